Context: an optimization exercise on an open-source flow, tuned for small area, a short achievable clock period and few clock cycles per item. The choices shown serve that exercise and are no tape-out recipe.
RTL that was checked went through simulation tests only; none was proved equivalent to the original.
The runs stand in the order in which they began. Some may have run side by side, so a run need not build on the results above it, and the first need not be the original design.
Some runs may be left out. An edit can pass the tests and still lose a function that they never use.
The RTL of runs 2, 4 to 7, 9 and 10 was laid out without a check of its function.

==> design/flow/design.v <==
package cnn_pkg;
    localparam int IMG_DIM     = 6;
    localparam int KER_DIM     = 3;
    localparam int NUM_KERNELS = 2;
    localparam int MAP_DIM     = IMG_DIM - KER_DIM + 1;
    localparam int NUM_FEATURES = NUM_KERNELS * (MAP_DIM / 2) * (MAP_DIM / 2);
    localparam int NUM_CLASSES  = 4;
    localparam int CONV_WEIGHTS  = NUM_KERNELS * KER_DIM * KER_DIM;
    localparam int TOTAL_WEIGHTS = CONV_WEIGHTS + NUM_CLASSES * NUM_FEATURES;
    localparam int WADDR_W       = $clog2(TOTAL_WEIGHTS);
    typedef logic signed [7:0]  pixel_t;
    typedef logic signed [31:0] acc_t;
    typedef struct packed {
        logic               valid;
        logic [WADDR_W-1:0] addr;
    } wt_req_t;
    typedef struct packed {
        logic [$clog2(NUM_KERNELS)-1:0] kernel;
        logic [$clog2(MAP_DIM)-1:0]     row;
        logic [$clog2(MAP_DIM)-1:0]     col;
        acc_t                           sum;
    } map_px_t;
    typedef pixel_t [NUM_FEATURES-1:0] feature_vec_t;
    typedef enum logic [1:0] {
        C_IDLE,
        C_LOAD,
        C_COMPUTE,
        C_EMIT
    } conv_state_t;
    typedef enum logic [1:0] {
        F_IDLE,
        F_COMPUTE,
        F_OUTPUT
    } fc_state_t;
endpackage
`timescale 1ns/1ps
module weight_store
(
    input  logic             clk,
    input  logic             resetn,
    input  logic             weight_tvalid,
    output logic             weight_tready,
    input  cnn_pkg::pixel_t  weight_tdata,
    output logic             weights_loaded,
    input  cnn_pkg::wt_req_t conv_req,
    output logic             conv_grant,
    input  cnn_pkg::wt_req_t fc_req,
    output logic             fc_grant,
    output cnn_pkg::pixel_t  rd_data
);
    localparam int NWORDS = cnn_pkg::TOTAL_WEIGHTS;
    localparam int WAW    = cnn_pkg::WADDR_W;
    cnn_pkg::pixel_t             mem [0:NWORDS-1];
    logic [cnn_pkg::WADDR_W-1:0] wr_cnt;
    logic [cnn_pkg::WADDR_W-1:0] rd_addr;
    logic               wr_fire;
    logic               conflict;
    logic               prio_fc;
    assign wr_fire = weight_tvalid && weight_tready;
    assign conflict   = weights_loaded && conv_req.valid && fc_req.valid;
    assign conv_grant = weights_loaded && conv_req.valid && (!fc_req.valid || !prio_fc);
    assign fc_grant   = weights_loaded && fc_req.valid && (!conv_req.valid || prio_fc);
    assign rd_addr    = fc_grant ? fc_req.addr : conv_req.addr;
    always_ff @(posedge clk or negedge resetn)
    begin
        if (!resetn)
        begin
            wr_cnt         <= '0;
            weights_loaded <= 1'b0;
            weight_tready  <= 1'b0;
        end
        else if (wr_fire)
        begin
            wr_cnt <= wr_cnt + 1'b1;
            if (wr_cnt == WAW'(cnn_pkg::TOTAL_WEIGHTS - 1))
            begin
                weights_loaded <= 1'b1;
                weight_tready  <= 1'b0;
            end
        end
        else if (!weights_loaded)
        begin
            weight_tready <= 1'b1;
        end
    end
    always_ff @(posedge clk or negedge resetn)
    begin
        if (!resetn)
            prio_fc <= 1'b0;
        else if (conflict)
            prio_fc <= !prio_fc;
    end
    always_ff @(posedge clk)
    begin
        if (wr_fire)
            mem[wr_cnt] <= weight_tdata;
        if (conv_grant || fc_grant)
            rd_data <= mem[rd_addr];
    end
endmodule
`timescale 1ns/1ps
module conv_engine
(
    input  logic             clk,
    input  logic             resetn,
    input  logic             weights_loaded,
    input  logic             image_tvalid,
    output logic             image_tready,
    input  cnn_pkg::pixel_t  image_tdata,
    output cnn_pkg::wt_req_t wt_req,
    input  logic             wt_grant,
    input  cnn_pkg::pixel_t  wt_data,
    output cnn_pkg::map_px_t map_px,
    output logic             map_valid,
    input  logic             map_ready
);
    localparam int NPIX    = cnn_pkg::IMG_DIM * cnn_pkg::IMG_DIM;
    localparam int WAW     = cnn_pkg::WADDR_W;
    localparam int PIX_AW  = $clog2(cnn_pkg::IMG_DIM * cnn_pkg::IMG_DIM);
    localparam int TAP_MAX = cnn_pkg::KER_DIM - 1;
    localparam int POS_MAX = cnn_pkg::MAP_DIM - 1;
    cnn_pkg::conv_state_t       state;
    cnn_pkg::pixel_t            img [0:NPIX-1];
    logic [PIX_AW-1:0] pix_cnt;
    logic [PIX_AW-1:0] px_idx;
    logic              kern;
    logic [1:0]        row;
    logic [1:0]        col;
    logic [1:0]        kr;
    logic [1:0]        kc;
    logic              mac_en;
    cnn_pkg::pixel_t            pix_d;
    cnn_pkg::acc_t              acc;
    cnn_pkg::acc_t              sum_now;
    logic              img_fire;
    logic              load_done;
    logic              last_tap;
    logic              last_px;
    logic              emit;
    logic              clear_acc;
    assign image_tready = weights_loaded && (state == cnn_pkg::C_IDLE || state == cnn_pkg::C_LOAD);
    assign img_fire     = image_tvalid && image_tready;
    assign load_done    = img_fire && (pix_cnt == PIX_AW'(cnn_pkg::IMG_DIM * cnn_pkg::IMG_DIM - 1));
    assign last_tap  = (kr == TAP_MAX) && (kc == TAP_MAX);
    assign last_px   = kern && (row == POS_MAX) && (col == POS_MAX);
    assign emit      = (state == cnn_pkg::C_EMIT) && map_ready;
    assign clear_acc = load_done || (emit && !last_px);
    assign px_idx = PIX_AW'((row + kr) * cnn_pkg::IMG_DIM + (col + kc));
    assign wt_req.valid = (state == cnn_pkg::C_COMPUTE);
    assign wt_req.addr  = WAW'(kern * cnn_pkg::KER_DIM * cnn_pkg::KER_DIM + kr * cnn_pkg::KER_DIM + kc);
    assign sum_now   = mac_en ? acc + wt_data * pix_d : acc;
    assign map_px    = {kern, row, col, sum_now};
    assign map_valid = emit;
    always_ff @(posedge clk)
    begin
        if (img_fire)
            img[pix_cnt] <= image_tdata;
        if (wt_grant)
            pix_d <= img[px_idx];
        if (clear_acc)
            acc <= '0;
        else if (mac_en)
            acc <= sum_now;
    end
    always_ff @(posedge clk or negedge resetn)
    begin
        if (!resetn)
        begin
            state   <= cnn_pkg::C_IDLE;
            pix_cnt <= '0;
            kern    <= 1'b0;
            row     <= '0;
            col     <= '0;
            kr      <= '0;
            kc      <= '0;
            mac_en  <= 1'b0;
        end
        else
        begin
            mac_en <= wt_grant;
            case (state)
                cnn_pkg::C_IDLE, cnn_pkg::C_LOAD:
                begin
                    if (img_fire)
                    begin
                        pix_cnt <= pix_cnt + 1'b1;
                        state   <= cnn_pkg::C_LOAD;
                    end
                    if (load_done)
                    begin
                        pix_cnt           <= '0;
                        {kern, row, col}  <= '0;
                        {kr, kc}          <= '0;
                        state             <= cnn_pkg::C_COMPUTE;
                    end
                end
                cnn_pkg::C_COMPUTE:
                begin
                    if (wt_grant)
                    begin
                        if (kc == TAP_MAX)
                        begin
                            kc <= '0;
                            kr <= (kr == TAP_MAX) ? 2'd0 : kr + 1'b1;
                        end
                        else
                        begin
                            kc <= kc + 1'b1;
                        end
                        if (last_tap)
                            state <= cnn_pkg::C_EMIT;
                    end
                end
                cnn_pkg::C_EMIT:
                begin
                    if (emit)
                    begin
                        {kern, row, col} <= {kern, row, col} + 1'b1;
                        state            <= last_px ? cnn_pkg::C_IDLE : cnn_pkg::C_COMPUTE;
                    end
                end
                default:
                begin
                    state <= cnn_pkg::C_IDLE;
                end
            endcase
        end
    end
endmodule
`timescale 1ns/1ps
module relu_pool
#(
    parameter int RELU_SHIFT = 4
)
(
    input  logic                  clk,
    input  logic                  resetn,
    input  cnn_pkg::map_px_t      map_px,
    input  logic                  map_valid,
    output logic                  map_ready,
    output cnn_pkg::feature_vec_t feat,
    output logic                  feat_valid,
    input  logic                  feat_ready
);
    localparam cnn_pkg::acc_t SAT_MAX = 127;
    cnn_pkg::acc_t                            shifted;
    cnn_pkg::pixel_t                          relu_val;
    logic [$clog2(cnn_pkg::NUM_FEATURES)-1:0] win;
    logic                            first_px;
    logic                            last_px;
    logic [8*cnn_pkg::NUM_FEATURES-1:0]       work;
    logic [8*cnn_pkg::NUM_FEATURES-1:0]       work_nxt;
    assign shifted = map_px.sum >>> RELU_SHIFT;
    always_comb
    begin
        if (map_px.sum < 0)
            relu_val = '0;
        else if (shifted > SAT_MAX)
            relu_val = 8'(SAT_MAX);
        else
            relu_val = 8'(shifted);
    end
    assign win      = {map_px.kernel, map_px.row[1], map_px.col[1]};
    assign first_px = !map_px.row[0] && !map_px.col[0];
    assign last_px  = map_px.kernel && (&map_px.row) && (&map_px.col);
    always_comb
    begin
        work_nxt = work;
        if (first_px || relu_val > $signed(work[8*win +: 8]))
            work_nxt[8*win +: 8] = relu_val;
    end
    assign map_ready = !feat_valid || feat_ready;
    always_ff @(posedge clk)
    begin
        if (map_valid)
            work <= work_nxt;
        if (map_valid && last_px)
            feat <= work_nxt;
    end
    always_ff @(posedge clk or negedge resetn)
    begin
        if (!resetn)
            feat_valid <= 1'b0;
        else if (map_valid && last_px)
            feat_valid <= 1'b1;
        else if (feat_ready)
            feat_valid <= 1'b0;
    end
endmodule
`timescale 1ns/1ps
module fc_engine
(
    input  logic                  clk,
    input  logic                  resetn,
    input  cnn_pkg::feature_vec_t feat,
    input  logic                  feat_valid,
    output logic                  feat_ready,
    output cnn_pkg::wt_req_t      wt_req,
    input  logic                  wt_grant,
    input  cnn_pkg::pixel_t       wt_data,
    output logic                  result_tvalid,
    input  logic                  result_tready,
    output cnn_pkg::acc_t         result_tdata,
    output logic                  result_tlast
);
    localparam int WAW      = cnn_pkg::WADDR_W;
    localparam int FEAT_AW  = $clog2(cnn_pkg::NUM_FEATURES);
    localparam int CLASS_AW = $clog2(cnn_pkg::NUM_CLASSES);
    cnn_pkg::fc_state_t           state;
    logic [8*cnn_pkg::NUM_FEATURES-1:0] feat_q;
    logic [CLASS_AW-1:0] cls;
    logic [FEAT_AW-1:0]  fidx;
    logic                mac_en;
    cnn_pkg::pixel_t              feat_d;
    cnn_pkg::acc_t                acc;
    cnn_pkg::acc_t                sum_now;
    logic                accept;
    logic                out_fire;
    logic                last_cls;
    assign feat_ready = (state == cnn_pkg::F_IDLE);
    assign accept     = feat_valid && feat_ready;
    assign out_fire   = result_tvalid && result_tready;
    assign last_cls   = (cls == CLASS_AW'(cnn_pkg::NUM_CLASSES - 1));
    assign wt_req.valid = (state == cnn_pkg::F_COMPUTE);
    assign wt_req.addr  = WAW'(cnn_pkg::CONV_WEIGHTS + cls * cnn_pkg::NUM_FEATURES + fidx);
    assign sum_now       = mac_en ? acc + wt_data * feat_d : acc;
    assign result_tvalid = (state == cnn_pkg::F_OUTPUT);
    assign result_tdata  = sum_now;
    assign result_tlast  = result_tvalid && last_cls;
    always_ff @(posedge clk)
    begin
        if (accept)
            feat_q <= feat;
        if (wt_grant)
            feat_d <= feat_q[8*fidx +: 8];
        if (accept || (out_fire && !last_cls))
            acc <= '0;
        else if (mac_en)
            acc <= sum_now;
    end
    always_ff @(posedge clk or negedge resetn)
    begin
        if (!resetn)
        begin
            state  <= cnn_pkg::F_IDLE;
            cls    <= '0;
            fidx   <= '0;
            mac_en <= 1'b0;
        end
        else
        begin
            mac_en <= wt_grant;
            case (state)
                cnn_pkg::F_IDLE:
                begin
                    if (accept)
                    begin
                        cls   <= '0;
                        fidx  <= '0;
                        state <= cnn_pkg::F_COMPUTE;
                    end
                end
                cnn_pkg::F_COMPUTE:
                begin
                    if (wt_grant)
                    begin
                        fidx <= fidx + 1'b1;
                        if (fidx == FEAT_AW'(cnn_pkg::NUM_FEATURES - 1))
                            state <= cnn_pkg::F_OUTPUT;
                    end
                end
                cnn_pkg::F_OUTPUT:
                begin
                    if (out_fire)
                    begin
                        cls   <= cls + 1'b1;
                        state <= last_cls ? cnn_pkg::F_IDLE : cnn_pkg::F_COMPUTE;
                    end
                end
                default:
                begin
                    state <= cnn_pkg::F_IDLE;
                end
            endcase
        end
    end
endmodule
`timescale 1ns/1ps
module cnn_top
#(
    parameter int RELU_SHIFT = 4
)
(
    input  logic            clk,
    input  logic            resetn,
    input  logic            weight_tvalid,
    output logic            weight_tready,
    input  cnn_pkg::pixel_t weight_tdata,
    input  logic            image_tvalid,
    output logic            image_tready,
    input  cnn_pkg::pixel_t image_tdata,
    output logic            result_tvalid,
    input  logic            result_tready,
    output cnn_pkg::acc_t   result_tdata,
    output logic            result_tlast
);
    logic         weights_loaded;
    cnn_pkg::wt_req_t      conv_req;
    cnn_pkg::wt_req_t      fc_req;
    logic         conv_grant;
    logic         fc_grant;
    cnn_pkg::pixel_t       rd_data;
    cnn_pkg::map_px_t      map_px;
    logic         map_valid;
    logic         map_ready;
    cnn_pkg::feature_vec_t feat;
    logic         feat_valid;
    logic         feat_ready;
    weight_store u_weight_store (
        .clk            (clk),
        .resetn         (resetn),
        .weight_tvalid  (weight_tvalid),
        .weight_tready  (weight_tready),
        .weight_tdata   (weight_tdata),
        .weights_loaded (weights_loaded),
        .conv_req       (conv_req),
        .conv_grant     (conv_grant),
        .fc_req         (fc_req),
        .fc_grant       (fc_grant),
        .rd_data        (rd_data)
    );
    conv_engine u_conv_engine (
        .clk            (clk),
        .resetn         (resetn),
        .weights_loaded (weights_loaded),
        .image_tvalid   (image_tvalid),
        .image_tready   (image_tready),
        .image_tdata    (image_tdata),
        .wt_req         (conv_req),
        .wt_grant       (conv_grant),
        .wt_data        (rd_data),
        .map_px         (map_px),
        .map_valid      (map_valid),
        .map_ready      (map_ready)
    );
    relu_pool #(
        .RELU_SHIFT (RELU_SHIFT)
    ) u_relu_pool (
        .clk        (clk),
        .resetn     (resetn),
        .map_px     (map_px),
        .map_valid  (map_valid),
        .map_ready  (map_ready),
        .feat       (feat),
        .feat_valid (feat_valid),
        .feat_ready (feat_ready)
    );
    fc_engine u_fc_engine (
        .clk           (clk),
        .resetn        (resetn),
        .feat          (feat),
        .feat_valid    (feat_valid),
        .feat_ready    (feat_ready),
        .wt_req        (fc_req),
        .wt_grant      (fc_grant),
        .wt_data       (rd_data),
        .result_tvalid (result_tvalid),
        .result_tready (result_tready),
        .result_tdata  (result_tdata),
        .result_tlast  (result_tlast)
    );
endmodule
==> design/flow/run.sh <==
#!/bin/bash
# synth_recipe.tcl (not shown) runs the flow's synth.tcl, then flattens the netlist and writes it again
# the make line also repeats each setting of config.mk as NAME=value (left out here)
make -C /OpenROAD-flow-scripts/flow DESIGN_CONFIG=/design/flow/config.mk WORK_HOME=/design/flow/orfs CLKGATE_MAP_FILE= SYNTH_SCRIPT=/design/flow/synth_recipe.tcl finish
==> design/flow/config.mk <==
export PLATFORM = sky130hd
export DESIGN_NAME = cnn_top
export DESIGN_NICKNAME = cnn_top
export VERILOG_FILES = /design/flow/design.v
export SDC_FILE = /design/flow/constraint.sdc
export NUM_CORES = 4
export LEC_CHECK = 0
export CAP_MARGIN = 20
export CORE_MARGIN = 2
export CORE_UTILIZATION = 40
export SLEW_MARGIN = 20
==> design/flow/constraint.sdc <==
create_clock -name core_clock -period 11.0 [get_ports {clk}]
set_input_delay 2.2000 -clock core_clock [delete_from_list [all_inputs] [get_ports {clk}]]
set_output_delay 2.2000 -clock core_clock [all_outputs]
set_load 0.01 [all_outputs]
==> notes.md, run 1 <==
clock buffer depth=3; standard cell with the maximum stage delay on the critical path=sky130_fd_sc_hd__edfxtp_1; level count of the clock H-tree=3; reg-to-reg startpoint=u_weight_store.rd_data[5]$_DFFE_PP_; Design Area, Final=54,700 µm²; count of non-filler cells in the finished layout=around 5,500; Worst Setup Start Kind=flip-flop; Least-Margin Pin Slew=1.07 ns; endpoints failing hold=0; Post-Syn Area=48,700 µm²; Pre-antenna DRT Iters=7; most frequent cell on the critical path=sky130_fd_sc_hd__fa_1; max-slew violations=0; Total Nets Final=between 4,000 and 5,000; highest achievable clock rate=94.9 MHz; initial antenna violation count=1; Synth-to-Final Area Change=12.2%; FF-to-FF setup slack=0.62 ns; GR Util met2=roughly 28%; sequential cell area fraction in the yosys report=60.2%; mux share of post-synthesis cell area=6.99%; Die Ht=roughly 350 µm; number of clock buffers inserted by TritonCTS=106; floorplan die area=approximately 120,000 µm²; wire length per cell=approximately 20 µm; post-layout minimum cycle time=10.53 ns; count of different cell masters after synthesis=83; CTS clock-pin slew for the worst setup and hold paths=0.06 ns; share of the core filled with cells in the final layout=45.0%; flop and latch count out of synthesis=between 1,000 and 1,500; Simple-Gate Fraction of Synth Area=11.2%; most congested layer reported by global routing=met2; hold-fix buffer count after cts=0; number of port buffers=56; headroom to the max-slew limit=between 20% and 30%; parity-gate share of the synthesized area counting xor and xnor cells=1.81%; highest-count cells in the layout ignoring fill and taps=sky130_fd_sc_hd__edfxtp_1 (904), sky130_fd_sc_hd__nand2_1 (554), sky130_fd_sc_hd__inv_1 (237); clock root buffer master=sky130_fd_sc_hd__clkbuf_16; worst stage delay on the critical path=0.52 ns; Compound-Gate Fraction of Synth Area=7.64%; met3 Usage GRT=2.65%; min-delay src=u_relu_pool.feat[9]$_DFFE_PP_; # fillers=10,900; combinational family with the most area after synthesis=simple AND/OR/NAND/NOR gates; global-route total usage across every layer=17.3%; total gr overflow=0; result of the run=finished clean; last weighted congestion value of the routability-driven placer=0.862; average size of a mapped cell=13.1 µm²; worst hold endpoint=u_fc_engine.feat_q[9]$_DFFE_PP_; pin count of the biggest net entering global routing=138; count of flip-flops with a built-in enable after synthesis=904; number of nets with antenna violations after detailed routing=0; via count of the first global-routing pass=between 20,000 and 30,000; die extent in x=353 µm; adder and majority cell fraction of the synthesized area=8.98%; CTS tree=done; cell count of the worst hold path=0; most common cell after layout, fill and taps aside=sky130_fd_sc_hd__edfxtp_1; critical register-to-register path endpoint=u_relu_pool.feat[37]$_DFFE_PP_; crit end category=output port; total wire length=~110 mm; initial detailed-routing violation count=about 2,600; Register-to-Register Path Depth=44; Std-Cell Rows=128; Diodes inserted=0; sinks on the clock net=about 1,000; setup violation total in the final timing report=0; Post-Synthesis Net Count=4,008; instance count of the mapped netlist=3,708; detailed-route vias per instance=around 5.4; global-route wire length before repair=170 mm; count of vias placed by the detailed router=around 29,000; warnings from Yosys=4; instance count after placement with tap cells included=5,271; CP Data Required Time=slightly below 9 ns; Cell Area, Placed=about 51,000 µm²; prevailing post-synth register cell=sky130_fd_sc_hd__edfxtp_1; maximum fanout along the worst path=18; half-perimeter wire length after placement=68.9 mm; clock network latency to the later pin of the worst-skew pair=around 0.72 ns; Clock Skews=0.0327 ns; Std-Cell Core Area=121,000 µm²; fraction of the cycle the final worst path needs=a little over nine tenths; max-capacitance violation count=0; io pins=57; starting utilization of the core area=between 40% and 50%; async set-or-reset flop fraction in the synthesized netlist=~3.6%; CP Class=reg2out; worst endpoint data arrival time=8.33 ns; DRC violations left=0; setup TNS after final layout=0 ns; worst min-delay path class=reg2reg; grt met1 use=24.5%; proportion of layout cells with a drive suffix above 1=11.0%
## critical path, delay by kind of cell (launching register included)
family / cells / cell delay [ns]
simple gates: 4 / 0.71
flops: 1 / 0.52
xor+xnor: 1 / 0.20
mux: 1 / 0.15
buf+inv: 6 / 1.11
fa+ha+maj: 6 / 2.61
compound gates: 11 / 2.29
## flip-flops by register name, indices dropped and copies added, names as in the netlist, 2 cells and up
name	count
u_conv_engine.state	2
u_fc_engine.acc	32
u_conv_engine.pix_d	8
u_weight_store.mem	400
u_conv_engine.kc	2
u_weight_store.wr_cnt	6
u_relu_pool.work	64
u_conv_engine.row	2
u_conv_engine.kr	2
u_relu_pool.feat	64
u_fc_engine.state	2
u_weight_store.rd_data	8
u_fc_engine.fidx	3
u_fc_engine.feat_d	8
u_conv_engine.img	288
u_conv_engine.col	2
u_fc_engine.feat_q	64
u_fc_engine.cls	2
u_conv_engine.pix_cnt	6
u_conv_engine.acc	32
## cell usage after synthesis (6+ instances only)
| cell type | n | share of area, % |
|---|---|---|
| sky130_fd_sc_hd__mux4_2 | 120 | 5.5 |
| sky130_fd_sc_hd__ha_1 | 161 | 4.1 |
| sky130_fd_sc_hd__a31oi_1 | 41 | 0.53 |
| sky130_fd_sc_hd__a22o_1 | 13 | 0.23 |
| sky130_fd_sc_hd__o31ai_1 | 14 | 0.22 |
| sky130_fd_sc_hd__fa_1 | 118 | 4.8 |
| sky130_fd_sc_hd__edfxtp_1 | 904 | 56 |
| sky130_fd_sc_hd__inv_1 | 238 | 1.8 |
| sky130_fd_sc_hd__a211oi_1 | 24 | 0.37 |
| sky130_fd_sc_hd__and2_1 | 87 | 1.1 |
| sky130_fd_sc_hd__o21bai_1 | 9 | 0.14 |
| sky130_fd_sc_hd__nand2_1 | 555 | 4.3 |
| sky130_fd_sc_hd__nor2b_1 | 36 | 0.46 |
| sky130_fd_sc_hd__nand2b_1 | 23 | 0.30 |
| sky130_fd_sc_hd__o22ai_1 | 6 | 0.077 |
| sky130_fd_sc_hd__xor2_1 | 32 | 0.58 |
| sky130_fd_sc_hd__nor2_1 | 215 | 1.7 |
| sky130_fd_sc_hd__mux2_2 | 12 | 0.28 |
| sky130_fd_sc_hd__a21oi_1 | 131 | 1.3 |
| sky130_fd_sc_hd__and3_1 | 58 | 0.74 |
| sky130_fd_sc_hd__o2bb2ai_1 | 8 | 0.14 |
| sky130_fd_sc_hd__nand3b_1 | 6 | 0.092 |
| sky130_fd_sc_hd__dfrtp_1 | 36 | 1.8 |
| sky130_fd_sc_hd__xnor2_1 | 67 | 1.2 |
| sky130_fd_sc_hd__nand3_1 | 133 | 1.4 |
| sky130_fd_sc_hd__or2_2 | 6 | 0.077 |
| sky130_fd_sc_hd__o21a_1 | 19 | 0.29 |
| sky130_fd_sc_hd__clkbuf_1 | 126 | 0.97 |
| sky130_fd_sc_hd__buf_2 | 18 | 0.18 |
| sky130_fd_sc_hd__o32ai_1 | 33 | 0.59 |
| sky130_fd_sc_hd__buf_1 | 28 | 0.22 |
| sky130_fd_sc_hd__nor3_1 | 18 | 0.18 |
| sky130_fd_sc_hd__mux2i_1 | 57 | 1.2 |
| sky130_fd_sc_hd__o21ai_0 | 73 | 0.75 |
| sky130_fd_sc_hd__o21ai_1 | 7 | 0.072 |
| sky130_fd_sc_hd__dfxtp_1 | 64 | 2.6 |
| sky130_fd_sc_hd__or3_1 | 13 | 0.17 |
| sky130_fd_sc_hd__a21o_1 | 26 | 0.40 |
| sky130_fd_sc_hd__o211ai_1 | 8 | 0.12 |
| sky130_fd_sc_hd__nand4_1 | 16 | 0.21 |
| sky130_fd_sc_hd__a311oi_1 | 73 | 1.3 |
## layer usage
layer,part of all wire (%),vias up
met4,2.1,2
li1,-,13800
met3,5.7,150
met1,45,14600
met2,47,824
met5,0.017,-
## cells by family (layout without fill, tap and decap cells)
logic type,after synthesis,after routing
buffers and inverters,412,563
XOR/XNOR,100,100
multiplexers,189,189
adder cells (fa/ha/maj),279,279
AO/OA/AOI/OAI,531,531
other,1,1
flip-flops,1004,1004
AND/OR/NAND/NOR,1192,1192
## cell type report
class | instances | area (µm²) | area share, %
flip-flops and latches | 1004 | 29300 | 53.7
multi-input cells | 2292 | 18000 | 32.8
clock buffers | 123 | 2780 | 5.09
well taps | 1625 | 2030 | 3.72
repair buffers | 127 | 1100 | 2.02
inverters | 239 | 897 | 1.64
clock inverters | 74 | 571 | 1.04
## stage by stage
step           hold slack, ns  setup WS [ns]
6_report                0.399          0.467
5_1_grt                 0.421        -0.0315
4_1_cts                 0.410          0.108
3_5_place_dp            0.405          0.672
3_3_place_gp            0.401          0.881
2_1_floorplan           0.400           1.11
## what timing repair did
action,in CTS,in global routing
setup endpoints to repair,0,22
setup buffers,0,15
resized for setup,0,6
## worst max path at each step
stage               cells after the start                              to                                 from
floorplan                              37  u_relu_pool.feat[25]$_DFFE_PP_  u_weight_store.rd_data[7]$_DFFE_PP_
global placement                       43  u_relu_pool.feat[37]$_DFFE_PP_  u_weight_store.rd_data[3]$_DFFE_PP_
detailed placement                     43  u_relu_pool.feat[37]$_DFFE_PP_  u_weight_store.rd_data[3]$_DFFE_PP_
CTS                                    28                result_tdata[29]  u_weight_store.rd_data[1]$_DFFE_PP_
global route                           29                result_tdata[29]  u_weight_store.rd_data[7]$_DFFE_PP_
finish                                 29                result_tdata[29]  u_weight_store.rd_data[7]$_DFFE_PP_
Testbench counts, summed over its fixed seeds: cycles 23,488, images 64.
Power of run 1 is not shown: default switching activity piles up to over one toggle a cycle in this logic, so the estimate is an artifact.
--- run 2: outline of the changes from run 1 ---
design/flow/design.v: 472 -> 3793 lines; modules unchanged: 0
  dot9: new, 3503 lines, shown in part
  cnn_top: edited, 84 -> 253 lines
  removed: weight_store, conv_engine, relu_pool, fc_engine
  code outside the modules changed too, not shown
==> module dot9 as of run 2, first 111 of 3503 lines <==
module dot9
(
    input  logic        clk,
    input  logic [71:0] a,
    input  logic [71:0] b,
    output logic [18:0] s
);
    logic pp1;
    logic pp2;
    logic pp3;
    logic pp4;
    logic pp5;
    logic pp6;
    logic pp7;
    logic pp8;
    logic pp9;
    logic pp10;
    logic pp11;
    logic pp12;
    logic pp13;
    logic pp14;
    logic pp15;
    logic pp16;
    logic pp17;
    logic pp18;
    logic pp19;
    logic pp20;
    logic pp21;
    logic pp22;
    logic pp23;
    logic pp24;
    logic pp25;
    logic pp26;
    logic pp27;
    logic pp28;
    logic pp29;
    logic pp30;
    logic pp31;
    logic pp32;
    logic pp33;
    logic pp34;
    logic pp35;
    logic pp36;
    logic pp37;
    logic pp38;
    logic pp39;
    logic pp40;
    logic pp41;
    logic pp42;
    logic pp43;
    logic pp44;
    logic pp45;
    logic pp46;
    logic pp47;
    logic pp48;
    logic pp49;
    logic pp50;
    logic pp51;
    logic pp52;
    logic pp53;
    logic pp54;
    logic pp55;
    logic pp56;
    logic pp57;
    logic pp58;
    logic pp59;
    logic pp60;
    logic pp61;
    logic pp62;
    logic pp63;
    logic pp64;
    logic pp65;
    logic pp66;
    logic pp67;
    logic pp68;
    logic pp69;
    logic pp70;
    logic pp71;
    logic pp72;
    logic pp73;
    logic pp74;
    logic pp75;
    logic pp76;
    logic pp77;
    logic pp78;
    logic pp79;
    logic pp80;
    logic pp81;
    logic pp82;
    logic pp83;
    logic pp84;
    logic pp85;
    logic pp86;
    logic pp87;
    logic pp88;
    logic pp89;
    logic pp90;
    logic pp91;
    logic pp92;
    logic pp93;
    logic pp94;
    logic pp95;
    logic pp96;
    logic pp97;
    logic pp98;
    logic pp99;
    logic pp100;
    logic pp101;
    logic pp102;
    logic pp103;
    logic pp104;
==> module cnn_top as of run 2 <==
module cnn_top
#(
    parameter int RELU_SHIFT = 4
)
(
    input  logic            clk,
    input  logic            resetn,
    input  logic            weight_tvalid,
    output logic            weight_tready,
    input  cnn_pkg::pixel_t weight_tdata,
    input  logic            image_tvalid,
    output logic            image_tready,
    input  cnn_pkg::pixel_t image_tdata,
    output logic            result_tvalid,
    input  logic            result_tready,
    output cnn_pkg::acc_t   result_tdata,
    output logic            result_tlast
);
    logic [5:0]        wcnt;
    logic              wrdy;
    logic              cwok;       
    logic              wfire;
    logic signed [7:0] cw [0:17];  
    logic signed [7:0] ln [0:7][0:3];  
    logic              fc_issue;
    assign weight_tready = wrdy;
    assign wfire         = weight_tvalid && wrdy;
    always_ff @(posedge clk or negedge resetn)
    begin
        if (!resetn)
        begin
            wcnt <= '0;
            wrdy <= 1'b1;
            cwok <= 1'b0;
        end
        else if (wfire)
        begin
            wcnt <= wcnt + 1'b1;
            if (wcnt == 6'd17)
                cwok <= 1'b1;
            if (wcnt == 6'd49)
                wrdy <= 1'b0;
        end
    end
    always_ff @(posedge clk)
    begin
        if (wfire && !cwok)
        begin
            for (int k = 0; k < 17; k++)
                cw[k] <= cw[k + 1];
            cw[17] <= weight_tdata;
        end
    end
    genvar gm;
    generate
        for (gm = 0; gm < 8; gm++)
        begin : g_lane
            logic lane_ld;
            assign lane_ld = wfire && cwok && (wcnt[2:0] == 3'(gm + 2));
            always_ff @(posedge clk)
            begin
                if (lane_ld || fc_issue)
                begin
                    ln[gm][0] <= wrdy ? weight_tdata : ln[gm][3];
                    ln[gm][1] <= ln[gm][0];
                    ln[gm][2] <= ln[gm][1];
                    ln[gm][3] <= ln[gm][2];
                end
            end
        end
    endgenerate
    logic [2:0]        prow, pcol;
    logic [2:0]        prow_n, pcol_n;
    logic              itr;
    logic              pfire;
    logic              win_fire;
    logic              last_fire;
    logic signed [7:0] sr [0:14];
    logic              pend, pend_n;
    logic              cwok_n;
    assign image_tready = itr;
    assign pfire        = image_tvalid && itr;
    assign win_fire     = pfire && (prow >= 3'd2) && (pcol >= 3'd2);
    assign last_fire    = pfire && (prow == 3'd5) && (pcol == 3'd5);
    always_comb
    begin
        prow_n = prow;
        pcol_n = pcol;
        if (pfire)
        begin
            if (pcol == 3'd5)
            begin
                pcol_n = '0;
                prow_n = (prow == 3'd5) ? 3'd0 : prow + 1'b1;
            end
            else
                pcol_n = pcol + 1'b1;
        end
        cwok_n = cwok || (wfire && wcnt == 6'd17);
    end
    always_ff @(posedge clk)
    begin
        if (pfire)
        begin
            for (int k = 14; k > 0; k--)
                sr[k] <= sr[k - 1];
            sr[0] <= image_tdata;
        end
    end
    logic              cv;          
    logic              cv_first, cv_last;
    logic [1:0]        cv_win;
    logic [1:0]        ci;          
    logic              fc_act;      
    logic [1:0]        need;        
    logic [6:0]        feat [0:7];
    assign fc_issue = !cv && ((fc_act && !wrdy) || (ci != 2'd0));
    logic [71:0]        a0, b0, a1, b1;
    logic [18:0]        dsum0, dsum1;
    always_comb
    begin
        for (int kr = 0; kr < 3; kr++)
            for (int kc = 0; kc < 3; kc++)
            begin
                a1[8 * (kr * 3 + kc) +: 8] = sr[(2 - kr) * 6 + (2 - kc)];
                b1[8 * (kr * 3 + kc) +: 8] = cw[9 + kr * 3 + kc];
            end
        for (int m = 0; m < 9; m++)
        begin
            if (cv)
            begin
                a0[8 * m +: 8] = a1[8 * m +: 8];
                b0[8 * m +: 8] = cw[m];
            end
            else if (m < 8)
            begin
                a0[8 * m +: 8] = {1'b0, feat[m]};
                b0[8 * m +: 8] = ln[m][3];
            end
            else
            begin
                a0[8 * m +: 8] = 8'd0;
                b0[8 * m +: 8] = 8'd0;
            end
        end
    end
    dot9 u_dot0 (.clk(clk), .a(a0), .b(b0), .s(dsum0));
    dot9 u_dot1 (.clk(clk), .a(a1), .b(b1), .s(dsum1));
    logic               p1_cv, p1_first, p1_last, p1_fc;
    logic [1:0]         p1_win, p1_cls;
    logic               s1_cv, s1_first, s1_last, s1_fc;
    logic [1:0]         s1_win, s1_cls;
    logic signed [18:0] s1_sum0, s1_sum1;
    always_ff @(posedge clk)
    begin
        cv_first <= !prow[0] && !pcol[0];
        cv_last  <= (prow == 3'd5) && (pcol == 3'd5);
        cv_win   <= {prow >= 3'd4, pcol >= 3'd4};
        p1_first <= cv_first;
        p1_last  <= cv_last;
        p1_win   <= cv_win;
        p1_cls   <= ci;
        s1_sum0  <= dsum0;
        s1_sum1  <= dsum1;
        s1_first <= p1_first;
        s1_last  <= p1_last;
        s1_win   <= p1_win;
        s1_cls   <= p1_cls;
    end
    logic signed [18:0] sh0, sh1;
    logic [6:0]         q0, q1, old0, old1;
    logic               racc;
    logic               rv, rlast;
    logic signed [17:0] rdata;
    assign sh0 = s1_sum0 >>> RELU_SHIFT;
    assign sh1 = s1_sum1 >>> RELU_SHIFT;
    assign q0  = s1_sum0[18] ? 7'd0 : (sh0 > 19'sd127) ? 7'd127 : sh0[6:0];
    assign q1  = s1_sum1[18] ? 7'd0 : (sh1 > 19'sd127) ? 7'd127 : sh1[6:0];
    assign old0 = feat[{1'b0, s1_win}];
    assign old1 = feat[{1'b1, s1_win}];
    assign racc = s1_fc && fc_act && (s1_cls == need) && (!rv || result_tready);
    always_ff @(posedge clk)
    begin
        if (s1_cv)
        begin
            if (s1_first || q0 > old0)
                feat[{1'b0, s1_win}] <= q0;
            if (s1_first || q1 > old1)
                feat[{1'b1, s1_win}] <= q1;
        end
        if (racc)
        begin
            rdata <= s1_sum0[17:0];
            rlast <= (need == 2'd3);
        end
    end
    assign result_tvalid = rv;
    assign result_tdata  = {{14{rdata[17]}}, rdata};
    assign result_tlast  = rlast;
    always_comb
    begin
        pend_n = pend;
        if (last_fire)
            pend_n = 1'b1;
        if (racc && need == 2'd3)
            pend_n = 1'b0;
    end
    always_ff @(posedge clk or negedge resetn)
    begin
        if (!resetn)
        begin
            prow   <= '0;
            pcol   <= '0;
            itr    <= 1'b0;
            pend   <= 1'b0;
            cv     <= 1'b0;
            ci     <= '0;
            fc_act <= 1'b0;
            need   <= '0;
            p1_cv  <= 1'b0;
            p1_fc  <= 1'b0;
            s1_cv  <= 1'b0;
            s1_fc  <= 1'b0;
            rv     <= 1'b0;
        end
        else
        begin
            prow  <= prow_n;
            pcol  <= pcol_n;
            pend  <= pend_n;
            itr   <= !((prow_n >= 3'd2) && (pcol_n >= 3'd2) && (pend_n || !cwok_n));
            cv    <= win_fire;
            p1_cv <= cv;
            p1_fc <= fc_issue && fc_act;
            s1_cv <= p1_cv;
            s1_fc <= p1_fc;
            if (fc_issue)
                ci <= ci + 1'b1;
            if (s1_cv && s1_last)
                fc_act <= 1'b1;
            if (racc)
            begin
                need <= need + 1'b1;
                if (need == 2'd3)
                    fc_act <= 1'b0;
            end
            if (racc)
                rv <= 1'b1;
            else if (result_tready)
                rv <= 1'b0;
        end
    end
endmodule
==> run 2 against run 1 <==
  * Maximum frequency up 35%
  * First-iteration DRC count up 33%
  * Worst hold slack worse by 0.074 ns
  * Clock-buffer cell count down 3
  * Sequential cell count down 256
  * Routed wire length up 68%
  * Cell count up 29%
  * Critical path type is now reg2reg
  * Register-to-register slack better by 2.6 ns
  * Die area up 21%
==> notes.md, run 2 <==
Worst Setup Start Kind=flip-flop; Post-CTS Resized=0; largest registers=ln (256), cw (144), sr (120); Cell Area, Placed=61,900 µm²; CP Data Required Time=11.60 ns; initial detailed-routing violation count=3,471; instance count of the mapped netlist=4,993; Pre-antenna DRT Iters=5; flop and latch count out of synthesis=around 750; highest achievable clock rate=128 MHz; CP Class=reg2reg; most frequent cell on the critical path=sky130_fd_sc_hd__fa_1; floorplan die area=between 150,000 and 200,000 µm²; WP buf/inv=5; DRT met1 WL=75.9 mm; hold-fix buffer count after cts=0; pin count of the biggest net entering global routing=179; warnings from Yosys=5; max-slew violations=0; main area contributors after synthesis=sky130_fd_sc_hd__fa_1 (37%), sky130_fd_sc_hd__edfxtp_1 (30%), sky130_fd_sc_hd__inv_1 (7.8%); # fillers=about 13,000; Std-Cell Core Area=146,000 µm²; top-count cell post-synth=sky130_fd_sc_hd__inv_1; count of vias placed by the detailed router=36,200; Synth-to-Final Area Change=10.3%; total wire length=183 mm; count of flip-flops with a built-in enable after synthesis=about 600; global-route total usage across every layer=25.2%; biggest area consumer among synthesized cells=sky130_fd_sc_hd__fa_1; starting utilization of the core area=40.4%; fraction of the cycle the final worst path needs=71.0%; top routing layer in use=met4; maximum fanout along the worst path=178; last weighted congestion value of the routability-driven placer=roughly 1; result of the run=finished clean; most frequent cells after synthesis=sky130_fd_sc_hd__inv_1 (1,217), sky130_fd_sc_hd__fa_1 (1,079), sky130_fd_sc_hd__edfxtp_1 (595), sky130_fd_sc_hd__nand2_1 (394), sky130_fd_sc_hd__and2_1 (351); Least-Margin Pin Slew=about 1.2 ns; global-route wire length before repair=between 200 and 300 mm; standard cell with the maximum stage delay on the critical path=sky130_fd_sc_hd__mux2i_1; max-capacitance violation count=0; top cell type's share of synthesized area=36.7%; Met3 Routed Length=18.7 mm; clock buffer depth=3; sequential cell area fraction in the yosys report=35.8%; worst min-delay path class=reg2reg; Die Ht=388 µm; async set-or-reset flop fraction in the synthesized netlist=3.61%; initial antenna violation count=7; level count of the clock H-tree=3; register ranked first by flip-flop count=ln; io pins=57; average size of a mapped cell=about 12 µm²; prevailing post-synth register cell=sky130_fd_sc_hd__edfxtp_1; RSZ-0062 raised after global routing=false; setup TNS after final layout=0 ns; proportion of layout cells with a drive suffix above 1=6.83%; post-layout minimum cycle time=~7.8 ns; headroom to the max-slew limit=16.5%; met2 routed wirelength=slightly above 80 mm; most common cell after layout, fill and taps aside=sky130_fd_sc_hd__inv_1; DRC violations left=0; count of different cell masters after synthesis=62; worst stage delay on the critical path=roughly 1.1 ns; highest-count cells in the layout ignoring fill and taps=sky130_fd_sc_hd__inv_1 (1,216), sky130_fd_sc_hd__fa_1 (1,079), sky130_fd_sc_hd__edfxtp_1 (595); wire length per cell=25.8 µm; detailed-route vias per instance=approximately 5.1; sinks on the clock net=748; CTS tree=done; number of clock buffers inserted by TritonCTS=87; Clock Skews=0.0622 ns; Post-Syn Area=58,900 µm²; half-perimeter wire length after placement=147 mm; gate family responsible for the most delay along the worst path=adder cells; number of flip-flops under the largest register name=256; number of nets with antenna violations after detailed routing=0; critical path cell sequence=buf_12 > mux2i_1 > nor2_1 > fa_1 > fa_1 > inv_1 > fa_1 > fa_1 > inv_1 > fa_1 > inv_1 > fa_1 > fa_1 > fa_1 > inv_1 > fa_1; clock network latency to the later pin of the worst-skew pair=roughly 0.75 ns; Std-Cell Rows=140; crit end category=flip-flop; Post-Synthesis Net Count=6,200; endpoints failing hold=0; total gr overflow=0; Total Nets Final=around 6,300; Design Area, Final=approximately 65,000 µm²; die extent in x=a little under 400 µm; worst endpoint data arrival time=~8.4 ns; number of port buffers=56; CTS clock-pin slew for the worst setup and hold paths=0.06 ns; post-CTS repair timing setup buffer count=0; via count of the first global-routing pass=approximately 39,000; clock root buffer master=sky130_fd_sc_hd__clkbuf_16; setup violation total in the final timing report=0
[run 2: worst register-to-register path, stage by stage, from the launching register on]
cell and delay, ns:
sky130_fd_sc_hd__dfrtp_4 0.82, sky130_fd_sc_hd__buf_12 0.49, sky130_fd_sc_hd__mux2i_1 1.48, sky130_fd_sc_hd__nor2_1 0.18, sky130_fd_sc_hd__fa_1 0.56, sky130_fd_sc_hd__fa_1 0.52, sky130_fd_sc_hd__inv_1 0.05, sky130_fd_sc_hd__fa_1 0.55
sky130_fd_sc_hd__fa_1 0.53, sky130_fd_sc_hd__inv_1 0.05, sky130_fd_sc_hd__fa_1 0.48, sky130_fd_sc_hd__inv_1 0.06, sky130_fd_sc_hd__fa_1 0.47, sky130_fd_sc_hd__fa_1 0.40, sky130_fd_sc_hd__fa_1 0.53, sky130_fd_sc_hd__inv_1 0.06
sky130_fd_sc_hd__fa_1 0.44
[run 2: layer usage]
| layer | vias up | track usage, % |
|---|---|---|
| li1 | 15300 | - |
| met1 | 19000 | 35.0 |
| met2 | 1641 | 38.0 |
| met3 | 246 | 7.30 |
| met4 | 0 | 8.22 |
| met5 | - | 0 |
[run 2: cell type report]
type / instances / area, µm² / share of cell area [%]
Antenna cell: 6 / 15.0 / 0.0231
Clock buffer: 120 / 2400 / 3.70
Clock inverter: 42 / 576 / 0.886
Inverter: 1217 / 4570 / 7.04
Multi-Input combinational cell: 2916 / 32800 / 50.5
Sequential cell: 748 / 21100 / 32.5
Tap cell: 1917 / 2400 / 3.69
Timing Repair Buffer: 122 / 1080 / 1.66
[run 2: cells by family (layout without fill, tap and decap cells)]
group / count (synthesis) / count (layout) / synth area share, %
buffers and inverters: 1329 / 1501 / 8.59
and+or+nand+nor: 1319 / 1319 / 11.0
adders and majority gates: 1186 / 1186 / 39.0
DFF: 748 / 748 / 35.8
AOI/OAI and AO/OA: 238 / 238 / 2.46
muxes: 135 / 135 / 2.65
xor gates and xnor gates: 38 / 38 / 0.565
other: 0 / 6 / 0
[run 2: through the flow]
| step | setup slack (ns) | hold slack [ns] | cells | util, % |
|---|---|---|---|---|
| 2_1_floorplan | 2.08 | 0.310 | 4993 | - |
| 3_3_place_gp | 3.29 | 0.311 | 6920 | 42.4 |
| 3_5_place_dp | 3.37 | 0.312 | 6920 | 42.4 |
| 4_1_cts | 3.34 | 0.328 | 7082 | 44.5 |
| 5_1_grt | 2.99 | 0.332 | 7082 | 44.5 |
| 6_report | 3.19 | 0.324 | 7088 | 44.5 |
[run 2: worst paths after layout]
check	startpoint	cells after the start	slack [ns]	to
max in group asynchronous	resetn	2	8.86	wrdy$_DFFE_PN1P_
max	cv$_DFF_PN0_	16	3.19	u_dot0.r1724$_DFF_P_
min reg2reg	p1_last$_DFF_P_	0	0.32	s1_last$_DFF_P_
max reg2reg	cv$_DFF_PN0_	16	3.19	u_dot0.r1724$_DFF_P_
min in group asynchronous	resetn	2	1.83	wcnt[0]$_DFFE_PN0P_
min	p1_last$_DFF_P_	0	0.32	s1_last$_DFF_P_
Power of run 2 is left out for the same reason.
==> run 3, diff against run 2 <==
--- a/design/flow/design.v
+++ b/design/flow/design.v
@@ -1609,106 +1609,106 @@
     logic c1566;
     logic s1567;
     logic c1568;
-    logic s1569;
-    logic c1570;
-    logic s1571;
-    logic c1572;
-    logic s1573;
-    logic c1574;
-    logic s1575;
-    logic c1576;
-    logic s1577;
-    logic c1578;
-    logic s1579;
-    logic c1580;
-    logic s1581;
-    logic c1582;
-    logic s1583;
-    logic c1584;
-    logic s1585;
-    logic c1586;
-    logic s1587;
-    logic c1588;
-    logic s1589;
-    logic c1590;
-    logic s1591;
-    logic c1592;
-    logic s1593;
-    logic c1594;
-    logic s1595;
-    logic c1596;
-    logic s1597;
-    logic c1598;
-    logic s1599;
-    logic c1600;
-    logic s1601;
-    logic c1602;
-    logic s1603;
-    logic c1604;
-    logic s1605;
-    logic c1606;
-    logic s1607;
-    logic c1608;
-    logic s1609;
-    logic c1610;
-    logic s1611;
-    logic c1612;
-    logic s1613;
-    logic c1614;
-    logic s1615;
-    logic c1616;
-    logic s1617;
-    logic c1618;
-    logic s1619;
-    logic c1620;
-    logic s1621;
-    logic c1622;
-    logic s1623;
-    logic c1624;
-    logic s1625;
-    logic c1626;
-    logic s1627;
-    logic c1628;
-    logic s1629;
-    logic c1630;
-    logic s1631;
-    logic c1632;
-    logic s1633;
-    logic c1634;
-    logic s1635;
-    logic c1636;
-    logic s1637;
-    logic c1638;
-    logic s1639;
-    logic c1640;
-    logic s1641;
-    logic c1642;
-    logic s1643;
-    logic c1644;
-    logic s1645;
-    logic c1646;
-    logic s1647;
-    logic c1648;
-    logic s1649;
-    logic c1650;
-    logic s1651;
-    logic c1652;
-    logic s1653;
-    logic c1654;
-    logic s1655;
-    logic c1656;
-    logic s1657;
-    logic c1658;
-    logic s1659;
-    logic c1660;
-    logic s1661;
-    logic c1662;
-    logic s1663;
-    logic c1664;
-    logic s1665;
-    logic c1666;
-    logic s1667;
-    logic c1668;
+    logic r1569;
+    logic r1570;
+    logic r1571;
+    logic r1572;
+    logic r1573;
+    logic r1574;
+    logic r1575;
+    logic r1576;
+    logic r1577;
+    logic r1578;
+    logic r1579;
+    logic r1580;
+    logic r1581;
+    logic r1582;
+    logic r1583;
+    logic r1584;
+    logic r1585;
+    logic r1586;
+    logic r1587;
+    logic r1588;
+    logic r1589;
+    logic r1590;
+    logic r1591;
+    logic r1592;
+    logic r1593;
+    logic r1594;
+    logic r1595;
+    logic r1596;
+    logic r1597;
+    logic r1598;
+    logic r1599;
+    logic r1600;
+    logic r1601;
+    logic r1602;
+    logic r1603;
+    logic r1604;
+    logic r1605;
+    logic r1606;
+    logic r1607;
+    logic r1608;
+    logic r1609;
+    logic r1610;
+    logic r1611;
+    logic r1612;
+    logic r1613;
+    logic r1614;
+    logic r1615;
+    logic r1616;
+    logic r1617;
+    logic r1618;
+    logic r1619;
+    logic r1620;
+    logic r1621;
+    logic r1622;
+    logic r1623;
+    logic r1624;
+    logic r1625;
+    logic r1626;
+    logic r1627;
+    logic r1628;
+    logic r1629;
+    logic r1630;
+    logic r1631;
+    logic r1632;
+    logic r1633;
+    logic r1634;
+    logic r1635;
+    logic r1636;
+    logic r1637;
+    logic r1638;
+    logic r1639;
+    logic r1640;
+    logic r1641;
+    logic r1642;
+    logic r1643;
+    logic r1644;
+    logic r1645;
+    logic r1646;
+    logic r1647;
+    logic r1648;
+    logic r1649;
+    logic r1650;
+    logic r1651;
+    logic r1652;
+    logic r1653;
+    logic r1654;
+    logic r1655;
+    logic r1656;
+    logic r1657;
+    logic r1658;
+    logic r1659;
+    logic r1660;
+    logic r1661;
+    logic r1662;
+    logic r1663;
+    logic r1664;
+    logic r1665;
+    logic r1666;
+    logic r1667;
+    logic r1668;
     logic s1669;
     logic c1670;
     logic s1671;
@@ -1747,44 +1747,106 @@
     logic c1704;
     logic s1705;
     logic c1706;
-    logic r1707;
-    logic r1708;
-    logic r1709;
-    logic r1710;
-    logic r1711;
-    logic r1712;
-    logic r1713;
-    logic r1714;
-    logic r1715;
-    logic r1716;
-    logic r1717;
-    logic r1718;
-    logic r1719;
-    logic r1720;
-    logic r1721;
-    logic r1722;
-    logic r1723;
-    logic r1724;
-    logic r1725;
-    logic r1726;
-    logic r1727;
-    logic r1728;
-    logic r1729;
-    logic r1730;
-    logic r1731;
-    logic r1732;
-    logic r1733;
-    logic r1734;
-    logic r1735;
-    logic r1736;
-    logic r1737;
-    logic r1738;
-    logic r1739;
-    logic r1740;
-    logic r1741;
-    logic r1742;
-    logic r1743;
-    logic r1744;
+    logic s1707;
+    logic c1708;
+    logic s1709;
+    logic c1710;
+    logic s1711;
+    logic c1712;
+    logic s1713;
+    logic c1714;
+    logic s1715;
+    logic c1716;
+    logic s1717;
+    logic c1718;
+    logic s1719;
+    logic c1720;
+    logic s1721;
+    logic c1722;
+    logic s1723;
+    logic c1724;
+    logic s1725;
+    logic c1726;
+    logic s1727;
+    logic c1728;
+    logic s1729;
+    logic c1730;
+    logic s1731;
+    logic c1732;
+    logic s1733;
+    logic c1734;
+    logic s1735;
+    logic c1736;
+    logic s1737;
+    logic c1738;
+    logic s1739;
+    logic c1740;
+    logic s1741;
+    logic c1742;
+    logic s1743;
+    logic c1744;
+    logic s1745;
+    logic c1746;
+    logic s1747;
+    logic c1748;
+    logic s1749;
+    logic c1750;
+    logic s1751;
+    logic c1752;
+    logic s1753;
+    logic c1754;
+    logic s1755;
+    logic c1756;
+    logic s1757;
+    logic c1758;
+    logic s1759;
+    logic c1760;
+    logic s1761;
+    logic c1762;
+    logic s1763;
+    logic c1764;
+    logic s1765;
+    logic c1766;
+    logic s1767;
+    logic c1768;
+    logic s1769;
+    logic c1770;
+    logic s1771;
+    logic c1772;
+    logic s1773;
+    logic c1774;
+    logic s1775;
+    logic c1776;
+    logic s1777;
+    logic c1778;
+    logic s1779;
+    logic c1780;
+    logic s1781;
+    logic c1782;
+    logic s1783;
+    logic c1784;
+    logic s1785;
+    logic c1786;
+    logic s1787;
+    logic c1788;
+    logic s1789;
+    logic c1790;
+    logic s1791;
+    logic c1792;
+    logic s1793;
+    logic c1794;
+    logic s1795;
+    logic c1796;
+    logic s1797;
+    logic c1798;
+    logic s1799;
+    logic c1800;
+    logic s1801;
+    logic c1802;
+    logic s1803;
+    logic c1804;
+    logic s1805;
+    logic c1806;
     logic [18:0] ra, rb;
     assign pp1 = a[0] & b[0];
     assign pp2 = a[0] & b[1];
@@ -3354,187 +3416,249 @@
     assign c1566 = (c1472 & s1473) | (c1472 & c1362) | (s1473 & c1362);
     assign s1567 = c1364 ^ c1366 ^ 1'b1;
     assign c1568 = (c1364 & c1366) | (c1364 & 1'b1) | (c1366 & 1'b1);
-    assign s1569 = s1475 ^ s1477 ^ pp321;
-    assign c1570 = (s1475 & s1477) | (s1475 & pp321) | (s1477 & pp321);
-    assign s1571 = c1476 ^ c1478 ^ s1479;
-    assign c1572 = (c1476 & c1478) | (c1476 & s1479) | (c1478 & s1479);
-    assign s1573 = s1481 ^ s1483;
-    assign c1574 = s1481 & s1483;
-    assign s1575 = c1480 ^ c1482 ^ c1484;
-    assign c1576 = (c1480 & c1482) | (c1480 & c1484) | (c1482 & c1484);
-    assign s1577 = s1485 ^ s1487 ^ s1489;
-    assign c1578 = (s1485 & s1487) | (s1485 & s1489) | (s1487 & s1489);
-    assign s1579 = c1486 ^ c1488 ^ c1490;
-    assign c1580 = (c1486 & c1488) | (c1486 & c1490) | (c1488 & c1490);
-    assign s1581 = s1491 ^ s1493 ^ s1495;
-    assign c1582 = (s1491 & s1493) | (s1491 & s1495) | (s1493 & s1495);
-    assign s1583 = c1492 ^ c1494 ^ c1496;
-    assign c1584 = (c1492 & c1494) | (c1492 & c1496) | (c1494 & c1496);
-    assign s1585 = s1497 ^ s1499 ^ s1501;
-    assign c1586 = (s1497 & s1499) | (s1497 & s1501) | (s1499 & s1501);
-    assign s1587 = c1498 ^ c1500 ^ c1502;
-    assign c1588 = (c1498 & c1500) | (c1498 & c1502) | (c1500 & c1502);
-    assign s1589 = s1503 ^ s1505 ^ s1507;
-    assign c1590 = (s1503 & s1505) | (s1503 & s1507) | (s1505 & s1507);
-    assign s1591 = c1504 ^ c1506 ^ c1508;
-    assign c1592 = (c1504 & c1506) | (c1504 & c1508) | (c1506 & c1508);
-    assign s1593 = s1509 ^ s1511 ^ s1513;
-    assign c1594 = (s1509 & s1511) | (s1509 & s1513) | (s1511 & s1513);
-    assign s1595 = c1510 ^ c1512 ^ c1514;
-    assign c1596 = (c1510 & c1512) | (c1510 & c1514) | (c1512 & c1514);
-    assign s1597 = s1515 ^ s1517 ^ s1519;
-    assign c1598 = (s1515 & s1517) | (s1515 & s1519) | (s1517 & s1519);
-    assign s1599 = c1516 ^ c1518 ^ c1520;
-    assign c1600 = (c1516 & c1518) | (c1516 & c1520) | (c1518 & c1520);
-    assign s1601 = s1521 ^ s1523 ^ s1525;
-    assign c1602 = (s1521 & s1523) | (s1521 & s1525) | (s1523 & s1525);
-    assign s1603 = c1522 ^ c1524 ^ c1526;
-    assign c1604 = (c1522 & c1524) | (c1522 & c1526) | (c1524 & c1526);
-    assign s1605 = s1527 ^ s1529 ^ s1531;
-    assign c1606 = (s1527 & s1529) | (s1527 & s1531) | (s1529 & s1531);
-    assign s1607 = c1528 ^ c1530 ^ c1532;
-    assign c1608 = (c1528 & c1530) | (c1528 & c1532) | (c1530 & c1532);
-    assign s1609 = s1533 ^ s1535 ^ s1537;
-    assign c1610 = (s1533 & s1535) | (s1533 & s1537) | (s1535 & s1537);
-    assign s1611 = c1534 ^ c1536 ^ c1538;
-    assign c1612 = (c1534 & c1536) | (c1534 & c1538) | (c1536 & c1538);
-    assign s1613 = s1539 ^ s1541 ^ s1543;
-    assign c1614 = (s1539 & s1541) | (s1539 & s1543) | (s1541 & s1543);
-    assign s1615 = c1540 ^ c1542 ^ c1544;
-    assign c1616 = (c1540 & c1542) | (c1540 & c1544) | (c1542 & c1544);
-    assign s1617 = s1545 ^ s1547 ^ s1549;
-    assign c1618 = (s1545 & s1547) | (s1545 & s1549) | (s1547 & s1549);
-    assign s1619 = c1546 ^ c1548 ^ c1550;
-    assign c1620 = (c1546 & c1548) | (c1546 & c1550) | (c1548 & c1550);
-    assign s1621 = s1551 ^ s1553 ^ s1555;
-    assign c1622 = (s1551 & s1553) | (s1551 & s1555) | (s1553 & s1555);
-    assign s1623 = c1552 ^ c1554 ^ c1556;
-    assign c1624 = (c1552 & c1554) | (c1552 & c1556) | (c1554 & c1556);
-    assign s1625 = s1557 ^ s1559 ^ s1561;
-    assign c1626 = (s1557 & s1559) | (s1557 & s1561) | (s1559 & s1561);
-    assign s1627 = c1558 ^ c1560 ^ c1562;
-    assign c1628 = (c1558 & c1560) | (c1558 & c1562) | (c1560 & c1562);
-    assign s1629 = s1563 ^ s1565 ^ s1567;
-    assign c1630 = (s1563 & s1565) | (s1563 & s1567) | (s1565 & s1567);
-    assign s1631 = c1564 ^ c1566 ^ c1568;
-    assign c1632 = (c1564 & c1566) | (c1564 & c1568) | (c1566 & c1568);
-    assign s1633 = c1474 ^ 1'b1;
-    assign c1634 = c1474 & 1'b1;
-    assign s1635 = s1569 ^ pp385;
-    assign c1636 = s1569 & pp385;
-    assign s1637 = c1570 ^ s1571 ^ s1573;
-    assign c1638 = (c1570 & s1571) | (c1570 & s1573) | (s1571 & s1573);
-    assign s1639 = c1572 ^ c1574 ^ s1575;
-    assign c1640 = (c1572 & c1574) | (c1572 & s1575) | (c1574 & s1575);
-    assign s1641 = c1576 ^ c1578 ^ s1579;
-    assign c1642 = (c1576 & c1578) | (c1576 & s1579) | (c1578 & s1579);
-    assign s1643 = c1580 ^ c1582 ^ s1583;
-    assign c1644 = (c1580 & c1582) | (c1580 & s1583) | (c1582 & s1583);
-    assign s1645 = c1584 ^ c1586 ^ s1587;
-    assign c1646 = (c1584 & c1586) | (c1584 & s1587) | (c1586 & s1587);
-    assign s1647 = c1588 ^ c1590 ^ s1591;
-    assign c1648 = (c1588 & c1590) | (c1588 & s1591) | (c1590 & s1591);
-    assign s1649 = c1592 ^ c1594 ^ s1595;
-    assign c1650 = (c1592 & c1594) | (c1592 & s1595) | (c1594 & s1595);
-    assign s1651 = c1596 ^ c1598 ^ s1599;
-    assign c1652 = (c1596 & c1598) | (c1596 & s1599) | (c1598 & s1599);
-    assign s1653 = c1600 ^ c1602 ^ s1603;
-    assign c1654 = (c1600 & c1602) | (c1600 & s1603) | (c1602 & s1603);
-    assign s1655 = c1604 ^ c1606 ^ s1607;
-    assign c1656 = (c1604 & c1606) | (c1604 & s1607) | (c1606 & s1607);
-    assign s1657 = c1608 ^ c1610 ^ s1611;
-    assign c1658 = (c1608 & c1610) | (c1608 & s1611) | (c1610 & s1611);
-    assign s1659 = c1612 ^ c1614 ^ s1615;
-    assign c1660 = (c1612 & c1614) | (c1612 & s1615) | (c1614 & s1615);
-    assign s1661 = c1616 ^ c1618 ^ s1619;
-    assign c1662 = (c1616 & c1618) | (c1616 & s1619) | (c1618 & s1619);
-    assign s1663 = c1620 ^ c1622 ^ s1623;
-    assign c1664 = (c1620 & c1622) | (c1620 & s1623) | (c1622 & s1623);
-    assign s1665 = c1624 ^ c1626 ^ s1627;
-    assign c1666 = (c1624 & c1626) | (c1624 & s1627) | (c1626 & s1627);
-    assign s1667 = c1628 ^ c1630 ^ s1631;
-    assign c1668 = (c1628 & c1630) | (c1628 & s1631) | (c1630 & s1631);
-    assign s1669 = c1632 ^ c1634;
-    assign c1670 = c1632 & c1634;
-    assign s1671 = s1635 ^ pp449;
-    assign c1672 = s1635 & pp449;
-    assign s1673 = c1636 ^ s1637 ^ pp521;
-    assign c1674 = (c1636 & s1637) | (c1636 & pp521) | (s1637 & pp521);
-    assign s1675 = c1638 ^ s1639 ^ s1577;
-    assign c1676 = (c1638 & s1639) | (c1638 & s1577) | (s1639 & s1577);
-    assign s1677 = c1640 ^ s1641 ^ s1581;
-    assign c1678 = (c1640 & s1641) | (c1640 & s1581) | (s1641 & s1581);
-    assign s1679 = c1642 ^ s1643 ^ s1585;
-    assign c1680 = (c1642 & s1643) | (c1642 & s1585) | (s1643 & s1585);
-    assign s1681 = c1644 ^ s1645 ^ s1589;
-    assign c1682 = (c1644 & s1645) | (c1644 & s1589) | (s1645 & s1589);
-    assign s1683 = c1646 ^ s1647 ^ s1593;
-    assign c1684 = (c1646 & s1647) | (c1646 & s1593) | (s1647 & s1593);
-    assign s1685 = c1648 ^ s1649 ^ s1597;
-    assign c1686 = (c1648 & s1649) | (c1648 & s1597) | (s1649 & s1597);
-    assign s1687 = c1650 ^ s1651 ^ s1601;
-    assign c1688 = (c1650 & s1651) | (c1650 & s1601) | (s1651 & s1601);
-    assign s1689 = c1652 ^ s1653 ^ s1605;
-    assign c1690 = (c1652 & s1653) | (c1652 & s1605) | (s1653 & s1605);
-    assign s1691 = c1654 ^ s1655 ^ s1609;
-    assign c1692 = (c1654 & s1655) | (c1654 & s1609) | (s1655 & s1609);
-    assign s1693 = c1656 ^ s1657 ^ s1613;
-    assign c1694 = (c1656 & s1657) | (c1656 & s1613) | (s1657 & s1613);
-    assign s1695 = c1658 ^ s1659 ^ s1617;
-    assign c1696 = (c1658 & s1659) | (c1658 & s1617) | (s1659 & s1617);
-    assign s1697 = c1660 ^ s1661 ^ s1621;
-    assign c1698 = (c1660 & s1661) | (c1660 & s1621) | (s1661 & s1621);
-    assign s1699 = c1662 ^ s1663 ^ s1625;
-    assign c1700 = (c1662 & s1663) | (c1662 & s1625) | (s1663 & s1625);
-    assign s1701 = c1664 ^ s1665 ^ s1629;
-    assign c1702 = (c1664 & s1665) | (c1664 & s1629) | (s1665 & s1629);
-    assign s1703 = c1666 ^ s1667 ^ s1633;
-    assign c1704 = (c1666 & s1667) | (c1666 & s1633) | (s1667 & s1633);
-    assign s1705 = c1668 ^ s1669 ^ 1'b1;
-    assign c1706 = (c1668 & s1669) | (c1668 & 1'b1) | (s1669 & 1'b1);
+    assign s1669 = r1569 ^ r1570 ^ r1571;
+    assign c1670 = (r1569 & r1570) | (r1569 & r1571) | (r1570 & r1571);
+    assign s1671 = r1575 ^ r1576 ^ r1577;
+    assign c1672 = (r1575 & r1576) | (r1575 & r1577) | (r1576 & r1577);
+    assign s1673 = r1578 ^ r1579;
+    assign c1674 = r1578 & r1579;
+    assign s1675 = r1581 ^ r1582 ^ r1583;
+    assign c1676 = (r1581 & r1582) | (r1581 & r1583) | (r1582 & r1583);
+    assign s1677 = r1584 ^ r1585 ^ r1586;
+    assign c1678 = (r1584 & r1585) | (r1584 & r1586) | (r1585 & r1586);
+    assign s1679 = r1587 ^ r1588 ^ r1589;
+    assign c1680 = (r1587 & r1588) | (r1587 & r1589) | (r1588 & r1589);
+    assign s1681 = r1590 ^ r1591 ^ r1592;
+    assign c1682 = (r1590 & r1591) | (r1590 & r1592) | (r1591 & r1592);
+    assign s1683 = r1593 ^ r1594 ^ r1595;
+    assign c1684 = (r1593 & r1594) | (r1593 & r1595) | (r1594 & r1595);
+    assign s1685 = r1596 ^ r1597 ^ r1598;
+    assign c1686 = (r1596 & r1597) | (r1596 & r1598) | (r1597 & r1598);
+    assign s1687 = r1599 ^ r1600 ^ r1601;
+    assign c1688 = (r1599 & r1600) | (r1599 & r1601) | (r1600 & r1601);
+    assign s1689 = r1602 ^ r1603 ^ r1604;
+    assign c1690 = (r1602 & r1603) | (r1602 & r1604) | (r1603 & r1604);
+    assign s1691 = r1605 ^ r1606 ^ r1607;
+    assign c1692 = (r1605 & r1606) | (r1605 & r1607) | (r1606 & r1607);
+    assign s1693 = r1608 ^ r1609 ^ r1610;
+    assign c1694 = (r1608 & r1609) | (r1608 & r1610) | (r1609 & r1610);
+    assign s1695 = r1611 ^ r1612 ^ r1613;
+    assign c1696 = (r1611 & r1612) | (r1611 & r1613) | (r1612 & r1613);
+    assign s1697 = r1614 ^ r1615 ^ r1616;
+    assign c1698 = (r1614 & r1615) | (r1614 & r1616) | (r1615 & r1616);
+    assign s1699 = r1617 ^ r1618 ^ r1619;
+    assign c1700 = (r1617 & r1618) | (r1617 & r1619) | (r1618 & r1619);
+    assign s1701 = r1620 ^ r1621 ^ r1622;
+    assign c1702 = (r1620 & r1621) | (r1620 & r1622) | (r1621 & r1622);
+    assign s1703 = r1623 ^ r1624 ^ r1625;
+    assign c1704 = (r1623 & r1624) | (r1623 & r1625) | (r1624 & r1625);
+    assign s1705 = r1626 ^ r1627 ^ r1628;
+    assign c1706 = (r1626 & r1627) | (r1626 & r1628) | (r1627 & r1628);
+    assign s1707 = r1629 ^ r1630 ^ r1631;
+    assign c1708 = (r1629 & r1630) | (r1629 & r1631) | (r1630 & r1631);
+    assign s1709 = r1632 ^ r1633 ^ r1634;
+    assign c1710 = (r1632 & r1633) | (r1632 & r1634) | (r1633 & r1634);
+    assign s1711 = r1635 ^ r1636 ^ r1637;
+    assign c1712 = (r1635 & r1636) | (r1635 & r1637) | (r1636 & r1637);
+    assign s1713 = r1638 ^ r1639 ^ r1640;
+    assign c1714 = (r1638 & r1639) | (r1638 & r1640) | (r1639 & r1640);
+    assign s1715 = r1641 ^ r1642 ^ r1643;
+    assign c1716 = (r1641 & r1642) | (r1641 & r1643) | (r1642 & r1643);
+    assign s1717 = r1644 ^ r1645 ^ r1646;
+    assign c1718 = (r1644 & r1645) | (r1644 & r1646) | (r1645 & r1646);
+    assign s1719 = r1647 ^ r1648 ^ r1649;
+    assign c1720 = (r1647 & r1648) | (r1647 & r1649) | (r1648 & r1649);
+    assign s1721 = r1650 ^ r1651 ^ r1652;
+    assign c1722 = (r1650 & r1651) | (r1650 & r1652) | (r1651 & r1652);
+    assign s1723 = r1653 ^ r1654 ^ r1655;
+    assign c1724 = (r1653 & r1654) | (r1653 & r1655) | (r1654 & r1655);
+    assign s1725 = r1656 ^ r1657 ^ r1658;
+    assign c1726 = (r1656 & r1657) | (r1656 & r1658) | (r1657 & r1658);
+    assign s1727 = r1659 ^ r1660 ^ r1661;
+    assign c1728 = (r1659 & r1660) | (r1659 & r1661) | (r1660 & r1661);
+    assign s1729 = r1662 ^ r1663 ^ r1664;
+    assign c1730 = (r1662 & r1663) | (r1662 & r1664) | (r1663 & r1664);
+    assign s1731 = r1665 ^ r1666 ^ r1667;
+    assign c1732 = (r1665 & r1666) | (r1665 & r1667) | (r1666 & r1667);
+    assign s1733 = r1668 ^ 1'b1;
+    assign c1734 = r1668 & 1'b1;
+    assign s1735 = s1669 ^ r1572;
+    assign c1736 = s1669 & r1572;
+    assign s1737 = c1670 ^ s1671 ^ s1673;
+    assign c1738 = (c1670 & s1671) | (c1670 & s1673) | (s1671 & s1673);
+    assign s1739 = c1672 ^ c1674 ^ s1675;
+    assign c1740 = (c1672 & c1674) | (c1672 & s1675) | (c1674 & s1675);
+    assign s1741 = c1676 ^ c1678 ^ s1679;
+    assign c1742 = (c1676 & c1678) | (c1676 & s1679) | (c1678 & s1679);
+    assign s1743 = c1680 ^ c1682 ^ s1683;
+    assign c1744 = (c1680 & c1682) | (c1680 & s1683) | (c1682 & s1683);
+    assign s1745 = c1684 ^ c1686 ^ s1687;
+    assign c1746 = (c1684 & c1686) | (c1684 & s1687) | (c1686 & s1687);
+    assign s1747 = c1688 ^ c1690 ^ s1691;
+    assign c1748 = (c1688 & c1690) | (c1688 & s1691) | (c1690 & s1691);
+    assign s1749 = c1692 ^ c1694 ^ s1695;
+    assign c1750 = (c1692 & c1694) | (c1692 & s1695) | (c1694 & s1695);
+    assign s1751 = c1696 ^ c1698 ^ s1699;
+    assign c1752 = (c1696 & c1698) | (c1696 & s1699) | (c1698 & s1699);
+    assign s1753 = c1700 ^ c1702 ^ s1703;
+    assign c1754 = (c1700 & c1702) | (c1700 & s1703) | (c1702 & s1703);
+    assign s1755 = c1704 ^ c1706 ^ s1707;
+    assign c1756 = (c1704 & c1706) | (c1704 & s1707) | (c1706 & s1707);
+    assign s1757 = c1708 ^ c1710 ^ s1711;
+    assign c1758 = (c1708 & c1710) | (c1708 & s1711) | (c1710 & s1711);
+    assign s1759 = c1712 ^ c1714 ^ s1715;
+    assign c1760 = (c1712 & c1714) | (c1712 & s1715) | (c1714 & s1715);
+    assign s1761 = c1716 ^ c1718 ^ s1719;
+    assign c1762 = (c1716 & c1718) | (c1716 & s1719) | (c1718 & s1719);
+    assign s1763 = c1720 ^ c1722 ^ s1723;
+    assign c1764 = (c1720 & c1722) | (c1720 & s1723) | (c1722 & s1723);
+    assign s1765 = c1724 ^ c1726 ^ s1727;
+    assign c1766 = (c1724 & c1726) | (c1724 & s1727) | (c1726 & s1727);
+    assign s1767 = c1728 ^ c1730 ^ s1731;
+    assign c1768 = (c1728 & c1730) | (c1728 & s1731) | (c1730 & s1731);
+    assign s1769 = c1732 ^ c1734;
+    assign c1770 = c1732 & c1734;
+    assign s1771 = s1735 ^ r1573;
+    assign c1772 = s1735 & r1573;
+    assign s1773 = c1736 ^ s1737 ^ r1580;
+    assign c1774 = (c1736 & s1737) | (c1736 & r1580) | (s1737 & r1580);
+    assign s1775 = c1738 ^ s1739 ^ s1677;
+    assign c1776 = (c1738 & s1739) | (c1738 & s1677) | (s1739 & s1677);
+    assign s1777 = c1740 ^ s1741 ^ s1681;
+    assign c1778 = (c1740 & s1741) | (c1740 & s1681) | (s1741 & s1681);
+    assign s1779 = c1742 ^ s1743 ^ s1685;
+    assign c1780 = (c1742 & s1743) | (c1742 & s1685) | (s1743 & s1685);
+    assign s1781 = c1744 ^ s1745 ^ s1689;
+    assign c1782 = (c1744 & s1745) | (c1744 & s1689) | (s1745 & s1689);
+    assign s1783 = c1746 ^ s1747 ^ s1693;
+    assign c1784 = (c1746 & s1747) | (c1746 & s1693) | (s1747 & s1693);
+    assign s1785 = c1748 ^ s1749 ^ s1697;
+    assign c1786 = (c1748 & s1749) | (c1748 & s1697) | (s1749 & s1697);
+    assign s1787 = c1750 ^ s1751 ^ s1701;
+    assign c1788 = (c1750 & s1751) | (c1750 & s1701) | (s1751 & s1701);
+    assign s1789 = c1752 ^ s1753 ^ s1705;
+    assign c1790 = (c1752 & s1753) | (c1752 & s1705) | (s1753 & s1705);
+    assign s1791 = c1754 ^ s1755 ^ s1709;
+    assign c1792 = (c1754 & s1755) | (c1754 & s1709) | (s1755 & s1709);
+    assign s1793 = c1756 ^ s1757 ^ s1713;
+    assign c1794 = (c1756 & s1757) | (c1756 & s1713) | (s1757 & s1713);
+    assign s1795 = c1758 ^ s1759 ^ s1717;
+    assign c1796 = (c1758 & s1759) | (c1758 & s1717) | (s1759 & s1717);
+    assign s1797 = c1760 ^ s1761 ^ s1721;
+    assign c1798 = (c1760 & s1761) | (c1760 & s1721) | (s1761 & s1721);
+    assign s1799 = c1762 ^ s1763 ^ s1725;
+    assign c1800 = (c1762 & s1763) | (c1762 & s1725) | (s1763 & s1725);
+    assign s1801 = c1764 ^ s1765 ^ s1729;
+    assign c1802 = (c1764 & s1765) | (c1764 & s1729) | (s1765 & s1729);
+    assign s1803 = c1766 ^ s1767 ^ s1733;
+    assign c1804 = (c1766 & s1767) | (c1766 & s1733) | (s1767 & s1733);
+    assign s1805 = c1768 ^ s1769 ^ 1'b1;
+    assign c1806 = (c1768 & s1769) | (c1768 & 1'b1) | (s1769 & 1'b1);
     always_ff @(posedge clk)
     begin
-        r1707 <= s1671;
-        r1708 <= pp513;
-        r1709 <= c1672;
-        r1710 <= s1673;
-        r1711 <= c1674;
-        r1712 <= s1675;
-        r1713 <= c1676;
-        r1714 <= s1677;
-        r1715 <= c1678;
-        r1716 <= s1679;
-        r1717 <= c1680;
-        r1718 <= s1681;
-        r1719 <= c1682;
-        r1720 <= s1683;
-        r1721 <= c1684;
-        r1722 <= s1685;
-        r1723 <= c1686;
-        r1724 <= s1687;
-        r1725 <= c1688;
-        r1726 <= s1689;
-        r1727 <= c1690;
-        r1728 <= s1691;
-        r1729 <= c1692;
-        r1730 <= s1693;
-        r1731 <= c1694;
-        r1732 <= s1695;
-        r1733 <= c1696;
-        r1734 <= s1697;
-        r1735 <= c1698;
-        r1736 <= s1699;
-        r1737 <= c1700;
-        r1738 <= s1701;
-        r1739 <= c1702;
-        r1740 <= s1703;
-        r1741 <= c1704;
-        r1742 <= s1705;
-        r1743 <= c1706;
-        r1744 <= c1670;
+        r1569 <= s1475;
+        r1570 <= s1477;
+        r1571 <= pp321;
+        r1572 <= pp385;
+        r1573 <= pp449;
+        r1574 <= pp513;
+        r1575 <= c1476;
+        r1576 <= c1478;
+        r1577 <= s1479;
+        r1578 <= s1481;
+        r1579 <= s1483;
+        r1580 <= pp521;
+        r1581 <= c1480;
+        r1582 <= c1482;
+        r1583 <= c1484;
+        r1584 <= s1485;
+        r1585 <= s1487;
+        r1586 <= s1489;
+        r1587 <= c1486;
+        r1588 <= c1488;
+        r1589 <= c1490;
+        r1590 <= s1491;
+        r1591 <= s1493;
+        r1592 <= s1495;
+        r1593 <= c1492;
+        r1594 <= c1494;
+        r1595 <= c1496;
+        r1596 <= s1497;
+        r1597 <= s1499;
+        r1598 <= s1501;
+        r1599 <= c1498;
+        r1600 <= c1500;
+        r1601 <= c1502;
+        r1602 <= s1503;
+        r1603 <= s1505;
+        r1604 <= s1507;
+        r1605 <= c1504;
+        r1606 <= c1506;
+        r1607 <= c1508;
+        r1608 <= s1509;
+        r1609 <= s1511;
+        r1610 <= s1513;
+        r1611 <= c1510;
+        r1612 <= c1512;
+        r1613 <= c1514;
+        r1614 <= s1515;
+        r1615 <= s1517;
+        r1616 <= s1519;
+        r1617 <= c1516;
+        r1618 <= c1518;
+        r1619 <= c1520;
+        r1620 <= s1521;
+        r1621 <= s1523;
+        r1622 <= s1525;
+        r1623 <= c1522;
+        r1624 <= c1524;
+        r1625 <= c1526;
+        r1626 <= s1527;
+        r1627 <= s1529;
+        r1628 <= s1531;
+        r1629 <= c1528;
+        r1630 <= c1530;
+        r1631 <= c1532;
+        r1632 <= s1533;
+        r1633 <= s1535;
+        r1634 <= s1537;
+        r1635 <= c1534;
+        r1636 <= c1536;
+        r1637 <= c1538;
+        r1638 <= s1539;
+        r1639 <= s1541;
+        r1640 <= s1543;
+        r1641 <= c1540;
+        r1642 <= c1542;
+        r1643 <= c1544;
+        r1644 <= s1545;
+        r1645 <= s1547;
+        r1646 <= s1549;
+        r1647 <= c1546;
+        r1648 <= c1548;
+        r1649 <= c1550;
+        r1650 <= s1551;
+        r1651 <= s1553;
+        r1652 <= s1555;
+        r1653 <= c1552;
+        r1654 <= c1554;
+        r1655 <= c1556;
+        r1656 <= s1557;
+        r1657 <= s1559;
+        r1658 <= s1561;
+        r1659 <= c1558;
+        r1660 <= c1560;
+        r1661 <= c1562;
+        r1662 <= s1563;
+        r1663 <= s1565;
+        r1664 <= s1567;
+        r1665 <= c1564;
+        r1666 <= c1566;
+        r1667 <= c1568;
+        r1668 <= c1474;
     end
-    assign ra = {r1743, r1741, r1739, r1737, r1735, r1733, r1731, r1729, r1727, r1725, r1723, r1721, r1719, r1717, r1715, r1713, r1711, r1709, r1707};
-    assign rb = {r1744, r1742, r1740, r1738, r1736, r1734, r1732, r1730, r1728, r1726, r1724, r1722, r1720, r1718, r1716, r1714, r1712, r1710, r1708};
+    assign ra = {c1806, c1804, c1802, c1800, c1798, c1796, c1794, c1792, c1790, c1788, c1786, c1784, c1782, c1780, c1778, c1776, c1774, c1772, s1771};
+    assign rb = {c1770, s1805, s1803, s1801, s1799, s1797, s1795, s1793, s1791, s1789, s1787, s1785, s1783, s1781, s1779, s1777, s1775, s1773, r1574};
     assign s = ra + rb;
 endmodule
 `timescale 1ns/1ps
==> run 3 against run 2 <==
  * Worst setup slack better by 1.7 ns
  * Clock skew down 0.032 ns
  * Cell area rose by 4.2%
  * Synthesized area rose by 4.3%
  * Critical endpoint is now u_dot0.r1616$_DFF_P_
  * Clock-buffer cell count up 2
  * Still clean on timing, DRC and antenna
  * Maximum frequency rose by 28%
  * Die area up 4.2%
  * Non-clock buffer count is 11 lower
  * Synthesized cell count grew 3.0%
==> notes.md, run 3 <==
worst min-delay path class=reg2reg; warnings from Yosys=5; average size of a mapped cell=11.9 µm²; max-capacitance violation count=0; Post-CTS Resized=0; headroom to the max-slew limit=approximately 16%; top cell type's share of synthesized area=about a third; hold-fix buffer count after cts=0; sequential cell area fraction in the yosys report=around two fifths; number of port buffers=56; parity-gate share of the synthesized area counting xor and xnor cells=less than 1%; instance count of the mapped netlist=5,142; setup TNS after final layout=0 ns; Pre-antenna DRT Iters=6; DRC violations left=0; combinational family with the most area after synthesis=adder cells; global-route wire length before repair=approximately 280 mm; setup violation total in the final timing report=0; total wire length=194 mm; largest registers=ln (256), cw (144), sr (120); total gr overflow=0; result of the run=finished clean; floorplan die area=157,000 µm²; main area contributors after synthesis=sky130_fd_sc_hd__fa_1 (35%), sky130_fd_sc_hd__edfxtp_1 (29%), sky130_fd_sc_hd__dfxtp_1 (8.2%); fraction of the cycle the final worst path needs=55.5%; Synth-to-Final Area Change=10.2%; via count of the first global-routing pass=40,900; worst endpoint data arrival time=6.72 ns; wire length per cell=26.4 µm; top-count cell post-synth=sky130_fd_sc_hd__inv_1; # fillers=14,100; Total Nets Final=6,447; CTS tree=done; register ranked first by flip-flop count=ln; highest-count cells in the layout ignoring fill and taps=sky130_fd_sc_hd__inv_1 (1,249), sky130_fd_sc_hd__fa_1 (1,079), sky130_fd_sc_hd__edfxtp_1 (595); clock root buffer master=sky130_fd_sc_hd__clkbuf_16; sinks on the clock net=872; clock buffer depth=3; most common cell after layout, fill and taps aside=sky130_fd_sc_hd__inv_1; Std-Cell Core Area=approximately 150,000 µm²; post-CTS repair timing setup buffer count=0; level count of the clock H-tree=3; half-perimeter wire length after placement=about 160 mm; Compound-Gate Fraction of Synth Area=2.51%; Post-Syn Area=61,400 µm²; count of flip-flops with a built-in enable after synthesis=595; maximum fanout along the worst path=around 140; pin count of the biggest net entering global routing=approximately 140; Post-Synthesis Net Count=6,349; CP Class=reg2reg; highest achievable clock rate=164 MHz; Std-Cell Rows=143; count of vias placed by the detailed router=37,700; detailed-route vias per instance=5.13; initial detailed-routing violation count=3,736; post-layout minimum cycle time=6.10 ns; prevailing post-synth register cell=sky130_fd_sc_hd__edfxtp_1; number of flip-flops under the largest register name=~260; biggest area consumer among synthesized cells=sky130_fd_sc_hd__fa_1; Simple-Gate Fraction of Synth Area=around a tenth; io pins=between 50 and 60; crit end category=flip-flop; Least-Margin Pin Slew=1.23 ns; adder and majority cell fraction of the synthesized area=between 30% and 40%; Clock Skews=0.0305 ns; initial antenna violation count=13; max-slew violations=0; count of different cell masters after synthesis=56; clock network latency to the later pin of the worst-skew pair=~0.73 ns; proportion of layout cells with a drive suffix above 1=under 10%; most frequent cells after synthesis=sky130_fd_sc_hd__inv_1 (1,250), sky130_fd_sc_hd__fa_1 (1,079), sky130_fd_sc_hd__edfxtp_1 (595), sky130_fd_sc_hd__nand2_1 (412), sky130_fd_sc_hd__and2_1 (360); mux share of post-synthesis cell area=2.39%; CP Data Required Time=around 12 ns; Die Ht=396 µm; RSZ-0062 raised after global routing=false; number of clock buffers inserted by TritonCTS=92; starting utilization of the core area=40.3%; CTS clock-pin slew for the worst setup and hold paths=approximately 0.07 ns; async set-or-reset flop fraction in the synthesized netlist=3.10%; number of nets with antenna violations after detailed routing=0; flop and latch count out of synthesis=~870; Worst Setup Start Kind=flip-flop; last weighted congestion value of the routability-driven placer=0.982; endpoints failing hold=0; global-route total usage across every layer=25.4%; die extent in x=396 µm
[run 3: cell types whose count changed after synthesis, sizes merged, moves of 9 or more]
cell	before	now
dfxtp	126	250
inv	1217	1250
nor2	295	268
nand2	394	412
or2	89	71
a21oi	47	63
o21ai	106	122
mux2i	96	85
nand2b	20	10
and2	351	360
clkbuf	78	69
[run 3: layout make-up]
class                      count  area (µm²)  area share, %
clock buffer                 122        2600           3.84
clock inverter                51         544          0.804
multi-input combinational   2913       32700           48.3
sequential                   872       23600           34.8
timing repair buffer         111        1020           1.51
tap                         2030        2540           3.75
antenna                        1        2.50        0.00370
inverter                    1250        4700           6.94
[run 3: worst max-delay path, cell delays in order (launching register included)]
cell	delay [ns]
sky130_fd_sc_hd__dfrtp_4	0.72
sky130_fd_sc_hd__buf_12	0.46
sky130_fd_sc_hd__mux2i_1	0.74
sky130_fd_sc_hd__nor2_1	0.15
sky130_fd_sc_hd__fa_1	0.54
sky130_fd_sc_hd__inv_1	0.06
sky130_fd_sc_hd__fa_1	0.51
sky130_fd_sc_hd__fa_1	0.54
sky130_fd_sc_hd__fa_1	0.52
sky130_fd_sc_hd__fa_1	0.56
sky130_fd_sc_hd__inv_1	0.05
sky130_fd_sc_hd__fa_1	0.50
sky130_fd_sc_hd__fa_1	0.41
[run 3: final timing paths]
kind	start	depth (start not counted)	slack [ns]	endpoint
worst max-delay path	cv$_DFF_PN0_	12	4.90	u_dot0.r1616$_DFF_P_
worst min-delay path	p1_win[1]$_DFF_P_	0	0.32	s1_win[1]$_DFF_P_
worst max register to register	cv$_DFF_PN0_	12	4.90	u_dot0.r1616$_DFF_P_
worst min register to register	p1_win[1]$_DFF_P_	0	0.32	s1_win[1]$_DFF_P_
max in group asynchronous	resetn	2	8.81	wrdy$_DFFE_PN1P_
min in group asynchronous	resetn	2	1.87	wcnt[0]$_DFFE_PN0P_
[run 3: cells by family (layout without fill, tap and decap cells)]
group / count (synthesis) / after routing
multiplexers: 126 / 126
AND/OR/NAND/NOR: 1296 / 1296
flip-flops: 872 / 872
adder cells (fa/ha/maj): 1186 / 1186
AO/OA/AOI/OAI: 264 / 264
buffers and inverters: 1357 / 1534
XOR/XNOR: 41 / 41
other: 0 / 1
[run 3: layer usage]
| metal | GRT usage (%) | wire length [µm] | vias up |
|---|---|---|---|
| met2 | 40.2 | 89900 | 1671 |
| li1 | - | - | 15700 |
| met5 | 0 | 13 | - |
| met4 | 14.6 | 13700 | 2 |
| met1 | 32.5 | 75600 | 19900 |
| met3 | 4.94 | 15100 | 478 |
[run 3: stage by stage]
stage / utilization (%) / instances / cell area (µm²) / setup WS, ns / hold slack (ns)
6_report: 44.4 / 7350 / 67700 / 4.90 / 0.320
3_3_place_gp: 42.4 / 7175 / 64500 / 5.10 / 0.313
3_5_place_dp: 42.4 / 7175 / 64500 / 5.00 / 0.312
5_1_grt: 44.4 / 7349 / 67700 / 4.67 / 0.329
4_1_cts: 44.4 / 7348 / 67600 / 5.01 / 0.323
2_1_floorplan: - / 5142 / 61400 / 2.07 / 0.310
Testbench counts for the RTL of run 3, summed over its fixed seeds: cycles 2,432, images 64.
Power of run 3 is left out for the same reason.
==> run 4, diff against run 3 <==
--- a/design/flow/design.v
+++ b/design/flow/design.v
@@ -1407,308 +1407,308 @@
     logic c1364;
     logic s1365;
     logic c1366;
-    logic s1367;
-    logic c1368;
-    logic s1369;
-    logic c1370;
-    logic s1371;
-    logic c1372;
-    logic s1373;
-    logic c1374;
-    logic s1375;
-    logic c1376;
-    logic s1377;
-    logic c1378;
-    logic s1379;
-    logic c1380;
-    logic s1381;
-    logic c1382;
-    logic s1383;
-    logic c1384;
-    logic s1385;
-    logic c1386;
-    logic s1387;
-    logic c1388;
-    logic s1389;
-    logic c1390;
-    logic s1391;
-    logic c1392;
-    logic s1393;
-    logic c1394;
-    logic s1395;
-    logic c1396;
-    logic s1397;
-    logic c1398;
-    logic s1399;
-    logic c1400;
-    logic s1401;
-    logic c1402;
-    logic s1403;
-    logic c1404;
-    logic s1405;
-    logic c1406;
-    logic s1407;
-    logic c1408;
-    logic s1409;
-    logic c1410;
-    logic s1411;
-    logic c1412;
-    logic s1413;
-    logic c1414;
-    logic s1415;
-    logic c1416;
-    logic s1417;
-    logic c1418;
-    logic s1419;
-    logic c1420;
-    logic s1421;
-    logic c1422;
-    logic s1423;
-    logic c1424;
-    logic s1425;
-    logic c1426;
-    logic s1427;
-    logic c1428;
-    logic s1429;
-    logic c1430;
-    logic s1431;
-    logic c1432;
-    logic s1433;
-    logic c1434;
-    logic s1435;
-    logic c1436;
-    logic s1437;
-    logic c1438;
-    logic s1439;
-    logic c1440;
-    logic s1441;
-    logic c1442;
-    logic s1443;
-    logic c1444;
-    logic s1445;
-    logic c1446;
-    logic s1447;
-    logic c1448;
-    logic s1449;
-    logic c1450;
-    logic s1451;
-    logic c1452;
-    logic s1453;
-    logic c1454;
-    logic s1455;
-    logic c1456;
-    logic s1457;
-    logic c1458;
-    logic s1459;
-    logic c1460;
-    logic s1461;
-    logic c1462;
-    logic s1463;
-    logic c1464;
-    logic s1465;
-    logic c1466;
-    logic s1467;
-    logic c1468;
-    logic s1469;
-    logic c1470;
-    logic s1471;
-    logic c1472;
-    logic s1473;
-    logic c1474;
-    logic s1475;
-    logic c1476;
-    logic s1477;
-    logic c1478;
-    logic s1479;
-    logic c1480;
-    logic s1481;
-    logic c1482;
-    logic s1483;
-    logic c1484;
-    logic s1485;
-    logic c1486;
-    logic s1487;
-    logic c1488;
-    logic s1489;
-    logic c1490;
-    logic s1491;
-    logic c1492;
-    logic s1493;
-    logic c1494;
-    logic s1495;
-    logic c1496;
-    logic s1497;
-    logic c1498;
-    logic s1499;
-    logic c1500;
-    logic s1501;
-    logic c1502;
-    logic s1503;
-    logic c1504;
-    logic s1505;
-    logic c1506;
-    logic s1507;
-    logic c1508;
-    logic s1509;
-    logic c1510;
-    logic s1511;
-    logic c1512;
-    logic s1513;
-    logic c1514;
-    logic s1515;
-    logic c1516;
-    logic s1517;
-    logic c1518;
-    logic s1519;
-    logic c1520;
-    logic s1521;
-    logic c1522;
-    logic s1523;
-    logic c1524;
-    logic s1525;
-    logic c1526;
-    logic s1527;
-    logic c1528;
-    logic s1529;
-    logic c1530;
-    logic s1531;
-    logic c1532;
-    logic s1533;
-    logic c1534;
-    logic s1535;
-    logic c1536;
-    logic s1537;
-    logic c1538;
-    logic s1539;
-    logic c1540;
-    logic s1541;
-    logic c1542;
-    logic s1543;
-    logic c1544;
-    logic s1545;
-    logic c1546;
-    logic s1547;
-    logic c1548;
-    logic s1549;
-    logic c1550;
-    logic s1551;
-    logic c1552;
-    logic s1553;
-    logic c1554;
-    logic s1555;
-    logic c1556;
-    logic s1557;
-    logic c1558;
-    logic s1559;
-    logic c1560;
-    logic s1561;
-    logic c1562;
+    logic r1367;
+    logic r1368;
+    logic r1369;
+    logic r1370;
+    logic r1371;
+    logic r1372;
+    logic r1373;
+    logic r1374;
+    logic r1375;
+    logic r1376;
+    logic r1377;
+    logic r1378;
+    logic r1379;
+    logic r1380;
+    logic r1381;
+    logic r1382;
+    logic r1383;
+    logic r1384;
+    logic r1385;
+    logic r1386;
+    logic r1387;
+    logic r1388;
+    logic r1389;
+    logic r1390;
+    logic r1391;
+    logic r1392;
+    logic r1393;
+    logic r1394;
+    logic r1395;
+    logic r1396;
+    logic r1397;
+    logic r1398;
+    logic r1399;
+    logic r1400;
+    logic r1401;
+    logic r1402;
+    logic r1403;
+    logic r1404;
+    logic r1405;
+    logic r1406;
+    logic r1407;
+    logic r1408;
+    logic r1409;
+    logic r1410;
+    logic r1411;
+    logic r1412;
+    logic r1413;
+    logic r1414;
+    logic r1415;
+    logic r1416;
+    logic r1417;
+    logic r1418;
+    logic r1419;
+    logic r1420;
+    logic r1421;
+    logic r1422;
+    logic r1423;
+    logic r1424;
+    logic r1425;
+    logic r1426;
+    logic r1427;
+    logic r1428;
+    logic r1429;
+    logic r1430;
+    logic r1431;
+    logic r1432;
+    logic r1433;
+    logic r1434;
+    logic r1435;
+    logic r1436;
+    logic r1437;
+    logic r1438;
+    logic r1439;
+    logic r1440;
+    logic r1441;
+    logic r1442;
+    logic r1443;
+    logic r1444;
+    logic r1445;
+    logic r1446;
+    logic r1447;
+    logic r1448;
+    logic r1449;
+    logic r1450;
+    logic r1451;
+    logic r1452;
+    logic r1453;
+    logic r1454;
+    logic r1455;
+    logic r1456;
+    logic r1457;
+    logic r1458;
+    logic r1459;
+    logic r1460;
+    logic r1461;
+    logic r1462;
+    logic r1463;
+    logic r1464;
+    logic r1465;
+    logic r1466;
+    logic r1467;
+    logic r1468;
+    logic r1469;
+    logic r1470;
+    logic r1471;
+    logic r1472;
+    logic r1473;
+    logic r1474;
+    logic r1475;
+    logic r1476;
+    logic r1477;
+    logic r1478;
+    logic r1479;
+    logic r1480;
+    logic r1481;
+    logic r1482;
+    logic r1483;
+    logic r1484;
+    logic r1485;
+    logic r1486;
+    logic r1487;
+    logic r1488;
+    logic r1489;
+    logic r1490;
+    logic r1491;
+    logic r1492;
+    logic r1493;
+    logic r1494;
+    logic r1495;
+    logic r1496;
+    logic r1497;
+    logic r1498;
+    logic r1499;
+    logic r1500;
+    logic r1501;
+    logic r1502;
+    logic r1503;
+    logic r1504;
+    logic r1505;
+    logic r1506;
+    logic r1507;
+    logic r1508;
+    logic r1509;
+    logic r1510;
+    logic r1511;
+    logic r1512;
+    logic r1513;
+    logic r1514;
+    logic r1515;
+    logic r1516;
+    logic r1517;
+    logic r1518;
+    logic r1519;
+    logic r1520;
+    logic r1521;
+    logic r1522;
+    logic r1523;
+    logic r1524;
+    logic r1525;
+    logic r1526;
+    logic r1527;
+    logic r1528;
+    logic r1529;
+    logic r1530;
+    logic r1531;
+    logic r1532;
+    logic r1533;
+    logic r1534;
+    logic r1535;
+    logic r1536;
+    logic r1537;
+    logic r1538;
+    logic r1539;
+    logic r1540;
+    logic r1541;
+    logic r1542;
+    logic r1543;
+    logic r1544;
+    logic r1545;
+    logic r1546;
+    logic r1547;
+    logic r1548;
+    logic r1549;
+    logic r1550;
+    logic r1551;
+    logic r1552;
+    logic r1553;
+    logic r1554;
+    logic r1555;
+    logic r1556;
+    logic r1557;
+    logic r1558;
+    logic r1559;
+    logic r1560;
+    logic r1561;
+    logic r1562;
     logic s1563;
     logic c1564;
     logic s1565;
     logic c1566;
     logic s1567;
     logic c1568;
-    logic r1569;
-    logic r1570;
-    logic r1571;
-    logic r1572;
-    logic r1573;
-    logic r1574;
-    logic r1575;
-    logic r1576;
-    logic r1577;
-    logic r1578;
-    logic r1579;
-    logic r1580;
-    logic r1581;
-    logic r1582;
-    logic r1583;
-    logic r1584;
-    logic r1585;
-    logic r1586;
-    logic r1587;
-    logic r1588;
-    logic r1589;
-    logic r1590;
-    logic r1591;
-    logic r1592;
-    logic r1593;
-    logic r1594;
-    logic r1595;
-    logic r1596;
-    logic r1597;
-    logic r1598;
-    logic r1599;
-    logic r1600;
-    logic r1601;
-    logic r1602;
-    logic r1603;
-    logic r1604;
-    logic r1605;
-    logic r1606;
-    logic r1607;
-    logic r1608;
-    logic r1609;
-    logic r1610;
-    logic r1611;
-    logic r1612;
-    logic r1613;
-    logic r1614;
-    logic r1615;
-    logic r1616;
-    logic r1617;
-    logic r1618;
-    logic r1619;
-    logic r1620;
-    logic r1621;
-    logic r1622;
-    logic r1623;
-    logic r1624;
-    logic r1625;
-    logic r1626;
-    logic r1627;
-    logic r1628;
-    logic r1629;
-    logic r1630;
-    logic r1631;
-    logic r1632;
-    logic r1633;
-    logic r1634;
-    logic r1635;
-    logic r1636;
-    logic r1637;
-    logic r1638;
-    logic r1639;
-    logic r1640;
-    logic r1641;
-    logic r1642;
-    logic r1643;
-    logic r1644;
-    logic r1645;
-    logic r1646;
-    logic r1647;
-    logic r1648;
-    logic r1649;
-    logic r1650;
-    logic r1651;
-    logic r1652;
-    logic r1653;
-    logic r1654;
-    logic r1655;
-    logic r1656;
-    logic r1657;
-    logic r1658;
-    logic r1659;
-    logic r1660;
-    logic r1661;
-    logic r1662;
-    logic r1663;
-    logic r1664;
-    logic r1665;
-    logic r1666;
-    logic r1667;
-    logic r1668;
+    logic s1569;
+    logic c1570;
+    logic s1571;
+    logic c1572;
+    logic s1573;
+    logic c1574;
+    logic s1575;
+    logic c1576;
+    logic s1577;
+    logic c1578;
+    logic s1579;
+    logic c1580;
+    logic s1581;
+    logic c1582;
+    logic s1583;
+    logic c1584;
+    logic s1585;
+    logic c1586;
+    logic s1587;
+    logic c1588;
+    logic s1589;
+    logic c1590;
+    logic s1591;
+    logic c1592;
+    logic s1593;
+    logic c1594;
+    logic s1595;
+    logic c1596;
+    logic s1597;
+    logic c1598;
+    logic s1599;
+    logic c1600;
+    logic s1601;
+    logic c1602;
+    logic s1603;
+    logic c1604;
+    logic s1605;
+    logic c1606;
+    logic s1607;
+    logic c1608;
+    logic s1609;
+    logic c1610;
+    logic s1611;
+    logic c1612;
+    logic s1613;
+    logic c1614;
+    logic s1615;
+    logic c1616;
+    logic s1617;
+    logic c1618;
+    logic s1619;
+    logic c1620;
+    logic s1621;
+    logic c1622;
+    logic s1623;
+    logic c1624;
+    logic s1625;
+    logic c1626;
+    logic s1627;
+    logic c1628;
+    logic s1629;
+    logic c1630;
+    logic s1631;
+    logic c1632;
+    logic s1633;
+    logic c1634;
+    logic s1635;
+    logic c1636;
+    logic s1637;
+    logic c1638;
+    logic s1639;
+    logic c1640;
+    logic s1641;
+    logic c1642;
+    logic s1643;
+    logic c1644;
+    logic s1645;
+    logic c1646;
+    logic s1647;
+    logic c1648;
+    logic s1649;
+    logic c1650;
+    logic s1651;
+    logic c1652;
+    logic s1653;
+    logic c1654;
+    logic s1655;
+    logic c1656;
+    logic s1657;
+    logic c1658;
+    logic s1659;
+    logic c1660;
+    logic s1661;
+    logic c1662;
+    logic s1663;
+    logic c1664;
+    logic s1665;
+    logic c1666;
+    logic s1667;
+    logic c1668;
     logic s1669;
     logic c1670;
     logic s1671;
@@ -1847,6 +1847,140 @@
     logic c1804;
     logic s1805;
     logic c1806;
+    logic s1807;
+    logic c1808;
+    logic s1809;
+    logic c1810;
+    logic s1811;
+    logic c1812;
+    logic s1813;
+    logic c1814;
+    logic s1815;
+    logic c1816;
+    logic s1817;
+    logic c1818;
+    logic s1819;
+    logic c1820;
+    logic s1821;
+    logic c1822;
+    logic s1823;
+    logic c1824;
+    logic s1825;
+    logic c1826;
+    logic s1827;
+    logic c1828;
+    logic s1829;
+    logic c1830;
+    logic s1831;
+    logic c1832;
+    logic s1833;
+    logic c1834;
+    logic s1835;
+    logic c1836;
+    logic s1837;
+    logic c1838;
+    logic s1839;
+    logic c1840;
+    logic s1841;
+    logic c1842;
+    logic s1843;
+    logic c1844;
+    logic s1845;
+    logic c1846;
+    logic s1847;
+    logic c1848;
+    logic s1849;
+    logic c1850;
+    logic s1851;
+    logic c1852;
+    logic s1853;
+    logic c1854;
+    logic s1855;
+    logic c1856;
+    logic s1857;
+    logic c1858;
+    logic s1859;
+    logic c1860;
+    logic s1861;
+    logic c1862;
+    logic s1863;
+    logic c1864;
+    logic s1865;
+    logic c1866;
+    logic s1867;
+    logic c1868;
+    logic s1869;
+    logic c1870;
+    logic s1871;
+    logic c1872;
+    logic s1873;
+    logic c1874;
+    logic s1875;
+    logic c1876;
+    logic s1877;
+    logic c1878;
+    logic s1879;
+    logic c1880;
+    logic s1881;
+    logic c1882;
+    logic s1883;
+    logic c1884;
+    logic s1885;
+    logic c1886;
+    logic s1887;
+    logic c1888;
+    logic s1889;
+    logic c1890;
+    logic s1891;
+    logic c1892;
+    logic s1893;
+    logic c1894;
+    logic s1895;
+    logic c1896;
+    logic s1897;
+    logic c1898;
+    logic s1899;
+    logic c1900;
+    logic s1901;
+    logic c1902;
+    logic r1903;
+    logic r1904;
+    logic r1905;
+    logic r1906;
+    logic r1907;
+    logic r1908;
+    logic r1909;
+    logic r1910;
+    logic r1911;
+    logic r1912;
+    logic r1913;
+    logic r1914;
+    logic r1915;
+    logic r1916;
+    logic r1917;
+    logic r1918;
+    logic r1919;
+    logic r1920;
+    logic r1921;
+    logic r1922;
+    logic r1923;
+    logic r1924;
+    logic r1925;
+    logic r1926;
+    logic r1927;
+    logic r1928;
+    logic r1929;
+    logic r1930;
+    logic r1931;
+    logic r1932;
+    logic r1933;
+    logic r1934;
+    logic r1935;
+    logic r1936;
+    logic r1937;
+    logic r1938;
+    logic r1939;
+    logic r1940;
     logic [18:0] ra, rb;
     assign pp1 = a[0] & b[0];
     assign pp2 = a[0] & b[1];
@@ -3214,451 +3348,585 @@
     assign c1364 = (pp128 & pp192) | (pp128 & pp256) | (pp192 & pp256);
     assign s1365 = pp320 ^ pp384 ^ pp448;
     assign c1366 = (pp320 & pp384) | (pp320 & pp448) | (pp384 & pp448);
-    assign s1367 = s1209 ^ s1211 ^ s1213;
-    assign c1368 = (s1209 & s1211) | (s1209 & s1213) | (s1211 & s1213);
-    assign s1369 = pp258 ^ pp265 ^ pp322;
-    assign c1370 = (pp258 & pp265) | (pp258 & pp322) | (pp265 & pp322);
-    assign s1371 = c1210 ^ c1212 ^ c1214;
-    assign c1372 = (c1210 & c1212) | (c1210 & c1214) | (c1212 & c1214);
-    assign s1373 = s1215 ^ s1217 ^ s1219;
-    assign c1374 = (s1215 & s1217) | (s1215 & s1219) | (s1217 & s1219);
-    assign s1375 = s1221 ^ s1223 ^ pp458;
-    assign c1376 = (s1221 & s1223) | (s1221 & pp458) | (s1223 & pp458);
-    assign s1377 = c1216 ^ c1218 ^ c1220;
-    assign c1378 = (c1216 & c1218) | (c1216 & c1220) | (c1218 & c1220);
-    assign s1379 = c1222 ^ c1224 ^ s1225;
-    assign c1380 = (c1222 & c1224) | (c1222 & s1225) | (c1224 & s1225);
-    assign s1381 = s1227 ^ s1229 ^ s1231;
-    assign c1382 = (s1227 & s1229) | (s1227 & s1231) | (s1229 & s1231);
-    assign s1383 = s1233 ^ s1235;
-    assign c1384 = s1233 & s1235;
-    assign s1385 = c1226 ^ c1228 ^ c1230;
-    assign c1386 = (c1226 & c1228) | (c1226 & c1230) | (c1228 & c1230);
-    assign s1387 = c1232 ^ c1234 ^ c1236;
-    assign c1388 = (c1232 & c1234) | (c1232 & c1236) | (c1234 & c1236);
-    assign s1389 = s1237 ^ s1239 ^ s1241;
-    assign c1390 = (s1237 & s1239) | (s1237 & s1241) | (s1239 & s1241);
-    assign s1391 = s1243 ^ s1245 ^ s1247;
-    assign c1392 = (s1243 & s1245) | (s1243 & s1247) | (s1245 & s1247);
-    assign s1393 = c1238 ^ c1240 ^ c1242;
-    assign c1394 = (c1238 & c1240) | (c1238 & c1242) | (c1240 & c1242);
-    assign s1395 = c1244 ^ c1246 ^ c1248;
-    assign c1396 = (c1244 & c1246) | (c1244 & c1248) | (c1246 & c1248);
-    assign s1397 = s1249 ^ s1251 ^ s1253;
-    assign c1398 = (s1249 & s1251) | (s1249 & s1253) | (s1251 & s1253);
-    assign s1399 = s1255 ^ s1257 ^ s1259;
-    assign c1400 = (s1255 & s1257) | (s1255 & s1259) | (s1257 & s1259);
-    assign s1401 = c1250 ^ c1252 ^ c1254;
-    assign c1402 = (c1250 & c1252) | (c1250 & c1254) | (c1252 & c1254);
-    assign s1403 = c1256 ^ c1258 ^ c1260;
-    assign c1404 = (c1256 & c1258) | (c1256 & c1260) | (c1258 & c1260);
-    assign s1405 = s1261 ^ s1263 ^ s1265;
-    assign c1406 = (s1261 & s1263) | (s1261 & s1265) | (s1263 & s1265);
-    assign s1407 = s1267 ^ s1269 ^ s1271;
-    assign c1408 = (s1267 & s1269) | (s1267 & s1271) | (s1269 & s1271);
-    assign s1409 = c1262 ^ c1264 ^ c1266;
-    assign c1410 = (c1262 & c1264) | (c1262 & c1266) | (c1264 & c1266);
-    assign s1411 = c1268 ^ c1270 ^ c1272;
-    assign c1412 = (c1268 & c1270) | (c1268 & c1272) | (c1270 & c1272);
-    assign s1413 = s1273 ^ s1275 ^ s1277;
-    assign c1414 = (s1273 & s1275) | (s1273 & s1277) | (s1275 & s1277);
-    assign s1415 = s1279 ^ s1281 ^ s1283;
-    assign c1416 = (s1279 & s1281) | (s1279 & s1283) | (s1281 & s1283);
-    assign s1417 = c1274 ^ c1276 ^ c1278;
-    assign c1418 = (c1274 & c1276) | (c1274 & c1278) | (c1276 & c1278);
-    assign s1419 = c1280 ^ c1282 ^ c1284;
-    assign c1420 = (c1280 & c1282) | (c1280 & c1284) | (c1282 & c1284);
-    assign s1421 = s1285 ^ s1287 ^ s1289;
-    assign c1422 = (s1285 & s1287) | (s1285 & s1289) | (s1287 & s1289);
-    assign s1423 = s1291 ^ s1293 ^ s1295;
-    assign c1424 = (s1291 & s1293) | (s1291 & s1295) | (s1293 & s1295);
-    assign s1425 = c1286 ^ c1288 ^ c1290;
-    assign c1426 = (c1286 & c1288) | (c1286 & c1290) | (c1288 & c1290);
-    assign s1427 = c1292 ^ c1294 ^ c1296;
-    assign c1428 = (c1292 & c1294) | (c1292 & c1296) | (c1294 & c1296);
-    assign s1429 = s1297 ^ s1299 ^ s1301;
-    assign c1430 = (s1297 & s1299) | (s1297 & s1301) | (s1299 & s1301);
-    assign s1431 = s1303 ^ s1305 ^ s1307;
-    assign c1432 = (s1303 & s1305) | (s1303 & s1307) | (s1305 & s1307);
-    assign s1433 = c1298 ^ c1300 ^ c1302;
-    assign c1434 = (c1298 & c1300) | (c1298 & c1302) | (c1300 & c1302);
-    assign s1435 = c1304 ^ c1306 ^ c1308;
-    assign c1436 = (c1304 & c1306) | (c1304 & c1308) | (c1306 & c1308);
-    assign s1437 = s1309 ^ s1311 ^ s1313;
-    assign c1438 = (s1309 & s1311) | (s1309 & s1313) | (s1311 & s1313);
-    assign s1439 = s1315 ^ s1317 ^ s1319;
-    assign c1440 = (s1315 & s1317) | (s1315 & s1319) | (s1317 & s1319);
-    assign s1441 = c1310 ^ c1312 ^ c1314;
-    assign c1442 = (c1310 & c1312) | (c1310 & c1314) | (c1312 & c1314);
-    assign s1443 = c1316 ^ c1318 ^ c1320;
-    assign c1444 = (c1316 & c1318) | (c1316 & c1320) | (c1318 & c1320);
-    assign s1445 = s1321 ^ s1323 ^ s1325;
-    assign c1446 = (s1321 & s1323) | (s1321 & s1325) | (s1323 & s1325);
-    assign s1447 = s1327 ^ s1329 ^ s1331;
-    assign c1448 = (s1327 & s1329) | (s1327 & s1331) | (s1329 & s1331);
-    assign s1449 = c1322 ^ c1324 ^ c1326;
-    assign c1450 = (c1322 & c1324) | (c1322 & c1326) | (c1324 & c1326);
-    assign s1451 = c1328 ^ c1330 ^ c1332;
-    assign c1452 = (c1328 & c1330) | (c1328 & c1332) | (c1330 & c1332);
-    assign s1453 = s1333 ^ s1335 ^ s1337;
-    assign c1454 = (s1333 & s1335) | (s1333 & s1337) | (s1335 & s1337);
-    assign s1455 = s1339 ^ s1341 ^ s1343;
-    assign c1456 = (s1339 & s1341) | (s1339 & s1343) | (s1341 & s1343);
-    assign s1457 = c1334 ^ c1336 ^ c1338;
-    assign c1458 = (c1334 & c1336) | (c1334 & c1338) | (c1336 & c1338);
-    assign s1459 = c1340 ^ c1342 ^ c1344;
-    assign c1460 = (c1340 & c1342) | (c1340 & c1344) | (c1342 & c1344);
-    assign s1461 = s1345 ^ s1347 ^ s1349;
-    assign c1462 = (s1345 & s1347) | (s1345 & s1349) | (s1347 & s1349);
-    assign s1463 = s1351 ^ s1353 ^ s1355;
-    assign c1464 = (s1351 & s1353) | (s1351 & s1355) | (s1353 & s1355);
-    assign s1465 = c1346 ^ c1348 ^ c1350;
-    assign c1466 = (c1346 & c1348) | (c1346 & c1350) | (c1348 & c1350);
-    assign s1467 = c1352 ^ c1354 ^ c1356;
-    assign c1468 = (c1352 & c1354) | (c1352 & c1356) | (c1354 & c1356);
-    assign s1469 = s1357 ^ s1359 ^ s1361;
-    assign c1470 = (s1357 & s1359) | (s1357 & s1361) | (s1359 & s1361);
-    assign s1471 = s1363 ^ s1365 ^ pp512;
-    assign c1472 = (s1363 & s1365) | (s1363 & pp512) | (s1365 & pp512);
-    assign s1473 = c1358 ^ c1360;
-    assign c1474 = c1358 & c1360;
-    assign s1475 = pp1 ^ pp65 ^ pp129;
-    assign c1476 = (pp1 & pp65) | (pp1 & pp129) | (pp65 & pp129);
-    assign s1477 = pp193 ^ pp257;
-    assign c1478 = pp193 & pp257;
-    assign s1479 = s1367 ^ s1369 ^ pp329;
-    assign c1480 = (s1367 & s1369) | (s1367 & pp329) | (s1369 & pp329);
-    assign s1481 = pp386 ^ pp393 ^ pp450;
-    assign c1482 = (pp386 & pp393) | (pp386 & pp450) | (pp393 & pp450);
-    assign s1483 = pp457 ^ pp514;
-    assign c1484 = pp457 & pp514;
-    assign s1485 = c1368 ^ c1370 ^ s1371;
-    assign c1486 = (c1368 & c1370) | (c1368 & s1371) | (c1370 & s1371);
-    assign s1487 = s1373 ^ s1375 ^ pp465;
-    assign c1488 = (s1373 & s1375) | (s1373 & pp465) | (s1375 & pp465);
-    assign s1489 = pp515 ^ pp522 ^ pp529;
-    assign c1490 = (pp515 & pp522) | (pp515 & pp529) | (pp522 & pp529);
-    assign s1491 = c1372 ^ c1374 ^ c1376;
-    assign c1492 = (c1372 & c1374) | (c1372 & c1376) | (c1374 & c1376);
-    assign s1493 = s1377 ^ s1379 ^ s1381;
-    assign c1494 = (s1377 & s1379) | (s1377 & s1381) | (s1379 & s1381);
-    assign s1495 = s1383 ^ pp530 ^ pp537;
-    assign c1496 = (s1383 & pp530) | (s1383 & pp537) | (pp530 & pp537);
-    assign s1497 = c1378 ^ c1380 ^ c1382;
-    assign c1498 = (c1378 & c1380) | (c1378 & c1382) | (c1380 & c1382);
-    assign s1499 = c1384 ^ s1385 ^ s1387;
-    assign c1500 = (c1384 & s1385) | (c1384 & s1387) | (s1385 & s1387);
-    assign s1501 = s1389 ^ s1391 ^ pp545;
-    assign c1502 = (s1389 & s1391) | (s1389 & pp545) | (s1391 & pp545);
-    assign s1503 = c1386 ^ c1388 ^ c1390;
-    assign c1504 = (c1386 & c1388) | (c1386 & c1390) | (c1388 & c1390);
-    assign s1505 = c1392 ^ s1393 ^ s1395;
-    assign c1506 = (c1392 & s1393) | (c1392 & s1395) | (s1393 & s1395);
-    assign s1507 = s1397 ^ s1399 ^ pp553;
-    assign c1508 = (s1397 & s1399) | (s1397 & pp553) | (s1399 & pp553);
-    assign s1509 = c1394 ^ c1396 ^ c1398;
-    assign c1510 = (c1394 & c1396) | (c1394 & c1398) | (c1396 & c1398);
-    assign s1511 = c1400 ^ s1401 ^ s1403;
-    assign c1512 = (c1400 & s1401) | (c1400 & s1403) | (s1401 & s1403);
-    assign s1513 = s1405 ^ s1407 ^ pp561;
-    assign c1514 = (s1405 & s1407) | (s1405 & pp561) | (s1407 & pp561);
-    assign s1515 = c1402 ^ c1404 ^ c1406;
-    assign c1516 = (c1402 & c1404) | (c1402 & c1406) | (c1404 & c1406);
-    assign s1517 = c1408 ^ s1409 ^ s1411;
-    assign c1518 = (c1408 & s1409) | (c1408 & s1411) | (s1409 & s1411);
-    assign s1519 = s1413 ^ s1415 ^ pp569;
-    assign c1520 = (s1413 & s1415) | (s1413 & pp569) | (s1415 & pp569);
-    assign s1521 = c1410 ^ c1412 ^ c1414;
-    assign c1522 = (c1410 & c1412) | (c1410 & c1414) | (c1412 & c1414);
-    assign s1523 = c1416 ^ s1417 ^ s1419;
-    assign c1524 = (c1416 & s1417) | (c1416 & s1419) | (s1417 & s1419);
-    assign s1525 = s1421 ^ s1423 ^ s909;
-    assign c1526 = (s1421 & s1423) | (s1421 & s909) | (s1423 & s909);
-    assign s1527 = c1418 ^ c1420 ^ c1422;
-    assign c1528 = (c1418 & c1420) | (c1418 & c1422) | (c1420 & c1422);
-    assign s1529 = c1424 ^ s1425 ^ s1427;
-    assign c1530 = (c1424 & s1425) | (c1424 & s1427) | (s1425 & s1427);
-    assign s1531 = s1429 ^ s1431 ^ s937;
-    assign c1532 = (s1429 & s1431) | (s1429 & s937) | (s1431 & s937);
-    assign s1533 = c1426 ^ c1428 ^ c1430;
-    assign c1534 = (c1426 & c1428) | (c1426 & c1430) | (c1428 & c1430);
-    assign s1535 = c1432 ^ s1433 ^ s1435;
-    assign c1536 = (c1432 & s1433) | (c1432 & s1435) | (s1433 & s1435);
-    assign s1537 = s1437 ^ s1439 ^ s965;
-    assign c1538 = (s1437 & s1439) | (s1437 & s965) | (s1439 & s965);
-    assign s1539 = c1434 ^ c1436 ^ c1438;
-    assign c1540 = (c1434 & c1436) | (c1434 & c1438) | (c1436 & c1438);
-    assign s1541 = c1440 ^ s1441 ^ s1443;
-    assign c1542 = (c1440 & s1441) | (c1440 & s1443) | (s1441 & s1443);
-    assign s1543 = s1445 ^ s1447 ^ s993;
-    assign c1544 = (s1445 & s1447) | (s1445 & s993) | (s1447 & s993);
-    assign s1545 = c1442 ^ c1444 ^ c1446;
-    assign c1546 = (c1442 & c1444) | (c1442 & c1446) | (c1444 & c1446);
-    assign s1547 = c1448 ^ s1449 ^ s1451;
-    assign c1548 = (c1448 & s1449) | (c1448 & s1451) | (s1449 & s1451);
-    assign s1549 = s1453 ^ s1455 ^ pp574;
-    assign c1550 = (s1453 & s1455) | (s1453 & pp574) | (s1455 & pp574);
-    assign s1551 = c1450 ^ c1452 ^ c1454;
-    assign c1552 = (c1450 & c1452) | (c1450 & c1454) | (c1452 & c1454);
-    assign s1553 = c1456 ^ s1457 ^ s1459;
-    assign c1554 = (c1456 & s1457) | (c1456 & s1459) | (s1457 & s1459);
-    assign s1555 = s1461 ^ s1463 ^ pp575;
-    assign c1556 = (s1461 & s1463) | (s1461 & pp575) | (s1463 & pp575);
-    assign s1557 = c1458 ^ c1460 ^ c1462;
-    assign c1558 = (c1458 & c1460) | (c1458 & c1462) | (c1460 & c1462);
-    assign s1559 = c1464 ^ s1465 ^ s1467;
-    assign c1560 = (c1464 & s1465) | (c1464 & s1467) | (s1465 & s1467);
-    assign s1561 = s1469 ^ s1471 ^ pp576;
-    assign c1562 = (s1469 & s1471) | (s1469 & pp576) | (s1471 & pp576);
-    assign s1563 = c1466 ^ c1468 ^ c1470;
-    assign c1564 = (c1466 & c1468) | (c1466 & c1470) | (c1468 & c1470);
-    assign s1565 = c1472 ^ s1473 ^ c1362;
-    assign c1566 = (c1472 & s1473) | (c1472 & c1362) | (s1473 & c1362);
-    assign s1567 = c1364 ^ c1366 ^ 1'b1;
-    assign c1568 = (c1364 & c1366) | (c1364 & 1'b1) | (c1366 & 1'b1);
-    assign s1669 = r1569 ^ r1570 ^ r1571;
-    assign c1670 = (r1569 & r1570) | (r1569 & r1571) | (r1570 & r1571);
-    assign s1671 = r1575 ^ r1576 ^ r1577;
-    assign c1672 = (r1575 & r1576) | (r1575 & r1577) | (r1576 & r1577);
-    assign s1673 = r1578 ^ r1579;
-    assign c1674 = r1578 & r1579;
-    assign s1675 = r1581 ^ r1582 ^ r1583;
-    assign c1676 = (r1581 & r1582) | (r1581 & r1583) | (r1582 & r1583);
-    assign s1677 = r1584 ^ r1585 ^ r1586;
-    assign c1678 = (r1584 & r1585) | (r1584 & r1586) | (r1585 & r1586);
-    assign s1679 = r1587 ^ r1588 ^ r1589;
-    assign c1680 = (r1587 & r1588) | (r1587 & r1589) | (r1588 & r1589);
-    assign s1681 = r1590 ^ r1591 ^ r1592;
-    assign c1682 = (r1590 & r1591) | (r1590 & r1592) | (r1591 & r1592);
-    assign s1683 = r1593 ^ r1594 ^ r1595;
-    assign c1684 = (r1593 & r1594) | (r1593 & r1595) | (r1594 & r1595);
-    assign s1685 = r1596 ^ r1597 ^ r1598;
-    assign c1686 = (r1596 & r1597) | (r1596 & r1598) | (r1597 & r1598);
-    assign s1687 = r1599 ^ r1600 ^ r1601;
-    assign c1688 = (r1599 & r1600) | (r1599 & r1601) | (r1600 & r1601);
-    assign s1689 = r1602 ^ r1603 ^ r1604;
-    assign c1690 = (r1602 & r1603) | (r1602 & r1604) | (r1603 & r1604);
-    assign s1691 = r1605 ^ r1606 ^ r1607;
-    assign c1692 = (r1605 & r1606) | (r1605 & r1607) | (r1606 & r1607);
-    assign s1693 = r1608 ^ r1609 ^ r1610;
-    assign c1694 = (r1608 & r1609) | (r1608 & r1610) | (r1609 & r1610);
-    assign s1695 = r1611 ^ r1612 ^ r1613;
-    assign c1696 = (r1611 & r1612) | (r1611 & r1613) | (r1612 & r1613);
-    assign s1697 = r1614 ^ r1615 ^ r1616;
-    assign c1698 = (r1614 & r1615) | (r1614 & r1616) | (r1615 & r1616);
-    assign s1699 = r1617 ^ r1618 ^ r1619;
-    assign c1700 = (r1617 & r1618) | (r1617 & r1619) | (r1618 & r1619);
-    assign s1701 = r1620 ^ r1621 ^ r1622;
-    assign c1702 = (r1620 & r1621) | (r1620 & r1622) | (r1621 & r1622);
-    assign s1703 = r1623 ^ r1624 ^ r1625;
-    assign c1704 = (r1623 & r1624) | (r1623 & r1625) | (r1624 & r1625);
-    assign s1705 = r1626 ^ r1627 ^ r1628;
-    assign c1706 = (r1626 & r1627) | (r1626 & r1628) | (r1627 & r1628);
-    assign s1707 = r1629 ^ r1630 ^ r1631;
-    assign c1708 = (r1629 & r1630) | (r1629 & r1631) | (r1630 & r1631);
-    assign s1709 = r1632 ^ r1633 ^ r1634;
-    assign c1710 = (r1632 & r1633) | (r1632 & r1634) | (r1633 & r1634);
-    assign s1711 = r1635 ^ r1636 ^ r1637;
-    assign c1712 = (r1635 & r1636) | (r1635 & r1637) | (r1636 & r1637);
-    assign s1713 = r1638 ^ r1639 ^ r1640;
-    assign c1714 = (r1638 & r1639) | (r1638 & r1640) | (r1639 & r1640);
-    assign s1715 = r1641 ^ r1642 ^ r1643;
-    assign c1716 = (r1641 & r1642) | (r1641 & r1643) | (r1642 & r1643);
-    assign s1717 = r1644 ^ r1645 ^ r1646;
-    assign c1718 = (r1644 & r1645) | (r1644 & r1646) | (r1645 & r1646);
-    assign s1719 = r1647 ^ r1648 ^ r1649;
-    assign c1720 = (r1647 & r1648) | (r1647 & r1649) | (r1648 & r1649);
-    assign s1721 = r1650 ^ r1651 ^ r1652;
-    assign c1722 = (r1650 & r1651) | (r1650 & r1652) | (r1651 & r1652);
-    assign s1723 = r1653 ^ r1654 ^ r1655;
-    assign c1724 = (r1653 & r1654) | (r1653 & r1655) | (r1654 & r1655);
-    assign s1725 = r1656 ^ r1657 ^ r1658;
-    assign c1726 = (r1656 & r1657) | (r1656 & r1658) | (r1657 & r1658);
-    assign s1727 = r1659 ^ r1660 ^ r1661;
-    assign c1728 = (r1659 & r1660) | (r1659 & r1661) | (r1660 & r1661);
-    assign s1729 = r1662 ^ r1663 ^ r1664;
-    assign c1730 = (r1662 & r1663) | (r1662 & r1664) | (r1663 & r1664);
-    assign s1731 = r1665 ^ r1666 ^ r1667;
-    assign c1732 = (r1665 & r1666) | (r1665 & r1667) | (r1666 & r1667);
-    assign s1733 = r1668 ^ 1'b1;
-    assign c1734 = r1668 & 1'b1;
-    assign s1735 = s1669 ^ r1572;
-    assign c1736 = s1669 & r1572;
-    assign s1737 = c1670 ^ s1671 ^ s1673;
-    assign c1738 = (c1670 & s1671) | (c1670 & s1673) | (s1671 & s1673);
-    assign s1739 = c1672 ^ c1674 ^ s1675;
-    assign c1740 = (c1672 & c1674) | (c1672 & s1675) | (c1674 & s1675);
-    assign s1741 = c1676 ^ c1678 ^ s1679;
-    assign c1742 = (c1676 & c1678) | (c1676 & s1679) | (c1678 & s1679);
-    assign s1743 = c1680 ^ c1682 ^ s1683;
-    assign c1744 = (c1680 & c1682) | (c1680 & s1683) | (c1682 & s1683);
-    assign s1745 = c1684 ^ c1686 ^ s1687;
-    assign c1746 = (c1684 & c1686) | (c1684 & s1687) | (c1686 & s1687);
-    assign s1747 = c1688 ^ c1690 ^ s1691;
-    assign c1748 = (c1688 & c1690) | (c1688 & s1691) | (c1690 & s1691);
-    assign s1749 = c1692 ^ c1694 ^ s1695;
-    assign c1750 = (c1692 & c1694) | (c1692 & s1695) | (c1694 & s1695);
-    assign s1751 = c1696 ^ c1698 ^ s1699;
-    assign c1752 = (c1696 & c1698) | (c1696 & s1699) | (c1698 & s1699);
-    assign s1753 = c1700 ^ c1702 ^ s1703;
-    assign c1754 = (c1700 & c1702) | (c1700 & s1703) | (c1702 & s1703);
-    assign s1755 = c1704 ^ c1706 ^ s1707;
-    assign c1756 = (c1704 & c1706) | (c1704 & s1707) | (c1706 & s1707);
-    assign s1757 = c1708 ^ c1710 ^ s1711;
-    assign c1758 = (c1708 & c1710) | (c1708 & s1711) | (c1710 & s1711);
-    assign s1759 = c1712 ^ c1714 ^ s1715;
-    assign c1760 = (c1712 & c1714) | (c1712 & s1715) | (c1714 & s1715);
-    assign s1761 = c1716 ^ c1718 ^ s1719;
-    assign c1762 = (c1716 & c1718) | (c1716 & s1719) | (c1718 & s1719);
-    assign s1763 = c1720 ^ c1722 ^ s1723;
-    assign c1764 = (c1720 & c1722) | (c1720 & s1723) | (c1722 & s1723);
-    assign s1765 = c1724 ^ c1726 ^ s1727;
-    assign c1766 = (c1724 & c1726) | (c1724 & s1727) | (c1726 & s1727);
-    assign s1767 = c1728 ^ c1730 ^ s1731;
-    assign c1768 = (c1728 & c1730) | (c1728 & s1731) | (c1730 & s1731);
-    assign s1769 = c1732 ^ c1734;
-    assign c1770 = c1732 & c1734;
-    assign s1771 = s1735 ^ r1573;
-    assign c1772 = s1735 & r1573;
-    assign s1773 = c1736 ^ s1737 ^ r1580;
-    assign c1774 = (c1736 & s1737) | (c1736 & r1580) | (s1737 & r1580);
-    assign s1775 = c1738 ^ s1739 ^ s1677;
-    assign c1776 = (c1738 & s1739) | (c1738 & s1677) | (s1739 & s1677);
-    assign s1777 = c1740 ^ s1741 ^ s1681;
-    assign c1778 = (c1740 & s1741) | (c1740 & s1681) | (s1741 & s1681);
-    assign s1779 = c1742 ^ s1743 ^ s1685;
-    assign c1780 = (c1742 & s1743) | (c1742 & s1685) | (s1743 & s1685);
-    assign s1781 = c1744 ^ s1745 ^ s1689;
-    assign c1782 = (c1744 & s1745) | (c1744 & s1689) | (s1745 & s1689);
-    assign s1783 = c1746 ^ s1747 ^ s1693;
-    assign c1784 = (c1746 & s1747) | (c1746 & s1693) | (s1747 & s1693);
-    assign s1785 = c1748 ^ s1749 ^ s1697;
-    assign c1786 = (c1748 & s1749) | (c1748 & s1697) | (s1749 & s1697);
-    assign s1787 = c1750 ^ s1751 ^ s1701;
-    assign c1788 = (c1750 & s1751) | (c1750 & s1701) | (s1751 & s1701);
-    assign s1789 = c1752 ^ s1753 ^ s1705;
-    assign c1790 = (c1752 & s1753) | (c1752 & s1705) | (s1753 & s1705);
-    assign s1791 = c1754 ^ s1755 ^ s1709;
-    assign c1792 = (c1754 & s1755) | (c1754 & s1709) | (s1755 & s1709);
-    assign s1793 = c1756 ^ s1757 ^ s1713;
-    assign c1794 = (c1756 & s1757) | (c1756 & s1713) | (s1757 & s1713);
-    assign s1795 = c1758 ^ s1759 ^ s1717;
-    assign c1796 = (c1758 & s1759) | (c1758 & s1717) | (s1759 & s1717);
-    assign s1797 = c1760 ^ s1761 ^ s1721;
-    assign c1798 = (c1760 & s1761) | (c1760 & s1721) | (s1761 & s1721);
-    assign s1799 = c1762 ^ s1763 ^ s1725;
-    assign c1800 = (c1762 & s1763) | (c1762 & s1725) | (s1763 & s1725);
-    assign s1801 = c1764 ^ s1765 ^ s1729;
-    assign c1802 = (c1764 & s1765) | (c1764 & s1729) | (s1765 & s1729);
-    assign s1803 = c1766 ^ s1767 ^ s1733;
-    assign c1804 = (c1766 & s1767) | (c1766 & s1733) | (s1767 & s1733);
-    assign s1805 = c1768 ^ s1769 ^ 1'b1;
-    assign c1806 = (c1768 & s1769) | (c1768 & 1'b1) | (s1769 & 1'b1);
+    assign s1563 = r1376 ^ r1377 ^ r1378;
+    assign c1564 = (r1376 & r1377) | (r1376 & r1378) | (r1377 & r1378);
+    assign s1565 = r1379 ^ r1380 ^ r1381;
+    assign c1566 = (r1379 & r1380) | (r1379 & r1381) | (r1380 & r1381);
+    assign s1567 = r1389 ^ r1390 ^ r1391;
+    assign c1568 = (r1389 & r1390) | (r1389 & r1391) | (r1390 & r1391);
+    assign s1569 = r1392 ^ r1393 ^ r1394;
+    assign c1570 = (r1392 & r1393) | (r1392 & r1394) | (r1393 & r1394);
+    assign s1571 = r1395 ^ r1396 ^ r1397;
+    assign c1572 = (r1395 & r1396) | (r1395 & r1397) | (r1396 & r1397);
+    assign s1573 = r1402 ^ r1403 ^ r1404;
+    assign c1574 = (r1402 & r1403) | (r1402 & r1404) | (r1403 & r1404);
+    assign s1575 = r1405 ^ r1406 ^ r1407;
+    assign c1576 = (r1405 & r1406) | (r1405 & r1407) | (r1406 & r1407);
+    assign s1577 = r1408 ^ r1409 ^ r1410;
+    assign c1578 = (r1408 & r1409) | (r1408 & r1410) | (r1409 & r1410);
+    assign s1579 = r1411 ^ r1412;
+    assign c1580 = r1411 & r1412;
+    assign s1581 = r1415 ^ r1416 ^ r1417;
+    assign c1582 = (r1415 & r1416) | (r1415 & r1417) | (r1416 & r1417);
+    assign s1583 = r1418 ^ r1419 ^ r1420;
+    assign c1584 = (r1418 & r1419) | (r1418 & r1420) | (r1419 & r1420);
+    assign s1585 = r1421 ^ r1422 ^ r1423;
+    assign c1586 = (r1421 & r1422) | (r1421 & r1423) | (r1422 & r1423);
+    assign s1587 = r1424 ^ r1425 ^ r1426;
+    assign c1588 = (r1424 & r1425) | (r1424 & r1426) | (r1425 & r1426);
+    assign s1589 = r1428 ^ r1429 ^ r1430;
+    assign c1590 = (r1428 & r1429) | (r1428 & r1430) | (r1429 & r1430);
+    assign s1591 = r1431 ^ r1432 ^ r1433;
+    assign c1592 = (r1431 & r1432) | (r1431 & r1433) | (r1432 & r1433);
+    assign s1593 = r1434 ^ r1435 ^ r1436;
+    assign c1594 = (r1434 & r1435) | (r1434 & r1436) | (r1435 & r1436);
+    assign s1595 = r1437 ^ r1438 ^ r1439;
+    assign c1596 = (r1437 & r1438) | (r1437 & r1439) | (r1438 & r1439);
+    assign s1597 = r1441 ^ r1442 ^ r1443;
+    assign c1598 = (r1441 & r1442) | (r1441 & r1443) | (r1442 & r1443);
+    assign s1599 = r1444 ^ r1445 ^ r1446;
+    assign c1600 = (r1444 & r1445) | (r1444 & r1446) | (r1445 & r1446);
+    assign s1601 = r1447 ^ r1448 ^ r1449;
+    assign c1602 = (r1447 & r1448) | (r1447 & r1449) | (r1448 & r1449);
+    assign s1603 = r1450 ^ r1451 ^ r1452;
+    assign c1604 = (r1450 & r1451) | (r1450 & r1452) | (r1451 & r1452);
+    assign s1605 = r1454 ^ r1455 ^ r1456;
+    assign c1606 = (r1454 & r1455) | (r1454 & r1456) | (r1455 & r1456);
+    assign s1607 = r1457 ^ r1458 ^ r1459;
+    assign c1608 = (r1457 & r1458) | (r1457 & r1459) | (r1458 & r1459);
+    assign s1609 = r1460 ^ r1461 ^ r1462;
+    assign c1610 = (r1460 & r1461) | (r1460 & r1462) | (r1461 & r1462);
+    assign s1611 = r1463 ^ r1464 ^ r1465;
+    assign c1612 = (r1463 & r1464) | (r1463 & r1465) | (r1464 & r1465);
+    assign s1613 = r1467 ^ r1468 ^ r1469;
+    assign c1614 = (r1467 & r1468) | (r1467 & r1469) | (r1468 & r1469);
+    assign s1615 = r1470 ^ r1471 ^ r1472;
+    assign c1616 = (r1470 & r1471) | (r1470 & r1472) | (r1471 & r1472);
+    assign s1617 = r1473 ^ r1474 ^ r1475;
+    assign c1618 = (r1473 & r1474) | (r1473 & r1475) | (r1474 & r1475);
+    assign s1619 = r1476 ^ r1477 ^ r1478;
+    assign c1620 = (r1476 & r1477) | (r1476 & r1478) | (r1477 & r1478);
+    assign s1621 = r1480 ^ r1481 ^ r1482;
+    assign c1622 = (r1480 & r1481) | (r1480 & r1482) | (r1481 & r1482);
+    assign s1623 = r1483 ^ r1484 ^ r1485;
+    assign c1624 = (r1483 & r1484) | (r1483 & r1485) | (r1484 & r1485);
+    assign s1625 = r1486 ^ r1487 ^ r1488;
+    assign c1626 = (r1486 & r1487) | (r1486 & r1488) | (r1487 & r1488);
+    assign s1627 = r1489 ^ r1490 ^ r1491;
+    assign c1628 = (r1489 & r1490) | (r1489 & r1491) | (r1490 & r1491);
+    assign s1629 = r1493 ^ r1494 ^ r1495;
+    assign c1630 = (r1493 & r1494) | (r1493 & r1495) | (r1494 & r1495);
+    assign s1631 = r1496 ^ r1497 ^ r1498;
+    assign c1632 = (r1496 & r1497) | (r1496 & r1498) | (r1497 & r1498);
+    assign s1633 = r1499 ^ r1500 ^ r1501;
+    assign c1634 = (r1499 & r1500) | (r1499 & r1501) | (r1500 & r1501);
+    assign s1635 = r1502 ^ r1503 ^ r1504;
+    assign c1636 = (r1502 & r1503) | (r1502 & r1504) | (r1503 & r1504);
+    assign s1637 = r1506 ^ r1507 ^ r1508;
+    assign c1638 = (r1506 & r1507) | (r1506 & r1508) | (r1507 & r1508);
+    assign s1639 = r1509 ^ r1510 ^ r1511;
+    assign c1640 = (r1509 & r1510) | (r1509 & r1511) | (r1510 & r1511);
+    assign s1641 = r1512 ^ r1513 ^ r1514;
+    assign c1642 = (r1512 & r1513) | (r1512 & r1514) | (r1513 & r1514);
+    assign s1643 = r1515 ^ r1516 ^ r1517;
+    assign c1644 = (r1515 & r1516) | (r1515 & r1517) | (r1516 & r1517);
+    assign s1645 = r1519 ^ r1520 ^ r1521;
+    assign c1646 = (r1519 & r1520) | (r1519 & r1521) | (r1520 & r1521);
+    assign s1647 = r1522 ^ r1523 ^ r1524;
+    assign c1648 = (r1522 & r1523) | (r1522 & r1524) | (r1523 & r1524);
+    assign s1649 = r1525 ^ r1526 ^ r1527;
+    assign c1650 = (r1525 & r1526) | (r1525 & r1527) | (r1526 & r1527);
+    assign s1651 = r1528 ^ r1529 ^ r1530;
+    assign c1652 = (r1528 & r1529) | (r1528 & r1530) | (r1529 & r1530);
+    assign s1653 = r1532 ^ r1533 ^ r1534;
+    assign c1654 = (r1532 & r1533) | (r1532 & r1534) | (r1533 & r1534);
+    assign s1655 = r1535 ^ r1536 ^ r1537;
+    assign c1656 = (r1535 & r1536) | (r1535 & r1537) | (r1536 & r1537);
+    assign s1657 = r1538 ^ r1539 ^ r1540;
+    assign c1658 = (r1538 & r1539) | (r1538 & r1540) | (r1539 & r1540);
+    assign s1659 = r1541 ^ r1542 ^ r1543;
+    assign c1660 = (r1541 & r1542) | (r1541 & r1543) | (r1542 & r1543);
+    assign s1661 = r1545 ^ r1546 ^ r1547;
+    assign c1662 = (r1545 & r1546) | (r1545 & r1547) | (r1546 & r1547);
+    assign s1663 = r1548 ^ r1549 ^ r1550;
+    assign c1664 = (r1548 & r1549) | (r1548 & r1550) | (r1549 & r1550);
+    assign s1665 = r1551 ^ r1552 ^ r1553;
+    assign c1666 = (r1551 & r1552) | (r1551 & r1553) | (r1552 & r1553);
+    assign s1667 = r1554 ^ r1555 ^ r1556;
+    assign c1668 = (r1554 & r1555) | (r1554 & r1556) | (r1555 & r1556);
+    assign s1669 = r1558 ^ r1559;
+    assign c1670 = r1558 & r1559;
+    assign s1671 = r1367 ^ r1368 ^ r1369;
+    assign c1672 = (r1367 & r1368) | (r1367 & r1369) | (r1368 & r1369);
+    assign s1673 = r1370 ^ r1371;
+    assign c1674 = r1370 & r1371;
+    assign s1675 = s1563 ^ s1565 ^ r1382;
+    assign c1676 = (s1563 & s1565) | (s1563 & r1382) | (s1565 & r1382);
+    assign s1677 = r1383 ^ r1384 ^ r1385;
+    assign c1678 = (r1383 & r1384) | (r1383 & r1385) | (r1384 & r1385);
+    assign s1679 = r1386 ^ r1387;
+    assign c1680 = r1386 & r1387;
+    assign s1681 = c1564 ^ c1566 ^ s1567;
+    assign c1682 = (c1564 & c1566) | (c1564 & s1567) | (c1566 & s1567);
+    assign s1683 = s1569 ^ s1571 ^ r1398;
+    assign c1684 = (s1569 & s1571) | (s1569 & r1398) | (s1571 & r1398);
+    assign s1685 = r1399 ^ r1400 ^ r1401;
+    assign c1686 = (r1399 & r1400) | (r1399 & r1401) | (r1400 & r1401);
+    assign s1687 = c1568 ^ c1570 ^ c1572;
+    assign c1688 = (c1568 & c1570) | (c1568 & c1572) | (c1570 & c1572);
+    assign s1689 = s1573 ^ s1575 ^ s1577;
+    assign c1690 = (s1573 & s1575) | (s1573 & s1577) | (s1575 & s1577);
+    assign s1691 = s1579 ^ r1413 ^ r1414;
+    assign c1692 = (s1579 & r1413) | (s1579 & r1414) | (r1413 & r1414);
+    assign s1693 = c1574 ^ c1576 ^ c1578;
+    assign c1694 = (c1574 & c1576) | (c1574 & c1578) | (c1576 & c1578);
+    assign s1695 = c1580 ^ s1581 ^ s1583;
+    assign c1696 = (c1580 & s1581) | (c1580 & s1583) | (s1581 & s1583);
+    assign s1697 = s1585 ^ s1587 ^ r1427;
+    assign c1698 = (s1585 & s1587) | (s1585 & r1427) | (s1587 & r1427);
+    assign s1699 = c1582 ^ c1584 ^ c1586;
+    assign c1700 = (c1582 & c1584) | (c1582 & c1586) | (c1584 & c1586);
+    assign s1701 = c1588 ^ s1589 ^ s1591;
+    assign c1702 = (c1588 & s1589) | (c1588 & s1591) | (s1589 & s1591);
+    assign s1703 = s1593 ^ s1595 ^ r1440;
+    assign c1704 = (s1593 & s1595) | (s1593 & r1440) | (s1595 & r1440);
+    assign s1705 = c1590 ^ c1592 ^ c1594;
+    assign c1706 = (c1590 & c1592) | (c1590 & c1594) | (c1592 & c1594);
+    assign s1707 = c1596 ^ s1597 ^ s1599;
+    assign c1708 = (c1596 & s1597) | (c1596 & s1599) | (s1597 & s1599);
+    assign s1709 = s1601 ^ s1603 ^ r1453;
+    assign c1710 = (s1601 & s1603) | (s1601 & r1453) | (s1603 & r1453);
+    assign s1711 = c1598 ^ c1600 ^ c1602;
+    assign c1712 = (c1598 & c1600) | (c1598 & c1602) | (c1600 & c1602);
+    assign s1713 = c1604 ^ s1605 ^ s1607;
+    assign c1714 = (c1604 & s1605) | (c1604 & s1607) | (s1605 & s1607);
+    assign s1715 = s1609 ^ s1611 ^ r1466;
+    assign c1716 = (s1609 & s1611) | (s1609 & r1466) | (s1611 & r1466);
+    assign s1717 = c1606 ^ c1608 ^ c1610;
+    assign c1718 = (c1606 & c1608) | (c1606 & c1610) | (c1608 & c1610);
+    assign s1719 = c1612 ^ s1613 ^ s1615;
+    assign c1720 = (c1612 & s1613) | (c1612 & s1615) | (s1613 & s1615);
+    assign s1721 = s1617 ^ s1619 ^ r1479;
+    assign c1722 = (s1617 & s1619) | (s1617 & r1479) | (s1619 & r1479);
+    assign s1723 = c1614 ^ c1616 ^ c1618;
+    assign c1724 = (c1614 & c1616) | (c1614 & c1618) | (c1616 & c1618);
+    assign s1725 = c1620 ^ s1621 ^ s1623;
+    assign c1726 = (c1620 & s1621) | (c1620 & s1623) | (s1621 & s1623);
+    assign s1727 = s1625 ^ s1627 ^ r1492;
+    assign c1728 = (s1625 & s1627) | (s1625 & r1492) | (s1627 & r1492);
+    assign s1729 = c1622 ^ c1624 ^ c1626;
+    assign c1730 = (c1622 & c1624) | (c1622 & c1626) | (c1624 & c1626);
+    assign s1731 = c1628 ^ s1629 ^ s1631;
+    assign c1732 = (c1628 & s1629) | (c1628 & s1631) | (s1629 & s1631);
+    assign s1733 = s1633 ^ s1635 ^ r1505;
+    assign c1734 = (s1633 & s1635) | (s1633 & r1505) | (s1635 & r1505);
+    assign s1735 = c1630 ^ c1632 ^ c1634;
+    assign c1736 = (c1630 & c1632) | (c1630 & c1634) | (c1632 & c1634);
+    assign s1737 = c1636 ^ s1637 ^ s1639;
+    assign c1738 = (c1636 & s1637) | (c1636 & s1639) | (s1637 & s1639);
+    assign s1739 = s1641 ^ s1643 ^ r1518;
+    assign c1740 = (s1641 & s1643) | (s1641 & r1518) | (s1643 & r1518);
+    assign s1741 = c1638 ^ c1640 ^ c1642;
+    assign c1742 = (c1638 & c1640) | (c1638 & c1642) | (c1640 & c1642);
+    assign s1743 = c1644 ^ s1645 ^ s1647;
+    assign c1744 = (c1644 & s1645) | (c1644 & s1647) | (s1645 & s1647);
+    assign s1745 = s1649 ^ s1651 ^ r1531;
+    assign c1746 = (s1649 & s1651) | (s1649 & r1531) | (s1651 & r1531);
+    assign s1747 = c1646 ^ c1648 ^ c1650;
+    assign c1748 = (c1646 & c1648) | (c1646 & c1650) | (c1648 & c1650);
+    assign s1749 = c1652 ^ s1653 ^ s1655;
+    assign c1750 = (c1652 & s1653) | (c1652 & s1655) | (s1653 & s1655);
+    assign s1751 = s1657 ^ s1659 ^ r1544;
+    assign c1752 = (s1657 & s1659) | (s1657 & r1544) | (s1659 & r1544);
+    assign s1753 = c1654 ^ c1656 ^ c1658;
+    assign c1754 = (c1654 & c1656) | (c1654 & c1658) | (c1656 & c1658);
+    assign s1755 = c1660 ^ s1661 ^ s1663;
+    assign c1756 = (c1660 & s1661) | (c1660 & s1663) | (s1661 & s1663);
+    assign s1757 = s1665 ^ s1667 ^ r1557;
+    assign c1758 = (s1665 & s1667) | (s1665 & r1557) | (s1667 & r1557);
+    assign s1759 = c1662 ^ c1664 ^ c1666;
+    assign c1760 = (c1662 & c1664) | (c1662 & c1666) | (c1664 & c1666);
+    assign s1761 = c1668 ^ s1669 ^ r1560;
+    assign c1762 = (c1668 & s1669) | (c1668 & r1560) | (s1669 & r1560);
+    assign s1763 = r1561 ^ r1562 ^ 1'b1;
+    assign c1764 = (r1561 & r1562) | (r1561 & 1'b1) | (r1562 & 1'b1);
+    assign s1765 = s1671 ^ s1673 ^ r1372;
+    assign c1766 = (s1671 & s1673) | (s1671 & r1372) | (s1673 & r1372);
+    assign s1767 = c1672 ^ c1674 ^ s1675;
+    assign c1768 = (c1672 & c1674) | (c1672 & s1675) | (c1674 & s1675);
+    assign s1769 = s1677 ^ s1679;
+    assign c1770 = s1677 & s1679;
+    assign s1771 = c1676 ^ c1678 ^ c1680;
+    assign c1772 = (c1676 & c1678) | (c1676 & c1680) | (c1678 & c1680);
+    assign s1773 = s1681 ^ s1683 ^ s1685;
+    assign c1774 = (s1681 & s1683) | (s1681 & s1685) | (s1683 & s1685);
+    assign s1775 = c1682 ^ c1684 ^ c1686;
+    assign c1776 = (c1682 & c1684) | (c1682 & c1686) | (c1684 & c1686);
+    assign s1777 = s1687 ^ s1689 ^ s1691;
+    assign c1778 = (s1687 & s1689) | (s1687 & s1691) | (s1689 & s1691);
+    assign s1779 = c1688 ^ c1690 ^ c1692;
+    assign c1780 = (c1688 & c1690) | (c1688 & c1692) | (c1690 & c1692);
+    assign s1781 = s1693 ^ s1695 ^ s1697;
+    assign c1782 = (s1693 & s1695) | (s1693 & s1697) | (s1695 & s1697);
+    assign s1783 = c1694 ^ c1696 ^ c1698;
+    assign c1784 = (c1694 & c1696) | (c1694 & c1698) | (c1696 & c1698);
+    assign s1785 = s1699 ^ s1701 ^ s1703;
+    assign c1786 = (s1699 & s1701) | (s1699 & s1703) | (s1701 & s1703);
+    assign s1787 = c1700 ^ c1702 ^ c1704;
+    assign c1788 = (c1700 & c1702) | (c1700 & c1704) | (c1702 & c1704);
+    assign s1789 = s1705 ^ s1707 ^ s1709;
+    assign c1790 = (s1705 & s1707) | (s1705 & s1709) | (s1707 & s1709);
+    assign s1791 = c1706 ^ c1708 ^ c1710;
+    assign c1792 = (c1706 & c1708) | (c1706 & c1710) | (c1708 & c1710);
+    assign s1793 = s1711 ^ s1713 ^ s1715;
+    assign c1794 = (s1711 & s1713) | (s1711 & s1715) | (s1713 & s1715);
+    assign s1795 = c1712 ^ c1714 ^ c1716;
+    assign c1796 = (c1712 & c1714) | (c1712 & c1716) | (c1714 & c1716);
+    assign s1797 = s1717 ^ s1719 ^ s1721;
+    assign c1798 = (s1717 & s1719) | (s1717 & s1721) | (s1719 & s1721);
+    assign s1799 = c1718 ^ c1720 ^ c1722;
+    assign c1800 = (c1718 & c1720) | (c1718 & c1722) | (c1720 & c1722);
+    assign s1801 = s1723 ^ s1725 ^ s1727;
+    assign c1802 = (s1723 & s1725) | (s1723 & s1727) | (s1725 & s1727);
+    assign s1803 = c1724 ^ c1726 ^ c1728;
+    assign c1804 = (c1724 & c1726) | (c1724 & c1728) | (c1726 & c1728);
+    assign s1805 = s1729 ^ s1731 ^ s1733;
+    assign c1806 = (s1729 & s1731) | (s1729 & s1733) | (s1731 & s1733);
+    assign s1807 = c1730 ^ c1732 ^ c1734;
+    assign c1808 = (c1730 & c1732) | (c1730 & c1734) | (c1732 & c1734);
+    assign s1809 = s1735 ^ s1737 ^ s1739;
+    assign c1810 = (s1735 & s1737) | (s1735 & s1739) | (s1737 & s1739);
+    assign s1811 = c1736 ^ c1738 ^ c1740;
+    assign c1812 = (c1736 & c1738) | (c1736 & c1740) | (c1738 & c1740);
+    assign s1813 = s1741 ^ s1743 ^ s1745;
+    assign c1814 = (s1741 & s1743) | (s1741 & s1745) | (s1743 & s1745);
+    assign s1815 = c1742 ^ c1744 ^ c1746;
+    assign c1816 = (c1742 & c1744) | (c1742 & c1746) | (c1744 & c1746);
+    assign s1817 = s1747 ^ s1749 ^ s1751;
+    assign c1818 = (s1747 & s1749) | (s1747 & s1751) | (s1749 & s1751);
+    assign s1819 = c1748 ^ c1750 ^ c1752;
+    assign c1820 = (c1748 & c1750) | (c1748 & c1752) | (c1750 & c1752);
+    assign s1821 = s1753 ^ s1755 ^ s1757;
+    assign c1822 = (s1753 & s1755) | (s1753 & s1757) | (s1755 & s1757);
+    assign s1823 = c1754 ^ c1756 ^ c1758;
+    assign c1824 = (c1754 & c1756) | (c1754 & c1758) | (c1756 & c1758);
+    assign s1825 = s1759 ^ s1761 ^ s1763;
+    assign c1826 = (s1759 & s1761) | (s1759 & s1763) | (s1761 & s1763);
+    assign s1827 = c1760 ^ c1762 ^ c1764;
+    assign c1828 = (c1760 & c1762) | (c1760 & c1764) | (c1762 & c1764);
+    assign s1829 = c1670 ^ 1'b1;
+    assign c1830 = c1670 & 1'b1;
+    assign s1831 = s1765 ^ r1373;
+    assign c1832 = s1765 & r1373;
+    assign s1833 = c1766 ^ s1767 ^ s1769;
+    assign c1834 = (c1766 & s1767) | (c1766 & s1769) | (s1767 & s1769);
+    assign s1835 = c1768 ^ c1770 ^ s1771;
+    assign c1836 = (c1768 & c1770) | (c1768 & s1771) | (c1770 & s1771);
+    assign s1837 = c1772 ^ c1774 ^ s1775;
+    assign c1838 = (c1772 & c1774) | (c1772 & s1775) | (c1774 & s1775);
+    assign s1839 = c1776 ^ c1778 ^ s1779;
+    assign c1840 = (c1776 & c1778) | (c1776 & s1779) | (c1778 & s1779);
+    assign s1841 = c1780 ^ c1782 ^ s1783;
+    assign c1842 = (c1780 & c1782) | (c1780 & s1783) | (c1782 & s1783);
+    assign s1843 = c1784 ^ c1786 ^ s1787;
+    assign c1844 = (c1784 & c1786) | (c1784 & s1787) | (c1786 & s1787);
+    assign s1845 = c1788 ^ c1790 ^ s1791;
+    assign c1846 = (c1788 & c1790) | (c1788 & s1791) | (c1790 & s1791);
+    assign s1847 = c1792 ^ c1794 ^ s1795;
+    assign c1848 = (c1792 & c1794) | (c1792 & s1795) | (c1794 & s1795);
+    assign s1849 = c1796 ^ c1798 ^ s1799;
+    assign c1850 = (c1796 & c1798) | (c1796 & s1799) | (c1798 & s1799);
+    assign s1851 = c1800 ^ c1802 ^ s1803;
+    assign c1852 = (c1800 & c1802) | (c1800 & s1803) | (c1802 & s1803);
+    assign s1853 = c1804 ^ c1806 ^ s1807;
+    assign c1854 = (c1804 & c1806) | (c1804 & s1807) | (c1806 & s1807);
+    assign s1855 = c1808 ^ c1810 ^ s1811;
+    assign c1856 = (c1808 & c1810) | (c1808 & s1811) | (c1810 & s1811);
+    assign s1857 = c1812 ^ c1814 ^ s1815;
+    assign c1858 = (c1812 & c1814) | (c1812 & s1815) | (c1814 & s1815);
+    assign s1859 = c1816 ^ c1818 ^ s1819;
+    assign c1860 = (c1816 & c1818) | (c1816 & s1819) | (c1818 & s1819);
+    assign s1861 = c1820 ^ c1822 ^ s1823;
+    assign c1862 = (c1820 & c1822) | (c1820 & s1823) | (c1822 & s1823);
+    assign s1863 = c1824 ^ c1826 ^ s1827;
+    assign c1864 = (c1824 & c1826) | (c1824 & s1827) | (c1826 & s1827);
+    assign s1865 = c1828 ^ c1830;
+    assign c1866 = c1828 & c1830;
+    assign s1867 = s1831 ^ r1374;
+    assign c1868 = s1831 & r1374;
+    assign s1869 = c1832 ^ s1833 ^ r1388;
+    assign c1870 = (c1832 & s1833) | (c1832 & r1388) | (s1833 & r1388);
+    assign s1871 = c1834 ^ s1835 ^ s1773;
+    assign c1872 = (c1834 & s1835) | (c1834 & s1773) | (s1835 & s1773);
+    assign s1873 = c1836 ^ s1837 ^ s1777;
+    assign c1874 = (c1836 & s1837) | (c1836 & s1777) | (s1837 & s1777);
+    assign s1875 = c1838 ^ s1839 ^ s1781;
+    assign c1876 = (c1838 & s1839) | (c1838 & s1781) | (s1839 & s1781);
+    assign s1877 = c1840 ^ s1841 ^ s1785;
+    assign c1878 = (c1840 & s1841) | (c1840 & s1785) | (s1841 & s1785);
+    assign s1879 = c1842 ^ s1843 ^ s1789;
+    assign c1880 = (c1842 & s1843) | (c1842 & s1789) | (s1843 & s1789);
+    assign s1881 = c1844 ^ s1845 ^ s1793;
+    assign c1882 = (c1844 & s1845) | (c1844 & s1793) | (s1845 & s1793);
+    assign s1883 = c1846 ^ s1847 ^ s1797;
+    assign c1884 = (c1846 & s1847) | (c1846 & s1797) | (s1847 & s1797);
+    assign s1885 = c1848 ^ s1849 ^ s1801;
+    assign c1886 = (c1848 & s1849) | (c1848 & s1801) | (s1849 & s1801);
+    assign s1887 = c1850 ^ s1851 ^ s1805;
+    assign c1888 = (c1850 & s1851) | (c1850 & s1805) | (s1851 & s1805);
+    assign s1889 = c1852 ^ s1853 ^ s1809;
+    assign c1890 = (c1852 & s1853) | (c1852 & s1809) | (s1853 & s1809);
+    assign s1891 = c1854 ^ s1855 ^ s1813;
+    assign c1892 = (c1854 & s1855) | (c1854 & s1813) | (s1855 & s1813);
+    assign s1893 = c1856 ^ s1857 ^ s1817;
+    assign c1894 = (c1856 & s1857) | (c1856 & s1817) | (s1857 & s1817);
+    assign s1895 = c1858 ^ s1859 ^ s1821;
+    assign c1896 = (c1858 & s1859) | (c1858 & s1821) | (s1859 & s1821);
+    assign s1897 = c1860 ^ s1861 ^ s1825;
+    assign c1898 = (c1860 & s1861) | (c1860 & s1825) | (s1861 & s1825);
+    assign s1899 = c1862 ^ s1863 ^ s1829;
+    assign c1900 = (c1862 & s1863) | (c1862 & s1829) | (s1863 & s1829);
+    assign s1901 = c1864 ^ s1865 ^ 1'b1;
+    assign c1902 = (c1864 & s1865) | (c1864 & 1'b1) | (s1865 & 1'b1);
     always_ff @(posedge clk)
     begin
-        r1569 <= s1475;
-        r1570 <= s1477;
-        r1571 <= pp321;
-        r1572 <= pp385;
-        r1573 <= pp449;
-        r1574 <= pp513;
-        r1575 <= c1476;
-        r1576 <= c1478;
-        r1577 <= s1479;
-        r1578 <= s1481;
-        r1579 <= s1483;
-        r1580 <= pp521;
-        r1581 <= c1480;
-        r1582 <= c1482;
-        r1583 <= c1484;
-        r1584 <= s1485;
-        r1585 <= s1487;
-        r1586 <= s1489;
-        r1587 <= c1486;
-        r1588 <= c1488;
-        r1589 <= c1490;
-        r1590 <= s1491;
-        r1591 <= s1493;
-        r1592 <= s1495;
-        r1593 <= c1492;
-        r1594 <= c1494;
-        r1595 <= c1496;
-        r1596 <= s1497;
-        r1597 <= s1499;
-        r1598 <= s1501;
-        r1599 <= c1498;
-        r1600 <= c1500;
-        r1601 <= c1502;
-        r1602 <= s1503;
-        r1603 <= s1505;
-        r1604 <= s1507;
-        r1605 <= c1504;
-        r1606 <= c1506;
-        r1607 <= c1508;
-        r1608 <= s1509;
-        r1609 <= s1511;
-        r1610 <= s1513;
-        r1611 <= c1510;
-        r1612 <= c1512;
-        r1613 <= c1514;
-        r1614 <= s1515;
-        r1615 <= s1517;
-        r1616 <= s1519;
-        r1617 <= c1516;
-        r1618 <= c1518;
-        r1619 <= c1520;
-        r1620 <= s1521;
-        r1621 <= s1523;
-        r1622 <= s1525;
-        r1623 <= c1522;
-        r1624 <= c1524;
-        r1625 <= c1526;
-        r1626 <= s1527;
-        r1627 <= s1529;
-        r1628 <= s1531;
-        r1629 <= c1528;
-        r1630 <= c1530;
-        r1631 <= c1532;
-        r1632 <= s1533;
-        r1633 <= s1535;
-        r1634 <= s1537;
-        r1635 <= c1534;
-        r1636 <= c1536;
-        r1637 <= c1538;
-        r1638 <= s1539;
-        r1639 <= s1541;
-        r1640 <= s1543;
-        r1641 <= c1540;
-        r1642 <= c1542;
-        r1643 <= c1544;
-        r1644 <= s1545;
-        r1645 <= s1547;
-        r1646 <= s1549;
-        r1647 <= c1546;
-        r1648 <= c1548;
-        r1649 <= c1550;
-        r1650 <= s1551;
-        r1651 <= s1553;
-        r1652 <= s1555;
-        r1653 <= c1552;
-        r1654 <= c1554;
-        r1655 <= c1556;
-        r1656 <= s1557;
-        r1657 <= s1559;
-        r1658 <= s1561;
-        r1659 <= c1558;
-        r1660 <= c1560;
-        r1661 <= c1562;
-        r1662 <= s1563;
-        r1663 <= s1565;
-        r1664 <= s1567;
-        r1665 <= c1564;
-        r1666 <= c1566;
-        r1667 <= c1568;
-        r1668 <= c1474;
+        r1367 <= pp1;
+        r1368 <= pp65;
+        r1369 <= pp129;
+        r1370 <= pp193;
+        r1371 <= pp257;
+        r1372 <= pp321;
+        r1373 <= pp385;
+        r1374 <= pp449;
+        r1375 <= pp513;
+        r1376 <= s1209;
+        r1377 <= s1211;
+        r1378 <= s1213;
+        r1379 <= pp258;
+        r1380 <= pp265;
+        r1381 <= pp322;
+        r1382 <= pp329;
+        r1383 <= pp386;
+        r1384 <= pp393;
+        r1385 <= pp450;
+        r1386 <= pp457;
+        r1387 <= pp514;
+        r1388 <= pp521;
+        r1389 <= c1210;
+        r1390 <= c1212;
+        r1391 <= c1214;
+        r1392 <= s1215;
+        r1393 <= s1217;
+        r1394 <= s1219;
+        r1395 <= s1221;
+        r1396 <= s1223;
+        r1397 <= pp458;
+        r1398 <= pp465;
+        r1399 <= pp515;
+        r1400 <= pp522;
+        r1401 <= pp529;
+        r1402 <= c1216;
+        r1403 <= c1218;
+        r1404 <= c1220;
+        r1405 <= c1222;
+        r1406 <= c1224;
+        r1407 <= s1225;
+        r1408 <= s1227;
+        r1409 <= s1229;
+        r1410 <= s1231;
+        r1411 <= s1233;
+        r1412 <= s1235;
+        r1413 <= pp530;
+        r1414 <= pp537;
+        r1415 <= c1226;
+        r1416 <= c1228;
+        r1417 <= c1230;
+        r1418 <= c1232;
+        r1419 <= c1234;
+        r1420 <= c1236;
+        r1421 <= s1237;
+        r1422 <= s1239;
+        r1423 <= s1241;
+        r1424 <= s1243;
+        r1425 <= s1245;
+        r1426 <= s1247;
+        r1427 <= pp545;
+        r1428 <= c1238;
+        r1429 <= c1240;
+        r1430 <= c1242;
+        r1431 <= c1244;
+        r1432 <= c1246;
+        r1433 <= c1248;
+        r1434 <= s1249;
+        r1435 <= s1251;
+        r1436 <= s1253;
+        r1437 <= s1255;
+        r1438 <= s1257;
+        r1439 <= s1259;
+        r1440 <= pp553;
+        r1441 <= c1250;
+        r1442 <= c1252;
+        r1443 <= c1254;
+        r1444 <= c1256;
+        r1445 <= c1258;
+        r1446 <= c1260;
+        r1447 <= s1261;
+        r1448 <= s1263;
+        r1449 <= s1265;
+        r1450 <= s1267;
+        r1451 <= s1269;
+        r1452 <= s1271;
+        r1453 <= pp561;
+        r1454 <= c1262;
+        r1455 <= c1264;
+        r1456 <= c1266;
+        r1457 <= c1268;
+        r1458 <= c1270;
+        r1459 <= c1272;
+        r1460 <= s1273;
+        r1461 <= s1275;
+        r1462 <= s1277;
+        r1463 <= s1279;
+        r1464 <= s1281;
+        r1465 <= s1283;
+        r1466 <= pp569;
+        r1467 <= c1274;
+        r1468 <= c1276;
+        r1469 <= c1278;
+        r1470 <= c1280;
+        r1471 <= c1282;
+        r1472 <= c1284;
+        r1473 <= s1285;
+        r1474 <= s1287;
+        r1475 <= s1289;
+        r1476 <= s1291;
+        r1477 <= s1293;
+        r1478 <= s1295;
+        r1479 <= s909;
+        r1480 <= c1286;
+        r1481 <= c1288;
+        r1482 <= c1290;
+        r1483 <= c1292;
+        r1484 <= c1294;
+        r1485 <= c1296;
+        r1486 <= s1297;
+        r1487 <= s1299;
+        r1488 <= s1301;
+        r1489 <= s1303;
+        r1490 <= s1305;
+        r1491 <= s1307;
+        r1492 <= s937;
+        r1493 <= c1298;
+        r1494 <= c1300;
+        r1495 <= c1302;
+        r1496 <= c1304;
+        r1497 <= c1306;
+        r1498 <= c1308;
+        r1499 <= s1309;
+        r1500 <= s1311;
+        r1501 <= s1313;
+        r1502 <= s1315;
+        r1503 <= s1317;
+        r1504 <= s1319;
+        r1505 <= s965;
+        r1506 <= c1310;
+        r1507 <= c1312;
+        r1508 <= c1314;
+        r1509 <= c1316;
+        r1510 <= c1318;
+        r1511 <= c1320;
+        r1512 <= s1321;
+        r1513 <= s1323;
+        r1514 <= s1325;
+        r1515 <= s1327;
+        r1516 <= s1329;
+        r1517 <= s1331;
+        r1518 <= s993;
+        r1519 <= c1322;
+        r1520 <= c1324;
+        r1521 <= c1326;
+        r1522 <= c1328;
+        r1523 <= c1330;
+        r1524 <= c1332;
+        r1525 <= s1333;
+        r1526 <= s1335;
+        r1527 <= s1337;
+        r1528 <= s1339;
+        r1529 <= s1341;
+        r1530 <= s1343;
+        r1531 <= pp574;
+        r1532 <= c1334;
+        r1533 <= c1336;
+        r1534 <= c1338;
+        r1535 <= c1340;
+        r1536 <= c1342;
+        r1537 <= c1344;
+        r1538 <= s1345;
+        r1539 <= s1347;
+        r1540 <= s1349;
+        r1541 <= s1351;
+        r1542 <= s1353;
+        r1543 <= s1355;
+        r1544 <= pp575;
+        r1545 <= c1346;
+        r1546 <= c1348;
+        r1547 <= c1350;
+        r1548 <= c1352;
+        r1549 <= c1354;
+        r1550 <= c1356;
+        r1551 <= s1357;
+        r1552 <= s1359;
+        r1553 <= s1361;
+        r1554 <= s1363;
+        r1555 <= s1365;
+        r1556 <= pp512;
+        r1557 <= pp576;
+        r1558 <= c1358;
+        r1559 <= c1360;
+        r1560 <= c1362;
+        r1561 <= c1364;
+        r1562 <= c1366;
+        r1903 <= s1867;
+        r1904 <= r1375;
+        r1905 <= c1868;
+        r1906 <= s1869;
+        r1907 <= c1870;
+        r1908 <= s1871;
+        r1909 <= c1872;
+        r1910 <= s1873;
+        r1911 <= c1874;
+        r1912 <= s1875;
+        r1913 <= c1876;
+        r1914 <= s1877;
+        r1915 <= c1878;
+        r1916 <= s1879;
+        r1917 <= c1880;
+        r1918 <= s1881;
+        r1919 <= c1882;
+        r1920 <= s1883;
+        r1921 <= c1884;
+        r1922 <= s1885;
+        r1923 <= c1886;
+        r1924 <= s1887;
+        r1925 <= c1888;
+        r1926 <= s1889;
+        r1927 <= c1890;
+        r1928 <= s1891;
+        r1929 <= c1892;
+        r1930 <= s1893;
+        r1931 <= c1894;
+        r1932 <= s1895;
+        r1933 <= c1896;
+        r1934 <= s1897;
+        r1935 <= c1898;
+        r1936 <= s1899;
+        r1937 <= c1900;
+        r1938 <= s1901;
+        r1939 <= c1902;
+        r1940 <= c1866;
     end
-    assign ra = {c1806, c1804, c1802, c1800, c1798, c1796, c1794, c1792, c1790, c1788, c1786, c1784, c1782, c1780, c1778, c1776, c1774, c1772, s1771};
-    assign rb = {c1770, s1805, s1803, s1801, s1799, s1797, s1795, s1793, s1791, s1789, s1787, s1785, s1783, s1781, s1779, s1777, s1775, s1773, r1574};
+    assign ra = {r1939, r1937, r1935, r1933, r1931, r1929, r1927, r1925, r1923, r1921, r1919, r1917, r1915, r1913, r1911, r1909, r1907, r1905, r1903};
+    assign rb = {r1940, r1938, r1936, r1934, r1932, r1930, r1928, r1926, r1924, r1922, r1920, r1918, r1916, r1914, r1912, r1910, r1908, r1906, r1904};
     assign s = ra + rb;
 endmodule
 `timescale 1ns/1ps
@@ -3812,6 +4080,8 @@
     dot9 u_dot1 (.clk(clk), .a(a1), .b(b1), .s(dsum1));
     logic               p1_cv, p1_first, p1_last, p1_fc;
     logic [1:0]         p1_win, p1_cls;
+    logic               p2_cv, p2_first, p2_last, p2_fc;
+    logic [1:0]         p2_win, p2_cls;
     logic               s1_cv, s1_first, s1_last, s1_fc;
     logic [1:0]         s1_win, s1_cls;
     logic signed [18:0] s1_sum0, s1_sum1;
@@ -3826,10 +4096,14 @@
         p1_cls   <= ci;
         s1_sum0  <= dsum0;
         s1_sum1  <= dsum1;
-        s1_first <= p1_first;
-        s1_last  <= p1_last;
-        s1_win   <= p1_win;
-        s1_cls   <= p1_cls;
+        p2_first <= p1_first;
+        p2_last  <= p1_last;
+        p2_win   <= p1_win;
+        p2_cls   <= p1_cls;
+        s1_first <= p2_first;
+        s1_last  <= p2_last;
+        s1_win   <= p2_win;
+        s1_cls   <= p2_cls;
     end
     logic signed [18:0] sh0, sh1;
     logic [6:0]         q0, q1, old0, old1;
@@ -3883,6 +4157,8 @@
             need   <= '0;
             p1_cv  <= 1'b0;
             p1_fc  <= 1'b0;
+            p2_cv  <= 1'b0;
+            p2_fc  <= 1'b0;
             s1_cv  <= 1'b0;
             s1_fc  <= 1'b0;
             rv     <= 1'b0;
@@ -3896,8 +4172,10 @@
             cv    <= win_fire;
             p1_cv <= cv;
             p1_fc <= fc_issue && fc_act;
-            s1_cv <= p1_cv;
-            s1_fc <= p1_fc;
+            p2_cv <= p1_cv;
+            p2_fc <= p1_fc;
+            s1_cv <= p2_cv;
+            s1_fc <= p2_fc;
             if (fc_issue)
                 ci <= ci + 1'b1;
             if (s1_cv && s1_last)
--- a/design/flow/config.mk
+++ b/design/flow/config.mk
@@ -5,7 +5,9 @@
 export SDC_FILE = /design/flow/constraint.sdc
 export NUM_CORES = 4
 export LEC_CHECK = 0
+export ABC_CLOCK_PERIOD_IN_PS = 4400
 export CAP_MARGIN = 20
 export CORE_MARGIN = 2
-export CORE_UTILIZATION = 40
+export CORE_UTILIZATION = 55
+export SETUP_SLACK_MARGIN = 5
 export SLEW_MARGIN = 20
==> run 4 against run 3 <==
  * Still clean
  * Maximum frequency increased by 19%
  * Critical path depth decreased by 3
  * Synthesized cell count is 5.0% higher
  * Sequential cell count is 276 higher
  * Worst setup slack improved by 1.0 ns
  * Global-route usage up 7.0 points
  * Cell count is 0.98% lower
  * Sequential share of layout area grew 4.7 points
  * Via count rose by 4.0%
  * Routed wire length hardly changed
  * Cell area up 8.8%
  * Critical endpoint is now u_dot0.r1478$_DFF_P_
  * Largest cell class unchanged
==> notes.md, run 4 <==
result of the run=finished clean; post-layout minimum cycle time=5.11 ns; pin count of the biggest net entering global routing=187; Clock Skews=~0.06 ns; number of nets with antenna violations after detailed routing=0; prevailing post-synth register cell=sky130_fd_sc_hd__edfxtp_1; initial detailed-routing violation count=4,440; Synth-to-Final Area Change=10.2%; highest achievable clock rate=196 MHz; most common cell after layout, fill and taps aside=sky130_fd_sc_hd__inv_1; Total Nets Final=6,761; number of clock buffers inserted by TritonCTS=121; DRC violations left=0; wire length per cell=26.7 µm; number of port buffers=56; instance count of the mapped netlist=5,398; total wire length=195 mm; count of different cell masters after synthesis=between 50 and 60; fraction of the cycle the final worst path needs=46.4%; Placement Setup Slack=6.06 ns; via count of the first global-routing pass=41,300; Post-Syn Area=about 67,000 µm²; Die Ht=353 µm; half-perimeter wire length after placement=155 mm; headroom to the max-slew limit=18.8%; die extent in x=353 µm; worst endpoint data arrival time=5.73 ns; last weighted congestion value of the routability-driven placer=0.994; crit end category=flip-flop; max-slew violations=0; average size of a mapped cell=~12 µm²; io pins=57; flop and latch count out of synthesis=1,148; Least-Margin Pin Slew=1.18 ns; post-CTS repair timing setup buffer count=0; register ranked first by flip-flop count=ln; most frequent cell on the critical path=sky130_fd_sc_hd__fa_1; floorplan die area=124,000 µm²; endpoints failing hold=0; gate family responsible for the most delay along the worst path=adder cells; starting utilization of the core area=55.5%; largest registers=ln (256), cw (144), sr (120); share of the core filled with cells in the final layout=61.2%; WP buf/inv=2; initial antenna violation count=8; number of flip-flops under the largest register name=about 260; clock root buffer master=sky130_fd_sc_hd__clkbuf_16; async set-or-reset flop fraction in the synthesized netlist=2.53%; setup TNS after final layout=0 ns; detailed-route vias per instance=5.39; Pre-antenna DRT Iters=5; sequential cell area fraction in the yosys report=43.5%; Std-Cell Core Area=around 120,000 µm²; maximum fanout along the worst path=186; top cell type's share of synthesized area=32.3%; standard cell with the maximum stage delay on the critical path=sky130_fd_sc_hd__mux2i_1; highest-count cells in the layout ignoring fill and taps=sky130_fd_sc_hd__inv_1 (1,272), sky130_fd_sc_hd__fa_1 (1,079), sky130_fd_sc_hd__edfxtp_1 (595); sinks on the clock net=1,148; Worst Hold Margin=roughly 0.32 ns; CTS clock-pin slew for the worst setup and hold paths=0.07 ns; hold-fix buffer count after cts=0; Post-CTS Resized=0; worst stage delay on the critical path=0.79 ns; clock buffer depth=3; CP Class=reg2reg; critical path cell sequence=buf_12 > mux2i_1 > nor2b_1 > fa_1 > fa_1 > fa_1 > inv_1 > fa_1 > fa_1; CP Data Required Time=11.62 ns; total gr overflow=0; warnings from Yosys=5; max-capacitance violation count=0; setup violation total in the final timing report=0; Post-Synthesis Net Count=6,605; level count of the clock H-tree=3; clock network latency to the later pin of the worst-skew pair=0.78 ns; CTS tree=done; post-layout worst setup margin=5.89 ns; count of vias placed by the detailed router=~39,000; global-route wire length before repair=284 mm; worst min-delay path class=reg2reg; biggest area consumer among synthesized cells=sky130_fd_sc_hd__fa_1; main area contributors after synthesis=sky130_fd_sc_hd__fa_1 (32%), sky130_fd_sc_hd__edfxtp_1 (27%), sky130_fd_sc_hd__dfxtp_1 (16%); global-route total usage across every layer=32.3%; count of flip-flops with a built-in enable after synthesis=595; Worst Setup Start Kind=flip-flop; RSZ-0062 raised after global routing=false; proportion of layout cells with a drive suffix above 1=about 7%; most frequent cells after synthesis=sky130_fd_sc_hd__inv_1 (1,273), sky130_fd_sc_hd__fa_1 (1,079), sky130_fd_sc_hd__edfxtp_1 (595), sky130_fd_sc_hd__dfxtp_1 (524), sky130_fd_sc_hd__nand2_1 (387); Std-Cell Rows=127; top-count cell post-synth=sky130_fd_sc_hd__inv_1
[run 4: changes by cell type after synthesis, sizes merged, moves of 15 or more]
cell,delta
buf,-16
dfxtp,+274
inv,+23
nand2,-25
nand2b,+31
nand3,-15
nor2,+17
o21ai,-16
[run 4: logic make-up (layout without fill, tap and decap cells)]
logic type	Yosys count	count (layout)	share of synthesized area (%)
xor+xnor	42	42	0.551
compound gates	217	217	1.90
mux	134	134	2.31
other cells	0	5	0
buf+inv	1377	1640	7.83
simple gates	1294	1294	9.55
fa+ha+maj	1186	1186	34.3
flops	1148	1148	43.5
[run 4: routing by layer]
layer | vias up | routed length, µm | global-route usage [%]
met5 | - | 0 | 0
met4 | 0 | 6600 | 9.54
met3 | 294 | 20000 | 7.57
met2 | 1891 | 82900 | 46.3
met1 | 20500 | 85000 | 49.4
li1 | 16600 | - | -
[run 4: per-stage QoR]
stage,instance area [µm²],std cells
global placement,69600,7042
global route,73600,7273
detailed placement,69600,7042
floorplan,66800,5398
CTS,73600,7272
finish,73600,7278
[run 4: cell type report]
type | instances | area, µm²
Timing Repair Buffer | 137 | 1190
Antenna cell | 5 | 12.5
Clock buffer | 177 | 3370
Sequential cell | 1148 | 29100
Inverter | 1273 | 4780
Fill cell | 9702 | 46700
Multi-Input combinational cell | 2873 | 32500
Clock inverter | 53 | 597
Tap cell | 1612 | 2020
[run 4: worst paths after layout]
check                      depth (start not counted)       startpoint                    to  slack [ns]
max                                                9     cv$_DFF_PN0_  u_dot0.r1478$_DFF_P_        5.89
min                                                0  p1_last$_DFF_P_       p2_last$_DFF_P_        0.32
max reg2reg                                        9     cv$_DFF_PN0_  u_dot0.r1478$_DFF_P_        5.89
min reg2reg                                        0  p1_last$_DFF_P_       p2_last$_DFF_P_        0.32
max in group asynchronous                          2           resetn          cv$_DFF_PN0_        8.84
min in group asynchronous                          2           resetn   wcnt[4]$_DFFE_PN0P_        1.82
Power of run 4 is left out for the same reason.
## Run 5: large edit since run 4, in outline
design/flow/design.v: 4195 -> 3941 lines; modules unchanged: 0
  dot9: edited, 3895 -> 3637 lines, shown in part
  cnn_top: edited, 263 -> 267 lines
==> module dot9 as of run 5, first 111 of 3637 lines <==
module dot9
(
    input  logic        clk,
    input  logic [71:0] a,
    input  logic [71:0] b,
    output logic [18:0] s
);
    logic pp1;
    logic pp2;
    logic pp3;
    logic pp4;
    logic pp5;
    logic pp6;
    logic pp7;
    logic pp8;
    logic pp9;
    logic pp10;
    logic pp11;
    logic pp12;
    logic pp13;
    logic pp14;
    logic pp15;
    logic pp16;
    logic pp17;
    logic pp18;
    logic pp19;
    logic pp20;
    logic pp21;
    logic pp22;
    logic pp23;
    logic pp24;
    logic pp25;
    logic pp26;
    logic pp27;
    logic pp28;
    logic pp29;
    logic pp30;
    logic pp31;
    logic pp32;
    logic pp33;
    logic pp34;
    logic pp35;
    logic pp36;
    logic pp37;
    logic pp38;
    logic pp39;
    logic pp40;
    logic pp41;
    logic pp42;
    logic pp43;
    logic pp44;
    logic pp45;
    logic pp46;
    logic pp47;
    logic pp48;
    logic pp49;
    logic pp50;
    logic pp51;
    logic pp52;
    logic pp53;
    logic pp54;
    logic pp55;
    logic pp56;
    logic pp57;
    logic pp58;
    logic pp59;
    logic pp60;
    logic pp61;
    logic pp62;
    logic pp63;
    logic pp64;
    logic pp65;
    logic pp66;
    logic pp67;
    logic pp68;
    logic pp69;
    logic pp70;
    logic pp71;
    logic pp72;
    logic pp73;
    logic pp74;
    logic pp75;
    logic pp76;
    logic pp77;
    logic pp78;
    logic pp79;
    logic pp80;
    logic pp81;
    logic pp82;
    logic pp83;
    logic pp84;
    logic pp85;
    logic pp86;
    logic pp87;
    logic pp88;
    logic pp89;
    logic pp90;
    logic pp91;
    logic pp92;
    logic pp93;
    logic pp94;
    logic pp95;
    logic pp96;
    logic pp97;
    logic pp98;
    logic pp99;
    logic pp100;
    logic pp101;
    logic pp102;
    logic pp103;
    logic pp104;
==> module cnn_top, changes in run 5 <==
@@ -20,9 +20,11 @@
     logic              wrdy;
     logic              cwok;       
     logic              wfire;
-    logic signed [7:0] cw [0:17];  
-    logic signed [7:0] ln [0:7][0:3];  
-    logic              fc_issue;
+    logic signed [7:0] ln [0:7][0:4];  
+    logic signed [7:0] cw8;            
+    logic signed [7:0] cw1 [0:8];      
+    logic              fc_rot;
+    logic              p1_fc, p2_fc, s1_fc;
     assign weight_tready = wrdy;
     assign wfire         = weight_tvalid && wrdy;
     always_ff @(posedge clk or negedge resetn)
@@ -44,24 +46,29 @@
     end
     always_ff @(posedge clk)
     begin
-        if (wfire && !cwok)
-        begin
-            for (int k = 0; k < 17; k++)
-                cw[k] <= cw[k + 1];
-            cw[17] <= weight_tdata;
+        if (wfire && wcnt == 6'd8)
+            cw8 <= weight_tdata;
+        if (wfire && wcnt >= 6'd9 && !cwok)
+        begin
+            for (int k = 0; k < 8; k++)
+                cw1[k] <= cw1[k + 1];
+            cw1[8] <= weight_tdata;
         end
     end
     genvar gm;
     generate
         for (gm = 0; gm < 8; gm++)
         begin : g_lane
-            logic lane_ld;
-            assign lane_ld = wfire && cwok && (wcnt[2:0] == 3'(gm + 2));
+            logic home_ld, fc_ld;
+            assign home_ld = wfire && (wcnt == 6'(gm));
+            assign fc_ld   = wfire && cwok && (wcnt[2:0] == 3'(gm + 2));
             always_ff @(posedge clk)
             begin
-                if (lane_ld || fc_issue)
+                if (home_ld || fc_rot)
+                    ln[gm][4] <= wrdy ? weight_tdata : ln[gm][3];
+                if (fc_ld || fc_rot)
                 begin
-                    ln[gm][0] <= wrdy ? weight_tdata : ln[gm][3];
+                    ln[gm][0] <= wrdy ? weight_tdata : ln[gm][4];
                     ln[gm][1] <= ln[gm][0];
                     ln[gm][2] <= ln[gm][1];
                     ln[gm][3] <= ln[gm][2];
@@ -110,11 +117,18 @@
     logic              cv;          
     logic              cv_first, cv_last;
     logic [1:0]        cv_win;
-    logic [1:0]        ci;          
+    logic [2:0]        ci, ci_n;    
+    logic              sel_a;       
     logic              fc_act;      
     logic [1:0]        need;        
     logic [6:0]        feat [0:7];
-    assign fc_issue = !cv && ((fc_act && !wrdy) || (ci != 2'd0));
+    assign fc_rot = (fc_act && !wrdy && !p1_fc && !p2_fc && !s1_fc) || (ci != 3'd0);
+    always_comb
+    begin
+        ci_n = ci;
+        if (fc_rot)
+            ci_n = (ci == 3'd4) ? 3'd0 : ci + 1'b1;
+    end
     logic [71:0]        a0, b0, a1, b1;
     logic [18:0]        dsum0, dsum1;
     always_comb
@@ -123,34 +137,23 @@
             for (int kc = 0; kc < 3; kc++)
             begin
                 a1[8 * (kr * 3 + kc) +: 8] = sr[(2 - kr) * 6 + (2 - kc)];
-                b1[8 * (kr * 3 + kc) +: 8] = cw[9 + kr * 3 + kc];
-            end
-        for (int m = 0; m < 9; m++)
-        begin
-            if (cv)
-            begin
-                a0[8 * m +: 8] = a1[8 * m +: 8];
-                b0[8 * m +: 8] = cw[m];
-            end
-            else if (m < 8)
-            begin
-                a0[8 * m +: 8] = {1'b0, feat[m]};
-                b0[8 * m +: 8] = ln[m][3];
-            end
-            else
-            begin
-                a0[8 * m +: 8] = 8'd0;
-                b0[8 * m +: 8] = 8'd0;
-            end
-        end
+                b1[8 * (kr * 3 + kc) +: 8] = cw1[kr * 3 + kc];
+            end
+        for (int m = 0; m < 8; m++)
+        begin
+            a0[8 * m +: 8] = sel_a ? a1[8 * m +: 8] : {1'b0, feat[m]};
+            b0[8 * m +: 8] = ln[m][4];
+        end
+        a0[71:64] = sel_a ? a1[71:64] : 8'd0;
+        b0[71:64] = cw8;
     end
     dot9 u_dot0 (.clk(clk), .a(a0), .b(b0), .s(dsum0));
     dot9 u_dot1 (.clk(clk), .a(a1), .b(b1), .s(dsum1));
-    logic               p1_cv, p1_first, p1_last, p1_fc;
+    logic               p1_cv, p1_first, p1_last;
     logic [1:0]         p1_win, p1_cls;
-    logic               p2_cv, p2_first, p2_last, p2_fc;
+    logic               p2_cv, p2_first, p2_last;
     logic [1:0]         p2_win, p2_cls;
-    logic               s1_cv, s1_first, s1_last, s1_fc;
+    logic               s1_cv, s1_first, s1_last;
     logic [1:0]         s1_win, s1_cls;
     logic signed [18:0] s1_sum0, s1_sum1;
     always_ff @(posedge clk)
@@ -161,7 +164,7 @@
         p1_first <= cv_first;
         p1_last  <= cv_last;
         p1_win   <= cv_win;
-        p1_cls   <= ci;
+        p1_cls   <= 2'(ci - 3'd1);
         s1_sum0  <= dsum0;
         s1_sum1  <= dsum1;
         p2_first <= p1_first;
@@ -218,6 +221,7 @@
             prow   <= '0;
             pcol   <= '0;
             itr    <= 1'b0;
+            sel_a  <= 1'b1;
             pend   <= 1'b0;
             cv     <= 1'b0;
             ci     <= '0;
@@ -236,16 +240,16 @@
             prow  <= prow_n;
             pcol  <= pcol_n;
             pend  <= pend_n;
-            itr   <= !((prow_n >= 3'd2) && (pcol_n >= 3'd2) && (pend_n || !cwok_n));
+            itr   <= !((prow_n >= 3'd2) && (pcol_n >= 3'd2) && (pend_n || !cwok_n || ci_n != 3'd0));
+            sel_a <= (ci_n == 3'd0);
             cv    <= win_fire;
             p1_cv <= cv;
-            p1_fc <= fc_issue && fc_act;
+            p1_fc <= (ci != 3'd0) && fc_act;
             p2_cv <= p1_cv;
             p2_fc <= p1_fc;
             s1_cv <= p2_cv;
             s1_fc <= p2_fc;
-            if (fc_issue)
-                ci <= ci + 1'b1;
+            ci    <= ci_n;
             if (s1_cv && s1_last)
                 fc_act <= 1'b1;
             if (racc)
==> run 5 against run 4 <==
  * Still clean
  * Synthesized cell count fell by 5.1%
  * Worst hold slack got worse by 0.0019 ns
  * Global-route usage rose by 2.0 points
  * Critical path type unchanged
  * Largest cell class unchanged
==> notes.md, run 5 <==
detailed-route vias per instance=5.62; number of port buffers=56; die extent in x=339 µm; Pre-antenna DRT Iters=6; wire length per cell=28.3 µm; post-CTS repair timing setup buffer count=0; floorplan die area=115,000 µm²; average size of a mapped cell=between 10 and 15 µm²; critical path cell sequence=buf_4 > mux2i_2 > nor2_1 > fa_1 > inv_1 > fa_1 > inv_1 > fa_1 > inv_1 > fa_1 > inv_1 > fa_1; Post-Syn Area=61,800 µm²; total gr overflow=0; level count of the clock H-tree=3; most common cell after layout, fill and taps aside=sky130_fd_sc_hd__inv_1; Register-to-Register Path Depth=12; most frequent cell on the critical path=sky130_fd_sc_hd__fa_1; top-count cell post-synth=sky130_fd_sc_hd__inv_1; clock network latency to the later pin of the worst-skew pair=0.74 ns; crit end category=flip-flop; sinks on the clock net=930; fraction of the cycle the final worst path needs=49.8%; via count of the first global-routing pass=39,600; total wire length=191 mm; prevailing post-synth register cell=sky130_fd_sc_hd__edfxtp_1; initial detailed-routing violation count=4,359; main area contributors after synthesis=sky130_fd_sc_hd__fa_1 (35%), sky130_fd_sc_hd__edfxtp_1 (29%), sky130_fd_sc_hd__dfxtp_1 (9.9%); biggest area consumer among synthesized cells=sky130_fd_sc_hd__fa_1; count of different cell masters after synthesis=70; top cell type's share of synthesized area=a little over a third; Post-Synthesis Net Count=6,309; count of non-filler cells in the finished layout=6,753; count of vias placed by the detailed router=37,900; # fillers=about 9,000; cell count of the worst hold path=0; io pins=57; max-slew violations=0; RSZ-0062 raised after global routing=false; initial antenna violation count=10; pin count of the biggest net entering global routing=104; Synth-to-Final Area Change=9.13%; count of flip-flops with a built-in enable after synthesis=595; Least-Margin Pin Slew=1.21 ns; endpoints failing hold=0; global-route wire length before repair=278 mm; Placement Setup Slack=5.36 ns; hold-fix buffer count after cts=0; post-layout minimum cycle time=5.48 ns; worst min-delay path class=reg2reg; max-capacitance violation count=0; global-route total usage across every layer=around a third; highest achievable clock rate=182 MHz; headroom to the max-slew limit=19.6%; setup violation total in the final timing report=0; Critical Path Start=sel_a$_DFF_PN1_; standard cell with the maximum stage delay on the critical path=sky130_fd_sc_hd__dfstp_4; starting utilization of the core area=55.7%; Post-CTS Resized=0; post-layout worst setup margin=5.52 ns; Clock Skews=0.0747 ns; async set-or-reset flop fraction in the synthesized netlist=3.33%; share of the core filled with cells in the final layout=60.7%; CP Data Required Time=11.59 ns; instance count after placement with tap cells included=6,551; CTS tree=done; flop and latch count out of synthesis=930; highest-count cells in the layout ignoring fill and taps=sky130_fd_sc_hd__inv_1 (1,191), sky130_fd_sc_hd__fa_1 (1,081), sky130_fd_sc_hd__edfxtp_1 (595); Worst Setup Start Kind=flip-flop; setup TNS after final layout=0 ns; CTS clock-pin slew for the worst setup and hold paths=0.06 ns; DRC violations left=0; number of clock buffers inserted by TritonCTS=around 100; register ranked first by flip-flop count=ln; half-perimeter wire length after placement=153 mm; clock root buffer master=sky130_fd_sc_hd__clkbuf_16; warnings from Yosys=5; worst stage delay on the critical path=0.97 ns; Die Ht=339 µm; clock buffer depth=3; min-delay src=p1_win[1]$_DFF_P_; last weighted congestion value of the routability-driven placer=1.07; number of flip-flops under the largest register name=320; worst endpoint data arrival time=a little over 6 ns; number of nets with antenna violations after detailed routing=0; sequential cell area fraction in the yosys report=between 40% and 50%; instance count of the mapped netlist=about 5,100; result of the run=finished clean; CP Class=reg2reg; Std-Cell Core Area=about 110,000 µm²; Total Nets Final=6,348; most frequent cells after synthesis=sky130_fd_sc_hd__inv_1 (1,192), sky130_fd_sc_hd__fa_1 (1,081), sky130_fd_sc_hd__edfxtp_1 (595), sky130_fd_sc_hd__nand2_1 (573), sky130_fd_sc_hd__and2_1 (327); Std-Cell Rows=about 120; largest registers=ln (320), sr (120), cw1 (72); reg-to-reg startpoint=sel_a$_DFF_PN1_; proportion of layout cells with a drive suffix above 1=5.60%; maximum fanout along the worst path=between 60 and 70
## run 5: cell count changes after synthesis, moves of 42 or more
cell / delta
sky130_fd_sc_hd__dfxtp_1: -220
sky130_fd_sc_hd__nand2_1: +186
sky130_fd_sc_hd__nor2_1: -96
sky130_fd_sc_hd__or2_2: -85
sky130_fd_sc_hd__inv_1: -81
sky130_fd_sc_hd__mux2i_1: -64
sky130_fd_sc_hd__o21ai_0: +42
## run 5: through the flow
stage,hold slack (ns),instance area [µm²]
floorplan,0.310,61800
global placement,0.310,63800
detailed placement,0.312,63900
CTS,0.325,67400
global route,0.335,67400
finish,0.321,67400
## run 5: cell families (layout without fill, tap and decap cells)
family,after synthesis,after routing,synth area share [%]
buf+inv,1342,1467,8.25
fa+ha+maj,1164,1164,36.7
compound gates,266,266,2.57
mux,104,104,2.08
xor+xnor,36,36,0.510
simple gates,1283,1283,9.84
other cells,0,15,0
flops,930,930,40.0
## run 5: final timing paths
kind	endpoint	slack (ns)
worst max-delay path	u_dot0.r1560$_DFF_P_	5.52
worst min-delay path	p2_win[1]$_DFF_P_	0.32
worst max register to register	u_dot0.r1560$_DFF_P_	5.52
worst min register to register	p2_win[1]$_DFF_P_	0.32
max in group asynchronous	wrdy$_DFFE_PN1P_	8.75
min in group asynchronous	wcnt[0]$_DFFE_PN0P_	1.91
## run 5: area by class of cell
type | instances | area (µm²) | share of cell area (%)
diodes | 15 | 37.5 | 0.0557
well taps | 1488 | 1860 | 2.76
repair buffers | 86 | 786 | 1.17
clock inverters | 60 | 723 | 1.07
clock buffers | 127 | 2780 | 4.13
inverters | 1194 | 4490 | 6.66
multi-input cells | 2853 | 32000 | 47.5
flip-flops and latches | 930 | 24700 | 36.7
## run 5: per-layer routing
layer  share of wire (%)  wire (µm)  global-route usage, %  up-vias
met4                 3.7       7010                   11.6        0
met1                  42      80300                   51.4    19700
met3                  13      24700                   11.2      329
li1                    -          -                      -    15600
met5                   0          0                   1.27        -
met2                  41      79100                   47.3     2332
## run 5: worst max-delay path: cells and delay by family, from the launching register on
| family | cells | cell delay (ns) |
|---|---|---|
| buffers and inverters | 5 | 0.89 |
| adders and majority gates | 5 | 2.44 |
| DFF | 1 | 0.97 |
| muxes | 1 | 0.80 |
| and+or+nand+nor | 1 | 0.14 |
Power of run 5 is left out for the same reason.
==> run 6, diff against run 5 <==
--- a/design/flow/design.v
+++ b/design/flow/design.v
@@ -3792,7 +3792,8 @@
     logic              cv_first, cv_last;
     logic [1:0]        cv_win;
     logic [2:0]        ci, ci_n;    
-    logic              sel_a;       
+    logic signed [7:0] a0r [0:8];   
+    logic              fc_load;
     logic              fc_act;      
     logic [1:0]        need;        
     logic [6:0]        feat [0:7];
@@ -3815,12 +3816,24 @@
             end
         for (int m = 0; m < 8; m++)
         begin
-            a0[8 * m +: 8] = sel_a ? a1[8 * m +: 8] : {1'b0, feat[m]};
+            a0[8 * m +: 8] = a0r[m];
             b0[8 * m +: 8] = ln[m][4];
         end
-        a0[71:64] = sel_a ? a1[71:64] : 8'd0;
+        a0[71:64] = a0r[8];
         b0[71:64] = cw8;
     end
+    assign fc_load = fc_rot && (ci == 3'd0);
+    always_ff @(posedge clk)
+    begin
+        for (int kr = 0; kr < 3; kr++)
+            for (int kc = 0; kc < 3; kc++)
+            begin
+                if (fc_load)
+                    a0r[kr * 3 + kc] <= (kr * 3 + kc < 8) ? $signed({1'b0, feat[(kr * 3 + kc) & 7]}) : 8'sd0;
+                else if (win_fire)
+                    a0r[kr * 3 + kc] <= (kr == 2 && kc == 2) ? image_tdata : sr[(2 - kr) * 6 + (2 - kc) - 1];
+            end
+    end
     dot9 u_dot0 (.clk(clk), .a(a0), .b(b0), .s(dsum0));
     dot9 u_dot1 (.clk(clk), .a(a1), .b(b1), .s(dsum1));
     logic               p1_cv, p1_first, p1_last;
@@ -3829,7 +3842,10 @@
     logic [1:0]         p2_win, p2_cls;
     logic               s1_cv, s1_first, s1_last;
     logic [1:0]         s1_win, s1_cls;
-    logic signed [18:0] s1_sum0, s1_sum1;
+    logic signed [17:0] s1_sum0;
+    logic [6:0]         s1_q0, s1_q1;
+    logic signed [18:0] sh0, sh1;
+    logic [6:0]         q0, q1;
     always_ff @(posedge clk)
     begin
         cv_first <= !prow[0] && !pcol[0];
@@ -3839,8 +3855,9 @@
         p1_last  <= cv_last;
         p1_win   <= cv_win;
         p1_cls   <= 2'(ci - 3'd1);
-        s1_sum0  <= dsum0;
-        s1_sum1  <= dsum1;
+        s1_sum0  <= dsum0[17:0];
+        s1_q0    <= q0;
+        s1_q1    <= q1;
         p2_first <= p1_first;
         p2_last  <= p1_last;
         p2_win   <= p1_win;
@@ -3850,15 +3867,14 @@
         s1_win   <= p2_win;
         s1_cls   <= p2_cls;
     end
-    logic signed [18:0] sh0, sh1;
-    logic [6:0]         q0, q1, old0, old1;
+    logic [6:0]         old0, old1;
     logic               racc;
     logic               rv, rlast;
     logic signed [17:0] rdata;
-    assign sh0 = s1_sum0 >>> RELU_SHIFT;
-    assign sh1 = s1_sum1 >>> RELU_SHIFT;
-    assign q0  = s1_sum0[18] ? 7'd0 : (sh0 > 19'sd127) ? 7'd127 : sh0[6:0];
-    assign q1  = s1_sum1[18] ? 7'd0 : (sh1 > 19'sd127) ? 7'd127 : sh1[6:0];
+    assign sh0 = $signed(dsum0) >>> RELU_SHIFT;
+    assign sh1 = $signed(dsum1) >>> RELU_SHIFT;
+    assign q0  = dsum0[18] ? 7'd0 : (sh0 > 19'sd127) ? 7'd127 : sh0[6:0];
+    assign q1  = dsum1[18] ? 7'd0 : (sh1 > 19'sd127) ? 7'd127 : sh1[6:0];
     assign old0 = feat[{1'b0, s1_win}];
     assign old1 = feat[{1'b1, s1_win}];
     assign racc = s1_fc && fc_act && (s1_cls == need) && (!rv || result_tready);
@@ -3866,14 +3882,14 @@
     begin
         if (s1_cv)
         begin
-            if (s1_first || q0 > old0)
-                feat[{1'b0, s1_win}] <= q0;
-            if (s1_first || q1 > old1)
-                feat[{1'b1, s1_win}] <= q1;
+            if (s1_first || s1_q0 > old0)
+                feat[{1'b0, s1_win}] <= s1_q0;
+            if (s1_first || s1_q1 > old1)
+                feat[{1'b1, s1_win}] <= s1_q1;
         end
         if (racc)
         begin
-            rdata <= s1_sum0[17:0];
+            rdata <= s1_sum0;
             rlast <= (need == 2'd3);
         end
     end
@@ -3895,7 +3911,6 @@
             prow   <= '0;
             pcol   <= '0;
             itr    <= 1'b0;
-            sel_a  <= 1'b1;
             pend   <= 1'b0;
             cv     <= 1'b0;
             ci     <= '0;
@@ -3915,7 +3930,6 @@
             pcol  <= pcol_n;
             pend  <= pend_n;
             itr   <= !((prow_n >= 3'd2) && (pcol_n >= 3'd2) && (pend_n || !cwok_n || ci_n != 3'd0));
-            sel_a <= (ci_n == 3'd0);
             cv    <= win_fire;
             p1_cv <= cv;
             p1_fc <= (ci != 3'd0) && fc_act;
==> run 6 against run 5 <==
  * Cell count rose by 1.1%
  * Utilization down 0.31 points
  * Clock-buffer cell count grew 1
  * Worst setup slack improved by 0.86 ns
  * Non-clock buffer count is 12 lower
  * Sequential share of layout area up 1.8 points
  * Register-to-register slack gained 1.6 ns
  * Critical path type is now reg2out
  * Critical endpoint is now weight_tready
==> notes.md, run 6 <==
Worst Setup Start Kind=flip-flop; starting utilization of the core area=55.6%; initial antenna violation count=9; crit end category=output port; Die Ht=344 µm; die extent in x=344 µm; Clock Skews=0.0445 ns; most common cell after layout, fill and taps aside=sky130_fd_sc_hd__inv_1; via count of the first global-routing pass=between 30,000 and 40,000; wire length per cell=25.8 µm; total wire length=176 mm; CTS tree=done; post-layout minimum cycle time=4.62 ns; io pins=57; prevailing post-synth register cell=sky130_fd_sc_hd__edfxtp_1; number of nets with antenna violations after detailed routing=0; count of flip-flops with a built-in enable after synthesis=roughly 650; detailed-route vias per instance=between 5 and 6; clock root buffer master=sky130_fd_sc_hd__clkbuf_16; half-perimeter wire length after placement=between 100 and 150 mm; number of clock buffers inserted by TritonCTS=103; average size of a mapped cell=12.2 µm²; highest-count cells in the layout ignoring fill and taps=sky130_fd_sc_hd__inv_1 (1,146), sky130_fd_sc_hd__fa_1 (1,081), sky130_fd_sc_hd__nand2_1 (788); largest registers=ln (320), sr (120); worst stage delay on the critical path=1.00 ns; sinks on the clock net=999; level count of the clock H-tree=3; Synth-to-Final Area Change=8.68%; async set-or-reset flop fraction in the synthesized netlist=under 10%; register ranked first by flip-flop count=ln; maximum fanout along the worst path=52; setup TNS after final layout=0 ns; top cell type's share of synthesized area=roughly a third; top-count cell post-synth=sky130_fd_sc_hd__inv_1; proportion of layout cells with a drive suffix above 1=5.31%; floorplan die area=118,000 µm²; Post-CTS Resized=0; flop and latch count out of synthesis=~1,000; total gr overflow=0; main area contributors after synthesis=sky130_fd_sc_hd__fa_1 (34%), sky130_fd_sc_hd__edfxtp_1 (31%), sky130_fd_sc_hd__dfxtp_1 (10%); worst min-delay path class=reg2reg; count of vias placed by the detailed router=37,500; number of flip-flops under the largest register name=320; pin count of the biggest net entering global routing=93; result of the run=finished clean; Total Nets Final=about 6,400; Post-Syn Area=63,700 µm²; sequential cell area fraction in the yosys report=41.9%; Pre-antenna DRT Iters=5; hold-fix buffer count after cts=0; standard cell with the maximum stage delay on the critical path=sky130_fd_sc_hd__dfstp_4; gate family responsible for the most delay along the worst path=flip-flops; DRC violations left=0; WP buf/inv=1; clock buffer depth=3; most frequent cells after synthesis=sky130_fd_sc_hd__inv_1 (1,147), sky130_fd_sc_hd__fa_1 (1,081), sky130_fd_sc_hd__nand2_1 (789), sky130_fd_sc_hd__edfxtp_1 (651), sky130_fd_sc_hd__and2_1 (466); biggest area consumer among synthesized cells=sky130_fd_sc_hd__fa_1; clock network latency to the later pin of the worst-skew pair=0.72 ns; Least-Margin Pin Slew=between 1 and 1.5 ns; max-capacitance violation count=0; headroom to the max-slew limit=a little under a third; warnings from Yosys=6; global-route total usage across every layer=between 30% and 40%; initial detailed-routing violation count=4,011; count of different cell masters after synthesis=68; Std-Cell Rows=124; CP Data Required Time=about 9 ns; fraction of the cycle the final worst path needs=a little over two fifths; Placement Setup Slack=between 6 and 7 ns; post-CTS repair timing setup buffer count=0; Post-Synthesis Net Count=6,403; number of port buffers=56; Worst Hold Margin=0.302 ns; max-slew violations=0; setup violation total in the final timing report=0; post-layout worst setup margin=approximately 6.4 ns; highest achievable clock rate=about 220 MHz; critical path cell sequence=clkdlybuf4s50_1; RSZ-0062 raised after global routing=false; worst endpoint data arrival time=around 2.4 ns; instance count of the mapped netlist=5,219; endpoints failing hold=0; Std-Cell Core Area=115,000 µm²; global-route wire length before repair=261 mm; CP Class=reg2out; last weighted congestion value of the routability-driven placer=0.980; CTS clock-pin slew for the worst setup and hold paths=0.06 ns
==> run 6: cell types whose count changed in the layout (fill, tap and decap cells not counted), moves of 15 or more <==
cell | previous run | this run
sky130_fd_sc_hd__dfxtp_1 | 303 | 318
sky130_fd_sc_hd__nand2_1 | 573 | 788
sky130_fd_sc_hd__mux2i_1 | 32 | 0
sky130_fd_sc_hd__and2_1 | 327 | 466
sky130_fd_sc_hd__nor2_1 | 189 | 35
sky130_fd_sc_hd__edfxtp_1 | 595 | 651
sky130_fd_sc_hd__inv_1 | 1191 | 1146
sky130_fd_sc_hd__nand2b_1 | 21 | 5
sky130_fd_sc_hd__and3_1 | 78 | 4
sky130_fd_sc_hd__nand3_1 | 53 | 18
==> run 6: logic make-up (layout without fill, tap and decap cells) <==
kind of cell,Yosys count,count (layout),share of synthesized area [%]
xor+xnor,33,33,0.454
other cells,0,6,0
mux,73,73,1.54
simple gates,1358,1358,10.1
buf+inv,1326,1417,7.92
flops,999,999,41.9
fa+ha+maj,1163,1163,35.6
compound gates,267,267,2.48
==> run 6: final timing paths <==
path | slack (ns) | depth (start not counted) | from | end
min reg2reg | 0.30 | 0 | cv_first$_DFF_P_ | p1_first$_DFF_P_
max reg2reg | 7.11 | 7 | ln[4][6]$_DFFE_PP_ | u_dot0.r1574$_DFF_P_
max | 6.38 | 1 | wrdy$_DFFE_PN1P_ | weight_tready
max in group asynchronous | 8.84 | 1 | resetn | wcnt[0]$_DFFE_PN0P_
min | 0.30 | 0 | cv_first$_DFF_P_ | p1_first$_DFF_P_
min in group asynchronous | 1.59 | 1 | resetn | pcol[1]$_DFF_PN0_
==> run 6: worst register-to-register path, stage by stage (launching register included) <==
cell and delay, ns:
sky130_fd_sc_hd__edfxtp_1 0.87, sky130_fd_sc_hd__nand2_1 0.21, sky130_fd_sc_hd__fa_1 0.56, sky130_fd_sc_hd__fa_1 0.60
sky130_fd_sc_hd__fa_1 0.45, sky130_fd_sc_hd__fa_1 0.54, sky130_fd_sc_hd__inv_1 0.07, sky130_fd_sc_hd__fa_1 0.45
==> run 6: metal layers <==
metal	part of all wire (%)	GRT usage (%)	up-vias
li1	-	-	15700
met1	39	42.7	19600
met5	0.014	0	-
met3	8.1	5.46	428
met2	47	49.0	1732
met4	5.3	14.8	4
==> run 6: per-stage QoR <==
step / instances / cell area, µm² / utilization (%)
final: 6828 / 69200 / 60.4
after global routing: 6822 / 69200 / 60.4
after detailed placement: 6627 / 65600 / 57.3
after CTS: 6822 / 69200 / 60.4
after floorplan: 5219 / 63700 / -
after global placement: 6627 / 65600 / 57.3
==> run 6: final cells by class <==
cell class,instances,area (µm²)
fill,9254,45300
multi-input combinational,2894,32000
sequential,999,26700
inverter,1148,4310
clock buffer,128,2800
tap,1512,1890
clock inverter,67,798
timing repair buffer,74,691
antenna,6,15.0
Power of run 6 is left out for the same reason.
==> run 7, diff against run 6 <==
--- a/design/flow/design.v
+++ b/design/flow/design.v
@@ -3691,21 +3691,27 @@
     output logic            result_tlast
 );
     logic [5:0]        wcnt;
-    logic              wrdy;
+    logic              wfull;      
+    logic              wrdy;       
     logic              cwok;       
     logic              wfire;
     logic signed [7:0] ln [0:7][0:4];  
     logic signed [7:0] cw8;            
     logic signed [7:0] cw1 [0:8];      
     logic              fc_rot;
-    logic              p1_fc, p2_fc, s1_fc;
+    logic              p1_fc, p2_fc;
+    logic              wv_r;       
+    logic [5:0]        wi_r;
+    logic signed [7:0] wd_r;
+    logic              lfull;      
     assign weight_tready = wrdy;
-    assign wfire         = weight_tvalid && wrdy;
+    assign wfire         = weight_tvalid && !wfull;
     always_ff @(posedge clk or negedge resetn)
     begin
         if (!resetn)
         begin
             wcnt <= '0;
+            wfull <= 1'b0;
             wrdy <= 1'b1;
             cwok <= 1'b0;
         end
@@ -3715,18 +3721,36 @@
             if (wcnt == 6'd17)
                 cwok <= 1'b1;
             if (wcnt == 6'd49)
+            begin
+                wfull <= 1'b1;
                 wrdy <= 1'b0;
+            end
+        end
+    end
+    always_ff @(posedge clk or negedge resetn)
+    begin
+        if (!resetn)
+        begin
+            wv_r  <= 1'b0;
+            lfull <= 1'b0;
+        end
+        else
+        begin
+            wv_r  <= wfire;
+            lfull <= wfull;
         end
     end
     always_ff @(posedge clk)
     begin
-        if (wfire && wcnt == 6'd8)
-            cw8 <= weight_tdata;
-        if (wfire && wcnt >= 6'd9 && !cwok)
+        wi_r <= wcnt;
+        wd_r <= weight_tdata;
+        if (wv_r && wi_r == 6'd8)
+            cw8 <= wd_r;
+        if (wv_r && wi_r >= 6'd9 && wi_r <= 6'd17)
         begin
             for (int k = 0; k < 8; k++)
                 cw1[k] <= cw1[k + 1];
-            cw1[8] <= weight_tdata;
+            cw1[8] <= wd_r;
         end
     end
     genvar gm;
@@ -3734,15 +3758,15 @@
         for (gm = 0; gm < 8; gm++)
         begin : g_lane
             logic home_ld, fc_ld;
-            assign home_ld = wfire && (wcnt == 6'(gm));
-            assign fc_ld   = wfire && cwok && (wcnt[2:0] == 3'(gm + 2));
+            assign home_ld = wv_r && (wi_r == 6'(gm));
+            assign fc_ld   = wv_r && (wi_r >= 6'd18) && (wi_r[2:0] == 3'(gm + 2));
             always_ff @(posedge clk)
             begin
                 if (home_ld || fc_rot)
-                    ln[gm][4] <= wrdy ? weight_tdata : ln[gm][3];
+                    ln[gm][4] <= !lfull ? wd_r : ln[gm][3];
                 if (fc_ld || fc_rot)
                 begin
-                    ln[gm][0] <= wrdy ? weight_tdata : ln[gm][4];
+                    ln[gm][0] <= !lfull ? wd_r : ln[gm][4];
                     ln[gm][1] <= ln[gm][0];
                     ln[gm][2] <= ln[gm][1];
                     ln[gm][3] <= ln[gm][2];
@@ -3779,25 +3803,29 @@
         end
         cwok_n = cwok || (wfire && wcnt == 6'd17);
     end
+    logic              pv_r, wf_r;
+    logic signed [7:0] pd_r;
     always_ff @(posedge clk)
     begin
-        if (pfire)
+        pd_r <= image_tdata;
+        if (pv_r)
         begin
             for (int k = 14; k > 0; k--)
                 sr[k] <= sr[k - 1];
-            sr[0] <= image_tdata;
+            sr[0] <= pd_r;
         end
     end
     logic              cv;          
-    logic              cv_first, cv_last;
-    logic [1:0]        cv_win;
+    logic              cv_first, cv_last, f0_first, f0_last;
+    logic [1:0]        cv_win, f0_win;
     logic [2:0]        ci, ci_n;    
     logic signed [7:0] a0r [0:8];   
     logic              fc_load;
     logic              fc_act;      
     logic [1:0]        need;        
     logic [6:0]        feat [0:7];
-    assign fc_rot = (fc_act && !wrdy && !p1_fc && !p2_fc && !s1_fc) || (ci != 3'd0);
+    logic [6:0]        feat_nx [0:7];
+    assign fc_rot = ((fc_act || (s1_cv && s1_last)) && lfull && !p1_fc && !p2_fc) || (ci != 3'd0);
     always_comb
     begin
         ci_n = ci;
@@ -3829,9 +3857,9 @@
             for (int kc = 0; kc < 3; kc++)
             begin
                 if (fc_load)
-                    a0r[kr * 3 + kc] <= (kr * 3 + kc < 8) ? $signed({1'b0, feat[(kr * 3 + kc) & 7]}) : 8'sd0;
-                else if (win_fire)
-                    a0r[kr * 3 + kc] <= (kr == 2 && kc == 2) ? image_tdata : sr[(2 - kr) * 6 + (2 - kc) - 1];
+                    a0r[kr * 3 + kc] <= (kr * 3 + kc < 8) ? $signed({1'b0, feat_nx[(kr * 3 + kc) & 7]}) : 8'sd0;
+                else if (wf_r)
+                    a0r[kr * 3 + kc] <= (kr == 2 && kc == 2) ? pd_r : sr[(2 - kr) * 6 + (2 - kc) - 1];
             end
     end
     dot9 u_dot0 (.clk(clk), .a(a0), .b(b0), .s(dsum0));
@@ -3841,21 +3869,22 @@
     logic               p2_cv, p2_first, p2_last;
     logic [1:0]         p2_win, p2_cls;
     logic               s1_cv, s1_first, s1_last;
-    logic [1:0]         s1_win, s1_cls;
-    logic signed [17:0] s1_sum0;
+    logic [1:0]         s1_win;
     logic [6:0]         s1_q0, s1_q1;
     logic signed [18:0] sh0, sh1;
     logic [6:0]         q0, q1;
     always_ff @(posedge clk)
     begin
-        cv_first <= !prow[0] && !pcol[0];
-        cv_last  <= (prow == 3'd5) && (pcol == 3'd5);
-        cv_win   <= {prow >= 3'd4, pcol >= 3'd4};
+        f0_first <= !prow[0] && !pcol[0];
+        f0_last  <= (prow == 3'd5) && (pcol == 3'd5);
+        f0_win   <= {prow >= 3'd4, pcol >= 3'd4};
+        cv_first <= f0_first;
+        cv_last  <= f0_last;
+        cv_win   <= f0_win;
         p1_first <= cv_first;
         p1_last  <= cv_last;
         p1_win   <= cv_win;
         p1_cls   <= 2'(ci - 3'd1);
-        s1_sum0  <= dsum0[17:0];
         s1_q0    <= q0;
         s1_q1    <= q1;
         p2_first <= p1_first;
@@ -3865,36 +3894,44 @@
         s1_first <= p2_first;
         s1_last  <= p2_last;
         s1_win   <= p2_win;
-        s1_cls   <= p2_cls;
     end
     logic [6:0]         old0, old1;
     logic               racc;
     logic               rv, rlast;
     logic signed [17:0] rdata;
+    logic               rsign;     
     assign sh0 = $signed(dsum0) >>> RELU_SHIFT;
     assign sh1 = $signed(dsum1) >>> RELU_SHIFT;
     assign q0  = dsum0[18] ? 7'd0 : (sh0 > 19'sd127) ? 7'd127 : sh0[6:0];
     assign q1  = dsum1[18] ? 7'd0 : (sh1 > 19'sd127) ? 7'd127 : sh1[6:0];
     assign old0 = feat[{1'b0, s1_win}];
     assign old1 = feat[{1'b1, s1_win}];
-    assign racc = s1_fc && fc_act && (s1_cls == need) && (!rv || result_tready);
-    always_ff @(posedge clk)
+    assign racc = p2_fc && fc_act && (p2_cls == need) && (!rv || result_tready);
+    always_comb
     begin
+        for (int i = 0; i < 8; i++)
+            feat_nx[i] = feat[i];
         if (s1_cv)
         begin
             if (s1_first || s1_q0 > old0)
-                feat[{1'b0, s1_win}] <= s1_q0;
+                feat_nx[{1'b0, s1_win}] = s1_q0;
             if (s1_first || s1_q1 > old1)
-                feat[{1'b1, s1_win}] <= s1_q1;
+                feat_nx[{1'b1, s1_win}] = s1_q1;
         end
+    end
+    always_ff @(posedge clk)
+    begin
+        for (int i = 0; i < 8; i++)
+            feat[i] <= feat_nx[i];
         if (racc)
         begin
-            rdata <= s1_sum0;
+            rdata <= dsum0[17:0];
+            rsign <= dsum0[18];
             rlast <= (need == 2'd3);
         end
     end
     assign result_tvalid = rv;
-    assign result_tdata  = {{14{rdata[17]}}, rdata};
+    assign result_tdata  = {{7{rsign}}, {7{rdata[17]}}, rdata};
     assign result_tlast  = rlast;
     always_comb
     begin
@@ -3913,6 +3950,8 @@
             itr    <= 1'b0;
             pend   <= 1'b0;
             cv     <= 1'b0;
+            pv_r   <= 1'b0;
+            wf_r   <= 1'b0;
             ci     <= '0;
             fc_act <= 1'b0;
             need   <= '0;
@@ -3921,7 +3960,6 @@
             p2_cv  <= 1'b0;
             p2_fc  <= 1'b0;
             s1_cv  <= 1'b0;
-            s1_fc  <= 1'b0;
             rv     <= 1'b0;
         end
         else
@@ -3930,13 +3968,14 @@
             pcol  <= pcol_n;
             pend  <= pend_n;
             itr   <= !((prow_n >= 3'd2) && (pcol_n >= 3'd2) && (pend_n || !cwok_n || ci_n != 3'd0));
-            cv    <= win_fire;
+            pv_r  <= pfire;
+            wf_r  <= win_fire;
+            cv    <= wf_r;
             p1_cv <= cv;
             p1_fc <= (ci != 3'd0) && fc_act;
             p2_cv <= p1_cv;
             p2_fc <= p1_fc;
             s1_cv <= p2_cv;
-            s1_fc <= p2_fc;
             ci    <= ci_n;
             if (s1_cv && s1_last)
                 fc_act <= 1'b1;
==> run 7 against run 6 <==
  * Cell count grew 1.1%
  * Maximum frequency grew 15%
  * Sequential cell count grew 11
  * Global-route usage grew 1.2 points
  * Synthesized area grew 0.36%
==> notes.md, run 7 <==
Std-Cell Core Area=116,000 µm²; highest-count cells in the layout ignoring fill and taps=sky130_fd_sc_hd__fa_1 (1,081), sky130_fd_sc_hd__inv_1 (1,026), sky130_fd_sc_hd__nand2_1 (973); io pins=57; Post-Syn Area=63,900 µm²; worst min-delay path class=reg2reg; setup violation total in the final timing report=0; fraction of the cycle the final worst path needs=between 30% and 40%; starting utilization of the core area=55.2%; FF-to-FF setup slack=7.10 ns; Pre-antenna DRT Iters=5; last weighted congestion value of the routability-driven placer=0.961; Compound-Gate Fraction of Synth Area=approximately 1.7%; number of port buffers=56; count of vias placed by the detailed router=37,400; pin count of the biggest net entering global routing=73; combinational family with the most area after synthesis=adder cells; max-slew violations=0; gate family responsible for the most delay along the worst path=buffers and inverters; max-capacitance violation count=0; global-route total usage across every layer=about 32%; Post-CTS Resized=0; worst stage delay on the critical path=between 0.5 and 0.6 ns; top routing layer in use=met5; clock network latency to the later pin of the worst-skew pair=0.74 ns; global-route wire length before repair=roughly 270 mm; Synth-to-Final Area Change=8.96%; Worst Setup Start Kind=flip-flop; Met3 Routed Length=10.5 mm; result of the run=finished clean; largest registers=ln (320), sr (120); post-CTS repair timing setup buffer count=0; Critical Path Start=wrdy$_DFFE_PN1P_; sinks on the clock net=around 1,000; wire length per cell=26.5 µm; count of flip-flops with a built-in enable after synthesis=596; parity-gate share of the synthesized area counting xor and xnor cells=less than 1%; Cell Area, Placed=approximately 66,000 µm²; top-count cell post-synth=sky130_fd_sc_hd__fa_1; hold-fix buffer count after cts=0; sequential cell area fraction in the yosys report=41.2%; register ranked first by flip-flop count=ln; warnings from Yosys=8; adder and majority cell fraction of the synthesized area=35.4%; average size of a mapped cell=12.2 µm²; maximum fanout along the worst path=2; level count of the clock H-tree=3; Die Ht=roughly 340 µm; setup TNS after final layout=0 ns; count of different cell masters after synthesis=70; instance count of the mapped netlist=about 5,300; most common cell after layout, fill and taps aside=sky130_fd_sc_hd__fa_1; number of clock buffers inserted by TritonCTS=106; DRT met1 WL=67.2 mm; RSZ-0062 raised after global routing=false; Post-Synthesis Net Count=6,438; biggest area consumer among synthesized cells=sky130_fd_sc_hd__fa_1; crit end category=output port; standard cell with the maximum stage delay on the critical path=sky130_fd_sc_hd__clkdlybuf4s50_1; CTS clock-pin slew for the worst setup and hold paths=0.06 ns; half-perimeter wire length after placement=146 mm; Std-Cell Rows=125; Clock Skews=0.0716 ns; initial antenna violation count=6; most frequent cells after synthesis=sky130_fd_sc_hd__fa_1 (1,081), sky130_fd_sc_hd__inv_1 (1,026), sky130_fd_sc_hd__nand2_1 (973), sky130_fd_sc_hd__edfxtp_1 (596), sky130_fd_sc_hd__and2_1 (467); Simple-Gate Fraction of Synth Area=11.3%; via count of the first global-routing pass=between 40,000 and 50,000; endpoints failing hold=0; Total Nets Final=6,459; post-layout minimum cycle time=4.00 ns; CP Class=reg2out; detailed-route vias per instance=5.42; met2 routed wirelength=89.3 mm; worst endpoint data arrival time=~1.8 ns; total gr overflow=0; Design Area, Final=69,600 µm²; min-delay src=u_dot1.r1556$_DFF_P_; mux share of post-synthesis cell area=2.74%; highest achievable clock rate=250 MHz; DRC violations left=0; total wire length=183 mm; initial detailed-routing violation count=2,771; floorplan die area=119,000 µm²; Worst Hold Margin=0.322 ns; main area contributors after synthesis=sky130_fd_sc_hd__fa_1 (34%), sky130_fd_sc_hd__edfxtp_1 (28%), sky130_fd_sc_hd__dfxtp_1 (12%); proportion of layout cells with a drive suffix above 1=under 10%; prevailing post-synth register cell=sky130_fd_sc_hd__edfxtp_1; number of nets with antenna violations after detailed routing=0; clock root buffer master=sky130_fd_sc_hd__clkbuf_16; critical path cell sequence=clkdlybuf4s50_1; Least-Margin Pin Slew=about 1 ns; top cell type's share of synthesized area=33.9%; number of flip-flops under the largest register name=320; headroom to the max-slew limit=33.2%; flop and latch count out of synthesis=1,010; clock buffer depth=3; WP buf/inv=1; die extent in x=about 340 µm; CTS tree=done; async set-or-reset flop fraction in the synthesized netlist=3.37%; reg-to-reg startpoint=ln[29][6]$_DFFE_PP_; CP Data Required Time=8.80 ns
run 7: final cells by class:
type | count | area (µm²)
fillers | 9436 | 46100
multi-input cells | 3045 | 33000
flip-flops and latches | 1010 | 26400
inverters | 1026 | 3850
clock buffers | 153 | 3130
well taps | 1524 | 1910
repair buffers | 91 | 818
clock inverters | 48 | 520
diodes | 5 | 12.5
run 7: cell families (layout without fill, tap and decap cells):
| family | count (synthesis) | after routing |
|---|---|---|
| fa+ha+maj | 1158 | 1158 |
| flops | 1010 | 1010 |
| buf+inv | 1204 | 1318 |
| xor+xnor | 34 | 34 |
| mux | 144 | 144 |
| other cells | 0 | 5 |
| simple gates | 1556 | 1556 |
| compound gates | 153 | 153 |
run 7: stage by stage:
stage	worst slack, ns	utilization, %	cells
after global routing	6.93	60.2	6899
after global placement	6.74	57.0	6696
after CTS	6.95	60.1	6897
after floorplan	6.78	-	5259
final	7.00	60.2	6902
after detailed placement	6.75	57.0	6696
run 7: routing by layer:
layer,global-route usage (%),up-vias
li1,-,15900
met1,39.2,19700
met2,53.4,1349
met3,4.57,414
met4,23.6,2
met5,0,-
run 7: worst paths after layout:
check,to,depth (start not counted)
max in group asynchronous,pv_r$_DFF_PN0_,1
min in group asynchronous,wcnt[0]$_DFFE_PN0P_,1
setup / recovery,weight_tready,1
hold reg to reg,u_dot1.r1777$_DFF_P_,0
setup reg to reg,u_dot0.r1598$_DFF_P_,8
hold / removal,u_dot1.r1777$_DFF_P_,0
Power of run 7 is left out for the same reason.
==> run 8, diff against run 7 <==
--- a/design/flow/design.v
+++ b/design/flow/design.v
@@ -3692,7 +3692,6 @@
 );
     logic [5:0]        wcnt;
     logic              wfull;      
-    logic              wrdy;       
     logic              cwok;       
     logic              wfire;
     logic signed [7:0] ln [0:7][0:4];  
@@ -3704,7 +3703,7 @@
     logic [5:0]        wi_r;
     logic signed [7:0] wd_r;
     logic              lfull;      
-    assign weight_tready = wrdy;
+    assign weight_tready = !wfull;
     assign wfire         = weight_tvalid && !wfull;
     always_ff @(posedge clk or negedge resetn)
     begin
@@ -3712,7 +3711,6 @@
         begin
             wcnt <= '0;
             wfull <= 1'b0;
-            wrdy <= 1'b1;
             cwok <= 1'b0;
         end
         else if (wfire)
@@ -3721,10 +3719,7 @@
             if (wcnt == 6'd17)
                 cwok <= 1'b1;
             if (wcnt == 6'd49)
-            begin
                 wfull <= 1'b1;
-                wrdy <= 1'b0;
-            end
         end
     end
     always_ff @(posedge clk or negedge resetn)
@@ -3899,7 +3894,6 @@
     logic               racc;
     logic               rv, rlast;
     logic signed [17:0] rdata;
-    logic               rsign;     
     assign sh0 = $signed(dsum0) >>> RELU_SHIFT;
     assign sh1 = $signed(dsum1) >>> RELU_SHIFT;
     assign q0  = dsum0[18] ? 7'd0 : (sh0 > 19'sd127) ? 7'd127 : sh0[6:0];
@@ -3926,12 +3920,11 @@
         if (racc)
         begin
             rdata <= dsum0[17:0];
-            rsign <= dsum0[18];
             rlast <= (need == 2'd3);
         end
     end
     assign result_tvalid = rv;
-    assign result_tdata  = {{7{rsign}}, {7{rdata[17]}}, rdata};
+    assign result_tdata  = {{14{rdata[17]}}, rdata};
     assign result_tlast  = rlast;
     always_comb
     begin
==> run 8 against run 7 <==
  * Still clean
  * Worst setup slack lost 0.085 ns
  * Clock skew decreased by 0.020 ns
  * Via count is 2.3% higher
  * First-iteration DRC count rose by 26%
  * Global-route usage grew 0.17 points
  * Cell area down 0.20%
  * Synthesized cell count up 0.80%
  * Maximum frequency fell by 2.1%
  * Routed wire length rose by 2.2%
  * Non-clock buffer count fell by 8
  * Clock-buffer cell count down 17
  * Sequential cell count shrank 2
==> notes.md, run 8 <==
gate family responsible for the most delay along the worst path=buffers and inverters; Synth-to-Final Area Change=8.56%; top cell type's share of synthesized area=about a third; Std-Cell Core Area=116,000 µm²; number of clock buffers inserted by TritonCTS=105; standard cell with the maximum stage delay on the critical path=sky130_fd_sc_hd__clkdlybuf4s50_1; number of port buffers=56; warnings from Yosys=8; met3 Usage GRT=6.39%; via count of the first global-routing pass=40,700; flop and latch count out of synthesis=1,008; share of the core filled with cells in the final layout=60.0%; hold-fix buffer count after cts=0; sinks on the clock net=1,008; Post-CTS Resized=0; sequential cell area fraction in the yosys report=roughly two fifths; DRC violations left=0; count of vias placed by the detailed router=38,300; highest achievable clock rate=245 MHz; detailed-route vias per instance=5.52; clock root buffer master=sky130_fd_sc_hd__clkbuf_16; number of flip-flops under the largest register name=320; Worst Setup Start Kind=flip-flop; Least-Margin Pin Slew=1.13 ns; instance count of the mapped netlist=between 5,000 and 6,000; most common cell after layout, fill and taps aside=sky130_fd_sc_hd__fa_1; initial detailed-routing violation count=3,496; count of flip-flops with a built-in enable after synthesis=595; count of different cell masters after synthesis=66; Pre-antenna DRT Iters=6; clock network latency to the later pin of the worst-skew pair=between 0.7 and 0.8 ns; Total Nets Final=about 6,500; register ranked first by flip-flop count=ln; die extent in x=345 µm; setup violation total in the final timing report=0; CP Data Required Time=8.80 ns; worst min-delay path class=reg2reg; Die Ht=345 µm; half-perimeter wire length after placement=150 mm; worst endpoint data arrival time=1.89 ns; clock buffer depth=3; total wire length=~190 mm; initial antenna violation count=15; CP Class=reg2out; most congested layer reported by global routing=met2; prevailing post-synth register cell=sky130_fd_sc_hd__edfxtp_1; most frequent cells after synthesis=sky130_fd_sc_hd__fa_1 (1,081), sky130_fd_sc_hd__inv_1 (1,026), sky130_fd_sc_hd__nand2_1 (976), sky130_fd_sc_hd__edfxtp_1 (595), sky130_fd_sc_hd__and2_1 (463); io pins=57; top-count cell post-synth=sky130_fd_sc_hd__fa_1; global-route total usage across every layer=approximately 33%; post-layout minimum cycle time=4.09 ns; last weighted congestion value of the routability-driven placer=0.940; largest registers=ln (320), sr (120); endpoints failing hold=0; async set-or-reset flop fraction in the synthesized netlist=3.27%; worst stage delay on the critical path=0.62 ns; fraction of the cycle the final worst path needs=37.1%; GR Util met2=50.8%; Post-Syn Area=64,000 µm²; floorplan die area=119,000 µm²; Std-Cell Rows=125; number of nets with antenna violations after detailed routing=0; grt met1 use=between 40% and 50%; global-route wire length before repair=approximately 280 mm; Post-Synthesis Net Count=6,480; critical path cell sequence=clkdlybuf4s50_1; result of the run=finished clean; pin count of the biggest net entering global routing=90; proportion of layout cells with a drive suffix above 1=~6.4%; starting utilization of the core area=55.3%; post-CTS repair timing setup buffer count=0; main area contributors after synthesis=sky130_fd_sc_hd__fa_1 (34%), sky130_fd_sc_hd__edfxtp_1 (28%), sky130_fd_sc_hd__dfxtp_1 (12%); RSZ-0062 raised after global routing=false; # fillers=roughly 9,500; biggest area consumer among synthesized cells=sky130_fd_sc_hd__fa_1; Clock Skews=0.0520 ns; register area=26,300 µm²; wire length per cell=27.0 µm; level count of the clock H-tree=3; headroom to the max-slew limit=24.8%; total gr overflow=0; maximum fanout along the worst path=15; crit end category=output port; setup TNS after final layout=0 ns; max-capacitance violation count=0; average size of a mapped cell=approximately 12 µm²; combined area of the multi-input logic cells=33,200 µm²; CTS tree=done; max-slew violations=0; CTS clock-pin slew for the worst setup and hold paths=0.06 ns; WP buf/inv=1; highest-count cells in the layout ignoring fill and taps=sky130_fd_sc_hd__fa_1 (1,081), sky130_fd_sc_hd__inv_1 (1,026), sky130_fd_sc_hd__nand2_1 (976)
-- run 8: changes by cell type after synthesis, moves of 5 or more --
cell	change
sky130_fd_sc_hd__a21oi_1	+23
sky130_fd_sc_hd__mux2_1	-10
sky130_fd_sc_hd__nor2_1	+10
sky130_fd_sc_hd__a211oi_1	+9
sky130_fd_sc_hd__mux2_2	+9
sky130_fd_sc_hd__o21a_1	-8
sky130_fd_sc_hd__and3_1	+7
sky130_fd_sc_hd__o211ai_1	+7
sky130_fd_sc_hd__o21ai_0	+7
sky130_fd_sc_hd__o21ai_1	-7
sky130_fd_sc_hd__a31oi_1	-6
sky130_fd_sc_hd__clkbuf_1	+5
sky130_fd_sc_hd__o211ai_2	-5
-- run 8: kinds of logic (layout without fill, tap and decap cells) --
logic type	Yosys count	in the layout	synth area share (%)
flip-flops	1008	1008	41.1
other	0	7	0
multiplexers	142	142	2.71
AND/OR/NAND/NOR	1579	1579	11.5
XOR/XNOR	30	30	0.411
buffers and inverters	1210	1307	7.20
AO/OA/AOI/OAI	174	174	1.82
adder cells (fa/ha/maj)	1158	1158	35.3
-- run 8: cell type report --
class	instances	area share, %
clock buffer	136	4.08
sequential	1008	37.9
timing repair buffer	83	1.09
multi-input combinational	3083	47.7
antenna	7	0.0252
tap	1524	2.74
clock inverter	62	0.931
inverter	1026	5.54
-- run 8: final timing paths --
kind / from / cells after the start / slack, ns / endpoint
max: rdata[17]$_DFFE_PP_ / 1 / 6.91 / result_tdata[28]
min: p1_first$_DFF_P_ / 0 / 0.31 / p2_first$_DFF_P_
max reg2reg: s1_win[0]$_DFF_P_ / 11 / 7.00 / a0r[7][2]$_DFFE_PP_
min reg2reg: p1_first$_DFF_P_ / 0 / 0.31 / p2_first$_DFF_P_
max in group asynchronous: resetn / 1 / 8.94 / pv_r$_DFF_PN0_
min in group asynchronous: resetn / 1 / 1.51 / pcol[1]$_DFF_PN0_
-- run 8: stage by stage --
stage | hold slack (ns) | setup slack, ns | instance area (µm²) | instances
after floorplan | 0.310 | 6.97 | 64000 | 5301
after global placement | 0.311 | 7.02 | 66000 | 6724
after detailed placement | 0.312 | 6.89 | 66000 | 6724
after CTS | 0.312 | 6.85 | 69500 | 6922
after global routing | 0.326 | 6.79 | 69500 | 6926
final | 0.312 | 6.91 | 69500 | 6929
-- run 8: per-layer routing --
| layer | wire length, µm | vias up | share of wire (%) |
|---|---|---|---|
| met5 | 27 | - | 0.014 |
| met4 | 12800 | 4 | 6.8 |
| met3 | 15200 | 539 | 8.1 |
| met2 | 85700 | 1793 | 46 |
| met1 | 73500 | 19900 | 39 |
| li1 | - | 16100 | - |
Testbench counts for the RTL of run 8, summed over its fixed seeds: cycles 2,464, images 64.
Power of run 8 is left out for the same reason.
--- run 9: outline of the changes from run 8 ---
design/flow/design.v: 3987 -> 3986 lines; modules unchanged: 0
  dot9: edited, 3637 -> 3637 lines, shown in part
  cnn_top: edited, 313 -> 312 lines
==> module dot9, changes in run 9, first 32 of 1661 lines <==
@@ -2394,983 +2394,983 @@
     assign pp575 = ~(a[71] & b[70]);
     assign pp576 = a[71] & b[71];
     assign s577 = pp1 ^ pp65 ^ pp129;
-    assign c578 = (pp1 & pp65) | (pp1 & pp129) | (pp65 & pp129);
+    assign c578 = (pp1 & pp65) | (pp129 & (pp1 ^ pp65));
     assign s579 = pp193 ^ pp257 ^ pp321;
-    assign c580 = (pp193 & pp257) | (pp193 & pp321) | (pp257 & pp321);
+    assign c580 = (pp193 & pp257) | (pp321 & (pp193 ^ pp257));
     assign s581 = pp385 ^ pp449 ^ pp513;
-    assign c582 = (pp385 & pp449) | (pp385 & pp513) | (pp449 & pp513);
+    assign c582 = (pp385 & pp449) | (pp513 & (pp385 ^ pp449));
     assign s583 = pp2 ^ pp9 ^ pp66;
-    assign c584 = (pp2 & pp9) | (pp2 & pp66) | (pp9 & pp66);
+    assign c584 = (pp2 & pp9) | (pp66 & (pp2 ^ pp9));
     assign s585 = pp73 ^ pp130 ^ pp137;
-    assign c586 = (pp73 & pp130) | (pp73 & pp137) | (pp130 & pp137);
+    assign c586 = (pp73 & pp130) | (pp137 & (pp73 ^ pp130));
     assign s587 = pp194 ^ pp201 ^ pp258;
-    assign c588 = (pp194 & pp201) | (pp194 & pp258) | (pp201 & pp258);
+    assign c588 = (pp194 & pp201) | (pp258 & (pp194 ^ pp201));
     assign s589 = pp265 ^ pp322 ^ pp329;
-    assign c590 = (pp265 & pp322) | (pp265 & pp329) | (pp322 & pp329);
+    assign c590 = (pp265 & pp322) | (pp329 & (pp265 ^ pp322));
     assign s591 = pp386 ^ pp393 ^ pp450;
-    assign c592 = (pp386 & pp393) | (pp386 & pp450) | (pp393 & pp450);
+    assign c592 = (pp386 & pp393) | (pp450 & (pp386 ^ pp393));
     assign s593 = pp457 ^ pp514 ^ pp521;
-    assign c594 = (pp457 & pp514) | (pp457 & pp521) | (pp514 & pp521);
+    assign c594 = (pp457 & pp514) | (pp521 & (pp457 ^ pp514));
     assign s595 = pp3 ^ pp10 ^ pp17;
-    assign c596 = (pp3 & pp10) | (pp3 & pp17) | (pp10 & pp17);
==> module cnn_top, changes in run 9 <==
@@ -18,6 +18,7 @@
 );
     logic [5:0]        wcnt;
     logic              wfull;      
+    logic              wrdy;       
     logic              cwok;       
     logic              wfire;
     logic signed [7:0] ln [0:7][0:4];  
@@ -29,7 +30,7 @@
     logic [5:0]        wi_r;
     logic signed [7:0] wd_r;
     logic              lfull;      
-    assign weight_tready = !wfull;
+    assign weight_tready = wrdy;
     assign wfire         = weight_tvalid && !wfull;
     always_ff @(posedge clk or negedge resetn)
     begin
@@ -37,6 +38,7 @@
         begin
             wcnt <= '0;
             wfull <= 1'b0;
+            wrdy <= 1'b1;
             cwok <= 1'b0;
         end
         else if (wfire)
@@ -45,7 +47,10 @@
             if (wcnt == 6'd17)
                 cwok <= 1'b1;
             if (wcnt == 6'd49)
+            begin
                 wfull <= 1'b1;
+                wrdy <= 1'b0;
+            end
         end
     end
     always_ff @(posedge clk or negedge resetn)
@@ -145,8 +150,7 @@
     logic              fc_act;      
     logic [1:0]        need;        
     logic [6:0]        feat [0:7];
-    logic [6:0]        feat_nx [0:7];
-    assign fc_rot = ((fc_act || (s1_cv && s1_last)) && lfull && !p1_fc && !p2_fc) || (ci != 3'd0);
+    assign fc_rot = (fc_act && lfull && !p1_fc && !p2_fc) || (ci != 3'd0);
     always_comb
     begin
         ci_n = ci;
@@ -178,7 +182,7 @@
             for (int kc = 0; kc < 3; kc++)
             begin
                 if (fc_load)
-                    a0r[kr * 3 + kc] <= (kr * 3 + kc < 8) ? $signed({1'b0, feat_nx[(kr * 3 + kc) & 7]}) : 8'sd0;
+                    a0r[kr * 3 + kc] <= (kr * 3 + kc < 8) ? $signed({1'b0, feat[(kr * 3 + kc) & 7]}) : 8'sd0;
                 else if (wf_r)
                     a0r[kr * 3 + kc] <= (kr == 2 && kc == 2) ? pd_r : sr[(2 - kr) * 6 + (2 - kc) - 1];
             end
@@ -220,6 +224,7 @@
     logic               racc;
     logic               rv, rlast;
     logic signed [17:0] rdata;
+    logic               rsign;     
     assign sh0 = $signed(dsum0) >>> RELU_SHIFT;
     assign sh1 = $signed(dsum1) >>> RELU_SHIFT;
     assign q0  = dsum0[18] ? 7'd0 : (sh0 > 19'sd127) ? 7'd127 : sh0[6:0];
@@ -227,30 +232,24 @@
     assign old0 = feat[{1'b0, s1_win}];
     assign old1 = feat[{1'b1, s1_win}];
     assign racc = p2_fc && fc_act && (p2_cls == need) && (!rv || result_tready);
-    always_comb
+    always_ff @(posedge clk)
     begin
-        for (int i = 0; i < 8; i++)
-            feat_nx[i] = feat[i];
         if (s1_cv)
         begin
             if (s1_first || s1_q0 > old0)
-                feat_nx[{1'b0, s1_win}] = s1_q0;
+                feat[{1'b0, s1_win}] <= s1_q0;
             if (s1_first || s1_q1 > old1)
-                feat_nx[{1'b1, s1_win}] = s1_q1;
+                feat[{1'b1, s1_win}] <= s1_q1;
         end
-    end
-    always_ff @(posedge clk)
-    begin
-        for (int i = 0; i < 8; i++)
-            feat[i] <= feat_nx[i];
         if (racc)
         begin
             rdata <= dsum0[17:0];
+            rsign <= dsum0[18];
             rlast <= (need == 2'd3);
         end
     end
     assign result_tvalid = rv;
-    assign result_tdata  = {{14{rdata[17]}}, rdata};
+    assign result_tdata  = {{7{rsign}}, {7{rdata[17]}}, rdata};
     assign result_tlast  = rlast;
     always_comb
     begin
==> run 9 against run 8 <==
  * Worst setup slack improved by 0.096 ns
  * Largest cell class unchanged
  * Synthesized area fell by 1.9%
  * Utilization increased by 0.22 points
  * Via count fell by 2.9%
==> notes.md, run 9 <==
met3 Usage GRT=8.81%; critical path cell sequence=clkdlybuf4s50_1; level count of the clock H-tree=3; highest achievable clock rate=roughly 250 MHz; top cell type's share of synthesized area=between 30% and 40%; Std-Cell Rows=123; Post-Syn Area=about 63,000 µm²; warnings from Yosys=6; Design Area, Final=68,000 µm²; clock buffer depth=3; hold-fix buffer count after cts=0; CP Data Required Time=8.80 ns; starting utilization of the core area=55.6%; share of the core filled with cells in the final layout=between 60% and 70%; Clock Skews=0.0660 ns; WP buf/inv=1; via count of the first global-routing pass=39,000; detailed-route vias per instance=5.58; gate family responsible for the most delay along the worst path=flip-flops; initial detailed-routing violation count=4,218; Std-Cell Core Area=about 110,000 µm²; pin count of the biggest net entering global routing=79; RSZ-0062 raised after global routing=false; sinks on the clock net=1,010; Least-Margin Pin Slew=1.15 ns; Post-CTS Resized=0; setup violation total in the final timing report=0; most frequent cells after synthesis=sky130_fd_sc_hd__nand2_1 (1,324), sky130_fd_sc_hd__fa_1 (1,081), sky130_fd_sc_hd__inv_1 (753), sky130_fd_sc_hd__edfxtp_1 (652), sky130_fd_sc_hd__dfxtp_1 (324); clock root buffer master=sky130_fd_sc_hd__clkbuf_16; Die Ht=342 µm; top-count cell post-synth=sky130_fd_sc_hd__nand2_1; flop and latch count out of synthesis=1,010; grt met1 use=46.9%; Total Nets Final=~6,200; instance count of the mapped netlist=5,148; CTS clock-pin slew for the worst setup and hold paths=0.06 ns; # fillers=9,040; maximum fanout along the worst path=2; post-layout minimum cycle time=3.99 ns; Worst Setup Start Kind=flip-flop; standard cell with the maximum stage delay on the critical path=sky130_fd_sc_hd__dfstp_2; count of flip-flops with a built-in enable after synthesis=652; post-CTS repair timing setup buffer count=0; max-slew violations=0; number of port buffers=56; initial antenna violation count=4; largest registers=ln (320), sr (120); biggest area consumer among synthesized cells=sky130_fd_sc_hd__fa_1; CP Class=reg2out; most common cell after layout, fill and taps aside=sky130_fd_sc_hd__nand2_1; worst endpoint data arrival time=1.79 ns; global-route total usage across every layer=31.3%; DRC violations left=0; fraction of the cycle the final worst path needs=36.3%; Pre-antenna DRT Iters=5; number of nets with antenna violations after detailed routing=0; half-perimeter wire length after placement=139 mm; total wire length=175 mm; sequential cell area fraction in the yosys report=42.9%; last weighted congestion value of the routability-driven placer=0.948; global-route wire length before repair=260 mm; Synth-to-Final Area Change=8.31%; crit end category=output port; floorplan die area=117,000 µm²; count of vias placed by the detailed router=37,200; register area=26,900 µm²; result of the run=finished clean; CTS tree=done; GR Util met2=45.4%; count of different cell masters after synthesis=75; average size of a mapped cell=12.2 µm²; main area contributors after synthesis=sky130_fd_sc_hd__fa_1 (34%), sky130_fd_sc_hd__edfxtp_1 (31%), sky130_fd_sc_hd__dfxtp_1 (10%); setup TNS after final layout=0 ns; headroom to the max-slew limit=23.4%; number of clock buffers inserted by TritonCTS=104; worst stage delay on the critical path=0.53 ns; clock network latency to the later pin of the worst-skew pair=0.74 ns; highest-count cells in the layout ignoring fill and taps=sky130_fd_sc_hd__nand2_1 (1,324), sky130_fd_sc_hd__fa_1 (1,081), sky130_fd_sc_hd__inv_1 (753); wire length per cell=26.3 µm; Post-Synthesis Net Count=6,328; max-capacitance violation count=0; io pins=57; proportion of layout cells with a drive suffix above 1=4.81%; Worst Hold Margin=0.323 ns; most congested layer reported by global routing=met1; async set-or-reset flop fraction in the synthesized netlist=3.37%; FF-to-FF setup slack=~7.1 ns; worst min-delay path class=reg2reg; number of flip-flops under the largest register name=320; die extent in x=342 µm; total gr overflow=0; combined area of the multi-input logic cells=between 30,000 and 40,000 µm²; endpoints failing hold=0; register ranked first by flip-flop count=ln; prevailing post-synth register cell=sky130_fd_sc_hd__edfxtp_1; Cell Area, Placed=64,400 µm²
run 9: cell count changes after synthesis, moves of 6 or more:
cell                       previous run  this run
sky130_fd_sc_hd__nand2_1            976      1324
sky130_fd_sc_hd__inv_1             1026       753
sky130_fd_sc_hd__a21oi_1             56        36
sky130_fd_sc_hd__a211oi_1            12         5
sky130_fd_sc_hd__mux2_2             108         3
sky130_fd_sc_hd__buf_2               11         0
sky130_fd_sc_hd__clkbuf_1           155       248
sky130_fd_sc_hd__and2_1             463       283
sky130_fd_sc_hd__nor2b_1             12         6
sky130_fd_sc_hd__edfxtp_1           595       652
sky130_fd_sc_hd__dfxtp_1            380       324
sky130_fd_sc_hd__o211ai_1            10         1
run 9: cell families (layout without fill, tap and decap cells):
kind of cell	Yosys count	count (layout)	share of synthesized area (%)
flops	1010	1010	42.9
compound gates	140	140	1.50
simple gates	1748	1748	12.0
xor+xnor	34	34	0.474
mux	34	34	0.827
other cells	0	1	0
buf+inv	1023	1034	6.23
fa+ha+maj	1159	1159	36.0
run 9: final timing paths:
kind | from | cells past startpoint | endpoint
setup / recovery | wrdy$_DFFE_PN1P_ | 1 | weight_tready
hold / removal | p2_first$_DFF_P_ | 0 | s1_first$_DFF_P_
setup reg to reg | sr[6][2]$_DFFE_PP_ | 7 | u_dot1.r1598$_DFF_P_
hold reg to reg | p2_first$_DFF_P_ | 0 | s1_first$_DFF_P_
max in group asynchronous | resetn | 1 | lfull$_DFF_PN0_
min in group asynchronous | resetn | 1 | wcnt[0]$_DFFE_PN0P_
run 9: through the flow:
stage / std cells / setup slack, ns
floorplan: 5148 / 6.68
global placement: 6462 / 6.53
detailed placement: 6462 / 6.50
CTS: 6658 / 6.96
global route: 6659 / 6.96
finish: 6660 / 7.01
run 9: metal layers:
| layer | vias up | share of wire (%) |
|---|---|---|
| met1 | 19200 | 41 |
| met2 | 2154 | 43 |
| met5 | - | 0 |
| met3 | 294 | 13 |
| met4 | 0 | 2.7 |
| li1 | 15500 | - |
run 9: layout make-up:
cell class                      instances  share of cell area, %
Tap cell                             1500                   2.76
Sequential cell                      1010                   39.6
Multi-Input combinational cell       3115                   47.1
Clock buffer                          153                   4.48
Timing Repair Buffer                   85                   1.16
Clock inverter                         43                  0.746
Antenna cell                            1                0.00368
Inverter                              753                   4.16
Power of run 9 is left out for the same reason.
==> run 10, diff against run 9 <==
--- a/design/flow/config.mk
+++ b/design/flow/config.mk
@@ -9,5 +9,7 @@
 export CAP_MARGIN = 20
 export CORE_MARGIN = 2
 export CORE_UTILIZATION = 55
+export CTS_CLUSTER_DIAMETER = 100
+export CTS_CLUSTER_SIZE = 30
 export SETUP_SLACK_MARGIN = 5
 export SLEW_MARGIN = 20
==> run 10 against run 9 <==
  * Critical path type unchanged
  * Clock skew down 0.010 ns
  * Cell area fell by 2.9%
  * Via count shrank 1.5%
  * Critical path depth stayed put
  * Utilization fell by 1.7 points
  * Sequential cell count stayed put
  * First-iteration DRC count is 0.55% higher
  * Worst hold slack gained 0.013 ns
  * Cell count shrank 1.7%
  * Clock-buffer cell count decreased by 85
  * Global-route usage is 0.33 points lower
==> notes.md, run 10 <==
Post-Syn Area=62,800 µm²; max-slew violations=0; Cell Area, Placed=64,400 µm²; critical register-to-register path endpoint=u_dot1.r1598$_DFF_P_; Least-Margin Pin Slew=1.18 ns; detailed-route vias per instance=5.59; GR Util met2=45.0%; io pins=57; sequential cell area fraction in the yosys report=a little over two fifths; clock buffer depth=3; max-capacitance violation count=0; Pre-antenna DRT Iters=5; instance count of the mapped netlist=between 5,000 and 6,000; most common cell after layout, fill and taps aside=sky130_fd_sc_hd__nand2_1; total wire length=173 mm; number of clock buffers inserted by TritonCTS=46; post-layout minimum cycle time=3.97 ns; Std-Cell Core Area=113,000 µm²; starting utilization of the core area=55.6%; critical path cell sequence=clkdlybuf4s50_1; cell count of the worst hold path=0; setup violation total in the final timing report=0; FF-to-FF setup slack=7.12 ns; sinks on the clock net=1,010; register ranked first by flip-flop count=ln; initial detailed-routing violation count=4,241; wire length per cell=approximately 26 µm; Clock Skews=0.0559 ns; adder and majority cell fraction of the synthesized area=36.0%; async set-or-reset flop fraction in the synthesized netlist=about 3.4%; reg-to-reg startpoint=sr[6][2]$_DFFE_PP_; count of different cell masters after synthesis=75; floorplan die area=~120,000 µm²; highest achievable clock rate=252 MHz; setup TNS after final layout=0 ns; CP Class=reg2out; top-count cell post-synth=sky130_fd_sc_hd__nand2_1; prevailing post-synth register cell=sky130_fd_sc_hd__edfxtp_1; result of the run=finished clean; worst stage delay on the critical path=approximately 0.55 ns; clock network latency to the later pin of the worst-skew pair=0.72 ns; Post-Synthesis Net Count=approximately 6,300; WP buf/inv=1; worst min-delay path class=reg2reg; proportion of layout cells with a drive suffix above 1=between 3 and 4%; most frequent cells after synthesis=sky130_fd_sc_hd__nand2_1 (1,324), sky130_fd_sc_hd__fa_1 (1,081), sky130_fd_sc_hd__inv_1 (753), sky130_fd_sc_hd__edfxtp_1 (652), sky130_fd_sc_hd__dfxtp_1 (324); gate family responsible for the most delay along the worst path=flip-flops; main area contributors after synthesis=sky130_fd_sc_hd__fa_1 (34%), sky130_fd_sc_hd__edfxtp_1 (31%), sky130_fd_sc_hd__dfxtp_1 (10%); Simple-Gate Fraction of Synth Area=12.0%; largest registers=ln (320), sr (120); number of nets with antenna violations after detailed routing=0; post-CTS repair timing setup buffer count=0; share of the core filled with cells in the final layout=between 50 and 60%; endpoints failing hold=0; Register-to-Register Path Depth=7; count of vias placed by the detailed router=between 30,000 and 40,000; maximum fanout along the worst path=2; pin count of the biggest net entering global routing=between 70 and 80; parity-gate share of the synthesized area counting xor and xnor cells=less than 1%; number of port buffers=56; standard cell with the maximum stage delay on the critical path=sky130_fd_sc_hd__dfstp_2; grt met1 use=47.1%; total gr overflow=0; DRC violations left=0; worst hold endpoint=p2_cls[0]$_DFF_P_; half-perimeter wire length after placement=139 mm; clock root buffer master=sky130_fd_sc_hd__clkbuf_16; combinational family with the most area after synthesis=adder cells; global-route total usage across every layer=a little under a third; CTS tree=done; warnings from Yosys=6; number of flip-flops under the largest register name=320; most congested layer reported by global routing=met1; Worst Setup Start Kind=flip-flop; RSZ-0062 raised after global routing=false; Compound-Gate Fraction of Synth Area=under 10%; Std-Cell Rows=123; top cell type's share of synthesized area=34.5%; worst endpoint data arrival time=1.77 ns; mux share of post-synthesis cell area=0.827%; CTS clock-pin slew for the worst setup and hold paths=0.11 ns; count of flip-flops with a built-in enable after synthesis=652; crit end category=output port; met3 Usage GRT=8.09%; Synth-to-Final Area Change=5.18%; average size of a mapped cell=around 12 µm²; Diodes inserted=0; Total Nets Final=6,191; biggest area consumer among synthesized cells=sky130_fd_sc_hd__fa_1; via count of the first global-routing pass=38,400; die extent in x=342 µm; Post-CTS Resized=0; Design Area, Final=66,000 µm²; CP Data Required Time=8.80 ns; Die Ht=around 340 µm; headroom to the max-slew limit=21.1%; last weighted congestion value of the routability-driven placer=0.948; global-route wire length before repair=between 200 and 300 mm; highest-count cells in the layout ignoring fill and taps=sky130_fd_sc_hd__nand2_1 (1,324), sky130_fd_sc_hd__fa_1 (1,081), sky130_fd_sc_hd__inv_1 (753); hold-fix buffer count after cts=0; flop and latch count out of synthesis=a little over 1,000; fraction of the cycle the final worst path needs=36.1%; min-delay src=p1_cls[0]$_DFF_P_; Worst Hold Margin=around 0.34 ns; initial antenna violation count=5; level count of the clock H-tree=2
## run 10: changes by cell type in the layout (fill, tap and decap cells not counted), moves of 3 or more
cell,previous run,this run
sky130_fd_sc_hd__clkbuf_16,110,46
sky130_fd_sc_hd__clkbuf_8,13,1
sky130_fd_sc_hd__inv_12,0,3
sky130_fd_sc_hd__clkinv_1,8,0
sky130_fd_sc_hd__clkbuf_1,30,21
sky130_fd_sc_hd__clkinvlp_4,5,0
sky130_fd_sc_hd__bufinv_16,5,0
sky130_fd_sc_hd__clkinv_2,14,0
## run 10: stage by stage
step                      cells  setup slack (ns)
after detailed placement   6462              6.50
after CTS                  6548              6.98
after global placement     6462              6.53
after global routing       6549              6.95
after floorplan            5148              6.68
final                      6549              7.03
## run 10: cell families after synthesis
kind of cell    after synthesis
mux                          34
buf+inv                    1023
fa+ha+maj                  1159
simple gates               1748
compound gates              140
flops                      1010
xor+xnor                     34
## run 10: per-layer routing
layer	share of wire [%]	vias to the layer above
li1	-	15300
met2	43	1978
met4	2.6	0
met1	42	19100
met3	12	272
met5	0	-
## run 10: worst max-delay path by stage
stage	start	cells past startpoint	endpoint	slack, ns
6_report	wrdy$_DFFE_PN1P_	1	weight_tready	7.03
5_1_grt	rdata[17]$_DFFE_PP_	1	result_tdata[20]	6.95
4_1_cts	wrdy$_DFFE_PN1P_	1	weight_tready	6.98
3_5_place_dp	weight_tvalid	7	itr$_DFF_PN0_	6.50
3_3_place_gp	weight_tvalid	7	itr$_DFF_PN0_	6.53
2_1_floorplan	s1_win[0]$_DFF_P_	11	feat[0][0]$_DFFE_PP_	6.68
## run 10: layout make-up
| type | instances | area (µm²) |
|---|---|---|
| timing repair buffer | 85 | 793 |
| sequential | 1010 | 26900 |
| tap | 1500 | 1880 |
| clock buffer | 68 | 1240 |
| inverter | 753 | 2830 |
| fill | 9225 | 46800 |
| multi-input combinational | 3115 | 32000 |
| clock inverter | 18 | 343 |
Power of run 10 is left out for the same reason.
## Run 11: large edit since run 10, in outline
design/flow/design.v: 3986 -> 5077 lines; modules unchanged: 0
  dot9: edited, 3637 -> 4727 lines, shown in part
  cnn_top: edited, 312 -> 313 lines
==> module dot9, changes in run 11, first 105 of 6825 lines <==
@@ -583,3055 +583,4145 @@
     logic pp576;
     logic s577;
     logic c578;
-    logic s579;
-    logic c580;
-    logic s581;
-    logic c582;
+    logic t579;
+    logic s580;
+    logic c581;
+    logic t582;
     logic s583;
     logic c584;
-    logic s585;
-    logic c586;
-    logic s587;
-    logic c588;
+    logic t585;
+    logic s586;
+    logic c587;
+    logic t588;
     logic s589;
     logic c590;
-    logic s591;
-    logic c592;
-    logic s593;
-    logic c594;
+    logic t591;
+    logic s592;
+    logic c593;
+    logic t594;
     logic s595;
     logic c596;
-    logic s597;
-    logic c598;
-    logic s599;
-    logic c600;
+    logic t597;
+    logic s598;
+    logic c599;
+    logic t600;
     logic s601;
     logic c602;
-    logic s603;
-    logic c604;
-    logic s605;
-    logic c606;
+    logic t603;
+    logic s604;
+    logic c605;
+    logic t606;
     logic s607;
     logic c608;
-    logic s609;
-    logic c610;
-    logic s611;
-    logic c612;
+    logic t609;
+    logic s610;
+    logic c611;
+    logic t612;
     logic s613;
     logic c614;
-    logic s615;
-    logic c616;
-    logic s617;
-    logic c618;
+    logic t615;
+    logic s616;
+    logic c617;
+    logic t618;
     logic s619;
     logic c620;
-    logic s621;
-    logic c622;
-    logic s623;
-    logic c624;
+    logic t621;
+    logic s622;
+    logic c623;
+    logic t624;
     logic s625;
     logic c626;
-    logic s627;
-    logic c628;
-    logic s629;
-    logic c630;
+    logic t627;
+    logic s628;
+    logic c629;
+    logic t630;
     logic s631;
     logic c632;
-    logic s633;
-    logic c634;
-    logic s635;
-    logic c636;
+    logic t633;
+    logic s634;
+    logic c635;
+    logic t636;
     logic s637;
     logic c638;
-    logic s639;
==> module cnn_top, changes in run 11 <==
@@ -83,16 +83,17 @@
     generate
         for (gm = 0; gm < 8; gm++)
         begin : g_lane
-            logic home_ld, fc_ld;
-            assign home_ld = wv_r && (wi_r == 6'(gm));
-            assign fc_ld   = wv_r && (wi_r >= 6'd18) && (wi_r[2:0] == 3'(gm + 2));
+            logic ld, rot;
+            assign ld  = wv_r && ((wi_r == 6'(gm)) ||
+                                  ((wi_r >= 6'd18) && (wi_r[2:0] == 3'(gm + 2))));
+            assign rot = fc_rot || (wv_r && (wi_r > 6'(gm)) && (wi_r <= 6'(gm + 4)));
             always_ff @(posedge clk)
             begin
-                if (home_ld || fc_rot)
-                    ln[gm][4] <= !lfull ? wd_r : ln[gm][3];
-                if (fc_ld || fc_rot)
+                if (rot)
+                    ln[gm][4] <= ln[gm][3];
+                if (ld || rot)
                 begin
-                    ln[gm][0] <= !lfull ? wd_r : ln[gm][4];
+                    ln[gm][0] <= rot ? ln[gm][4] : wd_r;
                     ln[gm][1] <= ln[gm][0];
                     ln[gm][2] <= ln[gm][1];
                     ln[gm][3] <= ln[gm][2];
removed: design/flow/run.sh
==> design/flow/flow/run.sh (new file) <==
#!/bin/bash
# The standard layout (standard.sh, unchanged synthesis and steps), with
# one change: the port buffers are buf_2 cells instead of the resizer's
# default choice (a clock delay cell, ~0.6 ns), which shortens every path
# from an input port or to an output port. Every port still gets a buffer.
set -euo pipefail
sed 's|^make -C \([^ ]*\) |make -C \1 BUFFER_PORTS_ARGS="-buffer_cell sky130_fd_sc_hd__buf_2" |' standard.sh > standard_buf.sh
grep -q 'BUFFER_PORTS_ARGS=' standard_buf.sh
bash standard_buf.sh > layout.log 2>&1
==> design/flow/standard.sh (new file) <==
#!/bin/bash
# synth_recipe.tcl (not shown) runs the flow's synth.tcl, then flattens the netlist and writes it again
# the make line also repeats each setting of config.mk as NAME=value (left out here)
make -C /OpenROAD-flow-scripts/flow DESIGN_CONFIG=/design/flow/config.mk WORK_HOME=/design/flow/orfs CLKGATE_MAP_FILE= SYNTH_SCRIPT=/design/flow/synth_recipe.tcl "${@:-finish}"
--- a/design/flow/config.mk
+++ b/design/flow/config.mk
@@ -9,7 +9,7 @@
 export CAP_MARGIN = 20
 export CORE_MARGIN = 2
 export CORE_UTILIZATION = 55
-export CTS_CLUSTER_DIAMETER = 100
-export CTS_CLUSTER_SIZE = 30
+export CTS_CLUSTER_DIAMETER = 80
+export CTS_CLUSTER_SIZE = 24
 export SETUP_SLACK_MARGIN = 5
 export SLEW_MARGIN = 20
==> run 11 against run 10 <==
  * Still clean on timing, DRC and antenna
  * Clock-buffer cell count grew 13
  * Worst hold slack worse by 0.0036 ns
  * First-iteration DRC count shrank 17%
  * Cell count shrank 4.6%
  * Via count decreased by 4.5%
  * Routed wire length is 2.8% lower
  * Cell area is essentially flat
  * Sequential share of layout area about the same
  * Critical path type is now reg2reg
  * Critical endpoint is now u_dot0.r2112$_DFF_P_
==> notes.md, run 11 <==
most frequent cells after synthesis=sky130_fd_sc_hd__fa_1 (1,081), sky130_fd_sc_hd__nand2_1 (814), sky130_fd_sc_hd__edfxtp_1 (652), sky130_fd_sc_hd__inv_1 (628), sky130_fd_sc_hd__and2_1 (540); main area contributors after synthesis=sky130_fd_sc_hd__fa_1 (35%), sky130_fd_sc_hd__edfxtp_1 (31%), sky130_fd_sc_hd__dfxtp_1 (10%); min-delay src=cv_win[1]$_DFF_P_; number of nets with antenna violations after detailed routing=0; Synth-to-Final Area Change=6.20%; Register-to-Register Path Depth=6; global-route wire length before repair=approximately 250 mm; Clock Skews=approximately 0.077 ns; proportion of layout cells with a drive suffix above 1=6.07%; starting utilization of the core area=between 50% and 60%; clock network latency to the later pin of the worst-skew pair=roughly 0.74 ns; cell count of the worst hold path=0; half-perimeter wire length after placement=approximately 140 mm; reg-to-reg startpoint=ln[14][6]$_DFFE_PN_; level count of the clock H-tree=2; prevailing post-synth register cell=sky130_fd_sc_hd__edfxtp_1; count of vias placed by the detailed router=35,000; headroom to the max-slew limit=27.1%; Die Ht=340 µm; met2 routed wirelength=79.0 mm; biggest area consumer among synthesized cells=sky130_fd_sc_hd__fa_1; sequential cell area fraction in the yosys report=between 40% and 50%; Pre-antenna DRT Iters=5; FF-to-FF setup slack=roughly 7.2 ns; async set-or-reset flop fraction in the synthesized netlist=3.37%; highest-count cells in the layout ignoring fill and taps=sky130_fd_sc_hd__fa_1 (1,081), sky130_fd_sc_hd__nand2_1 (813), sky130_fd_sc_hd__edfxtp_1 (652); initial detailed-routing violation count=approximately 3,500; number of clock buffers inserted by TritonCTS=57; result of the run=finished clean; post-layout minimum cycle time=about 3.8 ns; worst endpoint data arrival time=4.37 ns; crit end category=flip-flop; total gr overflow=0; instance count of the mapped netlist=4,691; warnings from Yosys=6; last weighted congestion value of the routability-driven placer=0.966; Std-Cell Core Area=112,000 µm²; Total Nets Final=5,876; max-slew violations=0; via count of the first global-routing pass=36,900; most common cell after layout, fill and taps aside=sky130_fd_sc_hd__fa_1; top routing layer in use=met5; setup violation total in the final timing report=0; total wire length=169 mm; sinks on the clock net=1,010; register ranked first by flip-flop count=ln; wire length per cell=27.0 µm; setup TNS after final layout=0 ns; count of different cell masters after synthesis=68; Least-Margin Pin Slew=~1.1 ns; CTS tree=done; die extent in x=340 µm; top-count cell post-synth=sky130_fd_sc_hd__fa_1; CTS clock-pin slew for the worst setup and hold paths=0.10 ns; Post-Syn Area=approximately 62,000 µm²; number of flip-flops under the largest register name=320; Std-Cell Rows=123; CP Data Required Time=11.57 ns; critical register-to-register path endpoint=u_dot0.r2112$_DFF_P_; initial antenna violation count=5; highest achievable clock rate=263 MHz; clock root buffer master=sky130_fd_sc_hd__clkbuf_16; detailed-route vias per instance=5.60; RSZ-0062 raised after global routing=false; hold-fix buffer count after cts=0; floorplan die area=116,000 µm²; Met3 Routed Length=about 15 mm; Post-Synthesis Net Count=5,871; clock buffer depth=3; Critical Path Start=ln[14][6]$_DFFE_PN_; worst hold endpoint=p1_win[1]$_DFF_P_; post-CTS repair timing setup buffer count=0; DRT met1 WL=slightly below 70 mm; io pins=57; count of flip-flops with a built-in enable after synthesis=652; CP Class=reg2reg; Post-CTS Resized=0; pin count of the biggest net entering global routing=73; largest registers=ln (320), sr (120); maximum fanout along the worst path=9; worst min-delay path class=reg2reg; global-route total usage across every layer=30.3%; DRC violations left=0; max-capacitance violation count=0; top cell type's share of synthesized area=a little over a third; fraction of the cycle the final worst path needs=34.5%; endpoints failing hold=0; Worst Setup Start Kind=flip-flop; flop and latch count out of synthesis=1,010; number of port buffers=56; average size of a mapped cell=roughly 13 µm²
-- run 11: final cells by class --
cell class	count	area, µm²
Clock inverter	27	440
Fill cell	9224	46300
Antenna cell	5	12.5
Inverter	628	2360
Multi-Input combinational cell	2920	32400
Sequential cell	1010	26900
Tap cell	1500	1880
Clock buffer	81	1540
Timing Repair Buffer	79	453
-- run 11: worst max-delay path by stage --
| stage | end | slack, ns |
|---|---|---|
| floorplan | cw1[0][0]$_DFFE_PP_ | 6.61 |
| finish | u_dot0.r2112$_DFF_P_ | 7.20 |
| global route | u_dot0.r2052$_DFF_P_ | 7.04 |
| detailed placement | itr$_DFF_PN0_ | 7.03 |
| global placement | itr$_DFF_PN0_ | 7.05 |
| CTS | u_dot0.r2062$_DFF_P_ | 7.26 |
-- run 11: metal layers --
layer  vias to the layer above  track usage [%]
met5                         -                0
met3                       331             6.14
li1                      14600                -
met2                      1543             47.5
met4                         2             9.62
met1                     18500             43.1
-- run 11: worst max-delay path: stages, from the launching register on --
cell	delay, ns
sky130_fd_sc_hd__edfxtp_1	0.91
sky130_fd_sc_hd__nand2_1	0.18
sky130_fd_sc_hd__fa_1	0.54
sky130_fd_sc_hd__fa_1	0.46
sky130_fd_sc_hd__fa_1	0.54
sky130_fd_sc_hd__fa_1	0.58
sky130_fd_sc_hd__fa_1	0.41
-- run 11: through the flow --
stage / instances / util [%] / hold slack [ns] / area, µm² / worst slack [ns]
2_1_floorplan: 4691 / - / 0.310 / 62200 / 6.61
3_3_place_gp: 6137 / 57.0 / 0.311 / 64000 / 7.05
3_5_place_dp: 6137 / 57.0 / 0.312 / 64000 / 7.03
4_1_cts: 6245 / 58.7 / 0.334 / 66000 / 7.26
5_1_grt: 6245 / 58.7 / 0.340 / 66000 / 7.04
6_report: 6250 / 58.8 / 0.333 / 66000 / 7.20
-- run 11: cell families after synthesis --
| family | after synthesis | share of synthesized area (%) |
|---|---|---|
| XOR/XNOR | 38 | 0.572 |
| buffers and inverters | 761 | 4.70 |
| AND/OR/NAND/NOR | 1479 | 11.4 |
| flip-flops | 1010 | 43.3 |
| adder cells (fa/ha/maj) | 1159 | 36.4 |
| AO/OA/AOI/OAI | 144 | 1.57 |
| multiplexers | 100 | 2.03 |
Testbench counts for the RTL of run 11, summed over its fixed seeds: cycles 2,472, images 64.
Power of run 11 is left out for the same reason.
==> run 12, diff against run 11 <==
==> design/flow/run.sh (new file) <==
#!/bin/bash
# synth_recipe.tcl (not shown) runs the flow's synth.tcl, then flattens the netlist and writes it again
# the make line also repeats each setting of config.mk as NAME=value (left out here)
make -C /OpenROAD-flow-scripts/flow DESIGN_CONFIG=/design/flow/config.mk WORK_HOME=/design/flow/orfs CLKGATE_MAP_FILE= SYNTH_SCRIPT=/design/flow/synth_recipe.tcl finish
removed: design/flow/flow/run.sh
removed: design/flow/standard.sh
==> run 12 against run 11 <==
  * Via count fell by 0.11%
  * Synthesized area did not move
  * Register-to-register slack got worse by 0.06 ns
  * Global-route usage fell by 0.16 points
  * Non-clock buffer count rose by 1
  * Worst hold slack got worse by 0.00075 ns
  * Clock skew fell by 0.010 ns
  * Sequential share of layout area fell by 0.084 points
  * Maximum frequency fell by 4.8%
  * Highest routed layer is now met4
==> notes.md, run 12 <==
top cell type's share of synthesized area=34.8%; detailed-route vias per instance=5.59; post-layout worst setup margin=7.01 ns; flop and latch count out of synthesis=1,010; count of flip-flops with a built-in enable after synthesis=652; fraction of the cycle the final worst path needs=36.3%; standard cell with the maximum stage delay on the critical path=sky130_fd_sc_hd__clkdlybuf4s50_1; biggest area consumer among synthesized cells=sky130_fd_sc_hd__fa_1; prevailing post-synth register cell=sky130_fd_sc_hd__edfxtp_1; Std-Cell Core Area=112,000 µm²; endpoints failing hold=0; half-perimeter wire length after placement=136 mm; number of flip-flops under the largest register name=320; Pre-antenna DRT Iters=5; gate family responsible for the most delay along the worst path=buffers and inverters; io pins=57; worst stage delay on the critical path=between 0.5 and 0.6 ns; Die Ht=340 µm; max-capacitance violation count=0; largest registers=ln (320), sr (120); Std-Cell Rows=~120; number of port buffers=56; instance count of the mapped netlist=4,691; crit end category=output port; sinks on the clock net=1,010; total wire length=~170 mm; warnings from Yosys=6; count of different cell masters after synthesis=approximately 70; Worst Setup Start Kind=flip-flop; die extent in x=340 µm; last weighted congestion value of the routability-driven placer=0.995; Cell Area, Placed=approximately 64,000 µm²; worst endpoint data arrival time=1.79 ns; average size of a mapped cell=between 10 and 15 µm²; cell count of the worst hold path=0; CTS clock-pin slew for the worst setup and hold paths=approximately 0.090 ns; CP Data Required Time=8.80 ns; CP Class=reg2out; result of the run=finished clean; level count of the clock H-tree=2; Least-Margin Pin Slew=about 1.0 ns; initial antenna violation count=9; sequential cell area fraction in the yosys report=between 40% and 50%; Synth-to-Final Area Change=6.42%; post-CTS repair timing setup buffer count=0; CTS tree=done; async set-or-reset flop fraction in the synthesized netlist=3.37%; most common cell after layout, fill and taps aside=sky130_fd_sc_hd__fa_1; Post-CTS Resized=0; clock buffer depth=3; global-route total usage across every layer=30.1%; number of gates on the worst path with buffers counted=1; floorplan die area=116,000 µm²; hold-fix buffer count after cts=0; WP buf/inv=1; number of clock buffers inserted by TritonCTS=55; total gr overflow=0; via count of the first global-routing pass=36,700; wire length per cell=~27 µm; clock root buffer master=sky130_fd_sc_hd__clkbuf_16; setup TNS after final layout=0 ns; Worst Hold Margin=0.332 ns; # fillers=9,078; Clock Skews=roughly 0.067 ns; headroom to the max-slew limit=between 30% and 40%; Placement Setup Slack=about 6.7 ns; pin count of the biggest net entering global routing=73; top-count cell post-synth=sky130_fd_sc_hd__fa_1; register ranked first by flip-flop count=ln; initial detailed-routing violation count=3,547; number of nets with antenna violations after detailed routing=0; max-slew violations=0; worst min-delay path class=reg2reg; starting utilization of the core area=between 50% and 60%; post-layout minimum cycle time=3.99 ns; RSZ-0062 raised after global routing=false; Total Nets Final=slightly below 6,000; main area contributors after synthesis=sky130_fd_sc_hd__fa_1 (35%), sky130_fd_sc_hd__edfxtp_1 (31%), sky130_fd_sc_hd__dfxtp_1 (10%); proportion of layout cells with a drive suffix above 1=4.77%; Design Area, Final=66,200 µm²; highest achievable clock rate=251 MHz; most frequent cells after synthesis=sky130_fd_sc_hd__fa_1 (1,081), sky130_fd_sc_hd__nand2_1 (814), sky130_fd_sc_hd__edfxtp_1 (652), sky130_fd_sc_hd__inv_1 (628), sky130_fd_sc_hd__and2_1 (540); Post-Synthesis Net Count=roughly 5,900; Register-to-Register Path Depth=7; maximum fanout along the worst path=8; global-route wire length before repair=248 mm; Post-Syn Area=62,200 µm²; highest-count cells in the layout ignoring fill and taps=sky130_fd_sc_hd__fa_1 (1,081), sky130_fd_sc_hd__nand2_1 (813), sky130_fd_sc_hd__edfxtp_1 (652); DRC violations left=0; count of vias placed by the detailed router=34,900; critical path cell sequence=clkdlybuf4s50_1; clock network latency to the later pin of the worst-skew pair=0.73 ns; setup violation total in the final timing report=0
## run 12: layout make-up
class	count	area [µm²]	area share (%)
Antenna cell	5	12.5	0.0189
Clock buffer	84	1500	2.26
Multi-Input combinational cell	2920	32400	49.0
Timing Repair Buffer	80	736	1.11
Inverter	628	2360	3.56
Sequential cell	1010	26900	40.7
Tap cell	1500	1880	2.84
Clock inverter	20	339	0.513
## run 12: path summary, 6_finish.rpt
path / slack (ns) / from / endpoint
max: 7.01 / rdata[17]$_DFFE_PP_ / result_tdata[20]
min: 0.33 / u_dot0.r2049$_DFF_P_ / u_dot0.r2326$_DFF_P_
max reg2reg: 7.14 / a0r[3][3]$_DFFE_PP_ / u_dot0.r2052$_DFF_P_
min reg2reg: 0.33 / u_dot0.r2049$_DFF_P_ / u_dot0.r2326$_DFF_P_
max in group asynchronous: 8.92 / resetn / pv_r$_DFF_PN0_
min in group asynchronous: 1.54 / resetn / ci[2]$_DFF_PN0_
## run 12: kinds of logic (layout without fill, tap and decap cells)
kind of cell    Yosys count  count (layout)  synth area share [%]
mux                     100             100                  2.03
other cells               0               5                     0
xor+xnor                 38              38                 0.572
buf+inv                 761             812                  4.70
compound gates          144             144                  1.57
fa+ha+maj              1159            1159                  36.4
simple gates           1479            1479                  11.4
flops                  1010            1010                  43.3
## run 12: through the flow
step                cells  util [%]
finish               6247      58.9
global route         6243      58.9
CTS                  6242      58.9
detailed placement   6138      57.2
global placement     6138      57.2
floorplan            4691         -
## run 12: metal layers
layer	part of all wire (%)	global-route usage (%)
met1	42	43.7
met4	3.7	9.51
met5	0	0
met2	47	47.5
met3	7.7	4.51
Power of run 12 is left out for the same reason.
==> run 13, diff against run 12 <==
==> design/flow/flow/run.sh (new file) <==
#!/bin/bash
# The standard layout (standard.sh, unchanged synthesis and steps), with
# two changes: the port buffers are buf_2 cells instead of the resizer's
# default choice (a clock delay cell, ~0.6 ns), which shortens every path
# from an input port or to an output port (every port still gets a buffer);
# and timing repair aims for more setup margin than config.mk may ask for.
set -euo pipefail
sed -e 's|^make -C \([^ ]*\) |make -C \1 BUFFER_PORTS_ARGS="-buffer_cell sky130_fd_sc_hd__buf_2" |' \
    -e 's| SETUP_SLACK_MARGIN=5 | SETUP_SLACK_MARGIN=7.4 |' standard.sh > standard_buf.sh
grep -q 'BUFFER_PORTS_ARGS=' standard_buf.sh
grep -q 'SETUP_SLACK_MARGIN=7.4' standard_buf.sh
bash standard_buf.sh > layout.log 2>&1
==> design/flow/standard.sh (new file) <==
#!/bin/bash
# synth_recipe.tcl (not shown) runs the flow's synth.tcl, then flattens the netlist and writes it again
# the make line also repeats each setting of config.mk as NAME=value (left out here)
make -C /OpenROAD-flow-scripts/flow DESIGN_CONFIG=/design/flow/config.mk WORK_HOME=/design/flow/orfs CLKGATE_MAP_FILE= SYNTH_SCRIPT=/design/flow/synth_recipe.tcl "${@:-finish}"
removed: design/flow/run.sh
==> run 13 against run 12 <==
  * Sequential cell count unchanged
  * Still clean on timing, DRC and antenna
  * Via count grew 2.2%
  * Maximum frequency rose by 11%
  * Cell area increased by 3.9%
  * Clock skew decreased by 0.025 ns
  * Worst hold slack gained 0.0011 ns
  * Critical endpoint is now result_tdata[19]
  * Critical path depth unchanged
  * Synthesized cell count did not move
  * Largest cell class unchanged
==> notes.md, run 13 <==
result of the run=finished clean; half-perimeter wire length after placement=approximately 140 mm; die extent in x=340 µm; via count of the first global-routing pass=roughly 37,000; number of flip-flops under the largest register name=320; worst endpoint data arrival time=roughly 1.4 ns; prevailing post-synth register cell=sky130_fd_sc_hd__edfxtp_1; share of the core filled with cells in the final layout=61.2%; pin count of the biggest net entering global routing=73; critical path cell sequence=buf_2; most frequent cells after synthesis=sky130_fd_sc_hd__fa_1 (1,081), sky130_fd_sc_hd__nand2_1 (814), sky130_fd_sc_hd__edfxtp_1 (652), sky130_fd_sc_hd__inv_1 (628), sky130_fd_sc_hd__and2_1 (540); initial detailed-routing violation count=3,805; setup TNS after final layout=0 ns; detailed-route vias per instance=5.51; most common cell after layout, fill and taps aside=sky130_fd_sc_hd__fa_1; global-route total usage across every layer=30.6%; number of nets with antenna violations after detailed routing=0; floorplan die area=about 120,000 µm²; Least-Margin Pin Slew=1.20 ns; count of vias placed by the detailed router=35,700; post-layout minimum cycle time=~3.6 ns; biggest area consumer among synthesized cells=sky130_fd_sc_hd__fa_1; maximum fanout along the worst path=8; top cell type's share of synthesized area=34.8%; number of port buffers=56; instance count of the mapped netlist=4,691; highest-count cells in the layout ignoring fill and taps=sky130_fd_sc_hd__fa_1 (1,069), sky130_fd_sc_hd__nand2_1 (813), sky130_fd_sc_hd__edfxtp_1 (652); total wire length=171 mm; Worst Setup Start Kind=flip-flop; flop and latch count out of synthesis=approximately 1,000; wire length per cell=26.5 µm; proportion of layout cells with a drive suffix above 1=11.0%; DRC violations left=0; Total Nets Final=6,109; count of flip-flops with a built-in enable after synthesis=652; worst stage delay on the critical path=0.51 ns; average size of a mapped cell=13.3 µm²; hold-fix buffer count after cts=0; endpoints failing hold=0; WP buf/inv=1; headroom to the max-slew limit=19.9%; clock root buffer master=sky130_fd_sc_hd__clkbuf_16; Post-Syn Area=between 60,000 and 70,000 µm²; async set-or-reset flop fraction in the synthesized netlist=3.37%; max-capacitance violation count=0; FF-to-FF setup slack=7.43 ns; standard cell with the maximum stage delay on the critical path=sky130_fd_sc_hd__edfxtp_1; global-route wire length before repair=approximately 250 mm; RSZ-0062 raised after global routing=true; initial antenna violation count=12; number of clock buffers inserted by TritonCTS=56; crit end category=output port; fraction of the cycle the final worst path needs=32.6%; highest achievable clock rate=279 MHz; level count of the clock H-tree=2; warnings from Yosys=6; CTS clock-pin slew for the worst setup and hold paths=approximately 0.090 ns; Die Ht=approximately 340 µm; gate family responsible for the most delay along the worst path=flip-flops; largest registers=ln (320), sr (120); main area contributors after synthesis=sky130_fd_sc_hd__fa_1 (35%), sky130_fd_sc_hd__edfxtp_1 (31%), sky130_fd_sc_hd__dfxtp_1 (10%); Synth-to-Final Area Change=10.5%; CP Class=reg2out; sinks on the clock net=just over 1,000; clock network latency to the later pin of the worst-skew pair=0.72 ns; sequential cell area fraction in the yosys report=about 43%; Std-Cell Rows=between 100 and 150; starting utilization of the core area=55.3%; Pre-antenna DRT Iters=6; top-count cell post-synth=sky130_fd_sc_hd__fa_1; count of different cell masters after synthesis=68; register ranked first by flip-flop count=ln; worst min-delay path class=reg2reg; CTS tree=done; Clock Skews=0.0419 ns; io pins=57; CP Data Required Time=about 9 ns; last weighted congestion value of the routability-driven placer=0.965; total gr overflow=0; setup violation total in the final timing report=0; Post-Synthesis Net Count=slightly below 6,000; Std-Cell Core Area=112,000 µm²; clock buffer depth=3; max-slew violations=0
-- run 13: cell types whose count changed in the layout (fill, tap and decap cells not counted), moves of 12 or more --
cell,delta
sky130_fd_sc_hd__buf_2,+55
sky130_fd_sc_hd__clkdlybuf4s50_1,-55
sky130_fd_sc_hd__fa_1,-12
sky130_fd_sc_hd__fa_2,+12
sky130_fd_sc_hd__buf_12,+80
sky130_fd_sc_hd__buf_4,+150
-- run 13: final timing paths --
kind,start,endpoint,cells after the start
hold / removal,p2_last$_DFF_P_,s1_last$_DFF_P_,0
setup / recovery,rdata[17]$_DFFE_PP_,result_tdata[19],1
hold reg to reg,p2_last$_DFF_P_,s1_last$_DFF_P_,0
min in group asynchronous,resetn,lfull$_DFF_PN0_,1
setup reg to reg,a0r[6][0]$_DFFE_PP_,u_dot0.r2047$_DFF_P_,7
max in group asynchronous,resetn,pv_r$_DFF_PN0_,1
-- run 13: stage by stage --
stage          area, µm²  worst slack, ns  instances  hold WS, ns
6_report           68700             7.41       6479        0.333
3_5_place_dp       64000             7.09       6140        0.312
4_1_cts            67200             7.35       6337        0.332
2_1_floorplan      62200             7.43       4691        0.310
3_3_place_gp       64000             7.08       6140        0.311
5_1_grt            68700             7.34       6477        0.336
-- run 13: cells by family (layout without fill, tap and decap cells) --
group	Yosys count	after routing	synth area share, %
simple gates	1479	1479	11.4
mux	100	100	2.03
xor+xnor	38	38	0.572
fa+ha+maj	1159	1159	36.4
flops	1010	1010	43.3
buf+inv	761	1047	4.70
compound gates	144	144	1.57
other cells	0	2	0
-- run 13: timing repair --
action,in CTS,in global routing
setup endpoints to repair,67,132
gates resized for setup,2,27
cloned,0,0
pin swaps,0,5
setup buffers,91,140
-- run 13: routing by layer --
| layer | track usage (%) | share of wire (%) | up-vias |
|---|---|---|---|
| met5 | 0 | 0.035 | - |
| met4 | 8.21 | 3.2 | 8 |
| met3 | 6.03 | 9.4 | 272 |
| met2 | 47.5 | 46 | 1546 |
| met1 | 44.8 | 41 | 18800 |
| li1 | - | - | 15000 |
-- run 13: layout make-up --
class,instances,area [µm²]
fill,8909,43600
multi-input combinational,2920,32500
sequential,1010,26900
timing repair buffer,313,3220
inverter,628,2360
tap,1500,1880
clock buffer,82,1560
clock inverter,24,284
antenna,2,5.00
Power of run 13 is left out for the same reason.
==> run 14, diff against run 13 <==
==> design/flow/flow/run.sh (replaced) <==
#!/bin/bash
# The standard layout (standard.sh, unchanged synthesis and steps), with
# one change: the port buffers are buf_2 cells instead of the resizer's
# default choice (a clock delay cell, ~0.6 ns), which shortens every path
# from an input port or to an output port. Every port still gets a buffer.
set -euo pipefail
sed 's|^make -C \([^ ]*\) |make -C \1 BUFFER_PORTS_ARGS="-buffer_cell sky130_fd_sc_hd__buf_2" |' standard.sh > standard_buf.sh
grep -q 'BUFFER_PORTS_ARGS=' standard_buf.sh
bash standard_buf.sh > layout.log 2>&1
--- a/design/flow/config.mk
+++ b/design/flow/config.mk
@@ -9,7 +9,7 @@
 export CAP_MARGIN = 20
 export CORE_MARGIN = 2
 export CORE_UTILIZATION = 55
-export CTS_CLUSTER_DIAMETER = 80
-export CTS_CLUSTER_SIZE = 24
+export CTS_CLUSTER_DIAMETER = 90
+export CTS_CLUSTER_SIZE = 27
 export SETUP_SLACK_MARGIN = 5
 export SLEW_MARGIN = 20
==> run 14 against run 13 <==
  * Still clean on timing, DRC and antenna
  * Critical path depth grew 6
  * Cell area shrank 4.4%
  * Non-clock buffer count shrank 234
  * Routed wire length shrank 1.9%
  * Maximum frequency shrank 4.5%
==> notes.md, run 14 <==
CTS tree=done; global-route total usage across every layer=30.2%; main area contributors after synthesis=sky130_fd_sc_hd__fa_1 (35%), sky130_fd_sc_hd__edfxtp_1 (31%), sky130_fd_sc_hd__dfxtp_1 (10%); initial detailed-routing violation count=3,462; post-layout minimum cycle time=3.76 ns; result of the run=finished clean; CP Class=reg2reg; setup TNS after final layout=0 ns; Post-CTS Resized=0; WP buf/inv=1; worst min-delay path class=reg2reg; maximum fanout along the worst path=9; CP Data Required Time=11.57 ns; top-count cell post-synth=sky130_fd_sc_hd__fa_1; global-route wire length before repair=roughly 250 mm; flop and latch count out of synthesis=between 1,000 and 1,500; CTS clock-pin slew for the worst setup and hold paths=roughly 0.10 ns; gate family responsible for the most delay along the worst path=adder cells; starting utilization of the core area=55.3%; biggest area consumer among synthesized cells=sky130_fd_sc_hd__fa_1; pin count of the biggest net entering global routing=73; clock network latency to the later pin of the worst-skew pair=around 0.72 ns; instance count of the mapped netlist=4,691; worst stage delay on the critical path=0.74 ns; number of gates on the worst path with buffers counted=7; count of different cell masters after synthesis=68; setup violation total in the final timing report=0; total wire length=168 mm; RSZ-0062 raised after global routing=false; Least-Margin Pin Slew=1.05 ns; Clock Skews=roughly 0.055 ns; warnings from Yosys=6; # fillers=9,248; level count of the clock H-tree=2; register ranked first by flip-flop count=ln; number of flip-flops under the largest register name=320; FF-to-FF setup slack=about 7.2 ns; sequential cell area fraction in the yosys report=43.3%; via count of the first global-routing pass=approximately 37,000; number of clock buffers inserted by TritonCTS=50; post-layout worst setup margin=between 7 and 8 ns; count of vias placed by the detailed router=between 30,000 and 40,000; average size of a mapped cell=13.3 µm²; initial antenna violation count=7; number of nets with antenna violations after detailed routing=0; fraction of the cycle the final worst path needs=34.1%; prevailing post-synth register cell=sky130_fd_sc_hd__edfxtp_1; standard cell with the maximum stage delay on the critical path=sky130_fd_sc_hd__edfxtp_1; Die Ht=340 µm; Pre-antenna DRT Iters=6; top cell type's share of synthesized area=34.8%; worst hold endpoint=s1_win[0]$_DFF_P_; Total Nets Final=5,869; worst endpoint data arrival time=4.33 ns; last weighted congestion value of the routability-driven placer=0.966; most common cell after layout, fill and taps aside=sky130_fd_sc_hd__fa_1; crit end category=flip-flop; post-CTS repair timing setup buffer count=0; Std-Cell Core Area=112,000 µm²; count of flip-flops with a built-in enable after synthesis=around 650; reg-to-reg startpoint=ln[9][5]$_DFFE_PN_; io pins=57; async set-or-reset flop fraction in the synthesized netlist=3.37%; clock buffer depth=3; most frequent cell on the critical path=sky130_fd_sc_hd__fa_1; wire length per cell=27.0 µm; largest registers=ln (320), sr (120); DRC violations left=0; sinks on the clock net=1,010; total gr overflow=0; half-perimeter wire length after placement=between 100 and 150 mm; max-slew violations=0; detailed-route vias per instance=5.59; Register-to-Register Path Depth=7; hold-fix buffer count after cts=0; die extent in x=around 340 µm; cell count of the worst hold path=0; critical path cell sequence=and2_1 > fa_1 > inv_1 > fa_1 > fa_1 > fa_1 > fa_1; max-capacitance violation count=0; combined area of the multi-input logic cells=32,400 µm²; most frequent cells after synthesis=sky130_fd_sc_hd__fa_1 (1,081), sky130_fd_sc_hd__nand2_1 (814), sky130_fd_sc_hd__edfxtp_1 (652), sky130_fd_sc_hd__inv_1 (628), sky130_fd_sc_hd__and2_1 (540); clock root buffer master=sky130_fd_sc_hd__clkbuf_16; Synth-to-Final Area Change=5.73%; endpoints failing hold=0; headroom to the max-slew limit=28.9%; proportion of layout cells with a drive suffix above 1=between 5 and 6%; Post-Synthesis Net Count=just under 6,000; Post-Syn Area=just over 60,000 µm²; highest-count cells in the layout ignoring fill and taps=sky130_fd_sc_hd__fa_1 (1,081), sky130_fd_sc_hd__nand2_1 (813), sky130_fd_sc_hd__edfxtp_1 (652); Worst Setup Start Kind=flip-flop; floorplan die area=around 120,000 µm²; min-delay src=p2_win[0]$_DFF_P_; Std-Cell Rows=123; register area=about 27,000 µm²; highest achievable clock rate=266 MHz; number of port buffers=56; Placement Setup Slack=7.03 ns; critical register-to-register path endpoint=u_dot0.r2062$_DFF_P_
-- run 14: final cells by class --
type,instances,share of cell area [%]
multi-input combinational,2920,49.3
sequential,1010,41.0
inverter,628,3.59
tap,1500,2.86
clock buffer,75,2.05
timing repair buffer,79,0.689
clock inverter,19,0.522
antenna,7,0.0267
-- run 14: cell families after synthesis --
group	after synthesis	synth area share, %
simple gates	1479	11.4
mux	100	2.03
xor+xnor	38	0.572
buf+inv	761	4.70
compound gates	144	1.57
flops	1010	43.3
fa+ha+maj	1159	36.4
-- run 14: how the worst max path moves through the flow --
stage,from,endpoint
after floorplan,wi_r[2]$_DFF_P_,cw1[0][0]$_DFFE_PP_
after global placement,weight_tvalid,itr$_DFF_PN0_
after CTS,ln[14][5]$_DFFE_PN_,u_dot0.r2070$_DFF_P_
after detailed placement,weight_tvalid,itr$_DFF_PN0_
final,ln[9][5]$_DFFE_PN_,u_dot0.r2062$_DFF_P_
after global routing,ln[14][4]$_DFFE_PN_,u_dot0.r2052$_DFF_P_
-- run 14: per-layer routing --
metal  wire length [µm]  global-route usage, %  up-vias
met3              14500                   5.78      326
met1              68500                   43.2    18500
met4               6090                   9.34        4
li1                   -                      -    14500
met2              79000                   47.5     1523
met5                 26                      0        -
-- run 14: stage by stage --
stage / util (%) / std cells / cell area, µm² / hold WS, ns
after floorplan: - / 4691 / 62200 / 0.310
after global placement: 57.0 / 6137 / 64000 / 0.311
after detailed placement: 57.0 / 6137 / 64000 / 0.312
after CTS: 58.5 / 6231 / 65700 / 0.336
after global routing: 58.5 / 6231 / 65700 / 0.340
final: 58.5 / 6238 / 65700 / 0.334
Power of run 14 is left out for the same reason.
==> run 15, diff against run 14 <==
==> design/flow/flow/run.sh (replaced) <==
#!/bin/bash
# The standard layout (standard.sh, unchanged synthesis and steps), with
# two changes: the port buffers are buf_2 cells instead of the resizer's
# default choice (a clock delay cell, ~0.6 ns), which shortens every path
# from an input port or to an output port (every port still gets a buffer);
# and timing repair aims for more setup margin than config.mk may ask for.
set -euo pipefail
sed -e 's|^make -C \([^ ]*\) |make -C \1 BUFFER_PORTS_ARGS="-buffer_cell sky130_fd_sc_hd__buf_2" |' \
    -e 's| SETUP_SLACK_MARGIN=5 | SETUP_SLACK_MARGIN=7.4 |' standard.sh > standard_buf.sh
grep -q 'BUFFER_PORTS_ARGS=' standard_buf.sh
grep -q 'SETUP_SLACK_MARGIN=7.4' standard_buf.sh
bash standard_buf.sh > layout.log 2>&1
==> run 15 against run 14 <==
  * Worst setup slack better by 0.15 ns
  * Utilization is 2.8 points higher
  * Largest cell class unchanged
  * First-iteration DRC count is 5.7% higher
  * Worst hold slack worse by 0.0039 ns
  * Cell count is 4.4% higher
==> notes.md, run 15 <==
result of the run=finished clean; clock buffer depth=3; flop and latch count out of synthesis=1,010; worst endpoint data arrival time=1.40 ns; min-delay src=cv_win[0]$_DFF_P_; CP Class=reg2out; Compound-Gate Fraction of Synth Area=1.57%; DRC violations left=0; starting utilization of the core area=55.3%; wire length per cell=26.5 µm; global-route total usage across every layer=30.7%; WP buf/inv=1; Simple-Gate Fraction of Synth Area=between 10 and 15%; top cell type's share of synthesized area=34.8%; total wire length=173 mm; main area contributors after synthesis=sky130_fd_sc_hd__fa_1 (35%), sky130_fd_sc_hd__edfxtp_1 (31%), sky130_fd_sc_hd__dfxtp_1 (10%); count of vias placed by the detailed router=35,900; Synth-to-Final Area Change=10.8%; last weighted congestion value of the routability-driven placer=0.965; Total Nets Final=6,148; largest registers=ln (320), sr (120); headroom to the max-slew limit=14.9%; initial antenna violation count=8; Std-Cell Core Area=approximately 110,000 µm²; highest-count cells in the layout ignoring fill and taps=sky130_fd_sc_hd__fa_1 (1,060), sky130_fd_sc_hd__nand2_1 (813), sky130_fd_sc_hd__edfxtp_1 (652); number of flip-flops under the largest register name=320; io pins=57; sequential cell area fraction in the yosys report=43.3%; warnings from Yosys=6; worst min-delay path class=reg2reg; crit end category=output port; level count of the clock H-tree=2; Worst Setup Start Kind=flip-flop; max-capacitance violation count=0; top-count cell post-synth=sky130_fd_sc_hd__fa_1; via count of the first global-routing pass=37,200; post-layout minimum cycle time=3.60 ns; parity-gate share of the synthesized area counting xor and xnor cells=less than 1%; half-perimeter wire length after placement=approximately 140 mm; maximum fanout along the worst path=8; Std-Cell Rows=123; post-layout worst setup margin=between 7 and 8 ns; sinks on the clock net=1,010; mux share of post-synthesis cell area=roughly 2.0%; fraction of the cycle the final worst path needs=32.7%; prevailing post-synth register cell=sky130_fd_sc_hd__edfxtp_1; reg-to-reg startpoint=a0r[6][3]$_DFFE_PP_; detailed-route vias per instance=between 5 and 6; number of nets with antenna violations after detailed routing=0; combinational family with the most area after synthesis=adder cells; RSZ-0062 raised after global routing=true; worst stage delay on the critical path=about 0.51 ns; Post-Syn Area=62,200 µm²; register ranked first by flip-flop count=ln; Least-Margin Pin Slew=1.27 ns; critical register-to-register path endpoint=u_dot0.r2070$_DFF_P_; Clock Skews=0.0704 ns; cell count of the worst hold path=0; most frequent cells after synthesis=sky130_fd_sc_hd__fa_1 (1,081), sky130_fd_sc_hd__nand2_1 (814), sky130_fd_sc_hd__edfxtp_1 (652), sky130_fd_sc_hd__inv_1 (628), sky130_fd_sc_hd__and2_1 (540); max-slew violations=0; setup TNS after final layout=0 ns; number of port buffers=56; critical path cell sequence=buf_2; CTS clock-pin slew for the worst setup and hold paths=between 0.1 and 0.15 ns; endpoints failing hold=0; total gr overflow=0; async set-or-reset flop fraction in the synthesized netlist=3.37%; Placement Setup Slack=7.09 ns; Pre-antenna DRT Iters=5; gate family responsible for the most delay along the worst path=flip-flops; highest achievable clock rate=between 200 and 300 MHz; CTS tree=done; FF-to-FF setup slack=7.44 ns; worst hold endpoint=p1_win[0]$_DFF_P_; clock network latency to the later pin of the worst-skew pair=0.74 ns; instance count of the mapped netlist=4,691; CP Data Required Time=8.80 ns; adder and majority cell fraction of the synthesized area=36.4%; floorplan die area=approximately 120,000 µm²; count of flip-flops with a built-in enable after synthesis=652; die extent in x=340 µm; count of different cell masters after synthesis=68; standard cell with the maximum stage delay on the critical path=sky130_fd_sc_hd__edfxtp_1; global-route wire length before repair=253 mm; proportion of layout cells with a drive suffix above 1=11.9%; average size of a mapped cell=about 13 µm²; clock root buffer master=sky130_fd_sc_hd__clkbuf_16; setup violation total in the final timing report=0; most common cell after layout, fill and taps aside=sky130_fd_sc_hd__fa_1; Register-to-Register Path Depth=7; number of clock buffers inserted by TritonCTS=around 50; pin count of the biggest net entering global routing=73; # fillers=8,901; Die Ht=340 µm; biggest area consumer among synthesized cells=sky130_fd_sc_hd__fa_1; Post-Synthesis Net Count=a little under 6,000; initial detailed-routing violation count=3,660
## run 15: worst max path at each step
stage	startpoint	endpoint	cells after the start
after floorplan	wi_r[3]$_DFF_P_	ln[30][0]$_DFFE_PP_	5
after global placement	weight_tvalid	itr$_DFF_PN0_	7
after detailed placement	weight_tvalid	itr$_DFF_PN0_	7
after CTS	rdata[17]$_DFFE_PP_	result_tdata[19]	1
after global routing	rdata[17]$_DFFE_PP_	result_tdata[23]	1
final	rdata[17]$_DFFE_PP_	result_tdata[19]	1
## run 15: layout make-up
cell class	count	area, µm²	area share (%)
Multi-Input combinational cell	2920	32500	47.2
Inverter	628	2360	3.42
Tap cell	1500	1880	2.72
Timing Repair Buffer	359	3580	5.19
Antenna cell	6	15.0	0.0218
Sequential cell	1010	26900	39.1
Clock inverter	18	297	0.430
Clock buffer	74	1330	1.93
## run 15: routing by layer
layer / vias up / wire length, µm / global-route usage, %
li1: 15100 / - / -
met3: 269 / 16900 / 6.41
met4: 4 / 5810 / 8.52
met1: 18900 / 69900 / 44.6
met2: 1570 / 80200 / 47.6
met5: - / 14 / 0
## run 15: metrics by stage
stage | instances | util (%) | hold slack (ns) | instance area [µm²]
floorplan | 4691 | - | 0.310 | 62200
CTS | 6359 | 60.0 | 0.334 | 67400
global placement | 6140 | 57.0 | 0.311 | 64000
detailed placement | 6140 | 57.0 | 0.312 | 64000
finish | 6515 | 61.3 | 0.331 | 68900
global route | 6509 | 61.3 | 0.339 | 68900
## run 15: timing repair
item,CTS,global route
pin swaps,0,10
hold buffers,0,0
setup buffers,127,150
hold endpoints to repair,0,0
setup endpoints to repair,100,126
resized for setup,3,46
## run 15: cells by family after synthesis
kind of cell	Yosys count
compound gates	144
buf+inv	761
fa+ha+maj	1159
xor+xnor	38
flops	1010
mux	100
simple gates	1479
Power of run 15 is left out for the same reason.

[what the ideal ports hide]
No port has a modelled driver above. Below, the same layouts with a new extraction and two added sets of constraints. Step 1 (the two cells are an assumption about what drives the block):
set clk [get_ports {clk}]
set_driving_cell -lib_cell sky130_fd_sc_hd__clkbuf_16 $clk
set_driving_cell -lib_cell sky130_fd_sc_hd__buf_2 [delete_from_list [all_inputs] $clk]
Step 2, shift: input delay + t, output delay - t, t = (earliest + latest rising clock arrival at the registers) / 2. This alone moves slack from input paths to output paths. Slacks: no drivers / after step 1 / after step 2; pairs: no drivers / after step 1.
run | t, ns | slack for setup (ns) | cell pins on the clock port's net
run 1 | 0.768 | 0.467 / 0.398 / 0.625 | 1
run 2 | 0.793 | 3.194 / 3.194 / 3.194 | 1
run 3 | 0.797 | 4.896 / 4.896 / 4.896 | 1
run 4 | 0.835 | 5.892 / 5.892 / 5.892 | 1
run 5 | 0.783 | 5.519 / 5.519 / 5.519 | 1
run 6 | 0.776 | 6.381 / 6.306 / 6.040 | 1
run 7 | 0.790 | 6.999 / 6.916 / 6.767 | 1
run 8 | 0.807 | 6.914 / 6.833 / 6.874 | 1
run 9 | 0.776 | 7.009 / 6.936 / 6.525 | 1
run 10 | 0.766 | 7.033 / 6.956 / 6.510 | 1
run 11 | 0.784 | 7.203 / 7.203 / 7.084 | 1
run 12 | 0.770 | 7.009 / 6.935 / 6.700 | 1
run 13 | 0.770 | 7.412 / 7.340 / 7.112 | 1
run 14 | 0.766 | 7.244 / 7.244 / 7.079 | 1
run 15 | 0.774 | 7.399 / 7.327 / 7.130 | 1
After both steps setup and hold are still met in every run listed. For run 10, which loses most, drivers alone change the setup slack by -0.077 ns; drivers and shift together by -0.523 ns.
